This is an optimization exercise on Yosys and OpenROAD, whose aim is small area, not a production implementation. RTL that was checked went through simulation tests only; none was proved equivalent to the original. Runs are listed by start time; runs that overlapped did not see each other's results, and the first one shown may already differ from the original design. Some runs may be left out. An edit can pass the tests and still lose a function that they never use. No functional check of the RTL was part of runs 9 to 15. The clock port is modelled as an ideal driver; clocking choices that lean on that would not hold on a real chip. Power is estimated from default activity; no workload was simulated.

### run.sh
#!/bin/bash
# synth_recipe.tcl (not shown) runs the flow's synth.tcl, then flattens the netlist and writes it again
# the make line also repeats each setting of config.mk as NAME=value (left out here)
make -C /OpenROAD-flow-scripts/flow DESIGN_CONFIG=/design/flow/config.mk WORK_HOME=/design/flow/orfs CLKGATE_MAP_FILE= SYNTH_SCRIPT=/design/flow/synth_recipe.tcl finish
### constraint.sdc
create_clock -name core_clock -period 10.0 [get_ports {clk}]
set_input_delay 2.0000 -clock core_clock [delete_from_list [all_inputs] [get_ports {clk}]]
set_output_delay 2.0000 -clock core_clock [all_outputs]
set_load 0.01 [all_outputs]
### config.mk
export PLATFORM = sky130hd
export DESIGN_NAME = matmul_top
export DESIGN_NICKNAME = matmul_top
export VERILOG_FILES = /design/flow/design.v
export SDC_FILE = /design/flow/constraint.sdc
export NUM_CORES = 4
export LEC_CHECK = 0
export CAP_MARGIN = 20
export CORE_MARGIN = 2
export CORE_UTILIZATION = 40
export SLEW_MARGIN = 20
### design.v
`timescale 1ns/1ps
`default_nettype none
module matmul_top #(
  parameter int DATA_W = 32,
  parameter int ADDR_W = 12
) (
  input  logic              clk,
  input  logic              reset_n,
  input  logic              dut_valid,
  output logic              dut_ready,
  output logic [ADDR_W-1:0] input_read_address,
  input  logic [DATA_W-1:0] input_read_data,
  output logic [ADDR_W-1:0] weight_read_address,
  input  logic [DATA_W-1:0] weight_read_data,
  output logic              result_write_enable,
  output logic [ADDR_W-1:0] result_write_address,
  output logic [DATA_W-1:0] result_write_data
);
  localparam logic [1:0] S_IDLE = 2'd0, S_DIMS = 2'd1, S_RUN = 2'd2, S_FIN = 2'd3;
  logic [1:0]        state;
  logic [1:0]        ph;         
  logic              kend_q;     
  logic              wr_arm;     
  logic [ADDR_W-1:0] a_addr;
  logic [ADDR_W-1:0] b_addr;
  logic [ADDR_W-1:0] k_cnt;      
  logic [ADDR_W-1:0] nm1;        
  logic [ADDR_W-1:0] np;         
  logic [ADDR_W-1:0] m_rem;      
  logic [ADDR_W-1:0] c_addr;
  logic [DATA_W-1:0] acc;
  logic              k_end, j_end, i_end, adv, restart;
  logic [7:0]        y;
  logic [DATA_W-1:0] a_sh;
  logic [DATA_W-1:0] base;
  assign dut_ready            = (state == S_IDLE);
  assign input_read_address   = a_addr;
  assign weight_read_address  = b_addr;
  assign result_write_address = c_addr;
  assign result_write_data    = acc;
  assign result_write_enable  = state[1] && wr_arm && kend_q && (ph == 2'd0);
  assign y    = weight_read_data[8*ph +: 8];
  assign a_sh = input_read_data << (8*ph);
  assign base = (kend_q && ph == 2'd0) ? '0 : acc;
  always_ff @(posedge clk)
    acc <= base + a_sh * y;
  assign k_end   = (k_cnt == '0);
  assign j_end   = (b_addr == np);
  assign i_end   = (m_rem == ADDR_W'(1));
  assign adv     = (ph == 2'd2);
  assign restart = k_end && !j_end;
  always_ff @(posedge clk)
  begin
    if (!reset_n)
    begin
      state <= S_IDLE;
    end
    else
    begin
      ph <= ph + 1'b1;
      if (result_write_enable)
        c_addr <= c_addr + 1'b1;
      case (state)
        S_IDLE:
        begin
          if (dut_valid)
          begin
            state  <= S_DIMS;
            ph     <= 2'd3;
            a_addr <= '0;
            b_addr <= '0;
            kend_q <= 1'b1;
            wr_arm <= 1'b0;
            c_addr <= '0;
          end
        end
        S_DIMS:
        begin
          if (adv)
          begin
            state  <= S_RUN;
            nm1    <= input_read_data[ADDR_W-1:0] - 1'b1;
            k_cnt  <= input_read_data[ADDR_W-1:0] - 1'b1;
            m_rem  <= input_read_data[16 +: ADDR_W];
            np     <= acc[ADDR_W-1:0];
            a_addr <= ADDR_W'(1);
            b_addr <= ADDR_W'(1);
          end
        end
        S_RUN:
        begin
          if (adv)
          begin
            wr_arm <= 1'b1;
            kend_q <= k_end;
            k_cnt  <= k_end ? nm1 : k_cnt - 1'b1;
            a_addr <= a_addr + (restart ? ~nm1 : '0) + 1'b1;
            b_addr <= (k_end && j_end) ? ADDR_W'(1) : b_addr + 1'b1;
            if (k_end && j_end)
            begin
              m_rem <= m_rem - 1'b1;
              if (i_end)
                state <= S_FIN;
            end
          end
        end
        S_FIN:
        begin
          if (ph == 2'd0)
            state <= S_IDLE;
        end
      endcase
    end
  end
endmodule
`default_nettype wire
==> impl_metrics.tcl, run 1 <==
set metrics [dict create \
    synth_edf_count 88 \
    crit_start "weight_read_data[8]" \
    grt-ovfl-total 0 \
    htreeDepth 4 \
    synthMuxAreaShare_pct 3.11 \
    critPathBufInv 4 \
    start_util_pct 40.9 \
    worst_pin_slew_ns 0.897 \
    status "complete, no violations" \
    relSlewSlack_pct 40.0 \
    drc 0 \
    period_share_pct 78.3 \
    cts.sinks 122 \
    clk_latency_ns 0.44 \
    synthCells 1524 \
    hold_viol 0 \
    gp_congestion 0.832 \
    crit_slowest_cell "mux4_2" \
    path_delay_family "adder cells" \
    async_flop_share_pct 0 \
    nNetsFinal 1950 \
    wl_mm 35.7 \
    ys_seq_elements 122 \
    r2r-start "ph[0]" \
    rsz0062_at_grt "false" \
    cts_hold_buffers 0 \
    cts_tree "built" \
    cts_buffers 17 \
    synth_comb_area_leader "adder cells" \
    min_from "acc[0]" \
    grt_pass1_vias 10900 \
    endpoint_kind "register" \
    hold-worst-slack_ns 0.468 \
    cts_root_buf "clkbuf_16" \
    setup_viol 0 \
    synth_fa_ha_area_share_pct 33.0 \
    post_cts.repair.setup_buffers 0 \
    die_x_um 190 \
    synth_warnings 1 \
    crit_arrival_ns 8.14 \
    antenna_found_initial 0 \
    fin_setup_tns_ns 0 \
    synth_area_um2 13800 \
    vias_per_cell 5.10 \
    core_um2 33700 \
    die-height_um 190 \
    grt.total_usage_pct 20.6 \
    fp.dieArea_um2 35900 \
    layout_commonest_cell "nor2_1" \
    maxCapViolCount 0 \
    synth_compound_area_share_pct 7.13 \
    fmax_mhz 128 \
    wl_per_cell_um 17.1 \
    skew_ns 0.0136 \
    crit_fanout 32 \
    worstSetupPathType "primary input to register" \
    clockBufferDepth 2 \
    synth_xor_area_share_pct 6.40 \
    drt_iter0_drc 517 \
    final_area_um2 16200 \
    crit_chain "clkdlybuf4s50_1, mux4_2, nand3_1, fa_1, inv_1, fa_1, fa_1, inv_1, fa_1, inv_1, ha_1, o21a_1, o21a_1, o22ai_1, o21ai_0, a211oi_1, a21oi_1, a41oi_1, o41ai_1" \
    syn2layout_area_growth_pct 17.4 \
    fin_crit_ns 7.83 \
    diodes 0 \
    vias 10700 \
    portBuffers 136 \
    yosysSeqAreaShare_pct 24.1 \
    hpwlAfterDp_mm 28.6 \
    detail-route-antenna-nets 0 \
    first_pass_iters 5 \
    synth-simple-area-share_pct 18.3 \
    grt_max_degree 62 \
    worst_setup_path_start_kind "primary input" \
    most-common-layout-cells "nor2_1, inv_1, fa_1, clkdlybuf4s50_1, nand2_1" \
    crit_top_cell "fa_1" \
    cts_resized 0 \
    synth-main-ff-cell "edfxtp_1" \
    drive_gt1_share_pct 4.92 \
    avgSynthCellArea_um2 9.04 \
    ioPinCount 137 \
    grt_pass1_wl_mm 57.8 \
    worstPathRequired_ns 10.30 \
    drv_slew 0 \
    ys_types 64 \
    path_clk_slew_ns 0.06 \
    hold_class "register to register" \
    slowest_delay_ns 0.75 \
    placed_area_um2 15600 \
    num_rows 67 \
]
[cell families after synthesis]
logic type	after synthesis
AOI/OAI and AO/OA	162
muxes	39
xor gates and xnor gates	99
buffers and inverters	286
DFF	122
adders and majority gates	251
and+or+nand+nor	565
[registers in the layout (all words and copies together) (netlist names)]
| signal | flops |
|---|---|
| m_rem | 12 |
| k_cnt | 12 |
| kend_q | 1 |
| np | 12 |
| nm1 | 12 |
| a_addr | 12 |
| state | 2 |
| ph | 2 |
| c_addr | 12 |
| wr_arm | 1 |
| acc | 32 |
| b_addr | 12 |
[stage by stage]
step | std cells | setup WS (ns) | utilization, %
after global routing | 2093 | 1.81 | 48.0
after floorplan | 1524 | 2.95 | -
final | 2093 | 2.17 | 48.0
after CTS | 2092 | 2.16 | 47.9
after global placement | 2059 | 1.81 | 46.1
after detailed placement | 2060 | 1.72 | 46.2
[worst paths after layout]
path	endpoint	slack [ns]	depth (start not counted)
hold / removal	np[0]	0.47	0
setup / recovery	acc[30]	2.17	19
hold reg to reg	np[0]	0.47	0
setup reg to reg	acc[30]	3.10	19
[routing by layer]
| layer | wire, um | global-route usage, % | part of all wire (%) |
|---|---|---|---|
| met1 | 16200 | 28.0 | 45 |
| met2 | 16900 | 34.0 | 47 |
| met3 | 1810 | 3.50 | 5.1 |
| met4 | 849 | 5.75 | 2.4 |
| met5 | 0 | 0 | 0 |
[cell usage after synthesis (12+ instances only)]
| cell | count | area share, % |
|---|---|---|
| mux2i_1 | 27 | 2.0 |
| xor2_1 | 37 | 2.4 |
| o21ai_0 | 32 | 1.2 |
| dfxtp_1 | 34 | 4.9 |
| nor3_1 | 33 | 1.2 |
| a21oi_1 | 63 | 2.3 |
| o21a_1 | 12 | 0.65 |
| fa_1 | 187 | 27 |
| clkbuf_1 | 46 | 1.3 |
| nand2b_1 | 24 | 1.1 |
| nor2b_1 | 12 | 0.55 |
| nand4_1 | 14 | 0.64 |
| xnor2_1 | 61 | 3.9 |
| edfxtp_1 | 88 | 19 |
| ha_1 | 64 | 5.8 |
| inv_1 | 222 | 6.1 |
| nand3_1 | 31 | 1.1 |
| nor2_1 | 255 | 7.0 |
| nand2_1 | 133 | 3.6 |
[area by class of cell]
class | instances | area (um2)
Clock buffer | 17 | 425
Clock inverter | 15 | 154
Fill cell | 3250 | 17500
Inverter | 223 | 837
Multi-Input combinational cell | 1116 | 9370
Sequential cell | 122 | 3320
Tap cell | 448 | 561
Timing Repair Buffer | 152 | 1500
Power of run 1 is left out: the tool's default activity adds up to more than one toggle a clock period on the data nets, which glitch-free logic cannot reach.
==> inputs of run 2 (changes only) <==
--- a/design.v
+++ b/design.v
@@ -1,3 +1,652 @@
+`default_nettype none
+module mac_unit (
+  input  wire [31:0] a,        
+  input  wire [7:0]  y,        
+  input  wire        yb,       
+  input  wire [3:0]  dead,     
+  input  wire [31:0] base_n,   
+  input  wire [2:0]  ci_n,     
+  output wire [31:0] sum_n,
+  output wire [2:0]  co_n      
+);
+  wire [8:0] yy = {y, yb};
+  wire one0 = yy[1] ^ yy[0];
+  wire two0 = (yy[2] & ~yy[1] & ~yy[0]) | (~yy[2] & yy[1] & yy[0]);
+  wire neg0 = yy[2];
+  wire one0_0 = one0;
+  wire two0_0 = two0;
+  wire neg0_0 = neg0;
+  wire one0_1 = one0 & ~dead[1];
+  wire two0_1 = two0 & ~dead[1];
+  wire neg0_1 = neg0 & ~dead[1];
+  wire one0_2 = one0 & ~dead[2];
+  wire two0_2 = two0 & ~dead[2];
+  wire neg0_2 = neg0 & ~dead[2];
+  wire one0_3 = one0 & ~dead[3];
+  wire two0_3 = two0 & ~dead[3];
+  wire neg0_3 = neg0 & ~dead[3];
+  wire pp0_0;
+  mac_bsel u_pp0_0 (.a0(a[0]), .a1(1'b0), .one(one0_0), .two(two0_0), .neg(neg0_0), .pp_n(pp0_0));
+  wire pp0_1;
+  mac_bsel u_pp0_1 (.a0(a[1]), .a1(a[0]), .one(one0_0), .two(two0_0), .neg(neg0_0), .pp_n(pp0_1));
+  wire pp0_2;
+  mac_bsel u_pp0_2 (.a0(a[2]), .a1(a[1]), .one(one0_0), .two(two0_0), .neg(neg0_0), .pp_n(pp0_2));
+  wire pp0_3;
+  mac_bsel u_pp0_3 (.a0(a[3]), .a1(a[2]), .one(one0_0), .two(two0_0), .neg(neg0_0), .pp_n(pp0_3));
+  wire pp0_4;
+  mac_bsel u_pp0_4 (.a0(a[4]), .a1(a[3]), .one(one0_0), .two(two0_0), .neg(neg0_0), .pp_n(pp0_4));
+  wire pp0_5;
+  mac_bsel u_pp0_5 (.a0(a[5]), .a1(a[4]), .one(one0_0), .two(two0_0), .neg(neg0_0), .pp_n(pp0_5));
+  wire pp0_6;
+  mac_bsel u_pp0_6 (.a0(a[6]), .a1(a[5]), .one(one0_0), .two(two0_0), .neg(neg0_0), .pp_n(pp0_6));
+  wire pp0_7;
+  mac_bsel u_pp0_7 (.a0(a[7]), .a1(a[6]), .one(one0_0), .two(two0_0), .neg(neg0_0), .pp_n(pp0_7));
+  wire pp0_8;
+  mac_bsel u_pp0_8 (.a0(a[8]), .a1(a[7]), .one(one0_1), .two(two0_1), .neg(neg0_1), .pp_n(pp0_8));
+  wire pp0_9;
+  mac_bsel u_pp0_9 (.a0(a[9]), .a1(a[8]), .one(one0_1), .two(two0_1), .neg(neg0_1), .pp_n(pp0_9));
+  wire pp0_10;
+  mac_bsel u_pp0_10 (.a0(a[10]), .a1(a[9]), .one(one0_1), .two(two0_1), .neg(neg0_1), .pp_n(pp0_10));
+  wire pp0_11;
+  mac_bsel u_pp0_11 (.a0(a[11]), .a1(a[10]), .one(one0_1), .two(two0_1), .neg(neg0_1), .pp_n(pp0_11));
+  wire pp0_12;
+  mac_bsel u_pp0_12 (.a0(a[12]), .a1(a[11]), .one(one0_1), .two(two0_1), .neg(neg0_1), .pp_n(pp0_12));
+  wire pp0_13;
+  mac_bsel u_pp0_13 (.a0(a[13]), .a1(a[12]), .one(one0_1), .two(two0_1), .neg(neg0_1), .pp_n(pp0_13));
+  wire pp0_14;
+  mac_bsel u_pp0_14 (.a0(a[14]), .a1(a[13]), .one(one0_1), .two(two0_1), .neg(neg0_1), .pp_n(pp0_14));
+  wire pp0_15;
+  mac_bsel u_pp0_15 (.a0(a[15]), .a1(a[14]), .one(one0_1), .two(two0_1), .neg(neg0_1), .pp_n(pp0_15));
+  wire pp0_16;
+  mac_bsel u_pp0_16 (.a0(a[16]), .a1(a[15]), .one(one0_2), .two(two0_2), .neg(neg0_2), .pp_n(pp0_16));
+  wire pp0_17;
+  mac_bsel u_pp0_17 (.a0(a[17]), .a1(a[16]), .one(one0_2), .two(two0_2), .neg(neg0_2), .pp_n(pp0_17));
+  wire pp0_18;
+  mac_bsel u_pp0_18 (.a0(a[18]), .a1(a[17]), .one(one0_2), .two(two0_2), .neg(neg0_2), .pp_n(pp0_18));
+  wire pp0_19;
+  mac_bsel u_pp0_19 (.a0(a[19]), .a1(a[18]), .one(one0_2), .two(two0_2), .neg(neg0_2), .pp_n(pp0_19));
+  wire pp0_20;
+  mac_bsel u_pp0_20 (.a0(a[20]), .a1(a[19]), .one(one0_2), .two(two0_2), .neg(neg0_2), .pp_n(pp0_20));
+  wire pp0_21;
+  mac_bsel u_pp0_21 (.a0(a[21]), .a1(a[20]), .one(one0_2), .two(two0_2), .neg(neg0_2), .pp_n(pp0_21));
+  wire pp0_22;
+  mac_bsel u_pp0_22 (.a0(a[22]), .a1(a[21]), .one(one0_2), .two(two0_2), .neg(neg0_2), .pp_n(pp0_22));
+  wire pp0_23;
+  mac_bsel u_pp0_23 (.a0(a[23]), .a1(a[22]), .one(one0_2), .two(two0_2), .neg(neg0_2), .pp_n(pp0_23));
+  wire pp0_24;
+  mac_bsel u_pp0_24 (.a0(a[24]), .a1(a[23]), .one(one0_3), .two(two0_3), .neg(neg0_3), .pp_n(pp0_24));
+  wire pp0_25;
+  mac_bsel u_pp0_25 (.a0(a[25]), .a1(a[24]), .one(one0_3), .two(two0_3), .neg(neg0_3), .pp_n(pp0_25));
+  wire pp0_26;
+  mac_bsel u_pp0_26 (.a0(a[26]), .a1(a[25]), .one(one0_3), .two(two0_3), .neg(neg0_3), .pp_n(pp0_26));
+  wire pp0_27;
+  mac_bsel u_pp0_27 (.a0(a[27]), .a1(a[26]), .one(one0_3), .two(two0_3), .neg(neg0_3), .pp_n(pp0_27));
+  wire pp0_28;
+  mac_bsel u_pp0_28 (.a0(a[28]), .a1(a[27]), .one(one0_3), .two(two0_3), .neg(neg0_3), .pp_n(pp0_28));
+  wire pp0_29;
+  mac_bsel u_pp0_29 (.a0(a[29]), .a1(a[28]), .one(one0_3), .two(two0_3), .neg(neg0_3), .pp_n(pp0_29));
+  wire pp0_30;
+  mac_bsel u_pp0_30 (.a0(a[30]), .a1(a[29]), .one(one0_3), .two(two0_3), .neg(neg0_3), .pp_n(pp0_30));
+  wire pp0_31;
+  mac_bsel u_pp0_31 (.a0(a[31]), .a1(a[30]), .one(one0_3), .two(two0_3), .neg(neg0_3), .pp_n(pp0_31));
+  wire one1 = yy[3] ^ yy[2];
+  wire two1 = (yy[4] & ~yy[3] & ~yy[2]) | (~yy[4] & yy[3] & yy[2]);
+  wire neg1 = yy[4];
+  wire one1_0 = one1;
+  wire two1_0 = two1;
+  wire neg1_0 = neg1;
+  wire one1_1 = one1 & ~dead[1];
+  wire two1_1 = two1 & ~dead[1];
+  wire neg1_1 = neg1 & ~dead[1];
+  wire one1_2 = one1 & ~dead[2];
+  wire two1_2 = two1 & ~dead[2];
+  wire neg1_2 = neg1 & ~dead[2];
+  wire one1_3 = one1 & ~dead[3];
+  wire two1_3 = two1 & ~dead[3];
+  wire neg1_3 = neg1 & ~dead[3];
+  wire pp1_2;
+  mac_bsel u_pp1_2 (.a0(a[0]), .a1(1'b0), .one(one1_0), .two(two1_0), .neg(neg1_0), .pp_n(pp1_2));
+  wire pp1_3;
+  mac_bsel u_pp1_3 (.a0(a[1]), .a1(a[0]), .one(one1_0), .two(two1_0), .neg(neg1_0), .pp_n(pp1_3));
+  wire pp1_4;
+  mac_bsel u_pp1_4 (.a0(a[2]), .a1(a[1]), .one(one1_0), .two(two1_0), .neg(neg1_0), .pp_n(pp1_4));
+  wire pp1_5;
+  mac_bsel u_pp1_5 (.a0(a[3]), .a1(a[2]), .one(one1_0), .two(two1_0), .neg(neg1_0), .pp_n(pp1_5));
+  wire pp1_6;
+  mac_bsel u_pp1_6 (.a0(a[4]), .a1(a[3]), .one(one1_0), .two(two1_0), .neg(neg1_0), .pp_n(pp1_6));
+  wire pp1_7;
+  mac_bsel u_pp1_7 (.a0(a[5]), .a1(a[4]), .one(one1_0), .two(two1_0), .neg(neg1_0), .pp_n(pp1_7));
+  wire pp1_8;
+  mac_bsel u_pp1_8 (.a0(a[6]), .a1(a[5]), .one(one1_1), .two(two1_1), .neg(neg1_1), .pp_n(pp1_8));
+  wire pp1_9;
+  mac_bsel u_pp1_9 (.a0(a[7]), .a1(a[6]), .one(one1_1), .two(two1_1), .neg(neg1_1), .pp_n(pp1_9));
+  wire pp1_10;
+  mac_bsel u_pp1_10 (.a0(a[8]), .a1(a[7]), .one(one1_1), .two(two1_1), .neg(neg1_1), .pp_n(pp1_10));
+  wire pp1_11;
+  mac_bsel u_pp1_11 (.a0(a[9]), .a1(a[8]), .one(one1_1), .two(two1_1), .neg(neg1_1), .pp_n(pp1_11));
+  wire pp1_12;
+  mac_bsel u_pp1_12 (.a0(a[10]), .a1(a[9]), .one(one1_1), .two(two1_1), .neg(neg1_1), .pp_n(pp1_12));
+  wire pp1_13;
+  mac_bsel u_pp1_13 (.a0(a[11]), .a1(a[10]), .one(one1_1), .two(two1_1), .neg(neg1_1), .pp_n(pp1_13));
+  wire pp1_14;
+  mac_bsel u_pp1_14 (.a0(a[12]), .a1(a[11]), .one(one1_1), .two(two1_1), .neg(neg1_1), .pp_n(pp1_14));
+  wire pp1_15;
+  mac_bsel u_pp1_15 (.a0(a[13]), .a1(a[12]), .one(one1_1), .two(two1_1), .neg(neg1_1), .pp_n(pp1_15));
+  wire pp1_16;
+  mac_bsel u_pp1_16 (.a0(a[14]), .a1(a[13]), .one(one1_2), .two(two1_2), .neg(neg1_2), .pp_n(pp1_16));
+  wire pp1_17;
+  mac_bsel u_pp1_17 (.a0(a[15]), .a1(a[14]), .one(one1_2), .two(two1_2), .neg(neg1_2), .pp_n(pp1_17));
+  wire pp1_18;
+  mac_bsel u_pp1_18 (.a0(a[16]), .a1(a[15]), .one(one1_2), .two(two1_2), .neg(neg1_2), .pp_n(pp1_18));
+  wire pp1_19;
+  mac_bsel u_pp1_19 (.a0(a[17]), .a1(a[16]), .one(one1_2), .two(two1_2), .neg(neg1_2), .pp_n(pp1_19));
+  wire pp1_20;
+  mac_bsel u_pp1_20 (.a0(a[18]), .a1(a[17]), .one(one1_2), .two(two1_2), .neg(neg1_2), .pp_n(pp1_20));
+  wire pp1_21;
+  mac_bsel u_pp1_21 (.a0(a[19]), .a1(a[18]), .one(one1_2), .two(two1_2), .neg(neg1_2), .pp_n(pp1_21));
+  wire pp1_22;
+  mac_bsel u_pp1_22 (.a0(a[20]), .a1(a[19]), .one(one1_2), .two(two1_2), .neg(neg1_2), .pp_n(pp1_22));
+  wire pp1_23;
+  mac_bsel u_pp1_23 (.a0(a[21]), .a1(a[20]), .one(one1_2), .two(two1_2), .neg(neg1_2), .pp_n(pp1_23));
+  wire pp1_24;
+  mac_bsel u_pp1_24 (.a0(a[22]), .a1(a[21]), .one(one1_3), .two(two1_3), .neg(neg1_3), .pp_n(pp1_24));
+  wire pp1_25;
+  mac_bsel u_pp1_25 (.a0(a[23]), .a1(a[22]), .one(one1_3), .two(two1_3), .neg(neg1_3), .pp_n(pp1_25));
+  wire pp1_26;
+  mac_bsel u_pp1_26 (.a0(a[24]), .a1(a[23]), .one(one1_3), .two(two1_3), .neg(neg1_3), .pp_n(pp1_26));
+  wire pp1_27;
+  mac_bsel u_pp1_27 (.a0(a[25]), .a1(a[24]), .one(one1_3), .two(two1_3), .neg(neg1_3), .pp_n(pp1_27));
+  wire pp1_28;
+  mac_bsel u_pp1_28 (.a0(a[26]), .a1(a[25]), .one(one1_3), .two(two1_3), .neg(neg1_3), .pp_n(pp1_28));
+  wire pp1_29;
+  mac_bsel u_pp1_29 (.a0(a[27]), .a1(a[26]), .one(one1_3), .two(two1_3), .neg(neg1_3), .pp_n(pp1_29));
+  wire pp1_30;
+  mac_bsel u_pp1_30 (.a0(a[28]), .a1(a[27]), .one(one1_3), .two(two1_3), .neg(neg1_3), .pp_n(pp1_30));
+  wire pp1_31;
+  mac_bsel u_pp1_31 (.a0(a[29]), .a1(a[28]), .one(one1_3), .two(two1_3), .neg(neg1_3), .pp_n(pp1_31));
+  wire one2 = yy[5] ^ yy[4];
+  wire two2 = (yy[6] & ~yy[5] & ~yy[4]) | (~yy[6] & yy[5] & yy[4]);
+  wire neg2 = yy[6];
+  wire one2_0 = one2;
+  wire two2_0 = two2;
+  wire neg2_0 = neg2;
+  wire one2_1 = one2 & ~dead[1];
+  wire two2_1 = two2 & ~dead[1];
+  wire neg2_1 = neg2 & ~dead[1];
+  wire one2_2 = one2 & ~dead[2];
+  wire two2_2 = two2 & ~dead[2];
+  wire neg2_2 = neg2 & ~dead[2];
+  wire one2_3 = one2 & ~dead[3];
+  wire two2_3 = two2 & ~dead[3];
+  wire neg2_3 = neg2 & ~dead[3];
+  wire pp2_4;
+  mac_bsel u_pp2_4 (.a0(a[0]), .a1(1'b0), .one(one2_0), .two(two2_0), .neg(neg2_0), .pp_n(pp2_4));
+  wire pp2_5;
+  mac_bsel u_pp2_5 (.a0(a[1]), .a1(a[0]), .one(one2_0), .two(two2_0), .neg(neg2_0), .pp_n(pp2_5));
+  wire pp2_6;
+  mac_bsel u_pp2_6 (.a0(a[2]), .a1(a[1]), .one(one2_0), .two(two2_0), .neg(neg2_0), .pp_n(pp2_6));
+  wire pp2_7;
+  mac_bsel u_pp2_7 (.a0(a[3]), .a1(a[2]), .one(one2_0), .two(two2_0), .neg(neg2_0), .pp_n(pp2_7));
+  wire pp2_8;
+  mac_bsel u_pp2_8 (.a0(a[4]), .a1(a[3]), .one(one2_1), .two(two2_1), .neg(neg2_1), .pp_n(pp2_8));
+  wire pp2_9;
+  mac_bsel u_pp2_9 (.a0(a[5]), .a1(a[4]), .one(one2_1), .two(two2_1), .neg(neg2_1), .pp_n(pp2_9));
+  wire pp2_10;
+  mac_bsel u_pp2_10 (.a0(a[6]), .a1(a[5]), .one(one2_1), .two(two2_1), .neg(neg2_1), .pp_n(pp2_10));
+  wire pp2_11;
+  mac_bsel u_pp2_11 (.a0(a[7]), .a1(a[6]), .one(one2_1), .two(two2_1), .neg(neg2_1), .pp_n(pp2_11));
+  wire pp2_12;
+  mac_bsel u_pp2_12 (.a0(a[8]), .a1(a[7]), .one(one2_1), .two(two2_1), .neg(neg2_1), .pp_n(pp2_12));
+  wire pp2_13;
+  mac_bsel u_pp2_13 (.a0(a[9]), .a1(a[8]), .one(one2_1), .two(two2_1), .neg(neg2_1), .pp_n(pp2_13));
+  wire pp2_14;
+  mac_bsel u_pp2_14 (.a0(a[10]), .a1(a[9]), .one(one2_1), .two(two2_1), .neg(neg2_1), .pp_n(pp2_14));
+  wire pp2_15;
+  mac_bsel u_pp2_15 (.a0(a[11]), .a1(a[10]), .one(one2_1), .two(two2_1), .neg(neg2_1), .pp_n(pp2_15));
+  wire pp2_16;
+  mac_bsel u_pp2_16 (.a0(a[12]), .a1(a[11]), .one(one2_2), .two(two2_2), .neg(neg2_2), .pp_n(pp2_16));
+  wire pp2_17;
+  mac_bsel u_pp2_17 (.a0(a[13]), .a1(a[12]), .one(one2_2), .two(two2_2), .neg(neg2_2), .pp_n(pp2_17));
+  wire pp2_18;
+  mac_bsel u_pp2_18 (.a0(a[14]), .a1(a[13]), .one(one2_2), .two(two2_2), .neg(neg2_2), .pp_n(pp2_18));
+  wire pp2_19;
+  mac_bsel u_pp2_19 (.a0(a[15]), .a1(a[14]), .one(one2_2), .two(two2_2), .neg(neg2_2), .pp_n(pp2_19));
+  wire pp2_20;
+  mac_bsel u_pp2_20 (.a0(a[16]), .a1(a[15]), .one(one2_2), .two(two2_2), .neg(neg2_2), .pp_n(pp2_20));
+  wire pp2_21;
+  mac_bsel u_pp2_21 (.a0(a[17]), .a1(a[16]), .one(one2_2), .two(two2_2), .neg(neg2_2), .pp_n(pp2_21));
+  wire pp2_22;
+  mac_bsel u_pp2_22 (.a0(a[18]), .a1(a[17]), .one(one2_2), .two(two2_2), .neg(neg2_2), .pp_n(pp2_22));
+  wire pp2_23;
+  mac_bsel u_pp2_23 (.a0(a[19]), .a1(a[18]), .one(one2_2), .two(two2_2), .neg(neg2_2), .pp_n(pp2_23));
+  wire pp2_24;
+  mac_bsel u_pp2_24 (.a0(a[20]), .a1(a[19]), .one(one2_3), .two(two2_3), .neg(neg2_3), .pp_n(pp2_24));
+  wire pp2_25;
+  mac_bsel u_pp2_25 (.a0(a[21]), .a1(a[20]), .one(one2_3), .two(two2_3), .neg(neg2_3), .pp_n(pp2_25));
+  wire pp2_26;
+  mac_bsel u_pp2_26 (.a0(a[22]), .a1(a[21]), .one(one2_3), .two(two2_3), .neg(neg2_3), .pp_n(pp2_26));
+  wire pp2_27;
+  mac_bsel u_pp2_27 (.a0(a[23]), .a1(a[22]), .one(one2_3), .two(two2_3), .neg(neg2_3), .pp_n(pp2_27));
+  wire pp2_28;
+  mac_bsel u_pp2_28 (.a0(a[24]), .a1(a[23]), .one(one2_3), .two(two2_3), .neg(neg2_3), .pp_n(pp2_28));
+  wire pp2_29;
+  mac_bsel u_pp2_29 (.a0(a[25]), .a1(a[24]), .one(one2_3), .two(two2_3), .neg(neg2_3), .pp_n(pp2_29));
+  wire pp2_30;
+  mac_bsel u_pp2_30 (.a0(a[26]), .a1(a[25]), .one(one2_3), .two(two2_3), .neg(neg2_3), .pp_n(pp2_30));
+  wire pp2_31;
+  mac_bsel u_pp2_31 (.a0(a[27]), .a1(a[26]), .one(one2_3), .two(two2_3), .neg(neg2_3), .pp_n(pp2_31));
+  wire one3 = yy[7] ^ yy[6];
+  wire two3 = (yy[8] & ~yy[7] & ~yy[6]) | (~yy[8] & yy[7] & yy[6]);
+  wire neg3 = yy[8];
+  wire one3_0 = one3;
+  wire two3_0 = two3;
+  wire neg3_0 = neg3;
+  wire one3_1 = one3 & ~dead[1];
+  wire two3_1 = two3 & ~dead[1];
+  wire neg3_1 = neg3 & ~dead[1];
+  wire one3_2 = one3 & ~dead[2];
+  wire two3_2 = two3 & ~dead[2];
+  wire neg3_2 = neg3 & ~dead[2];
+  wire one3_3 = one3 & ~dead[3];
+  wire two3_3 = two3 & ~dead[3];
+  wire neg3_3 = neg3 & ~dead[3];
+  wire pp3_6;
+  mac_bsel u_pp3_6 (.a0(a[0]), .a1(1'b0), .one(one3_0), .two(two3_0), .neg(neg3_0), .pp_n(pp3_6));
+  wire pp3_7;
+  mac_bsel u_pp3_7 (.a0(a[1]), .a1(a[0]), .one(one3_0), .two(two3_0), .neg(neg3_0), .pp_n(pp3_7));
+  wire pp3_8;
+  mac_bsel u_pp3_8 (.a0(a[2]), .a1(a[1]), .one(one3_1), .two(two3_1), .neg(neg3_1), .pp_n(pp3_8));
+  wire pp3_9;
+  mac_bsel u_pp3_9 (.a0(a[3]), .a1(a[2]), .one(one3_1), .two(two3_1), .neg(neg3_1), .pp_n(pp3_9));
+  wire pp3_10;
+  mac_bsel u_pp3_10 (.a0(a[4]), .a1(a[3]), .one(one3_1), .two(two3_1), .neg(neg3_1), .pp_n(pp3_10));
+  wire pp3_11;
+  mac_bsel u_pp3_11 (.a0(a[5]), .a1(a[4]), .one(one3_1), .two(two3_1), .neg(neg3_1), .pp_n(pp3_11));
+  wire pp3_12;
+  mac_bsel u_pp3_12 (.a0(a[6]), .a1(a[5]), .one(one3_1), .two(two3_1), .neg(neg3_1), .pp_n(pp3_12));
+  wire pp3_13;
+  mac_bsel u_pp3_13 (.a0(a[7]), .a1(a[6]), .one(one3_1), .two(two3_1), .neg(neg3_1), .pp_n(pp3_13));
+  wire pp3_14;
+  mac_bsel u_pp3_14 (.a0(a[8]), .a1(a[7]), .one(one3_1), .two(two3_1), .neg(neg3_1), .pp_n(pp3_14));
+  wire pp3_15;
+  mac_bsel u_pp3_15 (.a0(a[9]), .a1(a[8]), .one(one3_1), .two(two3_1), .neg(neg3_1), .pp_n(pp3_15));
+  wire pp3_16;
+  mac_bsel u_pp3_16 (.a0(a[10]), .a1(a[9]), .one(one3_2), .two(two3_2), .neg(neg3_2), .pp_n(pp3_16));
+  wire pp3_17;
+  mac_bsel u_pp3_17 (.a0(a[11]), .a1(a[10]), .one(one3_2), .two(two3_2), .neg(neg3_2), .pp_n(pp3_17));
+  wire pp3_18;
+  mac_bsel u_pp3_18 (.a0(a[12]), .a1(a[11]), .one(one3_2), .two(two3_2), .neg(neg3_2), .pp_n(pp3_18));
+  wire pp3_19;
+  mac_bsel u_pp3_19 (.a0(a[13]), .a1(a[12]), .one(one3_2), .two(two3_2), .neg(neg3_2), .pp_n(pp3_19));
+  wire pp3_20;
+  mac_bsel u_pp3_20 (.a0(a[14]), .a1(a[13]), .one(one3_2), .two(two3_2), .neg(neg3_2), .pp_n(pp3_20));
+  wire pp3_21;
+  mac_bsel u_pp3_21 (.a0(a[15]), .a1(a[14]), .one(one3_2), .two(two3_2), .neg(neg3_2), .pp_n(pp3_21));
+  wire pp3_22;
+  mac_bsel u_pp3_22 (.a0(a[16]), .a1(a[15]), .one(one3_2), .two(two3_2), .neg(neg3_2), .pp_n(pp3_22));
+  wire pp3_23;
+  mac_bsel u_pp3_23 (.a0(a[17]), .a1(a[16]), .one(one3_2), .two(two3_2), .neg(neg3_2), .pp_n(pp3_23));
+  wire pp3_24;
+  mac_bsel u_pp3_24 (.a0(a[18]), .a1(a[17]), .one(one3_3), .two(two3_3), .neg(neg3_3), .pp_n(pp3_24));
+  wire pp3_25;
+  mac_bsel u_pp3_25 (.a0(a[19]), .a1(a[18]), .one(one3_3), .two(two3_3), .neg(neg3_3), .pp_n(pp3_25));
+  wire pp3_26;
+  mac_bsel u_pp3_26 (.a0(a[20]), .a1(a[19]), .one(one3_3), .two(two3_3), .neg(neg3_3), .pp_n(pp3_26));
+  wire pp3_27;
+  mac_bsel u_pp3_27 (.a0(a[21]), .a1(a[20]), .one(one3_3), .two(two3_3), .neg(neg3_3), .pp_n(pp3_27));
+  wire pp3_28;
+  mac_bsel u_pp3_28 (.a0(a[22]), .a1(a[21]), .one(one3_3), .two(two3_3), .neg(neg3_3), .pp_n(pp3_28));
+  wire pp3_29;
+  mac_bsel u_pp3_29 (.a0(a[23]), .a1(a[22]), .one(one3_3), .two(two3_3), .neg(neg3_3), .pp_n(pp3_29));
+  wire pp3_30;
+  mac_bsel u_pp3_30 (.a0(a[24]), .a1(a[23]), .one(one3_3), .two(two3_3), .neg(neg3_3), .pp_n(pp3_30));
+  wire pp3_31;
+  mac_bsel u_pp3_31 (.a0(a[25]), .a1(a[24]), .one(one3_3), .two(two3_3), .neg(neg3_3), .pp_n(pp3_31));
+  wire s1, c2;
+  mac_fa u_s1 (.x(base_n[0]), .y(pp0_0), .z(~neg0), .s(s1), .c(c2));
+  wire s3, c4;
+  mac_fa u_s3 (.x(base_n[2]), .y(pp0_2), .z(pp1_2), .s(s3), .c(c4));
+  wire s5, c6;
+  mac_fa u_s5 (.x(base_n[3]), .y(pp0_3), .z(pp1_3), .s(s5), .c(c6));
+  wire s7, c8;
+  mac_fa u_s7 (.x(base_n[4]), .y(pp0_4), .z(pp1_4), .s(s7), .c(c8));
+  wire s9, c10;
+  mac_fa u_s9 (.x(base_n[5]), .y(pp0_5), .z(pp1_5), .s(s9), .c(c10));
+  wire s11, c12;
+  mac_fa u_s11 (.x(base_n[6]), .y(pp0_6), .z(pp1_6), .s(s11), .c(c12));
+  wire s13, c14;
+  mac_fa u_s13 (.x(pp2_6), .y(pp3_6), .z(~neg3), .s(s13), .c(c14));
+  wire s15, c16;
+  mac_fa u_s15 (.x(base_n[7]), .y(pp0_7), .z(pp1_7), .s(s15), .c(c16));
+  wire k17 = c16 | dead[1];
+  wire s18, c19;
+  mac_fa u_s18 (.x(base_n[8]), .y(pp0_8), .z(pp1_8), .s(s18), .c(c19));
+  wire s20, c21;
+  mac_fa u_s20 (.x(base_n[9]), .y(pp0_9), .z(pp1_9), .s(s20), .c(c21));
+  wire s22, c23;
+  mac_fa u_s22 (.x(base_n[10]), .y(pp0_10), .z(pp1_10), .s(s22), .c(c23));
+  wire s24, c25;
+  mac_fa u_s24 (.x(base_n[11]), .y(pp0_11), .z(pp1_11), .s(s24), .c(c25));
+  wire s26, c27;
+  mac_fa u_s26 (.x(base_n[12]), .y(pp0_12), .z(pp1_12), .s(s26), .c(c27));
+  wire s28, c29;
+  mac_fa u_s28 (.x(base_n[13]), .y(pp0_13), .z(pp1_13), .s(s28), .c(c29));
+  wire s30, c31;
+  mac_fa u_s30 (.x(base_n[14]), .y(pp0_14), .z(pp1_14), .s(s30), .c(c31));
+  wire s32, c33;
+  mac_fa u_s32 (.x(base_n[15]), .y(pp0_15), .z(pp1_15), .s(s32), .c(c33));
+  wire k34 = c33 | dead[2];
+  wire s35, c36;
+  mac_fa u_s35 (.x(base_n[16]), .y(pp0_16), .z(pp1_16), .s(s35), .c(c36));
+  wire s37, c38;
+  mac_fa u_s37 (.x(base_n[17]), .y(pp0_17), .z(pp1_17), .s(s37), .c(c38));
+  wire s39, c40;
+  mac_fa u_s39 (.x(base_n[18]), .y(pp0_18), .z(pp1_18), .s(s39), .c(c40));
+  wire s41, c42;
+  mac_fa u_s41 (.x(base_n[19]), .y(pp0_19), .z(pp1_19), .s(s41), .c(c42));
+  wire s43, c44;
+  mac_fa u_s43 (.x(base_n[20]), .y(pp0_20), .z(pp1_20), .s(s43), .c(c44));
+  wire s45, c46;
+  mac_fa u_s45 (.x(base_n[21]), .y(pp0_21), .z(pp1_21), .s(s45), .c(c46));
+  wire s47, c48;
+  mac_fa u_s47 (.x(base_n[22]), .y(pp0_22), .z(pp1_22), .s(s47), .c(c48));
+  wire s49, c50;
+  mac_fa u_s49 (.x(base_n[23]), .y(pp0_23), .z(pp1_23), .s(s49), .c(c50));
+  wire k51 = c50 | dead[3];
+  wire s52, c53;
+  mac_fa u_s52 (.x(base_n[24]), .y(pp0_24), .z(pp1_24), .s(s52), .c(c53));
+  wire s54, c55;
+  mac_fa u_s54 (.x(base_n[25]), .y(pp0_25), .z(pp1_25), .s(s54), .c(c55));
+  wire s56, c57;
+  mac_fa u_s56 (.x(base_n[26]), .y(pp0_26), .z(pp1_26), .s(s56), .c(c57));
+  wire s58, c59;
+  mac_fa u_s58 (.x(base_n[27]), .y(pp0_27), .z(pp1_27), .s(s58), .c(c59));
+  wire s60, c61;
+  mac_fa u_s60 (.x(base_n[28]), .y(pp0_28), .z(pp1_28), .s(s60), .c(c61));
+  wire s62, c63;
+  mac_fa u_s62 (.x(base_n[29]), .y(pp0_29), .z(pp1_29), .s(s62), .c(c63));
+  wire s64, c65;
+  mac_fa u_s64 (.x(base_n[30]), .y(pp0_30), .z(pp1_30), .s(s64), .c(c65));
+  wire s66 = ~(base_n[31] ^ pp0_31);
+  wire s67 = ~(pp1_31 ^ pp2_31);
+  wire s68, c69;
+  mac_fa u_s68 (.x(c2), .y(base_n[1]), .z(pp0_1), .s(s68), .c(c69));
+  wire s70, c71;
+  mac_fa u_s70 (.x(c6), .y(s7), .z(pp2_4), .s(s70), .c(c71));
+  wire s72, c73;
+  mac_fa u_s72 (.x(c8), .y(s9), .z(pp2_5), .s(s72), .c(c73));
+  wire s74, c75;
+  mac_fa u_s74 (.x(c10), .y(s11), .z(s13), .s(s74), .c(c75));
+  wire s76, c77;
+  mac_fa u_s76 (.x(c12), .y(c14), .z(s15), .s(s76), .c(c77));
+  wire k78 = c77 | dead[1];
+  wire s79, c80;
+  mac_fa u_s79 (.x(k17), .y(s18), .z(pp2_8), .s(s79), .c(c80));
+  wire s81, c82;
+  mac_fa u_s81 (.x(c19), .y(s20), .z(pp2_9), .s(s81), .c(c82));
+  wire s83, c84;
+  mac_fa u_s83 (.x(c21), .y(s22), .z(pp2_10), .s(s83), .c(c84));
+  wire s85, c86;
+  mac_fa u_s85 (.x(c23), .y(s24), .z(pp2_11), .s(s85), .c(c86));
+  wire s87, c88;
+  mac_fa u_s87 (.x(c25), .y(s26), .z(pp2_12), .s(s87), .c(c88));
+  wire s89, c90;
+  mac_fa u_s89 (.x(c27), .y(s28), .z(pp2_13), .s(s89), .c(c90));
+  wire s91, c92;
+  mac_fa u_s91 (.x(c29), .y(s30), .z(pp2_14), .s(s91), .c(c92));
+  wire s93, c94;
+  mac_fa u_s93 (.x(c31), .y(s32), .z(pp2_15), .s(s93), .c(c94));
+  wire k95 = c94 | dead[2];
+  wire s96, c97;
+  mac_fa u_s96 (.x(k34), .y(s35), .z(pp2_16), .s(s96), .c(c97));
+  wire s98, c99;
+  mac_fa u_s98 (.x(c36), .y(s37), .z(pp2_17), .s(s98), .c(c99));
+  wire s100, c101;
+  mac_fa u_s100 (.x(c38), .y(s39), .z(pp2_18), .s(s100), .c(c101));
+  wire s102, c103;
+  mac_fa u_s102 (.x(c40), .y(s41), .z(pp2_19), .s(s102), .c(c103));
+  wire s104, c105;
+  mac_fa u_s104 (.x(c42), .y(s43), .z(pp2_20), .s(s104), .c(c105));
+  wire s106, c107;
+  mac_fa u_s106 (.x(c44), .y(s45), .z(pp2_21), .s(s106), .c(c107));
+  wire s108, c109;
+  mac_fa u_s108 (.x(c46), .y(s47), .z(pp2_22), .s(s108), .c(c109));
+  wire s110, c111;
+  mac_fa u_s110 (.x(c48), .y(s49), .z(pp2_23), .s(s110), .c(c111));
+  wire k112 = c111 | dead[3];
+  wire s113, c114;
+  mac_fa u_s113 (.x(k51), .y(s52), .z(pp2_24), .s(s113), .c(c114));
+  wire s115, c116;
+  mac_fa u_s115 (.x(c53), .y(s54), .z(pp2_25), .s(s115), .c(c116));
+  wire s117, c118;
+  mac_fa u_s117 (.x(c55), .y(s56), .z(pp2_26), .s(s117), .c(c118));
+  wire s119, c120;
+  mac_fa u_s119 (.x(c57), .y(s58), .z(pp2_27), .s(s119), .c(c120));
+  wire s121, c122;
+  mac_fa u_s121 (.x(c59), .y(s60), .z(pp2_28), .s(s121), .c(c122));
+  wire s123, c124;
+  mac_fa u_s123 (.x(c61), .y(s62), .z(pp2_29), .s(s123), .c(c124));
+  wire s125, c126;
+  mac_fa u_s125 (.x(c63), .y(s64), .z(pp2_30), .s(s125), .c(c126));
+  wire s127 = ~(c65 ^ s66);
+  wire s128, c129;
+  mac_fa u_s128 (.x(c69), .y(s3), .z(~neg1), .s(s128), .c(c129));
+  wire s130, c131;
+  mac_fa u_s130 (.x(c75), .y(s76), .z(pp2_7), .s(s130), .c(c131));
+  wire k132 = c131 | dead[1];
+  wire s133, c134;
+  mac_fa u_s133 (.x(k78), .y(s79), .z(pp3_8), .s(s133), .c(c134));
+  wire s135, c136;
+  mac_fa u_s135 (.x(c80), .y(s81), .z(pp3_9), .s(s135), .c(c136));
+  wire s137, c138;
+  mac_fa u_s137 (.x(c82), .y(s83), .z(pp3_10), .s(s137), .c(c138));
+  wire s139, c140;
+  mac_fa u_s139 (.x(c84), .y(s85), .z(pp3_11), .s(s139), .c(c140));
+  wire s141, c142;
+  mac_fa u_s141 (.x(c86), .y(s87), .z(pp3_12), .s(s141), .c(c142));
+  wire s143, c144;
+  mac_fa u_s143 (.x(c88), .y(s89), .z(pp3_13), .s(s143), .c(c144));
+  wire s145, c146;
+  mac_fa u_s145 (.x(c90), .y(s91), .z(pp3_14), .s(s145), .c(c146));
+  wire s147, c148;
+  mac_fa u_s147 (.x(c92), .y(s93), .z(pp3_15), .s(s147), .c(c148));
+  wire k149 = c148 | dead[2];
+  wire s150, c151;
+  mac_fa u_s150 (.x(k95), .y(s96), .z(pp3_16), .s(s150), .c(c151));
+  wire s152, c153;
+  mac_fa u_s152 (.x(c97), .y(s98), .z(pp3_17), .s(s152), .c(c153));
+  wire s154, c155;
+  mac_fa u_s154 (.x(c99), .y(s100), .z(pp3_18), .s(s154), .c(c155));
+  wire s156, c157;
+  mac_fa u_s156 (.x(c101), .y(s102), .z(pp3_19), .s(s156), .c(c157));
+  wire s158, c159;
+  mac_fa u_s158 (.x(c103), .y(s104), .z(pp3_20), .s(s158), .c(c159));
+  wire s160, c161;
+  mac_fa u_s160 (.x(c105), .y(s106), .z(pp3_21), .s(s160), .c(c161));
+  wire s162, c163;
+  mac_fa u_s162 (.x(c107), .y(s108), .z(pp3_22), .s(s162), .c(c163));
+  wire s164, c165;
+  mac_fa u_s164 (.x(c109), .y(s110), .z(pp3_23), .s(s164), .c(c165));
+  wire k166 = c165 | dead[3];
+  wire s167, c168;
+  mac_fa u_s167 (.x(k112), .y(s113), .z(pp3_24), .s(s167), .c(c168));
+  wire s169, c170;
+  mac_fa u_s169 (.x(c114), .y(s115), .z(pp3_25), .s(s169), .c(c170));
+  wire s171, c172;
+  mac_fa u_s171 (.x(c116), .y(s117), .z(pp3_26), .s(s171), .c(c172));
+  wire s173, c174;
+  mac_fa u_s173 (.x(c118), .y(s119), .z(pp3_27), .s(s173), .c(c174));
+  wire s175, c176;
+  mac_fa u_s175 (.x(c120), .y(s121), .z(pp3_28), .s(s175), .c(c176));
+  wire s177, c178;
+  mac_fa u_s177 (.x(c122), .y(s123), .z(pp3_29), .s(s177), .c(c178));
+  wire s179, c180;
+  mac_fa u_s179 (.x(c124), .y(s125), .z(pp3_30), .s(s179), .c(c180));
+  wire s181 = ~(c126 ^ s127);
+  wire s182, c183;
+  mac_fa u_s182 (.x(c129), .y(c4), .z(s5), .s(s182), .c(c183));
+  wire s184 = ~(c180 ^ s181);
+  wire s185, c186;
+  mac_fa u_s185 (.x(c183), .y(s70), .z(~neg2), .s(s185), .c(c186));
+  wire s187 = ~(s184 ^ s67);
+  wire s188, c189;
+  mac_fa u_s188 (.x(c186), .y(c71), .z(s72), .s(s188), .c(c189));
+  wire s190, c191;
+  mac_fa u_s190 (.x(c189), .y(c73), .z(s74), .s(s190), .c(c191));
+  wire s192, c193;
+  mac_fa u_s192 (.x(c191), .y(s130), .z(pp3_7), .s(s192), .c(c193));
+  wire k194 = c193 | dead[1];
+  wire s195, c196;
+  mac_fa u_s195 (.x(k194), .y(k132), .z(s133), .s(s195), .c(c196));
+  wire s197, c198;
+  mac_fa u_s197 (.x(c196), .y(c134), .z(s135), .s(s197), .c(c198));
+  wire s199, c200;
+  mac_fa u_s199 (.x(c198), .y(c136), .z(s137), .s(s199), .c(c200));
+  wire s201, c202;
+  mac_fa u_s201 (.x(c200), .y(c138), .z(s139), .s(s201), .c(c202));
+  wire s203, c204;
+  mac_fa u_s203 (.x(c202), .y(c140), .z(s141), .s(s203), .c(c204));
+  wire s205, c206;
+  mac_fa u_s205 (.x(c204), .y(c142), .z(s143), .s(s205), .c(c206));
+  wire s207, c208;
+  mac_fa u_s207 (.x(c206), .y(c144), .z(s145), .s(s207), .c(c208));
+  wire s209, c210;
+  mac_fa u_s209 (.x(c208), .y(c146), .z(s147), .s(s209), .c(c210));
+  wire k211 = c210 | dead[2];
+  wire s212, c213;
+  mac_fa u_s212 (.x(k211), .y(k149), .z(s150), .s(s212), .c(c213));
+  wire s214, c215;
+  mac_fa u_s214 (.x(c213), .y(c151), .z(s152), .s(s214), .c(c215));
+  wire s216, c217;
+  mac_fa u_s216 (.x(c215), .y(c153), .z(s154), .s(s216), .c(c217));
+  wire s218, c219;
+  mac_fa u_s218 (.x(c217), .y(c155), .z(s156), .s(s218), .c(c219));
+  wire s220, c221;
+  mac_fa u_s220 (.x(c219), .y(c157), .z(s158), .s(s220), .c(c221));
+  wire s222, c223;
+  mac_fa u_s222 (.x(c221), .y(c159), .z(s160), .s(s222), .c(c223));
+  wire s224, c225;
+  mac_fa u_s224 (.x(c223), .y(c161), .z(s162), .s(s224), .c(c225));
+  wire s226, c227;
+  mac_fa u_s226 (.x(c225), .y(c163), .z(s164), .s(s226), .c(c227));
+  wire k228 = c227 | dead[3];
+  wire s229, c230;
+  mac_fa u_s229 (.x(k228), .y(k166), .z(s167), .s(s229), .c(c230));
+  wire s231, c232;
+  mac_fa u_s231 (.x(c230), .y(c168), .z(s169), .s(s231), .c(c232));
+  wire s233, c234;
+  mac_fa u_s233 (.x(c232), .y(c170), .z(s171), .s(s233), .c(c234));
+  wire s235, c236;
+  mac_fa u_s235 (.x(c234), .y(c172), .z(s173), .s(s235), .c(c236));
+  wire s237, c238;
+  mac_fa u_s237 (.x(c236), .y(c174), .z(s175), .s(s237), .c(c238));
+  wire s239, c240;
+  mac_fa u_s239 (.x(c238), .y(c176), .z(s177), .s(s239), .c(c240));
+  wire s241, c242;
+  mac_fa u_s241 (.x(c240), .y(c178), .z(s179), .s(s241), .c(c242));
+  wire s243 = ~(c242 ^ s187);
+  wire s244, c245;
+  mac_xnor u_s244 (.x(s1), .y(ci_n[0]), .z(s244));
+  mac_or u_c245 (.x(s1), .y(ci_n[0]), .z(c245));
+  wire s246, c247;
+  mac_xnor u_s246 (.x(s68), .y(c245), .z(s246));
+  mac_or u_c247 (.x(s68), .y(c245), .z(c247));
+  wire s248, c249;
+  mac_xnor u_s248 (.x(s128), .y(c247), .z(s248));
+  mac_or u_c249 (.x(s128), .y(c247), .z(c249));
+  wire s250, c251;
+  mac_xnor u_s250 (.x(s182), .y(c249), .z(s250));
+  mac_or u_c251 (.x(s182), .y(c249), .z(c251));
+  wire s252, c253;
+  mac_xnor u_s252 (.x(s185), .y(c251), .z(s252));
+  mac_or u_c253 (.x(s185), .y(c251), .z(c253));
+  wire s254, c255;
+  mac_xnor u_s254 (.x(s188), .y(c253), .z(s254));
+  mac_or u_c255 (.x(s188), .y(c253), .z(c255));
+  wire s256, c257;
+  mac_xnor u_s256 (.x(s190), .y(c255), .z(s256));
+  mac_or u_c257 (.x(s190), .y(c255), .z(c257));
+  wire s258, c259;
+  mac_xnor u_s258 (.x(s192), .y(c257), .z(s258));
+  mac_or u_c259 (.x(s192), .y(c257), .z(c259));
+  wire s260, c261;
+  mac_xnor u_s260 (.x(s195), .y(ci_n[1]), .z(s260));
+  mac_or u_c261 (.x(s195), .y(ci_n[1]), .z(c261));
+  wire s262, c263;
+  mac_xnor u_s262 (.x(s197), .y(c261), .z(s262));
+  mac_or u_c263 (.x(s197), .y(c261), .z(c263));
+  wire s264, c265;
+  mac_xnor u_s264 (.x(s199), .y(c263), .z(s264));
+  mac_or u_c265 (.x(s199), .y(c263), .z(c265));
+  wire s266, c267;
+  mac_xnor u_s266 (.x(s201), .y(c265), .z(s266));
+  mac_or u_c267 (.x(s201), .y(c265), .z(c267));
+  wire s268, c269;
+  mac_xnor u_s268 (.x(s203), .y(c267), .z(s268));
+  mac_or u_c269 (.x(s203), .y(c267), .z(c269));
+  wire s270, c271;
+  mac_xnor u_s270 (.x(s205), .y(c269), .z(s270));
+  mac_or u_c271 (.x(s205), .y(c269), .z(c271));
+  wire s272, c273;
+  mac_xnor u_s272 (.x(s207), .y(c271), .z(s272));
+  mac_or u_c273 (.x(s207), .y(c271), .z(c273));
+  wire s274, c275;
+  mac_xnor u_s274 (.x(s209), .y(c273), .z(s274));
+  mac_or u_c275 (.x(s209), .y(c273), .z(c275));
+  wire s276, c277;
+  mac_xnor u_s276 (.x(s212), .y(ci_n[2]), .z(s276));
+  mac_or u_c277 (.x(s212), .y(ci_n[2]), .z(c277));
+  wire s278, c279;
+  mac_xnor u_s278 (.x(s214), .y(c277), .z(s278));
+  mac_or u_c279 (.x(s214), .y(c277), .z(c279));
+  wire s280, c281;
+  mac_xnor u_s280 (.x(s216), .y(c279), .z(s280));
+  mac_or u_c281 (.x(s216), .y(c279), .z(c281));
+  wire s282, c283;
+  mac_xnor u_s282 (.x(s218), .y(c281), .z(s282));
+  mac_or u_c283 (.x(s218), .y(c281), .z(c283));
+  wire s284, c285;
+  mac_xnor u_s284 (.x(s220), .y(c283), .z(s284));
+  mac_or u_c285 (.x(s220), .y(c283), .z(c285));
+  wire s286, c287;
+  mac_xnor u_s286 (.x(s222), .y(c285), .z(s286));
+  mac_or u_c287 (.x(s222), .y(c285), .z(c287));
+  wire s288, c289;
+  mac_xnor u_s288 (.x(s224), .y(c287), .z(s288));
+  mac_or u_c289 (.x(s224), .y(c287), .z(c289));
+  wire s290, c291;
+  mac_xnor u_s290 (.x(s226), .y(c289), .z(s290));
+  mac_or u_c291 (.x(s226), .y(c289), .z(c291));
+  wire s292 = ~(s243 ^ pp3_31);
+  assign sum_n = {s292, s241, s239, s237, s235, s233, s231, s229, s290, s288, s286, s284, s282, s280, s278, s276, s274, s272, s270, s268, s266, s264, s262, s260, s258, s256, s254, s252, s250, s248, s246, s244};
+  assign co_n = {c291, c275, c259};
+endmodule
+module mac_fa (
+  input  wire x, y, z,
+  output wire s, c
+);
+  assign s = x ^ y ^ z;
+  assign c = (x & y) | (x & z) | (y & z);
+endmodule
+module mac_xnor (
+  input  wire x, y,
+  output wire z
+);
+  assign z = ~(x ^ y);
+endmodule
+module mac_or (
+  input  wire x, y,
+  output wire z
+);
+  assign z = x | y;
+endmodule
+module mac_bsel (
+  input  wire a0, a1, one, two, neg,
+  output wire pp_n
+);
+  assign pp_n = ~((a0 & one) | (a1 & two)) ^ neg;
+endmodule
+`default_nettype wire
 `timescale 1ns/1ps
 `default_nettype none
 module matmul_top #(
@@ -28,22 +677,44 @@
   logic [ADDR_W-1:0] np;         
   logic [ADDR_W-1:0] m_rem;      
   logic [ADDR_W-1:0] c_addr;
-  logic [DATA_W-1:0] acc;
   logic              k_end, j_end, i_end, adv, restart;
   logic [7:0]        y;
-  logic [DATA_W-1:0] a_sh;
-  logic [DATA_W-1:0] base;
+  logic              yb;
+  logic [3:0]        dead;
+  logic [DATA_W-1:0] base_n;
+  logic              clr;        
+  logic [2:0]        cq_n;       
+  logic [2:0]        ci_n;
+  logic [2:0]        co_n;
+  logic [DATA_W-1:0] acc_n;      
+  logic [DATA_W-1:0] sum_n;
   assign dut_ready            = (state == S_IDLE);
   assign input_read_address   = a_addr;
   assign weight_read_address  = b_addr;
   assign result_write_address = c_addr;
-  assign result_write_data    = acc;
+  assign result_write_data    = ~acc_n;
   assign result_write_enable  = state[1] && wr_arm && kend_q && (ph == 2'd0);
   assign y    = weight_read_data[8*ph +: 8];
-  assign a_sh = input_read_data << (8*ph);
-  assign base = (kend_q && ph == 2'd0) ? '0 : acc;
+  assign yb   = (ph == 2'd0) ? 1'b0 : weight_read_data[8*ph - 1];
+  assign dead = {ph != 2'd0, ph[1], ph == 2'd3, 1'b0};
+  assign clr  = kend_q && (ph == 2'd0);
+  assign base_n = clr ? '1 : acc_n;
+  assign ci_n   = cq_n | dead[2:0] | {3{ph == 2'd0}};
+  mac_unit mac0 (
+    .a      (input_read_data),
+    .y      (y),
+    .yb     (yb),
+    .dead   (dead),
+    .base_n (base_n),
+    .ci_n   (ci_n),
+    .sum_n  (sum_n),
+    .co_n   (co_n)
+  );
   always_ff @(posedge clk)
-    acc <= base + a_sh * y;
+  begin
+    acc_n <= {sum_n[7:0], sum_n[DATA_W-1:8]};
+    cq_n  <= co_n;
+  end
   assign k_end   = (k_cnt == '0);
   assign j_end   = (b_addr == np);
   assign i_end   = (m_rem == ADDR_W'(1));
@@ -82,7 +753,7 @@
             nm1    <= input_read_data[ADDR_W-1:0] - 1'b1;
             k_cnt  <= input_read_data[ADDR_W-1:0] - 1'b1;
             m_rem  <= input_read_data[16 +: ADDR_W];
-            np     <= acc[ADDR_W-1:0];
+            np     <= ~acc_n[16 +: ADDR_W];   
             a_addr <= ADDR_W'(1);
             b_addr <= ADDR_W'(1);
           end
--- a/config.mk
+++ b/config.mk
@@ -9,3 +9,5 @@
 export CORE_MARGIN = 2
 export CORE_UTILIZATION = 40
 export SLEW_MARGIN = 20
+export SYNTH_HIERARCHICAL = 1
+export SYNTH_MINIMUM_KEEP_SIZE = 0
==> run 2 against run 1 <==
Against the previous run:
- now fails the layout checks on negative setup slack
- hold slack gained 0.051 ns
- final area fell by 4.0%
- critical path depth grew 25
- non-clock buffer count increased by 114
- register-to-register slack worse by 7.3 ns
- synthesized cell count down 26%
- worst setup slack lost 7.4 ns
- maximum frequency decreased by 49%
- utilization up 4.0 points
- sequential cell count up 3
- critical path type unchanged
==> impl_metrics.tcl, run 2 <==
set metrics [dict create \
    nNetsFinal 1555 \
    fmax_mhz 65.7 \
    crit_top_cell "fa_2" \
    cts_buffers 17 \
    gp_congestion 0.910 \
    endpoint_kind "register" \
    setup_slack_ns -5.21 \
    hold_path_end "acc_n[24]" \
    violations "negative setup slack" \
    avgSynthCellArea_um2 10.9 \
    grt.total_usage_pct 22.2 \
    fin_crit_ns 15.21 \
    grt_pass1_vias 9434 \
    num_rows 63 \
    r2r.worst_path.cells 45 \
    worstSetupPathType "primary input to register" \
    detail-route-antenna-nets 0 \
    htreeDepth 4 \
    hpwlAfterDp_mm 27.1 \
    synth_warnings 7 \
    cts_tree "built" \
    path_clk_slew_ns 0.06 \
    drc 0 \
    r2r_setup_slack_ns -4.19 \
    drt_iter0_drc 508 \
    r2r-start "ph[1]" \
    rsz0062_at_grt "true" \
    layout_commonest_cell "xor2_1" \
    grt-ovfl-total 0 \
    worst_setup_path_start_kind "primary input" \
    relSlewSlack_pct 29.3 \
    cts.sinks 125 \
    top_register "acc_n" \
    synthCells 1121 \
    grt_pass1_wl_mm 53.6 \
    wl_mm 33.9 \
    worstPathRequired_ns 10.30 \
    first_pass_iters 5 \
    clockBufferDepth 2 \
    fill_cells 2646 \
    hold_viol 0 \
    status "finished with violations" \
    most-common-layout-cells "xor2_1, clkdlybuf4s50_1, buf_4, a22oi_2, nor2_1" \
    dp_slack_ns -5.88 \
    portBuffers 136 \
    period_share_pct 152 \
    drive_gt1_share_pct 27.1 \
    drv_slew 0 \
    cts_root_buf "clkbuf_16" \
    maxCapViolCount 0 \
    crit_fanout 3 \
    antenna_found_initial 1 \
    largest_reg_flops 32 \
    fin_setup_tns_ns -42.22 \
    start_util_pct 40.9 \
    vias_per_cell 5.26 \
    worst_pin_slew_ns 1.06 \
    synth_area_um2 12200 \
    grt_max_degree 51 \
    crit_slowest_cell "mux4_2" \
    crit_arrival_ns 15.51 \
    min_from "cq_n[0]" \
    skew_ns 0.0181 \
    utilization_pct 52.0 \
    hold-worst-slack_ns 0.519 \
    hold_path_depth 2 \
    ioPinCount 137 \
    wl_per_cell_um 19.3 \
    die_x_um 179 \
    reg2reg_to "acc_n[23]" \
    fp.dieArea_um2 32000 \
    syn2layout_area_growth_pct 27.1 \
    hold_class "register to register" \
    vias 9230 \
    setup_viol 16 \
    core_um2 29900 \
    die-height_um 179 \
    clk_latency_ns 0.43 \
    slowest_delay_ns 0.45 \
]
[run 2: worst max path at each step]
| stage | from | to | slack (ns) | cells past startpoint |
|---|---|---|---|---|
| detailed placement | weight_read_data[31] | acc_n[23] | -5.88 | 44 |
| global placement | weight_read_data[23] | acc_n[23] | -5.70 | 44 |
| global route | weight_read_data[7] | acc_n[23] | -5.52 | 44 |
| floorplan | weight_read_data[7] | acc_n[23] | -5.15 | 44 |
| finish | weight_read_data[7] | acc_n[23] | -5.21 | 44 |
| CTS | weight_read_data[7] | acc_n[23] | -5.20 | 44 |
[run 2: area by class of cell]
type / instances / area (um2) / share of cell area [%]
inverters: 67 / 254 / 1.64
diodes: 1 / 2.50 / 0.0161
clock inverters: 15 / 175 / 1.13
multi-input cells: 874 / 8450 / 54.4
repair buffers: 266 / 2350 / 15.2
clock buffers: 17 / 425 / 2.74
flip-flops and latches: 125 / 3380 / 21.8
well taps: 390 / 488 / 3.14
[run 2: per-layer routing]
| metal | vias up | wire length (um) | track usage (%) |
|---|---|---|---|
| met5 | - | 0 | 0 |
| met1 | 4605 | 14800 | 29.7 |
| met2 | 246 | 16700 | 36.9 |
| met4 | 0 | 497 | 4.84 |
| met3 | 26 | 1940 | 4.96 |
| li1 | 4353 | - | - |
[run 2: through the flow]
step,area (um2),std cells
finish,15500,1755
detailed placement,14800,1715
global route,15500,1754
global placement,14800,1715
CTS,15500,1753
floorplan,12400,1124
[run 2: timing repair]
action / 4_1_cts / 5_1_grt
hold buffers: 0 / 0
pin swaps: 8 / 4
gates cloned: 0 / 0
setup buffers: 6 / 1
endpoints found under the setup margin: 17 / 17
resized for setup: 52 / 3
[run 2: critical path: cells and delay by family]
family | cells | cell delay (ns)
buffers and inverters | 2 | 0.14
adder cells (fa/ha/maj) | 31 | 10.98
multiplexers | 1 | 0.45
AND/OR/NAND/NOR | 4 | 0.89
XOR/XNOR | 5 | 0.83
AO/OA/AOI/OAI | 1 | 0.21
Power of run 2 is left out for the same reason.
==> inputs of run 3 (changes only) <==
--- a/config.mk
+++ b/config.mk
@@ -7,7 +7,8 @@
 export LEC_CHECK = 0
 export CAP_MARGIN = 20
 export CORE_MARGIN = 2
-export CORE_UTILIZATION = 40
+export CORE_UTILIZATION = 65
+export CTS_BUF_LIST = sky130_fd_sc_hd__clkbuf_4 sky130_fd_sc_hd__clkbuf_8
 export SLEW_MARGIN = 20
 export SYNTH_HIERARCHICAL = 1
 export SYNTH_MINIMUM_KEEP_SIZE = 0
==> run 3 against run 2 <==
Against the previous run:
- highest routed layer unchanged
- global-route usage up 12 points
- die area is 38% lower
- critical endpoint unchanged
- utilization increased by 30 points
- still fails the layout checks on negative setup slack
- sequential cell count did not move
==> impl_metrics.tcl, run 3 <==
set metrics [dict create \
    syn2layout_area_growth_pct 24.2 \
    nNetsFinal 1562 \
    clockBufferDepth 2 \
    fmax_mhz 66.2 \
    fin_crit_ns 15.10 \
    largest_reg_flops 32 \
    top_register "acc_n" \
    skew_ns 0.0212 \
    drt_iter0_drc 700 \
    vias_per_cell 5.94 \
    avgSynthCellArea_um2 10.9 \
    status "finished with violations" \
    slowest_delay_ns 0.48 \
    clk_latency_ns 0.45 \
    path_clk_slew_ns 0.08 \
    drv_slew 0 \
    rsz0062_at_grt "true" \
    die_x_um 141 \
    setup_viol 16 \
    critPathBufInv 2 \
    utilization_pct 81.7 \
    cts.sinks 125 \
    hold_class "register to register" \
    grt_max_degree 51 \
    layout_commonest_cell "xor2_1" \
    endpoint_kind "register" \
    relSlewSlack_pct 28.4 \
    worst_pin_slew_ns 1.07 \
    path_delay_family "adder cells" \
    htreeDepth 4 \
    diodes 0 \
    drc 0 \
    wl_mm 32.4 \
    num_rows 50 \
    cts_buffers 17 \
    core_um2 18600 \
    hold-worst-slack_ns 0.522 \
    grt_pass1_wl_mm 52.0 \
    fill_cells 1195 \
    period_share_pct 151 \
    crit_fanout 3 \
    grt-ovfl-total 0 \
    cts_root_buf "clkbuf_8" \
    first_pass_iters 8 \
    setup_slack_ns -5.10 \
    grt.total_usage_pct 33.9 \
    hpwlAfterDp_mm 25.7 \
    gp_congestion 0.951 \
    ioPinCount 137 \
    most-common-layout-cells "xor2_1, buf_4, clkdlybuf4s50_1, a22oi_2, nor2_1" \
    synth_area_um2 12200 \
    detail-route-antenna-nets 0 \
    dp_slack_ns -5.84 \
    crit_slowest_cell "mux4_2" \
    vias 9529 \
    portBuffers 136 \
    crit_cells 44 \
    grt_pass1_vias 9811 \
    violations "negative setup slack" \
    crit_arrival_ns 15.44 \
    synth_warnings 7 \
    fin_setup_tns_ns -40.39 \
    hold_viol 0 \
    hold_path_depth 1 \
    r2r.worst_path.cells 45 \
    worstPathRequired_ns 10.34 \
    crit_top_cell "fa_2" \
    fp.dieArea_um2 19900 \
    start_util_pct 65.8 \
    cts_hold_buffers 0 \
    drive_gt1_share_pct 27.2 \
    worstSetupPathType "primary input to register" \
    maxCapViolCount 0 \
    synthCells 1121 \
    die-height_um 141 \
    worst_setup_path_start_kind "primary input" \
    antenna_found_initial 0 \
    cts_tree "built" \
    wl_per_cell_um 20.2 \
]
==> run 3: worst paths after layout <==
kind                             from   endpoint  slack, ns
setup reg to reg                ph[0]  acc_n[23]      -4.08
hold / removal              acc_n[17]      np[1]       0.52
hold reg to reg             acc_n[17]      np[1]       0.52
setup / recovery  weight_read_data[7]  acc_n[23]      -5.10
==> run 3: area by class of cell <==
cell class / instances / area [um2] / area share [%]
multi-input cells: 874 / 8430 / 55.6
well taps: 234 / 293 / 1.93
repair buffers: 273 / 2400 / 15.8
flip-flops and latches: 125 / 3380 / 22.3
clock inverters: 15 / 176 / 1.16
inverters: 67 / 254 / 1.67
clock buffers: 17 / 234 / 1.54
==> run 3: layer usage <==
metal	part of all wire [%]	vias up	global-route usage [%]
li1	-	4358	-
met1	40	4688	43.3
met2	50	408	57.3
met3	6.3	75	6.22
met4	3.6	0	13.7
met5	0	-	0
==> run 3: metrics by stage <==
stage                     instance area (um2)  cells
after floorplan                         12400   1124
after global placement                  14600   1559
after detailed placement                14600   1559
after CTS                               15100   1602
after global routing                    15200   1605
final                                   15200   1605
==> run 3: timing repair <==
action | 4_1_cts | 5_1_grt
endpoints found under the setup margin | 16 | 16
setup buffers | 11 | 4
pin swaps | 9 | 2
gates resized for setup | 43 | 10
==> run 3: worst reg2reg max path: cells and delay by family (launching register included) <==
family | cells | cell delay [ns]
compound gates | 1 | 0.16
xor+xnor | 5 | 0.81
fa+ha+maj | 32 | 11.22
buf+inv | 2 | 0.15
flops | 1 | 0.40
mux | 1 | 0.32
simple gates | 4 | 0.91
Power of run 3 is left out for the same reason.
==> inputs of run 4 (changes only) <==
==> design.v (replaced) <==
`default_nettype none
module mac_unit (
  input  wire [31:0] a,        
  input  wire [7:0]  y,        
  input  wire        yb,       
  input  wire [3:0]  dead,     
  input  wire [31:0] base_n,   
  input  wire [2:0]  ci_n,     
  output wire [31:0] sum_n,
  output wire [2:0]  co_n      
);
  wire [8:0] yy = {y, yb};
  wire one0 = yy[1] ^ yy[0];
  wire two0 = (yy[2] & ~yy[1] & ~yy[0]) | (~yy[2] & yy[1] & yy[0]);
  wire neg0 = yy[2];
  wire one0_0 = one0;
  wire two0_0 = two0;
  wire neg0_0 = neg0;
  wire one0_1 = one0 & ~dead[1];
  wire two0_1 = two0 & ~dead[1];
  wire neg0_1 = neg0 & ~dead[1];
  wire one0_2 = one0 & ~dead[2];
  wire two0_2 = two0 & ~dead[2];
  wire neg0_2 = neg0 & ~dead[2];
  wire one0_3 = one0 & ~dead[3];
  wire two0_3 = two0 & ~dead[3];
  wire neg0_3 = neg0 & ~dead[3];
  wire pp0_0, pp0_0_s;
  mac_ao u_pp0_0 (.a0(a[0]), .a1(1'b0), .one(one0_0), .two(two0_0), .sel(pp0_0_s));
  mac_xnor u_pp0_0_x (.x(pp0_0_s), .y(neg0_0), .z(pp0_0));
  wire pp0_1, pp0_1_s;
  mac_ao u_pp0_1 (.a0(a[1]), .a1(a[0]), .one(one0_0), .two(two0_0), .sel(pp0_1_s));
  mac_xnor u_pp0_1_x (.x(pp0_1_s), .y(neg0_0), .z(pp0_1));
  wire pp0_2, pp0_2_s;
  mac_ao u_pp0_2 (.a0(a[2]), .a1(a[1]), .one(one0_0), .two(two0_0), .sel(pp0_2_s));
  mac_xnor u_pp0_2_x (.x(pp0_2_s), .y(neg0_0), .z(pp0_2));
  wire pp0_3, pp0_3_s;
  mac_ao u_pp0_3 (.a0(a[3]), .a1(a[2]), .one(one0_0), .two(two0_0), .sel(pp0_3_s));
  mac_xnor u_pp0_3_x (.x(pp0_3_s), .y(neg0_0), .z(pp0_3));
  wire pp0_4, pp0_4_s;
  mac_ao u_pp0_4 (.a0(a[4]), .a1(a[3]), .one(one0_0), .two(two0_0), .sel(pp0_4_s));
  mac_xnor u_pp0_4_x (.x(pp0_4_s), .y(neg0_0), .z(pp0_4));
  wire pp0_5, pp0_5_s;
  mac_ao u_pp0_5 (.a0(a[5]), .a1(a[4]), .one(one0_0), .two(two0_0), .sel(pp0_5_s));
  mac_xnor u_pp0_5_x (.x(pp0_5_s), .y(neg0_0), .z(pp0_5));
  wire pp0_6, pp0_6_s;
  mac_ao u_pp0_6 (.a0(a[6]), .a1(a[5]), .one(one0_0), .two(two0_0), .sel(pp0_6_s));
  mac_xnor u_pp0_6_x (.x(pp0_6_s), .y(neg0_0), .z(pp0_6));
  wire pp0_7, pp0_7_s;
  mac_ao u_pp0_7 (.a0(a[7]), .a1(a[6]), .one(one0_0), .two(two0_0), .sel(pp0_7_s));
  mac_xnor u_pp0_7_x (.x(pp0_7_s), .y(neg0_0), .z(pp0_7));
  wire pp0_8, pp0_8_s;
  mac_ao u_pp0_8 (.a0(a[8]), .a1(a[7]), .one(one0_1), .two(two0_1), .sel(pp0_8_s));
  mac_xnor u_pp0_8_x (.x(pp0_8_s), .y(neg0_1), .z(pp0_8));
  wire pp0_9, pp0_9_s;
  mac_ao u_pp0_9 (.a0(a[9]), .a1(a[8]), .one(one0_1), .two(two0_1), .sel(pp0_9_s));
  mac_xnor u_pp0_9_x (.x(pp0_9_s), .y(neg0_1), .z(pp0_9));
  wire pp0_10, pp0_10_s;
  mac_ao u_pp0_10 (.a0(a[10]), .a1(a[9]), .one(one0_1), .two(two0_1), .sel(pp0_10_s));
  mac_xnor u_pp0_10_x (.x(pp0_10_s), .y(neg0_1), .z(pp0_10));
  wire pp0_11, pp0_11_s;
  mac_ao u_pp0_11 (.a0(a[11]), .a1(a[10]), .one(one0_1), .two(two0_1), .sel(pp0_11_s));
  mac_xnor u_pp0_11_x (.x(pp0_11_s), .y(neg0_1), .z(pp0_11));
  wire pp0_12, pp0_12_s;
  mac_ao u_pp0_12 (.a0(a[12]), .a1(a[11]), .one(one0_1), .two(two0_1), .sel(pp0_12_s));
  mac_xnor u_pp0_12_x (.x(pp0_12_s), .y(neg0_1), .z(pp0_12));
  wire pp0_13, pp0_13_s;
  mac_ao u_pp0_13 (.a0(a[13]), .a1(a[12]), .one(one0_1), .two(two0_1), .sel(pp0_13_s));
  mac_xnor u_pp0_13_x (.x(pp0_13_s), .y(neg0_1), .z(pp0_13));
  wire pp0_14, pp0_14_s;
  mac_ao u_pp0_14 (.a0(a[14]), .a1(a[13]), .one(one0_1), .two(two0_1), .sel(pp0_14_s));
  mac_xnor u_pp0_14_x (.x(pp0_14_s), .y(neg0_1), .z(pp0_14));
  wire pp0_15, pp0_15_s;
  mac_ao u_pp0_15 (.a0(a[15]), .a1(a[14]), .one(one0_1), .two(two0_1), .sel(pp0_15_s));
  mac_xnor u_pp0_15_x (.x(pp0_15_s), .y(neg0_1), .z(pp0_15));
  wire pp0_16, pp0_16_s;
  mac_ao u_pp0_16 (.a0(a[16]), .a1(a[15]), .one(one0_2), .two(two0_2), .sel(pp0_16_s));
  mac_xnor u_pp0_16_x (.x(pp0_16_s), .y(neg0_2), .z(pp0_16));
  wire pp0_17, pp0_17_s;
  mac_ao u_pp0_17 (.a0(a[17]), .a1(a[16]), .one(one0_2), .two(two0_2), .sel(pp0_17_s));
  mac_xnor u_pp0_17_x (.x(pp0_17_s), .y(neg0_2), .z(pp0_17));
  wire pp0_18, pp0_18_s;
  mac_ao u_pp0_18 (.a0(a[18]), .a1(a[17]), .one(one0_2), .two(two0_2), .sel(pp0_18_s));
  mac_xnor u_pp0_18_x (.x(pp0_18_s), .y(neg0_2), .z(pp0_18));
  wire pp0_19, pp0_19_s;
  mac_ao u_pp0_19 (.a0(a[19]), .a1(a[18]), .one(one0_2), .two(two0_2), .sel(pp0_19_s));
  mac_xnor u_pp0_19_x (.x(pp0_19_s), .y(neg0_2), .z(pp0_19));
  wire pp0_20, pp0_20_s;
  mac_ao u_pp0_20 (.a0(a[20]), .a1(a[19]), .one(one0_2), .two(two0_2), .sel(pp0_20_s));
  mac_xnor u_pp0_20_x (.x(pp0_20_s), .y(neg0_2), .z(pp0_20));
  wire pp0_21, pp0_21_s;
  mac_ao u_pp0_21 (.a0(a[21]), .a1(a[20]), .one(one0_2), .two(two0_2), .sel(pp0_21_s));
  mac_xnor u_pp0_21_x (.x(pp0_21_s), .y(neg0_2), .z(pp0_21));
  wire pp0_22, pp0_22_s;
  mac_ao u_pp0_22 (.a0(a[22]), .a1(a[21]), .one(one0_2), .two(two0_2), .sel(pp0_22_s));
  mac_xnor u_pp0_22_x (.x(pp0_22_s), .y(neg0_2), .z(pp0_22));
  wire pp0_23, pp0_23_s;
  mac_ao u_pp0_23 (.a0(a[23]), .a1(a[22]), .one(one0_2), .two(two0_2), .sel(pp0_23_s));
  mac_xnor u_pp0_23_x (.x(pp0_23_s), .y(neg0_2), .z(pp0_23));
  wire pp0_24, pp0_24_s;
  mac_ao u_pp0_24 (.a0(a[24]), .a1(a[23]), .one(one0_3), .two(two0_3), .sel(pp0_24_s));
  mac_xnor u_pp0_24_x (.x(pp0_24_s), .y(neg0_3), .z(pp0_24));
  wire pp0_25, pp0_25_s;
  mac_ao u_pp0_25 (.a0(a[25]), .a1(a[24]), .one(one0_3), .two(two0_3), .sel(pp0_25_s));
  mac_xnor u_pp0_25_x (.x(pp0_25_s), .y(neg0_3), .z(pp0_25));
  wire pp0_26, pp0_26_s;
  mac_ao u_pp0_26 (.a0(a[26]), .a1(a[25]), .one(one0_3), .two(two0_3), .sel(pp0_26_s));
  mac_xnor u_pp0_26_x (.x(pp0_26_s), .y(neg0_3), .z(pp0_26));
  wire pp0_27, pp0_27_s;
  mac_ao u_pp0_27 (.a0(a[27]), .a1(a[26]), .one(one0_3), .two(two0_3), .sel(pp0_27_s));
  mac_xnor u_pp0_27_x (.x(pp0_27_s), .y(neg0_3), .z(pp0_27));
  wire pp0_28, pp0_28_s;
  mac_ao u_pp0_28 (.a0(a[28]), .a1(a[27]), .one(one0_3), .two(two0_3), .sel(pp0_28_s));
  mac_xnor u_pp0_28_x (.x(pp0_28_s), .y(neg0_3), .z(pp0_28));
  wire pp0_29, pp0_29_s;
  mac_ao u_pp0_29 (.a0(a[29]), .a1(a[28]), .one(one0_3), .two(two0_3), .sel(pp0_29_s));
  mac_xnor u_pp0_29_x (.x(pp0_29_s), .y(neg0_3), .z(pp0_29));
  wire pp0_30, pp0_30_s;
  mac_ao u_pp0_30 (.a0(a[30]), .a1(a[29]), .one(one0_3), .two(two0_3), .sel(pp0_30_s));
  mac_xnor u_pp0_30_x (.x(pp0_30_s), .y(neg0_3), .z(pp0_30));
  wire pp0_31, pp0_31_s;
  mac_ao u_pp0_31 (.a0(a[31]), .a1(a[30]), .one(one0_3), .two(two0_3), .sel(pp0_31_s));
  mac_xnor u_pp0_31_x (.x(pp0_31_s), .y(neg0_3), .z(pp0_31));
  wire one1 = yy[3] ^ yy[2];
  wire two1 = (yy[4] & ~yy[3] & ~yy[2]) | (~yy[4] & yy[3] & yy[2]);
  wire neg1 = yy[4];
  wire one1_0 = one1;
  wire two1_0 = two1;
  wire neg1_0 = neg1;
  wire one1_1 = one1 & ~dead[1];
  wire two1_1 = two1 & ~dead[1];
  wire neg1_1 = neg1 & ~dead[1];
  wire one1_2 = one1 & ~dead[2];
  wire two1_2 = two1 & ~dead[2];
  wire neg1_2 = neg1 & ~dead[2];
  wire one1_3 = one1 & ~dead[3];
  wire two1_3 = two1 & ~dead[3];
  wire neg1_3 = neg1 & ~dead[3];
  wire pp1_2, pp1_2_s;
  mac_ao u_pp1_2 (.a0(a[0]), .a1(1'b0), .one(one1_0), .two(two1_0), .sel(pp1_2_s));
  mac_xnor u_pp1_2_x (.x(pp1_2_s), .y(neg1_0), .z(pp1_2));
  wire pp1_3, pp1_3_s;
  mac_ao u_pp1_3 (.a0(a[1]), .a1(a[0]), .one(one1_0), .two(two1_0), .sel(pp1_3_s));
  mac_xnor u_pp1_3_x (.x(pp1_3_s), .y(neg1_0), .z(pp1_3));
  wire pp1_4, pp1_4_s;
  mac_ao u_pp1_4 (.a0(a[2]), .a1(a[1]), .one(one1_0), .two(two1_0), .sel(pp1_4_s));
  mac_xnor u_pp1_4_x (.x(pp1_4_s), .y(neg1_0), .z(pp1_4));
  wire pp1_5, pp1_5_s;
  mac_ao u_pp1_5 (.a0(a[3]), .a1(a[2]), .one(one1_0), .two(two1_0), .sel(pp1_5_s));
  mac_xnor u_pp1_5_x (.x(pp1_5_s), .y(neg1_0), .z(pp1_5));
  wire pp1_6, pp1_6_s;
  mac_ao u_pp1_6 (.a0(a[4]), .a1(a[3]), .one(one1_0), .two(two1_0), .sel(pp1_6_s));
  mac_xnor u_pp1_6_x (.x(pp1_6_s), .y(neg1_0), .z(pp1_6));
  wire pp1_7, pp1_7_s;
  mac_ao u_pp1_7 (.a0(a[5]), .a1(a[4]), .one(one1_0), .two(two1_0), .sel(pp1_7_s));
  mac_xnor u_pp1_7_x (.x(pp1_7_s), .y(neg1_0), .z(pp1_7));
  wire pp1_8, pp1_8_s;
  mac_ao u_pp1_8 (.a0(a[6]), .a1(a[5]), .one(one1_1), .two(two1_1), .sel(pp1_8_s));
  mac_xnor u_pp1_8_x (.x(pp1_8_s), .y(neg1_1), .z(pp1_8));
  wire pp1_9, pp1_9_s;
  mac_ao u_pp1_9 (.a0(a[7]), .a1(a[6]), .one(one1_1), .two(two1_1), .sel(pp1_9_s));
  mac_xnor u_pp1_9_x (.x(pp1_9_s), .y(neg1_1), .z(pp1_9));
  wire pp1_10, pp1_10_s;
  mac_ao u_pp1_10 (.a0(a[8]), .a1(a[7]), .one(one1_1), .two(two1_1), .sel(pp1_10_s));
  mac_xnor u_pp1_10_x (.x(pp1_10_s), .y(neg1_1), .z(pp1_10));
  wire pp1_11, pp1_11_s;
  mac_ao u_pp1_11 (.a0(a[9]), .a1(a[8]), .one(one1_1), .two(two1_1), .sel(pp1_11_s));
  mac_xnor u_pp1_11_x (.x(pp1_11_s), .y(neg1_1), .z(pp1_11));
  wire pp1_12, pp1_12_s;
  mac_ao u_pp1_12 (.a0(a[10]), .a1(a[9]), .one(one1_1), .two(two1_1), .sel(pp1_12_s));
  mac_xnor u_pp1_12_x (.x(pp1_12_s), .y(neg1_1), .z(pp1_12));
  wire pp1_13, pp1_13_s;
  mac_ao u_pp1_13 (.a0(a[11]), .a1(a[10]), .one(one1_1), .two(two1_1), .sel(pp1_13_s));
  mac_xnor u_pp1_13_x (.x(pp1_13_s), .y(neg1_1), .z(pp1_13));
  wire pp1_14, pp1_14_s;
  mac_ao u_pp1_14 (.a0(a[12]), .a1(a[11]), .one(one1_1), .two(two1_1), .sel(pp1_14_s));
  mac_xnor u_pp1_14_x (.x(pp1_14_s), .y(neg1_1), .z(pp1_14));
  wire pp1_15, pp1_15_s;
  mac_ao u_pp1_15 (.a0(a[13]), .a1(a[12]), .one(one1_1), .two(two1_1), .sel(pp1_15_s));
  mac_xnor u_pp1_15_x (.x(pp1_15_s), .y(neg1_1), .z(pp1_15));
  wire pp1_16, pp1_16_s;
  mac_ao u_pp1_16 (.a0(a[14]), .a1(a[13]), .one(one1_2), .two(two1_2), .sel(pp1_16_s));
  mac_xnor u_pp1_16_x (.x(pp1_16_s), .y(neg1_2), .z(pp1_16));
  wire pp1_17, pp1_17_s;
  mac_ao u_pp1_17 (.a0(a[15]), .a1(a[14]), .one(one1_2), .two(two1_2), .sel(pp1_17_s));
  mac_xnor u_pp1_17_x (.x(pp1_17_s), .y(neg1_2), .z(pp1_17));
  wire pp1_18, pp1_18_s;
  mac_ao u_pp1_18 (.a0(a[16]), .a1(a[15]), .one(one1_2), .two(two1_2), .sel(pp1_18_s));
  mac_xnor u_pp1_18_x (.x(pp1_18_s), .y(neg1_2), .z(pp1_18));
  wire pp1_19, pp1_19_s;
  mac_ao u_pp1_19 (.a0(a[17]), .a1(a[16]), .one(one1_2), .two(two1_2), .sel(pp1_19_s));
  mac_xnor u_pp1_19_x (.x(pp1_19_s), .y(neg1_2), .z(pp1_19));
  wire pp1_20, pp1_20_s;
  mac_ao u_pp1_20 (.a0(a[18]), .a1(a[17]), .one(one1_2), .two(two1_2), .sel(pp1_20_s));
  mac_xnor u_pp1_20_x (.x(pp1_20_s), .y(neg1_2), .z(pp1_20));
  wire pp1_21, pp1_21_s;
  mac_ao u_pp1_21 (.a0(a[19]), .a1(a[18]), .one(one1_2), .two(two1_2), .sel(pp1_21_s));
  mac_xnor u_pp1_21_x (.x(pp1_21_s), .y(neg1_2), .z(pp1_21));
  wire pp1_22, pp1_22_s;
  mac_ao u_pp1_22 (.a0(a[20]), .a1(a[19]), .one(one1_2), .two(two1_2), .sel(pp1_22_s));
  mac_xnor u_pp1_22_x (.x(pp1_22_s), .y(neg1_2), .z(pp1_22));
  wire pp1_23, pp1_23_s;
  mac_ao u_pp1_23 (.a0(a[21]), .a1(a[20]), .one(one1_2), .two(two1_2), .sel(pp1_23_s));
  mac_xnor u_pp1_23_x (.x(pp1_23_s), .y(neg1_2), .z(pp1_23));
  wire pp1_24, pp1_24_s;
  mac_ao u_pp1_24 (.a0(a[22]), .a1(a[21]), .one(one1_3), .two(two1_3), .sel(pp1_24_s));
  mac_xnor u_pp1_24_x (.x(pp1_24_s), .y(neg1_3), .z(pp1_24));
  wire pp1_25, pp1_25_s;
  mac_ao u_pp1_25 (.a0(a[23]), .a1(a[22]), .one(one1_3), .two(two1_3), .sel(pp1_25_s));
  mac_xnor u_pp1_25_x (.x(pp1_25_s), .y(neg1_3), .z(pp1_25));
  wire pp1_26, pp1_26_s;
  mac_ao u_pp1_26 (.a0(a[24]), .a1(a[23]), .one(one1_3), .two(two1_3), .sel(pp1_26_s));
  mac_xnor u_pp1_26_x (.x(pp1_26_s), .y(neg1_3), .z(pp1_26));
  wire pp1_27, pp1_27_s;
  mac_ao u_pp1_27 (.a0(a[25]), .a1(a[24]), .one(one1_3), .two(two1_3), .sel(pp1_27_s));
  mac_xnor u_pp1_27_x (.x(pp1_27_s), .y(neg1_3), .z(pp1_27));
  wire pp1_28, pp1_28_s;
  mac_ao u_pp1_28 (.a0(a[26]), .a1(a[25]), .one(one1_3), .two(two1_3), .sel(pp1_28_s));
  mac_xnor u_pp1_28_x (.x(pp1_28_s), .y(neg1_3), .z(pp1_28));
  wire pp1_29, pp1_29_s;
  mac_ao u_pp1_29 (.a0(a[27]), .a1(a[26]), .one(one1_3), .two(two1_3), .sel(pp1_29_s));
  mac_xnor u_pp1_29_x (.x(pp1_29_s), .y(neg1_3), .z(pp1_29));
  wire pp1_30, pp1_30_s;
  mac_ao u_pp1_30 (.a0(a[28]), .a1(a[27]), .one(one1_3), .two(two1_3), .sel(pp1_30_s));
  mac_xnor u_pp1_30_x (.x(pp1_30_s), .y(neg1_3), .z(pp1_30));
  wire pp1_31, pp1_31_s;
  mac_ao u_pp1_31 (.a0(a[29]), .a1(a[28]), .one(one1_3), .two(two1_3), .sel(pp1_31_s));
  mac_xnor u_pp1_31_x (.x(pp1_31_s), .y(neg1_3), .z(pp1_31));
  wire one2 = yy[5] ^ yy[4];
  wire two2 = (yy[6] & ~yy[5] & ~yy[4]) | (~yy[6] & yy[5] & yy[4]);
  wire neg2 = yy[6];
  wire one2_0 = one2;
  wire two2_0 = two2;
  wire neg2_0 = neg2;
  wire one2_1 = one2 & ~dead[1];
  wire two2_1 = two2 & ~dead[1];
  wire neg2_1 = neg2 & ~dead[1];
  wire one2_2 = one2 & ~dead[2];
  wire two2_2 = two2 & ~dead[2];
  wire neg2_2 = neg2 & ~dead[2];
  wire one2_3 = one2 & ~dead[3];
  wire two2_3 = two2 & ~dead[3];
  wire neg2_3 = neg2 & ~dead[3];
  wire pp2_4, pp2_4_s;
  mac_ao u_pp2_4 (.a0(a[0]), .a1(1'b0), .one(one2_0), .two(two2_0), .sel(pp2_4_s));
  mac_xnor u_pp2_4_x (.x(pp2_4_s), .y(neg2_0), .z(pp2_4));
  wire pp2_5, pp2_5_s;
  mac_ao u_pp2_5 (.a0(a[1]), .a1(a[0]), .one(one2_0), .two(two2_0), .sel(pp2_5_s));
  mac_xnor u_pp2_5_x (.x(pp2_5_s), .y(neg2_0), .z(pp2_5));
  wire pp2_6, pp2_6_s;
  mac_ao u_pp2_6 (.a0(a[2]), .a1(a[1]), .one(one2_0), .two(two2_0), .sel(pp2_6_s));
  mac_xnor u_pp2_6_x (.x(pp2_6_s), .y(neg2_0), .z(pp2_6));
  wire pp2_7, pp2_7_s;
  mac_ao u_pp2_7 (.a0(a[3]), .a1(a[2]), .one(one2_0), .two(two2_0), .sel(pp2_7_s));
  mac_xnor u_pp2_7_x (.x(pp2_7_s), .y(neg2_0), .z(pp2_7));
  wire pp2_8, pp2_8_s;
  mac_ao u_pp2_8 (.a0(a[4]), .a1(a[3]), .one(one2_1), .two(two2_1), .sel(pp2_8_s));
  mac_xnor u_pp2_8_x (.x(pp2_8_s), .y(neg2_1), .z(pp2_8));
  wire pp2_9, pp2_9_s;
  mac_ao u_pp2_9 (.a0(a[5]), .a1(a[4]), .one(one2_1), .two(two2_1), .sel(pp2_9_s));
  mac_xnor u_pp2_9_x (.x(pp2_9_s), .y(neg2_1), .z(pp2_9));
  wire pp2_10, pp2_10_s;
  mac_ao u_pp2_10 (.a0(a[6]), .a1(a[5]), .one(one2_1), .two(two2_1), .sel(pp2_10_s));
  mac_xnor u_pp2_10_x (.x(pp2_10_s), .y(neg2_1), .z(pp2_10));
  wire pp2_11, pp2_11_s;
  mac_ao u_pp2_11 (.a0(a[7]), .a1(a[6]), .one(one2_1), .two(two2_1), .sel(pp2_11_s));
  mac_xnor u_pp2_11_x (.x(pp2_11_s), .y(neg2_1), .z(pp2_11));
  wire pp2_12, pp2_12_s;
  mac_ao u_pp2_12 (.a0(a[8]), .a1(a[7]), .one(one2_1), .two(two2_1), .sel(pp2_12_s));
  mac_xnor u_pp2_12_x (.x(pp2_12_s), .y(neg2_1), .z(pp2_12));
  wire pp2_13, pp2_13_s;
  mac_ao u_pp2_13 (.a0(a[9]), .a1(a[8]), .one(one2_1), .two(two2_1), .sel(pp2_13_s));
  mac_xnor u_pp2_13_x (.x(pp2_13_s), .y(neg2_1), .z(pp2_13));
  wire pp2_14, pp2_14_s;
  mac_ao u_pp2_14 (.a0(a[10]), .a1(a[9]), .one(one2_1), .two(two2_1), .sel(pp2_14_s));
  mac_xnor u_pp2_14_x (.x(pp2_14_s), .y(neg2_1), .z(pp2_14));
  wire pp2_15, pp2_15_s;
  mac_ao u_pp2_15 (.a0(a[11]), .a1(a[10]), .one(one2_1), .two(two2_1), .sel(pp2_15_s));
  mac_xnor u_pp2_15_x (.x(pp2_15_s), .y(neg2_1), .z(pp2_15));
  wire pp2_16, pp2_16_s;
  mac_ao u_pp2_16 (.a0(a[12]), .a1(a[11]), .one(one2_2), .two(two2_2), .sel(pp2_16_s));
  mac_xnor u_pp2_16_x (.x(pp2_16_s), .y(neg2_2), .z(pp2_16));
  wire pp2_17, pp2_17_s;
  mac_ao u_pp2_17 (.a0(a[13]), .a1(a[12]), .one(one2_2), .two(two2_2), .sel(pp2_17_s));
  mac_xnor u_pp2_17_x (.x(pp2_17_s), .y(neg2_2), .z(pp2_17));
  wire pp2_18, pp2_18_s;
  mac_ao u_pp2_18 (.a0(a[14]), .a1(a[13]), .one(one2_2), .two(two2_2), .sel(pp2_18_s));
  mac_xnor u_pp2_18_x (.x(pp2_18_s), .y(neg2_2), .z(pp2_18));
  wire pp2_19, pp2_19_s;
  mac_ao u_pp2_19 (.a0(a[15]), .a1(a[14]), .one(one2_2), .two(two2_2), .sel(pp2_19_s));
  mac_xnor u_pp2_19_x (.x(pp2_19_s), .y(neg2_2), .z(pp2_19));
  wire pp2_20, pp2_20_s;
  mac_ao u_pp2_20 (.a0(a[16]), .a1(a[15]), .one(one2_2), .two(two2_2), .sel(pp2_20_s));
  mac_xnor u_pp2_20_x (.x(pp2_20_s), .y(neg2_2), .z(pp2_20));
  wire pp2_21, pp2_21_s;
  mac_ao u_pp2_21 (.a0(a[17]), .a1(a[16]), .one(one2_2), .two(two2_2), .sel(pp2_21_s));
  mac_xnor u_pp2_21_x (.x(pp2_21_s), .y(neg2_2), .z(pp2_21));
  wire pp2_22, pp2_22_s;
  mac_ao u_pp2_22 (.a0(a[18]), .a1(a[17]), .one(one2_2), .two(two2_2), .sel(pp2_22_s));
  mac_xnor u_pp2_22_x (.x(pp2_22_s), .y(neg2_2), .z(pp2_22));
  wire pp2_23, pp2_23_s;
  mac_ao u_pp2_23 (.a0(a[19]), .a1(a[18]), .one(one2_2), .two(two2_2), .sel(pp2_23_s));
  mac_xnor u_pp2_23_x (.x(pp2_23_s), .y(neg2_2), .z(pp2_23));
  wire pp2_24, pp2_24_s;
  mac_ao u_pp2_24 (.a0(a[20]), .a1(a[19]), .one(one2_3), .two(two2_3), .sel(pp2_24_s));
  mac_xnor u_pp2_24_x (.x(pp2_24_s), .y(neg2_3), .z(pp2_24));
  wire pp2_25, pp2_25_s;
  mac_ao u_pp2_25 (.a0(a[21]), .a1(a[20]), .one(one2_3), .two(two2_3), .sel(pp2_25_s));
  mac_xnor u_pp2_25_x (.x(pp2_25_s), .y(neg2_3), .z(pp2_25));
  wire pp2_26, pp2_26_s;
  mac_ao u_pp2_26 (.a0(a[22]), .a1(a[21]), .one(one2_3), .two(two2_3), .sel(pp2_26_s));
  mac_xnor u_pp2_26_x (.x(pp2_26_s), .y(neg2_3), .z(pp2_26));
  wire pp2_27, pp2_27_s;
  mac_ao u_pp2_27 (.a0(a[23]), .a1(a[22]), .one(one2_3), .two(two2_3), .sel(pp2_27_s));
  mac_xnor u_pp2_27_x (.x(pp2_27_s), .y(neg2_3), .z(pp2_27));
  wire pp2_28, pp2_28_s;
  mac_ao u_pp2_28 (.a0(a[24]), .a1(a[23]), .one(one2_3), .two(two2_3), .sel(pp2_28_s));
  mac_xnor u_pp2_28_x (.x(pp2_28_s), .y(neg2_3), .z(pp2_28));
  wire pp2_29, pp2_29_s;
  mac_ao u_pp2_29 (.a0(a[25]), .a1(a[24]), .one(one2_3), .two(two2_3), .sel(pp2_29_s));
  mac_xnor u_pp2_29_x (.x(pp2_29_s), .y(neg2_3), .z(pp2_29));
  wire pp2_30, pp2_30_s;
  mac_ao u_pp2_30 (.a0(a[26]), .a1(a[25]), .one(one2_3), .two(two2_3), .sel(pp2_30_s));
  mac_xnor u_pp2_30_x (.x(pp2_30_s), .y(neg2_3), .z(pp2_30));
  wire pp2_31, pp2_31_s;
  mac_ao u_pp2_31 (.a0(a[27]), .a1(a[26]), .one(one2_3), .two(two2_3), .sel(pp2_31_s));
  mac_xnor u_pp2_31_x (.x(pp2_31_s), .y(neg2_3), .z(pp2_31));
  wire one3 = yy[7] ^ yy[6];
  wire two3 = (yy[8] & ~yy[7] & ~yy[6]) | (~yy[8] & yy[7] & yy[6]);
  wire neg3 = yy[8];
  wire one3_0 = one3;
  wire two3_0 = two3;
  wire neg3_0 = neg3;
  wire one3_1 = one3 & ~dead[1];
  wire two3_1 = two3 & ~dead[1];
  wire neg3_1 = neg3 & ~dead[1];
  wire one3_2 = one3 & ~dead[2];
  wire two3_2 = two3 & ~dead[2];
  wire neg3_2 = neg3 & ~dead[2];
  wire one3_3 = one3 & ~dead[3];
  wire two3_3 = two3 & ~dead[3];
  wire neg3_3 = neg3 & ~dead[3];
  wire pp3_6, pp3_6_s;
  mac_ao u_pp3_6 (.a0(a[0]), .a1(1'b0), .one(one3_0), .two(two3_0), .sel(pp3_6_s));
  mac_xnor u_pp3_6_x (.x(pp3_6_s), .y(neg3_0), .z(pp3_6));
  wire pp3_7, pp3_7_s;
  mac_ao u_pp3_7 (.a0(a[1]), .a1(a[0]), .one(one3_0), .two(two3_0), .sel(pp3_7_s));
  mac_xnor u_pp3_7_x (.x(pp3_7_s), .y(neg3_0), .z(pp3_7));
  wire pp3_8, pp3_8_s;
  mac_ao u_pp3_8 (.a0(a[2]), .a1(a[1]), .one(one3_1), .two(two3_1), .sel(pp3_8_s));
  mac_xnor u_pp3_8_x (.x(pp3_8_s), .y(neg3_1), .z(pp3_8));
  wire pp3_9, pp3_9_s;
  mac_ao u_pp3_9 (.a0(a[3]), .a1(a[2]), .one(one3_1), .two(two3_1), .sel(pp3_9_s));
  mac_xnor u_pp3_9_x (.x(pp3_9_s), .y(neg3_1), .z(pp3_9));
  wire pp3_10, pp3_10_s;
  mac_ao u_pp3_10 (.a0(a[4]), .a1(a[3]), .one(one3_1), .two(two3_1), .sel(pp3_10_s));
  mac_xnor u_pp3_10_x (.x(pp3_10_s), .y(neg3_1), .z(pp3_10));
  wire pp3_11, pp3_11_s;
  mac_ao u_pp3_11 (.a0(a[5]), .a1(a[4]), .one(one3_1), .two(two3_1), .sel(pp3_11_s));
  mac_xnor u_pp3_11_x (.x(pp3_11_s), .y(neg3_1), .z(pp3_11));
  wire pp3_12, pp3_12_s;
  mac_ao u_pp3_12 (.a0(a[6]), .a1(a[5]), .one(one3_1), .two(two3_1), .sel(pp3_12_s));
  mac_xnor u_pp3_12_x (.x(pp3_12_s), .y(neg3_1), .z(pp3_12));
  wire pp3_13, pp3_13_s;
  mac_ao u_pp3_13 (.a0(a[7]), .a1(a[6]), .one(one3_1), .two(two3_1), .sel(pp3_13_s));
  mac_xnor u_pp3_13_x (.x(pp3_13_s), .y(neg3_1), .z(pp3_13));
  wire pp3_14, pp3_14_s;
  mac_ao u_pp3_14 (.a0(a[8]), .a1(a[7]), .one(one3_1), .two(two3_1), .sel(pp3_14_s));
  mac_xnor u_pp3_14_x (.x(pp3_14_s), .y(neg3_1), .z(pp3_14));
  wire pp3_15, pp3_15_s;
  mac_ao u_pp3_15 (.a0(a[9]), .a1(a[8]), .one(one3_1), .two(two3_1), .sel(pp3_15_s));
  mac_xnor u_pp3_15_x (.x(pp3_15_s), .y(neg3_1), .z(pp3_15));
  wire pp3_16, pp3_16_s;
  mac_ao u_pp3_16 (.a0(a[10]), .a1(a[9]), .one(one3_2), .two(two3_2), .sel(pp3_16_s));
  mac_xnor u_pp3_16_x (.x(pp3_16_s), .y(neg3_2), .z(pp3_16));
  wire pp3_17, pp3_17_s;
  mac_ao u_pp3_17 (.a0(a[11]), .a1(a[10]), .one(one3_2), .two(two3_2), .sel(pp3_17_s));
  mac_xnor u_pp3_17_x (.x(pp3_17_s), .y(neg3_2), .z(pp3_17));
  wire pp3_18, pp3_18_s;
  mac_ao u_pp3_18 (.a0(a[12]), .a1(a[11]), .one(one3_2), .two(two3_2), .sel(pp3_18_s));
  mac_xnor u_pp3_18_x (.x(pp3_18_s), .y(neg3_2), .z(pp3_18));
  wire pp3_19, pp3_19_s;
  mac_ao u_pp3_19 (.a0(a[13]), .a1(a[12]), .one(one3_2), .two(two3_2), .sel(pp3_19_s));
  mac_xnor u_pp3_19_x (.x(pp3_19_s), .y(neg3_2), .z(pp3_19));
  wire pp3_20, pp3_20_s;
  mac_ao u_pp3_20 (.a0(a[14]), .a1(a[13]), .one(one3_2), .two(two3_2), .sel(pp3_20_s));
  mac_xnor u_pp3_20_x (.x(pp3_20_s), .y(neg3_2), .z(pp3_20));
  wire pp3_21, pp3_21_s;
  mac_ao u_pp3_21 (.a0(a[15]), .a1(a[14]), .one(one3_2), .two(two3_2), .sel(pp3_21_s));
  mac_xnor u_pp3_21_x (.x(pp3_21_s), .y(neg3_2), .z(pp3_21));
  wire pp3_22, pp3_22_s;
  mac_ao u_pp3_22 (.a0(a[16]), .a1(a[15]), .one(one3_2), .two(two3_2), .sel(pp3_22_s));
  mac_xnor u_pp3_22_x (.x(pp3_22_s), .y(neg3_2), .z(pp3_22));
  wire pp3_23, pp3_23_s;
  mac_ao u_pp3_23 (.a0(a[17]), .a1(a[16]), .one(one3_2), .two(two3_2), .sel(pp3_23_s));
  mac_xnor u_pp3_23_x (.x(pp3_23_s), .y(neg3_2), .z(pp3_23));
  wire pp3_24, pp3_24_s;
  mac_ao u_pp3_24 (.a0(a[18]), .a1(a[17]), .one(one3_3), .two(two3_3), .sel(pp3_24_s));
  mac_xnor u_pp3_24_x (.x(pp3_24_s), .y(neg3_3), .z(pp3_24));
  wire pp3_25, pp3_25_s;
  mac_ao u_pp3_25 (.a0(a[19]), .a1(a[18]), .one(one3_3), .two(two3_3), .sel(pp3_25_s));
  mac_xnor u_pp3_25_x (.x(pp3_25_s), .y(neg3_3), .z(pp3_25));
  wire pp3_26, pp3_26_s;
  mac_ao u_pp3_26 (.a0(a[20]), .a1(a[19]), .one(one3_3), .two(two3_3), .sel(pp3_26_s));
  mac_xnor u_pp3_26_x (.x(pp3_26_s), .y(neg3_3), .z(pp3_26));
  wire pp3_27, pp3_27_s;
  mac_ao u_pp3_27 (.a0(a[21]), .a1(a[20]), .one(one3_3), .two(two3_3), .sel(pp3_27_s));
  mac_xnor u_pp3_27_x (.x(pp3_27_s), .y(neg3_3), .z(pp3_27));
  wire pp3_28, pp3_28_s;
  mac_ao u_pp3_28 (.a0(a[22]), .a1(a[21]), .one(one3_3), .two(two3_3), .sel(pp3_28_s));
  mac_xnor u_pp3_28_x (.x(pp3_28_s), .y(neg3_3), .z(pp3_28));
  wire pp3_29, pp3_29_s;
  mac_ao u_pp3_29 (.a0(a[23]), .a1(a[22]), .one(one3_3), .two(two3_3), .sel(pp3_29_s));
  mac_xnor u_pp3_29_x (.x(pp3_29_s), .y(neg3_3), .z(pp3_29));
  wire pp3_30, pp3_30_s;
  mac_ao u_pp3_30 (.a0(a[24]), .a1(a[23]), .one(one3_3), .two(two3_3), .sel(pp3_30_s));
  mac_xnor u_pp3_30_x (.x(pp3_30_s), .y(neg3_3), .z(pp3_30));
  wire pp3_31, pp3_31_s;
  mac_ao u_pp3_31 (.a0(a[25]), .a1(a[24]), .one(one3_3), .two(two3_3), .sel(pp3_31_s));
  mac_xnor u_pp3_31_x (.x(pp3_31_s), .y(neg3_3), .z(pp3_31));
  wire s1, c2;
  mac_fa u_s1 (.x(base_n[0]), .y(pp0_0), .z(~neg0), .s(s1), .c(c2));
  wire s3, c4;
  mac_xnor u_s3 (.x(ci_n[0]), .y(s1), .z(s3));
  mac_or u_c4 (.x(ci_n[0]), .y(s1), .z(c4));
  wire s5, c6;
  mac_fa u_s5 (.x(base_n[1]), .y(pp0_1), .z(c2), .s(s5), .c(c6));
  wire s7, c8;
  mac_xnor u_s7 (.x(c4), .y(s5), .z(s7));
  mac_or u_c8 (.x(c4), .y(s5), .z(c8));
  wire s9, c10;
  mac_fa u_s9 (.x(base_n[2]), .y(pp0_2), .z(pp1_2), .s(s9), .c(c10));
  wire s11, c12;
  mac_fa u_s11 (.x(~neg1), .y(s9), .z(c6), .s(s11), .c(c12));
  wire s13, c14;
  mac_xnor u_s13 (.x(c8), .y(s11), .z(s13));
  mac_or u_c14 (.x(c8), .y(s11), .z(c14));
  wire s15, c16;
  mac_fa u_s15 (.x(base_n[3]), .y(pp0_3), .z(pp1_3), .s(s15), .c(c16));
  wire s17, c18;
  mac_fa u_s17 (.x(c10), .y(s15), .z(c12), .s(s17), .c(c18));
  wire s19, c20;
  mac_xnor u_s19 (.x(c14), .y(s17), .z(s19));
  mac_or u_c20 (.x(c14), .y(s17), .z(c20));
  wire s21, c22;
  mac_fa u_s21 (.x(base_n[4]), .y(pp0_4), .z(pp1_4), .s(s21), .c(c22));
  wire s23, c24;
  mac_fa u_s23 (.x(pp2_4), .y(~neg2), .z(c16), .s(s23), .c(c24));
  wire s25, c26;
  mac_fa u_s25 (.x(s21), .y(s23), .z(c18), .s(s25), .c(c26));
  wire s27, c28;
  mac_xnor u_s27 (.x(c20), .y(s25), .z(s27));
  mac_or u_c28 (.x(c20), .y(s25), .z(c28));
  wire s29, c30;
  mac_fa u_s29 (.x(base_n[5]), .y(pp0_5), .z(pp1_5), .s(s29), .c(c30));
  wire s31, c32;
  mac_fa u_s31 (.x(pp2_5), .y(c22), .z(s29), .s(s31), .c(c32));
  wire s33, c34;
  mac_fa u_s33 (.x(c24), .y(s31), .z(c26), .s(s33), .c(c34));
  wire s35, c36;
  mac_xnor u_s35 (.x(c28), .y(s33), .z(s35));
  mac_or u_c36 (.x(c28), .y(s33), .z(c36));
  wire s37, c38;
  mac_fa u_s37 (.x(base_n[6]), .y(pp0_6), .z(pp1_6), .s(s37), .c(c38));
  wire s39, c40;
  mac_fa u_s39 (.x(pp2_6), .y(pp3_6), .z(~neg3), .s(s39), .c(c40));
  wire s41, c42;
  mac_fa u_s41 (.x(c30), .y(s37), .z(s39), .s(s41), .c(c42));
  wire s43, c44;
  mac_fa u_s43 (.x(c32), .y(s41), .z(c34), .s(s43), .c(c44));
  wire s45, c46;
  mac_xnor u_s45 (.x(c36), .y(s43), .z(s45));
  mac_or u_c46 (.x(c36), .y(s43), .z(c46));
  wire s47, c48;
  mac_fa u_s47 (.x(base_n[7]), .y(pp0_7), .z(pp1_7), .s(s47), .c(c48));
  wire s49, c50;
  mac_fa u_s49 (.x(pp2_7), .y(pp3_7), .z(ci_n[1]), .s(s49), .c(c50));
  wire k51 = c48 | dead[1];
  wire s52, c53;
  mac_fa u_s52 (.x(c38), .y(c40), .z(s47), .s(s52), .c(c53));
  wire k54 = c50 | dead[1];
  wire s55, c56;
  mac_fa u_s55 (.x(s49), .y(c42), .z(s52), .s(s55), .c(c56));
  wire k57 = c53 | dead[1];
  wire s58, c59;
  mac_fa u_s58 (.x(s55), .y(c44), .z(c46), .s(s58), .c(c59));
  wire k60 = c56 | dead[1];
  wire s61, c62;
  mac_fa u_s61 (.x(base_n[8]), .y(pp0_8), .z(pp1_8), .s(s61), .c(c62));
  wire s63, c64;
  mac_fa u_s63 (.x(pp2_8), .y(pp3_8), .z(k51), .s(s63), .c(c64));
  wire s65, c66;
  mac_fa u_s65 (.x(k54), .y(k57), .z(k60), .s(s65), .c(c66));
  wire s67, c68;
  mac_fa u_s67 (.x(s61), .y(s63), .z(s65), .s(s67), .c(c68));
  wire s69, c70;
  mac_fa u_s69 (.x(base_n[9]), .y(pp0_9), .z(pp1_9), .s(s69), .c(c70));
  wire s71, c72;
  mac_fa u_s71 (.x(pp2_9), .y(pp3_9), .z(c62), .s(s71), .c(c72));
  wire s73, c74;
  mac_fa u_s73 (.x(c64), .y(c66), .z(s69), .s(s73), .c(c74));
  wire s75, c76;
  mac_fa u_s75 (.x(c68), .y(s71), .z(s73), .s(s75), .c(c76));
  wire s77, c78;
  mac_fa u_s77 (.x(base_n[10]), .y(pp0_10), .z(pp1_10), .s(s77), .c(c78));
  wire s79, c80;
  mac_fa u_s79 (.x(pp2_10), .y(pp3_10), .z(c70), .s(s79), .c(c80));
  wire s81, c82;
  mac_fa u_s81 (.x(s77), .y(c72), .z(c74), .s(s81), .c(c82));
  wire s83, c84;
  mac_fa u_s83 (.x(s79), .y(c76), .z(s81), .s(s83), .c(c84));
  wire s85, c86;
  mac_fa u_s85 (.x(base_n[11]), .y(pp0_11), .z(pp1_11), .s(s85), .c(c86));
  wire s87, c88;
  mac_fa u_s87 (.x(pp2_11), .y(pp3_11), .z(c78), .s(s87), .c(c88));
  wire s89, c90;
  mac_fa u_s89 (.x(s85), .y(c80), .z(s87), .s(s89), .c(c90));
  wire s91, c92;
  mac_fa u_s91 (.x(c82), .y(s89), .z(c84), .s(s91), .c(c92));
  wire s93, c94;
  mac_fa u_s93 (.x(base_n[12]), .y(pp0_12), .z(pp1_12), .s(s93), .c(c94));
  wire s95, c96;
  mac_fa u_s95 (.x(pp2_12), .y(pp3_12), .z(c86), .s(s95), .c(c96));
  wire s97, c98;
  mac_fa u_s97 (.x(s93), .y(c88), .z(s95), .s(s97), .c(c98));
  wire s99, c100;
  mac_fa u_s99 (.x(c90), .y(s97), .z(c92), .s(s99), .c(c100));
  wire s101, c102;
  mac_fa u_s101 (.x(base_n[13]), .y(pp0_13), .z(pp1_13), .s(s101), .c(c102));
  wire s103, c104;
  mac_fa u_s103 (.x(pp2_13), .y(pp3_13), .z(c94), .s(s103), .c(c104));
  wire s105, c106;
  mac_fa u_s105 (.x(s101), .y(c96), .z(s103), .s(s105), .c(c106));
  wire s107, c108;
  mac_fa u_s107 (.x(c98), .y(s105), .z(c100), .s(s107), .c(c108));
  wire s109, c110;
  mac_fa u_s109 (.x(base_n[14]), .y(pp0_14), .z(pp1_14), .s(s109), .c(c110));
  wire s111, c112;
  mac_fa u_s111 (.x(pp2_14), .y(pp3_14), .z(c102), .s(s111), .c(c112));
  wire s113, c114;
  mac_fa u_s113 (.x(s109), .y(c104), .z(s111), .s(s113), .c(c114));
  wire s115, c116;
  mac_fa u_s115 (.x(c106), .y(s113), .z(c108), .s(s115), .c(c116));
  wire s117, c118;
  mac_fa u_s117 (.x(base_n[15]), .y(pp0_15), .z(pp1_15), .s(s117), .c(c118));
  wire s119, c120;
  mac_fa u_s119 (.x(pp2_15), .y(pp3_15), .z(ci_n[2]), .s(s119), .c(c120));
  wire k121 = c118 | dead[2];
  wire s122, c123;
  mac_fa u_s122 (.x(c110), .y(s117), .z(s119), .s(s122), .c(c123));
  wire k124 = c120 | dead[2];
  wire s125, c126;
  mac_fa u_s125 (.x(c112), .y(s122), .z(c114), .s(s125), .c(c126));
  wire k127 = c123 | dead[2];
  wire k128 = c126 | dead[2];
  wire s129, c130;
  mac_fa u_s129 (.x(base_n[16]), .y(pp0_16), .z(pp1_16), .s(s129), .c(c130));
  wire s131, c132;
  mac_fa u_s131 (.x(pp2_16), .y(pp3_16), .z(k121), .s(s131), .c(c132));
  wire s133, c134;
  mac_fa u_s133 (.x(k124), .y(k127), .z(k128), .s(s133), .c(c134));
  wire s135, c136;
  mac_fa u_s135 (.x(s129), .y(s131), .z(s133), .s(s135), .c(c136));
  wire s137, c138;
  mac_fa u_s137 (.x(base_n[17]), .y(pp0_17), .z(pp1_17), .s(s137), .c(c138));
  wire s139, c140;
  mac_fa u_s139 (.x(pp2_17), .y(pp3_17), .z(c130), .s(s139), .c(c140));
  wire s141, c142;
  mac_fa u_s141 (.x(c132), .y(c134), .z(s137), .s(s141), .c(c142));
  wire s143, c144;
  mac_fa u_s143 (.x(c136), .y(s139), .z(s141), .s(s143), .c(c144));
  wire s145, c146;
  mac_fa u_s145 (.x(base_n[18]), .y(pp0_18), .z(pp1_18), .s(s145), .c(c146));
  wire s147, c148;
  mac_fa u_s147 (.x(pp2_18), .y(pp3_18), .z(c138), .s(s147), .c(c148));
  wire s149, c150;
  mac_fa u_s149 (.x(s145), .y(c140), .z(c142), .s(s149), .c(c150));
  wire s151, c152;
  mac_fa u_s151 (.x(s147), .y(c144), .z(s149), .s(s151), .c(c152));
  wire s153, c154;
  mac_fa u_s153 (.x(base_n[19]), .y(pp0_19), .z(pp1_19), .s(s153), .c(c154));
  wire s155, c156;
  mac_fa u_s155 (.x(pp2_19), .y(pp3_19), .z(c146), .s(s155), .c(c156));
  wire s157, c158;
  mac_fa u_s157 (.x(s153), .y(c148), .z(s155), .s(s157), .c(c158));
  wire s159, c160;
  mac_fa u_s159 (.x(c150), .y(s157), .z(c152), .s(s159), .c(c160));
  wire s161, c162;
  mac_fa u_s161 (.x(base_n[20]), .y(pp0_20), .z(pp1_20), .s(s161), .c(c162));
  wire s163, c164;
  mac_fa u_s163 (.x(pp2_20), .y(pp3_20), .z(c154), .s(s163), .c(c164));
  wire s165, c166;
  mac_fa u_s165 (.x(s161), .y(c156), .z(s163), .s(s165), .c(c166));
  wire s167, c168;
  mac_fa u_s167 (.x(c158), .y(s165), .z(c160), .s(s167), .c(c168));
  wire s169, c170;
  mac_fa u_s169 (.x(base_n[21]), .y(pp0_21), .z(pp1_21), .s(s169), .c(c170));
  wire s171, c172;
  mac_fa u_s171 (.x(pp2_21), .y(pp3_21), .z(c162), .s(s171), .c(c172));
  wire s173, c174;
  mac_fa u_s173 (.x(s169), .y(c164), .z(s171), .s(s173), .c(c174));
  wire s175, c176;
  mac_fa u_s175 (.x(c166), .y(s173), .z(c168), .s(s175), .c(c176));
  wire s177, c178;
  mac_fa u_s177 (.x(base_n[22]), .y(pp0_22), .z(pp1_22), .s(s177), .c(c178));
  wire s179, c180;
  mac_fa u_s179 (.x(pp2_22), .y(pp3_22), .z(c170), .s(s179), .c(c180));
  wire s181, c182;
  mac_fa u_s181 (.x(s177), .y(c172), .z(s179), .s(s181), .c(c182));
  wire s183, c184;
  mac_fa u_s183 (.x(c174), .y(s181), .z(c176), .s(s183), .c(c184));
  wire s185, c186;
  mac_fa u_s185 (.x(base_n[23]), .y(pp0_23), .z(pp1_23), .s(s185), .c(c186));
  wire s187, c188;
  mac_fa u_s187 (.x(pp2_23), .y(pp3_23), .z(c178), .s(s187), .c(c188));
  wire k189 = c186 | dead[3];
  wire s190, c191;
  mac_fa u_s190 (.x(s185), .y(c180), .z(s187), .s(s190), .c(c191));
  wire k192 = c188 | dead[3];
  wire s193, c194;
  mac_xnor u_s193 (.x(c182), .y(s190), .z(s193));
  mac_or u_c194 (.x(c182), .y(s190), .z(c194));
  wire k195 = c191 | dead[3];
  wire k196 = c194 | dead[3];
  wire s197, c198;
  mac_fa u_s197 (.x(base_n[24]), .y(pp0_24), .z(pp1_24), .s(s197), .c(c198));
  wire s199, c200;
  mac_fa u_s199 (.x(pp2_24), .y(pp3_24), .z(k189), .s(s199), .c(c200));
  wire s201, c202;
  mac_fa u_s201 (.x(k192), .y(k195), .z(k196), .s(s201), .c(c202));
  wire s203, c204;
  mac_fa u_s203 (.x(s197), .y(s199), .z(s201), .s(s203), .c(c204));
  wire s205, c206;
  mac_fa u_s205 (.x(base_n[25]), .y(pp0_25), .z(pp1_25), .s(s205), .c(c206));
  wire s207, c208;
  mac_fa u_s207 (.x(pp2_25), .y(pp3_25), .z(c198), .s(s207), .c(c208));
  wire s209, c210;
  mac_fa u_s209 (.x(c200), .y(c202), .z(s205), .s(s209), .c(c210));
  wire s211, c212;
  mac_fa u_s211 (.x(c204), .y(s207), .z(s209), .s(s211), .c(c212));
  wire s213, c214;
  mac_fa u_s213 (.x(base_n[26]), .y(pp0_26), .z(pp1_26), .s(s213), .c(c214));
  wire s215, c216;
  mac_fa u_s215 (.x(pp2_26), .y(pp3_26), .z(c206), .s(s215), .c(c216));
  wire s217, c218;
  mac_fa u_s217 (.x(s213), .y(c208), .z(c210), .s(s217), .c(c218));
  wire s219, c220;
  mac_fa u_s219 (.x(s215), .y(c212), .z(s217), .s(s219), .c(c220));
  wire s221, c222;
  mac_fa u_s221 (.x(base_n[27]), .y(pp0_27), .z(pp1_27), .s(s221), .c(c222));
  wire s223, c224;
  mac_fa u_s223 (.x(pp2_27), .y(pp3_27), .z(c214), .s(s223), .c(c224));
  wire s225, c226;
  mac_fa u_s225 (.x(s221), .y(c216), .z(s223), .s(s225), .c(c226));
  wire s227, c228;
  mac_fa u_s227 (.x(c218), .y(s225), .z(c220), .s(s227), .c(c228));
  wire s229, c230;
  mac_fa u_s229 (.x(base_n[28]), .y(pp0_28), .z(pp1_28), .s(s229), .c(c230));
  wire s231, c232;
  mac_fa u_s231 (.x(pp2_28), .y(pp3_28), .z(c222), .s(s231), .c(c232));
  wire s233, c234;
  mac_fa u_s233 (.x(s229), .y(c224), .z(s231), .s(s233), .c(c234));
  wire s235, c236;
  mac_fa u_s235 (.x(c226), .y(s233), .z(c228), .s(s235), .c(c236));
  wire s237, c238;
  mac_fa u_s237 (.x(base_n[29]), .y(pp0_29), .z(pp1_29), .s(s237), .c(c238));
  wire s239, c240;
  mac_fa u_s239 (.x(pp2_29), .y(pp3_29), .z(c230), .s(s239), .c(c240));
  wire s241, c242;
  mac_fa u_s241 (.x(s237), .y(c232), .z(s239), .s(s241), .c(c242));
  wire s243, c244;
  mac_fa u_s243 (.x(c234), .y(s241), .z(c236), .s(s243), .c(c244));
  wire s245, c246;
  mac_fa u_s245 (.x(base_n[30]), .y(pp0_30), .z(pp1_30), .s(s245), .c(c246));
  wire s247, c248;
  mac_fa u_s247 (.x(pp2_30), .y(pp3_30), .z(c238), .s(s247), .c(c248));
  wire s249, c250;
  mac_fa u_s249 (.x(s245), .y(c240), .z(s247), .s(s249), .c(c250));
  wire s251, c252;
  mac_fa u_s251 (.x(c242), .y(s249), .z(c244), .s(s251), .c(c252));
  wire s253 = ~(base_n[31] ^ pp0_31);
  wire s254 = ~(pp1_31 ^ pp2_31);
  wire s255 = ~(pp3_31 ^ c246);
  wire s256 = ~(s253 ^ s254);
  wire s257 = ~(c248 ^ s255);
  wire s258 = ~(s256 ^ c250);
  wire s259 = ~(s257 ^ s258);
  wire s260 = ~(s259 ^ c252);
  assign sum_n = {s260, s251, s243, s235, s227, s219, s211, s203, s193, s183, s175, s167, s159, s151, s143, s135, s125, s115, s107, s99, s91, s83, s75, s67, s58, s45, s35, s27, s19, s13, s7, s3};
  assign co_n = {c184, c116, c59};
endmodule
module mac_fa (
  input  wire x, y, z,
  output wire s, c
);
  assign s = x ^ y ^ z;
  assign c = (x & y) | (x & z) | (y & z);
endmodule
module mac_xnor (
  input  wire x, y,
  output wire z
);
  assign z = ~(x ^ y);
endmodule
module mac_or (
  input  wire x, y,
  output wire z
);
  assign z = x | y;
endmodule
module mac_ao (
  input  wire a0, a1, one, two,
  output wire sel
);
  assign sel = (a0 & one) | (a1 & two);
endmodule
`default_nettype wire
`timescale 1ns/1ps
`default_nettype none
module matmul_top #(
  parameter int DATA_W = 32,
  parameter int ADDR_W = 12
) (
  input  logic              clk,
  input  logic              reset_n,
  input  logic              dut_valid,
  output logic              dut_ready,
  output logic [ADDR_W-1:0] input_read_address,
  input  logic [DATA_W-1:0] input_read_data,
  output logic [ADDR_W-1:0] weight_read_address,
  input  logic [DATA_W-1:0] weight_read_data,
  output logic              result_write_enable,
  output logic [ADDR_W-1:0] result_write_address,
  output logic [DATA_W-1:0] result_write_data
);
  localparam logic [1:0] S_IDLE = 2'd0, S_DIMS = 2'd1, S_RUN = 2'd2, S_FIN = 2'd3;
  logic [1:0]        state;
  logic [1:0]        ph;         
  logic              kend_q;     
  logic              wr_arm;     
  logic [ADDR_W-1:0] a_addr;
  logic [ADDR_W-1:0] b_addr;
  logic [ADDR_W-1:0] k_cnt;      
  logic [ADDR_W-1:0] nm1;        
  logic [ADDR_W-1:0] np;         
  logic [ADDR_W-1:0] m_rem;      
  logic [ADDR_W-1:0] c_addr;
  logic              k_end, j_end, i_end, adv, restart;
  logic [7:0]        y;
  logic              yb;
  logic [3:0]        dead;
  logic [DATA_W-1:0] base_n;
  logic              clr;        
  logic [2:0]        cq_n;       
  logic [2:0]        ci_n;
  logic [2:0]        co_n;
  logic [DATA_W-1:0] acc_n;      
  logic [DATA_W-1:0] sum_n;
  assign dut_ready            = (state == S_IDLE);
  assign input_read_address   = a_addr;
  assign weight_read_address  = b_addr;
  assign result_write_address = c_addr;
  assign result_write_data    = ~acc_n;
  assign result_write_enable  = state[1] && wr_arm && kend_q && (ph == 2'd0);
  assign y    = weight_read_data[8*ph +: 8];
  assign yb   = (ph == 2'd0) ? 1'b0 : weight_read_data[8*ph - 1];
  assign dead = {ph != 2'd0, ph[1], ph == 2'd3, 1'b0};
  assign clr  = kend_q && (ph == 2'd0);
  assign base_n = clr ? '1 : acc_n;
  assign ci_n   = cq_n | {dead[1], 2'b00} | {3{ph == 2'd0}};
  mac_unit mac0 (
    .a      (input_read_data),
    .y      (y),
    .yb     (yb),
    .dead   (dead),
    .base_n (base_n),
    .ci_n   (ci_n),
    .sum_n  (sum_n),
    .co_n   (co_n)
  );
  always_ff @(posedge clk)
  begin
    acc_n <= {sum_n[7:0], sum_n[DATA_W-1:8]};
    cq_n  <= co_n;
  end
  assign k_end   = (k_cnt == '0);
  assign j_end   = (b_addr == np);
  assign i_end   = (m_rem == ADDR_W'(1));
  assign adv     = (ph == 2'd2);
  assign restart = k_end && !j_end;
  always_ff @(posedge clk)
  begin
    if (!reset_n)
    begin
      state <= S_IDLE;
    end
    else
    begin
      ph <= ph + 1'b1;
      if (result_write_enable)
        c_addr <= c_addr + 1'b1;
      case (state)
        S_IDLE:
        begin
          if (dut_valid)
          begin
            state  <= S_DIMS;
            ph     <= 2'd3;
            a_addr <= '0;
            b_addr <= '0;
            kend_q <= 1'b1;
            wr_arm <= 1'b0;
            c_addr <= '0;
          end
        end
        S_DIMS:
        begin
          if (adv)
          begin
            state  <= S_RUN;
            nm1    <= input_read_data[ADDR_W-1:0] - 1'b1;
            k_cnt  <= input_read_data[ADDR_W-1:0] - 1'b1;
            m_rem  <= input_read_data[16 +: ADDR_W];
            np     <= ~acc_n[16 +: ADDR_W];   
            a_addr <= ADDR_W'(1);
            b_addr <= ADDR_W'(1);
          end
        end
        S_RUN:
        begin
          if (adv)
          begin
            wr_arm <= 1'b1;
            kend_q <= k_end;
            k_cnt  <= k_end ? nm1 : k_cnt - 1'b1;
            a_addr <= a_addr + (restart ? ~nm1 : '0) + 1'b1;
            b_addr <= (k_end && j_end) ? ADDR_W'(1) : b_addr + 1'b1;
            if (k_end && j_end)
            begin
              m_rem <= m_rem - 1'b1;
              if (i_end)
                state <= S_FIN;
            end
          end
        end
        S_FIN:
        begin
          if (ph == 2'd0)
            state <= S_IDLE;
        end
      endcase
    end
  end
endmodule
`default_nettype wire
--- a/config.mk
+++ b/config.mk
@@ -7,8 +7,7 @@
 export LEC_CHECK = 0
 export CAP_MARGIN = 20
 export CORE_MARGIN = 2
-export CORE_UTILIZATION = 65
-export CTS_BUF_LIST = sky130_fd_sc_hd__clkbuf_4 sky130_fd_sc_hd__clkbuf_8
+export CORE_UTILIZATION = 40
 export SLEW_MARGIN = 20
 export SYNTH_HIERARCHICAL = 1
 export SYNTH_MINIMUM_KEEP_SIZE = 0
==> run 4 against run 3 <==
Against the previous run:
- cell count up 1.7%
- area after synthesis decreased by 5.8%
- critical path type unchanged
- sequential share of layout area rose by 1.8 points
- wire length decreased by 3.4%
- via count down 9.0%
- highest routed layer unchanged
- now clean on timing, DRC and antenna
- register-to-register slack improved by 5.4 ns
==> impl_metrics.tcl, run 4 <==
set metrics [dict create \
    drc 0 \
    fin_crit_ns 9.59 \
    grt.total_usage_pct 21.4 \
    htreeDepth 4 \
    wl_mm 31.3 \
    syn2layout_area_growth_pct 22.0 \
    met3_usage_pct 3.40 \
    clk_latency_ns 0.43 \
    crit_slowest_cell "fa_1" \
    cts_hold_buffers 0 \
    status "complete, no violations" \
    die_x_um 174 \
    path_clk_slew_ns 0.07 \
    ioPinCount 137 \
    fill_cells 2707 \
    nNetsFinal 1440 \
    drive_gt1_share_pct 10.1 \
    synthCells 1084 \
    hold_viol 0 \
    worst_setup_path_start_kind "primary input" \
    period_share_pct 95.9 \
    synth_area_um2 11500 \
    crit_top_cell "fa_1" \
    fp.dieArea_um2 30100 \
    hold-worst-slack_ns 0.514 \
    endpoint_kind "register" \
    grt.met2_usage_pct 35.8 \
    clockBufferDepth 2 \
    worstSetupPathType "primary input to register" \
    wl_per_cell_um 19.2 \
    worstPathRequired_ns 10.33 \
    worst_pin_slew_ns 0.927 \
    crit_fanout 8 \
    use_met1_pct 28.9 \
    gp_congestion 0.854 \
    relSlewSlack_pct 37.9 \
    cts_tree "built" \
    diodes 0 \
    top_register "acc_n" \
    die-height_um 174 \
    cts_root_buf "clkbuf_16" \
    cts_buffers 17 \
    grt_max_degree 51 \
    crit_arrival_ns 9.91 \
    num_rows 62 \
    start_util_pct 40.3 \
    core_um2 28500 \
    avgSynthCellArea_um2 10.6 \
    path_delay_family "adder cells" \
    cts.sinks 125 \
    min_from "cq_n[0]" \
    setup_viol 0 \
    r2r-start "ph[0]" \
    drv_slew 0 \
    hold_class "register to register" \
    vias 8671 \
    crit_chain "clkdlybuf4s50_1, mux4_2, and2_1, xnor2_2, nor2_1, buf_4, a22o_1, xnor2_1, fa_2, fa_1, fa_1, or2_1, or2_2, fa_1, fa_1, fa_1, fa_1, fa_1, fa_1, fa_1, fa_2, xnor2_2, xnor3_1, xnor2_1" \
    most-common-layout-cells "xnor2_1, clkdlybuf4s50_1, a22o_1, fa_1, nor2_1" \
    grt_pass1_vias 8961 \
    synth_warnings 7 \
    slowest_delay_ns 0.54 \
    critPathBufInv 2 \
    first_pass_iters 5 \
    vias_per_cell 5.31 \
    grt_pass1_wl_mm 49.8 \
    grt-ovfl-total 0 \
    rsz0062_at_grt "false" \
    drt_iter0_drc 516 \
    placed_area_um2 13400 \
    crit_start "weight_read_data[31]" \
    portBuffers 136 \
    skew_ns 0.0192 \
    hpwlAfterDp_mm 24.7 \
    fmax_mhz 104 \
    detail-route-antenna-nets 0 \
    antenna_found_initial 0 \
    grt.busiest_layer "met2" \
    layout_commonest_cell "xnor2_1" \
    largest_reg_flops 32 \
    maxCapViolCount 0 \
    final_area_um2 14000 \
]
==> run 4: repair_timing <==
action / CTS / global route
endpoints found under the setup margin: 0 / 1
resized for setup: 0 / 7
setup buffers: 0 / 0
==> run 4: layer usage <==
layer  up-vias  part of all wire (%)  wire length [um]
met2       279                    48             15100
met1      4285                    44             13800
met3        37                   5.6              1760
li1       4070                     -                 -
met5         -                     0                 0
met4         0                   1.9               584
==> run 4: metrics by stage <==
| stage | std cells | setup TNS [ns] | util (%) | setup slack (ns) |
|---|---|---|---|---|
| finish | 1633 | 0 | 49.2 | 0.413 |
| detailed placement | 1601 | -0.292 | 47.0 | -0.292 |
| global route | 1633 | 0 | 49.2 | 0.0502 |
| CTS | 1633 | 0 | 49.1 | 0.166 |
| floorplan | 1087 | 0 | - | 0.184 |
| global placement | 1601 | -0.143 | 47.0 | -0.143 |
==> run 4: final timing paths <==
path,to,slack [ns],cells past startpoint
worst min register to register,acc_n[24],0.51,2
worst min-delay path,acc_n[24],0.51,2
worst max register to register,acc_n[23],1.30,27
worst max-delay path,acc_n[23],0.41,24
==> run 4: layout make-up <==
cell class              count  area [um2]  share of cell area (%)
clock inverters            15         178                    1.27
flip-flops and latches    125        3380                    24.1
multi-input cells         837        7560                    53.9
clock buffers              17         425                    3.03
inverters                  69         259                    1.85
well taps                 384         480                    3.42
repair buffers            186        1750                    12.5
==> run 4: worst register-to-register path, stage by stage (launching register included) <==
cell      delay [ns]
edfxtp_1        0.33
buf_4           0.26
inv_1           0.10
ha_1            0.20
buf_4           0.16
inv_1           0.47
and2_1          0.30
xnor2_2         0.14
nor2_1          0.06
buf_4           0.17
a22o_1          0.22
xnor2_1         0.15
fa_2            0.43
fa_1            0.54
fa_1            0.43
or2_1           0.23
or2_2           0.28
fa_1            0.45
fa_1            0.46
fa_1            0.49
fa_1            0.44
fa_1            0.42
fa_1            0.43
fa_1            0.44
fa_2            0.39
xnor2_2         0.15
xnor3_1         0.34
xnor2_1         0.13
Power of run 4 is not shown: the default activity estimate is doubtful for this run.
==> inputs of run 5 (changes only) <==
--- a/config.mk
+++ b/config.mk
@@ -7,7 +7,8 @@
 export LEC_CHECK = 0
 export CAP_MARGIN = 20
 export CORE_MARGIN = 2
-export CORE_UTILIZATION = 40
+export CORE_UTILIZATION = 65
+export CTS_BUF_LIST = sky130_fd_sc_hd__clkbuf_4 sky130_fd_sc_hd__clkbuf_8
 export SLEW_MARGIN = 20
 export SYNTH_HIERARCHICAL = 1
 export SYNTH_MINIMUM_KEEP_SIZE = 0
==> run 5 against run 4 <==
Against the previous run:
- hold slack lost 0.0059 ns
- register-to-register slack got worse by 0.03 ns
- largest cell class unchanged
- critical endpoint unchanged
- clock skew up 0.0014 ns
- highest routed layer unchanged
- cell count shrank 10%
==> impl_metrics.tcl, run 5 <==
set metrics [dict create \
    setup_viol 0 \
    fill_cells 1208 \
    hold_path_depth 2 \
    hold_path_end "acc_n[24]" \
    fin_cells 1465 \
    portBuffers 136 \
    relSlewSlack_pct 27.8 \
    diodes 0 \
    fp.dieArea_um2 18800 \
    drv_slew 0 \
    drt_iter0_drc 791 \
    ioPinCount 137 \
    crit_top_cell "fa_1" \
    skew_ns 0.0206 \
    maxCapViolCount 0 \
    cts_buffers 17 \
    crit_slowest_cell "nor2_1" \
    grt_max_degree 53 \
    wl_per_cell_um 20.6 \
    fmax_mhz 103 \
    r2r-start "ph[1]" \
    drc 0 \
    clockBufferDepth 2 \
    largest_reg_flops 32 \
    nNetsFinal 1431 \
    hold_class "register to register" \
    critPathBufInv 3 \
    regArea_um2 3380 \
    grt.total_usage_pct 33.7 \
    status "complete, no violations" \
    rsz0062_at_grt "false" \
    worstPathRequired_ns 10.35 \
    cts_tree "built" \
    hold_viol 0 \
    avgSynthCellArea_um2 10.6 \
    path_delay_family "adder cells" \
    crit_arrival_ns 10.03 \
    syn2layout_area_growth_pct 17.4 \
    worstSetupPathType "primary input to register" \
    synthCells 1084 \
    final_area_um2 13500 \
    utilization_pct 78.1 \
    gp_congestion 0.933 \
    first_pass_iters 5 \
    die_x_um 137 \
    slowest_delay_ns 0.65 \
    drive_gt1_share_pct 9.03 \
    start_util_pct 66.5 \
    grt-ovfl-total 0 \
    synth_warnings 7 \
    most-common-layout-cells "xnor2_1, clkdlybuf4s50_1, a22o_1, fa_1, nor2_1" \
    layout_commonest_cell "xnor2_1" \
    vias 9035 \
    wl_mm 30.1 \
    cts.sinks 125 \
    die-height_um 137 \
    worst_pin_slew_ns 1.08 \
    detail-route-antenna-nets 0 \
    min_from "cq_n[0]" \
    placedCellCount 1433 \
    vias_per_cell 6.17 \
    crit_fanout 8 \
    cts_hold_buffers 0 \
    endpoint_kind "register" \
    top_register "acc_n" \
    r2r.worst_path.cells 26 \
    path_clk_slew_ns 0.09 \
    grt_pass1_wl_mm 47.4 \
    fin_crit_ns 9.67 \
    placed_area_um2 13100 \
    period_share_pct 96.7 \
    htreeDepth 4 \
    reg2reg_to "acc_n[23]" \
    synth_area_um2 11500 \
    hpwlAfterDp_mm 23.3 \
    cts_root_buf "clkbuf_8" \
    multi_input_area_um2 7540 \
    antenna_found_initial 0 \
    num_rows 48 \
    grt_pass1_vias 9074 \
    crit_chain "clkdlybuf4s50_1, mux4_2, buf_4, inv_1, nor2_1, xnor2_1, fa_1, fa_1, fa_1, or2_1, or2_2, fa_1, fa_1, fa_1, fa_1, fa_1, fa_1, fa_1, fa_1, xnor2_2, xnor3_1, xnor2_1" \
    fin_setup_tns_ns 0 \
    core_um2 17300 \
    worst_setup_path_start_kind "primary input" \
    clk_latency_ns 0.46 \
    r2r_setup_slack_ns 1.27 \
]
[run 5: area by class of cell]
cell class	count	area share, %
inverters	69	1.92
repair buffers	177	12.4
multi-input cells	837	55.9
well taps	225	2.08
clock buffers	17	1.73
clock inverters	15	1.01
flip-flops and latches	125	25.0
[run 5: metrics by stage]
step / hold slack, ns / worst slack (ns)
floorplan: 0.513 / 0.184
global placement: 0.496 / -0.0844
detailed placement: 0.502 / -0.199
CTS: 0.506 / 0.290
global route: 0.530 / 0.0482
finish: 0.508 / 0.327
[run 5: repair_timing]
| action | 4_1_cts | 5_1_grt |
|---|---|---|
| hold endpoints to repair | 0 | 0 |
| setup endpoints to repair | 0 | 1 |
| setup buffers | 0 | 0 |
| resized for setup | 0 | 2 |
[run 5: per-layer routing]
layer  share of wire, %  global-route usage [%]
met5                  0                       0
met4                4.8                    16.4
met3                8.7                    6.70
met2                 48                    55.7
met1                 38                    42.4
[run 5: how the worst max path moves through the flow]
| stage | from | endpoint | depth (start not counted) |
|---|---|---|---|
| 2_1_floorplan | weight_read_data[25] | acc_n[23] | 23 |
| 3_3_place_gp | weight_read_data[31] | acc_n[23] | 24 |
| 3_5_place_dp | weight_read_data[31] | acc_n[23] | 24 |
| 4_1_cts | weight_read_data[31] | acc_n[23] | 24 |
| 5_1_grt | weight_read_data[31] | acc_n[23] | 24 |
| 6_report | weight_read_data[9] | acc_n[23] | 22 |
[run 5: worst register-to-register path: cells and delay by family, from the launching register on]
family,cells,cell delay [ns]
AND/OR/NAND/NOR,5,1.18
buffers and inverters,3,0.84
adder cells (fa/ha/maj),12,5.36
XOR/XNOR,4,0.71
AO/OA/AOI/OAI,2,0.23
flip-flops,1,0.32
Power of run 5 is not shown: the default activity estimate is doubtful for this run.
==> inputs of run 6 (changes only) <==
==> flow/run.sh (new file) <==
#!/bin/bash
# The standard layout, with the port buffers made from the smallest buffer
# cell instead of the one buffer_ports picks by itself.
set -euo pipefail
export BUFFER_PORTS_ARGS="-buffer_cell sky130_fd_sc_hd__buf_1"
bash standard.sh > standard.log 2>&1
==> standard.sh (new file) <==
#!/bin/bash
# synth_recipe.tcl (not shown) runs the flow's synth.tcl, then flattens the netlist and writes it again
# the make line also repeats each setting of config.mk as NAME=value (left out here)
make -C /OpenROAD-flow-scripts/flow DESIGN_CONFIG=/design/flow/config.mk WORK_HOME=/design/flow/orfs CLKGATE_MAP_FILE= SYNTH_SCRIPT=/design/flow/synth_recipe.tcl "${@:-finish}"
removed: run.sh
==> run 6 against run 5 <==
Against the previous run:
- die area unchanged
- largest cell class unchanged
- wire length down 3.8%
- sequential share of layout area up 1.7 points
- synthesized cell count unchanged
- clock skew down 0.0018 ns
- final area down 6.3%
- highest routed layer unchanged
- utilization down 4.9 points
==> impl_metrics.tcl, run 6 <==
set metrics [dict create \
    num_rows 48 \
    cts.sinks 125 \
    drv_slew 0 \
    crit_fanout 8 \
    worst_pin_slew_ns 1.09 \
    regArea_um2 3380 \
    wl_per_cell_um 19.9 \
    first_pass_iters 6 \
    fmax_mhz 106 \
    nNetsFinal 1426 \
    wl_mm 29.0 \
    avgSynthCellArea_um2 10.6 \
    hpwlAfterDp_mm 22.3 \
    grt_pass1_vias 8574 \
    cts_buffers 17 \
    clk_latency_ns 0.46 \
    cts_root_buf "clkbuf_8" \
    most-common-layout-cells "xnor2_1, buf_1, a22o_1, fa_1, nor2_1" \
    antenna_found_initial 0 \
    layout_commonest_cell "xnor2_1" \
    worstPathRequired_ns 10.35 \
    diodes 0 \
    cts_hold_buffers 0 \
    syn2layout_area_growth_pct 10.0 \
    endpoint_kind "register" \
    grt.total_usage_pct 32.6 \
    crit_arrival_ns 9.81 \
    synth_area_um2 11500 \
    core_um2 17300 \
    relSlewSlack_pct 27.4 \
    htreeDepth 4 \
    path_clk_slew_ns 0.08 \
    maxCapViolCount 0 \
    vias 8808 \
    ioPinCount 137 \
    setup_viol 0 \
    portBuffers 136 \
    rsz0062_at_grt "false" \
    drt_iter0_drc 753 \
    top_register "acc_n" \
    gp_congestion 0.989 \
    clockBufferDepth 2 \
    cts_tree "built" \
    largest_reg_flops 32 \
    grt_max_degree 53 \
    multi_input_area_um2 7530 \
    period_share_pct 94.6 \
    fp.dieArea_um2 18800 \
    vias_per_cell 6.03 \
    post_cts.repair.setup_buffers 0 \
    hold_class "register to register" \
    status "complete, no violations" \
    fin_crit_ns 9.46 \
    grt-ovfl-total 0 \
    drc 0 \
    worst_setup_path_start_kind "primary input" \
    fill_cells 1307 \
    start_util_pct 66.5 \
    drive_gt1_share_pct 8.34 \
    synthCells 1084 \
    fin_setup_tns_ns 0 \
    synth_warnings 7 \
    die_x_um 137 \
    grt_pass1_wl_mm 45.8 \
    detail-route-antenna-nets 0 \
    worstSetupPathType "primary input to register" \
    skew_ns 0.0188 \
    die-height_um 137 \
    cts_resized 0 \
    hold_viol 0 \
]
-- run 6: metal layers --
layer	track usage (%)	wire [um]	vias up
li1	-	-	4032
met1	44.5	12100	4281
met2	51.9	13700	429
met3	5.52	2130	66
met4	13.2	1030	0
met5	0	0	-
-- run 6: through the flow --
stage | hold WS (ns) | instance area (um2) | worst slack [ns] | util, % | instances
6_report | 0.500 | 12700 | 0.541 | 73.2 | 1460
5_1_grt | 0.531 | 12700 | 0.330 | 73.2 | 1460
4_1_cts | 0.501 | 12700 | 0.570 | 73.2 | 1460
3_5_place_dp | 0.495 | 12200 | 0.0862 | 70.8 | 1428
3_3_place_gp | 0.488 | 12200 | 0.178 | 70.8 | 1428
2_1_floorplan | 0.513 | 11500 | 0.184 | - | 1087
-- run 6: layout make-up --
type,instances,share of cell area [%]
tap,225,2.22
timing repair buffer,172,6.17
clock inverter,15,1.47
inverter,69,2.05
sequential,125,26.7
multi-input combinational,837,59.5
clock buffer,17,1.85
-- run 6: worst paths after layout --
kind                  startpoint        end  slack (ns)  cells past startpoint
max          weight_read_data[9]  acc_n[23]        0.54                     23
min                      cq_n[0]  acc_n[24]        0.50                      2
max reg2reg                ph[0]  acc_n[23]        1.08                     25
min reg2reg              cq_n[0]  acc_n[24]        0.50                      2
-- run 6: worst max-delay path, cell delays in order --
cell,delay (ns)
buf_1,0.08
mux4_2,0.54
and3b_1,0.25
a21oi_1,0.06
nor2_1,0.40
a22o_1,0.22
xnor2_1,0.09
fa_1,0.48
fa_1,0.46
fa_1,0.53
or2_1,0.23
or2_2,0.28
fa_1,0.43
fa_1,0.51
fa_1,0.44
fa_1,0.47
fa_1,0.43
fa_1,0.43
fa_1,0.43
fa_1,0.44
xnor2_2,0.15
xnor3_1,0.34
xnor2_1,0.13
Power of run 6 is not shown: the default activity estimate is doubtful for this run.
==> inputs of run 7 (changes only) <==
--- a/flow/run.sh
+++ b/flow/run.sh
@@ -3,4 +3,5 @@
 # cell instead of the one buffer_ports picks by itself.
 set -euo pipefail
 export BUFFER_PORTS_ARGS="-buffer_cell sky130_fd_sc_hd__buf_1"
+export REMOVE_ABC_BUFFERS=1
 bash standard.sh > standard.log 2>&1
--- a/config.mk
+++ b/config.mk
@@ -7,8 +7,9 @@
 export LEC_CHECK = 0
 export CAP_MARGIN = 20
 export CORE_MARGIN = 2
-export CORE_UTILIZATION = 65
+export CORE_UTILIZATION = 70
 export CTS_BUF_LIST = sky130_fd_sc_hd__clkbuf_4 sky130_fd_sc_hd__clkbuf_8
+export GPL_TIMING_DRIVEN = 0
 export SLEW_MARGIN = 20
 export SYNTH_HIERARCHICAL = 1
 export SYNTH_MINIMUM_KEEP_SIZE = 0
==> run 7 against run 6 <==
Against the previous run:
- wire length down 2.7%
- worst setup slack got worse by 0.24 ns
- area after synthesis is the same
- critical path depth is 1 higher
- sequential cell count stayed put
- synthesized cell count stayed put
- hold slack better by 0.013 ns
- final area fell by 1.2%
- maximum frequency is 2.5% lower
- sequential share of layout area is 0.32 points higher
- count of clock-buffer cells in the layout unchanged
- critical path type unchanged
- largest cell class unchanged
==> impl_metrics.tcl, run 7 <==
set metrics [dict create \
    crit_arrival_ns 10.05 \
    portBuffers 136 \
    largest_reg_flops 32 \
    grt.total_usage_pct 33.6 \
    most-common-layout-cells "xnor2_1, buf_1, a22o_1, fa_1, nor2_1" \
    cts.sinks 125 \
    vias_per_cell 6.12 \
    status "complete, no violations" \
    num_rows 46 \
    wl_mm 28.2 \
    fmax_mhz 103 \
    grt-ovfl-total 0 \
    grt_max_degree 33 \
    cts_buffers 17 \
    clockBufferDepth 2 \
    gp_congestion 0.922 \
    vias 8714 \
    relSlewSlack_pct 36.5 \
    setup_viol 0 \
    avgSynthCellArea_um2 10.6 \
    diodes 0 \
    multi_input_area_um2 7590 \
    placed_area_um2 12000 \
    path_clk_slew_ns 0.08 \
    fin_crit_ns 9.70 \
    wl_per_cell_um 19.8 \
    detail-route-antenna-nets 0 \
    core_um2 16000 \
    drv_slew 0 \
    crit_slowest_cell "mux4_2" \
    layout_commonest_cell "xnor2_1" \
    cts_tree "built" \
    die-height_um 132 \
    crit_chain "buf_1, mux4_2, buf_4, and3b_1, a21oi_4, nor2_2, a22o_1, xnor2_1, fa_1, fa_1, fa_1, or2_1, or2_2, fa_1, fa_1, fa_1, fa_1, fa_1, fa_1, fa_1, fa_1, xnor2_2, xnor3_1, xnor2_1" \
    hold-worst-slack_ns 0.514 \
    antenna_found_initial 0 \
    synthCells 1084 \
    utilization_pct 78.2 \
    crit_fanout 8 \
    hold_viol 0 \
    crit_top_cell "fa_1" \
    skew_ns 0.0130 \
    regArea_um2 3380 \
    nNetsFinal 1400 \
    synth_warnings 7 \
    hpwlAfterDp_mm 21.5 \
    htreeDepth 4 \
    grt_pass1_vias 8753 \
    worstPathRequired_ns 10.35 \
    worstSetupPathType "primary input to register" \
    rsz0062_at_grt "false" \
    drc 0 \
    die_x_um 132 \
    fp.dieArea_um2 17500 \
    final_area_um2 12500 \
    grt_pass1_wl_mm 45.6 \
    top_register "acc_n" \
    maxCapViolCount 0 \
    drt_iter0_drc 639 \
    worst_pin_slew_ns 0.953 \
    hold_class "register to register" \
    cts_root_buf "clkbuf_8" \
    ioPinCount 137 \
    endpoint_kind "register" \
    clk_latency_ns 0.46 \
    drive_gt1_share_pct 7.36 \
    first_pass_iters 5 \
    syn2layout_area_growth_pct 8.71 \
    synth_area_um2 11500 \
    slowest_delay_ns 0.59 \
    cts_hold_buffers 0 \
    start_util_pct 71.9 \
    worst_setup_path_start_kind "primary input" \
    period_share_pct 97.0 \
    fill_cells 1123 \
]
[run 7: area by class of cell]
type                    count  area share (%)
multi-input cells         837            60.6
flip-flops and latches    125            27.0
repair buffers            146            4.90
well taps                 216            2.16
inverters                  69            2.07
clock buffers              17            1.87
clock inverters            15            1.30
[run 7: path summary, 6_finish.rpt]
path / to / slack, ns / start / cells after the start
setup / recovery: acc_n[23] / 0.30 / weight_read_data[25] / 24
hold / removal: acc_n[24] / 0.51 / cq_n[0] / 2
setup reg to reg: acc_n[23] / 0.52 / ph[1] / 25
hold reg to reg: acc_n[24] / 0.51 / cq_n[0] / 2
[run 7: metal layers]
layer  wire [um]  track usage [%]  vias up
met5           0                0        -
li1            -                -     3992
met4         984             14.0        0
met1       11100             42.7     4273
met2       14000             56.1      377
met3        2140             7.38       72
[run 7: timing repair]
item	CTS	global route
endpoints found under the setup margin	1	1
gates resized for setup	2	6
setup buffers	0	5
[run 7: per-stage QoR]
step	worst slack [ns]	TNS, ns	std cells
5_1_grt	0.0136	0	1425
2_1_floorplan	0.274	0	1031
4_1_cts	0.0228	0	1420
3_3_place_gp	-0.535	-0.535	1383
3_5_place_dp	-0.580	-0.705	1388
6_report	0.300	0	1425
[run 7: worst max-delay path, delay by kind of cell]
kind | cells | cell delay, ns
adder cells (fa/ha/maj) | 11 | 5.18
AND/OR/NAND/NOR | 4 | 1.02
XOR/XNOR | 4 | 0.72
multiplexers | 1 | 0.59
AO/OA/AOI/OAI | 2 | 0.27
buffers and inverters | 2 | 0.26
Power of run 7 is not shown: the default activity estimate is doubtful for this run.
==> inputs of run 8 (changes only) <==
--- a/config.mk
+++ b/config.mk
@@ -9,6 +9,8 @@
 export CORE_MARGIN = 2
 export CORE_UTILIZATION = 70
 export CTS_BUF_LIST = sky130_fd_sc_hd__clkbuf_4 sky130_fd_sc_hd__clkbuf_8
+export CTS_CLUSTER_DIAMETER = 80
+export CTS_CLUSTER_SIZE = 40
 export GPL_TIMING_DRIVEN = 0
 export SLEW_MARGIN = 20
 export SYNTH_HIERARCHICAL = 1
==> run 8 against run 7 <==
Against the previous run:
- sequential cell count unchanged
- still clean
- worst setup slack unchanged
- clock skew unchanged
- final area unchanged
- global-route usage unchanged
- non-clock buffer count unchanged
- via count unchanged
- count of clock-buffer cells in the layout unchanged
- die area unchanged
- critical endpoint unchanged
- wire length unchanged
- sequential share of layout area unchanged
- critical path type unchanged
- cell count unchanged
==> impl_metrics.tcl, run 8 <==
set metrics [dict create \
    worstPathRequired_ns 10.35 \
    synth_area_um2 11500 \
    hpwlAfterDp_mm 21.5 \
    worstSetupPathType "primary input to register" \
    crit_top_cell "fa_1" \
    grt_pass1_wl_mm 45.6 \
    synthCells 1084 \
    crit_fanout 8 \
    largest_reg_flops 32 \
    gp_congestion 0.922 \
    diodes 0 \
    fill_cells 1123 \
    cts.sinks 125 \
    crit_chain "buf_1, mux4_2, buf_4, and3b_1, a21oi_4, nor2_2, a22o_1, xnor2_1, fa_1, fa_1, fa_1, or2_1, or2_2, fa_1, fa_1, fa_1, fa_1, fa_1, fa_1, fa_1, fa_1, xnor2_2, xnor3_1, xnor2_1" \
    worst_pin_slew_ns 0.953 \
    crit_slowest_cell "mux4_2" \
    cts_root_buf "clkbuf_8" \
    cts_hold_buffers 0 \
    wl_mm 28.2 \
    endpoint_kind "register" \
    drive_gt1_share_pct 7.36 \
    grt-ovfl-total 0 \
    top_register "acc_n" \
    vias 8714 \
    fin_cells 1425 \
    first_pass_iters 5 \
    cts_tree "built" \
    syn2layout_area_growth_pct 8.71 \
    avgSynthCellArea_um2 10.6 \
    grt_pass1_vias 8753 \
    clk_latency_ns 0.46 \
    rsz0062_at_grt "false" \
    status "complete, no violations" \
    die_x_um 132 \
    fp.dieArea_um2 17500 \
    start_util_pct 71.9 \
    fmax_mhz 103 \
    die-height_um 132 \
    portBuffers 136 \
    detail-route-antenna-nets 0 \
    grt.total_usage_pct 33.6 \
    synth_warnings 7 \
    placedCellCount 1388 \
    drt_iter0_drc 639 \
    relSlewSlack_pct 36.5 \
    maxCapViolCount 0 \
    most-common-layout-cells "xnor2_1, buf_1, a22o_1, fa_1, nor2_1" \
    cts_buffers 17 \
    crit_arrival_ns 10.05 \
    drv_slew 0 \
    ioPinCount 137 \
    drc 0 \
    nNetsFinal 1400 \
    antenna_found_initial 0 \
    num_rows 46 \
    layout_commonest_cell "xnor2_1" \
    period_share_pct 97.0 \
    path_clk_slew_ns 0.08 \
    hold_viol 0 \
    htreeDepth 4 \
    skew_ns 0.0130 \
    wl_per_cell_um 19.8 \
    fin_crit_ns 9.70 \
    clockBufferDepth 2 \
    worst_setup_path_start_kind "primary input" \
    slowest_delay_ns 0.59 \
    hold_class "register to register" \
    setup_viol 0 \
    core_um2 16000 \
    vias_per_cell 6.12 \
    grt_max_degree 33 \
]
## run 8: timing repair
item	CTS	global route
cloned	0	0
setup buffers	0	5
endpoints found under the setup margin	1	1
gates resized for setup	2	6
## run 8: final cells by class
| type | instances | area, um2 | share of cell area [%] |
|---|---|---|---|
| Sequential cell | 125 | 3380 | 27.0 |
| Multi-Input combinational cell | 837 | 7590 | 60.6 |
| Timing Repair Buffer | 146 | 613 | 4.90 |
| Tap cell | 216 | 270 | 2.16 |
| Clock inverter | 15 | 163 | 1.30 |
| Inverter | 69 | 259 | 2.07 |
| Clock buffer | 17 | 234 | 1.87 |
## run 8: final timing paths
path | start | endpoint | slack, ns | cells past startpoint
setup reg to reg | ph[1] | acc_n[23] | 0.52 | 25
hold reg to reg | cq_n[0] | acc_n[24] | 0.51 | 2
setup / recovery | weight_read_data[25] | acc_n[23] | 0.30 | 24
hold / removal | cq_n[0] | acc_n[24] | 0.51 | 2
## run 8: worst max-delay path: cells and delay by family
kind            cells  cell delay, ns
compound gates      2            0.27
simple gates        4            1.02
fa+ha+maj          11            5.18
mux                 1            0.59
buf+inv             2            0.26
xor+xnor            4            0.72
## run 8: per-layer routing
| layer | part of all wire, % | track usage (%) |
|---|---|---|
| met5 | 0 | 0 |
| met4 | 3.5 | 14.0 |
| met3 | 7.6 | 7.38 |
| met2 | 49 | 56.1 |
| met1 | 39 | 42.7 |
## run 8: through the flow
step	TNS [ns]	util (%)	hold WS (ns)	worst slack, ns	cell area [um2]
finish	0	78.2	0.514	0.300	12500
global route	0	78.2	0.545	0.0136	12500
CTS	0	77.7	0.511	0.0228	12400
detailed placement	-0.705	75.2	0.493	-0.580	12000
global placement	-0.535	74.7	0.493	-0.535	11900
floorplan	0	-	0.480	0.274	11200
Power of run 8 is not shown: the default activity estimate is doubtful for this run.
==> inputs of run 9 (changes only) <==
==> design.v (replaced) <==
`default_nettype none
module mac_unit (
  input  wire [31:0] a,        
  input  wire [7:0]  y,        
  input  wire        yb,       
  input  wire [3:0]  dead,     
  input  wire [31:0] base,     
  input  wire [2:0]  ci,       
  output wire [31:0] sum,
  output wire [2:0]  co        
);
  wire [8:0] yy = {y, yb};
  wire one0 = yy[1] ^ yy[0];
  wire two0 = (yy[2] & ~yy[1] & ~yy[0]) | (~yy[2] & yy[1] & yy[0]);
  wire neg0 = yy[2];
  wire one0_0 = one0;
  wire two0_0 = two0;
  wire neg0_0 = neg0;
  wire one0_1 = one0 & ~dead[1];
  wire two0_1 = two0 & ~dead[1];
  wire neg0_1 = neg0 & ~dead[1];
  wire one0_2 = one0 & ~dead[2];
  wire two0_2 = two0 & ~dead[2];
  wire neg0_2 = neg0 & ~dead[2];
  wire one0_3 = one0 & ~dead[3];
  wire two0_3 = two0 & ~dead[3];
  wire neg0_3 = neg0 & ~dead[3];
  wire pp0_0;
  mac_bsel u_pp0_0 (.a0(a[0]), .a1(1'b0), .one(one0_0), .two(two0_0), .neg(neg0_0), .pp(pp0_0));
  wire pp0_1;
  mac_bsel u_pp0_1 (.a0(a[1]), .a1(a[0]), .one(one0_0), .two(two0_0), .neg(neg0_0), .pp(pp0_1));
  wire pp0_2;
  mac_bsel u_pp0_2 (.a0(a[2]), .a1(a[1]), .one(one0_0), .two(two0_0), .neg(neg0_0), .pp(pp0_2));
  wire pp0_3;
  mac_bsel u_pp0_3 (.a0(a[3]), .a1(a[2]), .one(one0_0), .two(two0_0), .neg(neg0_0), .pp(pp0_3));
  wire pp0_4;
  mac_bsel u_pp0_4 (.a0(a[4]), .a1(a[3]), .one(one0_0), .two(two0_0), .neg(neg0_0), .pp(pp0_4));
  wire pp0_5;
  mac_bsel u_pp0_5 (.a0(a[5]), .a1(a[4]), .one(one0_0), .two(two0_0), .neg(neg0_0), .pp(pp0_5));
  wire pp0_6;
  mac_bsel u_pp0_6 (.a0(a[6]), .a1(a[5]), .one(one0_0), .two(two0_0), .neg(neg0_0), .pp(pp0_6));
  wire pp0_7;
  mac_bsel u_pp0_7 (.a0(a[7]), .a1(a[6]), .one(one0_0), .two(two0_0), .neg(neg0_0), .pp(pp0_7));
  wire pp0_8;
  mac_bsel u_pp0_8 (.a0(a[8]), .a1(a[7]), .one(one0_1), .two(two0_1), .neg(neg0_1), .pp(pp0_8));
  wire pp0_9;
  mac_bsel u_pp0_9 (.a0(a[9]), .a1(a[8]), .one(one0_1), .two(two0_1), .neg(neg0_1), .pp(pp0_9));
  wire pp0_10;
  mac_bsel u_pp0_10 (.a0(a[10]), .a1(a[9]), .one(one0_1), .two(two0_1), .neg(neg0_1), .pp(pp0_10));
  wire pp0_11;
  mac_bsel u_pp0_11 (.a0(a[11]), .a1(a[10]), .one(one0_1), .two(two0_1), .neg(neg0_1), .pp(pp0_11));
  wire pp0_12;
  mac_bsel u_pp0_12 (.a0(a[12]), .a1(a[11]), .one(one0_1), .two(two0_1), .neg(neg0_1), .pp(pp0_12));
  wire pp0_13;
  mac_bsel u_pp0_13 (.a0(a[13]), .a1(a[12]), .one(one0_1), .two(two0_1), .neg(neg0_1), .pp(pp0_13));
  wire pp0_14;
  mac_bsel u_pp0_14 (.a0(a[14]), .a1(a[13]), .one(one0_1), .two(two0_1), .neg(neg0_1), .pp(pp0_14));
  wire pp0_15;
  mac_bsel u_pp0_15 (.a0(a[15]), .a1(a[14]), .one(one0_1), .two(two0_1), .neg(neg0_1), .pp(pp0_15));
  wire pp0_16;
  mac_bsel u_pp0_16 (.a0(a[16]), .a1(a[15]), .one(one0_2), .two(two0_2), .neg(neg0_2), .pp(pp0_16));
  wire pp0_17;
  mac_bsel u_pp0_17 (.a0(a[17]), .a1(a[16]), .one(one0_2), .two(two0_2), .neg(neg0_2), .pp(pp0_17));
  wire pp0_18;
  mac_bsel u_pp0_18 (.a0(a[18]), .a1(a[17]), .one(one0_2), .two(two0_2), .neg(neg0_2), .pp(pp0_18));
  wire pp0_19;
  mac_bsel u_pp0_19 (.a0(a[19]), .a1(a[18]), .one(one0_2), .two(two0_2), .neg(neg0_2), .pp(pp0_19));
  wire pp0_20;
  mac_bsel u_pp0_20 (.a0(a[20]), .a1(a[19]), .one(one0_2), .two(two0_2), .neg(neg0_2), .pp(pp0_20));
  wire pp0_21;
  mac_bsel u_pp0_21 (.a0(a[21]), .a1(a[20]), .one(one0_2), .two(two0_2), .neg(neg0_2), .pp(pp0_21));
  wire pp0_22;
  mac_bsel u_pp0_22 (.a0(a[22]), .a1(a[21]), .one(one0_2), .two(two0_2), .neg(neg0_2), .pp(pp0_22));
  wire pp0_23;
  mac_bsel u_pp0_23 (.a0(a[23]), .a1(a[22]), .one(one0_2), .two(two0_2), .neg(neg0_2), .pp(pp0_23));
  wire pp0_24;
  mac_bsel u_pp0_24 (.a0(a[24]), .a1(a[23]), .one(one0_3), .two(two0_3), .neg(neg0_3), .pp(pp0_24));
  wire pp0_25;
  mac_bsel u_pp0_25 (.a0(a[25]), .a1(a[24]), .one(one0_3), .two(two0_3), .neg(neg0_3), .pp(pp0_25));
  wire pp0_26;
  mac_bsel u_pp0_26 (.a0(a[26]), .a1(a[25]), .one(one0_3), .two(two0_3), .neg(neg0_3), .pp(pp0_26));
  wire pp0_27;
  mac_bsel u_pp0_27 (.a0(a[27]), .a1(a[26]), .one(one0_3), .two(two0_3), .neg(neg0_3), .pp(pp0_27));
  wire pp0_28;
  mac_bsel u_pp0_28 (.a0(a[28]), .a1(a[27]), .one(one0_3), .two(two0_3), .neg(neg0_3), .pp(pp0_28));
  wire pp0_29;
  mac_bsel u_pp0_29 (.a0(a[29]), .a1(a[28]), .one(one0_3), .two(two0_3), .neg(neg0_3), .pp(pp0_29));
  wire pp0_30;
  mac_bsel u_pp0_30 (.a0(a[30]), .a1(a[29]), .one(one0_3), .two(two0_3), .neg(neg0_3), .pp(pp0_30));
  wire pp0_31;
  mac_bsel u_pp0_31 (.a0(a[31]), .a1(a[30]), .one(one0_3), .two(two0_3), .neg(neg0_3), .pp(pp0_31));
  wire one1 = yy[3] ^ yy[2];
  wire two1 = (yy[4] & ~yy[3] & ~yy[2]) | (~yy[4] & yy[3] & yy[2]);
  wire neg1 = yy[4];
  wire one1_0 = one1;
  wire two1_0 = two1;
  wire neg1_0 = neg1;
  wire one1_1 = one1 & ~dead[1];
  wire two1_1 = two1 & ~dead[1];
  wire neg1_1 = neg1 & ~dead[1];
  wire one1_2 = one1 & ~dead[2];
  wire two1_2 = two1 & ~dead[2];
  wire neg1_2 = neg1 & ~dead[2];
  wire one1_3 = one1 & ~dead[3];
  wire two1_3 = two1 & ~dead[3];
  wire neg1_3 = neg1 & ~dead[3];
  wire pp1_2;
  mac_bsel u_pp1_2 (.a0(a[0]), .a1(1'b0), .one(one1_0), .two(two1_0), .neg(neg1_0), .pp(pp1_2));
  wire pp1_3;
  mac_bsel u_pp1_3 (.a0(a[1]), .a1(a[0]), .one(one1_0), .two(two1_0), .neg(neg1_0), .pp(pp1_3));
  wire pp1_4;
  mac_bsel u_pp1_4 (.a0(a[2]), .a1(a[1]), .one(one1_0), .two(two1_0), .neg(neg1_0), .pp(pp1_4));
  wire pp1_5;
  mac_bsel u_pp1_5 (.a0(a[3]), .a1(a[2]), .one(one1_0), .two(two1_0), .neg(neg1_0), .pp(pp1_5));
  wire pp1_6;
  mac_bsel u_pp1_6 (.a0(a[4]), .a1(a[3]), .one(one1_0), .two(two1_0), .neg(neg1_0), .pp(pp1_6));
  wire pp1_7;
  mac_bsel u_pp1_7 (.a0(a[5]), .a1(a[4]), .one(one1_0), .two(two1_0), .neg(neg1_0), .pp(pp1_7));
  wire pp1_8;
  mac_bsel u_pp1_8 (.a0(a[6]), .a1(a[5]), .one(one1_1), .two(two1_1), .neg(neg1_1), .pp(pp1_8));
  wire pp1_9;
  mac_bsel u_pp1_9 (.a0(a[7]), .a1(a[6]), .one(one1_1), .two(two1_1), .neg(neg1_1), .pp(pp1_9));
  wire pp1_10;
  mac_bsel u_pp1_10 (.a0(a[8]), .a1(a[7]), .one(one1_1), .two(two1_1), .neg(neg1_1), .pp(pp1_10));
  wire pp1_11;
  mac_bsel u_pp1_11 (.a0(a[9]), .a1(a[8]), .one(one1_1), .two(two1_1), .neg(neg1_1), .pp(pp1_11));
  wire pp1_12;
  mac_bsel u_pp1_12 (.a0(a[10]), .a1(a[9]), .one(one1_1), .two(two1_1), .neg(neg1_1), .pp(pp1_12));
  wire pp1_13;
  mac_bsel u_pp1_13 (.a0(a[11]), .a1(a[10]), .one(one1_1), .two(two1_1), .neg(neg1_1), .pp(pp1_13));
  wire pp1_14;
  mac_bsel u_pp1_14 (.a0(a[12]), .a1(a[11]), .one(one1_1), .two(two1_1), .neg(neg1_1), .pp(pp1_14));
  wire pp1_15;
  mac_bsel u_pp1_15 (.a0(a[13]), .a1(a[12]), .one(one1_1), .two(two1_1), .neg(neg1_1), .pp(pp1_15));
  wire pp1_16;
  mac_bsel u_pp1_16 (.a0(a[14]), .a1(a[13]), .one(one1_2), .two(two1_2), .neg(neg1_2), .pp(pp1_16));
  wire pp1_17;
  mac_bsel u_pp1_17 (.a0(a[15]), .a1(a[14]), .one(one1_2), .two(two1_2), .neg(neg1_2), .pp(pp1_17));
  wire pp1_18;
  mac_bsel u_pp1_18 (.a0(a[16]), .a1(a[15]), .one(one1_2), .two(two1_2), .neg(neg1_2), .pp(pp1_18));
  wire pp1_19;
  mac_bsel u_pp1_19 (.a0(a[17]), .a1(a[16]), .one(one1_2), .two(two1_2), .neg(neg1_2), .pp(pp1_19));
  wire pp1_20;
  mac_bsel u_pp1_20 (.a0(a[18]), .a1(a[17]), .one(one1_2), .two(two1_2), .neg(neg1_2), .pp(pp1_20));
  wire pp1_21;
  mac_bsel u_pp1_21 (.a0(a[19]), .a1(a[18]), .one(one1_2), .two(two1_2), .neg(neg1_2), .pp(pp1_21));
  wire pp1_22;
  mac_bsel u_pp1_22 (.a0(a[20]), .a1(a[19]), .one(one1_2), .two(two1_2), .neg(neg1_2), .pp(pp1_22));
  wire pp1_23;
  mac_bsel u_pp1_23 (.a0(a[21]), .a1(a[20]), .one(one1_2), .two(two1_2), .neg(neg1_2), .pp(pp1_23));
  wire pp1_24;
  mac_bsel u_pp1_24 (.a0(a[22]), .a1(a[21]), .one(one1_3), .two(two1_3), .neg(neg1_3), .pp(pp1_24));
  wire pp1_25;
  mac_bsel u_pp1_25 (.a0(a[23]), .a1(a[22]), .one(one1_3), .two(two1_3), .neg(neg1_3), .pp(pp1_25));
  wire pp1_26;
  mac_bsel u_pp1_26 (.a0(a[24]), .a1(a[23]), .one(one1_3), .two(two1_3), .neg(neg1_3), .pp(pp1_26));
  wire pp1_27;
  mac_bsel u_pp1_27 (.a0(a[25]), .a1(a[24]), .one(one1_3), .two(two1_3), .neg(neg1_3), .pp(pp1_27));
  wire pp1_28;
  mac_bsel u_pp1_28 (.a0(a[26]), .a1(a[25]), .one(one1_3), .two(two1_3), .neg(neg1_3), .pp(pp1_28));
  wire pp1_29;
  mac_bsel u_pp1_29 (.a0(a[27]), .a1(a[26]), .one(one1_3), .two(two1_3), .neg(neg1_3), .pp(pp1_29));
  wire pp1_30;
  mac_bsel u_pp1_30 (.a0(a[28]), .a1(a[27]), .one(one1_3), .two(two1_3), .neg(neg1_3), .pp(pp1_30));
  wire pp1_31;
  mac_bsel u_pp1_31 (.a0(a[29]), .a1(a[28]), .one(one1_3), .two(two1_3), .neg(neg1_3), .pp(pp1_31));
  wire one2 = yy[5] ^ yy[4];
  wire two2 = (yy[6] & ~yy[5] & ~yy[4]) | (~yy[6] & yy[5] & yy[4]);
  wire neg2 = yy[6];
  wire one2_0 = one2;
  wire two2_0 = two2;
  wire neg2_0 = neg2;
  wire one2_1 = one2 & ~dead[1];
  wire two2_1 = two2 & ~dead[1];
  wire neg2_1 = neg2 & ~dead[1];
  wire one2_2 = one2 & ~dead[2];
  wire two2_2 = two2 & ~dead[2];
  wire neg2_2 = neg2 & ~dead[2];
  wire one2_3 = one2 & ~dead[3];
  wire two2_3 = two2 & ~dead[3];
  wire neg2_3 = neg2 & ~dead[3];
  wire pp2_4;
  mac_bsel u_pp2_4 (.a0(a[0]), .a1(1'b0), .one(one2_0), .two(two2_0), .neg(neg2_0), .pp(pp2_4));
  wire pp2_5;
  mac_bsel u_pp2_5 (.a0(a[1]), .a1(a[0]), .one(one2_0), .two(two2_0), .neg(neg2_0), .pp(pp2_5));
  wire pp2_6;
  mac_bsel u_pp2_6 (.a0(a[2]), .a1(a[1]), .one(one2_0), .two(two2_0), .neg(neg2_0), .pp(pp2_6));
  wire pp2_7;
  mac_bsel u_pp2_7 (.a0(a[3]), .a1(a[2]), .one(one2_0), .two(two2_0), .neg(neg2_0), .pp(pp2_7));
  wire pp2_8;
  mac_bsel u_pp2_8 (.a0(a[4]), .a1(a[3]), .one(one2_1), .two(two2_1), .neg(neg2_1), .pp(pp2_8));
  wire pp2_9;
  mac_bsel u_pp2_9 (.a0(a[5]), .a1(a[4]), .one(one2_1), .two(two2_1), .neg(neg2_1), .pp(pp2_9));
  wire pp2_10;
  mac_bsel u_pp2_10 (.a0(a[6]), .a1(a[5]), .one(one2_1), .two(two2_1), .neg(neg2_1), .pp(pp2_10));
  wire pp2_11;
  mac_bsel u_pp2_11 (.a0(a[7]), .a1(a[6]), .one(one2_1), .two(two2_1), .neg(neg2_1), .pp(pp2_11));
  wire pp2_12;
  mac_bsel u_pp2_12 (.a0(a[8]), .a1(a[7]), .one(one2_1), .two(two2_1), .neg(neg2_1), .pp(pp2_12));
  wire pp2_13;
  mac_bsel u_pp2_13 (.a0(a[9]), .a1(a[8]), .one(one2_1), .two(two2_1), .neg(neg2_1), .pp(pp2_13));
  wire pp2_14;
  mac_bsel u_pp2_14 (.a0(a[10]), .a1(a[9]), .one(one2_1), .two(two2_1), .neg(neg2_1), .pp(pp2_14));
  wire pp2_15;
  mac_bsel u_pp2_15 (.a0(a[11]), .a1(a[10]), .one(one2_1), .two(two2_1), .neg(neg2_1), .pp(pp2_15));
  wire pp2_16;
  mac_bsel u_pp2_16 (.a0(a[12]), .a1(a[11]), .one(one2_2), .two(two2_2), .neg(neg2_2), .pp(pp2_16));
  wire pp2_17;
  mac_bsel u_pp2_17 (.a0(a[13]), .a1(a[12]), .one(one2_2), .two(two2_2), .neg(neg2_2), .pp(pp2_17));
  wire pp2_18;
  mac_bsel u_pp2_18 (.a0(a[14]), .a1(a[13]), .one(one2_2), .two(two2_2), .neg(neg2_2), .pp(pp2_18));
  wire pp2_19;
  mac_bsel u_pp2_19 (.a0(a[15]), .a1(a[14]), .one(one2_2), .two(two2_2), .neg(neg2_2), .pp(pp2_19));
  wire pp2_20;
  mac_bsel u_pp2_20 (.a0(a[16]), .a1(a[15]), .one(one2_2), .two(two2_2), .neg(neg2_2), .pp(pp2_20));
  wire pp2_21;
  mac_bsel u_pp2_21 (.a0(a[17]), .a1(a[16]), .one(one2_2), .two(two2_2), .neg(neg2_2), .pp(pp2_21));
  wire pp2_22;
  mac_bsel u_pp2_22 (.a0(a[18]), .a1(a[17]), .one(one2_2), .two(two2_2), .neg(neg2_2), .pp(pp2_22));
  wire pp2_23;
  mac_bsel u_pp2_23 (.a0(a[19]), .a1(a[18]), .one(one2_2), .two(two2_2), .neg(neg2_2), .pp(pp2_23));
  wire pp2_24;
  mac_bsel u_pp2_24 (.a0(a[20]), .a1(a[19]), .one(one2_3), .two(two2_3), .neg(neg2_3), .pp(pp2_24));
  wire pp2_25;
  mac_bsel u_pp2_25 (.a0(a[21]), .a1(a[20]), .one(one2_3), .two(two2_3), .neg(neg2_3), .pp(pp2_25));
  wire pp2_26;
  mac_bsel u_pp2_26 (.a0(a[22]), .a1(a[21]), .one(one2_3), .two(two2_3), .neg(neg2_3), .pp(pp2_26));
  wire pp2_27;
  mac_bsel u_pp2_27 (.a0(a[23]), .a1(a[22]), .one(one2_3), .two(two2_3), .neg(neg2_3), .pp(pp2_27));
  wire pp2_28;
  mac_bsel u_pp2_28 (.a0(a[24]), .a1(a[23]), .one(one2_3), .two(two2_3), .neg(neg2_3), .pp(pp2_28));
  wire pp2_29;
  mac_bsel u_pp2_29 (.a0(a[25]), .a1(a[24]), .one(one2_3), .two(two2_3), .neg(neg2_3), .pp(pp2_29));
  wire pp2_30;
  mac_bsel u_pp2_30 (.a0(a[26]), .a1(a[25]), .one(one2_3), .two(two2_3), .neg(neg2_3), .pp(pp2_30));
  wire pp2_31;
  mac_bsel u_pp2_31 (.a0(a[27]), .a1(a[26]), .one(one2_3), .two(two2_3), .neg(neg2_3), .pp(pp2_31));
  wire one3 = yy[7] ^ yy[6];
  wire two3 = (yy[8] & ~yy[7] & ~yy[6]) | (~yy[8] & yy[7] & yy[6]);
  wire neg3 = yy[8];
  wire one3_0 = one3;
  wire two3_0 = two3;
  wire neg3_0 = neg3;
  wire one3_1 = one3 & ~dead[1];
  wire two3_1 = two3 & ~dead[1];
  wire neg3_1 = neg3 & ~dead[1];
  wire one3_2 = one3 & ~dead[2];
  wire two3_2 = two3 & ~dead[2];
  wire neg3_2 = neg3 & ~dead[2];
  wire one3_3 = one3 & ~dead[3];
  wire two3_3 = two3 & ~dead[3];
  wire neg3_3 = neg3 & ~dead[3];
  wire pp3_6;
  mac_bsel u_pp3_6 (.a0(a[0]), .a1(1'b0), .one(one3_0), .two(two3_0), .neg(neg3_0), .pp(pp3_6));
  wire pp3_7;
  mac_bsel u_pp3_7 (.a0(a[1]), .a1(a[0]), .one(one3_0), .two(two3_0), .neg(neg3_0), .pp(pp3_7));
  wire pp3_8;
  mac_bsel u_pp3_8 (.a0(a[2]), .a1(a[1]), .one(one3_1), .two(two3_1), .neg(neg3_1), .pp(pp3_8));
  wire pp3_9;
  mac_bsel u_pp3_9 (.a0(a[3]), .a1(a[2]), .one(one3_1), .two(two3_1), .neg(neg3_1), .pp(pp3_9));
  wire pp3_10;
  mac_bsel u_pp3_10 (.a0(a[4]), .a1(a[3]), .one(one3_1), .two(two3_1), .neg(neg3_1), .pp(pp3_10));
  wire pp3_11;
  mac_bsel u_pp3_11 (.a0(a[5]), .a1(a[4]), .one(one3_1), .two(two3_1), .neg(neg3_1), .pp(pp3_11));
  wire pp3_12;
  mac_bsel u_pp3_12 (.a0(a[6]), .a1(a[5]), .one(one3_1), .two(two3_1), .neg(neg3_1), .pp(pp3_12));
  wire pp3_13;
  mac_bsel u_pp3_13 (.a0(a[7]), .a1(a[6]), .one(one3_1), .two(two3_1), .neg(neg3_1), .pp(pp3_13));
  wire pp3_14;
  mac_bsel u_pp3_14 (.a0(a[8]), .a1(a[7]), .one(one3_1), .two(two3_1), .neg(neg3_1), .pp(pp3_14));
  wire pp3_15;
  mac_bsel u_pp3_15 (.a0(a[9]), .a1(a[8]), .one(one3_1), .two(two3_1), .neg(neg3_1), .pp(pp3_15));
  wire pp3_16;
  mac_bsel u_pp3_16 (.a0(a[10]), .a1(a[9]), .one(one3_2), .two(two3_2), .neg(neg3_2), .pp(pp3_16));
  wire pp3_17;
  mac_bsel u_pp3_17 (.a0(a[11]), .a1(a[10]), .one(one3_2), .two(two3_2), .neg(neg3_2), .pp(pp3_17));
  wire pp3_18;
  mac_bsel u_pp3_18 (.a0(a[12]), .a1(a[11]), .one(one3_2), .two(two3_2), .neg(neg3_2), .pp(pp3_18));
  wire pp3_19;
  mac_bsel u_pp3_19 (.a0(a[13]), .a1(a[12]), .one(one3_2), .two(two3_2), .neg(neg3_2), .pp(pp3_19));
  wire pp3_20;
  mac_bsel u_pp3_20 (.a0(a[14]), .a1(a[13]), .one(one3_2), .two(two3_2), .neg(neg3_2), .pp(pp3_20));
  wire pp3_21;
  mac_bsel u_pp3_21 (.a0(a[15]), .a1(a[14]), .one(one3_2), .two(two3_2), .neg(neg3_2), .pp(pp3_21));
  wire pp3_22;
  mac_bsel u_pp3_22 (.a0(a[16]), .a1(a[15]), .one(one3_2), .two(two3_2), .neg(neg3_2), .pp(pp3_22));
  wire pp3_23;
  mac_bsel u_pp3_23 (.a0(a[17]), .a1(a[16]), .one(one3_2), .two(two3_2), .neg(neg3_2), .pp(pp3_23));
  wire pp3_24;
  mac_bsel u_pp3_24 (.a0(a[18]), .a1(a[17]), .one(one3_3), .two(two3_3), .neg(neg3_3), .pp(pp3_24));
  wire pp3_25;
  mac_bsel u_pp3_25 (.a0(a[19]), .a1(a[18]), .one(one3_3), .two(two3_3), .neg(neg3_3), .pp(pp3_25));
  wire pp3_26;
  mac_bsel u_pp3_26 (.a0(a[20]), .a1(a[19]), .one(one3_3), .two(two3_3), .neg(neg3_3), .pp(pp3_26));
  wire pp3_27;
  mac_bsel u_pp3_27 (.a0(a[21]), .a1(a[20]), .one(one3_3), .two(two3_3), .neg(neg3_3), .pp(pp3_27));
  wire pp3_28;
  mac_bsel u_pp3_28 (.a0(a[22]), .a1(a[21]), .one(one3_3), .two(two3_3), .neg(neg3_3), .pp(pp3_28));
  wire pp3_29;
  mac_bsel u_pp3_29 (.a0(a[23]), .a1(a[22]), .one(one3_3), .two(two3_3), .neg(neg3_3), .pp(pp3_29));
  wire pp3_30;
  mac_bsel u_pp3_30 (.a0(a[24]), .a1(a[23]), .one(one3_3), .two(two3_3), .neg(neg3_3), .pp(pp3_30));
  wire pp3_31;
  mac_bsel u_pp3_31 (.a0(a[25]), .a1(a[24]), .one(one3_3), .two(two3_3), .neg(neg3_3), .pp(pp3_31));
  wire s1, c2;
  mac_fa u_s1 (.x(base[0]), .y(pp0_0), .z(neg0), .s(s1), .c(c2));
  wire s3, c4;
  mac_ha u_s3 (.x(ci[0]), .y(s1), .s(s3), .c(c4));
  wire s5, c6;
  mac_fa u_s5 (.x(base[1]), .y(pp0_1), .z(c2), .s(s5), .c(c6));
  wire s7, c8;
  mac_ha u_s7 (.x(c4), .y(s5), .s(s7), .c(c8));
  wire s9, c10;
  mac_fa u_s9 (.x(base[2]), .y(pp0_2), .z(pp1_2), .s(s9), .c(c10));
  wire s11, c12;
  mac_fa u_s11 (.x(neg1), .y(s9), .z(c6), .s(s11), .c(c12));
  wire s13, c14;
  mac_ha u_s13 (.x(c8), .y(s11), .s(s13), .c(c14));
  wire s15, c16;
  mac_fa u_s15 (.x(base[3]), .y(pp0_3), .z(pp1_3), .s(s15), .c(c16));
  wire s17, c18;
  mac_fa u_s17 (.x(c10), .y(s15), .z(c12), .s(s17), .c(c18));
  wire s19, c20;
  mac_ha u_s19 (.x(c14), .y(s17), .s(s19), .c(c20));
  wire s21, c22;
  mac_fa u_s21 (.x(base[4]), .y(pp0_4), .z(pp1_4), .s(s21), .c(c22));
  wire s23, c24;
  mac_fa u_s23 (.x(pp2_4), .y(neg2), .z(c16), .s(s23), .c(c24));
  wire s25, c26;
  mac_fa u_s25 (.x(s21), .y(s23), .z(c18), .s(s25), .c(c26));
  wire s27, c28;
  mac_ha u_s27 (.x(c20), .y(s25), .s(s27), .c(c28));
  wire s29, c30;
  mac_fa u_s29 (.x(base[5]), .y(pp0_5), .z(pp1_5), .s(s29), .c(c30));
  wire s31, c32;
  mac_fa u_s31 (.x(pp2_5), .y(c22), .z(s29), .s(s31), .c(c32));
  wire s33, c34;
  mac_fa u_s33 (.x(c24), .y(s31), .z(c26), .s(s33), .c(c34));
  wire s35, c36;
  mac_ha u_s35 (.x(c28), .y(s33), .s(s35), .c(c36));
  wire s37, c38;
  mac_fa u_s37 (.x(base[6]), .y(pp0_6), .z(pp1_6), .s(s37), .c(c38));
  wire s39, c40;
  mac_fa u_s39 (.x(pp2_6), .y(pp3_6), .z(neg3), .s(s39), .c(c40));
  wire s41, c42;
  mac_fa u_s41 (.x(c30), .y(s37), .z(s39), .s(s41), .c(c42));
  wire s43, c44;
  mac_fa u_s43 (.x(c32), .y(s41), .z(c34), .s(s43), .c(c44));
  wire s45, c46;
  mac_ha u_s45 (.x(c36), .y(s43), .s(s45), .c(c46));
  wire s47, c48;
  mac_fa u_s47 (.x(base[7]), .y(pp0_7), .z(pp1_7), .s(s47), .c(c48));
  wire s49, c50;
  mac_fa u_s49 (.x(pp2_7), .y(pp3_7), .z(ci[1]), .s(s49), .c(c50));
  wire k51 = c48 & ~dead[1];
  wire s52, c53;
  mac_fa u_s52 (.x(c38), .y(c40), .z(s47), .s(s52), .c(c53));
  wire k54 = c50 & ~dead[1];
  wire s55, c56;
  mac_fa u_s55 (.x(s49), .y(c42), .z(s52), .s(s55), .c(c56));
  wire k57 = c53 & ~dead[1];
  wire s58, c59;
  mac_fa u_s58 (.x(s55), .y(c44), .z(c46), .s(s58), .c(c59));
  wire k60 = c56 & ~dead[1];
  wire s61, c62;
  mac_fa u_s61 (.x(base[8]), .y(pp0_8), .z(pp1_8), .s(s61), .c(c62));
  wire s63, c64;
  mac_fa u_s63 (.x(pp2_8), .y(pp3_8), .z(k51), .s(s63), .c(c64));
  wire s65, c66;
  mac_fa u_s65 (.x(k54), .y(k57), .z(k60), .s(s65), .c(c66));
  wire s67, c68;
  mac_fa u_s67 (.x(s61), .y(s63), .z(s65), .s(s67), .c(c68));
  wire s69, c70;
  mac_fa u_s69 (.x(base[9]), .y(pp0_9), .z(pp1_9), .s(s69), .c(c70));
  wire s71, c72;
  mac_fa u_s71 (.x(pp2_9), .y(pp3_9), .z(c62), .s(s71), .c(c72));
  wire s73, c74;
  mac_fa u_s73 (.x(c64), .y(c66), .z(s69), .s(s73), .c(c74));
  wire s75, c76;
  mac_fa u_s75 (.x(c68), .y(s71), .z(s73), .s(s75), .c(c76));
  wire s77, c78;
  mac_fa u_s77 (.x(base[10]), .y(pp0_10), .z(pp1_10), .s(s77), .c(c78));
  wire s79, c80;
  mac_fa u_s79 (.x(pp2_10), .y(pp3_10), .z(c70), .s(s79), .c(c80));
  wire s81, c82;
  mac_fa u_s81 (.x(s77), .y(c72), .z(c74), .s(s81), .c(c82));
  wire s83, c84;
  mac_fa u_s83 (.x(s79), .y(c76), .z(s81), .s(s83), .c(c84));
  wire s85, c86;
  mac_fa u_s85 (.x(base[11]), .y(pp0_11), .z(pp1_11), .s(s85), .c(c86));
  wire s87, c88;
  mac_fa u_s87 (.x(pp2_11), .y(pp3_11), .z(c78), .s(s87), .c(c88));
  wire s89, c90;
  mac_fa u_s89 (.x(s85), .y(c80), .z(s87), .s(s89), .c(c90));
  wire s91, c92;
  mac_fa u_s91 (.x(c82), .y(s89), .z(c84), .s(s91), .c(c92));
  wire s93, c94;
  mac_fa u_s93 (.x(base[12]), .y(pp0_12), .z(pp1_12), .s(s93), .c(c94));
  wire s95, c96;
  mac_fa u_s95 (.x(pp2_12), .y(pp3_12), .z(c86), .s(s95), .c(c96));
  wire s97, c98;
  mac_fa u_s97 (.x(s93), .y(c88), .z(s95), .s(s97), .c(c98));
  wire s99, c100;
  mac_fa u_s99 (.x(c90), .y(s97), .z(c92), .s(s99), .c(c100));
  wire s101, c102;
  mac_fa u_s101 (.x(base[13]), .y(pp0_13), .z(pp1_13), .s(s101), .c(c102));
  wire s103, c104;
  mac_fa u_s103 (.x(pp2_13), .y(pp3_13), .z(c94), .s(s103), .c(c104));
  wire s105, c106;
  mac_fa u_s105 (.x(s101), .y(c96), .z(s103), .s(s105), .c(c106));
  wire s107, c108;
  mac_fa u_s107 (.x(c98), .y(s105), .z(c100), .s(s107), .c(c108));
  wire s109, c110;
  mac_fa u_s109 (.x(base[14]), .y(pp0_14), .z(pp1_14), .s(s109), .c(c110));
  wire s111, c112;
  mac_fa u_s111 (.x(pp2_14), .y(pp3_14), .z(c102), .s(s111), .c(c112));
  wire s113, c114;
  mac_fa u_s113 (.x(s109), .y(c104), .z(s111), .s(s113), .c(c114));
  wire s115, c116;
  mac_fa u_s115 (.x(c106), .y(s113), .z(c108), .s(s115), .c(c116));
  wire s117, c118;
  mac_fa u_s117 (.x(base[15]), .y(pp0_15), .z(pp1_15), .s(s117), .c(c118));
  wire s119, c120;
  mac_fa u_s119 (.x(pp2_15), .y(pp3_15), .z(ci[2]), .s(s119), .c(c120));
  wire k121 = c118 & ~dead[2];
  wire s122, c123;
  mac_fa u_s122 (.x(c110), .y(s117), .z(s119), .s(s122), .c(c123));
  wire k124 = c120 & ~dead[2];
  wire s125, c126;
  mac_fa u_s125 (.x(c112), .y(s122), .z(c114), .s(s125), .c(c126));
  wire k127 = c123 & ~dead[2];
  wire k128 = c126 & ~dead[2];
  wire s129, c130;
  mac_fa u_s129 (.x(base[16]), .y(pp0_16), .z(pp1_16), .s(s129), .c(c130));
  wire s131, c132;
  mac_fa u_s131 (.x(pp2_16), .y(pp3_16), .z(k121), .s(s131), .c(c132));
  wire s133, c134;
  mac_fa u_s133 (.x(k124), .y(k127), .z(k128), .s(s133), .c(c134));
  wire s135, c136;
  mac_fa u_s135 (.x(s129), .y(s131), .z(s133), .s(s135), .c(c136));
  wire s137, c138;
  mac_fa u_s137 (.x(base[17]), .y(pp0_17), .z(pp1_17), .s(s137), .c(c138));
  wire s139, c140;
  mac_fa u_s139 (.x(pp2_17), .y(pp3_17), .z(c130), .s(s139), .c(c140));
  wire s141, c142;
  mac_fa u_s141 (.x(c132), .y(c134), .z(s137), .s(s141), .c(c142));
  wire s143, c144;
  mac_fa u_s143 (.x(c136), .y(s139), .z(s141), .s(s143), .c(c144));
  wire s145, c146;
  mac_fa u_s145 (.x(base[18]), .y(pp0_18), .z(pp1_18), .s(s145), .c(c146));
  wire s147, c148;
  mac_fa u_s147 (.x(pp2_18), .y(pp3_18), .z(c138), .s(s147), .c(c148));
  wire s149, c150;
  mac_fa u_s149 (.x(s145), .y(c140), .z(c142), .s(s149), .c(c150));
  wire s151, c152;
  mac_fa u_s151 (.x(s147), .y(c144), .z(s149), .s(s151), .c(c152));
  wire s153, c154;
  mac_fa u_s153 (.x(base[19]), .y(pp0_19), .z(pp1_19), .s(s153), .c(c154));
  wire s155, c156;
  mac_fa u_s155 (.x(pp2_19), .y(pp3_19), .z(c146), .s(s155), .c(c156));
  wire s157, c158;
  mac_fa u_s157 (.x(s153), .y(c148), .z(s155), .s(s157), .c(c158));
  wire s159, c160;
  mac_fa u_s159 (.x(c150), .y(s157), .z(c152), .s(s159), .c(c160));
  wire s161, c162;
  mac_fa u_s161 (.x(base[20]), .y(pp0_20), .z(pp1_20), .s(s161), .c(c162));
  wire s163, c164;
  mac_fa u_s163 (.x(pp2_20), .y(pp3_20), .z(c154), .s(s163), .c(c164));
  wire s165, c166;
  mac_fa u_s165 (.x(s161), .y(c156), .z(s163), .s(s165), .c(c166));
  wire s167, c168;
  mac_fa u_s167 (.x(c158), .y(s165), .z(c160), .s(s167), .c(c168));
  wire s169, c170;
  mac_fa u_s169 (.x(base[21]), .y(pp0_21), .z(pp1_21), .s(s169), .c(c170));
  wire s171, c172;
  mac_fa u_s171 (.x(pp2_21), .y(pp3_21), .z(c162), .s(s171), .c(c172));
  wire s173, c174;
  mac_fa u_s173 (.x(s169), .y(c164), .z(s171), .s(s173), .c(c174));
  wire s175, c176;
  mac_fa u_s175 (.x(c166), .y(s173), .z(c168), .s(s175), .c(c176));
  wire s177, c178;
  mac_fa u_s177 (.x(base[22]), .y(pp0_22), .z(pp1_22), .s(s177), .c(c178));
  wire s179, c180;
  mac_fa u_s179 (.x(pp2_22), .y(pp3_22), .z(c170), .s(s179), .c(c180));
  wire s181, c182;
  mac_fa u_s181 (.x(s177), .y(c172), .z(s179), .s(s181), .c(c182));
  wire s183, c184;
  mac_fa u_s183 (.x(c174), .y(s181), .z(c176), .s(s183), .c(c184));
  wire s185, c186;
  mac_fa u_s185 (.x(base[23]), .y(pp0_23), .z(pp1_23), .s(s185), .c(c186));
  wire s187, c188;
  mac_fa u_s187 (.x(pp2_23), .y(pp3_23), .z(c178), .s(s187), .c(c188));
  wire k189 = c186 & ~dead[3];
  wire s190, c191;
  mac_fa u_s190 (.x(s185), .y(c180), .z(s187), .s(s190), .c(c191));
  wire k192 = c188 & ~dead[3];
  wire s193, c194;
  mac_ha u_s193 (.x(c182), .y(s190), .s(s193), .c(c194));
  wire k195 = c191 & ~dead[3];
  wire k196 = c194 & ~dead[3];
  wire s197, c198;
  mac_fa u_s197 (.x(base[24]), .y(pp0_24), .z(pp1_24), .s(s197), .c(c198));
  wire s199, c200;
  mac_fa u_s199 (.x(pp2_24), .y(pp3_24), .z(k189), .s(s199), .c(c200));
  wire s201, c202;
  mac_fa u_s201 (.x(k192), .y(k195), .z(k196), .s(s201), .c(c202));
  wire s203, c204;
  mac_fa u_s203 (.x(s197), .y(s199), .z(s201), .s(s203), .c(c204));
  wire s205, c206;
  mac_fa u_s205 (.x(base[25]), .y(pp0_25), .z(pp1_25), .s(s205), .c(c206));
  wire s207, c208;
  mac_fa u_s207 (.x(pp2_25), .y(pp3_25), .z(c198), .s(s207), .c(c208));
  wire s209, c210;
  mac_fa u_s209 (.x(c200), .y(c202), .z(s205), .s(s209), .c(c210));
  wire s211, c212;
  mac_fa u_s211 (.x(c204), .y(s207), .z(s209), .s(s211), .c(c212));
  wire s213, c214;
  mac_fa u_s213 (.x(base[26]), .y(pp0_26), .z(pp1_26), .s(s213), .c(c214));
  wire s215, c216;
  mac_fa u_s215 (.x(pp2_26), .y(pp3_26), .z(c206), .s(s215), .c(c216));
  wire s217, c218;
  mac_fa u_s217 (.x(s213), .y(c208), .z(c210), .s(s217), .c(c218));
  wire s219, c220;
  mac_fa u_s219 (.x(s215), .y(c212), .z(s217), .s(s219), .c(c220));
  wire s221, c222;
  mac_fa u_s221 (.x(base[27]), .y(pp0_27), .z(pp1_27), .s(s221), .c(c222));
  wire s223, c224;
  mac_fa u_s223 (.x(pp2_27), .y(pp3_27), .z(c214), .s(s223), .c(c224));
  wire s225, c226;
  mac_fa u_s225 (.x(s221), .y(c216), .z(s223), .s(s225), .c(c226));
  wire s227, c228;
  mac_fa u_s227 (.x(c218), .y(s225), .z(c220), .s(s227), .c(c228));
  wire s229, c230;
  mac_fa u_s229 (.x(base[28]), .y(pp0_28), .z(pp1_28), .s(s229), .c(c230));
  wire s231, c232;
  mac_fa u_s231 (.x(pp2_28), .y(pp3_28), .z(c222), .s(s231), .c(c232));
  wire s233, c234;
  mac_fa u_s233 (.x(s229), .y(c224), .z(s231), .s(s233), .c(c234));
  wire s235, c236;
  mac_fa u_s235 (.x(c226), .y(s233), .z(c228), .s(s235), .c(c236));
  wire s237, c238;
  mac_fa u_s237 (.x(base[29]), .y(pp0_29), .z(pp1_29), .s(s237), .c(c238));
  wire s239, c240;
  mac_fa u_s239 (.x(pp2_29), .y(pp3_29), .z(c230), .s(s239), .c(c240));
  wire s241, c242;
  mac_fa u_s241 (.x(s237), .y(c232), .z(s239), .s(s241), .c(c242));
  wire s243, c244;
  mac_fa u_s243 (.x(c234), .y(s241), .z(c236), .s(s243), .c(c244));
  wire s245, c246;
  mac_fa u_s245 (.x(base[30]), .y(pp0_30), .z(pp1_30), .s(s245), .c(c246));
  wire s247, c248;
  mac_fa u_s247 (.x(pp2_30), .y(pp3_30), .z(c238), .s(s247), .c(c248));
  wire s249, c250;
  mac_fa u_s249 (.x(s245), .y(c240), .z(s247), .s(s249), .c(c250));
  wire s251, c252;
  mac_fa u_s251 (.x(c242), .y(s249), .z(c244), .s(s251), .c(c252));
  wire s253 = base[31] ^ pp0_31;
  wire s254 = pp1_31 ^ pp2_31;
  wire s255 = pp3_31 ^ c246;
  wire s256 = s253 ^ s254;
  wire s257 = c248 ^ s255;
  wire s258 = s256 ^ c250;
  wire s259 = s257 ^ s258;
  wire s260 = s259 ^ c252;
  assign sum = {s260, s251, s243, s235, s227, s219, s211, s203, s193, s183, s175, s167, s159, s151, s143, s135, s125, s115, s107, s99, s91, s83, s75, s67, s58, s45, s35, s27, s19, s13, s7, s3};
  assign co = {c184, c116, c59};
endmodule
module mac_fa (
  input  wire x, y, z,
  output wire s, c
);
  assign s = x ^ y ^ z;
  assign c = (x & y) | (x & z) | (y & z);
endmodule
module mac_ha (
  input  wire x, y,
  output wire s, c
);
  assign s = x ^ y;
  assign c = x & y;
endmodule
module mac_bsel (
  input  wire a0, a1, one, two, neg,
  output wire pp
);
  wire sel;
  mac_ao u_ao (.a0(a0), .a1(a1), .one(one), .two(two), .sel(sel));
  assign pp = sel ^ neg;
endmodule
module mac_ao (
  input  wire a0, a1, one, two,
  output wire sel
);
  assign sel = (a0 & one) | (a1 & two);
endmodule
`default_nettype wire
`timescale 1ns/1ps
`default_nettype none
module matmul_top #(
  parameter int DATA_W = 32,
  parameter int ADDR_W = 12
) (
  input  logic              clk,
  input  logic              reset_n,
  input  logic              dut_valid,
  output logic              dut_ready,
  output logic [ADDR_W-1:0] input_read_address,
  input  logic [DATA_W-1:0] input_read_data,
  output logic [ADDR_W-1:0] weight_read_address,
  input  logic [DATA_W-1:0] weight_read_data,
  output logic              result_write_enable,
  output logic [ADDR_W-1:0] result_write_address,
  output logic [DATA_W-1:0] result_write_data
);
  localparam logic [1:0] S_IDLE = 2'd0, S_DIMS = 2'd1, S_RUN = 2'd2, S_FIN = 2'd3;
  logic [1:0]        state;
  logic [1:0]        ph;         
  logic              kend_q;     
  logic              wr_arm;     
  logic [ADDR_W-1:0] a_addr;
  logic [ADDR_W-1:0] b_addr;
  logic [ADDR_W-1:0] k_cnt;      
  logic [ADDR_W-1:0] nm1;        
  logic [ADDR_W-1:0] np;         
  logic [ADDR_W-1:0] m_rem;      
  logic [ADDR_W-1:0] c_addr;
  logic              k_end, j_end, i_end, adv, restart;
  logic [7:0]        y;
  logic              yb;
  logic [3:0]        dead;
  logic [DATA_W-1:0] base;
  logic              clr;        
  logic [2:0]        cq;         
  logic [2:0]        ci;
  logic [2:0]        co;
  logic [DATA_W-1:0] acc;        
  logic [DATA_W-1:0] sum;
  assign dut_ready            = (state == S_IDLE);
  assign input_read_address   = a_addr;
  assign weight_read_address  = b_addr;
  assign result_write_address = c_addr;
  assign result_write_data    = acc;
  assign result_write_enable  = state[1] && wr_arm && kend_q && (ph == 2'd0);
  assign y    = weight_read_data[8*ph +: 8];
  assign yb   = (ph == 2'd0) ? 1'b0 : weight_read_data[8*ph - 1];
  assign dead = {ph != 2'd0, ph[1], ph == 2'd3, 1'b0};
  assign clr  = kend_q && (ph == 2'd0);
  assign base = clr ? '0 : acc;
  assign ci   = cq & ~{dead[1], 2'b00} & ~{3{ph == 2'd0}};
  mac_unit mac0 (
    .a      (input_read_data),
    .y      (y),
    .yb     (yb),
    .dead   (dead),
    .base   (base),
    .ci     (ci),
    .sum    (sum),
    .co     (co)
  );
  always_ff @(posedge clk)
  begin
    acc <= {sum[7:0], sum[DATA_W-1:8]};
    cq  <= co;
  end
  assign k_end   = (k_cnt == '0);
  assign j_end   = (b_addr == np);
  assign i_end   = (m_rem == ADDR_W'(1));
  assign adv     = (ph == 2'd2);
  assign restart = k_end && !j_end;
  always_ff @(posedge clk)
  begin
    if (!reset_n)
    begin
      state <= S_IDLE;
    end
    else
    begin
      ph <= ph + 1'b1;
      if (result_write_enable)
        c_addr <= c_addr + 1'b1;
      case (state)
        S_IDLE:
        begin
          if (dut_valid)
          begin
            state  <= S_DIMS;
            ph     <= 2'd3;
            a_addr <= '0;
            b_addr <= '0;
            kend_q <= 1'b1;
            wr_arm <= 1'b0;
            c_addr <= '0;
          end
        end
        S_DIMS:
        begin
          if (adv)
          begin
            state  <= S_RUN;
            nm1    <= input_read_data[ADDR_W-1:0] - 1'b1;
            k_cnt  <= input_read_data[ADDR_W-1:0] - 1'b1;
            m_rem  <= input_read_data[16 +: ADDR_W];
            np     <= acc[16 +: ADDR_W];   
            a_addr <= ADDR_W'(1);
            b_addr <= ADDR_W'(1);
          end
        end
        S_RUN:
        begin
          if (adv)
          begin
            wr_arm <= 1'b1;
            kend_q <= k_end;
            k_cnt  <= k_end ? nm1 : k_cnt - 1'b1;
            a_addr <= a_addr + (restart ? ~nm1 : '0) + 1'b1;
            b_addr <= (k_end && j_end) ? ADDR_W'(1) : b_addr + 1'b1;
            if (k_end && j_end)
            begin
              m_rem <= m_rem - 1'b1;
              if (i_end)
                state <= S_FIN;
            end
          end
        end
        S_FIN:
        begin
          if (ph == 2'd0)
            state <= S_IDLE;
        end
      endcase
    end
  end
endmodule
`default_nettype wire
--- a/config.mk
+++ b/config.mk
@@ -9,8 +9,6 @@
 export CORE_MARGIN = 2
 export CORE_UTILIZATION = 70
 export CTS_BUF_LIST = sky130_fd_sc_hd__clkbuf_4 sky130_fd_sc_hd__clkbuf_8
-export CTS_CLUSTER_DIAMETER = 80
-export CTS_CLUSTER_SIZE = 40
 export GPL_TIMING_DRIVEN = 0
 export SLEW_MARGIN = 20
 export SYNTH_HIERARCHICAL = 1
==> run 9 against run 8 <==
Against the previous run:
- first-iteration DRC count fell by 3.9%
- global-route usage fell by 0.66 points
- sequential share of layout area is 0.32 points higher
- die area down 0.62%
- critical path type unchanged
==> impl_metrics.tcl, run 9 <==
set metrics [dict create \
    wl_per_cell_um 20.1 \
    antenna_found_initial 0 \
    vias_per_cell 6.26 \
    die_x_um 132 \
    crit_arrival_ns 10.13 \
    final_area_um2 12400 \
    endpoint_kind "register" \
    fin_crit_ns 9.78 \
    worstPathRequired_ns 10.35 \
    cts_root_buf "clkbuf_8" \
    drt_iter0_drc 614 \
    drv_slew 0 \
    htreeDepth 4 \
    slowest_delay_ns 0.73 \
    clk_latency_ns 0.45 \
    worst_pin_slew_ns 1.06 \
    status "complete, no violations" \
    grt_pass1_vias 8642 \
    ioPinCount 137 \
    drc 0 \
    gp_congestion 0.940 \
    die-height_um 132 \
    cts_buffers 17 \
    avgSynthCellArea_um2 11.0 \
    drive_gt1_share_pct 5.30 \
    vias 8552 \
    period_share_pct 97.8 \
    relSlewSlack_pct 29.3 \
    largest_reg_flops 32 \
    grt-ovfl-total 0 \
    num_rows 46 \
    crit_start "weight_read_data[25]" \
    r2r-start "ph[0]" \
    crit_slowest_cell "mux4_2" \
    cts_tree "built" \
    grt.total_usage_pct 32.9 \
    layout_commonest_cell "xor2_1" \
    syn2layout_area_growth_pct 8.14 \
    cts.sinks 125 \
    synth_area_um2 11400 \
    detail-route-antenna-nets 0 \
    grt_max_degree 40 \
    hold_class "register to register" \
    crit_chain "buf_1, mux4_2, and3b_1, a21oi_2, nor2_1, a22o_1, xor2_1, fa_1, fa_1, fa_1, ha_1, nor2b_1, fa_1, fa_1, fa_1, fa_1, fa_1, fa_1, fa_1, fa_1, xnor2_2, xnor3_1, xnor2_1" \
    skew_ns 0.0183 \
    regArea_um2 3380 \
    diodes 0 \
    crit_top_cell "fa_1" \
    start_util_pct 71.7 \
    most-common-layout-cells "xor2_1, buf_1, a22o_1, fa_1, nor2_1" \
    worstSetupPathType "primary input to register" \
    rsz0062_at_grt "false" \
    cts_hold_buffers 0 \
    synthCells 1037 \
    fill_cells 1101 \
    maxCapViolCount 0 \
    synth_warnings 7 \
    clockBufferDepth 2 \
    nNetsFinal 1350 \
    path_clk_slew_ns 0.09 \
    fp.dieArea_um2 17400 \
    critPathBufInv 1 \
    top_register "acc" \
    min_from "acc[18]" \
    portBuffers 136 \
    wl_mm 27.5 \
    multi_input_area_um2 7630 \
    core_um2 15900 \
    fmax_mhz 102 \
    first_pass_iters 6 \
    path_delay_family "adder cells" \
    hold_viol 0 \
    crit_fanout 17 \
    grt_pass1_wl_mm 44.6 \
    setup_viol 0 \
    worst_setup_path_start_kind "primary input" \
    placed_area_um2 11900 \
    hpwlAfterDp_mm 20.9 \
]
==> run 9: worst reg2reg max path, stage by stage, from the launching register on <==
cell      delay [ns]
edfxtp_1        0.88
inv_1           0.16
ha_1            0.38
inv_1           0.46
and2_1          0.29
nor2_1          0.08
a21oi_2         0.34
nor2_2          0.15
a22o_1          0.21
xor2_1          0.16
fa_1            0.48
fa_1            0.55
fa_1            0.44
ha_1            0.21
nor2b_1         0.15
fa_1            0.52
fa_1            0.55
fa_1            0.45
fa_1            0.46
fa_1            0.43
fa_1            0.44
fa_1            0.43
fa_1            0.44
xnor2_2         0.18
xnor3_1         0.34
xnor2_1         0.13
==> run 9: area by class of cell <==
class                      count  area share, %
clock buffer                  17           1.89
clock inverter                15           1.39
inverter                      28          0.850
multi-input combinational    826           61.7
sequential                   125           27.4
tap                          216           2.19
timing repair buffer         140           4.60
==> run 9: repair_timing <==
action / CTS / global route
gates resized for setup: 0 / 5
setup endpoints to repair: 0 / 1
setup buffers: 0 / 0
==> run 9: final timing paths <==
path	to	slack [ns]	depth (start not counted)
worst max register to register	acc[23]	0.65	25
worst min-delay path	np[2]	0.50	0
worst max-delay path	acc[23]	0.22	23
worst min register to register	np[2]	0.50	0
==> run 9: per-layer routing <==
layer | vias to the layer above | GRT usage, % | share of wire (%) | wire (um)
met5 | - | 0 | 0 | 0
met4 | 0 | 10.6 | 2.5 | 691
met3 | 60 | 7.73 | 7.3 | 2020
met2 | 383 | 55.1 | 49 | 13500
met1 | 4243 | 42.9 | 41 | 11300
li1 | 3866 | - | - | -
==> run 9: metrics by stage <==
stage                     util [%]  hold slack (ns)  worst slack, ns  cells  TNS (ns)
after floorplan                  -            0.476            0.426    979         0
after global placement        74.4            0.497           -0.389   1331    -0.389
after detailed placement      74.7            0.483           -0.434   1334    -0.434
after CTS                     77.3            0.503           0.0323   1366         0
after global routing          77.5            0.514          0.00552   1367         0
final                         77.5            0.501            0.221   1367         0
Power of run 9 is not shown: the default activity estimate is doubtful for this run.
==> inputs of run 10 (changes only) <==
--- a/config.mk
+++ b/config.mk
@@ -7,7 +7,7 @@
 export LEC_CHECK = 0
 export CAP_MARGIN = 20
 export CORE_MARGIN = 2
-export CORE_UTILIZATION = 70
+export CORE_UTILIZATION = 80
 export CTS_BUF_LIST = sky130_fd_sc_hd__clkbuf_4 sky130_fd_sc_hd__clkbuf_8
 export GPL_TIMING_DRIVEN = 0
 export SLEW_MARGIN = 20
==> run 10 against run 9 <==
Against the previous run:
- still clean
- worst setup slack improved by 0.057 ns
- count of clock-buffer cells in the layout rose by 4
- hold slack improved by 0.0089 ns
- sequential cell count did not move
- critical path depth rose by 1
- sequential share of layout area barely moved
- utilization rose by 11 points
- synthesized cell count did not move
- final area fell by 0.15%
- first-iteration DRC count rose by 83%
- via count rose by 6.8%
- wire length rose by 9.8%
==> impl_metrics.tcl, run 10 <==
set metrics [dict create \
    status "complete, no violations" \
    synth_warnings 7 \
    ioPinCount 137 \
    avgSynthCellArea_um2 11.0 \
    fin_crit_ns 9.72 \
    drc 0 \
    path_clk_slew_ns 0.08 \
    clk_latency_ns 0.46 \
    grt_pass1_wl_mm 46.0 \
    rsz0062_at_grt "false" \
    most-common-layout-cells "xor2_1, buf_1, a22o_1, fa_1" \
    die-height_um 124 \
    clockBufferDepth 2 \
    gp_congestion 0.936 \
    endpoint_kind "register" \
    cts_root_buf "clkbuf_8" \
    crit_chain "buf_1, mux4_2, and2_1, and3b_1, a21oi_2, nor2_2, a22o_1, xor2_1, fa_1, fa_1, fa_1, ha_1, nor2b_1, fa_1, fa_1, fa_1, fa_1, fa_1, fa_1, fa_1, fa_1, xnor2_2, xnor3_1, xnor2_1" \
    r2r.worst_path.cells 25 \
    use_met1_pct 51.4 \
    crit_slowest_cell "fa_1" \
    setup_slack_ns 0.279 \
    cts_buffers 17 \
    num_rows 43 \
    fp.dieArea_um2 15300 \
    hold-worst-slack_ns 0.510 \
    met3_usage_pct 7.06 \
    grt.met2_usage_pct 67.6 \
    nNetsFinal 1356 \
    worstSetupPathType "primary input to register" \
    first_pass_iters 6 \
    portBuffers 136 \
    synth_area_um2 11400 \
    dp_slack_ns -0.429 \
    grt-ovfl-total 0 \
    reg2reg_to "acc[23]" \
    grt.busiest_layer "met2" \
    hold_path_end "np[4]" \
    fill_cells 649 \
    largest_reg_flops 32 \
    drive_gt1_share_pct 5.70 \
    utilization_pct 88.6 \
    maxCapViolCount 0 \
    top_register "acc" \
    setup_viol 0 \
    worst_pin_slew_ns 1.08 \
    slowest_delay_ns 0.54 \
    r2r-start "ph[1]" \
    crit_fanout 8 \
    worst_setup_path_start_kind "primary input" \
    drt_iter0_drc 1126 \
    wl_per_cell_um 22.6 \
    hold_path_depth 0 \
    min_from "acc[20]" \
    start_util_pct 82.0 \
    fin_cells 1337 \
    hold_class "register to register" \
    vias 9131 \
    diodes 0 \
    fmax_mhz 103 \
    skew_ns 0.0149 \
    die_x_um 124 \
    layout_commonest_cell "xor2_1" \
    grt_pass1_vias 8876 \
    period_share_pct 97.2 \
    vias_per_cell 6.83 \
    cts_tree "built" \
    antenna_found_initial 0 \
    core_um2 13900 \
    worstPathRequired_ns 10.35 \
    r2r_setup_slack_ns 0.48 \
    relSlewSlack_pct 27.8 \
    synthCells 1037 \
    hold_viol 0 \
    crit_top_cell "fa_1" \
    crit_arrival_ns 10.07 \
    drv_slew 0 \
    grt_max_degree 36 \
    hpwlAfterDp_mm 21.7 \
    grt.total_usage_pct 40.6 \
    placedCellCount 1298 \
    detail-route-antenna-nets 0 \
    htreeDepth 4 \
    wl_mm 30.2 \
    cts.sinks 125 \
    cts_hold_buffers 0 \
    syn2layout_area_growth_pct 7.98 \
]
==> run 10: final cells by class <==
cell class | instances | area [um2] | share of cell area, %
clock buffer | 21 | 277 | 2.24
multi-input combinational | 826 | 7630 | 61.8
timing repair buffer | 146 | 606 | 4.91
clock inverter | 11 | 118 | 0.953
sequential | 125 | 3380 | 27.4
tap | 180 | 225 | 1.82
inverter | 28 | 105 | 0.851
==> run 10: worst max path at each step <==
stage               cells past startpoint  endpoint            startpoint
detailed placement                     23   acc[23]  weight_read_data[25]
floorplan                              22   acc[23]  weight_read_data[25]
finish                                 24   acc[23]   weight_read_data[7]
global route                           24   acc[23]   weight_read_data[7]
CTS                                    24   acc[23]   weight_read_data[7]
global placement                       23   acc[23]  weight_read_data[25]
==> run 10: metal layers <==
| layer | vias to the layer above | wire length [um] |
|---|---|---|
| met5 | - | 0 |
| met4 | 0 | 1500 |
| met3 | 145 | 3040 |
| met2 | 694 | 14900 |
| met1 | 4410 | 10800 |
| li1 | 3882 | - |
==> run 10: repair_timing <==
item                       CTS  global route
setup endpoints to repair    1             1
hold endpoints to repair     0             0
gates resized for setup      1             5
setup buffers                0             6
==> run 10: worst max-delay path: cells and delay by family <==
family	cells	cell delay, ns
AOI/OAI and AO/OA	2	0.57
and+or+nand+nor	4	0.72
adders and majority gates	12	5.43
muxes	1	0.45
xor gates and xnor gates	4	0.78
buffers and inverters	1	0.09
==> run 10: stage by stage <==
stage               TNS [ns]  instance area [um2]
global route               0                12300
floorplan                  0                11100
global placement      -0.407                11800
finish                     0                12300
detailed placement    -0.429                11900
CTS                        0                12300
Power of run 10 is not shown: the default activity estimate is doubtful for this run.
==> inputs of run 11 (changes only) <==
--- a/flow/run.sh
+++ b/flow/run.sh
@@ -4,4 +4,5 @@
 set -euo pipefail
 export BUFFER_PORTS_ARGS="-buffer_cell sky130_fd_sc_hd__buf_1"
 export REMOVE_ABC_BUFFERS=1
+export CTS_ARGS="-sink_clustering_enable -repair_clock_nets -buf_list sky130_fd_sc_hd__clkbuf_8 -sink_buffer_max_cap_derate 0.1"
 bash standard.sh > standard.log 2>&1
--- a/config.mk
+++ b/config.mk
@@ -7,7 +7,7 @@
 export LEC_CHECK = 0
 export CAP_MARGIN = 20
 export CORE_MARGIN = 2
-export CORE_UTILIZATION = 80
+export CORE_UTILIZATION = 70
 export CTS_BUF_LIST = sky130_fd_sc_hd__clkbuf_4 sky130_fd_sc_hd__clkbuf_8
 export GPL_TIMING_DRIVEN = 0
 export SLEW_MARGIN = 20
==> run 11 against run 10 <==
Against the previous run:
- still clean
- non-clock buffer count is 6 lower
- area after synthesis stayed put
- final area is 0.15% higher
- via count is 6.3% lower
- first-iteration DRC count is 45% lower
- wire length is 8.9% lower
- maximum frequency is 0.59% lower
- hold slack worse by 0.0089 ns
- critical path depth is 1 lower
- critical endpoint unchanged
==> impl_metrics.tcl, run 11 <==
set metrics [dict create \
    grt_max_degree 40 \
    cts_hold_buffers 0 \
    rsz0062_at_grt "false" \
    clk_latency_ns 0.45 \
    avgSynthCellArea_um2 11.0 \
    htreeDepth 4 \
    syn2layout_area_growth_pct 8.14 \
    layout_commonest_cell "xor2_1" \
    first_pass_iters 6 \
    top_register "acc" \
    fin_cells 1367 \
    nNetsFinal 1350 \
    worstSetupPathType "primary input to register" \
    ioPinCount 137 \
    num_rows 46 \
    detail-route-antenna-nets 0 \
    endpoint_kind "register" \
    antenna_found_initial 0 \
    relSlewSlack_pct 29.3 \
    cts.sinks 125 \
    status "complete, no violations" \
    largest_reg_flops 32 \
    post_cts.repair.setup_buffers 0 \
    synth_area_um2 11400 \
    grt_pass1_wl_mm 44.6 \
    worst_setup_path_start_kind "primary input" \
    gp_congestion 0.940 \
    drv_slew 0 \
    wl_per_cell_um 20.1 \
    most-common-layout-cells "xor2_1, buf_1, a22o_1, fa_1, nor2_1" \
    vias 8552 \
    placedCellCount 1334 \
    fmax_mhz 102 \
    die_x_um 132 \
    period_share_pct 97.8 \
    worst_pin_slew_ns 1.06 \
    vias_per_cell 6.26 \
    clockBufferDepth 2 \
    dp_slack_ns -0.434 \
    maxCapViolCount 0 \
    cts_buffers 17 \
    fp.dieArea_um2 17400 \
    crit_arrival_ns 10.13 \
    grt.total_usage_pct 32.9 \
    diodes 0 \
    skew_ns 0.0183 \
    hold_viol 0 \
    drc 0 \
    path_clk_slew_ns 0.09 \
    wl_mm 27.5 \
    setup_slack_ns 0.221 \
    core_um2 15900 \
    crit_fanout 17 \
    synth_warnings 7 \
    cts_tree "built" \
    start_util_pct 71.7 \
    hold_class "register to register" \
    cts_root_buf "clkbuf_8" \
    worstPathRequired_ns 10.35 \
    hpwlAfterDp_mm 20.9 \
    grt_pass1_vias 8642 \
    grt-ovfl-total 0 \
    drt_iter0_drc 614 \
    die-height_um 132 \
    setup_viol 0 \
    fin_crit_ns 9.78 \
    drive_gt1_share_pct 5.30 \
    portBuffers 136 \
    synthCells 1037 \
]
-- run 11: changes by cell type in the layout (fill, tap and decap cells not counted), moves of 2 or more --
cell	before	now
clkinv_4	1	4
buf_4	7	0
clkbuf_8	19	17
clkbuf_4	2	0
-- run 11: layout make-up --
| type | instances | area, um2 |
|---|---|---|
| Clock inverter | 15 | 171 |
| Tap cell | 216 | 270 |
| Multi-Input combinational cell | 826 | 7630 |
| Timing Repair Buffer | 140 | 569 |
| Inverter | 28 | 105 |
| Fill cell | 1101 | 3580 |
| Clock buffer | 17 | 234 |
| Sequential cell | 125 | 3380 |
-- run 11: worst max-delay path, cell delays in order --
cell     delay (ns)
buf_1          0.08
mux4_2         0.73
and3b_1        0.31
a21oi_2        0.25
nor2_1         0.21
a22o_1         0.23
xor2_1         0.16
fa_1           0.45
fa_1           0.55
fa_1           0.44
ha_1           0.21
nor2b_1        0.15
fa_1           0.52
fa_1           0.54
fa_1           0.45
fa_1           0.46
fa_1           0.43
fa_1           0.44
fa_1           0.43
fa_1           0.44
xnor2_2        0.18
xnor3_1        0.34
xnor2_1        0.13
-- run 11: timing repair --
action,4_1_cts,5_1_grt
resized for setup,0,5
setup endpoints to repair,0,1
hold endpoints to repair,0,0
-- run 11: metrics by stage --
step           util (%)  instance area (um2)  setup TNS, ns  hold slack [ns]
3_3_place_gp       74.4                11900         -0.389            0.497
4_1_cts            77.3                12300              0            0.503
2_1_floorplan         -                11100              0            0.476
5_1_grt            77.5                12400              0            0.514
3_5_place_dp       74.7                11900         -0.434            0.483
6_report           77.5                12400              0            0.501
-- run 11: per-layer routing --
layer  wire length (um)  vias to the layer above  global-route usage (%)
met5                  0                        -                       0
met4                691                        0                    10.6
met3               2020                       60                    7.73
met2              13500                      383                    55.1
met1              11300                     4243                    42.9
li1                   -                     3866                       -
-- run 11: final timing paths --
kind                         from       to  slack [ns]  cells after the start
min                       acc[18]    np[2]        0.50                      0
max reg2reg                 ph[0]  acc[23]        0.65                     25
max          weight_read_data[25]  acc[23]        0.22                     23
min reg2reg               acc[18]    np[2]        0.50                      0
Power of run 11 is not shown: the default activity estimate is doubtful for this run.
==> inputs of run 12 (changes only) <==
==> flow/run.sh (replaced) <==
#!/bin/bash
# The standard layout, with the port buffers made from the smallest buffer
# cell instead of the one buffer_ports picks by itself.
set -euo pipefail
export BUFFER_PORTS_ARGS="-buffer_cell sky130_fd_sc_hd__buf_1"
export REMOVE_ABC_BUFFERS=1
export CTS_ARGS="-sink_clustering_enable -repair_clock_nets -buf_list sky130_fd_sc_hd__clkbuf_8 -sink_clustering_size 40 -sink_clustering_max_diameter 120 -dont_use_dummy_load"
bash standard.sh > standard.log 2>&1
==> run 12 against run 11 <==
Against the previous run:
- global-route usage decreased by 0.29 points
- hold slack got worse by 0.0027 ns
- highest routed layer unchanged
- register-to-register slack got worse by 0.02 ns
- still clean
- die area unchanged
- area after synthesis unchanged
- maximum frequency increased by 0.44%
- synthesized cell count unchanged
==> impl_metrics.tcl, run 12 <==
set metrics [dict create \
    cts_buffers 17 \
    synth_area_um2 11400 \
    setup_slack_ns 0.265 \
    crit_arrival_ns 10.06 \
    vias 8505 \
    hold_class "register to register" \
    grt_pass1_vias 8592 \
    grt-ovfl-total 0 \
    portBuffers 136 \
    drive_gt1_share_pct 4.31 \
    die-height_um 132 \
    diodes 0 \
    most-common-layout-cells "xor2_1, buf_1, a22o_1, fa_1" \
    top_register "acc" \
    grt_pass1_wl_mm 44.2 \
    fin_crit_ns 9.74 \
    antenna_found_initial 0 \
    wl_per_cell_um 20.2 \
    drc 0 \
    gp_congestion 0.940 \
    layout_commonest_cell "xor2_1" \
    fp.dieArea_um2 17400 \
    cts_root_buf "clkbuf_8" \
    core_um2 15900 \
    period_share_pct 97.4 \
    status "complete, no violations" \
    crit_fanout 17 \
    fin_setup_tns_ns 0 \
    grt_max_degree 40 \
    fin_cells 1352 \
    clk_latency_ns 0.44 \
    grt.total_usage_pct 32.6 \
    num_rows 46 \
    maxCapViolCount 0 \
    die_x_um 132 \
    ioPinCount 137 \
    htreeDepth 4 \
    skew_ns 0.0258 \
    worst_setup_path_start_kind "primary input" \
    detail-route-antenna-nets 0 \
    hold-worst-slack_ns 0.498 \
    largest_reg_flops 32 \
    path_clk_slew_ns 0.07 \
    start_util_pct 71.7 \
    setup_viol 0 \
    first_pass_iters 7 \
    nNetsFinal 1350 \
    placedCellCount 1334 \
    cts.sinks 125 \
    cts_tree "built" \
    synth_warnings 7 \
    clockBufferDepth 2 \
    worstSetupPathType "primary input to register" \
    worstPathRequired_ns 10.33 \
    vias_per_cell 6.29 \
    relSlewSlack_pct 29.1 \
    endpoint_kind "register" \
    hold_viol 0 \
    drt_iter0_drc 564 \
    r2r_setup_slack_ns 0.63 \
    syn2layout_area_growth_pct 6.67 \
    hpwlAfterDp_mm 20.9 \
    worst_pin_slew_ns 1.06 \
    rsz0062_at_grt "false" \
    dp_slack_ns -0.434 \
    drv_slew 0 \
    avgSynthCellArea_um2 11.0 \
    fmax_mhz 103 \
    wl_mm 27.3 \
    synthCells 1037 \
]
-- run 12: timing repair --
item	CTS	global route
endpoints found under the setup margin	0	1
setup buffers	0	0
hold buffers	0	0
resized for setup	0	6
-- run 12: worst paths after layout --
check / start / to / depth (start not counted)
hold / removal: acc[18] / np[2] / 0
setup / recovery: weight_read_data[25] / acc[23] / 23
setup reg to reg: ph[0] / acc[23] / 25
hold reg to reg: acc[18] / np[2] / 0
-- run 12: stage by stage --
step,area [um2],util (%)
2_1_floorplan,11100,-
3_3_place_gp,11900,74.4
3_5_place_dp,11900,74.7
4_1_cts,12100,76.2
5_1_grt,12200,76.5
6_report,12200,76.5
-- run 12: layer usage --
metal	routed length [um]	vias to the layer above	share of wire (%)	GRT usage, %
met5	0	-	0	0
met1	11200	4229	41	42.3
met3	1930	53	7.1	7.42
li1	-	3857	-	-
met2	13500	366	49	55.0
met4	640	0	2.3	10.3
-- run 12: cell type report --
cell class	instances	area (um2)
clock buffer	17	234
inverter	28	105
fill	1128	3750
sequential	125	3380
timing repair buffer	140	569
tap	216	270
multi-input combinational	826	7630
-- run 12: critical path, stage by stage --
cell and delay [ns]:
buf_1 0.08, mux4_2 0.73, and3b_1 0.32, a21oi_2 0.26, nor2_2 0.15, a22o_1 0.21, xor2_1 0.16, fa_1 0.45
fa_1 0.55, fa_1 0.43, ha_1 0.21, nor2b_1 0.15, fa_1 0.52, fa_1 0.54, fa_1 0.45, fa_1 0.46
fa_1 0.42, fa_1 0.44, fa_1 0.43, fa_1 0.44, xnor2_2 0.18, xnor3_1 0.34, xnor2_1 0.13
Power of run 12 is not shown: the default activity estimate is doubtful for this run.
==> inputs of run 13 (changes only) <==
--- a/design.v
+++ b/design.v
@@ -662,9 +662,9 @@
     acc <= {sum[7:0], sum[DATA_W-1:8]};
     cq  <= co;
   end
-  assign k_end   = (k_cnt == '0);
-  assign j_end   = (b_addr == np);
-  assign i_end   = (m_rem == ADDR_W'(1));
+  assign k_end   = (k_cnt == '0) || (state == S_DIMS);
+  assign j_end   = (b_addr == np) || (state == S_DIMS);
+  assign i_end   = (m_rem == '0);
   assign adv     = (ph == 2'd2);
   assign restart = k_end && !j_end;
   always_ff @(posedge clk)
@@ -678,56 +678,51 @@
       ph <= ph + 1'b1;
       if (result_write_enable)
         c_addr <= c_addr + 1'b1;
-      case (state)
-        S_IDLE:
+      if (state == S_IDLE)
+      begin
+        if (dut_valid)
         begin
-          if (dut_valid)
-          begin
-            state  <= S_DIMS;
-            ph     <= 2'd3;
-            a_addr <= '0;
-            b_addr <= '0;
-            kend_q <= 1'b1;
-            wr_arm <= 1'b0;
-            c_addr <= '0;
-          end
+          state  <= S_DIMS;
+          ph     <= 2'd3;
+          a_addr <= '0;
+          b_addr <= '0;
+          c_addr <= '0;
+          kend_q <= 1'b1;
+          wr_arm <= 1'b0;
         end
-        S_DIMS:
+      end
+      else if (state == S_FIN)
+      begin
+        if (ph == 2'd0)
+          state <= S_IDLE;
+      end
+      else
+      begin
+        if (state == S_DIMS && ph == 2'd0)
         begin
-          if (adv)
-          begin
-            state  <= S_RUN;
-            nm1    <= input_read_data[ADDR_W-1:0] - 1'b1;
-            k_cnt  <= input_read_data[ADDR_W-1:0] - 1'b1;
-            m_rem  <= input_read_data[16 +: ADDR_W];
-            np     <= acc[16 +: ADDR_W];   
-            a_addr <= ADDR_W'(1);
-            b_addr <= ADDR_W'(1);
-          end
+          nm1   <= input_read_data[ADDR_W-1:0] - 1'b1;
+          m_rem <= input_read_data[16 +: ADDR_W];
         end
-        S_RUN:
+        if (adv)
         begin
-          if (adv)
+          wr_arm <= (state == S_RUN);
+          kend_q <= k_end;
+          k_cnt  <= k_end ? nm1 : k_cnt - 1'b1;
+          a_addr <= a_addr + (restart ? ~nm1 : '0) + 1'b1;
+          b_addr <= (k_end && j_end) ? ADDR_W'(1) : b_addr + 1'b1;
+          if (k_end && j_end)
           begin
-            wr_arm <= 1'b1;
-            kend_q <= k_end;
-            k_cnt  <= k_end ? nm1 : k_cnt - 1'b1;
-            a_addr <= a_addr + (restart ? ~nm1 : '0) + 1'b1;
-            b_addr <= (k_end && j_end) ? ADDR_W'(1) : b_addr + 1'b1;
-            if (k_end && j_end)
-            begin
-              m_rem <= m_rem - 1'b1;
-              if (i_end)
-                state <= S_FIN;
-            end
+            m_rem <= m_rem - 1'b1;
+            if (i_end)
+              state <= S_FIN;
+          end
+          if (state == S_DIMS)
+          begin
+            state <= S_RUN;
+            np    <= acc[16 +: ADDR_W];   
           end
         end
-        S_FIN:
-        begin
-          if (ph == 2'd0)
-            state <= S_IDLE;
-        end
-      endcase
+      end
     end
   end
 endmodule
==> flow/run.sh (replaced) <==
#!/bin/bash
# The standard layout, with the port buffers made from the smallest buffer
# cell instead of the one buffer_ports picks by itself.
set -euo pipefail
export BUFFER_PORTS_ARGS="-buffer_cell sky130_fd_sc_hd__buf_1"
export REMOVE_ABC_BUFFERS=1
export CTS_ARGS="-sink_clustering_enable -repair_clock_nets -buf_list sky130_fd_sc_hd__clkbuf_8 -sink_buffer_max_cap_derate 1.0 -dont_use_dummy_load"
bash standard.sh > standard.log 2>&1
==> run 13 against run 12 <==
Against the previous run:
- still clean on timing, DRC and antenna
- global-route usage decreased by 0.17 points
- clock skew increased by 0.0028 ns
- non-clock buffer count increased by 4
- final area decreased by 0.36%
- cell count about the same
- synthesized cell count decreased by 0.68%
- maximum frequency increased by 0.44%
- largest cell class unchanged
==> impl_metrics.tcl, run 13 <==
set metrics [dict create \
    hold_class "register to register" \
    antenna_found_initial 0 \
    endpoint_kind "register" \
    reg2reg_to "acc[23]" \
    period_share_pct 96.9 \
    cts_hold_buffers 0 \
    first_pass_iters 5 \
    setup_viol 0 \
    hold-worst-slack_ns 0.546 \
    hold_viol 0 \
    gp_congestion 0.897 \
    relSlewSlack_pct 27.8 \
    skew_ns 0.0286 \
    die-height_um 132 \
    worstSetupPathType "primary input to register" \
    status "complete, no violations" \
    fin_setup_tns_ns 0 \
    cts_root_buf "clkbuf_8" \
    top_register "acc" \
    placedCellCount 1331 \
    ir_worst_vdd_uv 608 \
    ioPinCount 137 \
    crit_start "weight_read_data[27]" \
    wl_mm 27.2 \
    synth_warnings 7 \
    vias 8411 \
    fmax_mhz 103 \
    fin_cells 1353 \
    p_per_area_nw_per_um2 300 \
    cts_tree "built" \
    clockBufferDepth 2 \
    syn2layout_area_growth_pct 6.55 \
    portBuffers 136 \
    start_util_pct 71.8 \
    crit_fanout 15 \
    largest_reg_flops 32 \
    worstPathRequired_ns 10.34 \
    drt_iter0_drc 674 \
    avgSynthCellArea_um2 11.1 \
    num_rows 46 \
    grt_pass1_vias 8397 \
    synth_area_um2 11400 \
    drv_slew 0 \
    htreeDepth 4 \
    r2r-start "ph[1]" \
    worst_setup_path_start_kind "primary input" \
    drc 0 \
    layout_commonest_cell "xor2_1" \
    worst_pin_slew_ns 1.08 \
    cp-endpoint "acc[23]" \
    grt-ovfl-total 0 \
    grt_max_degree 33 \
    wl_per_cell_um 20.1 \
    power_leakage_uw 0.00502 \
    maxCapViolCount 0 \
    most-common-layout-cells "xor2_1, buf_1, a22o_1, fa_1, nor2_1" \
    rsz0062_at_grt "false" \
    detail-route-antenna-nets 0 \
    cts.sinks 125 \
    power_uw 3640 \
    vias_per_cell 6.22 \
    hpwlAfterDp_mm 20.8 \
    regArea_um2 3380 \
    nNetsFinal 1350 \
    fp.dieArea_um2 17300 \
    fin_crit_ns 9.69 \
    grt_pass1_wl_mm 43.7 \
    hold_path_depth 0 \
    die_x_um 132 \
    path_clk_slew_ns 0.07 \
    diodes 0 \
    r2r_setup_slack_ns 0.56 \
    r2r.worst_path.cells 25 \
    cts_buffers 17 \
    drive_gt1_share_pct 4.75 \
    grt.total_usage_pct 32.5 \
    clk_latency_ns 0.45 \
    core_um2 15900 \
    synthCells 1030 \
    multi_input_area_um2 7580 \
    crit_arrival_ns 10.04 \
    fill_cells 1125 \
]
## run 13: cell types whose count changed in the layout (fill, tap and decap cells not counted), sizes merged, moves of 6 or more
cell | before | now
nor2 | 90 | 109
nor3 | 22 | 13
xor2 | 153 | 141
xnor2 | 36 | 43
a21oi | 33 | 26
a211oi | 0 | 8
a311oi | 2 | 8
## run 13: critical path, cell delays in order
cell	delay, ns
buf_1	0.07
mux4_2	0.68
and3b_1	0.29
a21oi_1	0.09
nor2_1	0.52
a22o_1	0.23
xor2_1	0.09
fa_1	0.46
fa_1	0.54
fa_1	0.44
ha_1	0.22
nor2b_1	0.15
fa_1	0.44
fa_1	0.52
fa_1	0.44
fa_1	0.47
fa_1	0.43
fa_1	0.43
fa_1	0.44
fa_1	0.44
xnor2_2	0.17
xnor3_1	0.34
xnor2_1	0.13
## run 13: layout make-up
class / instances / share of cell area, %
multi-input cells: 822 / 62.4
clock buffers: 17 / 1.93
repair buffers: 144 / 4.73
inverters: 29 / 0.896
flip-flops and latches: 125 / 27.8
well taps: 216 / 2.22
## run 13: worst min-delay path by stage
stage                        start       end  slack (ns)
final                      acc[24]     np[8]        0.55
after global routing       acc[27]    np[11]        0.55
after CTS                  acc[27]    np[11]        0.54
after detailed placement   acc[27]    np[11]        0.52
after global placement    state[1]  state[1]        0.51
after floorplan           state[1]  state[1]        0.48
## run 13: metal layers
metal  share of wire [%]  vias up  track usage (%)
met3                 8.6       54             5.71
met2                  48      428             52.4
li1                    -     3835                -
met4                 2.7        0             10.5
met1                  40     4094             45.1
met5                   0        -                0
## run 13: per-stage QoR
step / worst slack, ns / util (%) / cell area [um2]
final: 0.308 / 76.5 / 12200
after detailed placement: -0.295 / 74.7 / 11900
after global placement: -0.225 / 74.4 / 11800
after CTS: 0.183 / 76.2 / 12100
after floorplan: 0.426 / - / 11000
after global routing: 0.0100 / 76.5 / 12200
## run 13: repair_timing
action	4_1_cts	5_1_grt
setup endpoints to repair	0	1
gates resized for setup	0	2
setup buffers	0	5
## run 13: power by group
part           switching [uW]  leakage, uW  internal [uW]
sequential                108      0.00113            749
combinational            1330      0.00376           1130
clock                     176     0.000122            149
==> inputs of run 14 (changes only) <==
==> flow/run.sh (replaced) <==
#!/bin/bash
# The standard layout, with the port buffers made from the smallest buffer
# cell instead of the one buffer_ports picks by itself.
set -euo pipefail
export BUFFER_PORTS_ARGS="-buffer_cell sky130_fd_sc_hd__buf_1"
export REMOVE_ABC_BUFFERS=1
export CTS_ARGS="-sink_clustering_enable -repair_clock_nets -buf_list sky130_fd_sc_hd__clkbuf_16 -dont_use_dummy_load"
bash standard.sh > standard.log 2>&1
==> run 14 against run 13 <==
Against the previous run:
- cell count barely moved
- first-iteration DRC count grew 4.6%
- combinational power hardly changed
- critical path depth up 1
- wire length grew 1.5%
- area after synthesis did not move
- clock skew fell by 0.0053 ns
- register-to-register slack worse by 0.06 ns
- largest power group unchanged
==> impl_metrics.tcl, run 14 <==
set metrics [dict create \
    detail-route-antenna-nets 0 \
    die-height_um 132 \
    status "complete, no violations" \
    num_rows 46 \
    drive_gt1_share_pct 4.75 \
    nNetsFinal 1349 \
    r2r.worst_path.cells 25 \
    portBuffers 136 \
    hold_path_depth 0 \
    ir_worst_vdd_uv 605 \
    die_x_um 132 \
    crit_arrival_ns 9.98 \
    cts_buffers 17 \
    drc 0 \
    p_per_area_nw_per_um2 310 \
    synth_warnings 7 \
    wl_mm 27.7 \
    path_clk_slew_ns 0.06 \
    path_delay_family "adder cells" \
    cts.sinks 125 \
    final_area_um2 12300 \
    diodes 0 \
    hpwlAfterDp_mm 20.8 \
    critPathBufInv 1 \
    gp_congestion 0.897 \
    cts_root_buf "clkbuf_16" \
    pwr-share-comb_pct 64.7 \
    p_clk_share_pct 12.8 \
    r2r-start "ph[0]" \
    power_leakage_uw 0.00510 \
    wl_per_cell_um 20.5 \
    antenna_found_initial 0 \
    crit_fanout 8 \
    vias 8453 \
    skew_ns 0.0233 \
    maxCapViolCount 0 \
    switching_share_pct 43.1 \
    drt_iter0_drc 705 \
    most-common-layout-cells "xor2_1, buf_1, a22o_1, fa_1, nor2_1" \
    avgSynthCellArea_um2 11.1 \
    relSlewSlack_pct 24.3 \
    hold_viol 0 \
    hold_class "register to register" \
    period_share_pct 96.7 \
    clockBufferDepth 2 \
    htreeDepth 4 \
    p_sw_uw 1650 \
    grt_pass1_vias 8501 \
    drv_slew 0 \
    endpoint_kind "register" \
    top_register "acc" \
    hold_path_end "np[8]" \
    layout_commonest_cell "xor2_1" \
    crit_slowest_cell "fa_1" \
    crit_top_cell "fa_1" \
    clk_latency_ns 0.43 \
    slowest_delay_ns 0.54 \
    crit_chain "buf_1, mux4_2, and2_1, and3b_1, a21oi_2, nor2_1, a22o_1, xor2_1, fa_1, fa_1, fa_1, ha_1, nor2b_1, fa_1, fa_1, fa_1, fa_1, fa_1, fa_1, fa_1, fa_1, xnor2_2, xnor3_1, xnor2_1" \
    ioPinCount 137 \
    fmax_mhz 103 \
    start_util_pct 71.8 \
    rsz0062_at_grt "false" \
    power.share.sequential_pct 22.5 \
    setup_viol 0 \
    fp.dieArea_um2 17300 \
    worst_pin_slew_ns 1.13 \
    setup_slack_ns 0.327 \
    worstSetupPathType "primary input to register" \
    synthCells 1030 \
    largest_reg_flops 32 \
    grt_max_degree 33 \
    cts_hold_buffers 0 \
    placed_area_um2 11900 \
    vias_per_cell 6.25 \
    fin_setup_tns_ns 0 \
    first_pass_iters 5 \
    core_um2 15900 \
    cts_tree "built" \
    grt_pass1_wl_mm 44.2 \
    r2r_setup_slack_ns 0.50 \
    synth_area_um2 11400 \
    grt-ovfl-total 0 \
    fin_crit_ns 9.67 \
    p_int_uw 2180 \
    worstPathRequired_ns 10.31 \
    grt.total_usage_pct 32.9 \
    worst_setup_path_start_kind "primary input" \
    power_uw 3830 \
    min_from "acc[24]" \
    dp_slack_ns -0.295 \
    reg2reg_to "acc[23]" \
    syn2layout_area_growth_pct 8.18 \
]
## run 14: cell types whose count changed in the layout (fill, tap and decap cells not counted), sizes merged
| cell | previous run | this run |
|---|---|---|
| buf | 144 | 143 |
## run 14: power by group through the flow
stage / sequential [uW] / clock (uW) / combinational [uW]
after global routing: 865 / 515 / 2820
after CTS: 856 / 493 / 2490
after floorplan: 855 / 0 / 1700
final: 860 / 491 / 2480
after global placement: 864 / 0 / 2360
after detailed placement: 865 / 0 / 2470
## run 14: per-layer routing
metal | GRT usage (%) | share of wire, % | vias up
met5 | 0 | 0 | -
met4 | 13.0 | 3.5 | 0
met3 | 5.09 | 8.3 | 61
met2 | 52.8 | 48 | 438
met1 | 45.3 | 40 | 4113
li1 | - | - | 3841
## run 14: final cells by class
| cell class | instances | area [um2] |
|---|---|---|
| tap | 216 | 270 |
| sequential | 125 | 3380 |
| multi-input combinational | 822 | 7580 |
| fill | 1091 | 3550 |
| clock buffer | 17 | 425 |
| inverter | 29 | 109 |
| timing repair buffer | 143 | 567 |
## run 14: worst max-delay path by stage
stage / cells past startpoint / slack (ns) / startpoint / endpoint
final: 24 / 0.33 / weight_read_data[7] / acc[23]
after global routing: 25 / 0.007 / ph[0] / acc[23]
after CTS: 24 / 0.14 / weight_read_data[7] / acc[23]
after detailed placement: 24 / -0.30 / weight_read_data[7] / acc[23]
after global placement: 23 / -0.22 / weight_read_data[25] / acc[23]
after floorplan: 22 / 0.43 / weight_read_data[25] / acc[23]
## run 14: what timing repair did
item,in CTS,in global routing
setup buffers,0,4
gates resized for setup,0,3
endpoints found under the setup margin,0,1
## run 14: metrics by stage
stage | instances | hold WS (ns) | util, %
finish | 1352 | 0.544 | 77.7
global route | 1352 | 0.547 | 77.7
CTS | 1348 | 0.534 | 77.4
detailed placement | 1331 | 0.524 | 74.7
global placement | 1328 | 0.507 | 74.4
floorplan | 976 | 0.476 | -
==> inputs of run 15 (changes only) <==
--- a/design.v
+++ b/design.v
@@ -624,7 +624,7 @@
   logic [ADDR_W-1:0] np;         
   logic [ADDR_W-1:0] m_rem;      
   logic [ADDR_W-1:0] c_addr;
-  logic              k_end, j_end, i_end, adv, restart;
+  logic              k_end, j_end, i_end, adv, restart, start, step;
   logic [7:0]        y;
   logic              yb;
   logic [3:0]        dead;
@@ -667,6 +667,8 @@
   assign i_end   = (m_rem == '0);
   assign adv     = (ph == 2'd2);
   assign restart = k_end && !j_end;
+  assign start   = (state == S_IDLE) && dut_valid;
+  assign step    = adv && (state == S_DIMS || state == S_RUN);
   always_ff @(posedge clk)
   begin
     if (!reset_n)
@@ -676,54 +678,39 @@
     else
     begin
       ph <= ph + 1'b1;
-      if (result_write_enable)
-        c_addr <= c_addr + 1'b1;
-      if (state == S_IDLE)
+      if (start)
       begin
-        if (dut_valid)
-        begin
-          state  <= S_DIMS;
-          ph     <= 2'd3;
-          a_addr <= '0;
-          b_addr <= '0;
-          c_addr <= '0;
-          kend_q <= 1'b1;
-          wr_arm <= 1'b0;
-        end
+        state  <= S_DIMS;
+        ph     <= 2'd3;
+        kend_q <= 1'b1;
+        wr_arm <= 1'b0;
       end
-      else if (state == S_FIN)
+      if (state == S_FIN && ph == 2'd0)
+        state <= S_IDLE;
+      if (state == S_DIMS && ph == 2'd0)
+        nm1 <= input_read_data[ADDR_W-1:0] - 1'b1;
+      if (step)
       begin
-        if (ph == 2'd0)
-          state <= S_IDLE;
-      end
-      else
-      begin
-        if (state == S_DIMS && ph == 2'd0)
+        wr_arm <= (state == S_RUN);
+        kend_q <= k_end;
+        if (k_end && j_end && i_end)
+          state <= S_FIN;
+        if (state == S_DIMS)
         begin
-          nm1   <= input_read_data[ADDR_W-1:0] - 1'b1;
-          m_rem <= input_read_data[16 +: ADDR_W];
-        end
-        if (adv)
-        begin
-          wr_arm <= (state == S_RUN);
-          kend_q <= k_end;
-          k_cnt  <= k_end ? nm1 : k_cnt - 1'b1;
-          a_addr <= a_addr + (restart ? ~nm1 : '0) + 1'b1;
-          b_addr <= (k_end && j_end) ? ADDR_W'(1) : b_addr + 1'b1;
-          if (k_end && j_end)
-          begin
-            m_rem <= m_rem - 1'b1;
-            if (i_end)
-              state <= S_FIN;
-          end
-          if (state == S_DIMS)
-          begin
-            state <= S_RUN;
-            np    <= acc[16 +: ADDR_W];   
-          end
+          state <= S_RUN;
+          np    <= acc[16 +: ADDR_W];   
         end
       end
     end
   end
+  always_ff @(posedge clk)
+  begin
+    a_addr <= start ? '0 : a_addr + ((step && restart) ? ~nm1 : '0) + step;
+    b_addr <= start ? '0 : (step && k_end && j_end) ? ADDR_W'(1) : b_addr + step;
+    c_addr <= start ? '0 : c_addr + result_write_enable;
+    k_cnt  <= (step && k_end) ? nm1 : k_cnt - step;
+    m_rem  <= (state == S_DIMS && ph == 2'd0) ? input_read_data[16 +: ADDR_W]
+                                              : m_rem - (step && k_end && j_end);
+  end
 endmodule
 `default_nettype wire
==> flow/run.sh (replaced) <==
#!/bin/bash
# The standard layout, with the port buffers made from the smallest buffer
# cell instead of the one buffer_ports picks by itself.
set -euo pipefail
export BUFFER_PORTS_ARGS="-buffer_cell sky130_fd_sc_hd__buf_1"
export REMOVE_ABC_BUFFERS=1
export CTS_ARGS="-sink_clustering_enable -repair_clock_nets -buf_list sky130_fd_sc_hd__clkbuf_8 -sink_buffer_max_cap_derate 1.0 -dont_use_dummy_load"
bash standard.sh > standard.log 2>&1
==> run 15 against run 14 <==
Against the previous run:
- clock power fell by 33%
- critical path depth fell by 1
- via count fell by 5.4%
- clock skew rose by 0.0046 ns
- utilization fell by 1.7 points
- maximum frequency rose by 0.43%
- hold slack got worse by 0.070 ns
- largest cell class unchanged
- area after synthesis fell by 6.5%
- sequential power fell by 3.7%
- still clean on timing, DRC and antenna
==> impl_metrics.tcl, run 15 <==
set metrics [dict create \
    fin_crit_ns 9.63 \
    grt_max_degree 34 \
    ioPinCount 137 \
    fin_setup_tns_ns 0 \
    min_from "acc[24]" \
    vias_per_cell 6.08 \
    nNetsFinal 1344 \
    cts_buffers 17 \
    rsz0062_at_grt "false" \
    top_register "acc" \
    crit_top_cell "fa_1" \
    hold_path_depth 0 \
    r2r_setup_slack_ns 0.52 \
    first_pass_iters 5 \
    hpwlAfterDp_mm 19.8 \
    die-height_um 127 \
    detail-route-antenna-nets 0 \
    fp.dieArea_um2 16200 \
    grt-ovfl-total 0 \
    portBuffers 136 \
    hold_path_end "np[8]" \
    worstSetupPathType "primary input to register" \
    ir_worst_vdd_uv 436 \
    r2r.worst_path.cells 24 \
    gp_congestion 0.933 \
    grt.total_usage_pct 32.9 \
    slowest_delay_ns 0.54 \
    grt_pass1_wl_mm 41.0 \
    diodes 0 \
    hold_class "register to register" \
    reg2reg_to "acc[23]" \
    vias 7996 \
    p_per_area_nw_per_um2 301 \
    most-common-layout-cells "xor2_1, buf_1, a22o_1, fa_1, dfxtp_1" \
    synth_warnings 7 \
    fin_cells 1315 \
    drive_gt1_share_pct 4.44 \
    cts.sinks 125 \
    grt_pass1_vias 7774 \
    relSlewSlack_pct 34.1 \
    cts_tree "built" \
    period_share_pct 96.3 \
    cts_hold_buffers 0 \
    worst_setup_path_start_kind "primary input" \
    synth_area_um2 10700 \
    wl_mm 25.8 \
    start_util_pct 70.9 \
    layout_commonest_cell "xor2_1" \
    r2r-start "ph[0]" \
    num_rows 45 \
    cts_root_buf "clkbuf_8" \
    crit_chain "buf_1, mux4_2, and2_1, xnor2_2, nor2_1, a22o_1, xor2_1, fa_1, fa_1, fa_1, ha_1, nor2b_1, fa_1, fa_1, fa_1, fa_1, fa_1, fa_1, fa_1, fa_1, xnor2_2, xnor3_1, xnor2_1" \
    status "complete, no violations" \
    crit_fanout 8 \
    worst_pin_slew_ns 0.986 \
    fmax_mhz 104 \
    maxCapViolCount 0 \
    die_x_um 127 \
    drc 0 \
    syn2layout_area_growth_pct 7.13 \
    placedCellCount 1290 \
    fill_cells 1075 \
    crit_arrival_ns 9.95 \
    hold_viol 0 \
    power_leakage_uw 0.00501 \
    power_uw 3430 \
    clk_latency_ns 0.44 \
    endpoint_kind "register" \
    drv_slew 0 \
    critPathBufInv 1 \
    worstPathRequired_ns 10.32 \
    avgSynthCellArea_um2 10.5 \
    path_delay_family "adder cells" \
    skew_ns 0.0279 \
    antenna_found_initial 0 \
    wl_per_cell_um 19.6 \
    drt_iter0_drc 545 \
    path_clk_slew_ns 0.07 \
    clockBufferDepth 2 \
    largest_reg_flops 32 \
    multi_input_area_um2 7480 \
    setup_viol 0 \
    crit_slowest_cell "fa_1" \
    synthCells 1015 \
    regArea_um2 2780 \
    htreeDepth 4 \
    core_um2 15000 \
]
## run 15: how the worst max path moves through the flow
stage / from / end / depth (start not counted)
finish: weight_read_data[7] / acc[23] / 23
global route: ph[0] / acc[23] / 24
CTS: weight_read_data[25] / acc[23] / 23
detailed placement: weight_read_data[25] / acc[23] / 23
global placement: weight_read_data[25] / acc[23] / 23
floorplan: weight_read_data[25] / acc[23] / 22
## run 15: area by class of cell
class | count | area share (%)
well taps | 188 | 2.06
multi-input cells | 811 | 65.5
clock buffers | 17 | 2.05
inverters | 30 | 0.986
repair buffers | 144 | 5.06
flip-flops and latches | 125 | 24.4
## run 15: repair_timing
action,in CTS,in global routing
endpoints found under the setup margin,0,1
gates resized for setup,0,6
setup buffers,0,7
## run 15: per-layer routing
layer  vias up  wire length (um)  GRT usage [%]
met1      3895             10600           43.2
met4         0               726           11.5
li1       3692                 -              -
met3        55              1840           7.24
met2       354             12700           54.3
met5         -                 0              0
## run 15: per-stage QoR
step	hold slack [ns]	util [%]	instance area, um2	setup WS [ns]
global placement	0.459	73.7	11100	-0.434
floorplan	0.435	-	10300	0.426
detailed placement	0.466	73.7	11100	-0.420
finish	0.474	76.0	11400	0.369
global route	0.468	76.0	11400	0.0328
CTS	0.468	75.3	11300	0.0136
## run 15: report_power, final
part           total [uW]  internal [uW]  switching (uW)
registers             828            714             114
logic                2270           1040            1230
clock network         331            150             181
total                3430           1910            1520
==> inputs of run 16 (changes only) <==
--- a/design.v
+++ b/design.v
@@ -624,7 +624,8 @@
   logic [ADDR_W-1:0] np;         
   logic [ADDR_W-1:0] m_rem;      
   logic [ADDR_W-1:0] c_addr;
-  logic              k_end, j_end, i_end, adv, restart, start, step;
+  logic              k_end, j_end, i_end, adv, restart, start, step, dims0;
+  logic [ADDR_W-1:0] k_dec;
   logic [7:0]        y;
   logic              yb;
   logic [3:0]        dead;
@@ -669,6 +670,8 @@
   assign restart = k_end && !j_end;
   assign start   = (state == S_IDLE) && dut_valid;
   assign step    = adv && (state == S_DIMS || state == S_RUN);
+  assign dims0   = (state == S_DIMS && ph == 2'd0);
+  assign k_dec   = k_cnt - (step || (state == S_DIMS && ph == 2'd1));
   always_ff @(posedge clk)
   begin
     if (!reset_n)
@@ -687,8 +690,8 @@
       end
       if (state == S_FIN && ph == 2'd0)
         state <= S_IDLE;
-      if (state == S_DIMS && ph == 2'd0)
-        nm1 <= input_read_data[ADDR_W-1:0] - 1'b1;
+      if (state == S_DIMS && ph == 2'd1)
+        nm1 <= k_dec;   
       if (step)
       begin
         wr_arm <= (state == S_RUN);
@@ -708,9 +711,8 @@
     a_addr <= start ? '0 : a_addr + ((step && restart) ? ~nm1 : '0) + step;
     b_addr <= start ? '0 : (step && k_end && j_end) ? ADDR_W'(1) : b_addr + step;
     c_addr <= start ? '0 : c_addr + result_write_enable;
-    k_cnt  <= (step && k_end) ? nm1 : k_cnt - step;
-    m_rem  <= (state == S_DIMS && ph == 2'd0) ? input_read_data[16 +: ADDR_W]
-                                              : m_rem - (step && k_end && j_end);
+    k_cnt  <= (step && k_end) ? nm1 : dims0 ? input_read_data[ADDR_W-1:0] : k_dec;
+    m_rem  <= dims0 ? input_read_data[16 +: ADDR_W] : m_rem - (step && k_end && j_end);
   end
 endmodule
 `default_nettype wire
==> run 16 against run 15 <==
Against the previous run:
- register-to-register slack improved by 0.04 ns
- clock power fell by 2%
- first-iteration DRC count rose by 22%
- global-route usage fell by 0.62 points
- still clean
- utilization fell by 0.70 points
- highest routed layer unchanged
==> impl_metrics.tcl, run 16 <==
set metrics [dict create \
    antenna_found_initial 0 \
    drv_slew 0 \
    power_uw 3430 \
    hold_path_depth 2 \
    relSlewSlack_pct 28.6 \
    cts_hold_buffers 0 \
    num_rows 45 \
    htreeDepth 4 \
    worst_pin_slew_ns 1.07 \
    maxCapViolCount 0 \
    drt_iter0_drc 665 \
    cts_resized 0 \
    fin_crit_ns 9.69 \
    synthCells 1007 \
    most-common-layout-cells "xor2_1, buf_1, a22o_1, fa_1, dfxtp_1" \
    r2r.worst_path.cells 25 \
    skew_ns 0.0347 \
    crit_arrival_ns 10.06 \
    diodes 0 \
    ioPinCount 137 \
    hpwlAfterDp_mm 19.3 \
    worstPathRequired_ns 10.38 \
    status "complete, no violations" \
    rsz0062_at_grt "false" \
    avgSynthCellArea_um2 10.5 \
    power_leakage_uw 0.00506 \
    crit_start "weight_read_data[7]" \
    post_cts.repair.setup_buffers 0 \
    detail-route-antenna-nets 0 \
    wl_per_cell_um 19.3 \
    first_pass_iters 6 \
    hold_viol 0 \
    largest_reg_flops 32 \
    top_register "acc" \
    vias 7799 \
    p_per_area_nw_per_um2 303 \
    r2r-start "ph[0]" \
    syn2layout_area_growth_pct 6.53 \
    fmax_mhz 103 \
    cts_buffers 17 \
    dp_slack_ns -0.338 \
    fp.dieArea_um2 16200 \
    path_clk_slew_ns 0.08 \
    clk_latency_ns 0.46 \
    cts_tree "built" \
    layout_commonest_cell "xor2_1" \
    grt-ovfl-total 0 \
    gp_congestion 0.867 \
    grt_max_degree 39 \
    worstSetupPathType "primary input to register" \
    cts_root_buf "clkbuf_8" \
    wl_mm 25.0 \
    core_um2 15000 \
    die_x_um 127 \
    clockBufferDepth 2 \
    vias_per_cell 6.01 \
    drc 0 \
    synth_area_um2 10600 \
    portBuffers 136 \
    endpoint_kind "register" \
    cts.sinks 125 \
    setup_viol 0 \
    crit_fanout 8 \
    synth_warnings 7 \
    start_util_pct 70.6 \
    grt_pass1_vias 7585 \
    min_from "nm1[6]" \
    worst_setup_path_start_kind "primary input" \
    grt.total_usage_pct 32.3 \
    setup_slack_ns 0.315 \
    die-height_um 127 \
    drive_gt1_share_pct 3.96 \
    ir_worst_vdd_uv 298 \
    hold_class "register to register" \
    grt_pass1_wl_mm 40.2 \
    period_share_pct 96.9 \
    nNetsFinal 1327 \
]
[run 16: routing by layer]
metal	routed length, um	GRT usage [%]	vias up
met5	0	0	-
met4	577	10.1	0
met3	1440	6.03	42
met2	12000	51.1	276
met1	11000	45.7	3848
li1	-	-	3633
[run 16: where the power goes]
part	internal (uW)	switching [uW]	leakage, uW
logic	1040	1230	0.00388
registers	721	110	0.00106
clock network	149	176	0.000122
[run 16: worst paths after layout]
kind / to / slack [ns]
setup / recovery: acc[23] / 0.31
hold reg to reg: k_cnt[6] / 0.46
setup reg to reg: acc[23] / 0.56
hold / removal: k_cnt[6] / 0.46
[run 16: worst max-delay path, stage by stage]
cell and delay, ns:
buf_1 0.08, mux4_2 0.47, and2_1 0.21, and3b_1 0.18, a21oi_1 0.41, nor2_2 0.17
a22o_1 0.24, xor2_1 0.17, fa_1 0.48, fa_1 0.54, fa_1 0.43, ha_1 0.20
nor2b_1 0.14, fa_1 0.48, fa_1 0.52, fa_1 0.44, fa_1 0.45, fa_1 0.43
fa_1 0.43, fa_1 0.42, fa_1 0.44, xnor2_2 0.15, xnor3_1 0.36, xnor2_1 0.19
[run 16: area by class of cell]
cell class / count / area (um2)
multi-input combinational: 803 / 7420
tap: 188 / 235
timing repair buffer: 138 / 541
fill: 1099 / 3720
clock buffer: 17 / 234
inverter: 27 / 101
sequential: 125 / 2780
[run 16: metrics by stage]
step | hold WS (ns) | util, % | std cells | area [um2] | TNS, ns
after floorplan | 0.435 | - | 955 | 10300 | 0
after global placement | 0.445 | 73.4 | 1279 | 11000 | -0.231
after detailed placement | 0.455 | 73.5 | 1280 | 11000 | -0.338
after CTS | 0.467 | 75.0 | 1297 | 11300 | 0
after global routing | 0.484 | 75.3 | 1298 | 11300 | 0
final | 0.463 | 75.3 | 1298 | 11300 | 0
==> inputs of run 17 (changes only) <==
==> flow/run.sh (replaced) <==
#!/bin/bash
# The standard layout, with the port buffers made from the smallest buffer
# cell instead of the one buffer_ports picks by itself, and small clock
# buffers (fix_clk.tcl sizes up the leaves that drive many flip-flops).
set -euo pipefail
export BUFFER_PORTS_ARGS="-buffer_cell sky130_fd_sc_hd__buf_1"
export REMOVE_ABC_BUFFERS=1
export CTS_ARGS="-sink_clustering_enable -repair_clock_nets -root_buf sky130_fd_sc_hd__clkbuf_8 -buf_list sky130_fd_sc_hd__clkbuf_4 -dont_use_dummy_load"
export POST_CTS_TCL="$PWD/flow/fix_clk.tcl"
bash standard.sh > standard.log 2>&1
==> flow/fix_clk.tcl (new file) <==
# After CTS: a leaf clock buffer with many flip-flops gets the next size up,
# to keep the slew at their clock pins low.
set block [ord::get_db_block]
set n_up 0
foreach inst [$block getInsts] {
  if { [[$inst getMaster] getName] ne "sky130_fd_sc_hd__clkbuf_4" } { continue }
  set net [[$inst findITerm X] getNet]
  if { $net eq "NULL" } { continue }
  set fanout [expr { [llength [$net getITerms]] - 1 }]
  if { $fanout >= 10 } {
    replace_cell [get_cells [$inst getName]] [get_lib_cells sky130_fd_sc_hd__clkbuf_8]
    incr n_up
  }
}
puts "fix_clk: $n_up leaf clock buffers sized up"
if { $n_up > 0 } {
  detailed_placement
  check_placement -verbose
  estimate_parasitics -placement
}
==> run 17 against run 16 <==
Against the previous run:
- utilization fell by 0.50 points
- clock skew up 0.011 ns
- critical endpoint unchanged
- register-to-register slack better by 0.07 ns
- largest cell class unchanged
- still clean
- die area unchanged
- first-iteration DRC count up 1.8%
==> impl_metrics.tcl, run 17 <==
set metrics [dict create \
    fp.dieArea_um2 16200 \
    top_register "acc" \
    power_leakage_uw 0.00503 \
    cts.sinks 125 \
    skew_ns 0.0456 \
    fmax_mhz 103 \
    maxCapViolCount 0 \
    vias 7823 \
    power.share.sequential_pct 24.6 \
    fin_cells 1298 \
    dp_slack_ns -0.338 \
    hold_path_depth 2 \
    grt_pass1_vias 7626 \
    r2r_setup_slack_ns 0.63 \
    worstSetupPathType "primary input to register" \
    nNetsFinal 1327 \
    utilization_pct 74.8 \
    setup_slack_ns 0.323 \
    cts_tree "built" \
    fin_crit_ns 9.68 \
    vias_per_cell 6.03 \
    endpoint_kind "register" \
    p_sw_uw 1510 \
    ioPinCount 137 \
    die-height_um 127 \
    rsz0062_at_grt "false" \
    crit_fanout 8 \
    status "complete, no violations" \
    power_uw 3370 \
    die_x_um 127 \
    pwr-share-comb_pct 67.5 \
    grt_pass1_wl_mm 40.2 \
    drive_gt1_share_pct 3.96 \
    relSlewSlack_pct 28.7 \
    drc 0 \
    hold_class "register to register" \
    first_pass_iters 5 \
    worst_setup_path_start_kind "primary input" \
    diodes 0 \
    setup_viol 0 \
    start_util_pct 70.6 \
    crit_arrival_ns 10.05 \
    wl_per_cell_um 19.2 \
    p_per_area_nw_per_um2 300 \
    grt-ovfl-total 0 \
    worstPathRequired_ns 10.38 \
    avgSynthCellArea_um2 10.5 \
    p_clk_share_pct 7.9 \
    reg2reg_to "acc[23]" \
    portBuffers 136 \
    hold_path_end "k_cnt[6]" \
    detail-route-antenna-nets 0 \
    drt_iter0_drc 677 \
    synth_area_um2 10600 \
    layout_commonest_cell "xor2_1" \
    period_share_pct 96.8 \
    grt_max_degree 39 \
    min_from "nm1[6]" \
    largest_reg_flops 32 \
    synth_warnings 7 \
    hpwlAfterDp_mm 19.3 \
    clk_latency_ns 0.44 \
    antenna_found_initial 0 \
    hold-worst-slack_ns 0.459 \
    grt.total_usage_pct 32.2 \
    core_um2 15000 \
    switching_share_pct 44.8 \
    syn2layout_area_growth_pct 5.82 \
    r2r-start "ph[0]" \
    r2r.worst_path.cells 25 \
    most-common-layout-cells "xor2_1, buf_1, a22o_1, fa_1, dfxtp_1" \
    p_int_uw 1860 \
    ir_worst_vdd_uv 299 \
    fill_cells 1124 \
    worst_pin_slew_ns 1.07 \
    gp_congestion 0.867 \
    synthCells 1007 \
    hold_viol 0 \
    placedCellCount 1280 \
    wl_mm 25.0 \
    path_clk_slew_ns 0.12 \
    drv_slew 0 \
    num_rows 45 \
]
-- run 17: critical path, stage by stage --
cell and delay, ns:
buf_1 0.08, mux4_2 0.47, and2_1 0.21, and3b_1 0.19
a21oi_1 0.41, nor2_2 0.17, a22o_1 0.23, xor2_1 0.17
fa_1 0.48, fa_1 0.54, fa_1 0.44, ha_1 0.20
nor2b_1 0.14, fa_1 0.48, fa_1 0.53, fa_1 0.44
fa_1 0.45, fa_1 0.43, fa_1 0.43, fa_1 0.42
fa_1 0.44, xnor2_2 0.15, xnor3_1 0.36, xnor2_1 0.19
-- run 17: power groups by stage --
stage                     clock network (uW)  logic (uW)  registers (uW)
after detailed placement                   0        2280             841
after global routing                     293        2570             840
final                                    267        2270             830
after floorplan                            0        1510             837
after global placement                     0        2180             838
-- run 17: final cells by class --
class,count,area (um2),area share [%]
Tap cell,188,235,2.09
Timing Repair Buffer,138,541,4.81
Sequential cell,125,2780,24.8
Multi-Input combinational cell,803,7420,66.0
Clock buffer,17,159,1.41
Inverter,27,101,0.902
-- run 17: metal layers --
metal  up-vias  global-route usage, %  wire, um
met5         -                      0         0
met4         0                   10.1       576
met3        43                   6.41      1800
met2       318                   50.9     11900
met1      3832                   45.3     10700
li1       3630                      -         -
-- run 17: worst max path at each step --
stage,slack [ns],cells past startpoint,from,to
floorplan,0.43,22,weight_read_data[25],acc[23]
global placement,-0.23,23,weight_read_data[25],acc[23]
detailed placement,-0.34,23,weight_read_data[25],acc[23]
global route,0.04,22,weight_read_data[25],acc[23]
finish,0.32,24,weight_read_data[7],acc[23]
-- run 17: metrics by stage --
stage          cell area, um2  TNS [ns]
2_1_floorplan           10300         0
6_report                11200         0
5_1_grt                 11200         0
3_5_place_dp            11000    -0.338
3_3_place_gp            11000    -0.231
==> inputs of run 18 (changes only) <==
--- a/flow/fix_clk.tcl
+++ b/flow/fix_clk.tcl
@@ -7,7 +7,7 @@
   set net [[$inst findITerm X] getNet]
   if { $net eq "NULL" } { continue }
   set fanout [expr { [llength [$net getITerms]] - 1 }]
-  if { $fanout >= 10 } {
+  if { $fanout >= 8 } {
     replace_cell [get_cells [$inst getName]] [get_lib_cells sky130_fd_sc_hd__clkbuf_8]
     incr n_up
   }
==> run 18 against run 17 <==
Against the previous run:
- power increased by 0.56%
- utilization increased by 0.17 points
- clock power is 7% higher
- sequential power about the same
- sequential share of layout area decreased by 0.055 points
- critical path depth stayed put
- hold slack improved by 0.010 ns
- clock skew down 0.015 ns
- synthesized cell count stayed put
- maximum frequency fell by 0.22%
- die area did not move
- count of clock-buffer cells in the layout stayed put
- critical path type unchanged
- largest power group unchanged
==> impl_metrics.tcl, run 18 <==
set metrics [dict create \
    top_register "acc" \
    skew_ns 0.0307 \
    grt_pass1_vias 7625 \
    period_share_pct 97.0 \
    gp_congestion 0.867 \
    wl_mm 25.0 \
    layout_commonest_cell "xor2_1" \
    p_per_area_nw_per_um2 301 \
    dp_slack_ns -0.338 \
    num_rows 45 \
    final_area_um2 11300 \
    worst_setup_path_start_kind "primary input" \
    r2r.worst_path.cells 25 \
    grt-ovfl-total 0 \
    portBuffers 136 \
    vias_per_cell 6.02 \
    fp.dieArea_um2 16200 \
    power_leakage_uw 0.00504 \
    placed_area_um2 11000 \
    synth_area_um2 10600 \
    avgSynthCellArea_um2 10.5 \
    worstPathRequired_ns 10.34 \
    grt_max_degree 39 \
    first_pass_iters 5 \
    met2_length_mm 11.9 \
    fin_crit_ns 9.70 \
    status "complete, no violations" \
    crit_arrival_ns 10.04 \
    crit_fanout 8 \
    grt_pass1_wl_mm 40.2 \
    grt.total_usage_pct 32.2 \
    setup_slack_ns 0.302 \
    worstSetupPathType "primary input to register" \
    hold_path_depth 0 \
    hpwlAfterDp_mm 19.3 \
    reg2reg_to "acc[23]" \
    die_x_um 127 \
    syn2layout_area_growth_pct 6.06 \
    hold_path_end "np[10]" \
    largest_reg_flops 32 \
    setup_viol 0 \
    pwr-share-comb_pct 67.1 \
    synth_warnings 7 \
    cts_tree "built" \
    p_int_uw 1880 \
    rsz0062_at_grt "false" \
    fmax_mhz 103 \
    drive_gt1_share_pct 3.96 \
    worst_pin_slew_ns 1.07 \
    clk_latency_ns 0.43 \
    detail-route-antenna-nets 0 \
    routedLengthMet1_mm 10.8 \
    ir_worst_vdd_uv 299 \
    r2r_setup_slack_ns 0.58 \
    drc 0 \
    multi_input_area_um2 7420 \
    die-height_um 127 \
    p_clk_share_pct 8.4 \
    ioPinCount 137 \
    regArea_um2 2780 \
    most-common-layout-cells "xor2_1, buf_1, a22o_1, fa_1, dfxtp_1" \
    diodes 0 \
    wl_per_cell_um 19.2 \
    vias 7820 \
    endpoint_kind "register" \
    hold_viol 0 \
    cts.sinks 125 \
    relSlewSlack_pct 28.5 \
    power.share.sequential_pct 24.5 \
    maxCapViolCount 0 \
    core_um2 15000 \
    drt_iter0_drc 722 \
    drv_slew 0 \
    synthCells 1007 \
    start_util_pct 70.6 \
    antenna_found_initial 0 \
    hold_class "register to register" \
    wl_met3_mm 1.67 \
    switching_share_pct 44.6 \
    top_layer "met4" \
    fill_cells 1121 \
    p_sw_uw 1510 \
    r2r-start "ph[0]" \
    min_from "acc[26]" \
    nNetsFinal 1327 \
    path_clk_slew_ns 0.08 \
]
-- run 18: how the worst max path moves through the flow --
stage          cells after the start       to                 start  slack (ns)
6_report                          24  acc[23]   weight_read_data[7]        0.30
5_1_grt                           22  acc[23]  weight_read_data[25]       0.008
3_5_place_dp                      23  acc[23]  weight_read_data[25]       -0.34
3_3_place_gp                      23  acc[23]  weight_read_data[25]       -0.23
2_1_floorplan                     22  acc[23]  weight_read_data[25]        0.43
-- run 18: layout make-up --
cell class                      count  share of cell area, %
Timing Repair Buffer              138                   4.80
Tap cell                          188                   2.09
Sequential cell                   125                   24.7
Multi-Input combinational cell    803                   65.9
Clock buffer                       17                   1.63
Inverter                           27                  0.900
-- run 18: critical path: stages --
cell	delay (ns)
buf_1	0.08
mux4_2	0.47
and2_1	0.21
and3b_1	0.18
a21oi_1	0.41
nor2_2	0.17
a22o_1	0.23
xor2_1	0.17
fa_1	0.48
fa_1	0.54
fa_1	0.43
ha_1	0.20
nor2b_1	0.14
fa_1	0.48
fa_1	0.52
fa_1	0.45
fa_1	0.46
fa_1	0.43
fa_1	0.43
fa_1	0.42
fa_1	0.44
xnor2_2	0.15
xnor3_1	0.36
xnor2_1	0.19
-- run 18: layer usage --
layer | track usage (%) | up-vias
li1 | - | 3631
met1 | 45.4 | 3842
met2 | 50.9 | 304
met3 | 6.53 | 43
met4 | 10.1 | 0
met5 | 0 | -
-- run 18: stage by stage --
step | hold slack (ns) | utilization (%) | power (uW) | setup TNS (ns) | instances
floorplan | 0.435 | - | 2350 | 0 | 955
detailed placement | 0.455 | 73.5 | 3120 | -0.338 | 1280
finish | 0.469 | 74.9 | 3390 | 0 | 1298
global placement | 0.445 | 73.4 | 3010 | -0.231 | 1279
global route | 0.484 | 74.9 | 3730 | 0 | 1298
-- run 18: power groups by stage --
stage	combinational (uW)	sequential, uW	clock (uW)
after floorplan	1510	837	0
after global placement	2180	838	0
after detailed placement	2280	841	0
after global routing	2570	841	312
final	2270	830	286
==> inputs of run 19 (changes only) <==
--- a/design.v
+++ b/design.v
@@ -25,8 +25,8 @@
   wire one0_3 = one0 & ~dead[3];
   wire two0_3 = two0 & ~dead[3];
   wire neg0_3 = neg0 & ~dead[3];
-  wire pp0_0;
-  mac_bsel u_pp0_0 (.a0(a[0]), .a1(1'b0), .one(one0_0), .two(two0_0), .neg(neg0_0), .pp(pp0_0));
+  wire g0 = a[0] & one0_0;
+  wire h0 = neg0 & ~g0;
   wire pp0_1;
   mac_bsel u_pp0_1 (.a0(a[1]), .a1(a[0]), .one(one0_0), .two(two0_0), .neg(neg0_0), .pp(pp0_1));
   wire pp0_2;
@@ -104,8 +104,8 @@
   wire one1_3 = one1 & ~dead[3];
   wire two1_3 = two1 & ~dead[3];
   wire neg1_3 = neg1 & ~dead[3];
-  wire pp1_2;
-  mac_bsel u_pp1_2 (.a0(a[0]), .a1(1'b0), .one(one1_0), .two(two1_0), .neg(neg1_0), .pp(pp1_2));
+  wire g1 = a[0] & one1_0;
+  wire h1 = neg1 & ~g1;
   wire pp1_3;
   mac_bsel u_pp1_3 (.a0(a[1]), .a1(a[0]), .one(one1_0), .two(two1_0), .neg(neg1_0), .pp(pp1_3));
   wire pp1_4;
@@ -179,8 +179,8 @@
   wire one2_3 = one2 & ~dead[3];
   wire two2_3 = two2 & ~dead[3];
   wire neg2_3 = neg2 & ~dead[3];
-  wire pp2_4;
-  mac_bsel u_pp2_4 (.a0(a[0]), .a1(1'b0), .one(one2_0), .two(two2_0), .neg(neg2_0), .pp(pp2_4));
+  wire g2 = a[0] & one2_0;
+  wire h2 = neg2 & ~g2;
   wire pp2_5;
   mac_bsel u_pp2_5 (.a0(a[1]), .a1(a[0]), .one(one2_0), .two(two2_0), .neg(neg2_0), .pp(pp2_5));
   wire pp2_6;
@@ -250,8 +250,8 @@
   wire one3_3 = one3 & ~dead[3];
   wire two3_3 = two3 & ~dead[3];
   wire neg3_3 = neg3 & ~dead[3];
-  wire pp3_6;
-  mac_bsel u_pp3_6 (.a0(a[0]), .a1(1'b0), .one(one3_0), .two(two3_0), .neg(neg3_0), .pp(pp3_6));
+  wire g3 = a[0] & one3_0;
+  wire h3 = neg3 & ~g3;
   wire pp3_7;
   mac_bsel u_pp3_7 (.a0(a[1]), .a1(a[0]), .one(one3_0), .two(two3_0), .neg(neg3_0), .pp(pp3_7));
   wire pp3_8;
@@ -303,267 +303,259 @@
   wire pp3_31;
   mac_bsel u_pp3_31 (.a0(a[25]), .a1(a[24]), .one(one3_3), .two(two3_3), .neg(neg3_3), .pp(pp3_31));
   wire s1, c2;
-  mac_fa u_s1 (.x(base[0]), .y(pp0_0), .z(neg0), .s(s1), .c(c2));
+  mac_fa u_s1 (.x(base[0]), .y(g0), .z(ci[0]), .s(s1), .c(c2));
   wire s3, c4;
-  mac_ha u_s3 (.x(ci[0]), .y(s1), .s(s3), .c(c4));
+  mac_fa u_s3 (.x(base[1]), .y(h0), .z(pp0_1), .s(s3), .c(c4));
   wire s5, c6;
-  mac_fa u_s5 (.x(base[1]), .y(pp0_1), .z(c2), .s(s5), .c(c6));
+  mac_ha u_s5 (.x(c2), .y(s3), .s(s5), .c(c6));
   wire s7, c8;
-  mac_ha u_s7 (.x(c4), .y(s5), .s(s7), .c(c8));
+  mac_fa u_s7 (.x(base[2]), .y(pp0_2), .z(g1), .s(s7), .c(c8));
   wire s9, c10;
-  mac_fa u_s9 (.x(base[2]), .y(pp0_2), .z(pp1_2), .s(s9), .c(c10));
+  mac_fa u_s9 (.x(c4), .y(s7), .z(c6), .s(s9), .c(c10));
   wire s11, c12;
-  mac_fa u_s11 (.x(neg1), .y(s9), .z(c6), .s(s11), .c(c12));
+  mac_fa u_s11 (.x(base[3]), .y(pp0_3), .z(h1), .s(s11), .c(c12));
   wire s13, c14;
-  mac_ha u_s13 (.x(c8), .y(s11), .s(s13), .c(c14));
+  mac_fa u_s13 (.x(pp1_3), .y(c8), .z(s11), .s(s13), .c(c14));
   wire s15, c16;
-  mac_fa u_s15 (.x(base[3]), .y(pp0_3), .z(pp1_3), .s(s15), .c(c16));
+  mac_ha u_s15 (.x(s13), .y(c10), .s(s15), .c(c16));
   wire s17, c18;
-  mac_fa u_s17 (.x(c10), .y(s15), .z(c12), .s(s17), .c(c18));
+  mac_fa u_s17 (.x(base[4]), .y(pp0_4), .z(pp1_4), .s(s17), .c(c18));
   wire s19, c20;
-  mac_ha u_s19 (.x(c14), .y(s17), .s(s19), .c(c20));
+  mac_fa u_s19 (.x(g2), .y(c12), .z(s17), .s(s19), .c(c20));
   wire s21, c22;
-  mac_fa u_s21 (.x(base[4]), .y(pp0_4), .z(pp1_4), .s(s21), .c(c22));
+  mac_fa u_s21 (.x(c14), .y(s19), .z(c16), .s(s21), .c(c22));
   wire s23, c24;
-  mac_fa u_s23 (.x(pp2_4), .y(neg2), .z(c16), .s(s23), .c(c24));
+  mac_fa u_s23 (.x(base[5]), .y(pp0_5), .z(pp1_5), .s(s23), .c(c24));
   wire s25, c26;
-  mac_fa u_s25 (.x(s21), .y(s23), .z(c18), .s(s25), .c(c26));
+  mac_fa u_s25 (.x(h2), .y(pp2_5), .z(c18), .s(s25), .c(c26));
   wire s27, c28;
-  mac_ha u_s27 (.x(c20), .y(s25), .s(s27), .c(c28));
+  mac_fa u_s27 (.x(s23), .y(c20), .z(s25), .s(s27), .c(c28));
   wire s29, c30;
-  mac_fa u_s29 (.x(base[5]), .y(pp0_5), .z(pp1_5), .s(s29), .c(c30));
+  mac_ha u_s29 (.x(s27), .y(c22), .s(s29), .c(c30));
   wire s31, c32;
-  mac_fa u_s31 (.x(pp2_5), .y(c22), .z(s29), .s(s31), .c(c32));
+  mac_fa u_s31 (.x(base[6]), .y(pp0_6), .z(pp1_6), .s(s31), .c(c32));
   wire s33, c34;
-  mac_fa u_s33 (.x(c24), .y(s31), .z(c26), .s(s33), .c(c34));
+  mac_fa u_s33 (.x(pp2_6), .y(g3), .z(c24), .s(s33), .c(c34));
   wire s35, c36;
-  mac_ha u_s35 (.x(c28), .y(s33), .s(s35), .c(c36));
+  mac_fa u_s35 (.x(s31), .y(c26), .z(s33), .s(s35), .c(c36));
   wire s37, c38;
-  mac_fa u_s37 (.x(base[6]), .y(pp0_6), .z(pp1_6), .s(s37), .c(c38));
+  mac_fa u_s37 (.x(c28), .y(s35), .z(c30), .s(s37), .c(c38));
   wire s39, c40;
-  mac_fa u_s39 (.x(pp2_6), .y(pp3_6), .z(neg3), .s(s39), .c(c40));
+  mac_fa u_s39 (.x(base[7]), .y(pp0_7), .z(pp1_7), .s(s39), .c(c40));
   wire s41, c42;
-  mac_fa u_s41 (.x(c30), .y(s37), .z(s39), .s(s41), .c(c42));
-  wire s43, c44;
-  mac_fa u_s43 (.x(c32), .y(s41), .z(c34), .s(s43), .c(c44));
-  wire s45, c46;
-  mac_ha u_s45 (.x(c36), .y(s43), .s(s45), .c(c46));
+  mac_fa u_s41 (.x(pp2_7), .y(h3), .z(pp3_7), .s(s41), .c(c42));
+  wire k43 = c40 & ~dead[1];
+  wire s44, c45;
+  mac_fa u_s44 (.x(ci[1]), .y(c32), .z(s39), .s(s44), .c(c45));
+  wire k46 = c42 & ~dead[1];
   wire s47, c48;
-  mac_fa u_s47 (.x(base[7]), .y(pp0_7), .z(pp1_7), .s(s47), .c(c48));
-  wire s49, c50;
-  mac_fa u_s49 (.x(pp2_7), .y(pp3_7), .z(ci[1]), .s(s49), .c(c50));
-  wire k51 = c48 & ~dead[1];
-  wire s52, c53;
-  mac_fa u_s52 (.x(c38), .y(c40), .z(s47), .s(s52), .c(c53));
-  wire k54 = c50 & ~dead[1];
+  mac_fa u_s47 (.x(s41), .y(c34), .z(s44), .s(s47), .c(c48));
+  wire k49 = c45 & ~dead[1];
+  wire s50, c51;
+  mac_fa u_s50 (.x(c36), .y(s47), .z(c38), .s(s50), .c(c51));
+  wire k52 = c48 & ~dead[1];
+  wire s53, c54;
+  mac_fa u_s53 (.x(base[8]), .y(pp0_8), .z(pp1_8), .s(s53), .c(c54));
   wire s55, c56;
-  mac_fa u_s55 (.x(s49), .y(c42), .z(s52), .s(s55), .c(c56));
-  wire k57 = c53 & ~dead[1];
-  wire s58, c59;
-  mac_fa u_s58 (.x(s55), .y(c44), .z(c46), .s(s58), .c(c59));
-  wire k60 = c56 & ~dead[1];
+  mac_fa u_s55 (.x(pp2_8), .y(pp3_8), .z(k43), .s(s55), .c(c56));
+  wire s57, c58;
+  mac_fa u_s57 (.x(k46), .y(k49), .z(k52), .s(s57), .c(c58));
+  wire s59, c60;
+  mac_fa u_s59 (.x(s53), .y(s55), .z(s57), .s(s59), .c(c60));
   wire s61, c62;
-  mac_fa u_s61 (.x(base[8]), .y(pp0_8), .z(pp1_8), .s(s61), .c(c62));
+  mac_fa u_s61 (.x(base[9]), .y(pp0_9), .z(pp1_9), .s(s61), .c(c62));
   wire s63, c64;
-  mac_fa u_s63 (.x(pp2_8), .y(pp3_8), .z(k51), .s(s63), .c(c64));
+  mac_fa u_s63 (.x(pp2_9), .y(pp3_9), .z(c54), .s(s63), .c(c64));
   wire s65, c66;
-  mac_fa u_s65 (.x(k54), .y(k57), .z(k60), .s(s65), .c(c66));
+  mac_fa u_s65 (.x(c56), .y(c58), .z(s61), .s(s65), .c(c66));
   wire s67, c68;
-  mac_fa u_s67 (.x(s61), .y(s63), .z(s65), .s(s67), .c(c68));
+  mac_fa u_s67 (.x(c60), .y(s63), .z(s65), .s(s67), .c(c68));
   wire s69, c70;
-  mac_fa u_s69 (.x(base[9]), .y(pp0_9), .z(pp1_9), .s(s69), .c(c70));
+  mac_fa u_s69 (.x(base[10]), .y(pp0_10), .z(pp1_10), .s(s69), .c(c70));
   wire s71, c72;
-  mac_fa u_s71 (.x(pp2_9), .y(pp3_9), .z(c62), .s(s71), .c(c72));
+  mac_fa u_s71 (.x(pp2_10), .y(pp3_10), .z(c62), .s(s71), .c(c72));
   wire s73, c74;
-  mac_fa u_s73 (.x(c64), .y(c66), .z(s69), .s(s73), .c(c74));
+  mac_fa u_s73 (.x(s69), .y(c64), .z(c66), .s(s73), .c(c74));
   wire s75, c76;
-  mac_fa u_s75 (.x(c68), .y(s71), .z(s73), .s(s75), .c(c76));
+  mac_fa u_s75 (.x(s71), .y(c68), .z(s73), .s(s75), .c(c76));
   wire s77, c78;
-  mac_fa u_s77 (.x(base[10]), .y(pp0_10), .z(pp1_10), .s(s77), .c(c78));
+  mac_fa u_s77 (.x(base[11]), .y(pp0_11), .z(pp1_11), .s(s77), .c(c78));
   wire s79, c80;
-  mac_fa u_s79 (.x(pp2_10), .y(pp3_10), .z(c70), .s(s79), .c(c80));
+  mac_fa u_s79 (.x(pp2_11), .y(pp3_11), .z(c70), .s(s79), .c(c80));
   wire s81, c82;
-  mac_fa u_s81 (.x(s77), .y(c72), .z(c74), .s(s81), .c(c82));
+  mac_fa u_s81 (.x(s77), .y(c72), .z(s79), .s(s81), .c(c82));
   wire s83, c84;
-  mac_fa u_s83 (.x(s79), .y(c76), .z(s81), .s(s83), .c(c84));
+  mac_fa u_s83 (.x(c74), .y(s81), .z(c76), .s(s83), .c(c84));
   wire s85, c86;
-  mac_fa u_s85 (.x(base[11]), .y(pp0_11), .z(pp1_11), .s(s85), .c(c86));
+  mac_fa u_s85 (.x(base[12]), .y(pp0_12), .z(pp1_12), .s(s85), .c(c86));
   wire s87, c88;
-  mac_fa u_s87 (.x(pp2_11), .y(pp3_11), .z(c78), .s(s87), .c(c88));
+  mac_fa u_s87 (.x(pp2_12), .y(pp3_12), .z(c78), .s(s87), .c(c88));
   wire s89, c90;
   mac_fa u_s89 (.x(s85), .y(c80), .z(s87), .s(s89), .c(c90));
   wire s91, c92;
   mac_fa u_s91 (.x(c82), .y(s89), .z(c84), .s(s91), .c(c92));
   wire s93, c94;
-  mac_fa u_s93 (.x(base[12]), .y(pp0_12), .z(pp1_12), .s(s93), .c(c94));
+  mac_fa u_s93 (.x(base[13]), .y(pp0_13), .z(pp1_13), .s(s93), .c(c94));
   wire s95, c96;
-  mac_fa u_s95 (.x(pp2_12), .y(pp3_12), .z(c86), .s(s95), .c(c96));
+  mac_fa u_s95 (.x(pp2_13), .y(pp3_13), .z(c86), .s(s95), .c(c96));
   wire s97, c98;
   mac_fa u_s97 (.x(s93), .y(c88), .z(s95), .s(s97), .c(c98));
   wire s99, c100;
   mac_fa u_s99 (.x(c90), .y(s97), .z(c92), .s(s99), .c(c100));
   wire s101, c102;
-  mac_fa u_s101 (.x(base[13]), .y(pp0_13), .z(pp1_13), .s(s101), .c(c102));
+  mac_fa u_s101 (.x(base[14]), .y(pp0_14), .z(pp1_14), .s(s101), .c(c102));
   wire s103, c104;
-  mac_fa u_s103 (.x(pp2_13), .y(pp3_13), .z(c94), .s(s103), .c(c104));
+  mac_fa u_s103 (.x(pp2_14), .y(pp3_14), .z(c94), .s(s103), .c(c104));
   wire s105, c106;
   mac_fa u_s105 (.x(s101), .y(c96), .z(s103), .s(s105), .c(c106));
   wire s107, c108;
   mac_fa u_s107 (.x(c98), .y(s105), .z(c100), .s(s107), .c(c108));
   wire s109, c110;
-  mac_fa u_s109 (.x(base[14]), .y(pp0_14), .z(pp1_14), .s(s109), .c(c110));
+  mac_fa u_s109 (.x(base[15]), .y(pp0_15), .z(pp1_15), .s(s109), .c(c110));
   wire s111, c112;
-  mac_fa u_s111 (.x(pp2_14), .y(pp3_14), .z(c102), .s(s111), .c(c112));
-  wire s113, c114;
-  mac_fa u_s113 (.x(s109), .y(c104), .z(s111), .s(s113), .c(c114));
-  wire s115, c116;
-  mac_fa u_s115 (.x(c106), .y(s113), .z(c108), .s(s115), .c(c116));
+  mac_fa u_s111 (.x(pp2_15), .y(pp3_15), .z(ci[2]), .s(s111), .c(c112));
+  wire k113 = c110 & ~dead[2];
+  wire s114, c115;
+  mac_fa u_s114 (.x(c102), .y(s109), .z(s111), .s(s114), .c(c115));
+  wire k116 = c112 & ~dead[2];
   wire s117, c118;
-  mac_fa u_s117 (.x(base[15]), .y(pp0_15), .z(pp1_15), .s(s117), .c(c118));
-  wire s119, c120;
-  mac_fa u_s119 (.x(pp2_15), .y(pp3_15), .z(ci[2]), .s(s119), .c(c120));
-  wire k121 = c118 & ~dead[2];
-  wire s122, c123;
-  mac_fa u_s122 (.x(c110), .y(s117), .z(s119), .s(s122), .c(c123));
-  wire k124 = c120 & ~dead[2];
+  mac_fa u_s117 (.x(c104), .y(s114), .z(c106), .s(s117), .c(c118));
+  wire k119 = c115 & ~dead[2];
+  wire k120 = c118 & ~dead[2];
+  wire s121, c122;
+  mac_fa u_s121 (.x(base[16]), .y(pp0_16), .z(pp1_16), .s(s121), .c(c122));
+  wire s123, c124;
+  mac_fa u_s123 (.x(pp2_16), .y(pp3_16), .z(k113), .s(s123), .c(c124));
   wire s125, c126;
-  mac_fa u_s125 (.x(c112), .y(s122), .z(c114), .s(s125), .c(c126));
-  wire k127 = c123 & ~dead[2];
-  wire k128 = c126 & ~dead[2];
+  mac_fa u_s125 (.x(k116), .y(k119), .z(k120), .s(s125), .c(c126));
+  wire s127, c128;
+  mac_fa u_s127 (.x(s121), .y(s123), .z(s125), .s(s127), .c(c128));
   wire s129, c130;
-  mac_fa u_s129 (.x(base[16]), .y(pp0_16), .z(pp1_16), .s(s129), .c(c130));
+  mac_fa u_s129 (.x(base[17]), .y(pp0_17), .z(pp1_17), .s(s129), .c(c130));
   wire s131, c132;
-  mac_fa u_s131 (.x(pp2_16), .y(pp3_16), .z(k121), .s(s131), .c(c132));
+  mac_fa u_s131 (.x(pp2_17), .y(pp3_17), .z(c122), .s(s131), .c(c132));
   wire s133, c134;
-  mac_fa u_s133 (.x(k124), .y(k127), .z(k128), .s(s133), .c(c134));
+  mac_fa u_s133 (.x(c124), .y(c126), .z(s129), .s(s133), .c(c134));
   wire s135, c136;
-  mac_fa u_s135 (.x(s129), .y(s131), .z(s133), .s(s135), .c(c136));
+  mac_fa u_s135 (.x(c128), .y(s131), .z(s133), .s(s135), .c(c136));
   wire s137, c138;
-  mac_fa u_s137 (.x(base[17]), .y(pp0_17), .z(pp1_17), .s(s137), .c(c138));
+  mac_fa u_s137 (.x(base[18]), .y(pp0_18), .z(pp1_18), .s(s137), .c(c138));
   wire s139, c140;
-  mac_fa u_s139 (.x(pp2_17), .y(pp3_17), .z(c130), .s(s139), .c(c140));
+  mac_fa u_s139 (.x(pp2_18), .y(pp3_18), .z(c130), .s(s139), .c(c140));
   wire s141, c142;
-  mac_fa u_s141 (.x(c132), .y(c134), .z(s137), .s(s141), .c(c142));
+  mac_fa u_s141 (.x(s137), .y(c132), .z(c134), .s(s141), .c(c142));
   wire s143, c144;
-  mac_fa u_s143 (.x(c136), .y(s139), .z(s141), .s(s143), .c(c144));
+  mac_fa u_s143 (.x(s139), .y(c136), .z(s141), .s(s143), .c(c144));
   wire s145, c146;
-  mac_fa u_s145 (.x(base[18]), .y(pp0_18), .z(pp1_18), .s(s145), .c(c146));
+  mac_fa u_s145 (.x(base[19]), .y(pp0_19), .z(pp1_19), .s(s145), .c(c146));
   wire s147, c148;
-  mac_fa u_s147 (.x(pp2_18), .y(pp3_18), .z(c138), .s(s147), .c(c148));
+  mac_fa u_s147 (.x(pp2_19), .y(pp3_19), .z(c138), .s(s147), .c(c148));
   wire s149, c150;
-  mac_fa u_s149 (.x(s145), .y(c140), .z(c142), .s(s149), .c(c150));
+  mac_fa u_s149 (.x(s145), .y(c140), .z(s147), .s(s149), .c(c150));
   wire s151, c152;
-  mac_fa u_s151 (.x(s147), .y(c144), .z(s149), .s(s151), .c(c152));
+  mac_fa u_s151 (.x(c142), .y(s149), .z(c144), .s(s151), .c(c152));
   wire s153, c154;
-  mac_fa u_s153 (.x(base[19]), .y(pp0_19), .z(pp1_19), .s(s153), .c(c154));
+  mac_fa u_s153 (.x(base[20]), .y(pp0_20), .z(pp1_20), .s(s153), .c(c154));
   wire s155, c156;
-  mac_fa u_s155 (.x(pp2_19), .y(pp3_19), .z(c146), .s(s155), .c(c156));
+  mac_fa u_s155 (.x(pp2_20), .y(pp3_20), .z(c146), .s(s155), .c(c156));
   wire s157, c158;
   mac_fa u_s157 (.x(s153), .y(c148), .z(s155), .s(s157), .c(c158));
   wire s159, c160;
   mac_fa u_s159 (.x(c150), .y(s157), .z(c152), .s(s159), .c(c160));
   wire s161, c162;
-  mac_fa u_s161 (.x(base[20]), .y(pp0_20), .z(pp1_20), .s(s161), .c(c162));
+  mac_fa u_s161 (.x(base[21]), .y(pp0_21), .z(pp1_21), .s(s161), .c(c162));
   wire s163, c164;
-  mac_fa u_s163 (.x(pp2_20), .y(pp3_20), .z(c154), .s(s163), .c(c164));
+  mac_fa u_s163 (.x(pp2_21), .y(pp3_21), .z(c154), .s(s163), .c(c164));
   wire s165, c166;
   mac_fa u_s165 (.x(s161), .y(c156), .z(s163), .s(s165), .c(c166));
   wire s167, c168;
   mac_fa u_s167 (.x(c158), .y(s165), .z(c160), .s(s167), .c(c168));
   wire s169, c170;
-  mac_fa u_s169 (.x(base[21]), .y(pp0_21), .z(pp1_21), .s(s169), .c(c170));
+  mac_fa u_s169 (.x(base[22]), .y(pp0_22), .z(pp1_22), .s(s169), .c(c170));
   wire s171, c172;
-  mac_fa u_s171 (.x(pp2_21), .y(pp3_21), .z(c162), .s(s171), .c(c172));
+  mac_fa u_s171 (.x(pp2_22), .y(pp3_22), .z(c162), .s(s171), .c(c172));
   wire s173, c174;
   mac_fa u_s173 (.x(s169), .y(c164), .z(s171), .s(s173), .c(c174));
   wire s175, c176;
   mac_fa u_s175 (.x(c166), .y(s173), .z(c168), .s(s175), .c(c176));
   wire s177, c178;
-  mac_fa u_s177 (.x(base[22]), .y(pp0_22), .z(pp1_22), .s(s177), .c(c178));
+  mac_fa u_s177 (.x(base[23]), .y(pp0_23), .z(pp1_23), .s(s177), .c(c178));
   wire s179, c180;
-  mac_fa u_s179 (.x(pp2_22), .y(pp3_22), .z(c170), .s(s179), .c(c180));
-  wire s181, c182;
-  mac_fa u_s181 (.x(s177), .y(c172), .z(s179), .s(s181), .c(c182));
-  wire s183, c184;
-  mac_fa u_s183 (.x(c174), .y(s181), .z(c176), .s(s183), .c(c184));
+  mac_fa u_s179 (.x(pp2_23), .y(pp3_23), .z(c170), .s(s179), .c(c180));
+  wire k181 = c178 & ~dead[3];
+  wire s182, c183;
+  mac_fa u_s182 (.x(s177), .y(c172), .z(s179), .s(s182), .c(c183));
+  wire k184 = c180 & ~dead[3];
   wire s185, c186;
-  mac_fa u_s185 (.x(base[23]), .y(pp0_23), .z(pp1_23), .s(s185), .c(c186));
-  wire s187, c188;
-  mac_fa u_s187 (.x(pp2_23), .y(pp3_23), .z(c178), .s(s187), .c(c188));
-  wire k189 = c186 & ~dead[3];
-  wire s190, c191;
-  mac_fa u_s190 (.x(s185), .y(c180), .z(s187), .s(s190), .c(c191));
-  wire k192 = c188 & ~dead[3];
+  mac_ha u_s185 (.x(c174), .y(s182), .s(s185), .c(c186));
+  wire k187 = c183 & ~dead[3];
+  wire k188 = c186 & ~dead[3];
+  wire s189, c190;
+  mac_fa u_s189 (.x(base[24]), .y(pp0_24), .z(pp1_24), .s(s189), .c(c190));
+  wire s191, c192;
+  mac_fa u_s191 (.x(pp2_24), .y(pp3_24), .z(k181), .s(s191), .c(c192));
   wire s193, c194;
-  mac_ha u_s193 (.x(c182), .y(s190), .s(s193), .c(c194));
-  wire k195 = c191 & ~dead[3];
-  wire k196 = c194 & ~dead[3];
+  mac_fa u_s193 (.x(k184), .y(k187), .z(k188), .s(s193), .c(c194));
+  wire s195, c196;
+  mac_fa u_s195 (.x(s189), .y(s191), .z(s193), .s(s195), .c(c196));
   wire s197, c198;
-  mac_fa u_s197 (.x(base[24]), .y(pp0_24), .z(pp1_24), .s(s197), .c(c198));
+  mac_fa u_s197 (.x(base[25]), .y(pp0_25), .z(pp1_25), .s(s197), .c(c198));
   wire s199, c200;
-  mac_fa u_s199 (.x(pp2_24), .y(pp3_24), .z(k189), .s(s199), .c(c200));
+  mac_fa u_s199 (.x(pp2_25), .y(pp3_25), .z(c190), .s(s199), .c(c200));
   wire s201, c202;
-  mac_fa u_s201 (.x(k192), .y(k195), .z(k196), .s(s201), .c(c202));
+  mac_fa u_s201 (.x(c192), .y(c194), .z(s197), .s(s201), .c(c202));
   wire s203, c204;
-  mac_fa u_s203 (.x(s197), .y(s199), .z(s201), .s(s203), .c(c204));
+  mac_fa u_s203 (.x(c196), .y(s199), .z(s201), .s(s203), .c(c204));
   wire s205, c206;
-  mac_fa u_s205 (.x(base[25]), .y(pp0_25), .z(pp1_25), .s(s205), .c(c206));
+  mac_fa u_s205 (.x(base[26]), .y(pp0_26), .z(pp1_26), .s(s205), .c(c206));
   wire s207, c208;
-  mac_fa u_s207 (.x(pp2_25), .y(pp3_25), .z(c198), .s(s207), .c(c208));
+  mac_fa u_s207 (.x(pp2_26), .y(pp3_26), .z(c198), .s(s207), .c(c208));
   wire s209, c210;
-  mac_fa u_s209 (.x(c200), .y(c202), .z(s205), .s(s209), .c(c210));
+  mac_fa u_s209 (.x(s205), .y(c200), .z(c202), .s(s209), .c(c210));
   wire s211, c212;
-  mac_fa u_s211 (.x(c204), .y(s207), .z(s209), .s(s211), .c(c212));
+  mac_fa u_s211 (.x(s207), .y(c204), .z(s209), .s(s211), .c(c212));
   wire s213, c214;
-  mac_fa u_s213 (.x(base[26]), .y(pp0_26), .z(pp1_26), .s(s213), .c(c214));
+  mac_fa u_s213 (.x(base[27]), .y(pp0_27), .z(pp1_27), .s(s213), .c(c214));
   wire s215, c216;
-  mac_fa u_s215 (.x(pp2_26), .y(pp3_26), .z(c206), .s(s215), .c(c216));
+  mac_fa u_s215 (.x(pp2_27), .y(pp3_27), .z(c206), .s(s215), .c(c216));
   wire s217, c218;
-  mac_fa u_s217 (.x(s213), .y(c208), .z(c210), .s(s217), .c(c218));
+  mac_fa u_s217 (.x(s213), .y(c208), .z(s215), .s(s217), .c(c218));
   wire s219, c220;
-  mac_fa u_s219 (.x(s215), .y(c212), .z(s217), .s(s219), .c(c220));
+  mac_fa u_s219 (.x(c210), .y(s217), .z(c212), .s(s219), .c(c220));
   wire s221, c222;
-  mac_fa u_s221 (.x(base[27]), .y(pp0_27), .z(pp1_27), .s(s221), .c(c222));
+  mac_fa u_s221 (.x(base[28]), .y(pp0_28), .z(pp1_28), .s(s221), .c(c222));
   wire s223, c224;
-  mac_fa u_s223 (.x(pp2_27), .y(pp3_27), .z(c214), .s(s223), .c(c224));
+  mac_fa u_s223 (.x(pp2_28), .y(pp3_28), .z(c214), .s(s223), .c(c224));
   wire s225, c226;
   mac_fa u_s225 (.x(s221), .y(c216), .z(s223), .s(s225), .c(c226));
   wire s227, c228;
   mac_fa u_s227 (.x(c218), .y(s225), .z(c220), .s(s227), .c(c228));
   wire s229, c230;
-  mac_fa u_s229 (.x(base[28]), .y(pp0_28), .z(pp1_28), .s(s229), .c(c230));
+  mac_fa u_s229 (.x(base[29]), .y(pp0_29), .z(pp1_29), .s(s229), .c(c230));
   wire s231, c232;
-  mac_fa u_s231 (.x(pp2_28), .y(pp3_28), .z(c222), .s(s231), .c(c232));
+  mac_fa u_s231 (.x(pp2_29), .y(pp3_29), .z(c222), .s(s231), .c(c232));
   wire s233, c234;
   mac_fa u_s233 (.x(s229), .y(c224), .z(s231), .s(s233), .c(c234));
   wire s235, c236;
   mac_fa u_s235 (.x(c226), .y(s233), .z(c228), .s(s235), .c(c236));
   wire s237, c238;
-  mac_fa u_s237 (.x(base[29]), .y(pp0_29), .z(pp1_29), .s(s237), .c(c238));
+  mac_fa u_s237 (.x(base[30]), .y(pp0_30), .z(pp1_30), .s(s237), .c(c238));
   wire s239, c240;
-  mac_fa u_s239 (.x(pp2_29), .y(pp3_29), .z(c230), .s(s239), .c(c240));
+  mac_fa u_s239 (.x(pp2_30), .y(pp3_30), .z(c230), .s(s239), .c(c240));
   wire s241, c242;
   mac_fa u_s241 (.x(s237), .y(c232), .z(s239), .s(s241), .c(c242));
   wire s243, c244;
   mac_fa u_s243 (.x(c234), .y(s241), .z(c236), .s(s243), .c(c244));
-  wire s245, c246;
-  mac_fa u_s245 (.x(base[30]), .y(pp0_30), .z(pp1_30), .s(s245), .c(c246));
-  wire s247, c248;
-  mac_fa u_s247 (.x(pp2_30), .y(pp3_30), .z(c238), .s(s247), .c(c248));
-  wire s249, c250;
-  mac_fa u_s249 (.x(s245), .y(c240), .z(s247), .s(s249), .c(c250));
-  wire s251, c252;
-  mac_fa u_s251 (.x(c242), .y(s249), .z(c244), .s(s251), .c(c252));
-  wire s253 = base[31] ^ pp0_31;
-  wire s254 = pp1_31 ^ pp2_31;
-  wire s255 = pp3_31 ^ c246;
-  wire s256 = s253 ^ s254;
-  wire s257 = c248 ^ s255;
-  wire s258 = s256 ^ c250;
-  wire s259 = s257 ^ s258;
-  wire s260 = s259 ^ c252;
-  assign sum = {s260, s251, s243, s235, s227, s219, s211, s203, s193, s183, s175, s167, s159, s151, s143, s135, s125, s115, s107, s99, s91, s83, s75, s67, s58, s45, s35, s27, s19, s13, s7, s3};
-  assign co = {c184, c116, c59};
+  wire s245 = base[31] ^ pp0_31;
+  wire s246 = pp1_31 ^ pp2_31;
+  wire s247 = pp3_31 ^ c238;
+  wire s248 = s245 ^ s246;
+  wire s249 = c240 ^ s247;
+  wire s250 = s248 ^ c242;
+  wire s251 = s249 ^ s250;
+  wire s252 = s251 ^ c244;
+  assign sum = {s252, s243, s235, s227, s219, s211, s203, s195, s185, s175, s167, s159, s151, s143, s135, s127, s117, s107, s99, s91, s83, s75, s67, s59, s50, s37, s29, s21, s15, s9, s5, s1};
+  assign co = {c176, c108, c51};
 endmodule
 module mac_fa (
   input  wire x, y, z,
==> run 19 against run 18 <==
Against the previous run:
- first-iteration DRC count is 24% lower
- utilization is 1.6 points higher
- hold slack better by 0.0068 ns
- critical path depth decreased by 1
- non-clock buffer count rose by 2
- sequential share of layout area grew 0.12 points
- power is 3.8% lower
==> impl_metrics.tcl, run 19 <==
set metrics [dict create \
    drive_gt1_share_pct 4.53 \
    nNetsFinal 1317 \
    worst_setup_path_start_kind "primary input" \
    cts_tree "built" \
    fin_crit_ns 9.66 \
    start_util_pct 72.4 \
    grt-ovfl-total 0 \
    crit_arrival_ns 9.97 \
    drv_slew 0 \
    drt_iter0_drc 547 \
    skew_ns 0.0231 \
    worst_pin_slew_ns 1.07 \
    placed_area_um2 11000 \
    largest_reg_flops 32 \
    portBuffers 136 \
    vias 7782 \
    fill_cells 1066 \
    wl_per_cell_um 19.1 \
    fmax_mhz 103 \
    syn2layout_area_growth_pct 5.77 \
    grt_pass1_wl_mm 40.2 \
    relSlewSlack_pct 28.2 \
    grt_pass1_vias 7805 \
    dp_slack_ns -0.347 \
    gp_congestion 0.904 \
    most-common-layout-cells "xor2_1, buf_1, fa_1, a22o_1, dfxtp_1" \
    antenna_found_initial 0 \
    detail-route-antenna-nets 0 \
    layout_commonest_cell "xor2_1" \
    fin_cells 1288 \
    hpwlAfterDp_mm 19.2 \
    die-height_um 127 \
    hold_class "register to register" \
    grt_max_degree 39 \
    ioPinCount 137 \
    power_leakage_uw 0.00501 \
    grt.total_usage_pct 32.1 \
    synth_area_um2 10600 \
    ir_worst_vdd_uv 383 \
    worstPathRequired_ns 10.31 \
    core_um2 14600 \
    rsz0062_at_grt "false" \
    grt.busiest_layer "met2" \
    use_met1_pct 43.7 \
    synthCells 1005 \
    period_share_pct 96.6 \
    p_per_area_nw_per_um2 291 \
    diodes 0 \
    path_clk_slew_ns 0.07 \
    fp.dieArea_um2 16100 \
    die_x_um 127 \
    wl_mm 24.6 \
    setup_viol 0 \
    top_register "acc" \
    cts.sinks 125 \
    final_area_um2 11200 \
    endpoint_kind "register" \
    met3_usage_pct 6.16 \
    avgSynthCellArea_um2 10.5 \
    placedCellCount 1267 \
    fin_setup_tns_ns 0 \
    power_uw 3260 \
    hold_viol 0 \
    first_pass_iters 5 \
    grt.met2_usage_pct 53.7 \
    drc 0 \
    vias_per_cell 6.04 \
    maxCapViolCount 0 \
    worstSetupPathType "primary input to register" \
    num_rows 44 \
    setup_slack_ns 0.337 \
    crit_fanout 8 \
    clk_latency_ns 0.43 \
    synth_warnings 7 \
    status "complete, no violations" \
]
[run 19: worst paths after layout]
check,start,end,slack (ns),cells after the start
worst max register to register,ph[1],acc[23],0.66,24
worst min-delay path,nm1[1],k_cnt[1],0.48,2
worst min register to register,nm1[1],k_cnt[1],0.48,2
worst max-delay path,weight_read_data[7],acc[23],0.34,23
[run 19: per-stage QoR]
stage	utilization [%]	hold WS, ns
2_1_floorplan	-	0.435
3_3_place_gp	74.9	0.449
3_5_place_dp	74.9	0.464
5_1_grt	76.5	0.497
6_report	76.5	0.476
[run 19: routing by layer]
metal / share of wire [%] / wire [um]
met3: 7.4 / 1830
met4: 1.7 / 425
met2: 50 / 12200
met1: 41 / 10200
met5: 0 / 0
[run 19: power by group]
group          internal, uW  total, uW  switching [uW]
logic                   987       2140            1150
clock network           121        286             166
registers               720        836             115
total                  1830       3260            1430
[run 19: critical path, cell delays in order]
cell,delay (ns)
buf_1,0.08
mux4_2,0.45
and2_1,0.22
xnor2_1,0.46
nor2_1,0.25
a22o_1,0.30
xor2_1,0.16
fa_1,0.48
fa_1,0.54
fa_1,0.43
ha_1,0.21
nor2b_1,0.14
fa_1,0.45
fa_1,0.51
fa_1,0.44
fa_1,0.46
fa_1,0.43
fa_1,0.43
fa_1,0.43
fa_1,0.44
xnor2_2,0.19
xnor3_1,0.34
xnor2_1,0.13
[run 19: layout make-up]
cell class,count,area (um2),share of cell area (%)
Inverter,27,101,0.904
Clock buffer,17,190,1.70
Sequential cell,125,2780,24.8
Timing Repair Buffer,140,548,4.89
Multi-Input combinational cell,795,7360,65.6
Tap cell,184,230,2.05

port drivers added, routing unchanged:
The flow's constraints put no driver on any port. The routed layouts listed below were extracted and timed again, unchanged, in two steps. Step 1 sets driving cells, clkbuf_16 on the clock port and buf_2 on the other inputs (assumed; they add their load-dependent delay and slew). Step 2 also shifts input and output timing later by t, the mid clock arrival at the registers, as if the neighbouring blocks saw the same clock. a / b / c = ideal ports / drivers / drivers and shift; a / b = the first two.
run | t (ns) | setup WS [ns] | hold WS [ns] | worst setup path at the end | worst slew at a driven data input, ns
run 1 | 0.478 | 2.168 / 2.195 / 1.717 | 0.468 / 0.468 / 0.468 | input to register | 0.08
run 2 | 0.468 | -5.211 / -5.193 / -5.661 | 0.519 / 0.519 / 0.519 | input to register | 0.06
run 3 | 0.486 | -5.102 / -5.091 / -5.577 | 0.522 / 0.522 / 0.522 | input to register | 0.05
run 4 | 0.473 | 0.413 / 0.444 / -0.029 | 0.514 / 0.514 / 0.514 | input to register | 0.04
run 5 | 0.489 | 0.327 / 0.345 / -0.145 | 0.508 / 0.508 / 0.508 | input to register | 0.05
run 6 | 0.493 | 0.541 / 0.564 / 0.071 | 0.500 / 0.500 / 0.500 | input to register | 0.03
run 7 | 0.488 | 0.300 / 0.317 / -0.172 | 0.514 / 0.514 / 0.514 | input to register | 0.06
run 8 | 0.488 | 0.300 / 0.317 / -0.172 | 0.514 / 0.514 / 0.514 | input to register | 0.06
run 9 | 0.481 | 0.221 / 0.234 / -0.247 | 0.501 / 0.501 / 0.501 | input to register | 0.04
run 10 | 0.486 | 0.279 / 0.294 / -0.193 | 0.510 / 0.510 / 0.510 | input to register | 0.04
run 11 | 0.481 | 0.221 / 0.234 / -0.247 | 0.501 / 0.501 / 0.501 | input to register | 0.04
run 12 | 0.467 | 0.265 / 0.279 / -0.188 | 0.498 / 0.498 / 0.498 | input to register | 0.04
run 13 | 0.476 | 0.308 / 0.319 / -0.157 | 0.546 / 0.546 / 0.546 | input to register | 0.04
run 14 | 0.457 | 0.327 / 0.344 / -0.113 | 0.544 / 0.544 / 0.544 | input to register | 0.03
run 15 | 0.465 | 0.369 / 0.388 / -0.077 | 0.474 / 0.474 / 0.474 | input to register | 0.04
run 16 | 0.483 | 0.315 / 0.331 / -0.151 | 0.463 / 0.463 / 0.463 | input to register | 0.04
run 17 | 0.461 | 0.323 / 0.341 / -0.120 | 0.459 / 0.459 / 0.459 | input to register | 0.04
run 18 | 0.457 | 0.302 / 0.320 / -0.137 | 0.469 / 0.469 / 0.469 | input to register | 0.04
run 19 | 0.461 | 0.337 / 0.355 / -0.105 | 0.476 / 0.476 / 0.476 | input to register | 0.06
With both steps, setup timing fails in 15 of these runs, where it was met with ideal ports. For run 3, which loses most, drivers alone change the setup slack by +0.011 ns; drivers and shift together by -0.475 ns.
